Background: an optimization exercise with open tools, aiming at small area, a short achievable clock period and few clock cycles per item. Do not read the settings as production practice. Only simulation tests tie the RTL to the original design; equivalence was not proved. Order is by start time. A run may have started before the one above it ended, and the first run may already hold edits. The series may have gaps, and a smaller design here may also do less where the tests do not look.

`flow/config.mk`:
```
export PLATFORM = sky130hd
export DESIGN_NAME = face_transform
export DESIGN_NICKNAME = face_transform
export VERILOG_FILES = /design/flow/design.v
export SDC_FILE = /design/flow/constraint.sdc
export NUM_CORES = 4
export LEC_CHECK = 0
export CAP_MARGIN = 20
export CORE_MARGIN = 2
export CORE_UTILIZATION = 40
export SLEW_MARGIN = 20
```
`flow/constraint.sdc`:
```
create_clock -name core_clock -period 13.5 [get_ports {clk}]
set_input_delay 2.7000 -clock core_clock [delete_from_list [all_inputs] [get_ports {clk}]]
set_output_delay 2.7000 -clock core_clock [all_outputs]
set_load 0.01 [all_outputs]
```
`flow/design.v`:
```
package Primitives;
  typedef struct packed {
    logic [15:0] x;
    logic [15:0] y;
    logic [15:0] z;
  } Vertex_t;
  typedef struct packed {
    logic [15:0] i;
    logic [15:0] j;
    logic [15:0] k;
  } Normal_t;
  typedef struct packed {
    Vertex_t     v1;
    Vertex_t     v2;
    Vertex_t     v3;
    Normal_t     normal;
    logic [11:0] color;
  } Face_t;
  typedef struct packed {
    Vertex_t v1;
    Vertex_t v2;
    Vertex_t v3;
  } Matrix_t;
  localparam int FACES_BITS  = 204;   
  localparam int MATRIX_BITS = 144;   
  typedef enum logic [1:0] {
    IDLE  = 2'd0,
    XFORM = 2'd1,
    DONE  = 2'd2
  } XformState_t;
endpackage
module DotProduct
(
  input  Primitives::Vertex_t a,
  input  Primitives::Vertex_t b,
  output logic [15:0] result
);
  function automatic logic [15:0] mul_q88(input logic [15:0] p, input logic [15:0] q);
    logic [15:0] mag_p;
    logic [15:0] mag_q;
    logic [31:0] prod;
    logic [15:0] trunc;
    mag_p = p[15] ? (~p + 16'd1) : p;
    mag_q = q[15] ? (~q + 16'd1) : q;
    prod  = {16'd0, mag_p} * {16'd0, mag_q};
    trunc = 16'(prod >> 8);
    mul_q88 = (p[15] ^ q[15]) ? (~trunc + 16'd1) : trunc;
  endfunction
  assign result = mul_q88(a.x, b.x) + mul_q88(a.y, b.y) + mul_q88(a.z, b.z);
endmodule
module face_transform
(
  input  logic                   clk,
  input  logic                   rst_n,
  input  logic                   in_valid,
  output logic                   in_ready,
  input  logic [Primitives::FACES_BITS-1:0]  in_face,
  input  logic [Primitives::MATRIX_BITS-1:0] in_matrix,
  output logic                   out_valid,
  input  logic                   out_ready,
  output logic [Primitives::FACES_BITS-1:0]  out_face,
  output logic [15:0]            face_count
);
  Primitives::XformState_t state;
  Primitives::XformState_t state_nxt;
  logic [1:0]  idx;
  Primitives::Face_t       face_q;
  Primitives::Matrix_t     mat_q;
  Primitives::Face_t       out_q;
  Primitives::Vertex_t     point;
  logic [15:0] x_res;
  logic [15:0] y_res;
  logic [15:0] z_res;
  always_ff @(posedge clk or negedge rst_n) begin
    if (!rst_n) state <= Primitives::IDLE;
    else        state <= state_nxt;
  end
  always_comb begin
    state_nxt = state;
    in_ready  = 1'b0;
    out_valid = 1'b0;
    unique case (state)
      Primitives::IDLE: begin
        in_ready = 1'b1;
        if (in_valid) state_nxt = Primitives::XFORM;
      end
      Primitives::XFORM: begin
        if (idx == 2'd3) state_nxt = Primitives::DONE;
      end
      Primitives::DONE: begin
        out_valid = 1'b1;
        if (out_ready) state_nxt = Primitives::IDLE;
      end
      default: state_nxt = Primitives::IDLE;
    endcase
  end
  always_comb begin
    point = '0;
    unique case (idx)
      2'd0:    point = face_q.v1;
      2'd1:    point = face_q.v2;
      2'd2:    point = face_q.v3;
      default: point = {face_q.normal.i, face_q.normal.j, face_q.normal.k};
    endcase
  end
  DotProduct u_dot_x (.a(point), .b(mat_q.v1), .result(x_res));
  DotProduct u_dot_y (.a(point), .b(mat_q.v2), .result(y_res));
  DotProduct u_dot_z (.a(point), .b(mat_q.v3), .result(z_res));
  always_ff @(posedge clk or negedge rst_n) begin
    if (!rst_n) begin
      idx        <= 2'd0;
      face_q     <= '0;
      mat_q      <= '0;
      out_q      <= '0;
      face_count <= 16'd0;
    end else begin
      unique case (state)
        Primitives::IDLE: begin
          if (in_valid) begin
            face_q <= in_face;
            mat_q  <= in_matrix;
            idx    <= 2'd0;
          end
        end
        Primitives::XFORM: begin
          unique case (idx)
            2'd0:    out_q.v1     <= {x_res, y_res, z_res};
            2'd1:    out_q.v2     <= {x_res, y_res, z_res};
            2'd2:    out_q.v3     <= {x_res, y_res, z_res};
            default: out_q.normal <= {x_res, y_res, z_res};
          endcase
          out_q.color <= face_q.color;
          idx <= idx + 2'd1;
        end
        Primitives::DONE: begin
          if (out_ready) face_count <= face_count + 16'd1;
        end
        default: ;
      endcase
    end
  end
  assign out_face = out_q;
endmodule
```
`flow/run.sh`:
```
#!/bin/bash
# synth_recipe.tcl (not shown) runs the flow's synth.tcl, then flattens the netlist and writes it again
# the make line also repeats each setting of config.mk as NAME=value (left out here)
make -C /OpenROAD-flow-scripts/flow DESIGN_CONFIG=/design/flow/config.mk WORK_HOME=/design/flow/orfs CLKGATE_MAP_FILE= SYNTH_SCRIPT=/design/flow/synth_recipe.tcl finish
```
==> results.cfg, run 1 <==
[clock_tree]
clk_latency_ps = 740
clockBufferDepth = 3
clk_pin_slew_ps = 60
cts_tree = built
cts_sinks = 572
ctsHoldBuffers = 0
cts_buffers = 70
h-tree-depth = 3
cts_root_buf = clkbuf_16

[routing]
drc = 0
wl_per_cell_um = 23.2
drtIter0Drc = 6702
drt_wl_total_um = 341000
viasPerCell = 5.30
vias = 78000
dr.pass1.iters = 8
ant_nets = 0

[timing]
post-route-period-util_pct = 95.7
worstMarginPinSlew_ps = 1170
setup_slack_ps = 581
hold_viol = 0
setup_viol = 0
min_period_ps = 12920
drv_slew = 0
fmax_ghz = 0.0774
slew_headroom_pct = 21.5
tns_ps = 0
fin_hold_ws_ps = 467
fin_skew_ps = 43.8

[setup_path]
max_stage_delay_ps = 600
worstPathRequired_ps = 14060
cp.buffers_inverters = 9
worstSetupStartpointType = flip-flop
arrival_ps = 13480
cp_top_family = adder cells
path_class = reg2reg
cpMostUsedCell = xnor2_1
critPathSlowestCell = o41a_1
cp-end-kind = flip-flop
path_max_fanout = 21

[cells_and_area]
synthToLayoutAreaGrowth_pct = 15.1
design_area_mm2 = 0.107
drive_above_1_share_pct = 5.99
fill_cells = 22600
nets = 14200

[global_routing]
grt.total_usage_pct = 28.9
grt_start_max_net_pins = 191
grt_pass1_vias = 81900
grt_pass1_wl_um = 511000
antenna_found_initial = 23
grt-ovfl-total = 0

[logic_synthesis]
synth_top_cells_by_area = fa_1 33%, dfrtp_1 15%, nand2_1 9.8%
async_flop_share_pct = 100
synth_nets = 13600
seq_area_frac_synth_pct = 15.4
ys_warn_count = 2
ys_ff_latch = 572
syn_area_mm2 = 0.0929
synth_top_area_cell = fa_1
synth_cell_type_count = 97
syn_area_per_cell_um2 = 8.40
synth_cells = 11100
synth-edff-count = 0
synth_top_area_share_pct = 33.4
ys.flop_type = dfrtp_1

[floorplan]
die_y_um = 486
dieArea_mm2 = 0.236
pin_count = 574
core_mm2 = 0.230
num_rows = 176
start_util_pct = 40.3
die_w_um = 486

[outcome]
status = no timing/DRC/antenna violations

[place]
dpl_cell_area_mm2 = 0.104
hpwlAfterDp_um = 280000
io_buffers = 573
globalplace.congestion = 0.990
pre_cts_ws_ps = -17.5

[worst_hold_path]
min_path_type = reg2reg

[job]
maxCapViolCount = 0
[through the flow]
| step | util (%) | instances |
|---|---|---|
| after global placement | 45.2 | 14600 |
| after detailed placement | 45.2 | 14600 |
| after CTS | 46.2 | 14700 |
| after global routing | 46.4 | 14700 |
| final | 46.4 | 14700 |
| after floorplan | - | 11100 |
[final timing paths]
path	start	to	slack [ps]	depth (start not counted)
worst max register to register	idx[0]	out_q[155]	580	48
worst max-delay path	idx[0]	out_q[155]	580	48
min in group asynchronous	rst_n	mat_q[134]	2000	1
worst min register to register	face_count[15]	face_count[15]	470	1
max in group asynchronous	rst_n	out_q[168]	9190	3
worst min-delay path	face_count[15]	face_count[15]	470	1
[layout make-up]
cell class              count  area [µm²]  area share, %
multi-input cells        7996       70100           65.6
inverters                2042        7670           7.17
repair buffers            944        8730           8.17
flip-flops and latches    572       14300           13.4
clock inverters            25         298          0.279
diodes                      8        20.0         0.0187
well taps                3026        3790           3.54
clock buffers             103        1990           1.86
[repair_timing]
| item | 4_1_cts | 5_1_grt |
|---|---|---|
| resized for setup | 2 | 71 |
| pin swaps | 2 | 23 |
| setup buffers | 1 | 16 |
| setup endpoints to repair | 4 | 21 |
[routing by layer]
layer,track usage (%),wire length (µm),vias to the layer above
li1,-,-,34600
met1,37.7,138000,39300
met2,45.8,153000,3391
met3,5.72,29700,729
met4,14.5,19900,10
met5,0,64,-
[cells in the final DEF (no fill, tap or decap), drive strengths merged, types with 10 or more instances in the layout]
cell type      Yosys  final
clkbuf           399    103
xor2             272    272
ha               663    663
and2              73     73
mux2i             22     22
nand4             24     24
o21bai            18     18
and3              18     18
nor3b             10     10
o21ai            343    343
or3               28     28
clkinv             9     24
fa              1551   1551
a31oi             36     36
dfrtp            572    572
nor4              22     22
inv             2033   2039
nand2b            73     73
a22oi             13     13
nor2b             44     44
a222oi            41     41
buf               55    372
o41ai             22     22
xnor2            449    449
clkdlybuf4s50      0    572
mux2              36     36
a21oi            226    226
xnor3             12     12
nand3             49     49
nand2           2418   2418
or4               23     23
o21a              25     25
o31ai             54     54
a21o              85     85
or2               21     21
nor2            1109   1109
nor3              56     56
[synthesized netlist by cell type, types with 20 or more instances]
cell type  count
or2_2         21
ha_1         663
nor2_1      1109
and2_1        73
a31oi_1       36
a21o_1        85
dfrtp_1      572
o21ai_0      330
nor4_1        21
buf_1         35
fa_1        1551
nand3_1       49
or4_1         20
clkbuf_1     399
mux2_2        35
o21a_1        25
a222oi_1      41
mux2i_1       21
xnor2_1      448
or3_1         27
nor2b_1       44
nand4_1       24
nor3_1        56
inv_1       2032
o31ai_1       53
a21oi_1      224
xor2_1       270
nand2_1     2418
nand2b_1      73
[flip-flops by register name, indices dropped and copies added (netlist names)]
signal      count
face_q        204
out_q         204
mat_q         144
face_count     16
idx             2
state           2
[cell families (layout without fill, tap and decap cells)]
| family | after synthesis | count (layout) | share of synthesized area [%] |
|---|---|---|---|
| adders and majority gates | 2214 | 2214 | 42.4 |
| xor gates and xnor gates | 733 | 733 | 7.11 |
| buffers and inverters | 2496 | 3114 | 10.1 |
| DFF | 572 | 572 | 15.4 |
| and+or+nand+nor | 4005 | 4005 | 17.5 |
| AOI/OAI and AO/OA | 986 | 986 | 6.79 |
| muxes | 58 | 58 | 0.677 |
| other | 0 | 8 | 0 |
Testbench counts, summed over its fixed seeds: cycles 7,680, items 1,280.
Power of run 1 is left out: the tool's default activity adds up to more than one toggle a clock period on the data nets, which glitch-free logic cannot reach.
==> run 2, diff against run 1 <==
==> flow/design.v (replaced) <==
package Primitives;
  typedef struct packed {
    logic [15:0] x;
    logic [15:0] y;
    logic [15:0] z;
  } Vertex_t;
  typedef struct packed {
    logic [15:0] i;
    logic [15:0] j;
    logic [15:0] k;
  } Normal_t;
  typedef struct packed {
    Vertex_t     v1;
    Vertex_t     v2;
    Vertex_t     v3;
    Normal_t     normal;
    logic [11:0] color;
  } Face_t;
  typedef struct packed {
    Vertex_t v1;
    Vertex_t v2;
    Vertex_t v3;
  } Matrix_t;
  localparam int FACES_BITS  = 204;   
  localparam int MATRIX_BITS = 144;   
  typedef enum logic [1:0] {
    IDLE  = 2'd0,
    XFORM = 2'd1,
    DONE  = 2'd2
  } XformState_t;
endpackage
module DotProduct
(
  input  logic        clk,
  input  logic        en,
  input  logic [15:0] p0, p1, p2,
  input  logic [7:0]  one0, two0, neg0,
  input  logic [7:0]  one1, two1, neg1,
  input  logic [7:0]  one2, two2, neg2,
  input  logic [2:0]  n,
  output logic [15:0] result
);
  logic pp1;
  logic pp2;
  logic pp3;
  logic pp4;
  logic pp5;
  logic pp6;
  logic pp7;
  logic pp8;
  logic pp9;
  logic pp10;
  logic pp11;
  logic pp12;
  logic pp13;
  logic pp14;
  logic pp15;
  logic pp16;
  logic pp17;
  logic pp18;
  logic pp19;
  logic pp20;
  logic pp21;
  logic pp22;
  logic pp23;
  logic pp24;
  logic pp25;
  logic pp26;
  logic pp27;
  logic pp28;
  logic pp29;
  logic pp30;
  logic pp31;
  logic pp32;
  logic pp33;
  logic pp34;
  logic pp35;
  logic pp36;
  logic pp37;
  logic pp38;
  logic pp39;
  logic pp40;
  logic pp41;
  logic pp42;
  logic pp43;
  logic pp44;
  logic pp45;
  logic pp46;
  logic pp47;
  logic pp48;
  logic pp49;
  logic pp50;
  logic pp51;
  logic pp52;
  logic pp53;
  logic pp54;
  logic pp55;
  logic pp56;
  logic pp57;
  logic pp58;
  logic pp59;
  logic pp60;
  logic pp61;
  logic pp62;
  logic pp63;
  logic pp64;
  logic pp65;
  logic pp66;
  logic pp67;
  logic pp68;
  logic pp69;
  logic pp70;
  logic pp71;
  logic pp72;
  logic pp73;
  logic pp74;
  logic pp75;
  logic pp76;
  logic pp77;
  logic pp78;
  logic pp79;
  logic pp80;
  logic pp81;
  logic pp82;
  logic pp83;
  logic pp84;
  logic pp85;
  logic pp86;
  logic pp87;
  logic pp88;
  logic pp89;
  logic pp90;
  logic pp91;
  logic pp92;
  logic pp93;
  logic pp94;
  logic pp95;
  logic pp96;
  logic pp97;
  logic pp98;
  logic pp99;
  logic pp100;
  logic pp101;
  logic pp102;
  logic pp103;
  logic pp104;
  logic pp105;
  logic pp106;
  logic pp107;
  logic pp108;
  logic pp109;
  logic pp110;
  logic pp111;
  logic pp112;
  logic pp113;
  logic pp114;
  logic pp115;
  logic pp116;
  logic pp117;
  logic pp118;
  logic pp119;
  logic pp120;
  logic pp121;
  logic pp122;
  logic pp123;
  logic pp124;
  logic pp125;
  logic pp126;
  logic pp127;
  logic pp128;
  logic pp129;
  logic pp130;
  logic pp131;
  logic pp132;
  logic pp133;
  logic pp134;
  logic pp135;
  logic pp136;
  logic pp137;
  logic pp138;
  logic pp139;
  logic pp140;
  logic pp141;
  logic pp142;
  logic pp143;
  logic pp144;
  logic pp145;
  logic pp146;
  logic pp147;
  logic pp148;
  logic pp149;
  logic pp150;
  logic pp151;
  logic pp152;
  logic pp153;
  logic pp154;
  logic pp155;
  logic pp156;
  logic pp157;
  logic pp158;
  logic pp159;
  logic pp160;
  logic pp161;
  logic pp162;
  logic pp163;
  logic pp164;
  logic pp165;
  logic pp166;
  logic pp167;
  logic pp168;
  logic pp169;
  logic pp170;
  logic pp171;
  logic pp172;
  logic pp173;
  logic pp174;
  logic pp175;
  logic pp176;
  logic pp177;
  logic pp178;
  logic pp179;
  logic pp180;
  logic pp181;
  logic pp182;
  logic pp183;
  logic pp184;
  logic pp185;
  logic pp186;
  logic pp187;
  logic pp188;
  logic pp189;
  logic pp190;
  logic pp191;
  logic pp192;
  logic pp193;
  logic pp194;
  logic pp195;
  logic pp196;
  logic pp197;
  logic pp198;
  logic pp199;
  logic pp200;
  logic pp201;
  logic pp202;
  logic pp203;
  logic pp204;
  logic pp205;
  logic pp206;
  logic pp207;
  logic pp208;
  logic pp209;
  logic pp210;
  logic pp211;
  logic pp212;
  logic pp213;
  logic pp214;
  logic pp215;
  logic pp216;
  logic pp217;
  logic pp218;
  logic pp219;
  logic pp220;
  logic pp221;
  logic pp222;
  logic pp223;
  logic pp224;
  logic pp225;
  logic pp226;
  logic pp227;
  logic pp228;
  logic pp229;
  logic pp230;
  logic pp231;
  logic pp232;
  logic pp233;
  logic pp234;
  logic pp235;
  logic pp236;
  logic pp237;
  logic pp238;
  logic pp239;
  logic pp240;
  logic pp241;
  logic pp242;
  logic pp243;
  logic pp244;
  logic pp245;
  logic pp246;
  logic pp247;
  logic pp248;
  logic pp249;
  logic pp250;
  logic pp251;
  logic pp252;
  logic pp253;
  logic pp254;
  logic pp255;
  logic pp256;
  logic pp257;
  logic pp258;
  logic pp259;
  logic pp260;
  logic pp261;
  logic pp262;
  logic pp263;
  logic pp264;
  logic pp265;
  logic pp266;
  logic pp267;
  logic pp268;
  logic pp269;
  logic pp270;
  logic pp271;
  logic pp272;
  logic pp273;
  logic pp274;
  logic pp275;
  logic pp276;
  logic pp277;
  logic pp278;
  logic pp279;
  logic pp280;
  logic pp281;
  logic pp282;
  logic pp283;
  logic pp284;
  logic pp285;
  logic pp286;
  logic pp287;
  logic pp288;
  logic pp289;
  logic pp290;
  logic pp291;
  logic pp292;
  logic pp293;
  logic pp294;
  logic pp295;
  logic pp296;
  logic pp297;
  logic pp298;
  logic pp299;
  logic pp300;
  logic pp301;
  logic pp302;
  logic pp303;
  logic pp304;
  logic pp305;
  logic pp306;
  logic pp307;
  logic pp308;
  logic pp309;
  logic pp310;
  logic pp311;
  logic pp312;
  logic pp313;
  logic pp314;
  logic pp315;
  logic pp316;
  logic pp317;
  logic pp318;
  logic pp319;
  logic pp320;
  logic pp321;
  logic pp322;
  logic pp323;
  logic pp324;
  logic pp325;
  logic pp326;
  logic pp327;
  logic pp328;
  logic pp329;
  logic pp330;
  logic pp331;
  logic pp332;
  logic pp333;
  logic pp334;
  logic pp335;
  logic pp336;
  logic pp337;
  logic pp338;
  logic pp339;
  logic pp340;
  logic pp341;
  logic pp342;
  logic pp343;
  logic pp344;
  logic pp345;
  logic pp346;
  logic pp347;
  logic pp348;
  logic pp349;
  logic pp350;
  logic pp351;
  logic pp352;
  logic pp353;
  logic pp354;
  logic pp355;
  logic pp356;
  logic pp357;
  logic pp358;
  logic pp359;
  logic pp360;
  logic s361, c362;
  logic s363, c364;
  logic s365, c366;
  logic s367, c368;
  logic s369, c370;
  logic s371, c372;
  logic s373, c374;
  logic s375, c376;
  logic s377, c378;
  logic s379, c380;
  logic s381, c382;
  logic s383, c384;
  logic lc0;
  logic [7:0] lsum0;
  logic s385, c386;
  logic s387, c388;
  logic s389, c390;
  logic s391, c392;
  logic s393, c394;
  logic s395, c396;
  logic s397, c398;
  logic s399, c400;
  logic s401, c402;
  logic s403, c404;
  logic s405, c406;
  logic s407, c408;
  logic lc1;
  logic [7:0] lsum1;
  logic s409, c410;
  logic s411, c412;
  logic s413, c414;
  logic s415, c416;
  logic s417, c418;
  logic s419, c420;
  logic s421, c422;
  logic s423, c424;
  logic s425, c426;
  logic s427, c428;
  logic s429, c430;
  logic s431, c432;
  logic lc2;
  logic [7:0] lsum2;
  logic s433, c434;
  logic s435, c436;
  logic s437, c438;
  logic s439, c440;
  logic s441, c442;
  logic s443, c444;
  logic s445, c446;
  logic s447, c448;
  logic s449, c450;
  logic s451, c452;
  logic s453, c454;
  logic s455, c456;
  logic s457, c458;
  logic s459, c460;
  logic s461, c462;
  logic s463, c464;
  logic s465, c466;
  logic s467, c468;
  logic s469, c470;
  logic s471, c472;
  logic s473, c474;
  logic s475, c476;
  logic s477, c478;
  logic s479, c480;
  logic s481, c482;
  logic s483, c484;
  logic s485, c486;
  logic s487, c488;
  logic s489, c490;
  logic s491, c492;
  logic s493, c494;
  logic s495, c496;
  logic s497, c498;
  logic s499, c500;
  logic s501, c502;
  logic s503, c504;
  logic s505, c506;
  logic s507, c508;
  logic s509, c510;
  logic s511, c512;
  logic s513, c514;
  logic s515, c516;
  logic s517, c518;
  logic s519, c520;
  logic s521, c522;
  logic s523, c524;
  logic s525, c526;
  logic s527, c528;
  logic s529, c530;
  logic s531, c532;
  logic s533, c534;
  logic s535, c536;
  logic s537, c538;
  logic s539, c540;
  logic s541, c542;
  logic s543, c544;
  logic s545, c546;
  logic s547, c548;
  logic s549, c550;
  logic s551, c552;
  logic s553, c554;
  logic s555, c556;
  logic s557, c558;
  logic s559, c560;
  logic s561, c562;
  logic s563, c564;
  logic s565, c566;
  logic s567, c568;
  logic s569, c570;
  logic s571, c572;
  logic s573, c574;
  logic s575, c576;
  logic s577, c578;
  logic s579, c580;
  logic s581, c582;
  logic s583, c584;
  logic s585, c586;
  logic s587, c588;
  logic s589, c590;
  logic s591, c592;
  logic s593, c594;
  logic s595, c596;
  logic s597, c598;
  logic s599, c600;
  logic s601, c602;
  logic s603, c604;
  logic s605, c606;
  logic s607, c608;
  logic s609, c610;
  logic s611, c612;
  logic s613, c614;
  logic s615, c616;
  logic s617, c618;
  logic s619, c620;
  logic s621, c622;
  logic s623, c624;
  logic s625, c626;
  logic s627, c628;
  logic s629, c630;
  logic s631, c632;
  logic s633, c634;
  logic s635, c636;
  logic s637, c638;
  logic s639, c640;
  logic s641, c642;
  logic s643, c644;
  logic s645, c646;
  logic s647, c648;
  logic s649, c650;
  logic s651, c652;
  logic s653, c654;
  logic s655, c656;
  logic s657, c658;
  logic s659, c660;
  logic s661, c662;
  logic s663, c664;
  logic s665, c666;
  logic s667, c668;
  logic s669, c670;
  logic s671, c672;
  logic s673, c674;
  logic s675, c676;
  logic s677, c678;
  logic s679, c680;
  logic s681, c682;
  logic s683, c684;
  logic s685, c686;
  logic s687, c688;
  logic s689, c690;
  logic s691, c692;
  logic s693, c694;
  logic s695, c696;
  logic s697, c698;
  logic s699, c700;
  logic s701, c702;
  logic s703, c704;
  logic s705, c706;
  logic s707, c708;
  logic s709, c710;
  logic s711, c712;
  logic s713, c714;
  logic s715, c716;
  logic s717, c718;
  logic s719, c720;
  logic s721, c722;
  logic s723, c724;
  logic s725, c726;
  logic s727, c728;
  logic s729, c730;
  logic s731, c732;
  logic s733, c734;
  logic s735, c736;
  logic s737, c738;
  logic s739, c740;
  logic s741, c742;
  logic s743, c744;
  logic s745, c746;
  logic s747, c748;
  logic s749, c750;
  logic s751, c752;
  logic s753, c754;
  logic s755, c756;
  logic s757, c758;
  logic s759, c760;
  logic s761, c762;
  logic s763, c764;
  logic s765, c766;
  logic s767, c768;
  logic s769, c770;
  logic s771, c772;
  logic s773, c774;
  logic s775, c776;
  logic s777, c778;
  logic s779, c780;
  logic s781, c782;
  logic s783, c784;
  logic s785, c786;
  logic s787, c788;
  logic s789, c790;
  logic s791, c792;
  logic s793, c794;
  logic s795, c796;
  logic s797, c798;
  logic s799, c800;
  logic s801, c802;
  logic s803, c804;
  logic s805, c806;
  logic s807, c808;
  logic s809, c810;
  logic s811, c812;
  logic s813, c814;
  logic s815, c816;
  logic s817, c818;
  logic s819, c820;
  logic s821, c822;
  logic s823, c824;
  logic s825, c826;
  logic s827, c828;
  logic s829, c830;
  logic s831, c832;
  logic s833, c834;
  logic s835, c836;
  logic s837, c838;
  logic s839, c840;
  logic s841, c842;
  logic s843, c844;
  logic s845, c846;
  logic s847, c848;
  logic s849, c850;
  logic s851, c852;
  logic s853, c854;
  logic s855, c856;
  logic s857, c858;
  logic s859, c860;
  logic s861, c862;
  logic s863, c864;
  logic s865, c866;
  logic s867, c868;
  logic s869, c870;
  logic s871, c872;
  logic s873, c874;
  logic s875, c876;
  logic s877, c878;
  logic s879, c880;
  logic s881, c882;
  logic s883, c884;
  logic s885, c886;
  logic s887, c888;
  logic s889, c890;
  logic s891, c892;
  logic s893, c894;
  logic s895, c896;
  logic s897, c898;
  logic s899, c900;
  logic s901, c902;
  logic s903, c904;
  logic s905, c906;
  logic s907, c908;
  logic s909, c910;
  logic s911, c912;
  logic s913, c914;
  logic s915, c916;
  logic s917, c918;
  logic s919, c920;
  logic s921, c922;
  logic s923, c924;
  logic s925, c926;
  logic s927, c928;
  logic s929, c930;
  logic s931, c932;
  logic s933, c934;
  logic s935, c936;
  logic s937, c938;
  logic s939, c940;
  logic s941, c942;
  logic s943, c944;
  logic s945, c946;
  logic s947, c948;
  logic s949, c950;
  logic s951, c952;
  logic s953, c954;
  logic s955, c956;
  logic s957, c958;
  logic s959, c960;
  logic s961, c962;
  logic s1027, c1028;
  logic s1029, c1030;
  logic s1031, c1032;
  logic s1033, c1034;
  logic s1035, c1036;
  logic s1037, c1038;
  logic s1039, c1040;
  logic s1041, c1042;
  logic s1043, c1044;
  logic s1045, c1046;
  logic s1047, c1048;
  logic s1049, c1050;
  logic s1051, c1052;
  logic s1053, c1054;
  logic s1055, c1056;
  logic s1057, c1058;
  logic s1059, c1060;
  logic s1061, c1062;
  logic s1063, c1064;
  logic s1065, c1066;
  logic s1067, c1068;
  logic s1069, c1070;
  logic s1071, c1072;
  logic s1073, c1074;
  logic s1075, c1076;
  logic s1077, c1078;
  logic s1079, c1080;
  logic s1081, c1082;
  logic s1083, c1084;
  logic s1085, c1086;
  logic s1087, c1088;
  logic s1089, c1090;
  logic [63:0] mid_d, mid_q;
  logic r963;
  logic r964;
  logic r965;
  logic r966;
  logic r967;
  logic r968;
  logic r969;
  logic r970;
  logic r971;
  logic r972;
  logic r973;
  logic r974;
  logic r975;
  logic r976;
  logic r977;
  logic r978;
  logic r979;
  logic r980;
  logic r981;
  logic r982;
  logic r983;
  logic r984;
  logic r985;
  logic r986;
  logic r987;
  logic r988;
  logic r989;
  logic r990;
  logic r991;
  logic r992;
  logic r993;
  logic r994;
  logic r995;
  logic r996;
  logic r997;
  logic r998;
  logic r999;
  logic r1000;
  logic r1001;
  logic r1002;
  logic r1003;
  logic r1004;
  logic r1005;
  logic r1006;
  logic r1007;
  logic r1008;
  logic r1009;
  logic r1010;
  logic r1011;
  logic r1012;
  logic r1013;
  logic r1014;
  logic r1015;
  logic r1016;
  logic r1017;
  logic r1018;
  logic r1019;
  logic r1020;
  logic r1021;
  logic r1022;
  logic r1023;
  logic r1024;
  logic r1025;
  logic r1026;
  assign pp1 = ((one0[0] & p0[0]) ^ neg0[0]);
  assign pp2 = (((one0[0] & p0[1]) | (two0[0] & p0[0])) ^ neg0[0]);
  assign pp3 = (((one0[0] & p0[2]) | (two0[0] & p0[1])) ^ neg0[0]);
  assign pp4 = (((one0[0] & p0[3]) | (two0[0] & p0[2])) ^ neg0[0]);
  assign pp5 = (((one0[0] & p0[4]) | (two0[0] & p0[3])) ^ neg0[0]);
  assign pp6 = (((one0[0] & p0[5]) | (two0[0] & p0[4])) ^ neg0[0]);
  assign pp7 = (((one0[0] & p0[6]) | (two0[0] & p0[5])) ^ neg0[0]);
  assign pp8 = (((one0[0] & p0[7]) | (two0[0] & p0[6])) ^ neg0[0]);
  assign pp9 = (((one0[0] & p0[8]) | (two0[0] & p0[7])) ^ neg0[0]);
  assign pp10 = (((one0[0] & p0[9]) | (two0[0] & p0[8])) ^ neg0[0]);
  assign pp11 = (((one0[0] & p0[10]) | (two0[0] & p0[9])) ^ neg0[0]);
  assign pp12 = (((one0[0] & p0[11]) | (two0[0] & p0[10])) ^ neg0[0]);
  assign pp13 = (((one0[0] & p0[12]) | (two0[0] & p0[11])) ^ neg0[0]);
  assign pp14 = (((one0[0] & p0[13]) | (two0[0] & p0[12])) ^ neg0[0]);
  assign pp15 = (((one0[0] & p0[14]) | (two0[0] & p0[13])) ^ neg0[0]);
  assign pp16 = (((one0[0] & p0[15]) | (two0[0] & p0[14])) ^ neg0[0]);
  assign pp17 = ~(((one0[0] | two0[0]) & p0[15]) ^ neg0[0]);
  assign pp18 = ((one0[1] & p0[0]) ^ neg0[1]);
  assign pp19 = (((one0[1] & p0[1]) | (two0[1] & p0[0])) ^ neg0[1]);
  assign pp20 = (((one0[1] & p0[2]) | (two0[1] & p0[1])) ^ neg0[1]);
  assign pp21 = (((one0[1] & p0[3]) | (two0[1] & p0[2])) ^ neg0[1]);
  assign pp22 = (((one0[1] & p0[4]) | (two0[1] & p0[3])) ^ neg0[1]);
  assign pp23 = (((one0[1] & p0[5]) | (two0[1] & p0[4])) ^ neg0[1]);
  assign pp24 = (((one0[1] & p0[6]) | (two0[1] & p0[5])) ^ neg0[1]);
  assign pp25 = (((one0[1] & p0[7]) | (two0[1] & p0[6])) ^ neg0[1]);
  assign pp26 = (((one0[1] & p0[8]) | (two0[1] & p0[7])) ^ neg0[1]);
  assign pp27 = (((one0[1] & p0[9]) | (two0[1] & p0[8])) ^ neg0[1]);
  assign pp28 = (((one0[1] & p0[10]) | (two0[1] & p0[9])) ^ neg0[1]);
  assign pp29 = (((one0[1] & p0[11]) | (two0[1] & p0[10])) ^ neg0[1]);
  assign pp30 = (((one0[1] & p0[12]) | (two0[1] & p0[11])) ^ neg0[1]);
  assign pp31 = (((one0[1] & p0[13]) | (two0[1] & p0[12])) ^ neg0[1]);
  assign pp32 = (((one0[1] & p0[14]) | (two0[1] & p0[13])) ^ neg0[1]);
  assign pp33 = (((one0[1] & p0[15]) | (two0[1] & p0[14])) ^ neg0[1]);
  assign pp34 = ~(((one0[1] | two0[1]) & p0[15]) ^ neg0[1]);
  assign pp35 = ((one0[2] & p0[0]) ^ neg0[2]);
  assign pp36 = (((one0[2] & p0[1]) | (two0[2] & p0[0])) ^ neg0[2]);
  assign pp37 = (((one0[2] & p0[2]) | (two0[2] & p0[1])) ^ neg0[2]);
  assign pp38 = (((one0[2] & p0[3]) | (two0[2] & p0[2])) ^ neg0[2]);
  assign pp39 = (((one0[2] & p0[4]) | (two0[2] & p0[3])) ^ neg0[2]);
  assign pp40 = (((one0[2] & p0[5]) | (two0[2] & p0[4])) ^ neg0[2]);
  assign pp41 = (((one0[2] & p0[6]) | (two0[2] & p0[5])) ^ neg0[2]);
  assign pp42 = (((one0[2] & p0[7]) | (two0[2] & p0[6])) ^ neg0[2]);
  assign pp43 = (((one0[2] & p0[8]) | (two0[2] & p0[7])) ^ neg0[2]);
  assign pp44 = (((one0[2] & p0[9]) | (two0[2] & p0[8])) ^ neg0[2]);
  assign pp45 = (((one0[2] & p0[10]) | (two0[2] & p0[9])) ^ neg0[2]);
  assign pp46 = (((one0[2] & p0[11]) | (two0[2] & p0[10])) ^ neg0[2]);
  assign pp47 = (((one0[2] & p0[12]) | (two0[2] & p0[11])) ^ neg0[2]);
  assign pp48 = (((one0[2] & p0[13]) | (two0[2] & p0[12])) ^ neg0[2]);
  assign pp49 = (((one0[2] & p0[14]) | (two0[2] & p0[13])) ^ neg0[2]);
  assign pp50 = (((one0[2] & p0[15]) | (two0[2] & p0[14])) ^ neg0[2]);
  assign pp51 = ~(((one0[2] | two0[2]) & p0[15]) ^ neg0[2]);
  assign pp52 = ((one0[3] & p0[0]) ^ neg0[3]);
  assign pp53 = (((one0[3] & p0[1]) | (two0[3] & p0[0])) ^ neg0[3]);
  assign pp54 = (((one0[3] & p0[2]) | (two0[3] & p0[1])) ^ neg0[3]);
  assign pp55 = (((one0[3] & p0[3]) | (two0[3] & p0[2])) ^ neg0[3]);
  assign pp56 = (((one0[3] & p0[4]) | (two0[3] & p0[3])) ^ neg0[3]);
  assign pp57 = (((one0[3] & p0[5]) | (two0[3] & p0[4])) ^ neg0[3]);
  assign pp58 = (((one0[3] & p0[6]) | (two0[3] & p0[5])) ^ neg0[3]);
  assign pp59 = (((one0[3] & p0[7]) | (two0[3] & p0[6])) ^ neg0[3]);
  assign pp60 = (((one0[3] & p0[8]) | (two0[3] & p0[7])) ^ neg0[3]);
  assign pp61 = (((one0[3] & p0[9]) | (two0[3] & p0[8])) ^ neg0[3]);
  assign pp62 = (((one0[3] & p0[10]) | (two0[3] & p0[9])) ^ neg0[3]);
  assign pp63 = (((one0[3] & p0[11]) | (two0[3] & p0[10])) ^ neg0[3]);
  assign pp64 = (((one0[3] & p0[12]) | (two0[3] & p0[11])) ^ neg0[3]);
  assign pp65 = (((one0[3] & p0[13]) | (two0[3] & p0[12])) ^ neg0[3]);
  assign pp66 = (((one0[3] & p0[14]) | (two0[3] & p0[13])) ^ neg0[3]);
  assign pp67 = (((one0[3] & p0[15]) | (two0[3] & p0[14])) ^ neg0[3]);
  assign pp68 = ~(((one0[3] | two0[3]) & p0[15]) ^ neg0[3]);
  assign pp69 = ((one0[4] & p0[0]) ^ neg0[4]);
  assign pp70 = (((one0[4] & p0[1]) | (two0[4] & p0[0])) ^ neg0[4]);
  assign pp71 = (((one0[4] & p0[2]) | (two0[4] & p0[1])) ^ neg0[4]);
  assign pp72 = (((one0[4] & p0[3]) | (two0[4] & p0[2])) ^ neg0[4]);
  assign pp73 = (((one0[4] & p0[4]) | (two0[4] & p0[3])) ^ neg0[4]);
  assign pp74 = (((one0[4] & p0[5]) | (two0[4] & p0[4])) ^ neg0[4]);
  assign pp75 = (((one0[4] & p0[6]) | (two0[4] & p0[5])) ^ neg0[4]);
  assign pp76 = (((one0[4] & p0[7]) | (two0[4] & p0[6])) ^ neg0[4]);
  assign pp77 = (((one0[4] & p0[8]) | (two0[4] & p0[7])) ^ neg0[4]);
  assign pp78 = (((one0[4] & p0[9]) | (two0[4] & p0[8])) ^ neg0[4]);
  assign pp79 = (((one0[4] & p0[10]) | (two0[4] & p0[9])) ^ neg0[4]);
  assign pp80 = (((one0[4] & p0[11]) | (two0[4] & p0[10])) ^ neg0[4]);
  assign pp81 = (((one0[4] & p0[12]) | (two0[4] & p0[11])) ^ neg0[4]);
  assign pp82 = (((one0[4] & p0[13]) | (two0[4] & p0[12])) ^ neg0[4]);
  assign pp83 = (((one0[4] & p0[14]) | (two0[4] & p0[13])) ^ neg0[4]);
  assign pp84 = (((one0[4] & p0[15]) | (two0[4] & p0[14])) ^ neg0[4]);
  assign pp85 = ((one0[5] & p0[0]) ^ neg0[5]);
  assign pp86 = (((one0[5] & p0[1]) | (two0[5] & p0[0])) ^ neg0[5]);
  assign pp87 = (((one0[5] & p0[2]) | (two0[5] & p0[1])) ^ neg0[5]);
  assign pp88 = (((one0[5] & p0[3]) | (two0[5] & p0[2])) ^ neg0[5]);
  assign pp89 = (((one0[5] & p0[4]) | (two0[5] & p0[3])) ^ neg0[5]);
  assign pp90 = (((one0[5] & p0[5]) | (two0[5] & p0[4])) ^ neg0[5]);
  assign pp91 = (((one0[5] & p0[6]) | (two0[5] & p0[5])) ^ neg0[5]);
  assign pp92 = (((one0[5] & p0[7]) | (two0[5] & p0[6])) ^ neg0[5]);
  assign pp93 = (((one0[5] & p0[8]) | (two0[5] & p0[7])) ^ neg0[5]);
  assign pp94 = (((one0[5] & p0[9]) | (two0[5] & p0[8])) ^ neg0[5]);
  assign pp95 = (((one0[5] & p0[10]) | (two0[5] & p0[9])) ^ neg0[5]);
  assign pp96 = (((one0[5] & p0[11]) | (two0[5] & p0[10])) ^ neg0[5]);
  assign pp97 = (((one0[5] & p0[12]) | (two0[5] & p0[11])) ^ neg0[5]);
  assign pp98 = (((one0[5] & p0[13]) | (two0[5] & p0[12])) ^ neg0[5]);
  assign pp99 = ((one0[6] & p0[0]) ^ neg0[6]);
  assign pp100 = (((one0[6] & p0[1]) | (two0[6] & p0[0])) ^ neg0[6]);
  assign pp101 = (((one0[6] & p0[2]) | (two0[6] & p0[1])) ^ neg0[6]);
  assign pp102 = (((one0[6] & p0[3]) | (two0[6] & p0[2])) ^ neg0[6]);
  assign pp103 = (((one0[6] & p0[4]) | (two0[6] & p0[3])) ^ neg0[6]);
  assign pp104 = (((one0[6] & p0[5]) | (two0[6] & p0[4])) ^ neg0[6]);
  assign pp105 = (((one0[6] & p0[6]) | (two0[6] & p0[5])) ^ neg0[6]);
  assign pp106 = (((one0[6] & p0[7]) | (two0[6] & p0[6])) ^ neg0[6]);
  assign pp107 = (((one0[6] & p0[8]) | (two0[6] & p0[7])) ^ neg0[6]);
  assign pp108 = (((one0[6] & p0[9]) | (two0[6] & p0[8])) ^ neg0[6]);
  assign pp109 = (((one0[6] & p0[10]) | (two0[6] & p0[9])) ^ neg0[6]);
  assign pp110 = (((one0[6] & p0[11]) | (two0[6] & p0[10])) ^ neg0[6]);
  assign pp111 = ((one0[7] & p0[0]) ^ neg0[7]);
  assign pp112 = (((one0[7] & p0[1]) | (two0[7] & p0[0])) ^ neg0[7]);
  assign pp113 = (((one0[7] & p0[2]) | (two0[7] & p0[1])) ^ neg0[7]);
  assign pp114 = (((one0[7] & p0[3]) | (two0[7] & p0[2])) ^ neg0[7]);
  assign pp115 = (((one0[7] & p0[4]) | (two0[7] & p0[3])) ^ neg0[7]);
  assign pp116 = (((one0[7] & p0[5]) | (two0[7] & p0[4])) ^ neg0[7]);
  assign pp117 = (((one0[7] & p0[6]) | (two0[7] & p0[5])) ^ neg0[7]);
  assign pp118 = (((one0[7] & p0[7]) | (two0[7] & p0[6])) ^ neg0[7]);
  assign pp119 = (((one0[7] & p0[8]) | (two0[7] & p0[7])) ^ neg0[7]);
  assign pp120 = (((one0[7] & p0[9]) | (two0[7] & p0[8])) ^ neg0[7]);
  assign pp121 = ((one1[0] & p1[0]) ^ neg1[0]);
  assign pp122 = (((one1[0] & p1[1]) | (two1[0] & p1[0])) ^ neg1[0]);
  assign pp123 = (((one1[0] & p1[2]) | (two1[0] & p1[1])) ^ neg1[0]);
  assign pp124 = (((one1[0] & p1[3]) | (two1[0] & p1[2])) ^ neg1[0]);
  assign pp125 = (((one1[0] & p1[4]) | (two1[0] & p1[3])) ^ neg1[0]);
  assign pp126 = (((one1[0] & p1[5]) | (two1[0] & p1[4])) ^ neg1[0]);
  assign pp127 = (((one1[0] & p1[6]) | (two1[0] & p1[5])) ^ neg1[0]);
  assign pp128 = (((one1[0] & p1[7]) | (two1[0] & p1[6])) ^ neg1[0]);
  assign pp129 = (((one1[0] & p1[8]) | (two1[0] & p1[7])) ^ neg1[0]);
  assign pp130 = (((one1[0] & p1[9]) | (two1[0] & p1[8])) ^ neg1[0]);
  assign pp131 = (((one1[0] & p1[10]) | (two1[0] & p1[9])) ^ neg1[0]);
  assign pp132 = (((one1[0] & p1[11]) | (two1[0] & p1[10])) ^ neg1[0]);
  assign pp133 = (((one1[0] & p1[12]) | (two1[0] & p1[11])) ^ neg1[0]);
  assign pp134 = (((one1[0] & p1[13]) | (two1[0] & p1[12])) ^ neg1[0]);
  assign pp135 = (((one1[0] & p1[14]) | (two1[0] & p1[13])) ^ neg1[0]);
  assign pp136 = (((one1[0] & p1[15]) | (two1[0] & p1[14])) ^ neg1[0]);
  assign pp137 = ~(((one1[0] | two1[0]) & p1[15]) ^ neg1[0]);
  assign pp138 = ((one1[1] & p1[0]) ^ neg1[1]);
  assign pp139 = (((one1[1] & p1[1]) | (two1[1] & p1[0])) ^ neg1[1]);
  assign pp140 = (((one1[1] & p1[2]) | (two1[1] & p1[1])) ^ neg1[1]);
  assign pp141 = (((one1[1] & p1[3]) | (two1[1] & p1[2])) ^ neg1[1]);
  assign pp142 = (((one1[1] & p1[4]) | (two1[1] & p1[3])) ^ neg1[1]);
  assign pp143 = (((one1[1] & p1[5]) | (two1[1] & p1[4])) ^ neg1[1]);
  assign pp144 = (((one1[1] & p1[6]) | (two1[1] & p1[5])) ^ neg1[1]);
  assign pp145 = (((one1[1] & p1[7]) | (two1[1] & p1[6])) ^ neg1[1]);
  assign pp146 = (((one1[1] & p1[8]) | (two1[1] & p1[7])) ^ neg1[1]);
  assign pp147 = (((one1[1] & p1[9]) | (two1[1] & p1[8])) ^ neg1[1]);
  assign pp148 = (((one1[1] & p1[10]) | (two1[1] & p1[9])) ^ neg1[1]);
  assign pp149 = (((one1[1] & p1[11]) | (two1[1] & p1[10])) ^ neg1[1]);
  assign pp150 = (((one1[1] & p1[12]) | (two1[1] & p1[11])) ^ neg1[1]);
  assign pp151 = (((one1[1] & p1[13]) | (two1[1] & p1[12])) ^ neg1[1]);
  assign pp152 = (((one1[1] & p1[14]) | (two1[1] & p1[13])) ^ neg1[1]);
  assign pp153 = (((one1[1] & p1[15]) | (two1[1] & p1[14])) ^ neg1[1]);
  assign pp154 = ~(((one1[1] | two1[1]) & p1[15]) ^ neg1[1]);
  assign pp155 = ((one1[2] & p1[0]) ^ neg1[2]);
  assign pp156 = (((one1[2] & p1[1]) | (two1[2] & p1[0])) ^ neg1[2]);
  assign pp157 = (((one1[2] & p1[2]) | (two1[2] & p1[1])) ^ neg1[2]);
  assign pp158 = (((one1[2] & p1[3]) | (two1[2] & p1[2])) ^ neg1[2]);
  assign pp159 = (((one1[2] & p1[4]) | (two1[2] & p1[3])) ^ neg1[2]);
  assign pp160 = (((one1[2] & p1[5]) | (two1[2] & p1[4])) ^ neg1[2]);
  assign pp161 = (((one1[2] & p1[6]) | (two1[2] & p1[5])) ^ neg1[2]);
  assign pp162 = (((one1[2] & p1[7]) | (two1[2] & p1[6])) ^ neg1[2]);
  assign pp163 = (((one1[2] & p1[8]) | (two1[2] & p1[7])) ^ neg1[2]);
  assign pp164 = (((one1[2] & p1[9]) | (two1[2] & p1[8])) ^ neg1[2]);
  assign pp165 = (((one1[2] & p1[10]) | (two1[2] & p1[9])) ^ neg1[2]);
  assign pp166 = (((one1[2] & p1[11]) | (two1[2] & p1[10])) ^ neg1[2]);
  assign pp167 = (((one1[2] & p1[12]) | (two1[2] & p1[11])) ^ neg1[2]);
  assign pp168 = (((one1[2] & p1[13]) | (two1[2] & p1[12])) ^ neg1[2]);
  assign pp169 = (((one1[2] & p1[14]) | (two1[2] & p1[13])) ^ neg1[2]);
  assign pp170 = (((one1[2] & p1[15]) | (two1[2] & p1[14])) ^ neg1[2]);
  assign pp171 = ~(((one1[2] | two1[2]) & p1[15]) ^ neg1[2]);
  assign pp172 = ((one1[3] & p1[0]) ^ neg1[3]);
  assign pp173 = (((one1[3] & p1[1]) | (two1[3] & p1[0])) ^ neg1[3]);
  assign pp174 = (((one1[3] & p1[2]) | (two1[3] & p1[1])) ^ neg1[3]);
  assign pp175 = (((one1[3] & p1[3]) | (two1[3] & p1[2])) ^ neg1[3]);
  assign pp176 = (((one1[3] & p1[4]) | (two1[3] & p1[3])) ^ neg1[3]);
  assign pp177 = (((one1[3] & p1[5]) | (two1[3] & p1[4])) ^ neg1[3]);
  assign pp178 = (((one1[3] & p1[6]) | (two1[3] & p1[5])) ^ neg1[3]);
  assign pp179 = (((one1[3] & p1[7]) | (two1[3] & p1[6])) ^ neg1[3]);
  assign pp180 = (((one1[3] & p1[8]) | (two1[3] & p1[7])) ^ neg1[3]);
  assign pp181 = (((one1[3] & p1[9]) | (two1[3] & p1[8])) ^ neg1[3]);
  assign pp182 = (((one1[3] & p1[10]) | (two1[3] & p1[9])) ^ neg1[3]);
  assign pp183 = (((one1[3] & p1[11]) | (two1[3] & p1[10])) ^ neg1[3]);
  assign pp184 = (((one1[3] & p1[12]) | (two1[3] & p1[11])) ^ neg1[3]);
  assign pp185 = (((one1[3] & p1[13]) | (two1[3] & p1[12])) ^ neg1[3]);
  assign pp186 = (((one1[3] & p1[14]) | (two1[3] & p1[13])) ^ neg1[3]);
  assign pp187 = (((one1[3] & p1[15]) | (two1[3] & p1[14])) ^ neg1[3]);
  assign pp188 = ~(((one1[3] | two1[3]) & p1[15]) ^ neg1[3]);
  assign pp189 = ((one1[4] & p1[0]) ^ neg1[4]);
  assign pp190 = (((one1[4] & p1[1]) | (two1[4] & p1[0])) ^ neg1[4]);
  assign pp191 = (((one1[4] & p1[2]) | (two1[4] & p1[1])) ^ neg1[4]);
  assign pp192 = (((one1[4] & p1[3]) | (two1[4] & p1[2])) ^ neg1[4]);
  assign pp193 = (((one1[4] & p1[4]) | (two1[4] & p1[3])) ^ neg1[4]);
  assign pp194 = (((one1[4] & p1[5]) | (two1[4] & p1[4])) ^ neg1[4]);
  assign pp195 = (((one1[4] & p1[6]) | (two1[4] & p1[5])) ^ neg1[4]);
  assign pp196 = (((one1[4] & p1[7]) | (two1[4] & p1[6])) ^ neg1[4]);
  assign pp197 = (((one1[4] & p1[8]) | (two1[4] & p1[7])) ^ neg1[4]);
  assign pp198 = (((one1[4] & p1[9]) | (two1[4] & p1[8])) ^ neg1[4]);
  assign pp199 = (((one1[4] & p1[10]) | (two1[4] & p1[9])) ^ neg1[4]);
  assign pp200 = (((one1[4] & p1[11]) | (two1[4] & p1[10])) ^ neg1[4]);
  assign pp201 = (((one1[4] & p1[12]) | (two1[4] & p1[11])) ^ neg1[4]);
  assign pp202 = (((one1[4] & p1[13]) | (two1[4] & p1[12])) ^ neg1[4]);
  assign pp203 = (((one1[4] & p1[14]) | (two1[4] & p1[13])) ^ neg1[4]);
  assign pp204 = (((one1[4] & p1[15]) | (two1[4] & p1[14])) ^ neg1[4]);
  assign pp205 = ((one1[5] & p1[0]) ^ neg1[5]);
  assign pp206 = (((one1[5] & p1[1]) | (two1[5] & p1[0])) ^ neg1[5]);
  assign pp207 = (((one1[5] & p1[2]) | (two1[5] & p1[1])) ^ neg1[5]);
  assign pp208 = (((one1[5] & p1[3]) | (two1[5] & p1[2])) ^ neg1[5]);
  assign pp209 = (((one1[5] & p1[4]) | (two1[5] & p1[3])) ^ neg1[5]);
  assign pp210 = (((one1[5] & p1[5]) | (two1[5] & p1[4])) ^ neg1[5]);
  assign pp211 = (((one1[5] & p1[6]) | (two1[5] & p1[5])) ^ neg1[5]);
  assign pp212 = (((one1[5] & p1[7]) | (two1[5] & p1[6])) ^ neg1[5]);
  assign pp213 = (((one1[5] & p1[8]) | (two1[5] & p1[7])) ^ neg1[5]);
  assign pp214 = (((one1[5] & p1[9]) | (two1[5] & p1[8])) ^ neg1[5]);
  assign pp215 = (((one1[5] & p1[10]) | (two1[5] & p1[9])) ^ neg1[5]);
  assign pp216 = (((one1[5] & p1[11]) | (two1[5] & p1[10])) ^ neg1[5]);
  assign pp217 = (((one1[5] & p1[12]) | (two1[5] & p1[11])) ^ neg1[5]);
  assign pp218 = (((one1[5] & p1[13]) | (two1[5] & p1[12])) ^ neg1[5]);
  assign pp219 = ((one1[6] & p1[0]) ^ neg1[6]);
  assign pp220 = (((one1[6] & p1[1]) | (two1[6] & p1[0])) ^ neg1[6]);
  assign pp221 = (((one1[6] & p1[2]) | (two1[6] & p1[1])) ^ neg1[6]);
  assign pp222 = (((one1[6] & p1[3]) | (two1[6] & p1[2])) ^ neg1[6]);
  assign pp223 = (((one1[6] & p1[4]) | (two1[6] & p1[3])) ^ neg1[6]);
  assign pp224 = (((one1[6] & p1[5]) | (two1[6] & p1[4])) ^ neg1[6]);
  assign pp225 = (((one1[6] & p1[6]) | (two1[6] & p1[5])) ^ neg1[6]);
  assign pp226 = (((one1[6] & p1[7]) | (two1[6] & p1[6])) ^ neg1[6]);
  assign pp227 = (((one1[6] & p1[8]) | (two1[6] & p1[7])) ^ neg1[6]);
  assign pp228 = (((one1[6] & p1[9]) | (two1[6] & p1[8])) ^ neg1[6]);
  assign pp229 = (((one1[6] & p1[10]) | (two1[6] & p1[9])) ^ neg1[6]);
  assign pp230 = (((one1[6] & p1[11]) | (two1[6] & p1[10])) ^ neg1[6]);
  assign pp231 = ((one1[7] & p1[0]) ^ neg1[7]);
  assign pp232 = (((one1[7] & p1[1]) | (two1[7] & p1[0])) ^ neg1[7]);
  assign pp233 = (((one1[7] & p1[2]) | (two1[7] & p1[1])) ^ neg1[7]);
  assign pp234 = (((one1[7] & p1[3]) | (two1[7] & p1[2])) ^ neg1[7]);
  assign pp235 = (((one1[7] & p1[4]) | (two1[7] & p1[3])) ^ neg1[7]);
  assign pp236 = (((one1[7] & p1[5]) | (two1[7] & p1[4])) ^ neg1[7]);
  assign pp237 = (((one1[7] & p1[6]) | (two1[7] & p1[5])) ^ neg1[7]);
  assign pp238 = (((one1[7] & p1[7]) | (two1[7] & p1[6])) ^ neg1[7]);
  assign pp239 = (((one1[7] & p1[8]) | (two1[7] & p1[7])) ^ neg1[7]);
  assign pp240 = (((one1[7] & p1[9]) | (two1[7] & p1[8])) ^ neg1[7]);
  assign pp241 = ((one2[0] & p2[0]) ^ neg2[0]);
  assign pp242 = (((one2[0] & p2[1]) | (two2[0] & p2[0])) ^ neg2[0]);
  assign pp243 = (((one2[0] & p2[2]) | (two2[0] & p2[1])) ^ neg2[0]);
  assign pp244 = (((one2[0] & p2[3]) | (two2[0] & p2[2])) ^ neg2[0]);
  assign pp245 = (((one2[0] & p2[4]) | (two2[0] & p2[3])) ^ neg2[0]);
  assign pp246 = (((one2[0] & p2[5]) | (two2[0] & p2[4])) ^ neg2[0]);
  assign pp247 = (((one2[0] & p2[6]) | (two2[0] & p2[5])) ^ neg2[0]);
  assign pp248 = (((one2[0] & p2[7]) | (two2[0] & p2[6])) ^ neg2[0]);
  assign pp249 = (((one2[0] & p2[8]) | (two2[0] & p2[7])) ^ neg2[0]);
  assign pp250 = (((one2[0] & p2[9]) | (two2[0] & p2[8])) ^ neg2[0]);
  assign pp251 = (((one2[0] & p2[10]) | (two2[0] & p2[9])) ^ neg2[0]);
  assign pp252 = (((one2[0] & p2[11]) | (two2[0] & p2[10])) ^ neg2[0]);
  assign pp253 = (((one2[0] & p2[12]) | (two2[0] & p2[11])) ^ neg2[0]);
  assign pp254 = (((one2[0] & p2[13]) | (two2[0] & p2[12])) ^ neg2[0]);
  assign pp255 = (((one2[0] & p2[14]) | (two2[0] & p2[13])) ^ neg2[0]);
  assign pp256 = (((one2[0] & p2[15]) | (two2[0] & p2[14])) ^ neg2[0]);
  assign pp257 = ~(((one2[0] | two2[0]) & p2[15]) ^ neg2[0]);
  assign pp258 = ((one2[1] & p2[0]) ^ neg2[1]);
  assign pp259 = (((one2[1] & p2[1]) | (two2[1] & p2[0])) ^ neg2[1]);
  assign pp260 = (((one2[1] & p2[2]) | (two2[1] & p2[1])) ^ neg2[1]);
  assign pp261 = (((one2[1] & p2[3]) | (two2[1] & p2[2])) ^ neg2[1]);
  assign pp262 = (((one2[1] & p2[4]) | (two2[1] & p2[3])) ^ neg2[1]);
  assign pp263 = (((one2[1] & p2[5]) | (two2[1] & p2[4])) ^ neg2[1]);
  assign pp264 = (((one2[1] & p2[6]) | (two2[1] & p2[5])) ^ neg2[1]);
  assign pp265 = (((one2[1] & p2[7]) | (two2[1] & p2[6])) ^ neg2[1]);
  assign pp266 = (((one2[1] & p2[8]) | (two2[1] & p2[7])) ^ neg2[1]);
  assign pp267 = (((one2[1] & p2[9]) | (two2[1] & p2[8])) ^ neg2[1]);
  assign pp268 = (((one2[1] & p2[10]) | (two2[1] & p2[9])) ^ neg2[1]);
  assign pp269 = (((one2[1] & p2[11]) | (two2[1] & p2[10])) ^ neg2[1]);
  assign pp270 = (((one2[1] & p2[12]) | (two2[1] & p2[11])) ^ neg2[1]);
  assign pp271 = (((one2[1] & p2[13]) | (two2[1] & p2[12])) ^ neg2[1]);
  assign pp272 = (((one2[1] & p2[14]) | (two2[1] & p2[13])) ^ neg2[1]);
  assign pp273 = (((one2[1] & p2[15]) | (two2[1] & p2[14])) ^ neg2[1]);
  assign pp274 = ~(((one2[1] | two2[1]) & p2[15]) ^ neg2[1]);
  assign pp275 = ((one2[2] & p2[0]) ^ neg2[2]);
  assign pp276 = (((one2[2] & p2[1]) | (two2[2] & p2[0])) ^ neg2[2]);
  assign pp277 = (((one2[2] & p2[2]) | (two2[2] & p2[1])) ^ neg2[2]);
  assign pp278 = (((one2[2] & p2[3]) | (two2[2] & p2[2])) ^ neg2[2]);
  assign pp279 = (((one2[2] & p2[4]) | (two2[2] & p2[3])) ^ neg2[2]);
  assign pp280 = (((one2[2] & p2[5]) | (two2[2] & p2[4])) ^ neg2[2]);
  assign pp281 = (((one2[2] & p2[6]) | (two2[2] & p2[5])) ^ neg2[2]);
  assign pp282 = (((one2[2] & p2[7]) | (two2[2] & p2[6])) ^ neg2[2]);
  assign pp283 = (((one2[2] & p2[8]) | (two2[2] & p2[7])) ^ neg2[2]);
  assign pp284 = (((one2[2] & p2[9]) | (two2[2] & p2[8])) ^ neg2[2]);
  assign pp285 = (((one2[2] & p2[10]) | (two2[2] & p2[9])) ^ neg2[2]);
  assign pp286 = (((one2[2] & p2[11]) | (two2[2] & p2[10])) ^ neg2[2]);
  assign pp287 = (((one2[2] & p2[12]) | (two2[2] & p2[11])) ^ neg2[2]);
  assign pp288 = (((one2[2] & p2[13]) | (two2[2] & p2[12])) ^ neg2[2]);
  assign pp289 = (((one2[2] & p2[14]) | (two2[2] & p2[13])) ^ neg2[2]);
  assign pp290 = (((one2[2] & p2[15]) | (two2[2] & p2[14])) ^ neg2[2]);
  assign pp291 = ~(((one2[2] | two2[2]) & p2[15]) ^ neg2[2]);
  assign pp292 = ((one2[3] & p2[0]) ^ neg2[3]);
  assign pp293 = (((one2[3] & p2[1]) | (two2[3] & p2[0])) ^ neg2[3]);
  assign pp294 = (((one2[3] & p2[2]) | (two2[3] & p2[1])) ^ neg2[3]);
  assign pp295 = (((one2[3] & p2[3]) | (two2[3] & p2[2])) ^ neg2[3]);
  assign pp296 = (((one2[3] & p2[4]) | (two2[3] & p2[3])) ^ neg2[3]);
  assign pp297 = (((one2[3] & p2[5]) | (two2[3] & p2[4])) ^ neg2[3]);
  assign pp298 = (((one2[3] & p2[6]) | (two2[3] & p2[5])) ^ neg2[3]);
  assign pp299 = (((one2[3] & p2[7]) | (two2[3] & p2[6])) ^ neg2[3]);
  assign pp300 = (((one2[3] & p2[8]) | (two2[3] & p2[7])) ^ neg2[3]);
  assign pp301 = (((one2[3] & p2[9]) | (two2[3] & p2[8])) ^ neg2[3]);
  assign pp302 = (((one2[3] & p2[10]) | (two2[3] & p2[9])) ^ neg2[3]);
  assign pp303 = (((one2[3] & p2[11]) | (two2[3] & p2[10])) ^ neg2[3]);
  assign pp304 = (((one2[3] & p2[12]) | (two2[3] & p2[11])) ^ neg2[3]);
  assign pp305 = (((one2[3] & p2[13]) | (two2[3] & p2[12])) ^ neg2[3]);
  assign pp306 = (((one2[3] & p2[14]) | (two2[3] & p2[13])) ^ neg2[3]);
  assign pp307 = (((one2[3] & p2[15]) | (two2[3] & p2[14])) ^ neg2[3]);
  assign pp308 = ~(((one2[3] | two2[3]) & p2[15]) ^ neg2[3]);
  assign pp309 = ((one2[4] & p2[0]) ^ neg2[4]);
  assign pp310 = (((one2[4] & p2[1]) | (two2[4] & p2[0])) ^ neg2[4]);
  assign pp311 = (((one2[4] & p2[2]) | (two2[4] & p2[1])) ^ neg2[4]);
  assign pp312 = (((one2[4] & p2[3]) | (two2[4] & p2[2])) ^ neg2[4]);
  assign pp313 = (((one2[4] & p2[4]) | (two2[4] & p2[3])) ^ neg2[4]);
  assign pp314 = (((one2[4] & p2[5]) | (two2[4] & p2[4])) ^ neg2[4]);
  assign pp315 = (((one2[4] & p2[6]) | (two2[4] & p2[5])) ^ neg2[4]);
  assign pp316 = (((one2[4] & p2[7]) | (two2[4] & p2[6])) ^ neg2[4]);
  assign pp317 = (((one2[4] & p2[8]) | (two2[4] & p2[7])) ^ neg2[4]);
  assign pp318 = (((one2[4] & p2[9]) | (two2[4] & p2[8])) ^ neg2[4]);
  assign pp319 = (((one2[4] & p2[10]) | (two2[4] & p2[9])) ^ neg2[4]);
  assign pp320 = (((one2[4] & p2[11]) | (two2[4] & p2[10])) ^ neg2[4]);
  assign pp321 = (((one2[4] & p2[12]) | (two2[4] & p2[11])) ^ neg2[4]);
  assign pp322 = (((one2[4] & p2[13]) | (two2[4] & p2[12])) ^ neg2[4]);
  assign pp323 = (((one2[4] & p2[14]) | (two2[4] & p2[13])) ^ neg2[4]);
  assign pp324 = (((one2[4] & p2[15]) | (two2[4] & p2[14])) ^ neg2[4]);
  assign pp325 = ((one2[5] & p2[0]) ^ neg2[5]);
  assign pp326 = (((one2[5] & p2[1]) | (two2[5] & p2[0])) ^ neg2[5]);
  assign pp327 = (((one2[5] & p2[2]) | (two2[5] & p2[1])) ^ neg2[5]);
  assign pp328 = (((one2[5] & p2[3]) | (two2[5] & p2[2])) ^ neg2[5]);
  assign pp329 = (((one2[5] & p2[4]) | (two2[5] & p2[3])) ^ neg2[5]);
  assign pp330 = (((one2[5] & p2[5]) | (two2[5] & p2[4])) ^ neg2[5]);
  assign pp331 = (((one2[5] & p2[6]) | (two2[5] & p2[5])) ^ neg2[5]);
  assign pp332 = (((one2[5] & p2[7]) | (two2[5] & p2[6])) ^ neg2[5]);
  assign pp333 = (((one2[5] & p2[8]) | (two2[5] & p2[7])) ^ neg2[5]);
  assign pp334 = (((one2[5] & p2[9]) | (two2[5] & p2[8])) ^ neg2[5]);
  assign pp335 = (((one2[5] & p2[10]) | (two2[5] & p2[9])) ^ neg2[5]);
  assign pp336 = (((one2[5] & p2[11]) | (two2[5] & p2[10])) ^ neg2[5]);
  assign pp337 = (((one2[5] & p2[12]) | (two2[5] & p2[11])) ^ neg2[5]);
  assign pp338 = (((one2[5] & p2[13]) | (two2[5] & p2[12])) ^ neg2[5]);
  assign pp339 = ((one2[6] & p2[0]) ^ neg2[6]);
  assign pp340 = (((one2[6] & p2[1]) | (two2[6] & p2[0])) ^ neg2[6]);
  assign pp341 = (((one2[6] & p2[2]) | (two2[6] & p2[1])) ^ neg2[6]);
  assign pp342 = (((one2[6] & p2[3]) | (two2[6] & p2[2])) ^ neg2[6]);
  assign pp343 = (((one2[6] & p2[4]) | (two2[6] & p2[3])) ^ neg2[6]);
  assign pp344 = (((one2[6] & p2[5]) | (two2[6] & p2[4])) ^ neg2[6]);
  assign pp345 = (((one2[6] & p2[6]) | (two2[6] & p2[5])) ^ neg2[6]);
  assign pp346 = (((one2[6] & p2[7]) | (two2[6] & p2[6])) ^ neg2[6]);
  assign pp347 = (((one2[6] & p2[8]) | (two2[6] & p2[7])) ^ neg2[6]);
  assign pp348 = (((one2[6] & p2[9]) | (two2[6] & p2[8])) ^ neg2[6]);
  assign pp349 = (((one2[6] & p2[10]) | (two2[6] & p2[9])) ^ neg2[6]);
  assign pp350 = (((one2[6] & p2[11]) | (two2[6] & p2[10])) ^ neg2[6]);
  assign pp351 = ((one2[7] & p2[0]) ^ neg2[7]);
  assign pp352 = (((one2[7] & p2[1]) | (two2[7] & p2[0])) ^ neg2[7]);
  assign pp353 = (((one2[7] & p2[2]) | (two2[7] & p2[1])) ^ neg2[7]);
  assign pp354 = (((one2[7] & p2[3]) | (two2[7] & p2[2])) ^ neg2[7]);
  assign pp355 = (((one2[7] & p2[4]) | (two2[7] & p2[3])) ^ neg2[7]);
  assign pp356 = (((one2[7] & p2[5]) | (two2[7] & p2[4])) ^ neg2[7]);
  assign pp357 = (((one2[7] & p2[6]) | (two2[7] & p2[5])) ^ neg2[7]);
  assign pp358 = (((one2[7] & p2[7]) | (two2[7] & p2[6])) ^ neg2[7]);
  assign pp359 = (((one2[7] & p2[8]) | (two2[7] & p2[7])) ^ neg2[7]);
  assign pp360 = (((one2[7] & p2[9]) | (two2[7] & p2[8])) ^ neg2[7]);
  HalfAdd u_s361 (.a(neg0[3]), .b(pp7), .s(s361), .co(c362));
  HalfAdd u_s363 (.a(pp8), .b(pp23), .s(s363), .co(c364));
  HalfAdd u_s365 (.a(neg0[2]), .b(pp5), .s(s365), .co(c366));
  HalfAdd u_s367 (.a(pp6), .b(pp21), .s(s367), .co(c368));
  FullAdd u_s369 (.a(pp22), .b(pp37), .c(pp52), .s(s369), .co(c370));
  FullAdd u_s371 (.a(pp38), .b(pp53), .c(s363), .s(s371), .co(c372));
  HalfAdd u_s373 (.a(neg0[1]), .b(pp3), .s(s373), .co(c374));
  HalfAdd u_s375 (.a(pp4), .b(pp19), .s(s375), .co(c376));
  FullAdd u_s377 (.a(pp20), .b(pp35), .c(s365), .s(s377), .co(c378));
  FullAdd u_s379 (.a(pp36), .b(s367), .c(c366), .s(s379), .co(c380));
  FullAdd u_s381 (.a(s361), .b(s369), .c(c368), .s(s381), .co(c382));
  FullAdd u_s383 (.a(c362), .b(s371), .c(c370), .s(s383), .co(c384));
  assign {lc0, lsum0} = {1'b0, s383, s381, s379, s377, s375, pp18, pp2, neg0[0]} + {1'b0, c382, c380, c378, c376, c374, s373, 1'b0, pp1};
  HalfAdd u_s385 (.a(neg1[3]), .b(pp127), .s(s385), .co(c386));
  HalfAdd u_s387 (.a(pp128), .b(pp143), .s(s387), .co(c388));
  HalfAdd u_s389 (.a(neg1[2]), .b(pp125), .s(s389), .co(c390));
  HalfAdd u_s391 (.a(pp126), .b(pp141), .s(s391), .co(c392));
  FullAdd u_s393 (.a(pp142), .b(pp157), .c(pp172), .s(s393), .co(c394));
  FullAdd u_s395 (.a(pp158), .b(pp173), .c(s387), .s(s395), .co(c396));
  HalfAdd u_s397 (.a(neg1[1]), .b(pp123), .s(s397), .co(c398));
  HalfAdd u_s399 (.a(pp124), .b(pp139), .s(s399), .co(c400));
  FullAdd u_s401 (.a(pp140), .b(pp155), .c(s389), .s(s401), .co(c402));
  FullAdd u_s403 (.a(pp156), .b(s391), .c(c390), .s(s403), .co(c404));
  FullAdd u_s405 (.a(s385), .b(s393), .c(c392), .s(s405), .co(c406));
  FullAdd u_s407 (.a(c386), .b(s395), .c(c394), .s(s407), .co(c408));
  assign {lc1, lsum1} = {1'b0, s407, s405, s403, s401, s399, pp138, pp122, neg1[0]} + {1'b0, c406, c404, c402, c400, c398, s397, 1'b0, pp121};
  HalfAdd u_s409 (.a(neg2[3]), .b(pp247), .s(s409), .co(c410));
  HalfAdd u_s411 (.a(pp248), .b(pp263), .s(s411), .co(c412));
  HalfAdd u_s413 (.a(neg2[2]), .b(pp245), .s(s413), .co(c414));
  HalfAdd u_s415 (.a(pp246), .b(pp261), .s(s415), .co(c416));
  FullAdd u_s417 (.a(pp262), .b(pp277), .c(pp292), .s(s417), .co(c418));
  FullAdd u_s419 (.a(pp278), .b(pp293), .c(s411), .s(s419), .co(c420));
  HalfAdd u_s421 (.a(neg2[1]), .b(pp243), .s(s421), .co(c422));
  HalfAdd u_s423 (.a(pp244), .b(pp259), .s(s423), .co(c424));
  FullAdd u_s425 (.a(pp260), .b(pp275), .c(s413), .s(s425), .co(c426));
  FullAdd u_s427 (.a(pp276), .b(s415), .c(c414), .s(s427), .co(c428));
  FullAdd u_s429 (.a(s409), .b(s417), .c(c416), .s(s429), .co(c430));
  FullAdd u_s431 (.a(c410), .b(s419), .c(c418), .s(s431), .co(c432));
  assign {lc2, lsum2} = {1'b0, s431, s429, s427, s425, s423, pp258, pp242, neg2[0]} + {1'b0, c430, c428, c426, c424, c422, s421, 1'b0, pp241};
  FullAdd u_s433 (.a(neg0[4]), .b(neg1[4]), .c(neg2[4]), .s(s433), .co(c434));
  FullAdd u_s435 (.a(pp9), .b(pp24), .c(pp39), .s(s435), .co(c436));
  FullAdd u_s437 (.a(pp54), .b(pp69), .c(n[0]), .s(s437), .co(c438));
  FullAdd u_s439 (.a(pp129), .b(pp144), .c(pp159), .s(s439), .co(c440));
  FullAdd u_s441 (.a(pp174), .b(pp189), .c(n[1]), .s(s441), .co(c442));
  FullAdd u_s443 (.a(pp249), .b(pp264), .c(pp279), .s(s443), .co(c444));
  FullAdd u_s445 (.a(pp294), .b(pp309), .c(n[2]), .s(s445), .co(c446));
  FullAdd u_s447 (.a(pp10), .b(pp25), .c(pp40), .s(s447), .co(c448));
  HalfAdd u_s449 (.a(pp55), .b(pp70), .s(s449), .co(c450));
  FullAdd u_s451 (.a(neg0[5]), .b(neg1[5]), .c(neg2[5]), .s(s451), .co(c452));
  FullAdd u_s453 (.a(pp11), .b(pp26), .c(pp41), .s(s453), .co(c454));
  HalfAdd u_s455 (.a(pp12), .b(pp27), .s(s455), .co(c456));
  FullAdd u_s457 (.a(neg0[6]), .b(neg1[6]), .c(neg2[6]), .s(s457), .co(c458));
  FullAdd u_s459 (.a(pp13), .b(pp28), .c(pp43), .s(s459), .co(c460));
  FullAdd u_s461 (.a(pp58), .b(pp73), .c(pp87), .s(s461), .co(c462));
  FullAdd u_s463 (.a(pp14), .b(pp29), .c(pp44), .s(s463), .co(c464));
  FullAdd u_s465 (.a(pp59), .b(pp74), .c(pp88), .s(s465), .co(c466));
  HalfAdd u_s467 (.a(pp100), .b(pp134), .s(s467), .co(c468));
  FullAdd u_s469 (.a(neg0[7]), .b(neg1[7]), .c(neg2[7]), .s(s469), .co(c470));
  FullAdd u_s471 (.a(pp15), .b(pp30), .c(pp45), .s(s471), .co(c472));
  FullAdd u_s473 (.a(pp60), .b(pp75), .c(pp89), .s(s473), .co(c474));
  FullAdd u_s475 (.a(pp101), .b(pp111), .c(pp135), .s(s475), .co(c476));
  FullAdd u_s477 (.a(pp150), .b(pp165), .c(pp180), .s(s477), .co(c478));
  HalfAdd u_s479 (.a(pp195), .b(pp209), .s(s479), .co(c480));
  FullAdd u_s481 (.a(pp16), .b(pp31), .c(pp46), .s(s481), .co(c482));
  FullAdd u_s483 (.a(pp61), .b(pp76), .c(pp90), .s(s483), .co(c484));
  FullAdd u_s485 (.a(pp102), .b(pp112), .c(pp136), .s(s485), .co(c486));
  FullAdd u_s487 (.a(pp151), .b(pp166), .c(pp181), .s(s487), .co(c488));
  FullAdd u_s489 (.a(pp196), .b(pp210), .c(pp222), .s(s489), .co(c490));
  HalfAdd u_s491 (.a(pp232), .b(pp256), .s(s491), .co(c492));
  FullAdd u_s493 (.a(1'b1), .b(pp17), .c(pp32), .s(s493), .co(c494));
  FullAdd u_s495 (.a(pp47), .b(pp62), .c(pp77), .s(s495), .co(c496));
  FullAdd u_s497 (.a(pp91), .b(pp103), .c(pp113), .s(s497), .co(c498));
  FullAdd u_s499 (.a(pp137), .b(pp152), .c(pp167), .s(s499), .co(c500));
  FullAdd u_s501 (.a(pp182), .b(pp197), .c(pp211), .s(s501), .co(c502));
  FullAdd u_s503 (.a(pp223), .b(pp233), .c(pp257), .s(s503), .co(c504));
  FullAdd u_s505 (.a(pp33), .b(pp48), .c(pp63), .s(s505), .co(c506));
  FullAdd u_s507 (.a(pp78), .b(pp92), .c(pp104), .s(s507), .co(c508));
  FullAdd u_s509 (.a(pp114), .b(pp153), .c(pp168), .s(s509), .co(c510));
  FullAdd u_s511 (.a(pp183), .b(pp198), .c(pp212), .s(s511), .co(c512));
  FullAdd u_s513 (.a(pp34), .b(pp49), .c(pp64), .s(s513), .co(c514));
  FullAdd u_s515 (.a(pp79), .b(pp93), .c(pp105), .s(s515), .co(c516));
  FullAdd u_s517 (.a(pp115), .b(pp154), .c(pp169), .s(s517), .co(c518));
  FullAdd u_s519 (.a(pp50), .b(pp65), .c(pp80), .s(s519), .co(c520));
  FullAdd u_s521 (.a(c364), .b(c388), .c(c412), .s(s521), .co(c522));
  FullAdd u_s523 (.a(s433), .b(s435), .c(s437), .s(s523), .co(c524));
  FullAdd u_s525 (.a(s439), .b(s441), .c(s443), .s(s525), .co(c526));
  FullAdd u_s527 (.a(pp130), .b(pp145), .c(pp160), .s(s527), .co(c528));
  FullAdd u_s529 (.a(pp175), .b(pp190), .c(pp250), .s(s529), .co(c530));
  FullAdd u_s531 (.a(pp265), .b(pp280), .c(pp295), .s(s531), .co(c532));
  FullAdd u_s533 (.a(pp310), .b(s447), .c(s449), .s(s533), .co(c534));
  HalfAdd u_s535 (.a(c434), .b(c436), .s(s535), .co(c536));
  FullAdd u_s537 (.a(pp56), .b(pp71), .c(pp85), .s(s537), .co(c538));
  FullAdd u_s539 (.a(pp131), .b(pp146), .c(pp161), .s(s539), .co(c540));
  FullAdd u_s541 (.a(pp176), .b(pp191), .c(pp205), .s(s541), .co(c542));
  FullAdd u_s543 (.a(pp251), .b(pp266), .c(pp281), .s(s543), .co(c544));
  FullAdd u_s545 (.a(pp296), .b(pp311), .c(pp325), .s(s545), .co(c546));
  HalfAdd u_s547 (.a(s451), .b(s453), .s(s547), .co(c548));
  FullAdd u_s549 (.a(pp42), .b(pp57), .c(pp72), .s(s549), .co(c550));
  FullAdd u_s551 (.a(pp86), .b(pp132), .c(pp147), .s(s551), .co(c552));
  FullAdd u_s553 (.a(pp162), .b(pp177), .c(pp192), .s(s553), .co(c554));
  FullAdd u_s555 (.a(pp206), .b(pp252), .c(pp267), .s(s555), .co(c556));
  FullAdd u_s557 (.a(pp282), .b(pp297), .c(pp312), .s(s557), .co(c558));
  FullAdd u_s559 (.a(pp326), .b(s455), .c(c452), .s(s559), .co(c560));
  FullAdd u_s561 (.a(pp99), .b(pp133), .c(pp148), .s(s561), .co(c562));
  FullAdd u_s563 (.a(pp163), .b(pp178), .c(pp193), .s(s563), .co(c564));
  FullAdd u_s565 (.a(pp207), .b(pp219), .c(pp253), .s(s565), .co(c566));
  FullAdd u_s567 (.a(pp268), .b(pp283), .c(pp298), .s(s567), .co(c568));
  FullAdd u_s569 (.a(pp313), .b(pp327), .c(pp339), .s(s569), .co(c570));
  FullAdd u_s571 (.a(s457), .b(s459), .c(s461), .s(s571), .co(c572));
  FullAdd u_s573 (.a(pp149), .b(pp164), .c(pp179), .s(s573), .co(c574));
  FullAdd u_s575 (.a(pp194), .b(pp208), .c(pp220), .s(s575), .co(c576));
  FullAdd u_s577 (.a(pp254), .b(pp269), .c(pp284), .s(s577), .co(c578));
  FullAdd u_s579 (.a(pp299), .b(pp314), .c(pp328), .s(s579), .co(c580));
  FullAdd u_s581 (.a(pp340), .b(s463), .c(s465), .s(s581), .co(c582));
  FullAdd u_s583 (.a(s467), .b(c458), .c(c460), .s(s583), .co(c584));
  FullAdd u_s585 (.a(pp221), .b(pp231), .c(pp255), .s(s585), .co(c586));
  FullAdd u_s587 (.a(pp270), .b(pp285), .c(pp300), .s(s587), .co(c588));
  FullAdd u_s589 (.a(pp315), .b(pp329), .c(pp341), .s(s589), .co(c590));
  FullAdd u_s591 (.a(pp351), .b(s469), .c(s471), .s(s591), .co(c592));
  FullAdd u_s593 (.a(s473), .b(s475), .c(s477), .s(s593), .co(c594));
  FullAdd u_s595 (.a(s479), .b(c464), .c(c466), .s(s595), .co(c596));
  FullAdd u_s597 (.a(pp271), .b(pp286), .c(pp301), .s(s597), .co(c598));
  FullAdd u_s599 (.a(pp316), .b(pp330), .c(pp342), .s(s599), .co(c600));
  FullAdd u_s601 (.a(pp352), .b(s481), .c(s483), .s(s601), .co(c602));
  FullAdd u_s603 (.a(s485), .b(s487), .c(s489), .s(s603), .co(c604));
  FullAdd u_s605 (.a(s491), .b(c470), .c(c472), .s(s605), .co(c606));
  FullAdd u_s607 (.a(c474), .b(c476), .c(c478), .s(s607), .co(c608));
  FullAdd u_s609 (.a(pp272), .b(pp287), .c(pp302), .s(s609), .co(c610));
  FullAdd u_s611 (.a(pp317), .b(pp331), .c(pp343), .s(s611), .co(c612));
  FullAdd u_s613 (.a(pp353), .b(s493), .c(s495), .s(s613), .co(c614));
  FullAdd u_s615 (.a(s497), .b(s499), .c(s501), .s(s615), .co(c616));
  FullAdd u_s617 (.a(s503), .b(c482), .c(c484), .s(s617), .co(c618));
  FullAdd u_s619 (.a(c486), .b(c488), .c(c490), .s(s619), .co(c620));
  FullAdd u_s621 (.a(pp224), .b(pp234), .c(pp273), .s(s621), .co(c622));
  FullAdd u_s623 (.a(pp288), .b(pp303), .c(pp318), .s(s623), .co(c624));
  FullAdd u_s625 (.a(pp332), .b(pp344), .c(pp354), .s(s625), .co(c626));
  FullAdd u_s627 (.a(s505), .b(s507), .c(s509), .s(s627), .co(c628));
  FullAdd u_s629 (.a(s511), .b(c494), .c(c496), .s(s629), .co(c630));
  FullAdd u_s631 (.a(c498), .b(c500), .c(c502), .s(s631), .co(c632));
  FullAdd u_s633 (.a(pp184), .b(pp199), .c(pp213), .s(s633), .co(c634));
  FullAdd u_s635 (.a(pp225), .b(pp235), .c(pp274), .s(s635), .co(c636));
  FullAdd u_s637 (.a(pp289), .b(pp304), .c(pp319), .s(s637), .co(c638));
  FullAdd u_s639 (.a(pp333), .b(pp345), .c(pp355), .s(s639), .co(c640));
  FullAdd u_s641 (.a(s513), .b(s515), .c(s517), .s(s641), .co(c642));
  FullAdd u_s643 (.a(c506), .b(c508), .c(c510), .s(s643), .co(c644));
  FullAdd u_s645 (.a(pp94), .b(pp106), .c(pp116), .s(s645), .co(c646));
  FullAdd u_s647 (.a(pp170), .b(pp185), .c(pp200), .s(s647), .co(c648));
  FullAdd u_s649 (.a(pp214), .b(pp226), .c(pp236), .s(s649), .co(c650));
  FullAdd u_s651 (.a(pp290), .b(pp305), .c(pp320), .s(s651), .co(c652));
  FullAdd u_s653 (.a(pp334), .b(pp346), .c(pp356), .s(s653), .co(c654));
  FullAdd u_s655 (.a(s519), .b(c514), .c(c516), .s(s655), .co(c656));
  FullAdd u_s657 (.a(pp51), .b(pp66), .c(pp81), .s(s657), .co(c658));
  FullAdd u_s659 (.a(pp95), .b(pp107), .c(pp117), .s(s659), .co(c660));
  FullAdd u_s661 (.a(pp171), .b(pp186), .c(pp201), .s(s661), .co(c662));
  FullAdd u_s663 (.a(pp215), .b(pp227), .c(pp237), .s(s663), .co(c664));
  FullAdd u_s665 (.a(pp291), .b(pp306), .c(pp321), .s(s665), .co(c666));
  FullAdd u_s667 (.a(pp335), .b(pp347), .c(pp357), .s(s667), .co(c668));
  FullAdd u_s669 (.a(pp67), .b(pp82), .c(pp96), .s(s669), .co(c670));
  FullAdd u_s671 (.a(pp108), .b(pp118), .c(pp187), .s(s671), .co(c672));
  FullAdd u_s673 (.a(pp202), .b(pp216), .c(pp228), .s(s673), .co(c674));
  FullAdd u_s675 (.a(pp238), .b(pp307), .c(pp322), .s(s675), .co(c676));
  FullAdd u_s677 (.a(pp68), .b(pp83), .c(pp97), .s(s677), .co(c678));
  FullAdd u_s679 (.a(pp109), .b(pp119), .c(pp188), .s(s679), .co(c680));
  FullAdd u_s681 (.a(pp203), .b(pp217), .c(pp229), .s(s681), .co(c682));
  FullAdd u_s683 (.a(pp84), .b(pp98), .c(pp110), .s(s683), .co(c684));
  FullAdd u_s685 (.a(s445), .b(c372), .c(c396), .s(s685), .co(c686));
  FullAdd u_s687 (.a(c420), .b(s521), .c(s523), .s(s687), .co(c688));
  FullAdd u_s689 (.a(c438), .b(c440), .c(c442), .s(s689), .co(c690));
  FullAdd u_s691 (.a(c444), .b(c446), .c(s527), .s(s691), .co(c692));
  FullAdd u_s693 (.a(s529), .b(s531), .c(s533), .s(s693), .co(c694));
  FullAdd u_s695 (.a(c448), .b(c450), .c(s537), .s(s695), .co(c696));
  FullAdd u_s697 (.a(s539), .b(s541), .c(s543), .s(s697), .co(c698));
  FullAdd u_s699 (.a(s545), .b(s547), .c(c528), .s(s699), .co(c700));
  HalfAdd u_s701 (.a(c530), .b(c532), .s(s701), .co(c702));
  FullAdd u_s703 (.a(c454), .b(s549), .c(s551), .s(s703), .co(c704));
  FullAdd u_s705 (.a(s553), .b(s555), .c(s557), .s(s705), .co(c706));
  FullAdd u_s707 (.a(s559), .b(c538), .c(c540), .s(s707), .co(c708));
  FullAdd u_s709 (.a(c542), .b(c544), .c(c546), .s(s709), .co(c710));
  FullAdd u_s711 (.a(c456), .b(s561), .c(s563), .s(s711), .co(c712));
  FullAdd u_s713 (.a(s565), .b(s567), .c(s569), .s(s713), .co(c714));
  FullAdd u_s715 (.a(s571), .b(c550), .c(c552), .s(s715), .co(c716));
  FullAdd u_s717 (.a(c554), .b(c556), .c(c558), .s(s717), .co(c718));
  FullAdd u_s719 (.a(c462), .b(s573), .c(s575), .s(s719), .co(c720));
  FullAdd u_s721 (.a(s577), .b(s579), .c(s581), .s(s721), .co(c722));
  FullAdd u_s723 (.a(s583), .b(c562), .c(c564), .s(s723), .co(c724));
  FullAdd u_s725 (.a(c566), .b(c568), .c(c570), .s(s725), .co(c726));
  FullAdd u_s727 (.a(c468), .b(s585), .c(s587), .s(s727), .co(c728));
  FullAdd u_s729 (.a(s589), .b(s591), .c(s593), .s(s729), .co(c730));
  FullAdd u_s731 (.a(s595), .b(c574), .c(c576), .s(s731), .co(c732));
  FullAdd u_s733 (.a(c578), .b(c580), .c(c582), .s(s733), .co(c734));
  FullAdd u_s735 (.a(c480), .b(s597), .c(s599), .s(s735), .co(c736));
  FullAdd u_s737 (.a(s601), .b(s603), .c(s605), .s(s737), .co(c738));
  FullAdd u_s739 (.a(s607), .b(c586), .c(c588), .s(s739), .co(c740));
  FullAdd u_s741 (.a(c590), .b(c592), .c(c594), .s(s741), .co(c742));
  FullAdd u_s743 (.a(c492), .b(s609), .c(s611), .s(s743), .co(c744));
  FullAdd u_s745 (.a(s613), .b(s615), .c(s617), .s(s745), .co(c746));
  FullAdd u_s747 (.a(s619), .b(c598), .c(c600), .s(s747), .co(c748));
  FullAdd u_s749 (.a(c602), .b(c604), .c(c606), .s(s749), .co(c750));
  FullAdd u_s751 (.a(c504), .b(s621), .c(s623), .s(s751), .co(c752));
  FullAdd u_s753 (.a(s625), .b(s627), .c(s629), .s(s753), .co(c754));
  FullAdd u_s755 (.a(s631), .b(c610), .c(c612), .s(s755), .co(c756));
  FullAdd u_s757 (.a(c614), .b(c616), .c(c618), .s(s757), .co(c758));
  FullAdd u_s759 (.a(c512), .b(s633), .c(s635), .s(s759), .co(c760));
  FullAdd u_s761 (.a(s637), .b(s639), .c(s641), .s(s761), .co(c762));
  FullAdd u_s763 (.a(s643), .b(c622), .c(c624), .s(s763), .co(c764));
  FullAdd u_s765 (.a(c626), .b(c628), .c(c630), .s(s765), .co(c766));
  FullAdd u_s767 (.a(c518), .b(s645), .c(s647), .s(s767), .co(c768));
  FullAdd u_s769 (.a(s649), .b(s651), .c(s653), .s(s769), .co(c770));
  FullAdd u_s771 (.a(s655), .b(c634), .c(c636), .s(s771), .co(c772));
  FullAdd u_s773 (.a(c638), .b(c640), .c(c642), .s(s773), .co(c774));
  FullAdd u_s775 (.a(c520), .b(s657), .c(s659), .s(s775), .co(c776));
  FullAdd u_s777 (.a(s661), .b(s663), .c(s665), .s(s777), .co(c778));
  FullAdd u_s779 (.a(s667), .b(c646), .c(c648), .s(s779), .co(c780));
  FullAdd u_s781 (.a(c650), .b(c652), .c(c654), .s(s781), .co(c782));
  FullAdd u_s783 (.a(pp336), .b(pp348), .c(pp358), .s(s783), .co(c784));
  FullAdd u_s785 (.a(s669), .b(s671), .c(s673), .s(s785), .co(c786));
  FullAdd u_s787 (.a(s675), .b(c658), .c(c660), .s(s787), .co(c788));
  FullAdd u_s789 (.a(c662), .b(c664), .c(c666), .s(s789), .co(c790));
  FullAdd u_s791 (.a(pp239), .b(pp308), .c(pp323), .s(s791), .co(c792));
  FullAdd u_s793 (.a(pp337), .b(pp349), .c(pp359), .s(s793), .co(c794));
  FullAdd u_s795 (.a(s677), .b(s679), .c(s681), .s(s795), .co(c796));
  FullAdd u_s797 (.a(c670), .b(c672), .c(c674), .s(s797), .co(c798));
  FullAdd u_s799 (.a(pp120), .b(pp204), .c(pp218), .s(s799), .co(c800));
  FullAdd u_s801 (.a(pp230), .b(pp240), .c(pp324), .s(s801), .co(c802));
  FullAdd u_s803 (.a(pp338), .b(pp350), .c(pp360), .s(s803), .co(c804));
  FullAdd u_s805 (.a(s683), .b(c678), .c(c680), .s(s805), .co(c806));
  FullAdd u_s807 (.a(s525), .b(c384), .c(c408), .s(s807), .co(c808));
  HalfAdd u_s809 (.a(c432), .b(s685), .s(s809), .co(c810));
  FullAdd u_s811 (.a(s535), .b(c522), .c(c524), .s(s811), .co(c812));
  FullAdd u_s813 (.a(c526), .b(s689), .c(s691), .s(s813), .co(c814));
  HalfAdd u_s815 (.a(s693), .b(c686), .s(s815), .co(c816));
  FullAdd u_s817 (.a(c534), .b(c536), .c(s695), .s(s817), .co(c818));
  FullAdd u_s819 (.a(s697), .b(s699), .c(s701), .s(s819), .co(c820));
  FullAdd u_s821 (.a(c690), .b(c692), .c(c694), .s(s821), .co(c822));
  FullAdd u_s823 (.a(c548), .b(s703), .c(s705), .s(s823), .co(c824));
  FullAdd u_s825 (.a(s707), .b(s709), .c(c696), .s(s825), .co(c826));
  FullAdd u_s827 (.a(c698), .b(c700), .c(c702), .s(s827), .co(c828));
  FullAdd u_s829 (.a(c560), .b(s711), .c(s713), .s(s829), .co(c830));
  FullAdd u_s831 (.a(s715), .b(s717), .c(c704), .s(s831), .co(c832));
  FullAdd u_s833 (.a(c706), .b(c708), .c(c710), .s(s833), .co(c834));
  FullAdd u_s835 (.a(c572), .b(s719), .c(s721), .s(s835), .co(c836));
  FullAdd u_s837 (.a(s723), .b(s725), .c(c712), .s(s837), .co(c838));
  FullAdd u_s839 (.a(c714), .b(c716), .c(c718), .s(s839), .co(c840));
  FullAdd u_s841 (.a(c584), .b(s727), .c(s729), .s(s841), .co(c842));
  FullAdd u_s843 (.a(s731), .b(s733), .c(c720), .s(s843), .co(c844));
  FullAdd u_s845 (.a(c722), .b(c724), .c(c726), .s(s845), .co(c846));
  FullAdd u_s847 (.a(c596), .b(s735), .c(s737), .s(s847), .co(c848));
  FullAdd u_s849 (.a(s739), .b(s741), .c(c728), .s(s849), .co(c850));
  FullAdd u_s851 (.a(c730), .b(c732), .c(c734), .s(s851), .co(c852));
  FullAdd u_s853 (.a(c608), .b(s743), .c(s745), .s(s853), .co(c854));
  FullAdd u_s855 (.a(s747), .b(s749), .c(c736), .s(s855), .co(c856));
  FullAdd u_s857 (.a(c738), .b(c740), .c(c742), .s(s857), .co(c858));
  FullAdd u_s859 (.a(c620), .b(s751), .c(s753), .s(s859), .co(c860));
  FullAdd u_s861 (.a(s755), .b(s757), .c(c744), .s(s861), .co(c862));
  FullAdd u_s863 (.a(c746), .b(c748), .c(c750), .s(s863), .co(c864));
  FullAdd u_s865 (.a(c632), .b(s759), .c(s761), .s(s865), .co(c866));
  FullAdd u_s867 (.a(s763), .b(s765), .c(c752), .s(s867), .co(c868));
  FullAdd u_s869 (.a(c754), .b(c756), .c(c758), .s(s869), .co(c870));
  FullAdd u_s871 (.a(c644), .b(s767), .c(s769), .s(s871), .co(c872));
  FullAdd u_s873 (.a(s771), .b(s773), .c(c760), .s(s873), .co(c874));
  FullAdd u_s875 (.a(c762), .b(c764), .c(c766), .s(s875), .co(c876));
  FullAdd u_s877 (.a(c656), .b(s775), .c(s777), .s(s877), .co(c878));
  FullAdd u_s879 (.a(s779), .b(s781), .c(c768), .s(s879), .co(c880));
  FullAdd u_s881 (.a(c770), .b(c772), .c(c774), .s(s881), .co(c882));
  FullAdd u_s883 (.a(c668), .b(s783), .c(s785), .s(s883), .co(c884));
  FullAdd u_s885 (.a(s787), .b(s789), .c(c776), .s(s885), .co(c886));
  FullAdd u_s887 (.a(c778), .b(c780), .c(c782), .s(s887), .co(c888));
  FullAdd u_s889 (.a(c676), .b(s791), .c(s793), .s(s889), .co(c890));
  FullAdd u_s891 (.a(s795), .b(s797), .c(c784), .s(s891), .co(c892));
  FullAdd u_s893 (.a(c786), .b(c788), .c(c790), .s(s893), .co(c894));
  FullAdd u_s895 (.a(c682), .b(s799), .c(s801), .s(s895), .co(c896));
  FullAdd u_s897 (.a(s803), .b(s805), .c(c792), .s(s897), .co(c898));
  FullAdd u_s899 (.a(c794), .b(c796), .c(c798), .s(s899), .co(c900));
  FullAdd u_s901 (.a(s687), .b(s807), .c(s809), .s(s901), .co(c902));
  FullAdd u_s903 (.a(c688), .b(s811), .c(s813), .s(s903), .co(c904));
  HalfAdd u_s905 (.a(s815), .b(c808), .s(s905), .co(c906));
  FullAdd u_s907 (.a(s817), .b(s819), .c(s821), .s(s907), .co(c908));
  FullAdd u_s909 (.a(c812), .b(c814), .c(c816), .s(s909), .co(c910));
  FullAdd u_s911 (.a(s823), .b(s825), .c(s827), .s(s911), .co(c912));
  FullAdd u_s913 (.a(c818), .b(c820), .c(c822), .s(s913), .co(c914));
  FullAdd u_s915 (.a(s829), .b(s831), .c(s833), .s(s915), .co(c916));
  FullAdd u_s917 (.a(c824), .b(c826), .c(c828), .s(s917), .co(c918));
  FullAdd u_s919 (.a(s835), .b(s837), .c(s839), .s(s919), .co(c920));
  FullAdd u_s921 (.a(c830), .b(c832), .c(c834), .s(s921), .co(c922));
  FullAdd u_s923 (.a(s841), .b(s843), .c(s845), .s(s923), .co(c924));
  FullAdd u_s925 (.a(c836), .b(c838), .c(c840), .s(s925), .co(c926));
  FullAdd u_s927 (.a(s847), .b(s849), .c(s851), .s(s927), .co(c928));
  FullAdd u_s929 (.a(c842), .b(c844), .c(c846), .s(s929), .co(c930));
  FullAdd u_s931 (.a(s853), .b(s855), .c(s857), .s(s931), .co(c932));
  FullAdd u_s933 (.a(c848), .b(c850), .c(c852), .s(s933), .co(c934));
  FullAdd u_s935 (.a(s859), .b(s861), .c(s863), .s(s935), .co(c936));
  FullAdd u_s937 (.a(c854), .b(c856), .c(c858), .s(s937), .co(c938));
  FullAdd u_s939 (.a(s865), .b(s867), .c(s869), .s(s939), .co(c940));
  FullAdd u_s941 (.a(c860), .b(c862), .c(c864), .s(s941), .co(c942));
  FullAdd u_s943 (.a(s871), .b(s873), .c(s875), .s(s943), .co(c944));
  FullAdd u_s945 (.a(c866), .b(c868), .c(c870), .s(s945), .co(c946));
  FullAdd u_s947 (.a(s877), .b(s879), .c(s881), .s(s947), .co(c948));
  FullAdd u_s949 (.a(c872), .b(c874), .c(c876), .s(s949), .co(c950));
  FullAdd u_s951 (.a(s883), .b(s885), .c(s887), .s(s951), .co(c952));
  FullAdd u_s953 (.a(c878), .b(c880), .c(c882), .s(s953), .co(c954));
  FullAdd u_s955 (.a(s889), .b(s891), .c(s893), .s(s955), .co(c956));
  FullAdd u_s957 (.a(c884), .b(c886), .c(c888), .s(s957), .co(c958));
  FullAdd u_s959 (.a(s895), .b(s897), .c(s899), .s(s959), .co(c960));
  FullAdd u_s961 (.a(c890), .b(c892), .c(c894), .s(s961), .co(c962));
  assign mid_d[0] = lc0;
  assign mid_d[1] = lc1;
  assign mid_d[2] = lc2;
  assign mid_d[3] = s901;
  assign mid_d[4] = c810;
  assign mid_d[5] = s903;
  assign mid_d[6] = s905;
  assign mid_d[7] = c902;
  assign mid_d[8] = s907;
  assign mid_d[9] = s909;
  assign mid_d[10] = c904;
  assign mid_d[11] = c906;
  assign mid_d[12] = s911;
  assign mid_d[13] = s913;
  assign mid_d[14] = c908;
  assign mid_d[15] = c910;
  assign mid_d[16] = s915;
  assign mid_d[17] = s917;
  assign mid_d[18] = c912;
  assign mid_d[19] = c914;
  assign mid_d[20] = s919;
  assign mid_d[21] = s921;
  assign mid_d[22] = c916;
  assign mid_d[23] = c918;
  assign mid_d[24] = s923;
  assign mid_d[25] = s925;
  assign mid_d[26] = c920;
  assign mid_d[27] = c922;
  assign mid_d[28] = s927;
  assign mid_d[29] = s929;
  assign mid_d[30] = c924;
  assign mid_d[31] = c926;
  assign mid_d[32] = s931;
  assign mid_d[33] = s933;
  assign mid_d[34] = c928;
  assign mid_d[35] = c930;
  assign mid_d[36] = s935;
  assign mid_d[37] = s937;
  assign mid_d[38] = c932;
  assign mid_d[39] = c934;
  assign mid_d[40] = s939;
  assign mid_d[41] = s941;
  assign mid_d[42] = c936;
  assign mid_d[43] = c938;
  assign mid_d[44] = s943;
  assign mid_d[45] = s945;
  assign mid_d[46] = c940;
  assign mid_d[47] = c942;
  assign mid_d[48] = s947;
  assign mid_d[49] = s949;
  assign mid_d[50] = c944;
  assign mid_d[51] = c946;
  assign mid_d[52] = s951;
  assign mid_d[53] = s953;
  assign mid_d[54] = c948;
  assign mid_d[55] = c950;
  assign mid_d[56] = s955;
  assign mid_d[57] = s957;
  assign mid_d[58] = c952;
  assign mid_d[59] = c954;
  assign mid_d[60] = s959;
  assign mid_d[61] = s961;
  assign mid_d[62] = c956;
  assign mid_d[63] = c958;
  always_ff @(posedge clk) begin
    if (en) mid_q <= mid_d;
  end
  assign r963 = mid_q[0];
  assign r964 = mid_q[1];
  assign r965 = mid_q[2];
  assign r966 = mid_q[3];
  assign r967 = mid_q[4];
  assign r968 = mid_q[5];
  assign r969 = mid_q[6];
  assign r970 = mid_q[7];
  assign r971 = mid_q[8];
  assign r972 = mid_q[9];
  assign r973 = mid_q[10];
  assign r974 = mid_q[11];
  assign r975 = mid_q[12];
  assign r976 = mid_q[13];
  assign r977 = mid_q[14];
  assign r978 = mid_q[15];
  assign r979 = mid_q[16];
  assign r980 = mid_q[17];
  assign r981 = mid_q[18];
  assign r982 = mid_q[19];
  assign r983 = mid_q[20];
  assign r984 = mid_q[21];
  assign r985 = mid_q[22];
  assign r986 = mid_q[23];
  assign r987 = mid_q[24];
  assign r988 = mid_q[25];
  assign r989 = mid_q[26];
  assign r990 = mid_q[27];
  assign r991 = mid_q[28];
  assign r992 = mid_q[29];
  assign r993 = mid_q[30];
  assign r994 = mid_q[31];
  assign r995 = mid_q[32];
  assign r996 = mid_q[33];
  assign r997 = mid_q[34];
  assign r998 = mid_q[35];
  assign r999 = mid_q[36];
  assign r1000 = mid_q[37];
  assign r1001 = mid_q[38];
  assign r1002 = mid_q[39];
  assign r1003 = mid_q[40];
  assign r1004 = mid_q[41];
  assign r1005 = mid_q[42];
  assign r1006 = mid_q[43];
  assign r1007 = mid_q[44];
  assign r1008 = mid_q[45];
  assign r1009 = mid_q[46];
  assign r1010 = mid_q[47];
  assign r1011 = mid_q[48];
  assign r1012 = mid_q[49];
  assign r1013 = mid_q[50];
  assign r1014 = mid_q[51];
  assign r1015 = mid_q[52];
  assign r1016 = mid_q[53];
  assign r1017 = mid_q[54];
  assign r1018 = mid_q[55];
  assign r1019 = mid_q[56];
  assign r1020 = mid_q[57];
  assign r1021 = mid_q[58];
  assign r1022 = mid_q[59];
  assign r1023 = mid_q[60];
  assign r1024 = mid_q[61];
  assign r1025 = mid_q[62];
  assign r1026 = mid_q[63];
  HalfAdd u_s1027 (.a(r963), .b(r964), .s(s1027), .co(c1028));
  FullAdd u_s1029 (.a(r967), .b(r968), .c(r969), .s(s1029), .co(c1030));
  FullAdd u_s1031 (.a(r971), .b(r972), .c(r973), .s(s1031), .co(c1032));
  FullAdd u_s1033 (.a(r975), .b(r976), .c(r977), .s(s1033), .co(c1034));
  FullAdd u_s1035 (.a(r979), .b(r980), .c(r981), .s(s1035), .co(c1036));
  FullAdd u_s1037 (.a(r983), .b(r984), .c(r985), .s(s1037), .co(c1038));
  FullAdd u_s1039 (.a(r987), .b(r988), .c(r989), .s(s1039), .co(c1040));
  FullAdd u_s1041 (.a(r991), .b(r992), .c(r993), .s(s1041), .co(c1042));
  FullAdd u_s1043 (.a(r995), .b(r996), .c(r997), .s(s1043), .co(c1044));
  FullAdd u_s1045 (.a(r999), .b(r1000), .c(r1001), .s(s1045), .co(c1046));
  FullAdd u_s1047 (.a(r1003), .b(r1004), .c(r1005), .s(s1047), .co(c1048));
  FullAdd u_s1049 (.a(r1007), .b(r1008), .c(r1009), .s(s1049), .co(c1050));
  FullAdd u_s1051 (.a(r1011), .b(r1012), .c(r1013), .s(s1051), .co(c1052));
  FullAdd u_s1053 (.a(r1015), .b(r1016), .c(r1017), .s(s1053), .co(c1054));
  FullAdd u_s1055 (.a(r1019), .b(r1020), .c(r1021), .s(s1055), .co(c1056));
  FullAdd u_s1057 (.a(r1023), .b(r1024), .c(r1025), .s(s1057), .co(c1058));
  HalfAdd u_s1059 (.a(r965), .b(r966), .s(s1059), .co(c1060));
  FullAdd u_s1061 (.a(r970), .b(s1029), .c(c1028), .s(s1061), .co(c1062));
  FullAdd u_s1063 (.a(r974), .b(s1031), .c(c1030), .s(s1063), .co(c1064));
  FullAdd u_s1065 (.a(r978), .b(s1033), .c(c1032), .s(s1065), .co(c1066));
  FullAdd u_s1067 (.a(r982), .b(s1035), .c(c1034), .s(s1067), .co(c1068));
  FullAdd u_s1069 (.a(r986), .b(s1037), .c(c1036), .s(s1069), .co(c1070));
  FullAdd u_s1071 (.a(r990), .b(s1039), .c(c1038), .s(s1071), .co(c1072));
  FullAdd u_s1073 (.a(r994), .b(s1041), .c(c1040), .s(s1073), .co(c1074));
  FullAdd u_s1075 (.a(r998), .b(s1043), .c(c1042), .s(s1075), .co(c1076));
  FullAdd u_s1077 (.a(r1002), .b(s1045), .c(c1044), .s(s1077), .co(c1078));
  FullAdd u_s1079 (.a(r1006), .b(s1047), .c(c1046), .s(s1079), .co(c1080));
  FullAdd u_s1081 (.a(r1010), .b(s1049), .c(c1048), .s(s1081), .co(c1082));
  FullAdd u_s1083 (.a(r1014), .b(s1051), .c(c1050), .s(s1083), .co(c1084));
  FullAdd u_s1085 (.a(r1018), .b(s1053), .c(c1052), .s(s1085), .co(c1086));
  FullAdd u_s1087 (.a(r1022), .b(s1055), .c(c1054), .s(s1087), .co(c1088));
  FullAdd u_s1089 (.a(r1026), .b(s1057), .c(c1056), .s(s1089), .co(c1090));
  assign result = {s1089, s1087, s1085, s1083, s1081, s1079, s1077, s1075, s1073, s1071, s1069, s1067, s1065, s1063, s1061, s1027} + {c1088, c1086, c1084, c1082, c1080, c1078, c1076, c1074, c1072, c1070, c1068, c1066, c1064, c1062, c1060, s1059};
endmodule
module FullAdd (input logic a, b, c, output logic s, co);
  assign s  = a ^ b ^ c;
  assign co = (a & b) | (c & (a | b));
endmodule
module HalfAdd (input logic a, b, output logic s, co);
  assign s  = a ^ b;
  assign co = a & b;
endmodule
module face_transform
(
  input  logic                   clk,
  input  logic                   rst_n,
  input  logic                   in_valid,
  output logic                   in_ready,
  input  logic [Primitives::FACES_BITS-1:0]  in_face,
  input  logic [Primitives::MATRIX_BITS-1:0] in_matrix,
  output logic                   out_valid,
  input  logic                   out_ready,
  output logic [Primitives::FACES_BITS-1:0]  out_face,
  output logic [15:0]            face_count
);
  logic        en;
  logic        vld1, vld2;
  logic        ovld, kvld;
  logic        push, o_free;
  logic [Primitives::FACES_BITS-1:0]  face_q;
  logic [Primitives::MATRIX_BITS-1:0] mat_q;
  logic [11:0] color2;
  logic [Primitives::FACES_BITS-1:0]  res_face;
  logic [Primitives::FACES_BITS-1:0]  out_q;
  logic [Primitives::FACES_BITS-1:0]  skid_q;
  assign en        = !kvld;
  assign in_ready  = en;
  assign push      = vld2 && en;
  assign o_free    = !ovld || out_ready;
  assign out_valid = ovld;
  assign out_face  = out_q;
  always_ff @(posedge clk or negedge rst_n) begin
    if (!rst_n) begin
      vld1       <= 1'b0;
      vld2       <= 1'b0;
      ovld       <= 1'b0;
      kvld       <= 1'b0;
      face_count <= 16'd0;
    end else begin
      if (en) begin
        vld1 <= in_valid;
        vld2 <= vld1;
      end
      if (o_free) begin
        ovld <= kvld || push;
        kvld <= 1'b0;
      end else if (push) begin
        kvld <= 1'b1;
      end
      if (ovld && out_ready) face_count <= face_count + 16'd1;
    end
  end
  always_ff @(posedge clk) begin
    if (en) begin
      face_q <= in_face;
      mat_q  <= in_matrix;
      color2 <= face_q[11:0];
    end
    if (o_free) out_q <= kvld ? skid_q : res_face;
    if (!o_free && !kvld) skid_q <= res_face;
  end
  logic [15:0] e [12];
  logic [15:0] m [3][3];
  for (genvar k = 0; k < 12; k++) begin : g_e
    assign e[k] = face_q[203 - 16*k -: 16];
  end
  for (genvar c = 0; c < 3; c++) begin : g_mc
    for (genvar k = 0; k < 3; k++) begin : g_mk
      assign m[c][k] = mat_q[143 - 48*c - 16*k -: 16];
    end
  end
  logic [7:0] one [3][3];
  logic [7:0] two [3][3];
  logic [7:0] neg [3][3];
  logic [8:0] zq  [3][3];
  for (genvar c = 0; c < 3; c++) begin : g_bc
    for (genvar k = 0; k < 3; k++) begin : g_bk
      logic [16:0] qx;
      assign qx = {m[c][k], 1'b0};
      for (genvar j = 0; j < 8; j++) begin : g_bj
        assign one[c][k][j] = qx[2*j+1] ^ qx[2*j];
        assign two[c][k][j] = (qx[2*j+2] & ~qx[2*j+1] & ~qx[2*j]) |
                              (~qx[2*j+2] & qx[2*j+1] & qx[2*j]);
        assign neg[c][k][j] = qx[2*j+2];
      end
      assign zq[c][k][0] = 1'b1;
      for (genvar t = 1; t < 9; t++) begin : g_z
        assign zq[c][k][t] = zq[c][k][t-1] & ~m[c][k][t-1];
      end
    end
  end
  logic [8:0] zp [12];
  for (genvar k = 0; k < 12; k++) begin : g_zp
    assign zp[k][0] = 1'b1;
    for (genvar t = 1; t < 9; t++) begin : g_z
      assign zp[k][t] = zp[k][t-1] & ~e[k][t-1];
    end
  end
  logic [2:0]  nb  [4][3];
  logic [15:0] res [4][3];
  for (genvar el = 0; el < 4; el++) begin : g_el
    for (genvar c = 0; c < 3; c++) begin : g_col
      for (genvar k = 0; k < 3; k++) begin : g_k
        logic lowzero;
        always_comb begin
          lowzero = 1'b0;
          for (int t = 0; t < 9; t++) lowzero = lowzero | (zp[3*el+k][t] & zq[c][k][8-t]);
        end
        assign nb[el][c][k] = (e[3*el+k][15] ^ m[c][k][15]) & ~lowzero;
      end
      DotProduct u_dot (
        .clk (clk), .en (en),
        .p0 (e[3*el]), .p1 (e[3*el+1]), .p2 (e[3*el+2]),
        .one0 (one[c][0]), .two0 (two[c][0]), .neg0 (neg[c][0]),
        .one1 (one[c][1]), .two1 (two[c][1]), .neg1 (neg[c][1]),
        .one2 (one[c][2]), .two2 (two[c][2]), .neg2 (neg[c][2]),
        .n ({nb[el][c][2], nb[el][c][1], nb[el][c][0]}),
        .result (res[el][c])
      );
    end
  end
  always_comb begin
    for (int el = 0; el < 4; el++)
      for (int c = 0; c < 3; c++)
        res_face[203 - 48*el - 16*c -: 16] = res[el][c];
    res_face[11:0] = color2;
  end
endmodule
--- a/flow/config.mk
+++ b/flow/config.mk
@@ -9,3 +9,5 @@
 export CORE_MARGIN = 2
-export CORE_UTILIZATION = 40
+export CORE_UTILIZATION = 50
 export SLEW_MARGIN = 20
+export SYNTH_HIERARCHICAL = 1
+export SYNTH_MINIMUM_KEEP_SIZE = 0
==> results.cfg, run 2 <==
[setup_path]
max_stage_delay_ps = 1050
r2r-end = g_el[0].g_col[1].u_dot.mid_q[32]
path_class = reg2reg
reg2reg_slack_ps = 6260
r2r_cells = 11
arrival_ps = 8010
critPathSlowestCell = edfxtp_1
worstPathRequired_ps = 14270
cp-end-kind = flip-flop
r2r_start = mat_q[81]
cpMostUsedCell = fa_1
path_cells = buf_4 > buf_4 > nor2b_4 > buf_4 > o21ai_0 > xor2_1 > fa_1 > fa_1 > fa_1 > fa_1 > fa_1
cp.buffers_inverters = 3
path_max_fanout = 41
cp_top_family = adder cells
worstSetupStartpointType = flip-flop

[cells_and_area]
drive_above_1_share_pct = 8.35
nets = 23100
final_cells = 24500
final_common_cell = xnor2_1
largest_reg_flops = 768
seq_area_mm2 = 0.0466
synthToLayoutAreaGrowth_pct = 9.08
multi_input_area_mm2 = 0.168
top_register = g_el.g_col.u_dot.mid_q
fill_cells = 37700
final_cell_mix = 4,216 x xnor2_1, 3,858 x a22oi_1, 3,636 x fa_1, 1,536 x edfxtp_1, 769 x ha_1

[place]
place_inst = 24100
hpwlAfterDp_um = 663000
io_buffers = 573
globalplace.congestion = 0.988

[clock_tree]
cts_tree = built
cts_root_buf = clkbuf_16
post_cts_resized = 0
clk_latency_ps = 1050
ctsHoldBuffers = 0
h-tree-depth = 4
clockBufferDepth = 4
cts_buffers = 203
cts_sinks = 1556
clk_pin_slew_ps = 60
cts_setup_buffers = 0

[timing]
hold_viol = 0
drv_slew = 0
fin_skew_ps = 98.1
post-route-period-util_pct = 53.6
slew_headroom_pct = 7.46
setup_viol = 0
rsz0062_at_grt = false
fmax_ghz = 0.138
worstMarginPinSlew_ps = 1390
min_period_ps = 7240

[logic_synthesis]
synth_top_cells_by_area = fa_1 33%, edfxtp_1 21%, xnor2_1 17%
synth_cell_type_count = 60
synth_nets = 23800
ys_warn_count = 25
ys_ff_latch = 1556
synth-edff-count = 1536
syn_area_mm2 = 0.221
synth_top_area_share_pct = 32.9
ys.flop_type = edfxtp_1
syn_area_per_cell_um2 = 11.6
seq_area_frac_synth_pct = 21.1
synth_cells = 19100
synth_top_area_cell = fa_1
yosysMostFrequentCell = xnor2_1
async_flop_share_pct = 1.29
netlist_top_cells_count = 4,216 x xnor2_1, 3,858 x a22oi_1, 3,636 x fa_1

[routing]
drt_wl_total_um = 1020000
viasPerCell = 7.38
drtIter0Drc = 30400
wl_per_cell_um = 41.6
dr.pass1.iters = 11
drc = 0
ant_nets = 0
vias = 181000

[worst_hold_path]
worst_hold_path.num_cells = 0
min_to = color2[0]
worstHoldStart = face_q[0]
min_path_type = reg2reg

[global_routing]
grt-ovfl-total = 0
grt.total_usage_pct = 45.2
grt_start_max_net_pins = 176
grt_pass1_vias = 186000
grt_pass1_wl_um = 1430000
antenna_found_initial = 83

[floorplan]
num_rows = 244
dieArea_mm2 = 0.448
core_mm2 = 0.441
start_util_pct = 50.1
die_w_um = 669
die_y_um = 669
pin_count = 574

[outcome]
status = no timing/DRC/antenna violations

[job]
maxCapViolCount = 0
==> run 2: changes by cell type after synthesis, moves of 172 or more <==
cell / delta
nor2_1: -831
a22oi_1: +3845
nand2_1: -1877
dfrtp_1: -552
inv_1: -2002
mux2_2: +172
fa_1: +2085
edfxtp_1: +1536
buf_2: +175
clkbuf_1: +1521
xnor2_1: +3768
==> run 2: cell families (layout without fill, tap and decap cells) <==
kind of cell	count (synthesis)	in the layout	synth area share (%)
buffers and inverters	2254	1735	3.99
other	12	100	0.0204
xor gates and xnor gates	4482	4482	17.7
and+or+nand+nor	1194	1194	2.49
muxes	219	219	1.11
adders and majority gates	4405	4405	37.3
AOI/OAI and AO/OA	4944	4944	16.3
DFF	1556	1556	21.1
==> run 2: routing by layer <==
layer  track usage, %  part of all wire [%]  vias to the layer above
met3             22.0                    16                     5848
met5             2.53                  0.21                        -
li1                 -                     -                    66000
met4             35.7                    10                       64
met1             53.0                    33                    91400
met2             62.8                    40                    17900
==> run 2: how the worst max path moves through the flow <==
stage / endpoint / startpoint / slack [ps] / cells after the start
after CTS: g_el[2].g_col[1].u_dot.mid_q[16] / mat_q[81] / 6530 / 11
final: g_el[0].g_col[1].u_dot.mid_q[32] / mat_q[81] / 6260 / 11
after floorplan: color2[0] / kvld / -4580 / 3
after global routing: g_el[0].g_col[1].u_dot.mid_q[24] / mat_q[81] / 6290 / 11
after global placement: g_el[2].g_col[1].u_dot.mid_q[16] / mat_q[81] / 6470 / 11
after detailed placement: g_el[2].g_col[1].u_dot.mid_q[16] / mat_q[81] / 6490 / 11
==> run 2: Yosys stat by module (local to each module, per instance) <==
module | times used | flip-flops and latches | area [µm²] | cells
DotProduct | 12 | 64 | 9430 | 1106
FullAdd | 3624 | 0 | 20.0 | 1
HalfAdd | 372 | 0 | 12.5 | 1
face_transform | 1 | 788 | 30800 | 1798
==> run 2: final cells by class <==
class	instances	area share (%)
clock buffers	224	2.14
repair buffers	1329	4.98
diodes	88	0.0913
inverters	30	0.0482
flip-flops and latches	1556	19.3
clock inverters	152	0.764
well taps	5904	3.06
multi-input cells	15300	69.6
==> run 2: through the flow <==
step	area [µm²]	TNS (ps)	hold slack, ps	util [%]	worst slack [ps]
final	241000	0	418	54.7	6260
after CTS	241000	0	419	54.6	6530
after detailed placement	234000	0	405	53.0	6490
after global routing	241000	0	422	54.7	6290
after floorplan	221000	-5485710	400	-	-4580
after global placement	234000	0	401	53.0	6470
Testbench counts for the RTL of run 2, summed over its fixed seeds: cycles 1,304, items 1,280.
Power of run 2 is left out for the same reason.
==> run 3, diff against run 2 <==
--- a/flow/design.v
+++ b/flow/design.v
@@ -704,40 +704,45 @@
   logic s951, c952;
-  logic s953, c954;
-  logic s955, c956;
-  logic s957, c958;
-  logic s959, c960;
-  logic s961, c962;
-  logic s1027, c1028;
-  logic s1029, c1030;
-  logic s1031, c1032;
-  logic s1033, c1034;
-  logic s1035, c1036;
-  logic s1037, c1038;
-  logic s1039, c1040;
-  logic s1041, c1042;
-  logic s1043, c1044;
-  logic s1045, c1046;
-  logic s1047, c1048;
-  logic s1049, c1050;
-  logic s1051, c1052;
-  logic s1053, c1054;
-  logic s1055, c1056;
-  logic s1057, c1058;
-  logic s1059, c1060;
-  logic s1061, c1062;
-  logic s1063, c1064;
-  logic s1065, c1066;
-  logic s1067, c1068;
-  logic s1069, c1070;
-  logic s1071, c1072;
-  logic s1073, c1074;
-  logic s1075, c1076;
-  logic s1077, c1078;
-  logic s1079, c1080;
-  logic s1081, c1082;
-  logic s1083, c1084;
-  logic s1085, c1086;
-  logic s1087, c1088;
-  logic s1089, c1090;
-  logic [63:0] mid_d, mid_q;
+  logic s1010, c1011;
+  logic s1012, c1013;
+  logic s1014, c1015;
+  logic s1016, c1017;
+  logic s1018, c1019;
+  logic s1020, c1021;
+  logic s1022, c1023;
+  logic s1024, c1025;
+  logic s1026, c1027;
+  logic s1028, c1029;
+  logic s1030, c1031;
+  logic s1032, c1033;
+  logic s1034, c1035;
+  logic s1036, c1037;
+  logic s1038, c1039;
+  logic s1040, c1041;
+  logic s1042, c1043;
+  logic s1044, c1045;
+  logic s1046, c1047;
+  logic s1048, c1049;
+  logic s1050, c1051;
+  logic s1052, c1053;
+  logic s1054, c1055;
+  logic s1056, c1057;
+  logic s1058, c1059;
+  logic s1060, c1061;
+  logic s1062, c1063;
+  logic s1064, c1065;
+  logic s1066, c1067;
+  logic s1068, c1069;
+  logic s1070, c1071;
+  logic s1072, c1073;
+  logic [56:0] mid_d, mid_q;
+  logic r953;
+  logic r954;
+  logic r955;
+  logic r956;
+  logic r957;
+  logic r958;
+  logic r959;
+  logic r960;
+  logic r961;
+  logic r962;
   logic r963;
@@ -789,19 +794,2 @@
   logic r1009;
-  logic r1010;
-  logic r1011;
-  logic r1012;
-  logic r1013;
-  logic r1014;
-  logic r1015;
-  logic r1016;
-  logic r1017;
-  logic r1018;
-  logic r1019;
-  logic r1020;
-  logic r1021;
-  logic r1022;
-  logic r1023;
-  logic r1024;
-  logic r1025;
-  logic r1026;
   assign pp1 = ((one0[0] & p0[0]) ^ neg0[0]);
@@ -1207,329 +1195,317 @@
   FullAdd u_s435 (.a(pp9), .b(pp24), .c(pp39), .s(s435), .co(c436));
-  FullAdd u_s437 (.a(pp54), .b(pp69), .c(n[0]), .s(s437), .co(c438));
-  FullAdd u_s439 (.a(pp129), .b(pp144), .c(pp159), .s(s439), .co(c440));
-  FullAdd u_s441 (.a(pp174), .b(pp189), .c(n[1]), .s(s441), .co(c442));
-  FullAdd u_s443 (.a(pp249), .b(pp264), .c(pp279), .s(s443), .co(c444));
-  FullAdd u_s445 (.a(pp294), .b(pp309), .c(n[2]), .s(s445), .co(c446));
-  FullAdd u_s447 (.a(pp10), .b(pp25), .c(pp40), .s(s447), .co(c448));
-  HalfAdd u_s449 (.a(pp55), .b(pp70), .s(s449), .co(c450));
-  FullAdd u_s451 (.a(neg0[5]), .b(neg1[5]), .c(neg2[5]), .s(s451), .co(c452));
-  FullAdd u_s453 (.a(pp11), .b(pp26), .c(pp41), .s(s453), .co(c454));
-  HalfAdd u_s455 (.a(pp12), .b(pp27), .s(s455), .co(c456));
-  FullAdd u_s457 (.a(neg0[6]), .b(neg1[6]), .c(neg2[6]), .s(s457), .co(c458));
-  FullAdd u_s459 (.a(pp13), .b(pp28), .c(pp43), .s(s459), .co(c460));
-  FullAdd u_s461 (.a(pp58), .b(pp73), .c(pp87), .s(s461), .co(c462));
-  FullAdd u_s463 (.a(pp14), .b(pp29), .c(pp44), .s(s463), .co(c464));
-  FullAdd u_s465 (.a(pp59), .b(pp74), .c(pp88), .s(s465), .co(c466));
-  HalfAdd u_s467 (.a(pp100), .b(pp134), .s(s467), .co(c468));
-  FullAdd u_s469 (.a(neg0[7]), .b(neg1[7]), .c(neg2[7]), .s(s469), .co(c470));
-  FullAdd u_s471 (.a(pp15), .b(pp30), .c(pp45), .s(s471), .co(c472));
-  FullAdd u_s473 (.a(pp60), .b(pp75), .c(pp89), .s(s473), .co(c474));
-  FullAdd u_s475 (.a(pp101), .b(pp111), .c(pp135), .s(s475), .co(c476));
-  FullAdd u_s477 (.a(pp150), .b(pp165), .c(pp180), .s(s477), .co(c478));
-  HalfAdd u_s479 (.a(pp195), .b(pp209), .s(s479), .co(c480));
-  FullAdd u_s481 (.a(pp16), .b(pp31), .c(pp46), .s(s481), .co(c482));
-  FullAdd u_s483 (.a(pp61), .b(pp76), .c(pp90), .s(s483), .co(c484));
-  FullAdd u_s485 (.a(pp102), .b(pp112), .c(pp136), .s(s485), .co(c486));
-  FullAdd u_s487 (.a(pp151), .b(pp166), .c(pp181), .s(s487), .co(c488));
-  FullAdd u_s489 (.a(pp196), .b(pp210), .c(pp222), .s(s489), .co(c490));
-  HalfAdd u_s491 (.a(pp232), .b(pp256), .s(s491), .co(c492));
-  FullAdd u_s493 (.a(1'b1), .b(pp17), .c(pp32), .s(s493), .co(c494));
-  FullAdd u_s495 (.a(pp47), .b(pp62), .c(pp77), .s(s495), .co(c496));
-  FullAdd u_s497 (.a(pp91), .b(pp103), .c(pp113), .s(s497), .co(c498));
-  FullAdd u_s499 (.a(pp137), .b(pp152), .c(pp167), .s(s499), .co(c500));
-  FullAdd u_s501 (.a(pp182), .b(pp197), .c(pp211), .s(s501), .co(c502));
-  FullAdd u_s503 (.a(pp223), .b(pp233), .c(pp257), .s(s503), .co(c504));
-  FullAdd u_s505 (.a(pp33), .b(pp48), .c(pp63), .s(s505), .co(c506));
-  FullAdd u_s507 (.a(pp78), .b(pp92), .c(pp104), .s(s507), .co(c508));
-  FullAdd u_s509 (.a(pp114), .b(pp153), .c(pp168), .s(s509), .co(c510));
-  FullAdd u_s511 (.a(pp183), .b(pp198), .c(pp212), .s(s511), .co(c512));
-  FullAdd u_s513 (.a(pp34), .b(pp49), .c(pp64), .s(s513), .co(c514));
-  FullAdd u_s515 (.a(pp79), .b(pp93), .c(pp105), .s(s515), .co(c516));
-  FullAdd u_s517 (.a(pp115), .b(pp154), .c(pp169), .s(s517), .co(c518));
-  FullAdd u_s519 (.a(pp50), .b(pp65), .c(pp80), .s(s519), .co(c520));
-  FullAdd u_s521 (.a(c364), .b(c388), .c(c412), .s(s521), .co(c522));
-  FullAdd u_s523 (.a(s433), .b(s435), .c(s437), .s(s523), .co(c524));
-  FullAdd u_s525 (.a(s439), .b(s441), .c(s443), .s(s525), .co(c526));
-  FullAdd u_s527 (.a(pp130), .b(pp145), .c(pp160), .s(s527), .co(c528));
-  FullAdd u_s529 (.a(pp175), .b(pp190), .c(pp250), .s(s529), .co(c530));
-  FullAdd u_s531 (.a(pp265), .b(pp280), .c(pp295), .s(s531), .co(c532));
-  FullAdd u_s533 (.a(pp310), .b(s447), .c(s449), .s(s533), .co(c534));
-  HalfAdd u_s535 (.a(c434), .b(c436), .s(s535), .co(c536));
-  FullAdd u_s537 (.a(pp56), .b(pp71), .c(pp85), .s(s537), .co(c538));
-  FullAdd u_s539 (.a(pp131), .b(pp146), .c(pp161), .s(s539), .co(c540));
-  FullAdd u_s541 (.a(pp176), .b(pp191), .c(pp205), .s(s541), .co(c542));
-  FullAdd u_s543 (.a(pp251), .b(pp266), .c(pp281), .s(s543), .co(c544));
-  FullAdd u_s545 (.a(pp296), .b(pp311), .c(pp325), .s(s545), .co(c546));
-  HalfAdd u_s547 (.a(s451), .b(s453), .s(s547), .co(c548));
-  FullAdd u_s549 (.a(pp42), .b(pp57), .c(pp72), .s(s549), .co(c550));
-  FullAdd u_s551 (.a(pp86), .b(pp132), .c(pp147), .s(s551), .co(c552));
-  FullAdd u_s553 (.a(pp162), .b(pp177), .c(pp192), .s(s553), .co(c554));
-  FullAdd u_s555 (.a(pp206), .b(pp252), .c(pp267), .s(s555), .co(c556));
-  FullAdd u_s557 (.a(pp282), .b(pp297), .c(pp312), .s(s557), .co(c558));
-  FullAdd u_s559 (.a(pp326), .b(s455), .c(c452), .s(s559), .co(c560));
-  FullAdd u_s561 (.a(pp99), .b(pp133), .c(pp148), .s(s561), .co(c562));
-  FullAdd u_s563 (.a(pp163), .b(pp178), .c(pp193), .s(s563), .co(c564));
-  FullAdd u_s565 (.a(pp207), .b(pp219), .c(pp253), .s(s565), .co(c566));
-  FullAdd u_s567 (.a(pp268), .b(pp283), .c(pp298), .s(s567), .co(c568));
-  FullAdd u_s569 (.a(pp313), .b(pp327), .c(pp339), .s(s569), .co(c570));
-  FullAdd u_s571 (.a(s457), .b(s459), .c(s461), .s(s571), .co(c572));
-  FullAdd u_s573 (.a(pp149), .b(pp164), .c(pp179), .s(s573), .co(c574));
-  FullAdd u_s575 (.a(pp194), .b(pp208), .c(pp220), .s(s575), .co(c576));
-  FullAdd u_s577 (.a(pp254), .b(pp269), .c(pp284), .s(s577), .co(c578));
-  FullAdd u_s579 (.a(pp299), .b(pp314), .c(pp328), .s(s579), .co(c580));
-  FullAdd u_s581 (.a(pp340), .b(s463), .c(s465), .s(s581), .co(c582));
-  FullAdd u_s583 (.a(s467), .b(c458), .c(c460), .s(s583), .co(c584));
-  FullAdd u_s585 (.a(pp221), .b(pp231), .c(pp255), .s(s585), .co(c586));
-  FullAdd u_s587 (.a(pp270), .b(pp285), .c(pp300), .s(s587), .co(c588));
-  FullAdd u_s589 (.a(pp315), .b(pp329), .c(pp341), .s(s589), .co(c590));
-  FullAdd u_s591 (.a(pp351), .b(s469), .c(s471), .s(s591), .co(c592));
-  FullAdd u_s593 (.a(s473), .b(s475), .c(s477), .s(s593), .co(c594));
-  FullAdd u_s595 (.a(s479), .b(c464), .c(c466), .s(s595), .co(c596));
-  FullAdd u_s597 (.a(pp271), .b(pp286), .c(pp301), .s(s597), .co(c598));
-  FullAdd u_s599 (.a(pp316), .b(pp330), .c(pp342), .s(s599), .co(c600));
-  FullAdd u_s601 (.a(pp352), .b(s481), .c(s483), .s(s601), .co(c602));
-  FullAdd u_s603 (.a(s485), .b(s487), .c(s489), .s(s603), .co(c604));
-  FullAdd u_s605 (.a(s491), .b(c470), .c(c472), .s(s605), .co(c606));
-  FullAdd u_s607 (.a(c474), .b(c476), .c(c478), .s(s607), .co(c608));
-  FullAdd u_s609 (.a(pp272), .b(pp287), .c(pp302), .s(s609), .co(c610));
-  FullAdd u_s611 (.a(pp317), .b(pp331), .c(pp343), .s(s611), .co(c612));
-  FullAdd u_s613 (.a(pp353), .b(s493), .c(s495), .s(s613), .co(c614));
-  FullAdd u_s615 (.a(s497), .b(s499), .c(s501), .s(s615), .co(c616));
-  FullAdd u_s617 (.a(s503), .b(c482), .c(c484), .s(s617), .co(c618));
-  FullAdd u_s619 (.a(c486), .b(c488), .c(c490), .s(s619), .co(c620));
-  FullAdd u_s621 (.a(pp224), .b(pp234), .c(pp273), .s(s621), .co(c622));
-  FullAdd u_s623 (.a(pp288), .b(pp303), .c(pp318), .s(s623), .co(c624));
-  FullAdd u_s625 (.a(pp332), .b(pp344), .c(pp354), .s(s625), .co(c626));
-  FullAdd u_s627 (.a(s505), .b(s507), .c(s509), .s(s627), .co(c628));
-  FullAdd u_s629 (.a(s511), .b(c494), .c(c496), .s(s629), .co(c630));
-  FullAdd u_s631 (.a(c498), .b(c500), .c(c502), .s(s631), .co(c632));
-  FullAdd u_s633 (.a(pp184), .b(pp199), .c(pp213), .s(s633), .co(c634));
-  FullAdd u_s635 (.a(pp225), .b(pp235), .c(pp274), .s(s635), .co(c636));
-  FullAdd u_s637 (.a(pp289), .b(pp304), .c(pp319), .s(s637), .co(c638));
-  FullAdd u_s639 (.a(pp333), .b(pp345), .c(pp355), .s(s639), .co(c640));
-  FullAdd u_s641 (.a(s513), .b(s515), .c(s517), .s(s641), .co(c642));
-  FullAdd u_s643 (.a(c506), .b(c508), .c(c510), .s(s643), .co(c644));
-  FullAdd u_s645 (.a(pp94), .b(pp106), .c(pp116), .s(s645), .co(c646));
-  FullAdd u_s647 (.a(pp170), .b(pp185), .c(pp200), .s(s647), .co(c648));
-  FullAdd u_s649 (.a(pp214), .b(pp226), .c(pp236), .s(s649), .co(c650));
-  FullAdd u_s651 (.a(pp290), .b(pp305), .c(pp320), .s(s651), .co(c652));
-  FullAdd u_s653 (.a(pp334), .b(pp346), .c(pp356), .s(s653), .co(c654));
-  FullAdd u_s655 (.a(s519), .b(c514), .c(c516), .s(s655), .co(c656));
-  FullAdd u_s657 (.a(pp51), .b(pp66), .c(pp81), .s(s657), .co(c658));
-  FullAdd u_s659 (.a(pp95), .b(pp107), .c(pp117), .s(s659), .co(c660));
-  FullAdd u_s661 (.a(pp171), .b(pp186), .c(pp201), .s(s661), .co(c662));
-  FullAdd u_s663 (.a(pp215), .b(pp227), .c(pp237), .s(s663), .co(c664));
-  FullAdd u_s665 (.a(pp291), .b(pp306), .c(pp321), .s(s665), .co(c666));
-  FullAdd u_s667 (.a(pp335), .b(pp347), .c(pp357), .s(s667), .co(c668));
-  FullAdd u_s669 (.a(pp67), .b(pp82), .c(pp96), .s(s669), .co(c670));
-  FullAdd u_s671 (.a(pp108), .b(pp118), .c(pp187), .s(s671), .co(c672));
-  FullAdd u_s673 (.a(pp202), .b(pp216), .c(pp228), .s(s673), .co(c674));
-  FullAdd u_s675 (.a(pp238), .b(pp307), .c(pp322), .s(s675), .co(c676));
-  FullAdd u_s677 (.a(pp68), .b(pp83), .c(pp97), .s(s677), .co(c678));
-  FullAdd u_s679 (.a(pp109), .b(pp119), .c(pp188), .s(s679), .co(c680));
-  FullAdd u_s681 (.a(pp203), .b(pp217), .c(pp229), .s(s681), .co(c682));
-  FullAdd u_s683 (.a(pp84), .b(pp98), .c(pp110), .s(s683), .co(c684));
-  FullAdd u_s685 (.a(s445), .b(c372), .c(c396), .s(s685), .co(c686));
-  FullAdd u_s687 (.a(c420), .b(s521), .c(s523), .s(s687), .co(c688));
-  FullAdd u_s689 (.a(c438), .b(c440), .c(c442), .s(s689), .co(c690));
-  FullAdd u_s691 (.a(c444), .b(c446), .c(s527), .s(s691), .co(c692));
-  FullAdd u_s693 (.a(s529), .b(s531), .c(s533), .s(s693), .co(c694));
-  FullAdd u_s695 (.a(c448), .b(c450), .c(s537), .s(s695), .co(c696));
-  FullAdd u_s697 (.a(s539), .b(s541), .c(s543), .s(s697), .co(c698));
-  FullAdd u_s699 (.a(s545), .b(s547), .c(c528), .s(s699), .co(c700));
-  HalfAdd u_s701 (.a(c530), .b(c532), .s(s701), .co(c702));
-  FullAdd u_s703 (.a(c454), .b(s549), .c(s551), .s(s703), .co(c704));
-  FullAdd u_s705 (.a(s553), .b(s555), .c(s557), .s(s705), .co(c706));
-  FullAdd u_s707 (.a(s559), .b(c538), .c(c540), .s(s707), .co(c708));
-  FullAdd u_s709 (.a(c542), .b(c544), .c(c546), .s(s709), .co(c710));
-  FullAdd u_s711 (.a(c456), .b(s561), .c(s563), .s(s711), .co(c712));
-  FullAdd u_s713 (.a(s565), .b(s567), .c(s569), .s(s713), .co(c714));
-  FullAdd u_s715 (.a(s571), .b(c550), .c(c552), .s(s715), .co(c716));
-  FullAdd u_s717 (.a(c554), .b(c556), .c(c558), .s(s717), .co(c718));
-  FullAdd u_s719 (.a(c462), .b(s573), .c(s575), .s(s719), .co(c720));
-  FullAdd u_s721 (.a(s577), .b(s579), .c(s581), .s(s721), .co(c722));
-  FullAdd u_s723 (.a(s583), .b(c562), .c(c564), .s(s723), .co(c724));
-  FullAdd u_s725 (.a(c566), .b(c568), .c(c570), .s(s725), .co(c726));
-  FullAdd u_s727 (.a(c468), .b(s585), .c(s587), .s(s727), .co(c728));
-  FullAdd u_s729 (.a(s589), .b(s591), .c(s593), .s(s729), .co(c730));
-  FullAdd u_s731 (.a(s595), .b(c574), .c(c576), .s(s731), .co(c732));
-  FullAdd u_s733 (.a(c578), .b(c580), .c(c582), .s(s733), .co(c734));
-  FullAdd u_s735 (.a(c480), .b(s597), .c(s599), .s(s735), .co(c736));
-  FullAdd u_s737 (.a(s601), .b(s603), .c(s605), .s(s737), .co(c738));
-  FullAdd u_s739 (.a(s607), .b(c586), .c(c588), .s(s739), .co(c740));
-  FullAdd u_s741 (.a(c590), .b(c592), .c(c594), .s(s741), .co(c742));
-  FullAdd u_s743 (.a(c492), .b(s609), .c(s611), .s(s743), .co(c744));
-  FullAdd u_s745 (.a(s613), .b(s615), .c(s617), .s(s745), .co(c746));
-  FullAdd u_s747 (.a(s619), .b(c598), .c(c600), .s(s747), .co(c748));
-  FullAdd u_s749 (.a(c602), .b(c604), .c(c606), .s(s749), .co(c750));
-  FullAdd u_s751 (.a(c504), .b(s621), .c(s623), .s(s751), .co(c752));
-  FullAdd u_s753 (.a(s625), .b(s627), .c(s629), .s(s753), .co(c754));
-  FullAdd u_s755 (.a(s631), .b(c610), .c(c612), .s(s755), .co(c756));
-  FullAdd u_s757 (.a(c614), .b(c616), .c(c618), .s(s757), .co(c758));
-  FullAdd u_s759 (.a(c512), .b(s633), .c(s635), .s(s759), .co(c760));
-  FullAdd u_s761 (.a(s637), .b(s639), .c(s641), .s(s761), .co(c762));
-  FullAdd u_s763 (.a(s643), .b(c622), .c(c624), .s(s763), .co(c764));
-  FullAdd u_s765 (.a(c626), .b(c628), .c(c630), .s(s765), .co(c766));
-  FullAdd u_s767 (.a(c518), .b(s645), .c(s647), .s(s767), .co(c768));
-  FullAdd u_s769 (.a(s649), .b(s651), .c(s653), .s(s769), .co(c770));
-  FullAdd u_s771 (.a(s655), .b(c634), .c(c636), .s(s771), .co(c772));
-  FullAdd u_s773 (.a(c638), .b(c640), .c(c642), .s(s773), .co(c774));
-  FullAdd u_s775 (.a(c520), .b(s657), .c(s659), .s(s775), .co(c776));
-  FullAdd u_s777 (.a(s661), .b(s663), .c(s665), .s(s777), .co(c778));
-  FullAdd u_s779 (.a(s667), .b(c646), .c(c648), .s(s779), .co(c780));
-  FullAdd u_s781 (.a(c650), .b(c652), .c(c654), .s(s781), .co(c782));
-  FullAdd u_s783 (.a(pp336), .b(pp348), .c(pp358), .s(s783), .co(c784));
-  FullAdd u_s785 (.a(s669), .b(s671), .c(s673), .s(s785), .co(c786));
-  FullAdd u_s787 (.a(s675), .b(c658), .c(c660), .s(s787), .co(c788));
-  FullAdd u_s789 (.a(c662), .b(c664), .c(c666), .s(s789), .co(c790));
-  FullAdd u_s791 (.a(pp239), .b(pp308), .c(pp323), .s(s791), .co(c792));
-  FullAdd u_s793 (.a(pp337), .b(pp349), .c(pp359), .s(s793), .co(c794));
-  FullAdd u_s795 (.a(s677), .b(s679), .c(s681), .s(s795), .co(c796));
-  FullAdd u_s797 (.a(c670), .b(c672), .c(c674), .s(s797), .co(c798));
-  FullAdd u_s799 (.a(pp120), .b(pp204), .c(pp218), .s(s799), .co(c800));
-  FullAdd u_s801 (.a(pp230), .b(pp240), .c(pp324), .s(s801), .co(c802));
-  FullAdd u_s803 (.a(pp338), .b(pp350), .c(pp360), .s(s803), .co(c804));
-  FullAdd u_s805 (.a(s683), .b(c678), .c(c680), .s(s805), .co(c806));
-  FullAdd u_s807 (.a(s525), .b(c384), .c(c408), .s(s807), .co(c808));
-  HalfAdd u_s809 (.a(c432), .b(s685), .s(s809), .co(c810));
-  FullAdd u_s811 (.a(s535), .b(c522), .c(c524), .s(s811), .co(c812));
-  FullAdd u_s813 (.a(c526), .b(s689), .c(s691), .s(s813), .co(c814));
-  HalfAdd u_s815 (.a(s693), .b(c686), .s(s815), .co(c816));
-  FullAdd u_s817 (.a(c534), .b(c536), .c(s695), .s(s817), .co(c818));
-  FullAdd u_s819 (.a(s697), .b(s699), .c(s701), .s(s819), .co(c820));
-  FullAdd u_s821 (.a(c690), .b(c692), .c(c694), .s(s821), .co(c822));
-  FullAdd u_s823 (.a(c548), .b(s703), .c(s705), .s(s823), .co(c824));
-  FullAdd u_s825 (.a(s707), .b(s709), .c(c696), .s(s825), .co(c826));
-  FullAdd u_s827 (.a(c698), .b(c700), .c(c702), .s(s827), .co(c828));
-  FullAdd u_s829 (.a(c560), .b(s711), .c(s713), .s(s829), .co(c830));
-  FullAdd u_s831 (.a(s715), .b(s717), .c(c704), .s(s831), .co(c832));
-  FullAdd u_s833 (.a(c706), .b(c708), .c(c710), .s(s833), .co(c834));
-  FullAdd u_s835 (.a(c572), .b(s719), .c(s721), .s(s835), .co(c836));
-  FullAdd u_s837 (.a(s723), .b(s725), .c(c712), .s(s837), .co(c838));
-  FullAdd u_s839 (.a(c714), .b(c716), .c(c718), .s(s839), .co(c840));
-  FullAdd u_s841 (.a(c584), .b(s727), .c(s729), .s(s841), .co(c842));
-  FullAdd u_s843 (.a(s731), .b(s733), .c(c720), .s(s843), .co(c844));
-  FullAdd u_s845 (.a(c722), .b(c724), .c(c726), .s(s845), .co(c846));
-  FullAdd u_s847 (.a(c596), .b(s735), .c(s737), .s(s847), .co(c848));
-  FullAdd u_s849 (.a(s739), .b(s741), .c(c728), .s(s849), .co(c850));
-  FullAdd u_s851 (.a(c730), .b(c732), .c(c734), .s(s851), .co(c852));
-  FullAdd u_s853 (.a(c608), .b(s743), .c(s745), .s(s853), .co(c854));
-  FullAdd u_s855 (.a(s747), .b(s749), .c(c736), .s(s855), .co(c856));
-  FullAdd u_s857 (.a(c738), .b(c740), .c(c742), .s(s857), .co(c858));
-  FullAdd u_s859 (.a(c620), .b(s751), .c(s753), .s(s859), .co(c860));
-  FullAdd u_s861 (.a(s755), .b(s757), .c(c744), .s(s861), .co(c862));
-  FullAdd u_s863 (.a(c746), .b(c748), .c(c750), .s(s863), .co(c864));
-  FullAdd u_s865 (.a(c632), .b(s759), .c(s761), .s(s865), .co(c866));
-  FullAdd u_s867 (.a(s763), .b(s765), .c(c752), .s(s867), .co(c868));
-  FullAdd u_s869 (.a(c754), .b(c756), .c(c758), .s(s869), .co(c870));
-  FullAdd u_s871 (.a(c644), .b(s767), .c(s769), .s(s871), .co(c872));
-  FullAdd u_s873 (.a(s771), .b(s773), .c(c760), .s(s873), .co(c874));
-  FullAdd u_s875 (.a(c762), .b(c764), .c(c766), .s(s875), .co(c876));
-  FullAdd u_s877 (.a(c656), .b(s775), .c(s777), .s(s877), .co(c878));
-  FullAdd u_s879 (.a(s779), .b(s781), .c(c768), .s(s879), .co(c880));
-  FullAdd u_s881 (.a(c770), .b(c772), .c(c774), .s(s881), .co(c882));
-  FullAdd u_s883 (.a(c668), .b(s783), .c(s785), .s(s883), .co(c884));
-  FullAdd u_s885 (.a(s787), .b(s789), .c(c776), .s(s885), .co(c886));
-  FullAdd u_s887 (.a(c778), .b(c780), .c(c782), .s(s887), .co(c888));
-  FullAdd u_s889 (.a(c676), .b(s791), .c(s793), .s(s889), .co(c890));
-  FullAdd u_s891 (.a(s795), .b(s797), .c(c784), .s(s891), .co(c892));
-  FullAdd u_s893 (.a(c786), .b(c788), .c(c790), .s(s893), .co(c894));
-  FullAdd u_s895 (.a(c682), .b(s799), .c(s801), .s(s895), .co(c896));
-  FullAdd u_s897 (.a(s803), .b(s805), .c(c792), .s(s897), .co(c898));
-  FullAdd u_s899 (.a(c794), .b(c796), .c(c798), .s(s899), .co(c900));
-  FullAdd u_s901 (.a(s687), .b(s807), .c(s809), .s(s901), .co(c902));
-  FullAdd u_s903 (.a(c688), .b(s811), .c(s813), .s(s903), .co(c904));
-  HalfAdd u_s905 (.a(s815), .b(c808), .s(s905), .co(c906));
-  FullAdd u_s907 (.a(s817), .b(s819), .c(s821), .s(s907), .co(c908));
-  FullAdd u_s909 (.a(c812), .b(c814), .c(c816), .s(s909), .co(c910));
-  FullAdd u_s911 (.a(s823), .b(s825), .c(s827), .s(s911), .co(c912));
-  FullAdd u_s913 (.a(c818), .b(c820), .c(c822), .s(s913), .co(c914));
-  FullAdd u_s915 (.a(s829), .b(s831), .c(s833), .s(s915), .co(c916));
-  FullAdd u_s917 (.a(c824), .b(c826), .c(c828), .s(s917), .co(c918));
-  FullAdd u_s919 (.a(s835), .b(s837), .c(s839), .s(s919), .co(c920));
-  FullAdd u_s921 (.a(c830), .b(c832), .c(c834), .s(s921), .co(c922));
-  FullAdd u_s923 (.a(s841), .b(s843), .c(s845), .s(s923), .co(c924));
-  FullAdd u_s925 (.a(c836), .b(c838), .c(c840), .s(s925), .co(c926));
-  FullAdd u_s927 (.a(s847), .b(s849), .c(s851), .s(s927), .co(c928));
-  FullAdd u_s929 (.a(c842), .b(c844), .c(c846), .s(s929), .co(c930));
-  FullAdd u_s931 (.a(s853), .b(s855), .c(s857), .s(s931), .co(c932));
-  FullAdd u_s933 (.a(c848), .b(c850), .c(c852), .s(s933), .co(c934));
-  FullAdd u_s935 (.a(s859), .b(s861), .c(s863), .s(s935), .co(c936));
-  FullAdd u_s937 (.a(c854), .b(c856), .c(c858), .s(s937), .co(c938));
-  FullAdd u_s939 (.a(s865), .b(s867), .c(s869), .s(s939), .co(c940));
-  FullAdd u_s941 (.a(c860), .b(c862), .c(c864), .s(s941), .co(c942));
-  FullAdd u_s943 (.a(s871), .b(s873), .c(s875), .s(s943), .co(c944));
-  FullAdd u_s945 (.a(c866), .b(c868), .c(c870), .s(s945), .co(c946));
-  FullAdd u_s947 (.a(s877), .b(s879), .c(s881), .s(s947), .co(c948));
-  FullAdd u_s949 (.a(c872), .b(c874), .c(c876), .s(s949), .co(c950));
-  FullAdd u_s951 (.a(s883), .b(s885), .c(s887), .s(s951), .co(c952));
-  FullAdd u_s953 (.a(c878), .b(c880), .c(c882), .s(s953), .co(c954));
-  FullAdd u_s955 (.a(s889), .b(s891), .c(s893), .s(s955), .co(c956));
-  FullAdd u_s957 (.a(c884), .b(c886), .c(c888), .s(s957), .co(c958));
-  FullAdd u_s959 (.a(s895), .b(s897), .c(s899), .s(s959), .co(c960));
-  FullAdd u_s961 (.a(c890), .b(c892), .c(c894), .s(s961), .co(c962));
-  assign mid_d[0] = lc0;
-  assign mid_d[1] = lc1;
-  assign mid_d[2] = lc2;
-  assign mid_d[3] = s901;
-  assign mid_d[4] = c810;
-  assign mid_d[5] = s903;
-  assign mid_d[6] = s905;
-  assign mid_d[7] = c902;
-  assign mid_d[8] = s907;
-  assign mid_d[9] = s909;
-  assign mid_d[10] = c904;
-  assign mid_d[11] = c906;
-  assign mid_d[12] = s911;
-  assign mid_d[13] = s913;
-  assign mid_d[14] = c908;
-  assign mid_d[15] = c910;
-  assign mid_d[16] = s915;
-  assign mid_d[17] = s917;
-  assign mid_d[18] = c912;
-  assign mid_d[19] = c914;
-  assign mid_d[20] = s919;
-  assign mid_d[21] = s921;
-  assign mid_d[22] = c916;
-  assign mid_d[23] = c918;
-  assign mid_d[24] = s923;
-  assign mid_d[25] = s925;
-  assign mid_d[26] = c920;
-  assign mid_d[27] = c922;
-  assign mid_d[28] = s927;
-  assign mid_d[29] = s929;
-  assign mid_d[30] = c924;
-  assign mid_d[31] = c926;
-  assign mid_d[32] = s931;
-  assign mid_d[33] = s933;
-  assign mid_d[34] = c928;
-  assign mid_d[35] = c930;
-  assign mid_d[36] = s935;
-  assign mid_d[37] = s937;
-  assign mid_d[38] = c932;
-  assign mid_d[39] = c934;
-  assign mid_d[40] = s939;
-  assign mid_d[41] = s941;
-  assign mid_d[42] = c936;
-  assign mid_d[43] = c938;
-  assign mid_d[44] = s943;
-  assign mid_d[45] = s945;
-  assign mid_d[46] = c940;
-  assign mid_d[47] = c942;
-  assign mid_d[48] = s947;
-  assign mid_d[49] = s949;
-  assign mid_d[50] = c944;
+  FullAdd u_s437 (.a(pp54), .b(pp69), .c(pp129), .s(s437), .co(c438));
+  FullAdd u_s439 (.a(pp144), .b(pp159), .c(pp174), .s(s439), .co(c440));
+  FullAdd u_s441 (.a(pp189), .b(pp249), .c(pp264), .s(s441), .co(c442));
+  FullAdd u_s443 (.a(pp279), .b(pp294), .c(pp309), .s(s443), .co(c444));
+  FullAdd u_s445 (.a(pp10), .b(pp25), .c(pp40), .s(s445), .co(c446));
+  FullAdd u_s447 (.a(pp55), .b(pp70), .c(pp130), .s(s447), .co(c448));
+  FullAdd u_s449 (.a(pp145), .b(pp160), .c(pp175), .s(s449), .co(c450));
+  FullAdd u_s451 (.a(pp190), .b(pp250), .c(pp265), .s(s451), .co(c452));
+  FullAdd u_s453 (.a(pp280), .b(pp295), .c(pp310), .s(s453), .co(c454));
+  FullAdd u_s455 (.a(neg0[5]), .b(neg1[5]), .c(neg2[5]), .s(s455), .co(c456));
+  FullAdd u_s457 (.a(pp11), .b(pp26), .c(pp41), .s(s457), .co(c458));
+  FullAdd u_s459 (.a(pp56), .b(pp71), .c(pp85), .s(s459), .co(c460));
+  FullAdd u_s461 (.a(pp131), .b(pp146), .c(pp161), .s(s461), .co(c462));
+  FullAdd u_s463 (.a(pp176), .b(pp191), .c(pp205), .s(s463), .co(c464));
+  FullAdd u_s465 (.a(pp251), .b(pp266), .c(pp281), .s(s465), .co(c466));
+  FullAdd u_s467 (.a(pp296), .b(pp311), .c(pp325), .s(s467), .co(c468));
+  FullAdd u_s469 (.a(pp12), .b(pp27), .c(pp42), .s(s469), .co(c470));
+  FullAdd u_s471 (.a(pp57), .b(pp72), .c(pp86), .s(s471), .co(c472));
+  FullAdd u_s473 (.a(pp132), .b(pp147), .c(pp162), .s(s473), .co(c474));
+  FullAdd u_s475 (.a(pp177), .b(pp192), .c(pp206), .s(s475), .co(c476));
+  FullAdd u_s477 (.a(pp252), .b(pp267), .c(pp282), .s(s477), .co(c478));
+  FullAdd u_s479 (.a(pp297), .b(pp312), .c(pp326), .s(s479), .co(c480));
+  FullAdd u_s481 (.a(neg0[6]), .b(neg1[6]), .c(neg2[6]), .s(s481), .co(c482));
+  FullAdd u_s483 (.a(pp13), .b(pp28), .c(pp43), .s(s483), .co(c484));
+  FullAdd u_s485 (.a(pp58), .b(pp73), .c(pp87), .s(s485), .co(c486));
+  FullAdd u_s487 (.a(pp99), .b(pp133), .c(pp148), .s(s487), .co(c488));
+  FullAdd u_s489 (.a(pp163), .b(pp178), .c(pp193), .s(s489), .co(c490));
+  FullAdd u_s491 (.a(pp207), .b(pp219), .c(pp253), .s(s491), .co(c492));
+  FullAdd u_s493 (.a(pp268), .b(pp283), .c(pp298), .s(s493), .co(c494));
+  FullAdd u_s495 (.a(pp313), .b(pp327), .c(pp339), .s(s495), .co(c496));
+  FullAdd u_s497 (.a(pp14), .b(pp29), .c(pp44), .s(s497), .co(c498));
+  FullAdd u_s499 (.a(pp59), .b(pp74), .c(pp88), .s(s499), .co(c500));
+  FullAdd u_s501 (.a(pp100), .b(pp134), .c(pp149), .s(s501), .co(c502));
+  FullAdd u_s503 (.a(pp164), .b(pp179), .c(pp194), .s(s503), .co(c504));
+  FullAdd u_s505 (.a(pp208), .b(pp220), .c(pp254), .s(s505), .co(c506));
+  FullAdd u_s507 (.a(pp269), .b(pp284), .c(pp299), .s(s507), .co(c508));
+  FullAdd u_s509 (.a(pp314), .b(pp328), .c(pp340), .s(s509), .co(c510));
+  FullAdd u_s511 (.a(neg0[7]), .b(neg1[7]), .c(neg2[7]), .s(s511), .co(c512));
+  FullAdd u_s513 (.a(pp15), .b(pp30), .c(pp45), .s(s513), .co(c514));
+  FullAdd u_s515 (.a(pp60), .b(pp75), .c(pp89), .s(s515), .co(c516));
+  FullAdd u_s517 (.a(pp101), .b(pp111), .c(pp135), .s(s517), .co(c518));
+  FullAdd u_s519 (.a(pp150), .b(pp165), .c(pp180), .s(s519), .co(c520));
+  FullAdd u_s521 (.a(pp195), .b(pp209), .c(pp221), .s(s521), .co(c522));
+  FullAdd u_s523 (.a(pp231), .b(pp255), .c(pp270), .s(s523), .co(c524));
+  FullAdd u_s525 (.a(pp285), .b(pp300), .c(pp315), .s(s525), .co(c526));
+  FullAdd u_s527 (.a(pp329), .b(pp341), .c(pp351), .s(s527), .co(c528));
+  FullAdd u_s529 (.a(pp16), .b(pp31), .c(pp46), .s(s529), .co(c530));
+  FullAdd u_s531 (.a(pp61), .b(pp76), .c(pp90), .s(s531), .co(c532));
+  FullAdd u_s533 (.a(pp102), .b(pp112), .c(pp136), .s(s533), .co(c534));
+  FullAdd u_s535 (.a(pp151), .b(pp166), .c(pp181), .s(s535), .co(c536));
+  FullAdd u_s537 (.a(pp196), .b(pp210), .c(pp222), .s(s537), .co(c538));
+  FullAdd u_s539 (.a(pp232), .b(pp256), .c(pp271), .s(s539), .co(c540));
+  FullAdd u_s541 (.a(pp286), .b(pp301), .c(pp316), .s(s541), .co(c542));
+  FullAdd u_s543 (.a(pp330), .b(pp342), .c(pp352), .s(s543), .co(c544));
+  FullAdd u_s545 (.a(1'b1), .b(pp17), .c(pp32), .s(s545), .co(c546));
+  FullAdd u_s547 (.a(pp47), .b(pp62), .c(pp77), .s(s547), .co(c548));
+  FullAdd u_s549 (.a(pp91), .b(pp103), .c(pp113), .s(s549), .co(c550));
+  FullAdd u_s551 (.a(pp137), .b(pp152), .c(pp167), .s(s551), .co(c552));
+  FullAdd u_s553 (.a(pp182), .b(pp197), .c(pp211), .s(s553), .co(c554));
+  FullAdd u_s555 (.a(pp223), .b(pp233), .c(pp257), .s(s555), .co(c556));
+  FullAdd u_s557 (.a(pp272), .b(pp287), .c(pp302), .s(s557), .co(c558));
+  FullAdd u_s559 (.a(pp317), .b(pp331), .c(pp343), .s(s559), .co(c560));
+  FullAdd u_s561 (.a(pp33), .b(pp48), .c(pp63), .s(s561), .co(c562));
+  FullAdd u_s563 (.a(pp78), .b(pp92), .c(pp104), .s(s563), .co(c564));
+  FullAdd u_s565 (.a(pp114), .b(pp153), .c(pp168), .s(s565), .co(c566));
+  FullAdd u_s567 (.a(pp183), .b(pp198), .c(pp212), .s(s567), .co(c568));
+  FullAdd u_s569 (.a(pp224), .b(pp234), .c(pp273), .s(s569), .co(c570));
+  FullAdd u_s571 (.a(pp288), .b(pp303), .c(pp318), .s(s571), .co(c572));
+  FullAdd u_s573 (.a(pp332), .b(pp344), .c(pp354), .s(s573), .co(c574));
+  FullAdd u_s575 (.a(pp34), .b(pp49), .c(pp64), .s(s575), .co(c576));
+  FullAdd u_s577 (.a(pp79), .b(pp93), .c(pp105), .s(s577), .co(c578));
+  FullAdd u_s579 (.a(pp115), .b(pp154), .c(pp169), .s(s579), .co(c580));
+  FullAdd u_s581 (.a(pp184), .b(pp199), .c(pp213), .s(s581), .co(c582));
+  FullAdd u_s583 (.a(pp225), .b(pp235), .c(pp274), .s(s583), .co(c584));
+  FullAdd u_s585 (.a(pp289), .b(pp304), .c(pp319), .s(s585), .co(c586));
+  FullAdd u_s587 (.a(pp333), .b(pp345), .c(pp355), .s(s587), .co(c588));
+  FullAdd u_s589 (.a(pp50), .b(pp65), .c(pp80), .s(s589), .co(c590));
+  FullAdd u_s591 (.a(pp94), .b(pp106), .c(pp116), .s(s591), .co(c592));
+  FullAdd u_s593 (.a(pp170), .b(pp185), .c(pp200), .s(s593), .co(c594));
+  FullAdd u_s595 (.a(pp214), .b(pp226), .c(pp236), .s(s595), .co(c596));
+  FullAdd u_s597 (.a(pp290), .b(pp305), .c(pp320), .s(s597), .co(c598));
+  FullAdd u_s599 (.a(pp334), .b(pp346), .c(pp356), .s(s599), .co(c600));
+  FullAdd u_s601 (.a(pp51), .b(pp66), .c(pp81), .s(s601), .co(c602));
+  FullAdd u_s603 (.a(pp95), .b(pp107), .c(pp117), .s(s603), .co(c604));
+  FullAdd u_s605 (.a(pp171), .b(pp186), .c(pp201), .s(s605), .co(c606));
+  FullAdd u_s607 (.a(pp215), .b(pp227), .c(pp237), .s(s607), .co(c608));
+  FullAdd u_s609 (.a(pp291), .b(pp306), .c(pp321), .s(s609), .co(c610));
+  FullAdd u_s611 (.a(pp335), .b(pp347), .c(pp357), .s(s611), .co(c612));
+  FullAdd u_s613 (.a(pp67), .b(pp82), .c(pp96), .s(s613), .co(c614));
+  FullAdd u_s615 (.a(pp108), .b(pp118), .c(pp187), .s(s615), .co(c616));
+  FullAdd u_s617 (.a(pp202), .b(pp216), .c(pp228), .s(s617), .co(c618));
+  FullAdd u_s619 (.a(pp238), .b(pp307), .c(pp322), .s(s619), .co(c620));
+  FullAdd u_s621 (.a(pp336), .b(pp348), .c(pp358), .s(s621), .co(c622));
+  FullAdd u_s623 (.a(pp68), .b(pp83), .c(pp97), .s(s623), .co(c624));
+  FullAdd u_s625 (.a(pp109), .b(pp119), .c(pp188), .s(s625), .co(c626));
+  FullAdd u_s627 (.a(pp203), .b(pp217), .c(pp229), .s(s627), .co(c628));
+  FullAdd u_s629 (.a(pp239), .b(pp308), .c(pp323), .s(s629), .co(c630));
+  FullAdd u_s631 (.a(pp337), .b(pp349), .c(pp359), .s(s631), .co(c632));
+  FullAdd u_s633 (.a(pp84), .b(pp98), .c(pp110), .s(s633), .co(c634));
+  FullAdd u_s635 (.a(pp120), .b(pp204), .c(pp218), .s(s635), .co(c636));
+  FullAdd u_s637 (.a(pp230), .b(pp240), .c(pp324), .s(s637), .co(c638));
+  FullAdd u_s639 (.a(pp338), .b(pp350), .c(pp360), .s(s639), .co(c640));
+  FullAdd u_s641 (.a(c364), .b(c388), .c(c412), .s(s641), .co(c642));
+  FullAdd u_s643 (.a(s433), .b(s435), .c(s437), .s(s643), .co(c644));
+  FullAdd u_s645 (.a(s439), .b(s441), .c(s443), .s(s645), .co(c646));
+  FullAdd u_s647 (.a(s445), .b(s447), .c(s449), .s(s647), .co(c648));
+  FullAdd u_s649 (.a(s451), .b(s453), .c(c434), .s(s649), .co(c650));
+  FullAdd u_s651 (.a(c436), .b(c438), .c(c440), .s(s651), .co(c652));
+  FullAdd u_s653 (.a(s455), .b(s457), .c(s459), .s(s653), .co(c654));
+  FullAdd u_s655 (.a(s461), .b(s463), .c(s465), .s(s655), .co(c656));
+  FullAdd u_s657 (.a(s467), .b(c446), .c(c448), .s(s657), .co(c658));
+  FullAdd u_s659 (.a(c450), .b(c452), .c(c454), .s(s659), .co(c660));
+  FullAdd u_s661 (.a(s469), .b(s471), .c(s473), .s(s661), .co(c662));
+  FullAdd u_s663 (.a(s475), .b(s477), .c(s479), .s(s663), .co(c664));
+  FullAdd u_s665 (.a(c456), .b(c458), .c(c460), .s(s665), .co(c666));
+  FullAdd u_s667 (.a(c462), .b(c464), .c(c466), .s(s667), .co(c668));
+  FullAdd u_s669 (.a(s481), .b(s483), .c(s485), .s(s669), .co(c670));
+  FullAdd u_s671 (.a(s487), .b(s489), .c(s491), .s(s671), .co(c672));
+  FullAdd u_s673 (.a(s493), .b(s495), .c(c470), .s(s673), .co(c674));
+  FullAdd u_s675 (.a(c472), .b(c474), .c(c476), .s(s675), .co(c676));
+  FullAdd u_s677 (.a(s497), .b(s499), .c(s501), .s(s677), .co(c678));
+  FullAdd u_s679 (.a(s503), .b(s505), .c(s507), .s(s679), .co(c680));
+  FullAdd u_s681 (.a(s509), .b(c482), .c(c484), .s(s681), .co(c682));
+  FullAdd u_s683 (.a(c486), .b(c488), .c(c490), .s(s683), .co(c684));
+  FullAdd u_s685 (.a(c492), .b(c494), .c(c496), .s(s685), .co(c686));
+  FullAdd u_s687 (.a(s511), .b(s513), .c(s515), .s(s687), .co(c688));
+  FullAdd u_s689 (.a(s517), .b(s519), .c(s521), .s(s689), .co(c690));
+  FullAdd u_s691 (.a(s523), .b(s525), .c(s527), .s(s691), .co(c692));
+  FullAdd u_s693 (.a(c498), .b(c500), .c(c502), .s(s693), .co(c694));
+  FullAdd u_s695 (.a(c504), .b(c506), .c(c508), .s(s695), .co(c696));
+  FullAdd u_s697 (.a(s529), .b(s531), .c(s533), .s(s697), .co(c698));
+  FullAdd u_s699 (.a(s535), .b(s537), .c(s539), .s(s699), .co(c700));
+  FullAdd u_s701 (.a(s541), .b(s543), .c(c512), .s(s701), .co(c702));
+  FullAdd u_s703 (.a(c514), .b(c516), .c(c518), .s(s703), .co(c704));
+  FullAdd u_s705 (.a(c520), .b(c522), .c(c524), .s(s705), .co(c706));
+  FullAdd u_s707 (.a(pp353), .b(s545), .c(s547), .s(s707), .co(c708));
+  FullAdd u_s709 (.a(s549), .b(s551), .c(s553), .s(s709), .co(c710));
+  FullAdd u_s711 (.a(s555), .b(s557), .c(s559), .s(s711), .co(c712));
+  FullAdd u_s713 (.a(c530), .b(c532), .c(c534), .s(s713), .co(c714));
+  FullAdd u_s715 (.a(c536), .b(c538), .c(c540), .s(s715), .co(c716));
+  FullAdd u_s717 (.a(s561), .b(s563), .c(s565), .s(s717), .co(c718));
+  FullAdd u_s719 (.a(s567), .b(s569), .c(s571), .s(s719), .co(c720));
+  FullAdd u_s721 (.a(s573), .b(c546), .c(c548), .s(s721), .co(c722));
+  FullAdd u_s723 (.a(c550), .b(c552), .c(c554), .s(s723), .co(c724));
+  FullAdd u_s725 (.a(c556), .b(c558), .c(c560), .s(s725), .co(c726));
+  FullAdd u_s727 (.a(s575), .b(s577), .c(s579), .s(s727), .co(c728));
+  FullAdd u_s729 (.a(s581), .b(s583), .c(s585), .s(s729), .co(c730));
+  FullAdd u_s731 (.a(s587), .b(c562), .c(c564), .s(s731), .co(c732));
+  FullAdd u_s733 (.a(c566), .b(c568), .c(c570), .s(s733), .co(c734));
+  FullAdd u_s735 (.a(s589), .b(s591), .c(s593), .s(s735), .co(c736));
+  FullAdd u_s737 (.a(s595), .b(s597), .c(s599), .s(s737), .co(c738));
+  FullAdd u_s739 (.a(c576), .b(c578), .c(c580), .s(s739), .co(c740));
+  FullAdd u_s741 (.a(c582), .b(c584), .c(c586), .s(s741), .co(c742));
+  FullAdd u_s743 (.a(s601), .b(s603), .c(s605), .s(s743), .co(c744));
+  FullAdd u_s745 (.a(s607), .b(s609), .c(s611), .s(s745), .co(c746));
+  FullAdd u_s747 (.a(c590), .b(c592), .c(c594), .s(s747), .co(c748));
+  FullAdd u_s749 (.a(c596), .b(c598), .c(c600), .s(s749), .co(c750));
+  FullAdd u_s751 (.a(s613), .b(s615), .c(s617), .s(s751), .co(c752));
+  FullAdd u_s753 (.a(s619), .b(s621), .c(c602), .s(s753), .co(c754));
+  FullAdd u_s755 (.a(c604), .b(c606), .c(c608), .s(s755), .co(c756));
+  FullAdd u_s757 (.a(s623), .b(s625), .c(s627), .s(s757), .co(c758));
+  FullAdd u_s759 (.a(s629), .b(s631), .c(c614), .s(s759), .co(c760));
+  FullAdd u_s761 (.a(c616), .b(c618), .c(c620), .s(s761), .co(c762));
+  FullAdd u_s763 (.a(s633), .b(s635), .c(s637), .s(s763), .co(c764));
+  FullAdd u_s765 (.a(s639), .b(c624), .c(c626), .s(s765), .co(c766));
+  FullAdd u_s767 (.a(c628), .b(c630), .c(c632), .s(s767), .co(c768));
+  FullAdd u_s769 (.a(c372), .b(c396), .c(c420), .s(s769), .co(c770));
+  FullAdd u_s771 (.a(s641), .b(s643), .c(s645), .s(s771), .co(c772));
+  FullAdd u_s773 (.a(c442), .b(c444), .c(s647), .s(s773), .co(c774));
+  FullAdd u_s775 (.a(s649), .b(s651), .c(c642), .s(s775), .co(c776));
+  FullAdd u_s777 (.a(s653), .b(s655), .c(s657), .s(s777), .co(c778));
+  FullAdd u_s779 (.a(s659), .b(c648), .c(c650), .s(s779), .co(c780));
+  FullAdd u_s781 (.a(c468), .b(s661), .c(s663), .s(s781), .co(c782));
+  FullAdd u_s783 (.a(s665), .b(s667), .c(c654), .s(s783), .co(c784));
+  FullAdd u_s785 (.a(c656), .b(c658), .c(c660), .s(s785), .co(c786));
+  FullAdd u_s787 (.a(c478), .b(c480), .c(s669), .s(s787), .co(c788));
+  FullAdd u_s789 (.a(s671), .b(s673), .c(s675), .s(s789), .co(c790));
+  FullAdd u_s791 (.a(c662), .b(c664), .c(c666), .s(s791), .co(c792));
+  FullAdd u_s793 (.a(s677), .b(s679), .c(s681), .s(s793), .co(c794));
+  FullAdd u_s795 (.a(s683), .b(s685), .c(c670), .s(s795), .co(c796));
+  FullAdd u_s797 (.a(c672), .b(c674), .c(c676), .s(s797), .co(c798));
+  FullAdd u_s799 (.a(c510), .b(s687), .c(s689), .s(s799), .co(c800));
+  FullAdd u_s801 (.a(s691), .b(s693), .c(s695), .s(s801), .co(c802));
+  FullAdd u_s803 (.a(c678), .b(c680), .c(c682), .s(s803), .co(c804));
+  FullAdd u_s805 (.a(c526), .b(c528), .c(s697), .s(s805), .co(c806));
+  FullAdd u_s807 (.a(s699), .b(s701), .c(s703), .s(s807), .co(c808));
+  FullAdd u_s809 (.a(s705), .b(c688), .c(c690), .s(s809), .co(c810));
+  FullAdd u_s811 (.a(c692), .b(c694), .c(c696), .s(s811), .co(c812));
+  FullAdd u_s813 (.a(c542), .b(c544), .c(s707), .s(s813), .co(c814));
+  FullAdd u_s815 (.a(s709), .b(s711), .c(s713), .s(s815), .co(c816));
+  FullAdd u_s817 (.a(s715), .b(c698), .c(c700), .s(s817), .co(c818));
+  FullAdd u_s819 (.a(c702), .b(c704), .c(c706), .s(s819), .co(c820));
+  FullAdd u_s821 (.a(s717), .b(s719), .c(s721), .s(s821), .co(c822));
+  FullAdd u_s823 (.a(s723), .b(s725), .c(c708), .s(s823), .co(c824));
+  FullAdd u_s825 (.a(c710), .b(c712), .c(c714), .s(s825), .co(c826));
+  FullAdd u_s827 (.a(c572), .b(c574), .c(s727), .s(s827), .co(c828));
+  FullAdd u_s829 (.a(s729), .b(s731), .c(s733), .s(s829), .co(c830));
+  FullAdd u_s831 (.a(c718), .b(c720), .c(c722), .s(s831), .co(c832));
+  FullAdd u_s833 (.a(c588), .b(s735), .c(s737), .s(s833), .co(c834));
+  FullAdd u_s835 (.a(s739), .b(s741), .c(c728), .s(s835), .co(c836));
+  FullAdd u_s837 (.a(c730), .b(c732), .c(c734), .s(s837), .co(c838));
+  FullAdd u_s839 (.a(s743), .b(s745), .c(s747), .s(s839), .co(c840));
+  FullAdd u_s841 (.a(s749), .b(c736), .c(c738), .s(s841), .co(c842));
+  FullAdd u_s843 (.a(c610), .b(c612), .c(s751), .s(s843), .co(c844));
+  FullAdd u_s845 (.a(s753), .b(s755), .c(c744), .s(s845), .co(c846));
+  FullAdd u_s847 (.a(c746), .b(c748), .c(c750), .s(s847), .co(c848));
+  FullAdd u_s849 (.a(c622), .b(s757), .c(s759), .s(s849), .co(c850));
+  FullAdd u_s851 (.a(s761), .b(c752), .c(c754), .s(s851), .co(c852));
+  FullAdd u_s853 (.a(s763), .b(s765), .c(s767), .s(s853), .co(c854));
+  FullAdd u_s855 (.a(c758), .b(c760), .c(c762), .s(s855), .co(c856));
+  FullAdd u_s857 (.a(c384), .b(c408), .c(c432), .s(s857), .co(c858));
+  FullAdd u_s859 (.a(s769), .b(s771), .c(n[0]), .s(s859), .co(c860));
+  FullAdd u_s861 (.a(c644), .b(c646), .c(s773), .s(s861), .co(c862));
+  FullAdd u_s863 (.a(s775), .b(c770), .c(c772), .s(s863), .co(c864));
+  FullAdd u_s865 (.a(c652), .b(s777), .c(s779), .s(s865), .co(c866));
+  FullAdd u_s867 (.a(s781), .b(s783), .c(s785), .s(s867), .co(c868));
+  FullAdd u_s869 (.a(c668), .b(s787), .c(s789), .s(s869), .co(c870));
+  FullAdd u_s871 (.a(s791), .b(c782), .c(c784), .s(s871), .co(c872));
+  FullAdd u_s873 (.a(s793), .b(s795), .c(s797), .s(s873), .co(c874));
+  FullAdd u_s875 (.a(c788), .b(c790), .c(c792), .s(s875), .co(c876));
+  FullAdd u_s877 (.a(c684), .b(c686), .c(s799), .s(s877), .co(c878));
+  FullAdd u_s879 (.a(s801), .b(s803), .c(c794), .s(s879), .co(c880));
+  FullAdd u_s881 (.a(s805), .b(s807), .c(s809), .s(s881), .co(c882));
+  FullAdd u_s883 (.a(s811), .b(c800), .c(c802), .s(s883), .co(c884));
+  FullAdd u_s885 (.a(s813), .b(s815), .c(s817), .s(s885), .co(c886));
+  FullAdd u_s887 (.a(s819), .b(c806), .c(c808), .s(s887), .co(c888));
+  FullAdd u_s889 (.a(c716), .b(s821), .c(s823), .s(s889), .co(c890));
+  FullAdd u_s891 (.a(s825), .b(c814), .c(c816), .s(s891), .co(c892));
+  FullAdd u_s893 (.a(c724), .b(c726), .c(s827), .s(s893), .co(c894));
+  FullAdd u_s895 (.a(s829), .b(s831), .c(c822), .s(s895), .co(c896));
+  FullAdd u_s897 (.a(s833), .b(s835), .c(s837), .s(s897), .co(c898));
+  FullAdd u_s899 (.a(c828), .b(c830), .c(c832), .s(s899), .co(c900));
+  FullAdd u_s901 (.a(c740), .b(c742), .c(s839), .s(s901), .co(c902));
+  FullAdd u_s903 (.a(s841), .b(c834), .c(c836), .s(s903), .co(c904));
+  FullAdd u_s905 (.a(s843), .b(s845), .c(s847), .s(s905), .co(c906));
+  FullAdd u_s907 (.a(c756), .b(s849), .c(s851), .s(s907), .co(c908));
+  FullAdd u_s909 (.a(c844), .b(c846), .c(c848), .s(s909), .co(c910));
+  FullAdd u_s911 (.a(s853), .b(s855), .c(c850), .s(s911), .co(c912));
+  FullAdd u_s913 (.a(n[1]), .b(n[2]), .c(s857), .s(s913), .co(c914));
+  FullAdd u_s915 (.a(s861), .b(s863), .c(c858), .s(s915), .co(c916));
+  FullAdd u_s917 (.a(c774), .b(c776), .c(s865), .s(s917), .co(c918));
+  FullAdd u_s919 (.a(c778), .b(c780), .c(s867), .s(s919), .co(c920));
+  FullAdd u_s921 (.a(c786), .b(s869), .c(s871), .s(s921), .co(c922));
+  FullAdd u_s923 (.a(s873), .b(s875), .c(c870), .s(s923), .co(c924));
+  FullAdd u_s925 (.a(c796), .b(c798), .c(s877), .s(s925), .co(c926));
+  FullAdd u_s927 (.a(s879), .b(c874), .c(c876), .s(s927), .co(c928));
+  FullAdd u_s929 (.a(c804), .b(s881), .c(s883), .s(s929), .co(c930));
+  FullAdd u_s931 (.a(c810), .b(c812), .c(s885), .s(s931), .co(c932));
+  FullAdd u_s933 (.a(s887), .b(c882), .c(c884), .s(s933), .co(c934));
+  FullAdd u_s935 (.a(c818), .b(c820), .c(s889), .s(s935), .co(c936));
+  FullAdd u_s937 (.a(s891), .b(c886), .c(c888), .s(s937), .co(c938));
+  FullAdd u_s939 (.a(c824), .b(c826), .c(s893), .s(s939), .co(c940));
+  FullAdd u_s941 (.a(s895), .b(c890), .c(c892), .s(s941), .co(c942));
+  FullAdd u_s943 (.a(s897), .b(s899), .c(c894), .s(s943), .co(c944));
+  FullAdd u_s945 (.a(c838), .b(s901), .c(s903), .s(s945), .co(c946));
+  FullAdd u_s947 (.a(c840), .b(c842), .c(s905), .s(s947), .co(c948));
+  FullAdd u_s949 (.a(s907), .b(s909), .c(c906), .s(s949), .co(c950));
+  FullAdd u_s951 (.a(c852), .b(s911), .c(c908), .s(s951), .co(c952));
+  assign mid_d[0] = s859;
+  assign mid_d[1] = lc0;
+  assign mid_d[2] = lc1;
+  assign mid_d[3] = lc2;
+  assign mid_d[4] = s913;
+  assign mid_d[5] = c860;
+  assign mid_d[6] = s915;
+  assign mid_d[7] = c914;
+  assign mid_d[8] = c862;
+  assign mid_d[9] = c864;
+  assign mid_d[10] = s917;
+  assign mid_d[11] = c916;
+  assign mid_d[12] = c866;
+  assign mid_d[13] = s919;
+  assign mid_d[14] = c918;
+  assign mid_d[15] = c868;
+  assign mid_d[16] = s921;
+  assign mid_d[17] = c920;
+  assign mid_d[18] = c872;
+  assign mid_d[19] = s923;
+  assign mid_d[20] = c922;
+  assign mid_d[21] = s925;
+  assign mid_d[22] = s927;
+  assign mid_d[23] = c924;
+  assign mid_d[24] = c878;
+  assign mid_d[25] = c880;
+  assign mid_d[26] = s929;
+  assign mid_d[27] = c926;
+  assign mid_d[28] = c928;
+  assign mid_d[29] = s931;
+  assign mid_d[30] = s933;
+  assign mid_d[31] = c930;
+  assign mid_d[32] = s935;
+  assign mid_d[33] = s937;
+  assign mid_d[34] = c932;
+  assign mid_d[35] = c934;
+  assign mid_d[36] = s939;
+  assign mid_d[37] = s941;
+  assign mid_d[38] = c936;
+  assign mid_d[39] = c938;
+  assign mid_d[40] = c896;
+  assign mid_d[41] = s943;
+  assign mid_d[42] = c940;
+  assign mid_d[43] = c942;
+  assign mid_d[44] = c898;
+  assign mid_d[45] = c900;
+  assign mid_d[46] = s945;
+  assign mid_d[47] = c944;
+  assign mid_d[48] = c902;
+  assign mid_d[49] = c904;
+  assign mid_d[50] = s947;
   assign mid_d[51] = c946;
-  assign mid_d[52] = s951;
-  assign mid_d[53] = s953;
-  assign mid_d[54] = c948;
-  assign mid_d[55] = c950;
-  assign mid_d[56] = s955;
-  assign mid_d[57] = s957;
-  assign mid_d[58] = c952;
-  assign mid_d[59] = c954;
-  assign mid_d[60] = s959;
-  assign mid_d[61] = s961;
-  assign mid_d[62] = c956;
-  assign mid_d[63] = c958;
+  assign mid_d[52] = s949;
+  assign mid_d[53] = c948;
+  assign mid_d[54] = c910;
+  assign mid_d[55] = s951;
+  assign mid_d[56] = c950;
   always_ff @(posedge clk) begin
@@ -1537,99 +1513,92 @@
   end
-  assign r963 = mid_q[0];
-  assign r964 = mid_q[1];
-  assign r965 = mid_q[2];
-  assign r966 = mid_q[3];
-  assign r967 = mid_q[4];
-  assign r968 = mid_q[5];
-  assign r969 = mid_q[6];
-  assign r970 = mid_q[7];
-  assign r971 = mid_q[8];
-  assign r972 = mid_q[9];
-  assign r973 = mid_q[10];
-  assign r974 = mid_q[11];
-  assign r975 = mid_q[12];
-  assign r976 = mid_q[13];
-  assign r977 = mid_q[14];
-  assign r978 = mid_q[15];
-  assign r979 = mid_q[16];
-  assign r980 = mid_q[17];
-  assign r981 = mid_q[18];
-  assign r982 = mid_q[19];
-  assign r983 = mid_q[20];
-  assign r984 = mid_q[21];
-  assign r985 = mid_q[22];
-  assign r986 = mid_q[23];
-  assign r987 = mid_q[24];
-  assign r988 = mid_q[25];
-  assign r989 = mid_q[26];
-  assign r990 = mid_q[27];
-  assign r991 = mid_q[28];
-  assign r992 = mid_q[29];
-  assign r993 = mid_q[30];
-  assign r994 = mid_q[31];
-  assign r995 = mid_q[32];
-  assign r996 = mid_q[33];
-  assign r997 = mid_q[34];
-  assign r998 = mid_q[35];
-  assign r999 = mid_q[36];
-  assign r1000 = mid_q[37];
-  assign r1001 = mid_q[38];
-  assign r1002 = mid_q[39];
-  assign r1003 = mid_q[40];
-  assign r1004 = mid_q[41];
-  assign r1005 = mid_q[42];
-  assign r1006 = mid_q[43];
-  assign r1007 = mid_q[44];
-  assign r1008 = mid_q[45];
-  assign r1009 = mid_q[46];
-  assign r1010 = mid_q[47];
-  assign r1011 = mid_q[48];
-  assign r1012 = mid_q[49];
-  assign r1013 = mid_q[50];
-  assign r1014 = mid_q[51];
-  assign r1015 = mid_q[52];
-  assign r1016 = mid_q[53];
-  assign r1017 = mid_q[54];
-  assign r1018 = mid_q[55];
-  assign r1019 = mid_q[56];
-  assign r1020 = mid_q[57];
-  assign r1021 = mid_q[58];
-  assign r1022 = mid_q[59];
-  assign r1023 = mid_q[60];
-  assign r1024 = mid_q[61];
-  assign r1025 = mid_q[62];
-  assign r1026 = mid_q[63];
-  HalfAdd u_s1027 (.a(r963), .b(r964), .s(s1027), .co(c1028));
-  FullAdd u_s1029 (.a(r967), .b(r968), .c(r969), .s(s1029), .co(c1030));
-  FullAdd u_s1031 (.a(r971), .b(r972), .c(r973), .s(s1031), .co(c1032));
-  FullAdd u_s1033 (.a(r975), .b(r976), .c(r977), .s(s1033), .co(c1034));
-  FullAdd u_s1035 (.a(r979), .b(r980), .c(r981), .s(s1035), .co(c1036));
-  FullAdd u_s1037 (.a(r983), .b(r984), .c(r985), .s(s1037), .co(c1038));
-  FullAdd u_s1039 (.a(r987), .b(r988), .c(r989), .s(s1039), .co(c1040));
-  FullAdd u_s1041 (.a(r991), .b(r992), .c(r993), .s(s1041), .co(c1042));
-  FullAdd u_s1043 (.a(r995), .b(r996), .c(r997), .s(s1043), .co(c1044));
-  FullAdd u_s1045 (.a(r999), .b(r1000), .c(r1001), .s(s1045), .co(c1046));
-  FullAdd u_s1047 (.a(r1003), .b(r1004), .c(r1005), .s(s1047), .co(c1048));
-  FullAdd u_s1049 (.a(r1007), .b(r1008), .c(r1009), .s(s1049), .co(c1050));
-  FullAdd u_s1051 (.a(r1011), .b(r1012), .c(r1013), .s(s1051), .co(c1052));
-  FullAdd u_s1053 (.a(r1015), .b(r1016), .c(r1017), .s(s1053), .co(c1054));
-  FullAdd u_s1055 (.a(r1019), .b(r1020), .c(r1021), .s(s1055), .co(c1056));
-  FullAdd u_s1057 (.a(r1023), .b(r1024), .c(r1025), .s(s1057), .co(c1058));
-  HalfAdd u_s1059 (.a(r965), .b(r966), .s(s1059), .co(c1060));
-  FullAdd u_s1061 (.a(r970), .b(s1029), .c(c1028), .s(s1061), .co(c1062));
-  FullAdd u_s1063 (.a(r974), .b(s1031), .c(c1030), .s(s1063), .co(c1064));
-  FullAdd u_s1065 (.a(r978), .b(s1033), .c(c1032), .s(s1065), .co(c1066));
-  FullAdd u_s1067 (.a(r982), .b(s1035), .c(c1034), .s(s1067), .co(c1068));
-  FullAdd u_s1069 (.a(r986), .b(s1037), .c(c1036), .s(s1069), .co(c1070));
-  FullAdd u_s1071 (.a(r990), .b(s1039), .c(c1038), .s(s1071), .co(c1072));
-  FullAdd u_s1073 (.a(r994), .b(s1041), .c(c1040), .s(s1073), .co(c1074));
-  FullAdd u_s1075 (.a(r998), .b(s1043), .c(c1042), .s(s1075), .co(c1076));
-  FullAdd u_s1077 (.a(r1002), .b(s1045), .c(c1044), .s(s1077), .co(c1078));
-  FullAdd u_s1079 (.a(r1006), .b(s1047), .c(c1046), .s(s1079), .co(c1080));
-  FullAdd u_s1081 (.a(r1010), .b(s1049), .c(c1048), .s(s1081), .co(c1082));
-  FullAdd u_s1083 (.a(r1014), .b(s1051), .c(c1050), .s(s1083), .co(c1084));
-  FullAdd u_s1085 (.a(r1018), .b(s1053), .c(c1052), .s(s1085), .co(c1086));
-  FullAdd u_s1087 (.a(r1022), .b(s1055), .c(c1054), .s(s1087), .co(c1088));
-  FullAdd u_s1089 (.a(r1026), .b(s1057), .c(c1056), .s(s1089), .co(c1090));
-  assign result = {s1089, s1087, s1085, s1083, s1081, s1079, s1077, s1075, s1073, s1071, s1069, s1067, s1065, s1063, s1061, s1027} + {c1088, c1086, c1084, c1082, c1080, c1078, c1076, c1074, c1072, c1070, c1068, c1066, c1064, c1062, c1060, s1059};
+  assign r953 = mid_q[0];
+  assign r954 = mid_q[1];
+  assign r955 = mid_q[2];
+  assign r956 = mid_q[3];
+  assign r957 = mid_q[4];
+  assign r958 = mid_q[5];
+  assign r959 = mid_q[6];
+  assign r960 = mid_q[7];
+  assign r961 = mid_q[8];
+  assign r962 = mid_q[9];
+  assign r963 = mid_q[10];
+  assign r964 = mid_q[11];
+  assign r965 = mid_q[12];
+  assign r966 = mid_q[13];
+  assign r967 = mid_q[14];
+  assign r968 = mid_q[15];
+  assign r969 = mid_q[16];
+  assign r970 = mid_q[17];
+  assign r971 = mid_q[18];
+  assign r972 = mid_q[19];
+  assign r973 = mid_q[20];
+  assign r974 = mid_q[21];
+  assign r975 = mid_q[22];
+  assign r976 = mid_q[23];
+  assign r977 = mid_q[24];
+  assign r978 = mid_q[25];
+  assign r979 = mid_q[26];
+  assign r980 = mid_q[27];
+  assign r981 = mid_q[28];
+  assign r982 = mid_q[29];
+  assign r983 = mid_q[30];
+  assign r984 = mid_q[31];
+  assign r985 = mid_q[32];
+  assign r986 = mid_q[33];
+  assign r987 = mid_q[34];
+  assign r988 = mid_q[35];
+  assign r989 = mid_q[36];
+  assign r990 = mid_q[37];
+  assign r991 = mid_q[38];
+  assign r992 = mid_q[39];
+  assign r993 = mid_q[40];
+  assign r994 = mid_q[41];
+  assign r995 = mid_q[42];
+  assign r996 = mid_q[43];
+  assign r997 = mid_q[44];
+  assign r998 = mid_q[45];
+  assign r999 = mid_q[46];
+  assign r1000 = mid_q[47];
+  assign r1001 = mid_q[48];
+  assign r1002 = mid_q[49];
+  assign r1003 = mid_q[50];
+  assign r1004 = mid_q[51];
+  assign r1005 = mid_q[52];
+  assign r1006 = mid_q[53];
+  assign r1007 = mid_q[54];
+  assign r1008 = mid_q[55];
+  assign r1009 = mid_q[56];
+  HalfAdd u_s1010 (.a(r953), .b(r954), .s(s1010), .co(c1011));
+  HalfAdd u_s1012 (.a(r977), .b(r978), .s(s1012), .co(c1013));
+  HalfAdd u_s1014 (.a(r955), .b(r956), .s(s1014), .co(c1015));
+  FullAdd u_s1016 (.a(r958), .b(r959), .c(r960), .s(s1016), .co(c1017));
+  FullAdd u_s1018 (.a(r961), .b(r962), .c(r963), .s(s1018), .co(c1019));
+  HalfAdd u_s1020 (.a(r965), .b(r966), .s(s1020), .co(c1021));
+  HalfAdd u_s1022 (.a(r968), .b(r969), .s(s1022), .co(c1023));
+  HalfAdd u_s1024 (.a(r971), .b(r972), .s(s1024), .co(c1025));
+  HalfAdd u_s1026 (.a(r974), .b(r975), .s(s1026), .co(c1027));
+  FullAdd u_s1028 (.a(r979), .b(r980), .c(r981), .s(s1028), .co(c1029));
+  FullAdd u_s1030 (.a(r982), .b(r983), .c(r984), .s(s1030), .co(c1031));
+  FullAdd u_s1032 (.a(r985), .b(r986), .c(r987), .s(s1032), .co(c1033));
+  FullAdd u_s1034 (.a(r989), .b(r990), .c(r991), .s(s1034), .co(c1035));
+  FullAdd u_s1036 (.a(r993), .b(r994), .c(r995), .s(s1036), .co(c1037));
+  FullAdd u_s1038 (.a(r997), .b(r998), .c(r999), .s(s1038), .co(c1039));
+  FullAdd u_s1040 (.a(r1001), .b(r1002), .c(r1003), .s(s1040), .co(c1041));
+  HalfAdd u_s1042 (.a(r957), .b(s1010), .s(s1042), .co(c1043));
+  FullAdd u_s1044 (.a(c1011), .b(s1016), .c(c1015), .s(s1044), .co(c1045));
+  FullAdd u_s1046 (.a(r964), .b(s1018), .c(c1017), .s(s1046), .co(c1047));
+  FullAdd u_s1048 (.a(r967), .b(s1020), .c(c1019), .s(s1048), .co(c1049));
+  FullAdd u_s1050 (.a(r970), .b(s1022), .c(c1021), .s(s1050), .co(c1051));
+  FullAdd u_s1052 (.a(r973), .b(s1024), .c(c1023), .s(s1052), .co(c1053));
+  FullAdd u_s1054 (.a(r976), .b(s1026), .c(c1025), .s(s1054), .co(c1055));
+  FullAdd u_s1056 (.a(s1012), .b(s1028), .c(c1027), .s(s1056), .co(c1057));
+  FullAdd u_s1058 (.a(c1013), .b(s1030), .c(c1029), .s(s1058), .co(c1059));
+  FullAdd u_s1060 (.a(r988), .b(s1032), .c(c1031), .s(s1060), .co(c1061));
+  FullAdd u_s1062 (.a(r992), .b(s1034), .c(c1033), .s(s1062), .co(c1063));
+  FullAdd u_s1064 (.a(r996), .b(s1036), .c(c1035), .s(s1064), .co(c1065));
+  FullAdd u_s1066 (.a(r1000), .b(s1038), .c(c1037), .s(s1066), .co(c1067));
+  FullAdd u_s1068 (.a(r1004), .b(s1040), .c(c1039), .s(s1068), .co(c1069));
+  FullAdd u_s1070 (.a(r1005), .b(r1006), .c(c1041), .s(s1070), .co(c1071));
+  FullAdd u_s1072 (.a(r1007), .b(r1008), .c(r1009), .s(s1072), .co(c1073));
+  assign result = {s1072, s1070, s1068, s1066, s1064, s1062, s1060, s1058, s1056, s1054, s1052, s1050, s1048, s1046, s1044, s1014} + {c1071, c1069, c1067, c1065, c1063, c1061, c1059, c1057, c1055, c1053, c1051, c1049, c1047, c1045, c1043, s1042};
 endmodule
@@ -1659,5 +1628,5 @@
   logic        ovld, kvld;
+  logic        rdy_q;
   logic        push, o_free;
   logic [Primitives::FACES_BITS-1:0]  face_q;
-  logic [Primitives::MATRIX_BITS-1:0] mat_q;
   logic [11:0] color2;
@@ -1667,3 +1636,3 @@
   assign en        = !kvld;
-  assign in_ready  = en;
+  assign in_ready  = rdy_q;
   assign push      = vld2 && en;
@@ -1693,2 +1662,7 @@
   end
+  always_ff @(posedge clk or negedge rst_n) begin
+    if (!rst_n)      rdy_q <= 1'b1;
+    else if (o_free) rdy_q <= 1'b1;
+    else if (push)   rdy_q <= 1'b0;
+  end
   always_ff @(posedge clk) begin
@@ -1696,3 +1670,2 @@
       face_q <= in_face;
-      mat_q  <= in_matrix;
       color2 <= face_q[11:0];
@@ -1702,4 +1675,4 @@
   end
-  logic [15:0] e [12];
-  logic [15:0] m [3][3];
+  logic [15:0] e  [12];
+  logic [15:0] mi [3][3];
   for (genvar k = 0; k < 12; k++) begin : g_e
@@ -1709,5 +1682,8 @@
     for (genvar k = 0; k < 3; k++) begin : g_mk
-      assign m[c][k] = mat_q[143 - 48*c - 16*k -: 16];
+      assign mi[c][k] = in_matrix[143 - 48*c - 16*k -: 16];
     end
   end
+  logic [7:0] one_d [3][3];
+  logic [7:0] two_d [3][3];
+  logic [7:0] neg_d [3][3];
   logic [7:0] one [3][3];
@@ -1715,3 +1691,4 @@
   logic [7:0] neg [3][3];
-  logic [8:0] zq  [3][3];
+  logic [15:0] m  [3][3];
+  logic [8:0]  zq [3][3];
   for (genvar c = 0; c < 3; c++) begin : g_bc
@@ -1719,8 +1696,23 @@
       logic [16:0] qx;
-      assign qx = {m[c][k], 1'b0};
+      assign qx = {mi[c][k], 1'b0};
       for (genvar j = 0; j < 8; j++) begin : g_bj
-        assign one[c][k][j] = qx[2*j+1] ^ qx[2*j];
-        assign two[c][k][j] = (qx[2*j+2] & ~qx[2*j+1] & ~qx[2*j]) |
-                              (~qx[2*j+2] & qx[2*j+1] & qx[2*j]);
-        assign neg[c][k][j] = qx[2*j+2];
+        assign one_d[c][k][j] = qx[2*j+1] ^ qx[2*j];
+        assign two_d[c][k][j] = (qx[2*j+2] & ~qx[2*j+1] & ~qx[2*j]) |
+                                (~qx[2*j+2] & qx[2*j+1] & qx[2*j]);
+        assign neg_d[c][k][j] = qx[2*j+2];
+      end
+      always_ff @(posedge clk) begin
+        if (en) begin
+          one[c][k] <= one_d[c][k];
+          two[c][k] <= two_d[c][k];
+          neg[c][k] <= neg_d[c][k];
+        end
+      end
+      for (genvar j = 0; j < 8; j++) begin : g_mb
+        assign m[c][k][2*j+1] = neg[c][k][j];
+        if (j == 0) begin : g_m0
+          assign m[c][k][0] = one[c][k][0];
+        end else begin : g_mj
+          assign m[c][k][2*j] = one[c][k][j] ^ neg[c][k][j-1];
+        end
       end
==> flow/flow/run.sh (new file) <==
#!/bin/bash
set -euo pipefail
MARGIN=${MARGIN:-9.0}
bash standard.sh synth > synth.log 2>&1
bash standard.sh SETUP_SLACK_MARGIN=$MARGIN finish > layout.log 2>&1
==> flow/standard.sh (new file) <==
#!/bin/bash
# synth_recipe.tcl (not shown) runs the flow's synth.tcl, then flattens the netlist and writes it again
# the make line also repeats each setting of config.mk as NAME=value (left out here)
make -C /OpenROAD-flow-scripts/flow DESIGN_CONFIG=/design/flow/config.mk WORK_HOME=/design/flow/orfs CLKGATE_MAP_FILE= SYNTH_SCRIPT=/design/flow/synth_recipe.tcl "${@:-finish}"
removed: flow/run.sh
==> results.cfg, run 3 <==
[routing]
viasPerCell = 7.50
dr.pass1.iters = 10
drc = 0
ant_nets = 0
wl_per_cell_um = 42.1
vias = 183000
drt_wl_total_um = 1030000
drtIter0Drc = 31600

[global_routing]
grt-ovfl-total = 0
antenna_found_initial = 73
grt_pass1_wl_um = 1430000
grt.total_usage_pct = 45.4
grt_pass1_vias = 187000
grt_start_max_net_pins = 169

[timing]
rsz0062_at_grt = true
fmax_ghz = 0.218
min_period_ps = 4590
slew_headroom_pct = 11.9
drv_slew = 0
fin_skew_ps = 97.9
post-route-period-util_pct = 34.0
setup_viol = 0
hold_viol = 0
worstMarginPinSlew_ps = 1320

[clock_tree]
cts_sinks = 1545
clk_latency_ps = 1040
cts_buffers = 197
h-tree-depth = 4
cts_root_buf = clkbuf_16
clk_pin_slew_ps = 70
cts_tree = built
clockBufferDepth = 4

[setup_path]
worstSetupStartpointType = flip-flop
r2r_start = face_q[191]
reg2reg_slack_ps = 8910
r2r-end = g_el[0].g_col[0].u_dot.mid_q[32]
r2r_cells = 9
path_max_fanout = 32
cp-end-kind = flip-flop
worstPathRequired_ps = 14220
arrival_ps = 5310
path_class = reg2reg

[cells_and_area]
synthToLayoutAreaGrowth_pct = 10.0
drive_above_1_share_pct = 6.49
largest_reg_flops = 684
final_common_cell = xnor2_1
final_cells = 24500
top_register = g_el.g_col.u_dot.mid_q
final_cell_mix = 4,208 x xnor2_1, 3,852 x a22oi_1, 3,634 x fa_1, 1,524 x edfxtp_1, 709 x ha_1
nets = 23000

[logic_synthesis]
syn_area_mm2 = 0.220
synthAdderAreaFrac_pct = 37.1
synth-edff-count = 1524
synth.area.mux_share_pct = 1.11
ys.flop_type = edfxtp_1
async_flop_share_pct = 1.36
synth_nets = 23700
yosys.area_share.simple_pct = 2.65
synth_comb_area_leader = adder cells
yosysMostFrequentCell = xnor2_1
ys_warn_count = 33
synth_top_cells_by_area = fa_1 33%, edfxtp_1 21%, xnor2_1 17%
synth_compound_area_share_pct = 16.3
synth_cell_type_count = 70
ys_ff_latch = 1545
synth_top_area_share_pct = 33.1
synthXorXnorAreaFrac_pct = 17.8
netlist_top_cells_count = 4,209 x xnor2_1, 3,852 x a22oi_1, 3,636 x fa_1
synth_top_area_cell = fa_1
seq_area_frac_synth_pct = 21.0
synth_cells = 19000
syn_area_per_cell_um2 = 11.6

[floorplan]
num_rows = 243
pin_count = 574
die_w_um = 667
start_util_pct = 50.2
die_y_um = 667
dieArea_mm2 = 0.445
core_mm2 = 0.438

[place]
globalplace.congestion = 0.993
place_inst = 24000
io_buffers = 573
hpwlAfterDp_um = 626000

[worst_hold_path]
min_path_type = reg2reg
worstHoldStart = face_q[3]
worst_hold_path.num_cells = 0
min_to = color2[3]

[job]
maxCapViolCount = 0

[outcome]
status = no timing/DRC/antenna violations
[run 3: cell types whose count changed in the layout (fill, tap and decap cells not counted), moves of 70 or more]
| cell | before | now |
|---|---|---|
| buf_6 | 2 | 243 |
| buf_4 | 704 | 162 |
| dlygate4sd2_1 | 0 | 218 |
| mux2_1 | 0 | 207 |
| buf_8 | 9 | 122 |
| buf_12 | 38 | 195 |
| xor2_1 | 203 | 273 |
| mux2_2 | 207 | 0 |
| clkdlybuf4s50_1 | 573 | 350 |
[run 3: how the worst max path moves through the flow]
| stage | startpoint | end | slack, ps | depth (start not counted) |
|---|---|---|---|---|
| final | face_q[191] | g_el[0].g_col[0].u_dot.mid_q[32] | 8910 | 9 |
| after detailed placement | out_ready | out_q[113] | 7630 | 5 |
| after global placement | out_ready | out_q[114] | 7670 | 5 |
| after CTS | face_q[193] | g_el[0].g_col[0].u_dot.mid_q[19] | 9000 | 9 |
| after global routing | face_q[193] | g_el[0].g_col[0].u_dot.mid_q[32] | 8920 | 9 |
| after floorplan | out_ready | skid_q[0] | -150 | 2 |
[run 3: through the flow]
stage	setup TNS (ps)	hold slack (ps)	worst slack [ps]	cell area, µm²	util (%)
6_report	0	421	8910	242000	55.2
3_5_place_dp	0	405	7630	230000	52.5
2_1_floorplan	-30270	400	-148	220000	-
3_3_place_gp	0	403	7670	230000	52.5
5_1_grt	0	422	8920	242000	55.2
4_1_cts	0	420	9000	240000	54.7
[run 3: per-module statistics from Yosys (local to each module, per instance)]
module	cells inside	area (µm²)	copies in the design
FullAdd	1	20.0	3624
DotProduct	1099	9220	12
face_transform	1844	32900	1
HalfAdd	1	12.5	312
[run 3: metal layers]
layer / track usage (%) / vias up / part of all wire [%]
met2: 62.6 / 19300 / 40
met4: 35.6 / 48 / 11
met1: 52.8 / 91800 / 32
li1: - / 65900 / -
met3: 23.3 / 6448 / 17
met5: 1.10 / - / 0.093
[run 3: worst max-delay path, stage by stage (launching register included)]
cell and delay [ps]:
edfxtp_1 360, buf_8 310, buf_12 370, a22oi_1 170, xnor2_1 200, fa_1 590
fa_1 460, fa_1 750, fa_1 520, fa_1 440
[run 3: kinds of logic (layout without fill, tap and decap cells)]
logic type,after synthesis,in the layout
AOI/OAI and AO/OA,4948,4948
and+or+nand+nor,1217,1217
muxes,219,219
adders and majority gates,4345,4345
xor gates and xnor gates,4482,4482
buffers and inverters,2200,1741
other,12,86
DFF,1545,1545
[run 3: what timing repair did]
item	4_1_cts	5_1_grt
endpoints found under the hold margin	0	0
gates cloned	0	7
pin swaps	1	1
hold buffers	0	0
resized for setup	898	589
setup buffers	64	8
setup endpoints to repair	910	420
[run 3: final cells by class]
| cell class | count | area [µm²] |
|---|---|---|
| fillers | 37200 | 196000 |
| diodes | 74 | 185 |
| repair buffers | 1357 | 16300 |
| multi-input cells | 15200 | 165000 |
| flip-flops and latches | 1545 | 46300 |
| clock inverters | 138 | 1430 |
| well taps | 5880 | 7360 |
| clock buffers | 219 | 5040 |
| inverters | 27 | 128 |
Testbench counts for the RTL of run 3, summed over its fixed seeds: cycles 1,304, items 1,280.
Power of run 3 is left out for the same reason.
## Run 4: large edit since run 3, in outline
flow/design.v: 1761 -> 1774 lines; modules unchanged: 3
  DotProduct: edited, 1573 -> 1586 lines, shown in part
==> module DotProduct, changes in run 4, first 78 of 994 lines <==
@@ -668,40 +668,49 @@
   logic s941, c942;
-  logic s943, c944;
-  logic s945, c946;
-  logic s947, c948;
-  logic s949, c950;
-  logic s951, c952;
-  logic s1010, c1011;
-  logic s1012, c1013;
-  logic s1014, c1015;
-  logic s1016, c1017;
-  logic s1018, c1019;
-  logic s1020, c1021;
-  logic s1022, c1023;
-  logic s1024, c1025;
-  logic s1026, c1027;
-  logic s1028, c1029;
-  logic s1030, c1031;
-  logic s1032, c1033;
-  logic s1034, c1035;
-  logic s1036, c1037;
-  logic s1038, c1039;
-  logic s1040, c1041;
-  logic s1042, c1043;
-  logic s1044, c1045;
-  logic s1046, c1047;
-  logic s1048, c1049;
-  logic s1050, c1051;
-  logic s1052, c1053;
-  logic s1054, c1055;
-  logic s1056, c1057;
-  logic s1058, c1059;
-  logic s1060, c1061;
-  logic s1062, c1063;
-  logic s1064, c1065;
-  logic s1066, c1067;
-  logic s1068, c1069;
-  logic s1070, c1071;
-  logic s1072, c1073;
-  logic [56:0] mid_d, mid_q;
+  logic s1005, c1006;
+  logic s1007, c1008;
+  logic s1009, c1010;
+  logic s1011, c1012;
+  logic s1013, c1014;
+  logic s1015, c1016;
+  logic s1017, c1018;
+  logic s1019, c1020;
+  logic s1021, c1022;
+  logic s1023, c1024;
+  logic s1025, c1026;
+  logic s1027, c1028;
+  logic s1029, c1030;
+  logic s1031, c1032;
+  logic s1033, c1034;
+  logic s1035, c1036;
+  logic s1037, c1038;
+  logic s1039, c1040;
+  logic s1041, c1042;
+  logic s1043, c1044;
+  logic s1045, c1046;
+  logic s1047, c1048;
+  logic s1049, c1050;
+  logic s1051, c1052;
+  logic s1053, c1054;
+  logic s1055, c1056;
+  logic s1057, c1058;
+  logic s1059, c1060;
+  logic s1061, c1062;
+  logic s1063, c1064;
+  logic s1065, c1066;
+  logic s1067, c1068;
+  logic s1069, c1070;
+  logic s1071, c1072;
+  logic s1073, c1074;
+  logic s1075, c1076;
+  logic [61:0] mid_d, mid_q;
+  logic r943;
==> flow/flow/run.sh (replaced) <==
#!/bin/bash
set -euo pipefail
MARGIN=${MARGIN:-9.0}
bash standard.sh synth > synth.log 2>&1
bash standard.sh SETUP_SLACK_MARGIN=$MARGIN "BUFFER_PORTS_ARGS=-buffer_cell sky130_fd_sc_hd__buf_2" finish > layout.log 2>&1
==> results.cfg, run 4 <==
[logic_synthesis]
synth_top_area_cell = fa_1
syn_area_per_cell_um2 = 11.8
seq_area_frac_synth_pct = 21.7
synth_nets = 23500
synth_top_area_share_pct = 32.9
yosysMostFrequentCell = xnor2_1
ys_ff_latch = 1605
syn_area_mm2 = 0.221
synth-edff-count = 1584
async_flop_share_pct = 1.31
ys_warn_count = 33
synth_cell_type_count = 69
synth_top_cells_by_area = fa_1 33%, edfxtp_1 21%, xnor2_1 17%
synth_cells = 18800
netlist_top_cells_count = 4,209 x xnor2_1, 3,852 x a22oi_1, 3,636 x fa_1
ys.flop_type = edfxtp_1

[global_routing]
grt.total_usage_pct = 44.0
grt_pass1_wl_um = 1410000
grt_pass1_vias = 186000
grt-ovfl-total = 0
antenna_found_initial = 79
grt_start_max_net_pins = 177

[setup_path]
reg2reg_slack_ps = 8840
worstSetupStartpointType = flip-flop
worstPathRequired_ps = 14280
path_max_fanout = 40
cp-end-kind = flip-flop
r2r_cells = 8
arrival_ps = 5440
path_class = reg2reg

[timing]
hold_viol = 0
min_period_ps = 4660
tns_ps = 0
fin_skew_ps = 113
setup_viol = 0
fmax_ghz = 0.215
rsz0062_at_grt = true
worstMarginPinSlew_ps = 1330
drv_slew = 0
post-route-period-util_pct = 34.5
slew_headroom_pct = 10.8

[clock_tree]
cts_sinks = 1605
h-tree-depth = 4
cts_buffers = 195
cts_root_buf = clkbuf_16
clockBufferDepth = 4
clk_latency_ps = 1060
clk_pin_slew_ps = 60
cts_tree = built

[floorplan]
num_rows = 244
dieArea_mm2 = 0.448
core_mm2 = 0.441
die_y_um = 669
start_util_pct = 50.2
die_w_um = 669
pin_count = 574

[place]
hpwlAfterDp_um = 622000
io_buffers = 573
globalplace.congestion = 0.976

[cells_and_area]
final_common_cell = xnor2_1
largest_reg_flops = 744
final_cell_mix = 4,202 x xnor2_1, 3,852 x a22oi_1, 3,636 x fa_1, 1,584 x edfxtp_1, 697 x ha_1
synthToLayoutAreaGrowth_pct = 7.42
top_register = g_el.g_col.u_dot.mid_q
drive_above_1_share_pct = 9.82
nets = 22900

[routing]
drt_wl_total_um = 1010000
wl_per_cell_um = 41.3
met3WireLength_um = 178000
dr.pass1.iters = 11
drtIter0Drc = 31300
drc = 0
wl_met1_um = 329000
routed.top_layer = met5
wl_met2_um = 400000
viasPerCell = 7.50
vias = 183000
ant_nets = 0

[worst_hold_path]
min_path_type = reg2reg
worst_hold_path.num_cells = 0

[outcome]
status = no timing/DRC/antenna violations

[job]
maxCapViolCount = 0
## run 4: path summary, 6_finish.rpt
path / from / endpoint
min reg2reg: face_q[9] / color2[9]
min in group asynchronous: rst_n / ovld
min: face_q[9] / color2[9]
max: neg[7][0] / g_el[2].g_col[2].u_dot.mid_q[2]
max in group asynchronous: rst_n / kvld
max reg2reg: neg[7][0] / g_el[2].g_col[2].u_dot.mid_q[2]
## run 4: final cells by class
cell class / instances / area, µm²
well taps: 5904 / 7390
multi-input cells: 15100 / 165000
clock buffers: 224 / 5020
diodes: 107 / 268
fillers: 37900 / 203000
flip-flops and latches: 1605 / 48100
inverters: 27 / 128
clock inverters: 133 / 1410
repair buffers: 1335 / 10500
## run 4: layer usage
layer  track usage (%)  vias to the layer above
met5              1.30                        -
met4              32.0                       68
met3              23.5                     6398
met2              60.6                    19600
met1              51.9                    91200
li1                  -                    65600
## run 4: kinds of logic (layout without fill, tap and decap cells)
group	Yosys count	in the layout	synth area share, %
multiplexers	207	207	1.05
other	12	119	0.0203
flip-flops	1605	1605	21.7
adder cells (fa/ha/maj)	4333	4333	36.8
XOR/XNOR	4518	4518	17.9
AO/OA/AOI/OAI	5056	5056	16.5
buffers and inverters	2140	1719	3.85
AND/OR/NAND/NOR	929	929	2.13
## run 4: stage by stage
stage / setup slack (ps) / instance area [µm²] / instances / hold slack, ps / utilization (%)
after global routing: 9000 / 238000 / 24300 / 427 / 53.8
after CTS: 9000 / 236000 / 24300 / 419 / 53.6
after floorplan: -148 / 221000 / 18800 / 400 / -
after global placement: 7930 / 229000 / 23800 / 402 / 51.8
final: 8840 / 238000 / 24400 / 418 / 53.9
after detailed placement: 7880 / 229000 / 23800 / 405 / 51.8
## run 4: Yosys stat by module, one instance, submodules excluded
module          flip-flops and latches  area, µm²  copies in the design  cells
FullAdd                              0       20.0                  3624      1
HalfAdd                              0       12.5                   300      1
DotProduct                          62       9350                    12   1086
face_transform                     861      32900                     1   1844
## run 4: worst max-delay path, cell delays in order (launching register included)
cell and delay, ps:
edfxtp_1 330, buf_4 510, buf_6 620, a21oi_1 190, o211ai_1 300, o211ai_1 160, a31oi_2 1000, fa_1 660
fa_1 500
## run 4: timing repair
item / 4_1_cts / 5_1_grt
endpoints found under the setup margin: 550 / 317
setup buffers: 62 / 26
hold buffers: 0 / 0
hold endpoints to repair: 0 / 0
pin swaps: 0 / 1
gates resized for setup: 208 / 268
cloned: 0 / 0
Testbench counts for the RTL of run 4, summed over its fixed seeds: cycles 1,304, items 1,280.
Power of run 4 is left out for the same reason.
==> run 5, diff against run 4 <==
--- a/flow/design.v
+++ b/flow/design.v
@@ -694,7 +694,4 @@
   logic s931, c932;
-  logic s933, c934;
-  logic s935, c936;
-  logic s937, c938;
-  logic s939, c940;
-  logic s941, c942;
+  logic s1001, c1002;
+  logic s1003, c1004;
   logic s1005, c1006;
@@ -735,3 +732,17 @@
   logic s1075, c1076;
-  logic [61:0] mid_d, mid_q;
+  logic s1077, c1078;
+  logic s1079, c1080;
+  logic s1081, c1082;
+  logic s1083, c1084;
+  logic [67:0] mid_d, mid_q;
+  logic r933;
+  logic r934;
+  logic r935;
+  logic r936;
+  logic r937;
+  logic r938;
+  logic r939;
+  logic r940;
+  logic r941;
+  logic r942;
   logic r943;
@@ -794,6 +805,2 @@
   logic r1000;
-  logic r1001;
-  logic r1002;
-  logic r1003;
-  logic r1004;
   assign pp1 = ((one0[0] & p0[0]) ^ neg0[0]);
@@ -1211,305 +1218,306 @@
   FullAdd u_s459 (.a(n[2]), .b(s453), .c(s455), .s(s459), .co(c460));
-  FullAdd u_s461 (.a(s457), .b(lc0), .c(lc1), .s(s461), .co(c462));
-  FullAdd u_s463 (.a(pp10), .b(pp25), .c(pp40), .s(s463), .co(c464));
-  FullAdd u_s465 (.a(pp55), .b(pp70), .c(pp130), .s(s465), .co(c466));
-  FullAdd u_s467 (.a(pp145), .b(pp160), .c(pp175), .s(s467), .co(c468));
-  FullAdd u_s469 (.a(pp190), .b(pp250), .c(pp265), .s(s469), .co(c470));
-  FullAdd u_s471 (.a(pp280), .b(pp295), .c(pp310), .s(s471), .co(c472));
-  FullAdd u_s473 (.a(c434), .b(c436), .c(c438), .s(s473), .co(c474));
-  FullAdd u_s475 (.a(c440), .b(c442), .c(c444), .s(s475), .co(c476));
-  FullAdd u_s477 (.a(s463), .b(s465), .c(s467), .s(s477), .co(c478));
-  FullAdd u_s479 (.a(s469), .b(s471), .c(c446), .s(s479), .co(c480));
-  FullAdd u_s481 (.a(c448), .b(c450), .c(s473), .s(s481), .co(c482));
-  FullAdd u_s483 (.a(s475), .b(c452), .c(s477), .s(s483), .co(c484));
-  FullAdd u_s485 (.a(s479), .b(c454), .c(s481), .s(s485), .co(c486));
-  FullAdd u_s487 (.a(c456), .b(s483), .c(c458), .s(s487), .co(c488));
-  FullAdd u_s489 (.a(pp11), .b(pp26), .c(pp41), .s(s489), .co(c490));
-  FullAdd u_s491 (.a(pp56), .b(pp71), .c(pp85), .s(s491), .co(c492));
-  FullAdd u_s493 (.a(neg0[5]), .b(pp131), .c(pp146), .s(s493), .co(c494));
-  FullAdd u_s495 (.a(pp161), .b(pp176), .c(pp191), .s(s495), .co(c496));
-  FullAdd u_s497 (.a(pp205), .b(neg1[5]), .c(pp251), .s(s497), .co(c498));
-  FullAdd u_s499 (.a(pp266), .b(pp281), .c(pp296), .s(s499), .co(c500));
-  FullAdd u_s501 (.a(pp311), .b(pp325), .c(neg2[5]), .s(s501), .co(c502));
-  FullAdd u_s503 (.a(c464), .b(c466), .c(c468), .s(s503), .co(c504));
-  FullAdd u_s505 (.a(c470), .b(c472), .c(s489), .s(s505), .co(c506));
-  FullAdd u_s507 (.a(s491), .b(s493), .c(s495), .s(s507), .co(c508));
-  FullAdd u_s509 (.a(s497), .b(s499), .c(s501), .s(s509), .co(c510));
-  FullAdd u_s511 (.a(c474), .b(c476), .c(c478), .s(s511), .co(c512));
-  FullAdd u_s513 (.a(s503), .b(s505), .c(c480), .s(s513), .co(c514));
-  FullAdd u_s515 (.a(s507), .b(s509), .c(c482), .s(s515), .co(c516));
-  FullAdd u_s517 (.a(s511), .b(c484), .c(s513), .s(s517), .co(c518));
-  FullAdd u_s519 (.a(pp12), .b(pp27), .c(pp42), .s(s519), .co(c520));
-  FullAdd u_s521 (.a(pp57), .b(pp72), .c(pp86), .s(s521), .co(c522));
-  FullAdd u_s523 (.a(pp132), .b(pp147), .c(pp162), .s(s523), .co(c524));
-  FullAdd u_s525 (.a(pp177), .b(pp192), .c(pp206), .s(s525), .co(c526));
-  FullAdd u_s527 (.a(pp252), .b(pp267), .c(pp282), .s(s527), .co(c528));
-  FullAdd u_s529 (.a(pp297), .b(pp312), .c(pp326), .s(s529), .co(c530));
-  FullAdd u_s531 (.a(c490), .b(c492), .c(c494), .s(s531), .co(c532));
-  FullAdd u_s533 (.a(c496), .b(c498), .c(c500), .s(s533), .co(c534));
-  FullAdd u_s535 (.a(c502), .b(s519), .c(s521), .s(s535), .co(c536));
-  FullAdd u_s537 (.a(s523), .b(s525), .c(s527), .s(s537), .co(c538));
-  FullAdd u_s539 (.a(s529), .b(c504), .c(c506), .s(s539), .co(c540));
-  FullAdd u_s541 (.a(c508), .b(c510), .c(s531), .s(s541), .co(c542));
-  FullAdd u_s543 (.a(s533), .b(s535), .c(s537), .s(s543), .co(c544));
-  FullAdd u_s545 (.a(c512), .b(s539), .c(c514), .s(s545), .co(c546));
-  FullAdd u_s547 (.a(s541), .b(s543), .c(c516), .s(s547), .co(c548));
-  FullAdd u_s549 (.a(pp13), .b(pp28), .c(pp43), .s(s549), .co(c550));
-  FullAdd u_s551 (.a(pp58), .b(pp73), .c(pp87), .s(s551), .co(c552));
-  FullAdd u_s553 (.a(pp99), .b(neg0[6]), .c(pp133), .s(s553), .co(c554));
-  FullAdd u_s555 (.a(pp148), .b(pp163), .c(pp178), .s(s555), .co(c556));
-  FullAdd u_s557 (.a(pp193), .b(pp207), .c(pp219), .s(s557), .co(c558));
-  FullAdd u_s559 (.a(neg1[6]), .b(pp253), .c(pp268), .s(s559), .co(c560));
-  FullAdd u_s561 (.a(pp283), .b(pp298), .c(pp313), .s(s561), .co(c562));
-  FullAdd u_s563 (.a(pp327), .b(pp339), .c(neg2[6]), .s(s563), .co(c564));
-  FullAdd u_s565 (.a(c520), .b(c522), .c(c524), .s(s565), .co(c566));
-  FullAdd u_s567 (.a(c526), .b(c528), .c(c530), .s(s567), .co(c568));
-  FullAdd u_s569 (.a(s549), .b(s551), .c(s553), .s(s569), .co(c570));
-  FullAdd u_s571 (.a(s555), .b(s557), .c(s559), .s(s571), .co(c572));
-  FullAdd u_s573 (.a(s561), .b(s563), .c(c532), .s(s573), .co(c574));
-  FullAdd u_s575 (.a(c534), .b(c536), .c(c538), .s(s575), .co(c576));
-  FullAdd u_s577 (.a(s565), .b(s567), .c(s569), .s(s577), .co(c578));
-  FullAdd u_s579 (.a(s571), .b(c540), .c(s573), .s(s579), .co(c580));
-  FullAdd u_s581 (.a(c542), .b(c544), .c(s575), .s(s581), .co(c582));
-  FullAdd u_s583 (.a(s577), .b(c546), .c(s579), .s(s583), .co(c584));
-  FullAdd u_s585 (.a(pp14), .b(pp29), .c(pp44), .s(s585), .co(c586));
-  FullAdd u_s587 (.a(pp59), .b(pp74), .c(pp88), .s(s587), .co(c588));
-  FullAdd u_s589 (.a(pp100), .b(pp134), .c(pp149), .s(s589), .co(c590));
-  FullAdd u_s591 (.a(pp164), .b(pp179), .c(pp194), .s(s591), .co(c592));
-  FullAdd u_s593 (.a(pp208), .b(pp220), .c(pp254), .s(s593), .co(c594));
-  FullAdd u_s595 (.a(pp269), .b(pp284), .c(pp299), .s(s595), .co(c596));
-  FullAdd u_s597 (.a(pp314), .b(pp328), .c(pp340), .s(s597), .co(c598));
-  FullAdd u_s599 (.a(c550), .b(c552), .c(c554), .s(s599), .co(c600));
-  FullAdd u_s601 (.a(c556), .b(c558), .c(c560), .s(s601), .co(c602));
-  FullAdd u_s603 (.a(c562), .b(c564), .c(s585), .s(s603), .co(c604));
-  FullAdd u_s605 (.a(s587), .b(s589), .c(s591), .s(s605), .co(c606));
-  FullAdd u_s607 (.a(s593), .b(s595), .c(s597), .s(s607), .co(c608));
-  FullAdd u_s609 (.a(c566), .b(c568), .c(c570), .s(s609), .co(c610));
-  FullAdd u_s611 (.a(c572), .b(s599), .c(s601), .s(s611), .co(c612));
-  FullAdd u_s613 (.a(s603), .b(s605), .c(s607), .s(s613), .co(c614));
-  FullAdd u_s615 (.a(c574), .b(c576), .c(c578), .s(s615), .co(c616));
-  FullAdd u_s617 (.a(s609), .b(s611), .c(s613), .s(s617), .co(c618));
-  FullAdd u_s619 (.a(pp15), .b(pp30), .c(pp45), .s(s619), .co(c620));
-  FullAdd u_s621 (.a(pp60), .b(pp75), .c(pp89), .s(s621), .co(c622));
-  FullAdd u_s623 (.a(pp101), .b(pp111), .c(neg0[7]), .s(s623), .co(c624));
-  FullAdd u_s625 (.a(pp135), .b(pp150), .c(pp165), .s(s625), .co(c626));
-  FullAdd u_s627 (.a(pp180), .b(pp195), .c(pp209), .s(s627), .co(c628));
-  FullAdd u_s629 (.a(pp221), .b(pp231), .c(neg1[7]), .s(s629), .co(c630));
-  FullAdd u_s631 (.a(pp255), .b(pp270), .c(pp285), .s(s631), .co(c632));
-  FullAdd u_s633 (.a(pp300), .b(pp315), .c(pp329), .s(s633), .co(c634));
-  FullAdd u_s635 (.a(pp341), .b(pp351), .c(neg2[7]), .s(s635), .co(c636));
-  FullAdd u_s637 (.a(c586), .b(c588), .c(c590), .s(s637), .co(c638));
-  FullAdd u_s639 (.a(c592), .b(c594), .c(c596), .s(s639), .co(c640));
-  FullAdd u_s641 (.a(c598), .b(s619), .c(s621), .s(s641), .co(c642));
-  FullAdd u_s643 (.a(s623), .b(s625), .c(s627), .s(s643), .co(c644));
-  FullAdd u_s645 (.a(s629), .b(s631), .c(s633), .s(s645), .co(c646));
-  FullAdd u_s647 (.a(s635), .b(c600), .c(c602), .s(s647), .co(c648));
-  FullAdd u_s649 (.a(c604), .b(c606), .c(c608), .s(s649), .co(c650));
-  FullAdd u_s651 (.a(s637), .b(s639), .c(s641), .s(s651), .co(c652));
-  FullAdd u_s653 (.a(s643), .b(s645), .c(c610), .s(s653), .co(c654));
-  FullAdd u_s655 (.a(c612), .b(s647), .c(c614), .s(s655), .co(c656));
-  FullAdd u_s657 (.a(s649), .b(s651), .c(c616), .s(s657), .co(c658));
-  FullAdd u_s659 (.a(pp16), .b(pp31), .c(pp46), .s(s659), .co(c660));
-  FullAdd u_s661 (.a(pp61), .b(pp76), .c(pp90), .s(s661), .co(c662));
-  FullAdd u_s663 (.a(pp102), .b(pp112), .c(pp136), .s(s663), .co(c664));
-  FullAdd u_s665 (.a(pp151), .b(pp166), .c(pp181), .s(s665), .co(c666));
-  FullAdd u_s667 (.a(pp196), .b(pp210), .c(pp222), .s(s667), .co(c668));
-  FullAdd u_s669 (.a(pp232), .b(pp256), .c(pp271), .s(s669), .co(c670));
-  FullAdd u_s671 (.a(pp286), .b(pp301), .c(pp316), .s(s671), .co(c672));
-  FullAdd u_s673 (.a(pp330), .b(pp342), .c(pp352), .s(s673), .co(c674));
-  FullAdd u_s675 (.a(c620), .b(c622), .c(c624), .s(s675), .co(c676));
-  FullAdd u_s677 (.a(c626), .b(c628), .c(c630), .s(s677), .co(c678));
-  FullAdd u_s679 (.a(c632), .b(c634), .c(c636), .s(s679), .co(c680));
-  FullAdd u_s681 (.a(s659), .b(s661), .c(s663), .s(s681), .co(c682));
-  FullAdd u_s683 (.a(s665), .b(s667), .c(s669), .s(s683), .co(c684));
-  FullAdd u_s685 (.a(s671), .b(s673), .c(c638), .s(s685), .co(c686));
-  FullAdd u_s687 (.a(c640), .b(c642), .c(c644), .s(s687), .co(c688));
-  FullAdd u_s689 (.a(c646), .b(s675), .c(s677), .s(s689), .co(c690));
-  FullAdd u_s691 (.a(s679), .b(s681), .c(s683), .s(s691), .co(c692));
-  FullAdd u_s693 (.a(c648), .b(s685), .c(c650), .s(s693), .co(c694));
-  FullAdd u_s695 (.a(c652), .b(s687), .c(s689), .s(s695), .co(c696));
-  FullAdd u_s697 (.a(s691), .b(c654), .c(c656), .s(s697), .co(c698));
-  FullAdd u_s699 (.a(pp17), .b(pp32), .c(pp47), .s(s699), .co(c700));
-  FullAdd u_s701 (.a(pp62), .b(pp77), .c(pp91), .s(s701), .co(c702));
-  FullAdd u_s703 (.a(pp103), .b(pp113), .c(pp137), .s(s703), .co(c704));
-  FullAdd u_s705 (.a(pp152), .b(pp167), .c(pp182), .s(s705), .co(c706));
-  FullAdd u_s707 (.a(pp197), .b(pp211), .c(pp223), .s(s707), .co(c708));
-  FullAdd u_s709 (.a(pp233), .b(pp257), .c(pp272), .s(s709), .co(c710));
-  FullAdd u_s711 (.a(pp287), .b(pp302), .c(pp317), .s(s711), .co(c712));
-  FullAdd u_s713 (.a(pp331), .b(pp343), .c(pp353), .s(s713), .co(c714));
-  FullAdd u_s715 (.a(1'b1), .b(c660), .c(c662), .s(s715), .co(c716));
-  FullAdd u_s717 (.a(c664), .b(c666), .c(c668), .s(s717), .co(c718));
-  FullAdd u_s719 (.a(c670), .b(c672), .c(c674), .s(s719), .co(c720));
-  FullAdd u_s721 (.a(s699), .b(s701), .c(s703), .s(s721), .co(c722));
-  FullAdd u_s723 (.a(s705), .b(s707), .c(s709), .s(s723), .co(c724));
-  FullAdd u_s725 (.a(s711), .b(s713), .c(c676), .s(s725), .co(c726));
-  FullAdd u_s727 (.a(c678), .b(c680), .c(c682), .s(s727), .co(c728));
-  FullAdd u_s729 (.a(c684), .b(s715), .c(s717), .s(s729), .co(c730));
-  FullAdd u_s731 (.a(s719), .b(s721), .c(s723), .s(s731), .co(c732));
-  FullAdd u_s733 (.a(c686), .b(s725), .c(c688), .s(s733), .co(c734));
-  FullAdd u_s735 (.a(c690), .b(s727), .c(c692), .s(s735), .co(c736));
-  FullAdd u_s737 (.a(s729), .b(s731), .c(c694), .s(s737), .co(c738));
-  FullAdd u_s739 (.a(pp33), .b(pp48), .c(pp63), .s(s739), .co(c740));
-  FullAdd u_s741 (.a(pp78), .b(pp92), .c(pp104), .s(s741), .co(c742));
-  FullAdd u_s743 (.a(pp114), .b(pp153), .c(pp168), .s(s743), .co(c744));
-  FullAdd u_s745 (.a(pp183), .b(pp198), .c(pp212), .s(s745), .co(c746));
-  FullAdd u_s747 (.a(pp224), .b(pp234), .c(pp273), .s(s747), .co(c748));
-  FullAdd u_s749 (.a(pp288), .b(pp303), .c(pp318), .s(s749), .co(c750));
-  FullAdd u_s751 (.a(pp332), .b(pp344), .c(pp354), .s(s751), .co(c752));
-  FullAdd u_s753 (.a(c700), .b(c702), .c(c704), .s(s753), .co(c754));
-  FullAdd u_s755 (.a(c706), .b(c708), .c(c710), .s(s755), .co(c756));
-  FullAdd u_s757 (.a(c712), .b(c714), .c(s739), .s(s757), .co(c758));
-  FullAdd u_s759 (.a(s741), .b(s743), .c(s745), .s(s759), .co(c760));
-  FullAdd u_s761 (.a(s747), .b(s749), .c(s751), .s(s761), .co(c762));
-  FullAdd u_s763 (.a(c716), .b(c718), .c(c720), .s(s763), .co(c764));
-  FullAdd u_s765 (.a(c722), .b(c724), .c(s753), .s(s765), .co(c766));
-  FullAdd u_s767 (.a(s755), .b(s757), .c(s759), .s(s767), .co(c768));
-  FullAdd u_s769 (.a(s761), .b(c726), .c(c728), .s(s769), .co(c770));
-  FullAdd u_s771 (.a(c730), .b(s763), .c(c732), .s(s771), .co(c772));
-  FullAdd u_s773 (.a(s765), .b(s767), .c(c734), .s(s773), .co(c774));
-  FullAdd u_s775 (.a(pp34), .b(pp49), .c(pp64), .s(s775), .co(c776));
-  FullAdd u_s777 (.a(pp79), .b(pp93), .c(pp105), .s(s777), .co(c778));
-  FullAdd u_s779 (.a(pp115), .b(pp154), .c(pp169), .s(s779), .co(c780));
-  FullAdd u_s781 (.a(pp184), .b(pp199), .c(pp213), .s(s781), .co(c782));
-  FullAdd u_s783 (.a(pp225), .b(pp235), .c(pp274), .s(s783), .co(c784));
-  FullAdd u_s785 (.a(pp289), .b(pp304), .c(pp319), .s(s785), .co(c786));
-  FullAdd u_s787 (.a(pp333), .b(pp345), .c(pp355), .s(s787), .co(c788));
-  FullAdd u_s789 (.a(c740), .b(c742), .c(c744), .s(s789), .co(c790));
-  FullAdd u_s791 (.a(c746), .b(c748), .c(c750), .s(s791), .co(c792));
-  FullAdd u_s793 (.a(c752), .b(s775), .c(s777), .s(s793), .co(c794));
-  FullAdd u_s795 (.a(s779), .b(s781), .c(s783), .s(s795), .co(c796));
-  FullAdd u_s797 (.a(s785), .b(s787), .c(c754), .s(s797), .co(c798));
-  FullAdd u_s799 (.a(c756), .b(c758), .c(c760), .s(s799), .co(c800));
-  FullAdd u_s801 (.a(c762), .b(s789), .c(s791), .s(s801), .co(c802));
-  FullAdd u_s803 (.a(s793), .b(s795), .c(c764), .s(s803), .co(c804));
-  FullAdd u_s805 (.a(s797), .b(c766), .c(c768), .s(s805), .co(c806));
-  FullAdd u_s807 (.a(s799), .b(s801), .c(c770), .s(s807), .co(c808));
-  FullAdd u_s809 (.a(pp50), .b(pp65), .c(pp80), .s(s809), .co(c810));
-  FullAdd u_s811 (.a(pp94), .b(pp106), .c(pp116), .s(s811), .co(c812));
-  FullAdd u_s813 (.a(pp170), .b(pp185), .c(pp200), .s(s813), .co(c814));
-  FullAdd u_s815 (.a(pp214), .b(pp226), .c(pp236), .s(s815), .co(c816));
-  FullAdd u_s817 (.a(pp290), .b(pp305), .c(pp320), .s(s817), .co(c818));
-  FullAdd u_s819 (.a(pp334), .b(pp346), .c(pp356), .s(s819), .co(c820));
-  FullAdd u_s821 (.a(c776), .b(c778), .c(c780), .s(s821), .co(c822));
-  FullAdd u_s823 (.a(c782), .b(c784), .c(c786), .s(s823), .co(c824));
-  FullAdd u_s825 (.a(c788), .b(s809), .c(s811), .s(s825), .co(c826));
-  FullAdd u_s827 (.a(s813), .b(s815), .c(s817), .s(s827), .co(c828));
-  FullAdd u_s829 (.a(s819), .b(c790), .c(c792), .s(s829), .co(c830));
-  FullAdd u_s831 (.a(c794), .b(c796), .c(s821), .s(s831), .co(c832));
-  FullAdd u_s833 (.a(s823), .b(s825), .c(s827), .s(s833), .co(c834));
-  FullAdd u_s835 (.a(c798), .b(c800), .c(c802), .s(s835), .co(c836));
-  FullAdd u_s837 (.a(s829), .b(s831), .c(s833), .s(s837), .co(c838));
-  FullAdd u_s839 (.a(c804), .b(c806), .c(s835), .s(s839), .co(c840));
-  FullAdd u_s841 (.a(pp51), .b(pp66), .c(pp81), .s(s841), .co(c842));
-  FullAdd u_s843 (.a(pp95), .b(pp107), .c(pp117), .s(s843), .co(c844));
-  FullAdd u_s845 (.a(pp171), .b(pp186), .c(pp201), .s(s845), .co(c846));
-  FullAdd u_s847 (.a(pp215), .b(pp227), .c(pp237), .s(s847), .co(c848));
-  FullAdd u_s849 (.a(pp291), .b(pp306), .c(pp321), .s(s849), .co(c850));
-  FullAdd u_s851 (.a(pp335), .b(pp347), .c(pp357), .s(s851), .co(c852));
-  FullAdd u_s853 (.a(c810), .b(c812), .c(c814), .s(s853), .co(c854));
-  FullAdd u_s855 (.a(c816), .b(c818), .c(c820), .s(s855), .co(c856));
-  FullAdd u_s857 (.a(s841), .b(s843), .c(s845), .s(s857), .co(c858));
-  FullAdd u_s859 (.a(s847), .b(s849), .c(s851), .s(s859), .co(c860));
-  FullAdd u_s861 (.a(c822), .b(c824), .c(c826), .s(s861), .co(c862));
-  FullAdd u_s863 (.a(c828), .b(s853), .c(s855), .s(s863), .co(c864));
-  FullAdd u_s865 (.a(s857), .b(s859), .c(c830), .s(s865), .co(c866));
-  FullAdd u_s867 (.a(c832), .b(s861), .c(c834), .s(s867), .co(c868));
-  FullAdd u_s869 (.a(s863), .b(c836), .c(s865), .s(s869), .co(c870));
-  FullAdd u_s871 (.a(pp67), .b(pp82), .c(pp96), .s(s871), .co(c872));
-  FullAdd u_s873 (.a(pp108), .b(pp118), .c(pp187), .s(s873), .co(c874));
-  FullAdd u_s875 (.a(pp202), .b(pp216), .c(pp228), .s(s875), .co(c876));
-  FullAdd u_s877 (.a(pp238), .b(pp307), .c(pp322), .s(s877), .co(c878));
-  FullAdd u_s879 (.a(pp336), .b(pp348), .c(pp358), .s(s879), .co(c880));
-  FullAdd u_s881 (.a(c842), .b(c844), .c(c846), .s(s881), .co(c882));
-  FullAdd u_s883 (.a(c848), .b(c850), .c(c852), .s(s883), .co(c884));
-  FullAdd u_s885 (.a(s871), .b(s873), .c(s875), .s(s885), .co(c886));
-  FullAdd u_s887 (.a(s877), .b(s879), .c(c854), .s(s887), .co(c888));
-  FullAdd u_s889 (.a(c856), .b(c858), .c(c860), .s(s889), .co(c890));
-  FullAdd u_s891 (.a(s881), .b(s883), .c(s885), .s(s891), .co(c892));
-  FullAdd u_s893 (.a(c862), .b(s887), .c(c864), .s(s893), .co(c894));
-  FullAdd u_s895 (.a(s889), .b(s891), .c(c866), .s(s895), .co(c896));
-  FullAdd u_s897 (.a(pp68), .b(pp83), .c(pp97), .s(s897), .co(c898));
-  FullAdd u_s899 (.a(pp109), .b(pp119), .c(pp188), .s(s899), .co(c900));
-  FullAdd u_s901 (.a(pp203), .b(pp217), .c(pp229), .s(s901), .co(c902));
-  FullAdd u_s903 (.a(pp239), .b(pp308), .c(pp323), .s(s903), .co(c904));
-  FullAdd u_s905 (.a(pp337), .b(pp349), .c(pp359), .s(s905), .co(c906));
-  FullAdd u_s907 (.a(c872), .b(c874), .c(c876), .s(s907), .co(c908));
-  FullAdd u_s909 (.a(c878), .b(c880), .c(s897), .s(s909), .co(c910));
-  FullAdd u_s911 (.a(s899), .b(s901), .c(s903), .s(s911), .co(c912));
-  FullAdd u_s913 (.a(s905), .b(c882), .c(c884), .s(s913), .co(c914));
-  FullAdd u_s915 (.a(c886), .b(s907), .c(s909), .s(s915), .co(c916));
-  FullAdd u_s917 (.a(s911), .b(c888), .c(c890), .s(s917), .co(c918));
-  FullAdd u_s919 (.a(s913), .b(c892), .c(s915), .s(s919), .co(c920));
-  FullAdd u_s921 (.a(pp84), .b(pp98), .c(pp110), .s(s921), .co(c922));
-  FullAdd u_s923 (.a(pp120), .b(pp204), .c(pp218), .s(s923), .co(c924));
-  FullAdd u_s925 (.a(pp230), .b(pp240), .c(pp324), .s(s925), .co(c926));
-  FullAdd u_s927 (.a(pp338), .b(pp350), .c(pp360), .s(s927), .co(c928));
-  FullAdd u_s929 (.a(c898), .b(c900), .c(c902), .s(s929), .co(c930));
-  FullAdd u_s931 (.a(c904), .b(c906), .c(s921), .s(s931), .co(c932));
-  FullAdd u_s933 (.a(s923), .b(s925), .c(s927), .s(s933), .co(c934));
-  FullAdd u_s935 (.a(c908), .b(c910), .c(c912), .s(s935), .co(c936));
-  FullAdd u_s937 (.a(s929), .b(s931), .c(s933), .s(s937), .co(c938));
-  FullAdd u_s939 (.a(c914), .b(c916), .c(s935), .s(s939), .co(c940));
-  FullAdd u_s941 (.a(s937), .b(c918), .c(c920), .s(s941), .co(c942));
-  assign mid_d[0] = lc2;
-  assign mid_d[1] = s459;
-  assign mid_d[2] = s461;
-  assign mid_d[3] = s485;
-  assign mid_d[4] = c460;
-  assign mid_d[5] = s487;
-  assign mid_d[6] = c462;
-  assign mid_d[7] = s515;
-  assign mid_d[8] = c486;
-  assign mid_d[9] = c488;
-  assign mid_d[10] = s517;
-  assign mid_d[11] = c518;
-  assign mid_d[12] = s545;
-  assign mid_d[13] = s547;
-  assign mid_d[14] = s581;
-  assign mid_d[15] = c548;
-  assign mid_d[16] = s583;
-  assign mid_d[17] = c580;
-  assign mid_d[18] = c582;
-  assign mid_d[19] = s615;
-  assign mid_d[20] = s617;
-  assign mid_d[21] = c584;
-  assign mid_d[22] = s653;
-  assign mid_d[23] = c618;
-  assign mid_d[24] = s655;
-  assign mid_d[25] = s657;
-  assign mid_d[26] = s693;
-  assign mid_d[27] = s695;
-  assign mid_d[28] = c658;
-  assign mid_d[29] = s697;
-  assign mid_d[30] = s733;
-  assign mid_d[31] = c696;
-  assign mid_d[32] = s735;
-  assign mid_d[33] = c698;
-  assign mid_d[34] = s737;
-  assign mid_d[35] = s769;
-  assign mid_d[36] = c736;
-  assign mid_d[37] = s771;
-  assign mid_d[38] = c738;
-  assign mid_d[39] = s773;
-  assign mid_d[40] = s803;
-  assign mid_d[41] = c772;
-  assign mid_d[42] = s805;
-  assign mid_d[43] = c774;
-  assign mid_d[44] = s807;
-  assign mid_d[45] = c808;
-  assign mid_d[46] = s837;
-  assign mid_d[47] = s839;
-  assign mid_d[48] = c838;
-  assign mid_d[49] = s867;
-  assign mid_d[50] = c840;
-  assign mid_d[51] = s869;
-  assign mid_d[52] = c868;
-  assign mid_d[53] = s893;
-  assign mid_d[54] = s895;
-  assign mid_d[55] = c870;
-  assign mid_d[56] = c894;
-  assign mid_d[57] = s917;
-  assign mid_d[58] = s919;
-  assign mid_d[59] = c896;
-  assign mid_d[60] = s939;
-  assign mid_d[61] = s941;
+  FullAdd u_s461 (.a(pp10), .b(pp25), .c(pp40), .s(s461), .co(c462));
+  FullAdd u_s463 (.a(pp55), .b(pp70), .c(pp130), .s(s463), .co(c464));
+  FullAdd u_s465 (.a(pp145), .b(pp160), .c(pp175), .s(s465), .co(c466));
+  FullAdd u_s467 (.a(pp190), .b(pp250), .c(pp265), .s(s467), .co(c468));
+  FullAdd u_s469 (.a(pp280), .b(pp295), .c(pp310), .s(s469), .co(c470));
+  FullAdd u_s471 (.a(c434), .b(c436), .c(c438), .s(s471), .co(c472));
+  FullAdd u_s473 (.a(c440), .b(c442), .c(c444), .s(s473), .co(c474));
+  FullAdd u_s475 (.a(s461), .b(s463), .c(s465), .s(s475), .co(c476));
+  FullAdd u_s477 (.a(s467), .b(s469), .c(c446), .s(s477), .co(c478));
+  FullAdd u_s479 (.a(c448), .b(c450), .c(s471), .s(s479), .co(c480));
+  FullAdd u_s481 (.a(s473), .b(c452), .c(s475), .s(s481), .co(c482));
+  FullAdd u_s483 (.a(s477), .b(c454), .c(s479), .s(s483), .co(c484));
+  FullAdd u_s485 (.a(c456), .b(s481), .c(c458), .s(s485), .co(c486));
+  FullAdd u_s487 (.a(pp11), .b(pp26), .c(pp41), .s(s487), .co(c488));
+  FullAdd u_s489 (.a(pp56), .b(pp71), .c(pp85), .s(s489), .co(c490));
+  FullAdd u_s491 (.a(neg0[5]), .b(pp131), .c(pp146), .s(s491), .co(c492));
+  FullAdd u_s493 (.a(pp161), .b(pp176), .c(pp191), .s(s493), .co(c494));
+  FullAdd u_s495 (.a(pp205), .b(neg1[5]), .c(pp251), .s(s495), .co(c496));
+  FullAdd u_s497 (.a(pp266), .b(pp281), .c(pp296), .s(s497), .co(c498));
+  FullAdd u_s499 (.a(pp311), .b(pp325), .c(neg2[5]), .s(s499), .co(c500));
+  FullAdd u_s501 (.a(c462), .b(c464), .c(c466), .s(s501), .co(c502));
+  FullAdd u_s503 (.a(c468), .b(c470), .c(s487), .s(s503), .co(c504));
+  FullAdd u_s505 (.a(s489), .b(s491), .c(s493), .s(s505), .co(c506));
+  FullAdd u_s507 (.a(s495), .b(s497), .c(s499), .s(s507), .co(c508));
+  FullAdd u_s509 (.a(c472), .b(c474), .c(c476), .s(s509), .co(c510));
+  FullAdd u_s511 (.a(s501), .b(s503), .c(c478), .s(s511), .co(c512));
+  FullAdd u_s513 (.a(s505), .b(s507), .c(c480), .s(s513), .co(c514));
+  FullAdd u_s515 (.a(s509), .b(c482), .c(s511), .s(s515), .co(c516));
+  FullAdd u_s517 (.a(pp12), .b(pp27), .c(pp42), .s(s517), .co(c518));
+  FullAdd u_s519 (.a(pp57), .b(pp72), .c(pp86), .s(s519), .co(c520));
+  FullAdd u_s521 (.a(pp132), .b(pp147), .c(pp162), .s(s521), .co(c522));
+  FullAdd u_s523 (.a(pp177), .b(pp192), .c(pp206), .s(s523), .co(c524));
+  FullAdd u_s525 (.a(pp252), .b(pp267), .c(pp282), .s(s525), .co(c526));
+  FullAdd u_s527 (.a(pp297), .b(pp312), .c(pp326), .s(s527), .co(c528));
+  FullAdd u_s529 (.a(c488), .b(c490), .c(c492), .s(s529), .co(c530));
+  FullAdd u_s531 (.a(c494), .b(c496), .c(c498), .s(s531), .co(c532));
+  FullAdd u_s533 (.a(c500), .b(s517), .c(s519), .s(s533), .co(c534));
+  FullAdd u_s535 (.a(s521), .b(s523), .c(s525), .s(s535), .co(c536));
+  FullAdd u_s537 (.a(s527), .b(c502), .c(c504), .s(s537), .co(c538));
+  FullAdd u_s539 (.a(c506), .b(c508), .c(s529), .s(s539), .co(c540));
+  FullAdd u_s541 (.a(s531), .b(s533), .c(s535), .s(s541), .co(c542));
+  FullAdd u_s543 (.a(c510), .b(s537), .c(c512), .s(s543), .co(c544));
+  FullAdd u_s545 (.a(s539), .b(s541), .c(c514), .s(s545), .co(c546));
+  FullAdd u_s547 (.a(pp13), .b(pp28), .c(pp43), .s(s547), .co(c548));
+  FullAdd u_s549 (.a(pp58), .b(pp73), .c(pp87), .s(s549), .co(c550));
+  FullAdd u_s551 (.a(pp99), .b(neg0[6]), .c(pp133), .s(s551), .co(c552));
+  FullAdd u_s553 (.a(pp148), .b(pp163), .c(pp178), .s(s553), .co(c554));
+  FullAdd u_s555 (.a(pp193), .b(pp207), .c(pp219), .s(s555), .co(c556));
+  FullAdd u_s557 (.a(neg1[6]), .b(pp253), .c(pp268), .s(s557), .co(c558));
+  FullAdd u_s559 (.a(pp283), .b(pp298), .c(pp313), .s(s559), .co(c560));
+  FullAdd u_s561 (.a(pp327), .b(pp339), .c(neg2[6]), .s(s561), .co(c562));
+  FullAdd u_s563 (.a(c518), .b(c520), .c(c522), .s(s563), .co(c564));
+  FullAdd u_s565 (.a(c524), .b(c526), .c(c528), .s(s565), .co(c566));
+  FullAdd u_s567 (.a(s547), .b(s549), .c(s551), .s(s567), .co(c568));
+  FullAdd u_s569 (.a(s553), .b(s555), .c(s557), .s(s569), .co(c570));
+  FullAdd u_s571 (.a(s559), .b(s561), .c(c530), .s(s571), .co(c572));
+  FullAdd u_s573 (.a(c532), .b(c534), .c(c536), .s(s573), .co(c574));
+  FullAdd u_s575 (.a(s563), .b(s565), .c(s567), .s(s575), .co(c576));
+  FullAdd u_s577 (.a(s569), .b(c538), .c(s571), .s(s577), .co(c578));
+  FullAdd u_s579 (.a(c540), .b(c542), .c(s573), .s(s579), .co(c580));
+  FullAdd u_s581 (.a(pp14), .b(pp29), .c(pp44), .s(s581), .co(c582));
+  FullAdd u_s583 (.a(pp59), .b(pp74), .c(pp88), .s(s583), .co(c584));
+  FullAdd u_s585 (.a(pp100), .b(pp134), .c(pp149), .s(s585), .co(c586));
+  FullAdd u_s587 (.a(pp164), .b(pp179), .c(pp194), .s(s587), .co(c588));
+  FullAdd u_s589 (.a(pp208), .b(pp220), .c(pp254), .s(s589), .co(c590));
+  FullAdd u_s591 (.a(pp269), .b(pp284), .c(pp299), .s(s591), .co(c592));
+  FullAdd u_s593 (.a(pp314), .b(pp328), .c(pp340), .s(s593), .co(c594));
+  FullAdd u_s595 (.a(c548), .b(c550), .c(c552), .s(s595), .co(c596));
+  FullAdd u_s597 (.a(c554), .b(c556), .c(c558), .s(s597), .co(c598));
+  FullAdd u_s599 (.a(c560), .b(c562), .c(s581), .s(s599), .co(c600));
+  FullAdd u_s601 (.a(s583), .b(s585), .c(s587), .s(s601), .co(c602));
+  FullAdd u_s603 (.a(s589), .b(s591), .c(s593), .s(s603), .co(c604));
+  FullAdd u_s605 (.a(c564), .b(c566), .c(c568), .s(s605), .co(c606));
+  FullAdd u_s607 (.a(c570), .b(s595), .c(s597), .s(s607), .co(c608));
+  FullAdd u_s609 (.a(s599), .b(s601), .c(s603), .s(s609), .co(c610));
+  FullAdd u_s611 (.a(c572), .b(c574), .c(c576), .s(s611), .co(c612));
+  FullAdd u_s613 (.a(s605), .b(s607), .c(s609), .s(s613), .co(c614));
+  FullAdd u_s615 (.a(pp15), .b(pp30), .c(pp45), .s(s615), .co(c616));
+  FullAdd u_s617 (.a(pp60), .b(pp75), .c(pp89), .s(s617), .co(c618));
+  FullAdd u_s619 (.a(pp101), .b(pp111), .c(neg0[7]), .s(s619), .co(c620));
+  FullAdd u_s621 (.a(pp135), .b(pp150), .c(pp165), .s(s621), .co(c622));
+  FullAdd u_s623 (.a(pp180), .b(pp195), .c(pp209), .s(s623), .co(c624));
+  FullAdd u_s625 (.a(pp221), .b(pp231), .c(neg1[7]), .s(s625), .co(c626));
+  FullAdd u_s627 (.a(pp255), .b(pp270), .c(pp285), .s(s627), .co(c628));
+  FullAdd u_s629 (.a(pp300), .b(pp315), .c(pp329), .s(s629), .co(c630));
+  FullAdd u_s631 (.a(pp341), .b(pp351), .c(neg2[7]), .s(s631), .co(c632));
+  FullAdd u_s633 (.a(c582), .b(c584), .c(c586), .s(s633), .co(c634));
+  FullAdd u_s635 (.a(c588), .b(c590), .c(c592), .s(s635), .co(c636));
+  FullAdd u_s637 (.a(c594), .b(s615), .c(s617), .s(s637), .co(c638));
+  FullAdd u_s639 (.a(s619), .b(s621), .c(s623), .s(s639), .co(c640));
+  FullAdd u_s641 (.a(s625), .b(s627), .c(s629), .s(s641), .co(c642));
+  FullAdd u_s643 (.a(s631), .b(c596), .c(c598), .s(s643), .co(c644));
+  FullAdd u_s645 (.a(c600), .b(c602), .c(c604), .s(s645), .co(c646));
+  FullAdd u_s647 (.a(s633), .b(s635), .c(s637), .s(s647), .co(c648));
+  FullAdd u_s649 (.a(s639), .b(s641), .c(c606), .s(s649), .co(c650));
+  FullAdd u_s651 (.a(c608), .b(s643), .c(c610), .s(s651), .co(c652));
+  FullAdd u_s653 (.a(s645), .b(s647), .c(c612), .s(s653), .co(c654));
+  FullAdd u_s655 (.a(pp16), .b(pp31), .c(pp46), .s(s655), .co(c656));
+  FullAdd u_s657 (.a(pp61), .b(pp76), .c(pp90), .s(s657), .co(c658));
+  FullAdd u_s659 (.a(pp102), .b(pp112), .c(pp136), .s(s659), .co(c660));
+  FullAdd u_s661 (.a(pp151), .b(pp166), .c(pp181), .s(s661), .co(c662));
+  FullAdd u_s663 (.a(pp196), .b(pp210), .c(pp222), .s(s663), .co(c664));
+  FullAdd u_s665 (.a(pp232), .b(pp256), .c(pp271), .s(s665), .co(c666));
+  FullAdd u_s667 (.a(pp286), .b(pp301), .c(pp316), .s(s667), .co(c668));
+  FullAdd u_s669 (.a(pp330), .b(pp342), .c(pp352), .s(s669), .co(c670));
+  FullAdd u_s671 (.a(c616), .b(c618), .c(c620), .s(s671), .co(c672));
+  FullAdd u_s673 (.a(c622), .b(c624), .c(c626), .s(s673), .co(c674));
+  FullAdd u_s675 (.a(c628), .b(c630), .c(c632), .s(s675), .co(c676));
+  FullAdd u_s677 (.a(s655), .b(s657), .c(s659), .s(s677), .co(c678));
+  FullAdd u_s679 (.a(s661), .b(s663), .c(s665), .s(s679), .co(c680));
+  FullAdd u_s681 (.a(s667), .b(s669), .c(c634), .s(s681), .co(c682));
+  FullAdd u_s683 (.a(c636), .b(c638), .c(c640), .s(s683), .co(c684));
+  FullAdd u_s685 (.a(c642), .b(s671), .c(s673), .s(s685), .co(c686));
+  FullAdd u_s687 (.a(s675), .b(s677), .c(s679), .s(s687), .co(c688));
+  FullAdd u_s689 (.a(c644), .b(s681), .c(c646), .s(s689), .co(c690));
+  FullAdd u_s691 (.a(c648), .b(s683), .c(s685), .s(s691), .co(c692));
+  FullAdd u_s693 (.a(pp17), .b(pp32), .c(pp47), .s(s693), .co(c694));
+  FullAdd u_s695 (.a(pp62), .b(pp77), .c(pp91), .s(s695), .co(c696));
+  FullAdd u_s697 (.a(pp103), .b(pp113), .c(pp137), .s(s697), .co(c698));
+  FullAdd u_s699 (.a(pp152), .b(pp167), .c(pp182), .s(s699), .co(c700));
+  FullAdd u_s701 (.a(pp197), .b(pp211), .c(pp223), .s(s701), .co(c702));
+  FullAdd u_s703 (.a(pp233), .b(pp257), .c(pp272), .s(s703), .co(c704));
+  FullAdd u_s705 (.a(pp287), .b(pp302), .c(pp317), .s(s705), .co(c706));
+  FullAdd u_s707 (.a(pp331), .b(pp343), .c(pp353), .s(s707), .co(c708));
+  FullAdd u_s709 (.a(1'b1), .b(c656), .c(c658), .s(s709), .co(c710));
+  FullAdd u_s711 (.a(c660), .b(c662), .c(c664), .s(s711), .co(c712));
+  FullAdd u_s713 (.a(c666), .b(c668), .c(c670), .s(s713), .co(c714));
+  FullAdd u_s715 (.a(s693), .b(s695), .c(s697), .s(s715), .co(c716));
+  FullAdd u_s717 (.a(s699), .b(s701), .c(s703), .s(s717), .co(c718));
+  FullAdd u_s719 (.a(s705), .b(s707), .c(c672), .s(s719), .co(c720));
+  FullAdd u_s721 (.a(c674), .b(c676), .c(c678), .s(s721), .co(c722));
+  FullAdd u_s723 (.a(c680), .b(s709), .c(s711), .s(s723), .co(c724));
+  FullAdd u_s725 (.a(s713), .b(s715), .c(s717), .s(s725), .co(c726));
+  FullAdd u_s727 (.a(c682), .b(s719), .c(c684), .s(s727), .co(c728));
+  FullAdd u_s729 (.a(c686), .b(s721), .c(c688), .s(s729), .co(c730));
+  FullAdd u_s731 (.a(s723), .b(s725), .c(c690), .s(s731), .co(c732));
+  FullAdd u_s733 (.a(pp33), .b(pp48), .c(pp63), .s(s733), .co(c734));
+  FullAdd u_s735 (.a(pp78), .b(pp92), .c(pp104), .s(s735), .co(c736));
+  FullAdd u_s737 (.a(pp114), .b(pp153), .c(pp168), .s(s737), .co(c738));
+  FullAdd u_s739 (.a(pp183), .b(pp198), .c(pp212), .s(s739), .co(c740));
+  FullAdd u_s741 (.a(pp224), .b(pp234), .c(pp273), .s(s741), .co(c742));
+  FullAdd u_s743 (.a(pp288), .b(pp303), .c(pp318), .s(s743), .co(c744));
+  FullAdd u_s745 (.a(pp332), .b(pp344), .c(pp354), .s(s745), .co(c746));
+  FullAdd u_s747 (.a(c694), .b(c696), .c(c698), .s(s747), .co(c748));
+  FullAdd u_s749 (.a(c700), .b(c702), .c(c704), .s(s749), .co(c750));
+  FullAdd u_s751 (.a(c706), .b(c708), .c(s733), .s(s751), .co(c752));
+  FullAdd u_s753 (.a(s735), .b(s737), .c(s739), .s(s753), .co(c754));
+  FullAdd u_s755 (.a(s741), .b(s743), .c(s745), .s(s755), .co(c756));
+  FullAdd u_s757 (.a(c710), .b(c712), .c(c714), .s(s757), .co(c758));
+  FullAdd u_s759 (.a(c716), .b(c718), .c(s747), .s(s759), .co(c760));
+  FullAdd u_s761 (.a(s749), .b(s751), .c(s753), .s(s761), .co(c762));
+  FullAdd u_s763 (.a(s755), .b(c720), .c(c722), .s(s763), .co(c764));
+  FullAdd u_s765 (.a(c724), .b(s757), .c(c726), .s(s765), .co(c766));
+  FullAdd u_s767 (.a(s759), .b(s761), .c(c728), .s(s767), .co(c768));
+  FullAdd u_s769 (.a(pp34), .b(pp49), .c(pp64), .s(s769), .co(c770));
+  FullAdd u_s771 (.a(pp79), .b(pp93), .c(pp105), .s(s771), .co(c772));
+  FullAdd u_s773 (.a(pp115), .b(pp154), .c(pp169), .s(s773), .co(c774));
+  FullAdd u_s775 (.a(pp184), .b(pp199), .c(pp213), .s(s775), .co(c776));
+  FullAdd u_s777 (.a(pp225), .b(pp235), .c(pp274), .s(s777), .co(c778));
+  FullAdd u_s779 (.a(pp289), .b(pp304), .c(pp319), .s(s779), .co(c780));
+  FullAdd u_s781 (.a(pp333), .b(pp345), .c(pp355), .s(s781), .co(c782));
+  FullAdd u_s783 (.a(c734), .b(c736), .c(c738), .s(s783), .co(c784));
+  FullAdd u_s785 (.a(c740), .b(c742), .c(c744), .s(s785), .co(c786));
+  FullAdd u_s787 (.a(c746), .b(s769), .c(s771), .s(s787), .co(c788));
+  FullAdd u_s789 (.a(s773), .b(s775), .c(s777), .s(s789), .co(c790));
+  FullAdd u_s791 (.a(s779), .b(s781), .c(c748), .s(s791), .co(c792));
+  FullAdd u_s793 (.a(c750), .b(c752), .c(c754), .s(s793), .co(c794));
+  FullAdd u_s795 (.a(c756), .b(s783), .c(s785), .s(s795), .co(c796));
+  FullAdd u_s797 (.a(s787), .b(s789), .c(c758), .s(s797), .co(c798));
+  FullAdd u_s799 (.a(s791), .b(c760), .c(c762), .s(s799), .co(c800));
+  FullAdd u_s801 (.a(s793), .b(s795), .c(c764), .s(s801), .co(c802));
+  FullAdd u_s803 (.a(pp50), .b(pp65), .c(pp80), .s(s803), .co(c804));
+  FullAdd u_s805 (.a(pp94), .b(pp106), .c(pp116), .s(s805), .co(c806));
+  FullAdd u_s807 (.a(pp170), .b(pp185), .c(pp200), .s(s807), .co(c808));
+  FullAdd u_s809 (.a(pp214), .b(pp226), .c(pp236), .s(s809), .co(c810));
+  FullAdd u_s811 (.a(pp290), .b(pp305), .c(pp320), .s(s811), .co(c812));
+  FullAdd u_s813 (.a(pp334), .b(pp346), .c(pp356), .s(s813), .co(c814));
+  FullAdd u_s815 (.a(c770), .b(c772), .c(c774), .s(s815), .co(c816));
+  FullAdd u_s817 (.a(c776), .b(c778), .c(c780), .s(s817), .co(c818));
+  FullAdd u_s819 (.a(c782), .b(s803), .c(s805), .s(s819), .co(c820));
+  FullAdd u_s821 (.a(s807), .b(s809), .c(s811), .s(s821), .co(c822));
+  FullAdd u_s823 (.a(s813), .b(c784), .c(c786), .s(s823), .co(c824));
+  FullAdd u_s825 (.a(c788), .b(c790), .c(s815), .s(s825), .co(c826));
+  FullAdd u_s827 (.a(s817), .b(s819), .c(s821), .s(s827), .co(c828));
+  FullAdd u_s829 (.a(c792), .b(c794), .c(c796), .s(s829), .co(c830));
+  FullAdd u_s831 (.a(s823), .b(s825), .c(s827), .s(s831), .co(c832));
+  FullAdd u_s833 (.a(pp51), .b(pp66), .c(pp81), .s(s833), .co(c834));
+  FullAdd u_s835 (.a(pp95), .b(pp107), .c(pp117), .s(s835), .co(c836));
+  FullAdd u_s837 (.a(pp171), .b(pp186), .c(pp201), .s(s837), .co(c838));
+  FullAdd u_s839 (.a(pp215), .b(pp227), .c(pp237), .s(s839), .co(c840));
+  FullAdd u_s841 (.a(pp291), .b(pp306), .c(pp321), .s(s841), .co(c842));
+  FullAdd u_s843 (.a(pp335), .b(pp347), .c(pp357), .s(s843), .co(c844));
+  FullAdd u_s845 (.a(c804), .b(c806), .c(c808), .s(s845), .co(c846));
+  FullAdd u_s847 (.a(c810), .b(c812), .c(c814), .s(s847), .co(c848));
+  FullAdd u_s849 (.a(s833), .b(s835), .c(s837), .s(s849), .co(c850));
+  FullAdd u_s851 (.a(s839), .b(s841), .c(s843), .s(s851), .co(c852));
+  FullAdd u_s853 (.a(c816), .b(c818), .c(c820), .s(s853), .co(c854));
+  FullAdd u_s855 (.a(c822), .b(s845), .c(s847), .s(s855), .co(c856));
+  FullAdd u_s857 (.a(s849), .b(s851), .c(c824), .s(s857), .co(c858));
+  FullAdd u_s859 (.a(c826), .b(s853), .c(c828), .s(s859), .co(c860));
+  FullAdd u_s861 (.a(s855), .b(c830), .c(s857), .s(s861), .co(c862));
+  FullAdd u_s863 (.a(pp67), .b(pp82), .c(pp96), .s(s863), .co(c864));
+  FullAdd u_s865 (.a(pp108), .b(pp118), .c(pp187), .s(s865), .co(c866));
+  FullAdd u_s867 (.a(pp202), .b(pp216), .c(pp228), .s(s867), .co(c868));
+  FullAdd u_s869 (.a(pp238), .b(pp307), .c(pp322), .s(s869), .co(c870));
+  FullAdd u_s871 (.a(pp336), .b(pp348), .c(pp358), .s(s871), .co(c872));
+  FullAdd u_s873 (.a(c834), .b(c836), .c(c838), .s(s873), .co(c874));
+  FullAdd u_s875 (.a(c840), .b(c842), .c(c844), .s(s875), .co(c876));
+  FullAdd u_s877 (.a(s863), .b(s865), .c(s867), .s(s877), .co(c878));
+  FullAdd u_s879 (.a(s869), .b(s871), .c(c846), .s(s879), .co(c880));
+  FullAdd u_s881 (.a(c848), .b(c850), .c(c852), .s(s881), .co(c882));
+  FullAdd u_s883 (.a(s873), .b(s875), .c(s877), .s(s883), .co(c884));
+  FullAdd u_s885 (.a(c854), .b(s879), .c(c856), .s(s885), .co(c886));
+  FullAdd u_s887 (.a(s881), .b(s883), .c(c858), .s(s887), .co(c888));
+  FullAdd u_s889 (.a(pp68), .b(pp83), .c(pp97), .s(s889), .co(c890));
+  FullAdd u_s891 (.a(pp109), .b(pp119), .c(pp188), .s(s891), .co(c892));
+  FullAdd u_s893 (.a(pp203), .b(pp217), .c(pp229), .s(s893), .co(c894));
+  FullAdd u_s895 (.a(pp239), .b(pp308), .c(pp323), .s(s895), .co(c896));
+  FullAdd u_s897 (.a(pp337), .b(pp349), .c(pp359), .s(s897), .co(c898));
+  FullAdd u_s899 (.a(c864), .b(c866), .c(c868), .s(s899), .co(c900));
+  FullAdd u_s901 (.a(c870), .b(c872), .c(s889), .s(s901), .co(c902));
+  FullAdd u_s903 (.a(s891), .b(s893), .c(s895), .s(s903), .co(c904));
+  FullAdd u_s905 (.a(s897), .b(c874), .c(c876), .s(s905), .co(c906));
+  FullAdd u_s907 (.a(c878), .b(s899), .c(s901), .s(s907), .co(c908));
+  FullAdd u_s909 (.a(s903), .b(c880), .c(c882), .s(s909), .co(c910));
+  FullAdd u_s911 (.a(s905), .b(c884), .c(s907), .s(s911), .co(c912));
+  FullAdd u_s913 (.a(pp84), .b(pp98), .c(pp110), .s(s913), .co(c914));
+  FullAdd u_s915 (.a(pp120), .b(pp204), .c(pp218), .s(s915), .co(c916));
+  FullAdd u_s917 (.a(pp230), .b(pp240), .c(pp324), .s(s917), .co(c918));
+  FullAdd u_s919 (.a(pp338), .b(pp350), .c(pp360), .s(s919), .co(c920));
+  FullAdd u_s921 (.a(c890), .b(c892), .c(c894), .s(s921), .co(c922));
+  FullAdd u_s923 (.a(c896), .b(c898), .c(s913), .s(s923), .co(c924));
+  FullAdd u_s925 (.a(s915), .b(s917), .c(s919), .s(s925), .co(c926));
+  FullAdd u_s927 (.a(c900), .b(c902), .c(c904), .s(s927), .co(c928));
+  FullAdd u_s929 (.a(s921), .b(s923), .c(s925), .s(s929), .co(c930));
+  FullAdd u_s931 (.a(c906), .b(c908), .c(s927), .s(s931), .co(c932));
+  assign mid_d[0] = s457;
+  assign mid_d[1] = lc0;
+  assign mid_d[2] = lc1;
+  assign mid_d[3] = lc2;
+  assign mid_d[4] = s459;
+  assign mid_d[5] = s483;
+  assign mid_d[6] = c460;
+  assign mid_d[7] = s485;
+  assign mid_d[8] = s513;
+  assign mid_d[9] = c484;
+  assign mid_d[10] = c486;
+  assign mid_d[11] = s515;
+  assign mid_d[12] = c516;
+  assign mid_d[13] = s543;
+  assign mid_d[14] = s545;
+  assign mid_d[15] = s575;
+  assign mid_d[16] = c544;
+  assign mid_d[17] = s577;
+  assign mid_d[18] = s579;
+  assign mid_d[19] = c546;
+  assign mid_d[20] = c578;
+  assign mid_d[21] = c580;
+  assign mid_d[22] = s611;
+  assign mid_d[23] = s613;
+  assign mid_d[24] = s649;
+  assign mid_d[25] = c614;
+  assign mid_d[26] = s651;
+  assign mid_d[27] = s653;
+  assign mid_d[28] = s687;
+  assign mid_d[29] = c650;
+  assign mid_d[30] = c652;
+  assign mid_d[31] = s689;
+  assign mid_d[32] = s691;
+  assign mid_d[33] = c654;
+  assign mid_d[34] = s727;
+  assign mid_d[35] = c692;
+  assign mid_d[36] = s729;
+  assign mid_d[37] = s731;
+  assign mid_d[38] = s763;
+  assign mid_d[39] = c730;
+  assign mid_d[40] = s765;
+  assign mid_d[41] = c732;
+  assign mid_d[42] = s767;
+  assign mid_d[43] = s797;
+  assign mid_d[44] = c766;
+  assign mid_d[45] = s799;
+  assign mid_d[46] = c768;
+  assign mid_d[47] = s801;
+  assign mid_d[48] = c798;
+  assign mid_d[49] = c800;
+  assign mid_d[50] = s829;
+  assign mid_d[51] = c802;
+  assign mid_d[52] = s831;
+  assign mid_d[53] = c832;
+  assign mid_d[54] = s859;
+  assign mid_d[55] = s861;
+  assign mid_d[56] = c860;
+  assign mid_d[57] = s885;
+  assign mid_d[58] = s887;
+  assign mid_d[59] = c862;
+  assign mid_d[60] = c886;
+  assign mid_d[61] = s909;
+  assign mid_d[62] = s911;
+  assign mid_d[63] = c888;
+  assign mid_d[64] = s929;
+  assign mid_d[65] = c910;
+  assign mid_d[66] = c912;
+  assign mid_d[67] = s931;
   always_ff @(posedge clk) begin
@@ -1517,101 +1525,113 @@
   end
-  assign r943 = mid_q[0];
-  assign r944 = mid_q[1];
-  assign r945 = mid_q[2];
-  assign r946 = mid_q[3];
-  assign r947 = mid_q[4];
-  assign r948 = mid_q[5];
-  assign r949 = mid_q[6];
-  assign r950 = mid_q[7];
-  assign r951 = mid_q[8];
-  assign r952 = mid_q[9];
-  assign r953 = mid_q[10];
-  assign r954 = mid_q[11];
-  assign r955 = mid_q[12];
-  assign r956 = mid_q[13];
-  assign r957 = mid_q[14];
-  assign r958 = mid_q[15];
-  assign r959 = mid_q[16];
-  assign r960 = mid_q[17];
-  assign r961 = mid_q[18];
-  assign r962 = mid_q[19];
-  assign r963 = mid_q[20];
-  assign r964 = mid_q[21];
-  assign r965 = mid_q[22];
-  assign r966 = mid_q[23];
-  assign r967 = mid_q[24];
-  assign r968 = mid_q[25];
-  assign r969 = mid_q[26];
-  assign r970 = mid_q[27];
-  assign r971 = mid_q[28];
-  assign r972 = mid_q[29];
-  assign r973 = mid_q[30];
-  assign r974 = mid_q[31];
-  assign r975 = mid_q[32];
-  assign r976 = mid_q[33];
-  assign r977 = mid_q[34];
-  assign r978 = mid_q[35];
-  assign r979 = mid_q[36];
-  assign r980 = mid_q[37];
-  assign r981 = mid_q[38];
-  assign r982 = mid_q[39];
-  assign r983 = mid_q[40];
-  assign r984 = mid_q[41];
-  assign r985 = mid_q[42];
-  assign r986 = mid_q[43];
-  assign r987 = mid_q[44];
-  assign r988 = mid_q[45];
-  assign r989 = mid_q[46];
-  assign r990 = mid_q[47];
-  assign r991 = mid_q[48];
-  assign r992 = mid_q[49];
-  assign r993 = mid_q[50];
-  assign r994 = mid_q[51];
-  assign r995 = mid_q[52];
-  assign r996 = mid_q[53];
-  assign r997 = mid_q[54];
-  assign r998 = mid_q[55];
-  assign r999 = mid_q[56];
-  assign r1000 = mid_q[57];
-  assign r1001 = mid_q[58];
-  assign r1002 = mid_q[59];
-  assign r1003 = mid_q[60];
-  assign r1004 = mid_q[61];
-  HalfAdd u_s1005 (.a(r960), .b(r961), .s(s1005), .co(c1006));
-  HalfAdd u_s1007 (.a(r965), .b(r966), .s(s1007), .co(c1008));
-  HalfAdd u_s1009 (.a(r969), .b(r970), .s(s1009), .co(c1010));
-  FullAdd u_s1011 (.a(r973), .b(r974), .c(r975), .s(s1011), .co(c1012));
-  FullAdd u_s1013 (.a(r978), .b(r979), .c(r980), .s(s1013), .co(c1014));
-  FullAdd u_s1015 (.a(r983), .b(r984), .c(r985), .s(s1015), .co(c1016));
-  HalfAdd u_s1017 (.a(r946), .b(r947), .s(s1017), .co(c1018));
-  FullAdd u_s1019 (.a(r950), .b(r951), .c(r952), .s(s1019), .co(c1020));
-  HalfAdd u_s1021 (.a(r954), .b(r955), .s(s1021), .co(c1022));
-  HalfAdd u_s1023 (.a(r957), .b(r958), .s(s1023), .co(c1024));
-  FullAdd u_s1025 (.a(r962), .b(r963), .c(r964), .s(s1025), .co(c1026));
-  FullAdd u_s1027 (.a(r967), .b(r968), .c(c1006), .s(s1027), .co(c1028));
-  FullAdd u_s1029 (.a(r971), .b(r972), .c(c1008), .s(s1029), .co(c1030));
-  FullAdd u_s1031 (.a(r976), .b(r977), .c(c1010), .s(s1031), .co(c1032));
-  FullAdd u_s1033 (.a(r981), .b(r982), .c(c1012), .s(s1033), .co(c1034));
-  FullAdd u_s1035 (.a(r986), .b(r987), .c(c1014), .s(s1035), .co(c1036));
-  FullAdd u_s1037 (.a(r988), .b(r989), .c(r990), .s(s1037), .co(c1038));
-  FullAdd u_s1039 (.a(r991), .b(r992), .c(r993), .s(s1039), .co(c1040));
-  FullAdd u_s1041 (.a(r995), .b(r996), .c(r997), .s(s1041), .co(c1042));
-  FullAdd u_s1043 (.a(r999), .b(r1000), .c(r1001), .s(s1043), .co(c1044));
-  HalfAdd u_s1045 (.a(r943), .b(r944), .s(s1045), .co(c1046));
-  FullAdd u_s1047 (.a(r948), .b(r949), .c(s1017), .s(s1047), .co(c1048));
-  FullAdd u_s1049 (.a(r953), .b(c1018), .c(s1019), .s(s1049), .co(c1050));
-  FullAdd u_s1051 (.a(r956), .b(s1021), .c(c1020), .s(s1051), .co(c1052));
-  FullAdd u_s1053 (.a(r959), .b(c1022), .c(s1023), .s(s1053), .co(c1054));
-  FullAdd u_s1055 (.a(c1024), .b(s1005), .c(s1025), .s(s1055), .co(c1056));
-  FullAdd u_s1057 (.a(s1007), .b(c1026), .c(s1027), .s(s1057), .co(c1058));
-  FullAdd u_s1059 (.a(s1009), .b(c1028), .c(s1029), .s(s1059), .co(c1060));
-  FullAdd u_s1061 (.a(s1011), .b(c1030), .c(s1031), .s(s1061), .co(c1062));
-  FullAdd u_s1063 (.a(s1013), .b(c1032), .c(s1033), .s(s1063), .co(c1064));
-  FullAdd u_s1065 (.a(s1015), .b(c1034), .c(s1035), .s(s1065), .co(c1066));
-  FullAdd u_s1067 (.a(c1016), .b(s1037), .c(c1036), .s(s1067), .co(c1068));
-  FullAdd u_s1069 (.a(r994), .b(c1038), .c(s1039), .s(s1069), .co(c1070));
-  FullAdd u_s1071 (.a(r998), .b(c1040), .c(s1041), .s(s1071), .co(c1072));
-  FullAdd u_s1073 (.a(r1002), .b(c1042), .c(s1043), .s(s1073), .co(c1074));
-  FullAdd u_s1075 (.a(r1003), .b(r1004), .c(c1044), .s(s1075), .co(c1076));
-  assign result = {s1075, s1073, s1071, s1069, s1067, s1065, s1063, s1061, s1059, s1057, s1055, s1053, s1051, s1049, s1047, r945} + {c1074, c1072, c1070, c1068, c1066, c1064, c1062, c1060, c1058, c1056, c1054, c1052, c1050, c1048, c1046, s1045};
+  assign r933 = mid_q[0];
+  assign r934 = mid_q[1];
+  assign r935 = mid_q[2];
+  assign r936 = mid_q[3];
+  assign r937 = mid_q[4];
+  assign r938 = mid_q[5];
+  assign r939 = mid_q[6];
+  assign r940 = mid_q[7];
+  assign r941 = mid_q[8];
+  assign r942 = mid_q[9];
+  assign r943 = mid_q[10];
+  assign r944 = mid_q[11];
+  assign r945 = mid_q[12];
+  assign r946 = mid_q[13];
+  assign r947 = mid_q[14];
+  assign r948 = mid_q[15];
+  assign r949 = mid_q[16];
+  assign r950 = mid_q[17];
+  assign r951 = mid_q[18];
+  assign r952 = mid_q[19];
+  assign r953 = mid_q[20];
+  assign r954 = mid_q[21];
+  assign r955 = mid_q[22];
+  assign r956 = mid_q[23];
+  assign r957 = mid_q[24];
+  assign r958 = mid_q[25];
+  assign r959 = mid_q[26];
+  assign r960 = mid_q[27];
+  assign r961 = mid_q[28];
+  assign r962 = mid_q[29];
+  assign r963 = mid_q[30];
+  assign r964 = mid_q[31];
+  assign r965 = mid_q[32];
+  assign r966 = mid_q[33];
+  assign r967 = mid_q[34];
+  assign r968 = mid_q[35];
+  assign r969 = mid_q[36];
+  assign r970 = mid_q[37];
+  assign r971 = mid_q[38];
+  assign r972 = mid_q[39];
+  assign r973 = mid_q[40];
+  assign r974 = mid_q[41];
+  assign r975 = mid_q[42];
+  assign r976 = mid_q[43];
+  assign r977 = mid_q[44];
+  assign r978 = mid_q[45];
+  assign r979 = mid_q[46];
+  assign r980 = mid_q[47];
+  assign r981 = mid_q[48];
+  assign r982 = mid_q[49];
+  assign r983 = mid_q[50];
+  assign r984 = mid_q[51];
+  assign r985 = mid_q[52];
+  assign r986 = mid_q[53];
+  assign r987 = mid_q[54];
+  assign r988 = mid_q[55];
+  assign r989 = mid_q[56];
+  assign r990 = mid_q[57];
+  assign r991 = mid_q[58];
+  assign r992 = mid_q[59];
+  assign r993 = mid_q[60];
+  assign r994 = mid_q[61];
+  assign r995 = mid_q[62];
+  assign r996 = mid_q[63];
+  assign r997 = mid_q[64];
+  assign r998 = mid_q[65];
+  assign r999 = mid_q[66];
+  assign r1000 = mid_q[67];
+  HalfAdd u_s1001 (.a(r933), .b(r934), .s(s1001), .co(c1002));
+  HalfAdd u_s1003 (.a(r948), .b(r949), .s(s1003), .co(c1004));
+  HalfAdd u_s1005 (.a(r953), .b(r954), .s(s1005), .co(c1006));
+  HalfAdd u_s1007 (.a(r957), .b(r958), .s(s1007), .co(c1008));
+  FullAdd u_s1009 (.a(r961), .b(r962), .c(r963), .s(s1009), .co(c1010));
+  HalfAdd u_s1011 (.a(r964), .b(r965), .s(s1011), .co(c1012));
+  FullAdd u_s1013 (.a(r967), .b(r968), .c(r969), .s(s1013), .co(c1014));
+  FullAdd u_s1015 (.a(r971), .b(r972), .c(r973), .s(s1015), .co(c1016));
+  FullAdd u_s1017 (.a(r976), .b(r977), .c(r978), .s(s1017), .co(c1018));
+  FullAdd u_s1019 (.a(r981), .b(r982), .c(r983), .s(s1019), .co(c1020));
+  HalfAdd u_s1021 (.a(r935), .b(r936), .s(s1021), .co(c1022));
+  FullAdd u_s1023 (.a(r938), .b(r939), .c(r940), .s(s1023), .co(c1024));
+  FullAdd u_s1025 (.a(r941), .b(r942), .c(r943), .s(s1025), .co(c1026));
+  HalfAdd u_s1027 (.a(r945), .b(r946), .s(s1027), .co(c1028));
+  FullAdd u_s1029 (.a(r950), .b(r951), .c(r952), .s(s1029), .co(c1030));
+  FullAdd u_s1031 (.a(r955), .b(r956), .c(c1004), .s(s1031), .co(c1032));
+  FullAdd u_s1033 (.a(r959), .b(r960), .c(c1006), .s(s1033), .co(c1034));
+  FullAdd u_s1035 (.a(r966), .b(c1008), .c(s1011), .s(s1035), .co(c1036));
+  FullAdd u_s1037 (.a(r970), .b(c1012), .c(c1010), .s(s1037), .co(c1038));
+  FullAdd u_s1039 (.a(r974), .b(r975), .c(c1014), .s(s1039), .co(c1040));
+  FullAdd u_s1041 (.a(r979), .b(r980), .c(c1016), .s(s1041), .co(c1042));
+  FullAdd u_s1043 (.a(r984), .b(r985), .c(c1018), .s(s1043), .co(c1044));
+  FullAdd u_s1045 (.a(r986), .b(r987), .c(r988), .s(s1045), .co(c1046));
+  FullAdd u_s1047 (.a(r989), .b(r990), .c(r991), .s(s1047), .co(c1048));
+  FullAdd u_s1049 (.a(r993), .b(r994), .c(r995), .s(s1049), .co(c1050));
+  FullAdd u_s1051 (.a(r997), .b(r998), .c(r999), .s(s1051), .co(c1052));
+  HalfAdd u_s1053 (.a(r937), .b(s1001), .s(s1053), .co(c1054));
+  FullAdd u_s1055 (.a(c1002), .b(c1022), .c(s1023), .s(s1055), .co(c1056));
+  FullAdd u_s1057 (.a(r944), .b(c1024), .c(s1025), .s(s1057), .co(c1058));
+  FullAdd u_s1059 (.a(r947), .b(s1027), .c(c1026), .s(s1059), .co(c1060));
+  FullAdd u_s1061 (.a(c1028), .b(s1003), .c(s1029), .s(s1061), .co(c1062));
+  FullAdd u_s1063 (.a(s1005), .b(c1030), .c(s1031), .s(s1063), .co(c1064));
+  FullAdd u_s1065 (.a(s1007), .b(c1032), .c(s1033), .s(s1065), .co(c1066));
+  FullAdd u_s1067 (.a(s1009), .b(c1034), .c(s1035), .s(s1067), .co(c1068));
+  FullAdd u_s1069 (.a(s1013), .b(c1036), .c(s1037), .s(s1069), .co(c1070));
+  FullAdd u_s1071 (.a(s1015), .b(c1038), .c(s1039), .s(s1071), .co(c1072));
+  FullAdd u_s1073 (.a(s1017), .b(c1040), .c(s1041), .s(s1073), .co(c1074));
+  FullAdd u_s1075 (.a(s1019), .b(c1042), .c(s1043), .s(s1075), .co(c1076));
+  FullAdd u_s1077 (.a(c1020), .b(s1045), .c(c1044), .s(s1077), .co(c1078));
+  FullAdd u_s1079 (.a(r992), .b(c1046), .c(s1047), .s(s1079), .co(c1080));
+  FullAdd u_s1081 (.a(r996), .b(c1048), .c(s1049), .s(s1081), .co(c1082));
+  FullAdd u_s1083 (.a(r1000), .b(c1050), .c(s1051), .s(s1083), .co(c1084));
+  assign result = {s1083, s1081, s1079, s1077, s1075, s1073, s1071, s1069, s1067, s1065, s1063, s1061, s1059, s1057, s1055, s1021} + {c1082, c1080, c1078, c1076, c1074, c1072, c1070, c1068, c1066, c1064, c1062, c1060, c1058, c1056, c1054, s1053};
 endmodule
--- a/flow/config.mk
+++ b/flow/config.mk
@@ -9,3 +9,3 @@
 export CORE_MARGIN = 2
-export CORE_UTILIZATION = 50
+export CORE_UTILIZATION = 56
 export SLEW_MARGIN = 20
==> results.cfg, run 5 <==
[outcome]
status = no timing/DRC/antenna violations

[timing]
min_period_ps = 4600
setup_viol = 0
hold_viol = 0
drv_slew = 0
fin_skew_ps = 84.1
worstMarginPinSlew_ps = 1250
post-route-period-util_pct = 34.1
rsz0062_at_grt = true
fmax_ghz = 0.217
slew_headroom_pct = 16.5
fin_hold_ws_ps = 381

[cells_and_area]
drive_above_1_share_pct = 9.61
largest_reg_flops = 816
multi_input_area_mm2 = 0.165
nets = 23000
top_register = g_el.g_col.u_dot.mid_q
final_common_cell = xnor2_1
seq_area_mm2 = 0.0503
synthToLayoutAreaGrowth_pct = 6.69
final_cell_mix = 4,208 x xnor2_1, 3,852 x a22oi_1, 3,636 x fa_1, 1,656 x edfxtp_1, 709 x ha_1
design_area_mm2 = 0.239
fill_cells = 32700

[routing]
drc = 0
dr.pass1.iters = 8
ant_nets = 0
drt_wl_total_um = 972000
wl_per_cell_um = 40.8
viasPerCell = 7.53
drtIter0Drc = 28100
vias = 179000

[place]
dpl_cell_area_mm2 = 0.230
globalplace.congestion = 0.968
io_buffers = 573
hpwlAfterDp_um = 617000

[logic_synthesis]
synth_top_cells_by_area = fa_1 33%, edfxtp_1 22%, xnor2_1 16%
synthAdderAreaFrac_pct = 36.5
seq_area_frac_synth_pct = 22.5
synth_nets = 23600
netlist_top_cells_count = 4,209 x xnor2_1, 3,852 x a22oi_1, 3,636 x fa_1
syn_area_mm2 = 0.224
synthXorXnorAreaFrac_pct = 17.7
ys_ff_latch = 1677
synth_cells = 18900
synth.area.mux_share_pct = 1.04
syn_area_per_cell_um2 = 11.8
synth_compound_area_share_pct = 16.4
synth_top_area_cell = fa_1
ys_warn_count = 33
yosysMostFrequentCell = xnor2_1
async_flop_share_pct = 1.25
ys.flop_type = edfxtp_1
yosys.area_share.simple_pct = 2.10
synth_top_area_share_pct = 32.5
synth_comb_area_leader = adder cells
synth_cell_type_count = 69
synth-edff-count = 1656

[clock_tree]
cts_buffers = 205
cts_tree = built
clk_pin_slew_ps = 60
cts_root_buf = clkbuf_16
clk_latency_ps = 1000
clockBufferDepth = 4
h-tree-depth = 4
cts_sinks = 1677

[setup_path]
worstPathRequired_ps = 14220
path_class = reg2reg
cp-end-kind = flip-flop
cpMostUsedCell = fa_1
max_stage_delay_ps = 810
path_cells = buf_8 > a22oi_1 > xnor2_1 > fa_1 > fa_1 > fa_1 > fa_1
arrival_ps = 5320
critPathSlowestCell = edfxtp_1
reg2reg_slack_ps = 8900
path_max_fanout = 43
worstSetupStartpointType = flip-flop

[job]
maxCapViolCount = 0

[floorplan]
die_w_um = 636
start_util_pct = 56.1
core_mm2 = 0.399
die_y_um = 636
dieArea_mm2 = 0.404
pin_count = 574
num_rows = 232

[global_routing]
grt_pass1_vias = 185000
grt_start_max_net_pins = 268
grt-ovfl-total = 0
grt.total_usage_pct = 47.6
grt_pass1_wl_um = 1370000
antenna_found_initial = 70

[worst_hold_path]
min_path_type = reg2reg
[run 5: cell types whose count changed after synthesis]
cell / before / now
clkbuf_1: 1685 / 1697
edfxtp_1: 1584 / 1656
buf_1: 44 / 32
ha_1: 697 / 709
[run 5: critical path, delay by kind of cell (launching register included)]
kind / cells / cell delay (ps)
AOI/OAI and AO/OA: 1 / 220
buffers and inverters: 1 / 520
adders and majority gates: 4 / 2110
xor gates and xnor gates: 1 / 570
DFF: 1 / 810
[run 5: worst paths after layout]
check / cells after the start / startpoint / end
max: 7 / face_q[175] / g_el[0].g_col[1].u_dot.mid_q[37]
min: 0 / face_q[1] / color2[1]
max reg2reg: 7 / face_q[175] / g_el[0].g_col[1].u_dot.mid_q[37]
min reg2reg: 0 / face_q[1] / color2[1]
max in group asynchronous: 1 / rst_n / kvld
min in group asynchronous: 1 / rst_n / face_count[1]
[run 5: area by class of cell]
class | count | share of cell area (%)
Antenna cell | 78 | 0.0818
Clock buffer | 231 | 2.19
Clock inverter | 141 | 0.632
Inverter | 27 | 0.0535
Multi-Input combinational cell | 15100 | 69.1
Sequential cell | 1677 | 21.1
Tap cell | 5265 | 2.76
Timing Repair Buffer | 1321 | 4.08
[run 5: logic make-up after synthesis]
kind of cell               count (synthesis)
DFF                                     1677
adders and majority gates               4345
xor gates and xnor gates                4518
other                                     12
buffers and inverters                   2140
AOI/OAI and AO/OA                       5056
muxes                                    207
and+or+nand+nor                          929
[run 5: metrics by stage]
| stage | setup WS, ps | instances | TNS [ps] | util, % |
|---|---|---|---|---|
| CTS | 9000 | 23700 | 0 | 59.6 |
| detailed placement | 7870 | 23300 | 0 | 57.8 |
| floorplan | -148 | 18900 | -30270 | - |
| global route | 8940 | 23700 | 0 | 59.8 |
| finish | 8900 | 23800 | 0 | 59.9 |
| global placement | 7960 | 23300 | 0 | 57.8 |
[run 5: what timing repair did]
item                                    4_1_cts  5_1_grt
pin swaps                                     0        1
setup buffers                                29       29
resized for setup                            80      143
hold endpoints to repair                      0        0
endpoints found under the setup margin      326      254
hold buffers                                  0        0
[run 5: metal layers]
| layer | track usage [%] | share of wire (%) | wire length (µm) | up-vias |
|---|---|---|---|---|
| li1 | - | - | - | 65900 |
| met1 | 57.9 | 33 | 325000 | 90400 |
| met2 | 67.1 | 41 | 399000 | 17600 |
| met3 | 20.6 | 16 | 156000 | 5276 |
| met4 | 35.4 | 9.4 | 91300 | 38 |
| met5 | 0.0591 | 0.041 | 402 | - |
[run 5: per-module statistics from Yosys (local to each module, per instance)]
module	times used	cell area, µm²
FullAdd	3624	20.0
DotProduct	12	9530
HalfAdd	312	12.5
face_transform	1	32900
Testbench counts for the RTL of run 5, summed over its fixed seeds: cycles 1,304, items 1,280.
Power of run 5 is left out for the same reason.
==> run 6, diff against run 5 <==
--- a/flow/design.v
+++ b/flow/design.v
@@ -1206,14 +1206,14 @@
   FullAdd u_s435 (.a(pp54), .b(pp69), .c(neg0[4]), .s(s435), .co(c436));
-  FullAdd u_s437 (.a(pp129), .b(pp144), .c(pp159), .s(s437), .co(c438));
-  FullAdd u_s439 (.a(pp174), .b(pp189), .c(neg1[4]), .s(s439), .co(c440));
-  FullAdd u_s441 (.a(pp249), .b(pp264), .c(pp279), .s(s441), .co(c442));
-  FullAdd u_s443 (.a(pp294), .b(pp309), .c(neg2[4]), .s(s443), .co(c444));
-  FullAdd u_s445 (.a(c364), .b(c388), .c(c412), .s(s445), .co(c446));
-  FullAdd u_s447 (.a(s433), .b(s435), .c(s437), .s(s447), .co(c448));
-  FullAdd u_s449 (.a(s439), .b(s441), .c(s443), .s(s449), .co(c450));
-  FullAdd u_s451 (.a(c372), .b(c396), .c(c420), .s(s451), .co(c452));
-  FullAdd u_s453 (.a(s445), .b(s447), .c(s449), .s(s453), .co(c454));
-  FullAdd u_s455 (.a(c384), .b(c408), .c(c432), .s(s455), .co(c456));
-  FullAdd u_s457 (.a(s451), .b(n[0]), .c(n[1]), .s(s457), .co(c458));
-  FullAdd u_s459 (.a(n[2]), .b(s453), .c(s455), .s(s459), .co(c460));
+  FullAdd u_s437 (.a(n[0]), .b(pp129), .c(pp144), .s(s437), .co(c438));
+  FullAdd u_s439 (.a(pp159), .b(pp174), .c(pp189), .s(s439), .co(c440));
+  FullAdd u_s441 (.a(neg1[4]), .b(n[1]), .c(pp249), .s(s441), .co(c442));
+  FullAdd u_s443 (.a(pp264), .b(pp279), .c(pp294), .s(s443), .co(c444));
+  FullAdd u_s445 (.a(pp309), .b(neg2[4]), .c(n[2]), .s(s445), .co(c446));
+  FullAdd u_s447 (.a(c364), .b(c388), .c(c412), .s(s447), .co(c448));
+  FullAdd u_s449 (.a(s433), .b(s435), .c(s437), .s(s449), .co(c450));
+  FullAdd u_s451 (.a(s439), .b(s441), .c(s443), .s(s451), .co(c452));
+  FullAdd u_s453 (.a(s445), .b(c372), .c(c396), .s(s453), .co(c454));
+  FullAdd u_s455 (.a(c420), .b(s447), .c(s449), .s(s455), .co(c456));
+  FullAdd u_s457 (.a(s451), .b(c384), .c(c408), .s(s457), .co(c458));
+  FullAdd u_s459 (.a(c432), .b(s453), .c(s455), .s(s459), .co(c460));
   FullAdd u_s461 (.a(pp10), .b(pp25), .c(pp40), .s(s461), .co(c462));
@@ -1225,8 +1225,8 @@
   FullAdd u_s473 (.a(c440), .b(c442), .c(c444), .s(s473), .co(c474));
-  FullAdd u_s475 (.a(s461), .b(s463), .c(s465), .s(s475), .co(c476));
-  FullAdd u_s477 (.a(s467), .b(s469), .c(c446), .s(s477), .co(c478));
-  FullAdd u_s479 (.a(c448), .b(c450), .c(s471), .s(s479), .co(c480));
-  FullAdd u_s481 (.a(s473), .b(c452), .c(s475), .s(s481), .co(c482));
-  FullAdd u_s483 (.a(s477), .b(c454), .c(s479), .s(s483), .co(c484));
-  FullAdd u_s485 (.a(c456), .b(s481), .c(c458), .s(s485), .co(c486));
+  FullAdd u_s475 (.a(c446), .b(s461), .c(s463), .s(s475), .co(c476));
+  FullAdd u_s477 (.a(s465), .b(s467), .c(s469), .s(s477), .co(c478));
+  FullAdd u_s479 (.a(c448), .b(c450), .c(c452), .s(s479), .co(c480));
+  FullAdd u_s481 (.a(s471), .b(s473), .c(c454), .s(s481), .co(c482));
+  FullAdd u_s483 (.a(s475), .b(s477), .c(c456), .s(s483), .co(c484));
+  FullAdd u_s485 (.a(s479), .b(c458), .c(s481), .s(s485), .co(c486));
   FullAdd u_s487 (.a(pp11), .b(pp26), .c(pp41), .s(s487), .co(c488));
@@ -1243,5 +1243,5 @@
   FullAdd u_s509 (.a(c472), .b(c474), .c(c476), .s(s509), .co(c510));
-  FullAdd u_s511 (.a(s501), .b(s503), .c(c478), .s(s511), .co(c512));
+  FullAdd u_s511 (.a(c478), .b(s501), .c(s503), .s(s511), .co(c512));
   FullAdd u_s513 (.a(s505), .b(s507), .c(c480), .s(s513), .co(c514));
-  FullAdd u_s515 (.a(s509), .b(c482), .c(s511), .s(s515), .co(c516));
+  FullAdd u_s515 (.a(c482), .b(s509), .c(s511), .s(s515), .co(c516));
   FullAdd u_s517 (.a(pp12), .b(pp27), .c(pp42), .s(s517), .co(c518));
@@ -1259,3 +1259,3 @@
   FullAdd u_s541 (.a(s531), .b(s533), .c(s535), .s(s541), .co(c542));
-  FullAdd u_s543 (.a(c510), .b(s537), .c(c512), .s(s543), .co(c544));
+  FullAdd u_s543 (.a(c510), .b(c512), .c(s537), .s(s543), .co(c544));
   FullAdd u_s545 (.a(s539), .b(s541), .c(c514), .s(s545), .co(c546));
@@ -1459,7 +1459,7 @@
   assign mid_d[4] = s459;
-  assign mid_d[5] = s483;
-  assign mid_d[6] = c460;
+  assign mid_d[5] = c460;
+  assign mid_d[6] = s483;
   assign mid_d[7] = s485;
-  assign mid_d[8] = s513;
-  assign mid_d[9] = c484;
+  assign mid_d[8] = c484;
+  assign mid_d[9] = s513;
   assign mid_d[10] = c486;
@@ -1724,3 +1724,2 @@
   logic [7:0] neg [3][3];
-  logic [15:0] m  [3][3];
   logic [8:0]  zq [3][3];
@@ -1743,13 +1742,5 @@
       end
-      for (genvar j = 0; j < 8; j++) begin : g_mb
-        assign m[c][k][2*j+1] = neg[c][k][j];
-        if (j == 0) begin : g_m0
-          assign m[c][k][0] = one[c][k][0];
-        end else begin : g_mj
-          assign m[c][k][2*j] = one[c][k][j] ^ neg[c][k][j-1];
-        end
-      end
       assign zq[c][k][0] = 1'b1;
       for (genvar t = 1; t < 9; t++) begin : g_z
-        assign zq[c][k][t] = zq[c][k][t-1] & ~m[c][k][t-1];
+        assign zq[c][k][t] = zq[c][k][t-1] & ~mi[c][k][t-1];
       end
@@ -1757,7 +1748,9 @@
   end
-  logic [8:0] zp [12];
+  logic [15:0] ei [12];
+  logic [8:0]  zp [12];
   for (genvar k = 0; k < 12; k++) begin : g_zp
+    assign ei[k] = in_face[203 - 16*k -: 16];
     assign zp[k][0] = 1'b1;
     for (genvar t = 1; t < 9; t++) begin : g_z
-      assign zp[k][t] = zp[k][t-1] & ~e[k][t-1];
+      assign zp[k][t] = zp[k][t-1] & ~ei[k][t-1];
     end
@@ -1770,2 +1763,3 @@
         logic lowzero;
+        logic n_q;
         always_comb begin
@@ -1774,3 +1768,6 @@
         end
-        assign nb[el][c][k] = (e[3*el+k][15] ^ m[c][k][15]) & ~lowzero;
+        always_ff @(posedge clk) begin
+          if (en) n_q <= (ei[3*el+k][15] ^ mi[c][k][15]) & ~lowzero;
+        end
+        assign nb[el][c][k] = n_q;
       end
--- a/flow/config.mk
+++ b/flow/config.mk
@@ -9,3 +9,3 @@
 export CORE_MARGIN = 2
-export CORE_UTILIZATION = 56
+export CORE_UTILIZATION = 50
 export SLEW_MARGIN = 20
==> results.cfg, run 6 <==
[outcome]
status = no timing/DRC/antenna violations

[routing]
vias = 182000
drtIter0Drc = 30100
wl_per_cell_um = 41.6
viasPerCell = 7.38
drc = 0
dr.pass1.iters = 11
ant_nets = 0
drt_wl_total_um = 1020000

[place]
hpwlAfterDp_um = 660000
place_inst = 24000
globalplace.congestion = 1.02
io_buffers = 573
pre_cts_ws_ps = 7960

[logic_synthesis]
synth_top_cells_by_area = fa_1 32%, edfxtp_1 23%, xnor2_1 16%
seq_area_frac_synth_pct = 22.8
synth_top_area_share_pct = 32.4
synth_top_area_cell = fa_1
synth_nets = 23700
syn_area_mm2 = 0.225
async_flop_share_pct = 1.23
ys_warn_count = 33
yosysMostFrequentCell = xnor2_1
ys.flop_type = edfxtp_1
netlist_top_cells_count = 4,215 x xnor2_1, 3,854 x a22oi_1, 3,636 x fa_1
synth_cells = 19000
synth_cell_type_count = 67
syn_area_per_cell_um2 = 11.9
synth-edff-count = 1692
ys_ff_latch = 1713

[clock_tree]
cts_buffers = 212
clk_pin_slew_ps = 60
clk_latency_ps = 1040
h-tree-depth = 4
clockBufferDepth = 4
cts_sinks = 1713
cts_root_buf = clkbuf_16
cts_tree = built

[timing]
hold_viol = 0
slew_headroom_pct = 11.1
setup_viol = 0
drv_slew = 0
setup_slack_ps = 8850
fin_skew_ps = 114
rsz0062_at_grt = true
fin_hold_ws_ps = 417
post-route-period-util_pct = 34.4
fmax_ghz = 0.215
worstMarginPinSlew_ps = 1320
min_period_ps = 4650

[cells_and_area]
final_cells = 24600
drive_above_1_share_pct = 11.1
fin_util_pct = 53.9
synthToLayoutAreaGrowth_pct = 7.38
largest_reg_flops = 816
final_common_cell = xnor2_1
final_cell_mix = 4,215 x xnor2_1, 3,854 x a22oi_1, 3,636 x fa_1, 1,692 x edfxtp_1, 709 x ha_1
top_register = g_el.g_col.u_dot.mid_q
nets = 23100

[floorplan]
pin_count = 574
num_rows = 246
start_util_pct = 50.2
dieArea_mm2 = 0.455
core_mm2 = 0.448
die_y_um = 675
die_w_um = 675

[setup_path]
path_class = reg2reg
critPathSlowestCell = edfxtp_1
path_cells = buf_6 > buf_6 > a22oi_1 > xnor2_1 > fa_1 > fa_1 > fa_1 > fa_1 > fa_1
r2r_start = face_q[198]
cp_top_family = adder cells
max_stage_delay_ps = 670
path_max_fanout = 27
cp-end-kind = flip-flop
arrival_ps = 5410
reg2reg_slack_ps = 8850
cp.buffers_inverters = 2
worstPathRequired_ps = 14260
worstSetupStartpointType = flip-flop
r2r-end = g_el[0].g_col[1].u_dot.mid_q[27]
r2r_cells = 9
cpMostUsedCell = fa_1

[worst_hold_path]
min_to = color2[7]
worst_hold_path.num_cells = 0
worstHoldStart = face_q[7]
min_path_type = reg2reg

[job]
maxCapViolCount = 0

[global_routing]
grt.total_usage_pct = 44.4
grt_pass1_vias = 184000
antenna_found_initial = 107
grt_pass1_wl_um = 1420000
grt-ovfl-total = 0
grt_start_max_net_pins = 143
## run 6: cell count changes after synthesis, sizes merged, moves of 23 or more
cell    delta
nand2b    -24
nand2     +51
nand3b    -39
nor2      +23
clkbuf    +59
edfxtp    +36
## run 6: cell families after synthesis
group           Yosys count  share of synthesized area [%]
mux                     207                           1.04
fa+ha+maj              4345                           36.3
compound gates         5055                           16.3
xor+xnor               4518                           17.6
flops                  1713                           22.8
other cells              12                         0.0200
buf+inv                2194                           3.88
simple gates            911                           1.96
## run 6: modules after synthesis, one instance, submodules excluded
module,cells inside,cell area [µm²]
FullAdd,1,20.0
face_transform,1915,34000
HalfAdd,1,12.5
DotProduct,1092,9530
## run 6: per-stage QoR
stage	area, µm²	TNS [ps]
after floorplan	225000	-8959520
final	241000	0
after detailed placement	232000	0
after global routing	241000	0
after CTS	240000	0
after global placement	232000	0
## run 6: timing repair
item | in CTS | in global routing
setup buffers | 43 | 31
gates cloned | 0 | 0
hold buffers | 0 | 0
resized for setup | 96 | 178
setup endpoints to repair | 606 | 250
## run 6: layout make-up
cell class / instances / area (µm²)
fillers: 38900 / 207000
multi-input cells: 15000 / 165000
flip-flops and latches: 1713 / 51300
repair buffers: 1354 / 10100
well taps: 5952 / 7450
clock buffers: 242 / 5440
clock inverters: 150 / 1890
diodes: 145 / 363
inverters: 26 / 101
## run 6: worst max-delay path by stage
stage,startpoint,endpoint,slack [ps],cells after the start
2_1_floorplan,kvld,color2[0],-6730,2
3_3_place_gp,out_ready,out_q[72],7990,5
3_5_place_dp,out_ready,out_q[71],7960,5
4_1_cts,two[7][1],g_el[1].g_col[2].u_dot.mid_q[55],8920,9
5_1_grt,neg[2][2],g_el[1].g_col[0].u_dot.mid_q[37],8950,7
6_report,face_q[198],g_el[0].g_col[1].u_dot.mid_q[27],8850,9
## run 6: worst reg2reg max path: stages, from the launching register on
cell and delay, ps:
edfxtp_1 670, buf_6 380, buf_6 410, a22oi_1 260, xnor2_1 310, fa_1 500
fa_1 540, fa_1 420, fa_1 480, fa_1 450
## run 6: layer usage
metal  routed length, µm  up-vias  part of all wire (%)  track usage, %
li1                    -    66100                     -               -
met1              333000    91500                    33            51.9
met2              406000    18200                    40            61.0
met3              178000     5762                    17            22.9
met4              105000       98                    10            35.0
met5                2090        -                  0.20            1.14
Testbench counts for the RTL of run 6, summed over its fixed seeds: cycles 1,304, items 1,280.
Power of run 6 is left out for the same reason.

[static timing again, ports no longer ideal]
How much do the figures lean on ideal ports? The routed layouts below were timed once more, with nothing changed but the port constraints. Step 1 (the two cells are an assumption about what drives the block):
set clk [get_ports {clk}]
set_driving_cell -lib_cell sky130_fd_sc_hd__clkbuf_16 $clk
set_driving_cell -lib_cell sky130_fd_sc_hd__buf_2 [delete_from_list [all_inputs] $clk]
Step 2 also shifts input and output timing later by t, the mid clock arrival at the registers, as if the neighbouring blocks saw the same clock. Slacks: ideal ports / drivers / drivers and shift; pairs: ideal ports / drivers.
run | t, ns | setup WS [ns] | worst setup path at the end
run 1 | 0.815 | 0.581 / 0.581 / 0.581 | register to register
run 2 | 1.128 | 6.258 / 6.258 / 6.258 | register to register
run 3 | 1.125 | 8.912 / 8.895 / 8.174 | input to register
run 4 | 1.115 | 8.841 / 8.841 / 8.172 | input to register
run 5 | 1.083 | 8.902 / 8.902 / 8.212 | input to register
run 6 | 1.117 | 8.852 / 8.852 / 8.180 | input to register
After both steps every run listed still meets setup and hold. For run 3, which loses most, drivers alone change the setup slack by -0.017 ns; drivers and shift together by -0.738 ns.
